Background: an optimization exercise with open tools, aiming at small area. Do not read the settings as production practice.
Where RTL was checked, it was by simulation tests only, not by an equivalence proof against the original.
Order is by start time. A run may have started before the one above it ended, and the first run may already hold edits.
The series may have gaps, and a smaller design here may also do less where the tests do not look.
For runs 2 to 5, 10, 25, 26 and 39, only the layout was checked, not whether the RTL still works.
No driver is modelled on the clock port, so clocking that relies on it looks cheaper here than on a real chip.

File: flow/config.mk
export PLATFORM = sky130hd
export DESIGN_NAME = ambient_light_brightness_tracker
export DESIGN_NICKNAME = ambient_light_brightness_tracker
export VERILOG_FILES = /design/flow/design.v
export SDC_FILE = /design/flow/constraint.sdc
export NUM_CORES = 4
export LEC_CHECK = 0
export CAP_MARGIN = 20
export CORE_MARGIN = 2
export CORE_UTILIZATION = 40
export PLACE_DENSITY = 0.6
export SLEW_MARGIN = 20
File: flow/constraint.sdc
create_clock -name core_clock -period 7.0 [get_ports {aclk}]
set_input_delay 1.4000 -clock core_clock [delete_from_list [all_inputs] [get_ports {aclk}]]
set_output_delay 1.4000 -clock core_clock [all_outputs]
set_load 0.01 [all_outputs]
File: flow/design.v
package alb_pkg;
    localparam int SAMPLE_W   = 10;                     
    localparam int SAMPLE_MAX = (1 << SAMPLE_W) - 1;    
    localparam int LEVEL_W    = 5;                      
    localparam int CFG_W      = 4;                      
    localparam int CFG_IDX_W  = 2;
    localparam int IN_SPAN    = 1023;
    localparam int SPAN_W     = CFG_W + 2;              
    localparam int PROD_W     = 15;                     
    localparam int SPAN_SHIFT = PROD_W + 10;
    localparam int SPAN_RECIP = ((1 << SPAN_SHIFT) + IN_SPAN - 1) / IN_SPAN;
    localparam int RECIP_W    = 16;
    localparam int QUOT_W     = 6;                      
    localparam int TGT_W      = 7;                      
    typedef enum logic [CFG_IDX_W-1:0] {
        REG_AUTO_ENABLE  = 2'd0,
        REG_MANUAL_LEVEL = 2'd1,
        REG_MIN_LEVEL    = 2'd2,
        REG_MAX_LEVEL    = 2'd3
    } cfg_reg_t;
    typedef struct packed {
        logic             auto_enable;
        logic [CFG_W-1:0] manual_level;
        logic [CFG_W-1:0] min_level;
        logic [CFG_W-1:0] max_level;
    } cfg_t;
    typedef logic signed [LEVEL_W-1:0] level_t;
    typedef logic signed [QUOT_W-1:0]  quot_t;
endpackage
module alb_window #(
    parameter int WINDOW_LEN = 10,
    parameter int SUM_W      = 14
) (
    input  logic             aclk,
    input  logic             aresetn,
    input  alb_pkg::cfg_t             cfg,
    input  logic             in_valid,
    output logic             in_ready,
    input  logic [alb_pkg::SAMPLE_W-1:0] in_sample,
    output logic             out_valid,
    input  logic             out_ready,
    output logic [SUM_W-1:0] out_sum,
    output logic             out_manual
);
    localparam int IDX_W = (WINDOW_LEN > 1) ? $clog2(WINDOW_LEN) : 1;
    localparam logic [IDX_W-1:0] IDX_LAST = IDX_W'(WINDOW_LEN - 1);
    logic [alb_pkg::SAMPLE_W-1:0] win_mem [WINDOW_LEN];
    logic                s1_valid_reg;
    logic [alb_pkg::SAMPLE_W-1:0] s1_sample_reg;
    logic                s2_valid_reg;
    logic [SUM_W-1:0]    s2_sum_reg;
    logic                s2_manual_reg;
    logic [IDX_W-1:0]    idx_reg, idx_next, rd_addr;
    logic [SUM_W-1:0]    sum_reg, sum_update, sample_ext;
    logic                filled_reg, wrapped_reg;
    logic [alb_pkg::SAMPLE_W-1:0] fill_value_reg, rd_data_reg, old_sample;
    logic s2_ready, s1_fire, upd;
    assign s2_ready = !s2_valid_reg || out_ready;
    assign s1_fire  = s1_valid_reg && s2_ready;
    assign in_ready = !s1_valid_reg || s2_ready;
    assign upd      = s1_fire && cfg.auto_enable;
    assign idx_next = (idx_reg == IDX_LAST) ? '0 : idx_reg + 1'b1;
    assign rd_addr  = upd ? idx_next : idx_reg;
    always_comb begin
        if (!filled_reg) begin
            old_sample = s1_sample_reg;
        end else if (wrapped_reg) begin
            old_sample = rd_data_reg;
        end else begin
            old_sample = fill_value_reg;
        end
    end
    assign sample_ext = SUM_W'(s1_sample_reg);
    assign sum_update = filled_reg ? (sum_reg - SUM_W'(old_sample) + sample_ext)
                                   : (sample_ext * SUM_W'(WINDOW_LEN));
    always_ff @(posedge aclk) begin
        if (upd) begin
            win_mem[idx_reg] <= s1_sample_reg;
        end
        rd_data_reg <= win_mem[rd_addr];
    end
    always_ff @(posedge aclk) begin
        if (!aresetn) begin
            idx_reg      <= '0;
            sum_reg      <= '0;
            filled_reg   <= 1'b0;
            wrapped_reg  <= 1'b0;
            s1_valid_reg <= 1'b0;
            s2_valid_reg <= 1'b0;
        end else begin
            if (in_ready) begin
                s1_valid_reg <= in_valid;
            end
            if (s2_ready) begin
                s2_valid_reg <= s1_valid_reg;
            end
            if (upd) begin
                idx_reg    <= idx_next;
                sum_reg    <= sum_update;
                filled_reg <= 1'b1;
                if (idx_reg == IDX_LAST) begin
                    wrapped_reg <= 1'b1;
                end
            end
        end
    end
    always_ff @(posedge aclk) begin
        if (in_valid && in_ready) begin
            s1_sample_reg <= in_sample;
        end
        if (upd && !filled_reg) begin
            fill_value_reg <= s1_sample_reg;
        end
        if (s1_fire) begin
            s2_sum_reg    <= sum_update;
            s2_manual_reg <= !cfg.auto_enable;
        end
    end
    assign out_valid  = s2_valid_reg;
    assign out_sum    = s2_sum_reg;
    assign out_manual = s2_manual_reg;
endmodule
module alb_scale #(
    parameter int WINDOW_LEN = 10,
    parameter int SUM_W      = 14
) (
    input  logic             aclk,
    input  logic             aresetn,
    input  alb_pkg::cfg_t             cfg,
    input  logic             in_valid,
    output logic             in_ready,
    input  logic [SUM_W-1:0] in_sum,
    input  logic             in_manual,
    output logic             out_valid,
    input  logic             out_ready,
    output alb_pkg::quot_t            out_quot,
    output logic             out_manual
);
    localparam int LOG_N   = (WINDOW_LEN > 1) ? $clog2(WINDOW_LEN) : 1;
    localparam int AVG_K   = SUM_W + LOG_N;
    localparam int ARECIP_W = SUM_W + 1;
    localparam int APROD_W = SUM_W + ARECIP_W;
    localparam logic [ARECIP_W-1:0] AVG_RECIP =
        ARECIP_W'(((1 << AVG_K) + WINDOW_LEN - 1) / WINDOW_LEN);
    localparam int FULL_W  = alb_pkg::SAMPLE_W + 1 + alb_pkg::SPAN_W;
    localparam int QPROD_W = alb_pkg::PROD_W + alb_pkg::RECIP_W;
    localparam logic [alb_pkg::RECIP_W-1:0] SPAN_RECIP_C = alb_pkg::RECIP_W'(alb_pkg::SPAN_RECIP);
    logic                     s3_valid_reg, s4_valid_reg, s5_valid_reg;
    logic                     s3_manual_reg, s4_manual_reg, s5_manual_reg;
    logic [alb_pkg::SAMPLE_W-1:0]      s3_avg_reg;
    logic signed [alb_pkg::PROD_W:0]   s4_prod_reg;
    alb_pkg::quot_t                    s5_quot_reg;
    logic r3, r4, r5;
    logic [APROD_W-1:0]       avg_prod;
    logic signed [alb_pkg::SAMPLE_W:0] avg_m1;
    logic signed [alb_pkg::SPAN_W-1:0] span;
    logic signed [FULL_W-1:0] map_prod;
    logic                     prod_neg;
    logic [alb_pkg::PROD_W-1:0]        prod_mag;
    logic [QPROD_W-1:0]       quot_prod;
    alb_pkg::quot_t                    quot_mag, quot_next;
    assign r5 = !s5_valid_reg || out_ready;
    assign r4 = !s4_valid_reg || r5;
    assign r3 = !s3_valid_reg || r4;
    assign in_ready = r3;
    assign avg_prod = APROD_W'(in_sum) * APROD_W'(AVG_RECIP);
    assign avg_m1   = $signed({1'b0, s3_avg_reg}) - $signed((alb_pkg::SAMPLE_W + 1)'(1));
    assign span     = $signed({2'b00, cfg.min_level}) - $signed(alb_pkg::SPAN_W'(1))
                    - $signed({2'b00, cfg.max_level});
    assign map_prod = avg_m1 * span;
    assign prod_neg  = s4_prod_reg[alb_pkg::PROD_W];
    assign prod_mag  = prod_neg ? alb_pkg::PROD_W'(-s4_prod_reg) : alb_pkg::PROD_W'(s4_prod_reg);
    assign quot_prod = QPROD_W'(prod_mag) * QPROD_W'(SPAN_RECIP_C);
    assign quot_mag  = $signed({1'b0, quot_prod[alb_pkg::SPAN_SHIFT +: alb_pkg::QUOT_W-1]});
    assign quot_next = prod_neg ? -quot_mag : quot_mag;
    always_ff @(posedge aclk) begin
        if (!aresetn) begin
            s3_valid_reg <= 1'b0;
            s4_valid_reg <= 1'b0;
            s5_valid_reg <= 1'b0;
        end else begin
            if (r3) begin
                s3_valid_reg <= in_valid;
            end
            if (r4) begin
                s4_valid_reg <= s3_valid_reg;
            end
            if (r5) begin
                s5_valid_reg <= s4_valid_reg;
            end
        end
    end
    always_ff @(posedge aclk) begin
        if (in_valid && r3) begin
            s3_avg_reg    <= avg_prod[AVG_K +: alb_pkg::SAMPLE_W];
            s3_manual_reg <= in_manual;
        end
        if (s3_valid_reg && r4) begin
            s4_prod_reg   <= $signed(map_prod[alb_pkg::PROD_W:0]);
            s4_manual_reg <= s3_manual_reg;
        end
        if (s4_valid_reg && r5) begin
            s5_quot_reg   <= quot_next;
            s5_manual_reg <= s4_manual_reg;
        end
    end
    assign out_valid  = s5_valid_reg;
    assign out_quot   = s5_quot_reg;
    assign out_manual = s5_manual_reg;
endmodule
module alb_level (
    input  logic   aclk,
    input  logic   aresetn,
    input  alb_pkg::cfg_t   cfg,
    input  logic   in_valid,
    output logic   in_ready,
    input  alb_pkg::quot_t  in_quot,
    input  logic   in_manual,
    output logic   out_valid,
    input  logic   out_ready,
    output alb_pkg::level_t out_level,
    output logic   out_level_written,
    output alb_pkg::level_t out_target_level
);
    logic   out_valid_reg;
    alb_pkg::level_t level_out_reg, target_out_reg;
    logic   written_out_reg;
    alb_pkg::level_t cur_level_reg, cur_level_next;
    logic   changed;
    logic   fire;
    logic signed [alb_pkg::TGT_W-1:0] hi, lo, t_raw, t_clamp;
    alb_pkg::level_t target;
    assign in_ready = !out_valid_reg || out_ready;
    assign fire     = in_valid && in_ready;
    assign hi    = $signed({3'b000, cfg.max_level});
    assign lo    = $signed({3'b000, cfg.min_level}) - $signed(alb_pkg::TGT_W'(1));
    assign t_raw = alb_pkg::TGT_W'(in_quot) + hi;
    always_comb begin
        if (t_raw < lo) begin
            t_clamp = lo;
        end else if (t_raw > hi) begin
            t_clamp = hi;
        end else begin
            t_clamp = t_raw;
        end
    end
    assign target = $signed(t_clamp[alb_pkg::LEVEL_W-1:0]);
    always_comb begin
        cur_level_next = cur_level_reg;
        changed        = 1'b0;
        if (target > cur_level_reg) begin
            cur_level_next = cur_level_reg + alb_pkg::LEVEL_W'(1);
            changed        = 1'b1;
        end else if (target < cur_level_reg) begin
            cur_level_next = cur_level_reg - alb_pkg::LEVEL_W'(1);
            changed        = 1'b1;
        end
    end
    always_ff @(posedge aclk) begin
        if (!aresetn) begin
            out_valid_reg <= 1'b0;
            cur_level_reg <= '0;
        end else begin
            if (in_ready) begin
                out_valid_reg <= in_valid;
            end
            if (fire && !in_manual) begin
                cur_level_reg <= cur_level_next;
            end
        end
    end
    always_ff @(posedge aclk) begin
        if (fire) begin
            if (in_manual) begin
                level_out_reg   <= $signed({1'b0, cfg.manual_level});
                written_out_reg <= 1'b1;
                target_out_reg  <= '0;
            end else begin
                level_out_reg   <= cur_level_next;
                written_out_reg <= changed;
                target_out_reg  <= target;
            end
        end
    end
    assign out_valid         = out_valid_reg;
    assign out_level         = level_out_reg;
    assign out_level_written = written_out_reg;
    assign out_target_level  = target_out_reg;
endmodule
module ambient_light_brightness_tracker #(
    parameter int WINDOW_LEN = 10
) (
    input  logic                  aclk,
    input  logic                  aresetn,
    input  logic                  cfg_wr_en,
    input  logic [alb_pkg::CFG_IDX_W-1:0]  cfg_index,
    input  logic [alb_pkg::CFG_W-1:0]      cfg_wdata,
    input  logic                  s_valid,
    output logic                  s_ready,
    input  logic [alb_pkg::SAMPLE_W-1:0]   s_light_sample,
    output logic                  m_valid,
    input  logic                  m_ready,
    output logic signed [alb_pkg::LEVEL_W-1:0] m_level,
    output logic                  m_level_written,
    output logic signed [alb_pkg::LEVEL_W-1:0] m_target_level
);
    localparam int SUM_W = $clog2(WINDOW_LEN * alb_pkg::SAMPLE_MAX + 1);
    alb_pkg::cfg_t cfg_reg;
    logic             win_valid, win_ready, win_manual;
    logic [SUM_W-1:0] win_sum;
    logic             scl_valid, scl_ready, scl_manual;
    alb_pkg::quot_t            scl_quot;
    always_ff @(posedge aclk) begin
        if (!aresetn) begin
            cfg_reg.auto_enable  <= 1'b1;
            cfg_reg.manual_level <= alb_pkg::CFG_W'(8);
            cfg_reg.min_level    <= '0;
            cfg_reg.max_level    <= alb_pkg::CFG_W'(15);
        end else if (cfg_wr_en) begin
            case (cfg_index)
                alb_pkg::REG_AUTO_ENABLE:  cfg_reg.auto_enable  <= cfg_wdata[0];
                alb_pkg::REG_MANUAL_LEVEL: cfg_reg.manual_level <= cfg_wdata;
                alb_pkg::REG_MIN_LEVEL:    cfg_reg.min_level    <= cfg_wdata;
                alb_pkg::REG_MAX_LEVEL:    cfg_reg.max_level    <= cfg_wdata;
                default: ;
            endcase
        end
    end
    alb_window #(
        .WINDOW_LEN (WINDOW_LEN),
        .SUM_W      (SUM_W)
    ) u_window (
        .aclk       (aclk),
        .aresetn    (aresetn),
        .cfg        (cfg_reg),
        .in_valid   (s_valid),
        .in_ready   (s_ready),
        .in_sample  (s_light_sample),
        .out_valid  (win_valid),
        .out_ready  (win_ready),
        .out_sum    (win_sum),
        .out_manual (win_manual)
    );
    alb_scale #(
        .WINDOW_LEN (WINDOW_LEN),
        .SUM_W      (SUM_W)
    ) u_scale (
        .aclk       (aclk),
        .aresetn    (aresetn),
        .cfg        (cfg_reg),
        .in_valid   (win_valid),
        .in_ready   (win_ready),
        .in_sum     (win_sum),
        .in_manual  (win_manual),
        .out_valid  (scl_valid),
        .out_ready  (scl_ready),
        .out_quot   (scl_quot),
        .out_manual (scl_manual)
    );
    alb_level u_level (
        .aclk              (aclk),
        .aresetn           (aresetn),
        .cfg               (cfg_reg),
        .in_valid          (scl_valid),
        .in_ready          (scl_ready),
        .in_quot           (scl_quot),
        .in_manual         (scl_manual),
        .out_valid         (m_valid),
        .out_ready         (m_ready),
        .out_level         (m_level),
        .out_level_written (m_level_written),
        .out_target_level  (m_target_level)
    );
endmodule
File: flow/run.sh
#!/bin/bash
# synth_recipe.tcl (not shown) runs the flow's synth.tcl, then flattens the netlist and writes it again
# the make line also repeats each setting of config.mk as NAME=value (left out here)
make -C /OpenROAD-flow-scripts/flow DESIGN_CONFIG=/design/flow/config.mk WORK_HOME=/design/flow/orfs CLKGATE_MAP_FILE= SYNTH_SCRIPT=/design/flow/synth_recipe.tcl finish
==> flow_metrics.tcl, run 1 <==
set metrics [dict create \
    status "finished clean" \
    tightest_slew_ps 1040 \
    path_max_fanout 6 \
    synth_seq_cells 235 \
    multi_input_area_sq_um 10300 \
    wl_per_cell_um 16.0 \
    yosys.cell_types.count 81 \
    drtIter0Drc 650 \
    synth_ff_type "edfxtp_1" \
    cp-start-kind "flip-flop" \
    critical_path_class "flip-flop to flip-flop" \
    vias 11600 \
    async_reset_ff_share_pct 0 \
    min_path_type "flip-flop to flip-flop" \
    regArea_sq_um 6520 \
    final_cells 2288 \
    chipHeight_um 215 \
    tritoncts "done" \
    layout-drive-gt1-share_pct 6.43 \
    grt_first_pass_wirelength_mm 60.6 \
    dp_hpwl_mm 28.1 \
    cts.reportedPaths.clkPinSlew_ps 60 \
    cts-resized-gates 0 \
    post_cts_buffers 0 \
    ys_seq_area_share_pct 36.6 \
    cts_hold_buf 0 \
    grt_overflow 0 \
    timing.slew.headroom_pct 30.1 \
    synth_warnings 4 \
    drt_wl_total_mm 36.7 \
    initial_core_util_pct 40.4 \
    die_w_um 215 \
    synth_edf_count 181 \
    wl_met1_mm 17.4 \
    viasPerCell 5.06 \
    synthCells 1629 \
    timing.rr.start "cfg_reg[4]" \
    cts_buffer_depth 3 \
    synth_area_sq_um 17800 \
    fin_nets 2051 \
    grt_usage_pct 16.2 \
    clock_skew_ps 15.1 \
    reg2reg_slack_ps 660 \
    syn_to_final_growth_pct 10.8 \
    arrival_ps 6640 \
    cts_buffers 26 \
    grt_pass1_vias 11600 \
    top_level_ports 34 \
    slew_violations 0 \
    setup_viol 0 \
    wl_met2_mm 17.3 \
    ctsRootBufferMaster "clkbuf_16" \
    cts_sinks 235 \
    gp_congestion 0.845 \
    dp.cells 2239 \
    met3_length_mm 1.35 \
    portBuffers 33 \
    drc_errors 0 \
    min_path_cells 0 \
    rr_worst_depth 25 \
    min_to "u_scale.s4_manual_reg" \
    num-fill-cells 4153 \
    fin_crit_sh_pct 90.5 \
    insertion_delay_ps 570 \
    drv_cap 0 \
    first_pass_iters 5 \
    min_period_ps 6340 \
    top_layer "met4" \
    fmax_mhz 158 \
    r2r_end "u_scale.s4_prod_reg[15]" \
    hp-start "u_scale.s3_manual_reg" \
    coreArea_sq_um 44100 \
    timing.setup.tns_ps 0 \
    endpoint_kind "flip-flop" \
    largest_reg_flops 100 \
    antenna_found_initial 1 \
    required_ps 7300 \
    rsz0062_at_grt "no" \
    htreeDepth 1 \
    syn_avg_cell_area_sq_um 10.9 \
    rows 77 \
    hold_viol 0 \
    die_area_sq_um 46200 \
    grt_max_degree 49 \
    drtAntennaViolNets 0 \
]
[cell usage in the layout, fill, tap and decap left out, types with 26 or more instances in the layout]
| cell type | n |
|---|---|
| nor2_1 | 135 |
| mux2i_1 | 50 |
| clkbuf_16 | 27 |
| nor3_1 | 26 |
| o21ai_0 | 37 |
| xnor2_1 | 60 |
| dfxtp_1 | 54 |
| edfxtp_1 | 181 |
| inv_1 | 238 |
| clkdlybuf4s50_1 | 33 |
| xor2_1 | 27 |
| a21oi_1 | 63 |
| ha_1 | 237 |
| fa_1 | 118 |
| nand2_1 | 97 |
[layout make-up]
cell class / instances / area share (%)
flip-flops and latches: 235 / 33.0
multi-input cells: 1122 / 52.0
repair buffers: 51 / 2.36
inverters: 239 / 4.54
clock buffers: 40 / 3.92
clock inverters: 8 / 0.393
diodes: 1 / 0.0127
well taps: 592 / 3.75
[kinds of logic (layout without fill, tap and decap cells)]
group	count (synthesis)	after routing	share of synthesized area, %
simple gates	392	392	10.4
fa+ha+maj	355	355	29.9
buf+inv	272	338	5.86
flops	235	235	36.6
compound gates	224	224	8.56
xor+xnor	89	89	4.46
mux	62	62	4.22
other cells	0	1	0
[cell usage after synthesis, types with 37 or more instances]
master / instances / share of area (%)
fa_1: 118 / 13
mux2i_1: 50 / 2.8
dfxtp_1: 54 / 6.1
nor2_1: 135 / 2.8
o21ai_0: 37 / 1.0
edfxtp_1: 181 / 31
ha_1: 237 / 17
xnor2_1: 60 / 3.0
inv_1: 238 / 5.0
a21oi_1: 63 / 1.8
nand2_1: 97 / 2.0
[metrics by stage]
step,worst slack [ps],hold WS (ps),area (sq um),util [%]
after floorplan,900,400,17800,-
after global placement,817,413,18900,42.8
after detailed placement,656,411,18900,42.8
after CTS,655,418,19700,44.7
after global routing,213,427,19700,44.7
final,663,419,19700,44.7
[worst max-delay path, cell delays in order, from the launching register on]
cell and delay [ps]:
dfxtp_1 440, inv_1 70, ha_1 240, xnor2_1 280
inv_1 80, ha_1 320, a21o_1 190, a21oi_1 170
xor2_1 100, or2_2 300, fa_1 480, fa_1 540
inv_1 50, fa_1 530, inv_1 50, fa_1 560
inv_1 60, ha_1 280, a21o_1 180, a21oi_1 230
nor2b_1 100, o211ai_1 160, nand2_1 90, a41oi_1 290
a21oi_1 130, xnor2_1 140
[worst max-delay path by stage]
stage	startpoint	endpoint	slack, ps
4_1_cts	cfg_reg[4]	u_scale.s4_prod_reg[13]	660
3_5_place_dp	cfg_reg[4]	u_scale.s4_prod_reg[13]	660
3_3_place_gp	cfg_reg[4]	u_scale.s4_prod_reg[13]	820
6_report	cfg_reg[4]	u_scale.s4_prod_reg[15]	660
5_1_grt	cfg_reg[4]	u_scale.s4_prod_reg[14]	210
2_1_floorplan	cfg_reg[4]	u_scale.s4_prod_reg[13]	900
[layer usage]
metal,up-vias,global-route usage [%]
met5,-,0
met1,5661,22.4
li1,5712,-
met3,49,2.22
met2,164,27.1
met4,0,3.82
Power of run 1 is not shown: the default activity estimate is doubtful for this run.
==> run 2: changes to the inputs <==
==> flow/design.v (replaced) <==
package alb_pkg;
    localparam int SAMPLE_W   = 10;     
    localparam int LEVEL_W    = 5;      
    localparam int CFG_W      = 4;      
    localparam int CFG_IDX_W  = 2;
    localparam int WINDOW_LEN = 10;
    localparam int SUM_W      = 14;     
endpackage
module alb_window (
    input  logic                          aclk,
    input  logic                          aresetn,
    input  logic                          upd,       
    input  logic [alb_pkg::SAMPLE_W-1:0]  in_sample,
    output logic [alb_pkg::SUM_W-1:0]     sum
);
    localparam int N = alb_pkg::WINDOW_LEN;
    localparam int W = alb_pkg::SUM_W;
    logic [alb_pkg::SAMPLE_W-1:0] ent [N];    
    logic [3:0]                   cnt;        
    logic                         first;
    logic [W-1:0]                 op_a, op_b, op_c, csa_s, csa_c, sum_next;
    assign first = (cnt == 4'd0);
    assign op_a = sum | ({14{first}} & {in_sample, 3'b000});
    assign op_b = first ? 14'({in_sample, 1'b0}) : 14'(in_sample);
    assign op_c = first ? 14'd0 : ~{4'b0000, ent[N-1]};
    always_comb begin
        logic c;
        csa_s    = op_a ^ op_b ^ op_c;
        csa_c    = {(op_a[W-2:0] & op_b[W-2:0]) | (op_a[W-2:0] & op_c[W-2:0]) | (op_b[W-2:0] & op_c[W-2:0]), !first};
        c        = 1'b0;
        for (int i = 0; i < W; i++) begin
            sum_next[i] = csa_s[i] ^ csa_c[i] ^ c;
            c           = (csa_s[i] & csa_c[i]) | (csa_s[i] & c) | (csa_c[i] & c);
        end
    end
    always_ff @(posedge aclk) begin
        if (upd) begin
            ent[0] <= in_sample;
            for (int i = 1; i < N - 1; i++) begin
                ent[i] <= ent[i-1];
            end
        end
        if (upd && (first || cnt == 4'(N))) begin
            ent[N-1] <= first ? in_sample : ent[N-2];
        end
    end
    always_ff @(posedge aclk) begin
        if (!aresetn) begin
            cnt <= '0;
            sum <= '0;
        end else if (upd) begin
            if (cnt != 4'(N)) begin
                cnt <= cnt + 4'd1;
            end
            sum <= sum_next;
        end
    end
endmodule
module alb_scale (
    input  logic [alb_pkg::SUM_W-1:0]  sum,
    input  logic [alb_pkg::CFG_W-1:0]  min_level,
    input  logic [alb_pkg::CFG_W-1:0]  max_level,
    output logic [alb_pkg::CFG_W-1:0]  target
);
    function automatic [3:0] div5_step(input [3:0] v);
        case (v)
            4'd5:    div5_step = {1'b1, 3'd0};
            4'd6:    div5_step = {1'b1, 3'd1};
            4'd7:    div5_step = {1'b1, 3'd2};
            4'd8:    div5_step = {1'b1, 3'd3};
            4'd9:    div5_step = {1'b1, 3'd4};
            default: div5_step = {1'b0, v[2:0]};
        endcase
    endfunction
    function automatic [13:0] add14(input [13:0] a, input [13:0] b, input cin);
        logic c;
        c = cin;
        for (int i = 0; i < 14; i++) begin
            add14[i] = a[i] ^ b[i] ^ c;
            c        = (a[i] & b[i]) | (a[i] & c) | (b[i] & c);
        end
    endfunction
    logic [9:0]  avg, a;
    logic [4:0]  span;
    logic        crossed;
    logic [13:0] p;
    logic        c;
    logic [3:0]  quot;
    always_comb begin
        logic [2:0] r;
        logic [3:0] o;
        r = sum[13:11];
        for (int i = 9; i >= 0; i--) begin
            o      = div5_step({r, sum[i+1]});
            avg[i] = o[3];
            r      = o[2:0];
        end
    end
    always_comb begin
        logic z;
        z = 1'b1;
        for (int i = 0; i < 10; i++) begin
            a[i] = avg[i] ^ z;
            z    = z & !avg[i];
        end
    end
    always_comb begin
        logic [4:0] d;
        logic       b;
        b = 1'b0;
        for (int i = 0; i < 4; i++) begin
            d[i] = max_level[i] ^ min_level[i] ^ b;
            b    = (!max_level[i] & min_level[i]) | (!(max_level[i] ^ min_level[i]) & b);
        end
        crossed = b;
        b = 1'b1;
        for (int i = 0; i < 4; i++) begin
            span[i] = d[i] ^ b;
            b       = b & d[i];
        end
        span[4] = b;
    end
    always_comb begin
        logic [13:0] acc;
        acc = span[0] ? 14'(a) : 14'd0;
        acc = add14(acc, span[1] ? 14'(a) << 1 : 14'd0, 1'b0);
        acc = add14(acc, span[2] ? 14'(a) << 2 : 14'd0, 1'b0);
        acc = add14(acc, span[3] ? 14'(a) << 3 : 14'd0, 1'b0);
        p   = span[4] ? 14'(a) << 4 : acc;
    end
    always_comb begin
        logic cc;
        cc = 1'b1;
        for (int i = 0; i < 4; i++) begin
            cc = (p[i] & p[10+i]) | (p[i] & cc) | (p[10+i] & cc);
        end
        c = cc & (&p[9:4]);
    end
    always_comb begin
        logic cc;
        cc = c;
        for (int i = 0; i < 4; i++) begin
            quot[i] = p[10+i] ^ cc;
            cc      = cc & p[10+i];
        end
        if (avg == 10'd0) begin
            quot = 4'd0;
        end
    end
    always_comb begin
        logic b;
        b = 1'b0;
        for (int i = 0; i < 4; i++) begin
            if (crossed) begin
                target[i] = min_level[i] ^ !b;
                b         = b | min_level[i];
            end else begin
                target[i] = max_level[i] ^ quot[i] ^ b;
                b         = (!max_level[i] & quot[i]) | (!(max_level[i] ^ quot[i]) & b);
            end
        end
    end
endmodule
module alb_level (
    input  logic [alb_pkg::CFG_W-1:0]  level,
    input  logic [alb_pkg::CFG_W-1:0]  target,
    output logic [alb_pkg::CFG_W-1:0]  level_next,
    output logic                       moved
);
    always_comb begin
        level_next = level;
        moved      = 1'b1;
        if (target > level) begin
            level_next = level + 4'd1;
        end else if (target < level) begin
            level_next = level - 4'd1;
        end else begin
            moved      = 1'b0;
        end
    end
endmodule
module ambient_light_brightness_tracker (
    input  logic                  aclk,
    input  logic                  aresetn,
    input  logic                  cfg_wr_en,
    input  logic [alb_pkg::CFG_IDX_W-1:0]  cfg_index,
    input  logic [alb_pkg::CFG_W-1:0]      cfg_wdata,
    input  logic                  s_valid,
    output logic                  s_ready,
    input  logic [alb_pkg::SAMPLE_W-1:0]   s_light_sample,
    output logic                  m_valid,
    input  logic                  m_ready,
    output logic signed [alb_pkg::LEVEL_W-1:0] m_level,
    output logic                  m_level_written,
    output logic signed [alb_pkg::LEVEL_W-1:0] m_target_level
);
    logic                        auto_enable;
    logic [alb_pkg::CFG_W-1:0]   manual_level, min_level, max_level;
    logic                        v1, v2, r1, r2, upd;
    logic [alb_pkg::SUM_W-1:0]   sum;
    logic [alb_pkg::CFG_W-1:0]   target, tgt_reg, level_reg, level_next;
    logic                        moved;
    always_ff @(posedge aclk) begin
        if (!aresetn) begin
            auto_enable  <= 1'b1;
            manual_level <= 4'd8;
            min_level    <= 4'd0;
            max_level    <= 4'd15;
        end else if (cfg_wr_en) begin
            case (cfg_index)
                2'd0: auto_enable  <= cfg_wdata[0];
                2'd1: manual_level <= cfg_wdata;
                2'd2: min_level    <= cfg_wdata;
                2'd3: max_level    <= cfg_wdata;
                default: ;
            endcase
        end
    end
    assign r2      = !v2 || m_ready;
    assign r1      = !v1 || r2;
    assign s_ready = r1;
    assign upd     = s_valid && r1 && auto_enable;
    alb_window u_window (
        .aclk      (aclk),
        .aresetn   (aresetn),
        .upd       (upd),
        .in_sample (s_light_sample),
        .sum       (sum)
    );
    alb_scale u_scale (
        .sum       (sum),
        .min_level (min_level),
        .max_level (max_level),
        .target    (target)
    );
    alb_level u_level (
        .level      (level_reg),
        .target     (tgt_reg),
        .level_next (level_next),
        .moved      (moved)
    );
    always_ff @(posedge aclk) begin
        if (!aresetn) begin
            v1        <= 1'b0;
            v2        <= 1'b0;
            level_reg <= '0;
        end else begin
            if (r1) begin
                v1 <= s_valid;
            end
            if (r2) begin
                v2 <= v1;
            end
            if (v2 && m_ready && auto_enable) begin
                level_reg <= level_next;
            end
        end
    end
    always_ff @(posedge aclk) begin
        if (v1 && r2) begin
            tgt_reg <= target;
        end
    end
    assign m_valid         = v2;
    assign m_level         = auto_enable ? {1'b0, level_next} : {1'b0, manual_level};
    assign m_level_written = auto_enable ? moved : 1'b1;
    assign m_target_level  = auto_enable ? {1'b0, tgt_reg} : 5'd0;
endmodule
--- a/flow/config.mk
+++ b/flow/config.mk
@@ -5,6 +5,7 @@
 export SDC_FILE = /design/flow/constraint.sdc
 export NUM_CORES = 4
 export LEC_CHECK = 0
+export ABC_AREA = 1
 export CAP_MARGIN = 20
 export CORE_MARGIN = 2
 export CORE_UTILIZATION = 40
==> flow_metrics.tcl, run 2 <==
set metrics [dict create \
    setup_viol 4 \
    synth_top_cell_area_share_pct 37.2 \
    synth_common_cells "nand2_1, inv_1, edfxtp_1" \
    rsz0062_at_grt "yes" \
    hold_viol 0 \
    portBuffers 31 \
    fin_crit_sh_pct 175 \
    drtAntennaViolNets 0 \
    top_level_ports 34 \
    drc_errors 0 \
    critPathTopFamily "buffers and inverters" \
    cts.reportedPaths.clkPinSlew_ps 80 \
    async_reset_ff_share_pct 0 \
    tritoncts "done" \
    synth_area_sq_um 8390 \
    required_ps 7290 \
    drtIter0Drc 309 \
    viasPerCell 4.73 \
    path_max_fanout 5 \
    regArea_sq_um 3880 \
    antenna_found_initial 0 \
    first_pass_iters 6 \
    grt_overflow 0 \
    wl_per_cell_um 13.6 \
    cts_sinks 141 \
    syn_to_final_growth_pct 37.6 \
    final_cell_mix "buf_4, nand2_1, edfxtp_1" \
    layout.cells.most_common "buf_4" \
    arrival_ps 12510 \
    antenna-diode-count 0 \
    timing.slew.headroom_pct 43.7 \
    coreArea_sq_um 20400 \
    rr_worst_depth 101 \
    cts_buffer_depth 2 \
    layout-drive-gt1-share_pct 38.4 \
    gp_congestion 0.833 \
    die_w_um 149 \
    synthCells 859 \
    cpMaxStageDelayCell "fa_2" \
    worst-path-buf-inv 55 \
    synth_ff_type "edfxtp_1" \
    yosys.cell_types.count 42 \
    min_period_ps 12220 \
    min_path_cells 0 \
    num-fill-cells 1781 \
    die_area_sq_um 22100 \
    layout_setup_ws_ps -5220 \
    regMostFlops "u_window.ent" \
    dp_hpwl_mm 12.2 \
    synth_top_area_cell "edfxtp_1" \
    insertion_delay_ps 440 \
    synth.most_common_cell "nand2_1" \
    tightest_slew_ps 845 \
    clock_skew_ps 16.7 \
    largest_reg_flops 100 \
    drv_cap 0 \
    slew_violations 0 \
    drt_wl_total_mm 18.4 \
    endpoint_kind "flip-flop" \
    cts_hold_buf 0 \
    synth_edf_count 104 \
    cpMostUsedCell "buf_4" \
    grt_usage_pct 17.6 \
    htreeDepth 4 \
    ys_seq_area_share_pct 46.1 \
    fmax_mhz 81.8 \
    chipHeight_um 149 \
    so_faults "negative setup slack" \
    fin_nets 1178 \
    grt_first_pass_wirelength_mm 30.9 \
    grt_pass1_vias 6630 \
    synth_seq_cells 141 \
    synth_warnings 5 \
    post-route-util_pct 56.5 \
    critical_path_depth 101 \
    cts_buffers 17 \
    status "complete, but fails checks" \
    syn_avg_cell_area_sq_um 9.77 \
    whs_ps 419 \
    ys_top_cells_by_area "edfxtp_1, fa_1, dfxtp_1, nand2_1, ha_1" \
    rows 52 \
    critical_path_class "flip-flop to flip-flop" \
    initial_core_util_pct 41.1 \
    cp-start-kind "flip-flop" \
    min_path_type "flip-flop to flip-flop" \
    grt_max_degree 50 \
    critPathMaxStageDelay_ps 460 \
    ctsRootBufferMaster "clkbuf_16" \
    multi_input_area_sq_um 4570 \
    vias 6397 \
]
==> run 2: cell type report <==
type / instances / share of cell area (%)
inverters: 127 / 4.36
flip-flops and latches: 141 / 33.6
clock inverters: 15 / 1.77
well taps: 270 / 2.93
multi-input cells: 577 / 39.6
repair buffers: 205 / 14.1
clock buffers: 17 / 3.69
==> run 2: repair_timing <==
action	in CTS	in global routing
setup buffers	62	14
pin swaps	63	69
endpoints found under the setup margin	6	6
resized for setup	52	68
==> run 2: cells by family (layout without fill, tap and decap cells) <==
group	count (synthesis)	after routing	synth area share, %
XOR/XNOR	9	9	0.940
flip-flops	141	141	46.1
adder cells (fa/ha/maj)	88	88	18.0
AND/OR/NAND/NOR	377	377	21.4
AO/OA/AOI/OAI	100	100	6.83
other	1	2	0.0447
buffers and inverters	142	364	6.61
multiplexers	1	1	0.119
==> run 2: routing by layer <==
layer	share of wire [%]	global-route usage (%)
met5	0	0
met4	2.3	6.52
met3	2.4	3.30
met2	50	30.2
met1	45	22.3
==> run 2: per-stage QoR <==
step	instances	TNS [ps]	worst slack [ps]	cell area, sq um
floorplan	860	-18130	-4880	8590
global placement	1246	-21790	-5380	9910
detailed placement	1246	-22290	-5460	9910
CTS	1340	-18350	-4940	11200
global route	1352	-21900	-5860	11500
finish	1352	-19360	-5220	11500
==> run 2: worst register-to-register path, delay by kind of cell (launching register included) <==
kind,cells,cell delay (ps)
AO/OA/AOI/OAI,4,370
adder cells (fa/ha/maj),4,1200
buffers and inverters,55,6450
flip-flops,1,370
multiplexers,1,140
AND/OR/NAND/NOR,37,3580
==> run 2: path summary, 6_finish.rpt <==
check	to	startpoint	slack, ps
max	tgt_reg[2]	u_window.sum[11]	-5220
min	u_window.ent[6][1]	u_window.ent[5][1]	420
max reg2reg	tgt_reg[2]	u_window.sum[11]	-5220
min reg2reg	u_window.ent[6][1]	u_window.ent[5][1]	420
Power of run 2 is not shown: default switching activity piles up to over one toggle a cycle in this logic, so the estimate is an artifact.
==> run 3: changes to the inputs <==
--- a/flow/config.mk
+++ b/flow/config.mk
@@ -5,7 +5,6 @@
 export SDC_FILE = /design/flow/constraint.sdc
 export NUM_CORES = 4
 export LEC_CHECK = 0
-export ABC_AREA = 1
 export CAP_MARGIN = 20
 export CORE_MARGIN = 2
 export CORE_UTILIZATION = 40
==> flow_metrics.tcl, run 3 <==
set metrics [dict create \
    gp_congestion 0.882 \
    syn_avg_cell_area_sq_um 10.7 \
    required_ps 7240 \
    drc_errors 0 \
    die_w_um 155 \
    final_cells 1320 \
    cts.reportedPaths.clkPinSlew_ps 70 \
    use_met1_pct 24.9 \
    path_max_fanout 10 \
    slew_violations 0 \
    initial_core_util_pct 40.4 \
    setup_viol 4 \
    yosys.cell_types.count 89 \
    so_faults "negative setup slack" \
    layout.cells.most_common "buf_4" \
    antenna-diode-count 0 \
    use_met2_pct 28.7 \
    use_met3_pct 2.49 \
    cp-start-kind "flip-flop" \
    cts_buffer_depth 2 \
    grt_max_degree 66 \
    clock_skew_ps 10.3 \
    largest_reg_flops 100 \
    synth_area_sq_um 9100 \
    fin_crit_sh_pct 170 \
    dp.cells 1274 \
    grt_usage_pct 17.4 \
    num-fill-cells 1964 \
    coreArea_sq_um 22500 \
    regArea_sq_um 3880 \
    syn_to_final_growth_pct 30.3 \
    drtAntennaViolNets 0 \
    synth-compound-area-share_pct 11.7 \
    vias 6887 \
    synth_seq_cells 141 \
    dp_hpwl_mm 14.7 \
    top_level_ports 34 \
    layout_setup_ws_ps -4870 \
    hold_viol 0 \
    ys_seq_area_share_pct 42.5 \
    dpl-instance-area_sq_um 10800 \
    grt_first_pass_wirelength_mm 33.7 \
    synth_common_cells "nand2_1, edfxtp_1, fa_1" \
    wl_per_cell_um 15.5 \
    cts_buffers 17 \
    synthAdderAreaFrac_pct 16.7 \
    yosys-mux-area-fraction_pct 2.98 \
    async_reset_ff_share_pct 0 \
    busiest_layer "met2" \
    tightest_slew_ps 1000 \
    status "complete, but fails checks" \
    final_cell_mix "buf_4, nand2_1, edfxtp_1" \
    ctsRootBufferMaster "clkbuf_16" \
    htreeDepth 4 \
    cpMaxStageDelayCell "or4b_4" \
    ys_top_cells_by_area "edfxtp_1, fa_1, dfxtp_1, ha_1, nand2_1" \
    synth_top_cell_area_share_pct 34.3 \
    arrival_ps 12120 \
    critical_path_class "flip-flop to flip-flop" \
    synthCells 851 \
    synth_ff_type "edfxtp_1" \
    viasPerCell 5.22 \
    critPathMaxStageDelay_ps 490 \
    cts_sinks 141 \
    final_area_sq_um 11900 \
    synth_edf_count 104 \
    cts_hold_buf 0 \
    synth_warnings 5 \
    grt_overflow 0 \
    fmax_mhz 84.2 \
    synth_top_area_cell "edfxtp_1" \
    portBuffers 31 \
    fin_nets 1131 \
    synth-simple-area-share_pct 19.5 \
    timing.slew.headroom_pct 33.3 \
    synth_xor_area_share_pct 1.25 \
    die_area_sq_um 24000 \
    insertion_delay_ps 420 \
    chipHeight_um 155 \
    cpMostUsedCell "fa_2" \
    min_period_ps 11870 \
    synth.most_common_cell "nand2_1" \
    drt_wl_total_mm 20.4 \
    grt_pass1_vias 6648 \
    rows 55 \
    drv_cap 0 \
    antenna_found_initial 0 \
    tritoncts "done" \
    rsz0062_at_grt "yes" \
    multi_input_area_sq_um 5160 \
    synth_comb_area_leader "simple AND/OR/NAND/NOR gates" \
    min_path_type "flip-flop to flip-flop" \
    layout-drive-gt1-share_pct 30.8 \
    drtIter0Drc 537 \
    first_pass_iters 4 \
    regMostFlops "u_window.ent" \
    endpoint_kind "flip-flop" \
]
-- run 3: changes by cell type in the layout (fill, tap and decap cells not counted), moves of 24 or more --
cell | previous run | this run
nand2_1 | 137 | 113
nand2_4 | 28 | 0
nor2_1 | 68 | 33
nor2b_1 | 0 | 41
inv_1 | 95 | 44
nand2_2 | 32 | 0
-- run 3: path summary, 6_finish.rpt --
path / depth (start not counted) / slack [ps] / end / from
max: 48 / -4870 / tgt_reg[3] / u_window.sum[12]
min reg2reg: 0 / 420 / u_window.ent[7][0] / u_window.ent[6][0]
max reg2reg: 48 / -4870 / tgt_reg[3] / u_window.sum[12]
min: 0 / 420 / u_window.ent[7][0] / u_window.ent[6][0]
-- run 3: logic make-up (layout without fill, tap and decap cells) --
kind of cell    Yosys count  after routing
fa+ha+maj                89             89
simple gates            336            336
flops                   141            141
compound gates          144            144
xor+xnor                 13             13
buf+inv                 101            284
mux                      26             26
other cells               1              2
-- run 3: layout make-up --
type | count | area share [%]
multi-input combinational | 610 | 43.5
timing repair buffer | 200 | 13.8
tap | 285 | 3.01
sequential | 141 | 32.7
clock buffer | 17 | 3.59
inverter | 52 | 1.67
clock inverter | 15 | 1.64
-- run 3: stage by stage --
stage	worst slack [ps]	setup TNS [ps]	utilization (%)	hold WS [ps]
2_1_floorplan	-4660	-17010	-	400
3_3_place_gp	-5430	-21720	48.1	402
3_5_place_dp	-5470	-21850	48.1	405
4_1_cts	-4850	-17710	52.0	420
5_1_grt	-5350	-19540	52.7	420
6_report	-4870	-17700	52.7	418
-- run 3: metal layers --
layer	routed length [um]	up-vias
li1	-	3368
met1	9910	3371
met2	9760	132
met3	620	16
met4	115	0
met5	0	-
-- run 3: what timing repair did --
item	in CTS	in global routing
hold endpoints to repair	0	0
setup buffers	8	5
setup endpoints to repair	6	5
pin swaps	42	10
resized for setup	46	32
cloned	1	0
-- run 3: worst max-delay path, delay by kind of cell, from the launching register on --
family,cells,cell delay [ps]
xor+xnor,1,180
fa+ha+maj,19,6370
simple gates,8,1520
buf+inv,3,320
mux,2,270
flops,1,360
compound gates,15,2640
Power of run 3 is left out for the same reason.
==> run 4: changes to the inputs <==
--- a/flow/design.v
+++ b/flow/design.v
@@ -57,10 +57,16 @@
     end
 endmodule
 module alb_scale (
+    input  logic                       aclk,
+    input  logic                       aresetn,
+    input  logic                       in_valid,
+    output logic                       in_ready,
     input  logic [alb_pkg::SUM_W-1:0]  sum,
+    output logic                       out_valid,
+    input  logic                       out_ready,
     input  logic [alb_pkg::CFG_W-1:0]  min_level,
     input  logic [alb_pkg::CFG_W-1:0]  max_level,
-    output logic [alb_pkg::CFG_W-1:0]  target
+    output logic [alb_pkg::CFG_W-1:0]  quot
 );
     function automatic [3:0] div5_step(input [3:0] v);
         case (v)
@@ -80,12 +86,16 @@
             c        = (a[i] & b[i]) | (a[i] & c) | (b[i] & c);
         end
     endfunction
-    logic [9:0]  avg, a;
-    logic [4:0]  span;
-    logic        crossed;
+    logic        va_reg, vq_reg, ra, rq;
+    logic [9:0]  avg, a, a_reg;
+    logic        zero_reg;
+    logic [3:0]  d;
     logic [13:0] p;
     logic        c;
-    logic [3:0]  quot;
+    logic [3:0]  quot_next, quot_reg;
+    assign rq       = !vq_reg || out_ready;
+    assign ra       = !va_reg || rq;
+    assign in_ready = ra;
     always_comb begin
         logic [2:0] r;
         logic [3:0] o;
@@ -105,28 +115,20 @@
         end
     end
     always_comb begin
-        logic [4:0] d;
-        logic       b;
+        logic b;
         b = 1'b0;
         for (int i = 0; i < 4; i++) begin
             d[i] = max_level[i] ^ min_level[i] ^ b;
             b    = (!max_level[i] & min_level[i]) | (!(max_level[i] ^ min_level[i]) & b);
         end
-        crossed = b;
-        b = 1'b1;
-        for (int i = 0; i < 4; i++) begin
-            span[i] = d[i] ^ b;
-            b       = b & d[i];
-        end
-        span[4] = b;
     end
     always_comb begin
         logic [13:0] acc;
-        acc = span[0] ? 14'(a) : 14'd0;
-        acc = add14(acc, span[1] ? 14'(a) << 1 : 14'd0, 1'b0);
-        acc = add14(acc, span[2] ? 14'(a) << 2 : 14'd0, 1'b0);
-        acc = add14(acc, span[3] ? 14'(a) << 3 : 14'd0, 1'b0);
-        p   = span[4] ? 14'(a) << 4 : acc;
+        acc = d[0] ? 14'(a_reg) << 1 : 14'(a_reg);
+        acc = add14(acc, d[1] ? 14'(a_reg) << 1 : 14'd0, 1'b0);
+        acc = add14(acc, d[2] ? 14'(a_reg) << 2 : 14'd0, 1'b0);
+        acc = add14(acc, d[3] ? 14'(a_reg) << 3 : 14'd0, 1'b0);
+        p   = acc;
     end
     always_comb begin
         logic cc;
@@ -134,39 +136,57 @@
         for (int i = 0; i < 4; i++) begin
             cc = (p[i] & p[10+i]) | (p[i] & cc) | (p[10+i] & cc);
         end
-        c = cc & (&p[9:4]);
-    end
-    always_comb begin
-        logic cc;
+        c  = cc & (&p[9:4]);
         cc = c;
         for (int i = 0; i < 4; i++) begin
-            quot[i] = p[10+i] ^ cc;
-            cc      = cc & p[10+i];
-        end
-        if (avg == 10'd0) begin
-            quot = 4'd0;
-        end
-    end
-    always_comb begin
-        logic b;
-        b = 1'b0;
-        for (int i = 0; i < 4; i++) begin
-            if (crossed) begin
-                target[i] = min_level[i] ^ !b;
-                b         = b | min_level[i];
-            end else begin
-                target[i] = max_level[i] ^ quot[i] ^ b;
-                b         = (!max_level[i] & quot[i]) | (!(max_level[i] ^ quot[i]) & b);
-            end
-        end
-    end
+            quot_next[i] = p[10+i] ^ cc;
+            cc           = cc & p[10+i];
+        end
+        if (zero_reg) begin
+            quot_next = 4'd0;
+        end
+    end
+    always_ff @(posedge aclk) begin
+        if (!aresetn) begin
+            va_reg <= 1'b0;
+            vq_reg <= 1'b0;
+        end else begin
+            if (ra) begin
+                va_reg <= in_valid;
+            end
+            if (rq) begin
+                vq_reg <= va_reg;
+            end
+        end
+    end
+    always_ff @(posedge aclk) begin
+        if (in_valid && ra) begin
+            a_reg    <= a;
+            zero_reg <= (avg == 10'd0);
+        end
+        if (va_reg && rq) begin
+            quot_reg <= quot_next;
+        end
+    end
+    assign out_valid = vq_reg;
+    assign quot      = quot_reg;
 endmodule
 module alb_level (
+    input  logic [alb_pkg::CFG_W-1:0]  min_level,
+    input  logic [alb_pkg::CFG_W-1:0]  max_level,
+    input  logic [alb_pkg::CFG_W-1:0]  quot,
     input  logic [alb_pkg::CFG_W-1:0]  level,
-    input  logic [alb_pkg::CFG_W-1:0]  target,
+    output logic [alb_pkg::CFG_W-1:0]  target,
     output logic [alb_pkg::CFG_W-1:0]  level_next,
     output logic                       moved
 );
+    always_comb begin
+        if (min_level > max_level) begin
+            target = min_level - 4'd1;
+        end else begin
+            target = max_level - quot;
+        end
+    end
     always_comb begin
         level_next = level;
         moved      = 1'b1;
@@ -196,9 +216,9 @@
 );
     logic                        auto_enable;
     logic [alb_pkg::CFG_W-1:0]   manual_level, min_level, max_level;
-    logic                        v1, v2, r1, r2, upd;
+    logic                        v1, r1, r2, upd;
     logic [alb_pkg::SUM_W-1:0]   sum;
-    logic [alb_pkg::CFG_W-1:0]   target, tgt_reg, level_reg, level_next;
+    logic [alb_pkg::CFG_W-1:0]   quot, target, level_reg, level_next;
     logic                        moved;
     always_ff @(posedge aclk) begin
         if (!aresetn) begin
@@ -216,7 +236,6 @@
             endcase
         end
     end
-    assign r2      = !v2 || m_ready;
     assign r1      = !v1 || r2;
     assign s_ready = r1;
     assign upd     = s_valid && r1 && auto_enable;
@@ -228,41 +247,40 @@
         .sum       (sum)
     );
     alb_scale u_scale (
+        .aclk      (aclk),
+        .aresetn   (aresetn),
+        .in_valid  (v1),
+        .in_ready  (r2),
         .sum       (sum),
+        .out_valid (m_valid),
+        .out_ready (m_ready),
         .min_level (min_level),
         .max_level (max_level),
-        .target    (target)
+        .quot      (quot)
     );
     alb_level u_level (
+        .min_level  (min_level),
+        .max_level  (max_level),
+        .quot       (quot),
         .level      (level_reg),
-        .target     (tgt_reg),
+        .target     (target),
         .level_next (level_next),
         .moved      (moved)
     );
     always_ff @(posedge aclk) begin
         if (!aresetn) begin
             v1        <= 1'b0;
-            v2        <= 1'b0;
             level_reg <= '0;
         end else begin
             if (r1) begin
                 v1 <= s_valid;
             end
-            if (r2) begin
-                v2 <= v1;
-            end
-            if (v2 && m_ready && auto_enable) begin
+            if (m_valid && m_ready && auto_enable) begin
                 level_reg <= level_next;
             end
         end
     end
-    always_ff @(posedge aclk) begin
-        if (v1 && r2) begin
-            tgt_reg <= target;
-        end
-    end
-    assign m_valid         = v2;
     assign m_level         = auto_enable ? {1'b0, level_next} : {1'b0, manual_level};
     assign m_level_written = auto_enable ? moved : 1'b1;
-    assign m_target_level  = auto_enable ? {1'b0, tgt_reg} : 5'd0;
-endmodule
+    assign m_target_level  = auto_enable ? {1'b0, target} : 5'd0;
+endmodule
==> flow_metrics.tcl, run 4 <==
set metrics [dict create \
    layout-drive-gt1-share_pct 17.4 \
    insertion_delay_ps 430 \
    antenna-diode-count 0 \
    synth_top_area_cell "edfxtp_1" \
    cp-start-kind "flip-flop" \
    cts_sinks 153 \
    cts_buffers 17 \
    cpMaxStageDelayCell "fa_1" \
    rows 56 \
    synth_common_cells "edfxtp_1, nand2_1, inv_1" \
    post-route-util_pct 47.6 \
    tritoncts "done" \
    synth.most_common_cell "edfxtp_1" \
    htreeDepth 4 \
    async_reset_ff_share_pct 0 \
    die_area_sq_um 25200 \
    ctsRootBufferMaster "clkbuf_16" \
    ys_seq_area_share_pct 44.0 \
    top_level_ports 34 \
    min_period_ps 7880 \
    wl_per_cell_um 15.2 \
    largest_reg_flops 100 \
    grt_max_degree 71 \
    synth_area_sq_um 9590 \
    fmax_mhz 127 \
    cts.reportedPaths.clkPinSlew_ps 70 \
    yosys.cell_types.count 90 \
    chipHeight_um 159 \
    critPathTopFamily "adder cells" \
    syn_to_final_growth_pct 16.6 \
    layout_setup_ws_ps -883 \
    first_pass_iters 5 \
    drv_cap 0 \
    required_ps 7190 \
    drt_wl_total_mm 19.2 \
    layout.cells.most_common "edfxtp_1" \
    coreArea_sq_um 23500 \
    gp_congestion 0.832 \
    initial_core_util_pct 40.8 \
    fin_nets 1042 \
    final_cell_mix "edfxtp_1, nand2_1, inv_1" \
    slew_violations 0 \
    grt_first_pass_wirelength_mm 33.1 \
    die_w_um 159 \
    rsz0062_at_grt "yes" \
    worst-path-buf-inv 7 \
    drtAntennaViolNets 0 \
    fin_crit_sh_pct 113 \
    synth_edf_count 115 \
    grt_overflow 0 \
    dp_hpwl_mm 13.4 \
    clock_skew_ps 10.8 \
    whs_ps 413 \
    synthCells 884 \
    grt_usage_pct 16.0 \
    hold_viol 0 \
    synth_seq_cells 153 \
    synth_ff_type "edfxtp_1" \
    antenna_found_initial 0 \
    endpoint_kind "flip-flop" \
    status "complete, but fails checks" \
    drtIter0Drc 485 \
    viasPerCell 5.23 \
    ys_top_cells_by_area "edfxtp_1, fa_1, dfxtp_1, ha_1, nand2_1" \
    setup_viol 4 \
    drc_errors 0 \
    portBuffers 31 \
    synth_warnings 5 \
    synth_top_cell_area_share_pct 36.0 \
    grt_pass1_vias 6539 \
    tightest_slew_ps 1030 \
    dp_slack_ps -1130 \
    so_faults "negative setup slack" \
    timing.slew.headroom_pct 31.5 \
    min_path_type "flip-flop to flip-flop" \
    critical_path_class "flip-flop to flip-flop" \
    arrival_ps 8070 \
    syn_avg_cell_area_sq_um 10.8 \
    cts_buffer_depth 2 \
    path_max_fanout 3 \
    cpMostUsedCell "fa_2" \
    vias 6611 \
    critPathMaxStageDelay_ps 520 \
]
## run 4: layout make-up
type	count	area, sq um
fillers	2120	12300
inverters	67	254
multi-input cells	620	5050
clock inverters	15	201
repair buffers	74	631
clock buffers	17	425
flip-flops and latches	153	4220
well taps	319	399
## run 4: path summary, 6_finish.rpt
check / end / slack (ps) / cells after the start / from
setup reg to reg: u_scale.quot_reg[3] / -880 / 32 / max_level[0]
hold / removal: u_window.ent[1][2] / 410 / 0 / u_window.ent[0][2]
setup / recovery: u_scale.quot_reg[3] / -880 / 32 / max_level[0]
hold reg to reg: u_window.ent[1][2] / 410 / 0 / u_window.ent[0][2]
## run 4: what timing repair did
item / CTS / global route
setup buffers: 2 / 1
endpoints found under the setup margin: 6 / 5
resized for setup: 9 / 3
pin swaps: 12 / 3
hold buffers: 0 / 0
## run 4: through the flow
| stage | area, sq um | instances | setup TNS, ps |
|---|---|---|---|
| after global routing | 11200 | 1265 | -4350 |
| after CTS | 11200 | 1264 | -3380 |
| final | 11200 | 1265 | -3160 |
| after detailed placement | 10500 | 1230 | -5600 |
| after floorplan | 9740 | 885 | -3930 |
| after global placement | 10500 | 1230 | -5310 |
## run 4: worst reg2reg max path: cells and delay by family (launching register included)
family | cells | cell delay (ps)
buffers and inverters | 7 | 350
xor gates and xnor gates | 1 | 130
adders and majority gates | 21 | 6490
DFF | 1 | 340
and+or+nand+nor | 3 | 360
## run 4: per-layer routing
metal  share of wire (%)  vias to the layer above  global-route usage (%)
met3                 3.2                       16                    2.48
met5                   0                        -                       0
li1                    -                     3251                       -
met2                  48                      114                    26.2
met1                  48                     3230                    22.1
met4                 1.1                        0                    4.59
## run 4: cell families after synthesis
group	synth area share (%)
AO/OA/AOI/OAI	13.1
flip-flops	44.0
multiplexers	3.34
XOR/XNOR	1.64
buffers and inverters	5.15
AND/OR/NAND/NOR	16.9
adder cells (fa/ha/maj)	15.8
other	0.0391
Power of run 4 is not shown: the default activity estimate is doubtful for this run.
==> run 5: changes to the inputs <==
--- a/flow/config.mk
+++ b/flow/config.mk
@@ -5,6 +5,7 @@
 export SDC_FILE = /design/flow/constraint.sdc
 export NUM_CORES = 4
 export LEC_CHECK = 0
+export ABC_AREA = 1
 export CAP_MARGIN = 20
 export CORE_MARGIN = 2
 export CORE_UTILIZATION = 40
==> flow_metrics.tcl, run 5 <==
set metrics [dict create \
    status "complete, but fails checks" \
    so_faults "negative setup slack" \
    cp-start-kind "flip-flop" \
    tritoncts "done" \
    antenna-diode-count 0 \
    dp_hpwl_mm 11.8 \
    antenna_found_initial 0 \
    synthCells 903 \
    die_area_sq_um 23100 \
    ys_seq_area_share_pct 48.2 \
    synth.most_common_cell "nand2_1" \
    clock_skew_ps 5.65 \
    top_level_ports 34 \
    setup_viol 4 \
    critPathTopFamily "adder cells" \
    drtIter0Drc 349 \
    path_max_fanout 3 \
    grt_pass1_vias 5826 \
    wl_per_cell_um 12.4 \
    endpoint_kind "flip-flop" \
    drc_errors 0 \
    min_path_type "flip-flop to flip-flop" \
    rows 54 \
    htreeDepth 4 \
    layout-drive-gt1-share_pct 19.6 \
    worst-path-buf-inv 5 \
    chipHeight_um 152 \
    rsz0062_at_grt "yes" \
    synth_ff_type "edfxtp_1" \
    vias 5984 \
    hold_viol 0 \
    final_cell_mix "nand2_1, inv_1, edfxtp_1" \
    initial_core_util_pct 40.5 \
    layout.cells.most_common "nand2_1" \
    fin_nets 1083 \
    slew_violations 0 \
    coreArea_sq_um 21600 \
    first_pass_iters 4 \
    cpMostUsedCell "fa_2" \
    cts_sinks 153 \
    timing.slew.headroom_pct 32.5 \
    drv_cap 0 \
    fin_crit_sh_pct 111 \
    syn_to_final_growth_pct 18.7 \
    synth_area_sq_um 8750 \
    async_reset_ff_share_pct 0 \
    syn_avg_cell_area_sq_um 9.69 \
    min_period_ps 7740 \
    synth_common_cells "nand2_1, inv_1, edfxtp_1" \
    required_ps 7170 \
    grt_usage_pct 14.4 \
    synth_top_area_cell "edfxtp_1" \
    largest_reg_flops 100 \
    ctsRootBufferMaster "clkbuf_16" \
    cts_buffer_depth 2 \
    synth_edf_count 115 \
    layout_setup_ws_ps -736 \
    cts_buffers 17 \
    ys_top_cells_by_area "edfxtp_1, fa_1, dfxtp_1, nand2_1, inv_1" \
    synth_top_cell_area_share_pct 39.5 \
    viasPerCell 4.73 \
    gp_congestion 0.813 \
    grt_overflow 0 \
    fmax_mhz 129 \
    synth_warnings 5 \
    cpMaxStageDelayCell "fa_2" \
    drt_wl_total_mm 15.7 \
    portBuffers 31 \
    yosys.cell_types.count 39 \
    critical_path_class "flip-flop to flip-flop" \
    cts.reportedPaths.clkPinSlew_ps 60 \
    die_w_um 152 \
    arrival_ps 7910 \
    critPathMaxStageDelay_ps 560 \
    post-route-util_pct 48.0 \
    grt_first_pass_wirelength_mm 27.0 \
    tightest_slew_ps 1010 \
    synth_seq_cells 153 \
    insertion_delay_ps 420 \
    drtAntennaViolNets 0 \
    grt_max_degree 59 \
]
==> run 5: final timing paths <==
kind	startpoint	to	cells after the start	slack, ps
setup / recovery	max_level[0]	u_scale.quot_reg[3]	31	-740
setup reg to reg	max_level[0]	u_scale.quot_reg[3]	31	-740
hold reg to reg	u_window.ent[0][9]	u_window.ent[1][9]	0	420
hold / removal	u_window.ent[0][9]	u_window.ent[1][9]	0	420
==> run 5: cell families after synthesis <==
logic type               after synthesis  synth area share, %
AO/OA/AOI/OAI                        110                 7.01
XOR/XNOR                              12                 1.20
adder cells (fa/ha/maj)               88                 17.1
buffers and inverters                169                 7.40
flip-flops                           153                 48.2
other                                  1               0.0429
AND/OR/NAND/NOR                      370                 19.0
==> run 5: stage by stage <==
step	hold WS, ps	worst slack [ps]	setup TNS [ps]	std cells	instance area (sq um)
after floorplan	400	-839	-2880	904	8820
after global placement	400	-873	-4610	1232	9660
after detailed placement	405	-1010	-5300	1232	9660
after CTS	417	-850	-2910	1265	10300
after global routing	424	-993	-3430	1265	10400
final	415	-736	-2420	1265	10400
==> run 5: cell type report <==
class	instances	area, sq um
Fill cell	2000	11200
Multi-Input combinational cell	582	4040
Timing Repair Buffer	67	596
Inverter	153	577
Tap cell	280	350
Sequential cell	153	4220
Clock buffer	18	429
Clock inverter	12	169
==> run 5: what timing repair did <==
action,in CTS,in global routing
hold buffers,0,0
pin swaps,10,6
setup buffers,3,0
endpoints found under the setup margin,6,5
resized for setup,19,14
==> run 5: worst register-to-register path: cells and delay by family, from the launching register on <==
| family | cells | cell delay (ps) |
|---|---|---|
| adders and majority gates | 19 | 6170 |
| AOI/OAI and AO/OA | 4 | 490 |
| DFF | 1 | 330 |
| buffers and inverters | 5 | 280 |
| xor gates and xnor gates | 1 | 140 |
| and+or+nand+nor | 2 | 100 |
==> run 5: routing by layer <==
layer / up-vias / part of all wire (%) / global-route usage [%]
li1: 3075 / - / -
met1: 2829 / 47 / 18.7
met2: 70 / 48 / 24.0
met3: 10 / 3.6 / 3.54
met4: 0 / 1.1 / 4.14
met5: - / 0 / 0
Power of run 5 is left out: the tool's default activity adds up to more than one toggle a clock period on the data nets, which glitch-free logic cannot reach.
==> run 6: changes to the inputs <==
--- a/flow/design.v
+++ b/flow/design.v
@@ -86,15 +86,18 @@
             c        = (a[i] & b[i]) | (a[i] & c) | (b[i] & c);
         end
     endfunction
-    logic        va_reg, vq_reg, ra, rq;
+    logic        va_reg, vp_reg, vq_reg, ra, rp, rq;
     logic [9:0]  avg, a, a_reg;
     logic        zero_reg;
     logic [3:0]  d;
     logic [13:0] p;
+    logic [3:0]  p_hi_reg, p_lo_reg;
+    logic        p_ones_reg, zero_p_reg;
     logic        c;
     logic [3:0]  quot_next, quot_reg;
     assign rq       = !vq_reg || out_ready;
-    assign ra       = !va_reg || rq;
+    assign rp       = !vp_reg || rq;
+    assign ra       = !va_reg || rp;
     assign in_ready = ra;
     always_comb begin
         logic [2:0] r;
@@ -134,28 +137,32 @@
         logic cc;
         cc = 1'b1;
         for (int i = 0; i < 4; i++) begin
-            cc = (p[i] & p[10+i]) | (p[i] & cc) | (p[10+i] & cc);
-        end
-        c  = cc & (&p[9:4]);
+            cc = (p_lo_reg[i] & p_hi_reg[i]) | (p_lo_reg[i] & cc) | (p_hi_reg[i] & cc);
+        end
+        c  = cc & p_ones_reg;
         cc = c;
         for (int i = 0; i < 4; i++) begin
-            quot_next[i] = p[10+i] ^ cc;
-            cc           = cc & p[10+i];
-        end
-        if (zero_reg) begin
+            quot_next[i] = p_hi_reg[i] ^ cc;
+            cc           = cc & p_hi_reg[i];
+        end
+        if (zero_p_reg) begin
             quot_next = 4'd0;
         end
     end
     always_ff @(posedge aclk) begin
         if (!aresetn) begin
             va_reg <= 1'b0;
+            vp_reg <= 1'b0;
             vq_reg <= 1'b0;
         end else begin
             if (ra) begin
                 va_reg <= in_valid;
             end
+            if (rp) begin
+                vp_reg <= va_reg;
+            end
             if (rq) begin
-                vq_reg <= va_reg;
+                vq_reg <= vp_reg;
             end
         end
     end
@@ -164,7 +171,13 @@
             a_reg    <= a;
             zero_reg <= (avg == 10'd0);
         end
-        if (va_reg && rq) begin
+        if (va_reg && rp) begin
+            p_hi_reg   <= p[13:10];
+            p_lo_reg   <= p[3:0];
+            p_ones_reg <= &p[9:4];
+            zero_p_reg <= zero_reg;
+        end
+        if (vp_reg && rq) begin
             quot_reg <= quot_next;
         end
     end
--- a/flow/config.mk
+++ b/flow/config.mk
@@ -5,7 +5,6 @@
 export SDC_FILE = /design/flow/constraint.sdc
 export NUM_CORES = 4
 export LEC_CHECK = 0
-export ABC_AREA = 1
 export CAP_MARGIN = 20
 export CORE_MARGIN = 2
 export CORE_UTILIZATION = 40
==> flow_metrics.tcl, run 6 <==
set metrics [dict create \
    layout-drive-gt1-share_pct 11.7 \
    chipHeight_um 158 \
    timing.slew.headroom_pct 28.1 \
    cp-start-kind "flip-flop" \
    synth_common_cells "edfxtp_1, nand2_1, inv_1" \
    drt_wl_total_mm 17.6 \
    insertion_delay_ps 430 \
    initial_core_util_pct 40.7 \
    die_area_sq_um 25100 \
    synthCells 863 \
    ys_seq_area_share_pct 47.6 \
    worstPathCellList "inv_1, ha_2, fa_1, nor2b_1, ha_2, inv_1, fa_1, inv_1, fa_2, fa_2, fa_2, fa_2, fa_2, fa_2, fa_2, fa_2, fa_1, inv_1, fa_2, fa_2, fa_1, inv_1" \
    portBuffers 31 \
    synth_area_sq_um 9530 \
    syn_avg_cell_area_sq_um 11.0 \
    clock_skew_ps 18.8 \
    top_level_ports 34 \
    grt_overflow 0 \
    hold_viol 0 \
    cts_buffers 17 \
    die_w_um 158 \
    synth_warnings 5 \
    critical_path_class "flip-flop to flip-flop" \
    vias 6214 \
    ys_top_cells_by_area "edfxtp_1, fa_1, dfxtp_1, nand2_1, ha_1" \
    synth_top_area_cell "edfxtp_1" \
    drv_cap 0 \
    grt_usage_pct 15.1 \
    status "finished clean" \
    async_reset_ff_share_pct 0 \
    dp_hpwl_mm 12.5 \
    multi_input_area_sq_um 4590 \
    final_cell_mix "edfxtp_1, nand2_1, inv_1" \
    viasPerCell 5.05 \
    fin_crit_sh_pct 96.1 \
    setup_viol 0 \
    tightest_slew_ps 1080 \
    tritoncts "done" \
    num-fill-cells 2191 \
    regArea_sq_um 4540 \
    coreArea_sq_um 23400 \
    first_pass_iters 5 \
    gp_congestion 0.879 \
    fmax_mhz 149 \
    ctsRootBufferMaster "clkbuf_16" \
    cts_sinks 164 \
    htreeDepth 4 \
    required_ps 7190 \
    largest_reg_flops 100 \
    critPathMaxStageDelay_ps 510 \
    yosys.cell_types.count 76 \
    synth_edf_count 125 \
    wl_per_cell_um 14.3 \
    rsz0062_at_grt "no" \
    cpMostUsedCell "fa_2" \
    drtIter0Drc 365 \
    grt_max_degree 71 \
    synth.most_common_cell "edfxtp_1" \
    syn_to_final_growth_pct 14.3 \
    layout.cells.most_common "edfxtp_1" \
    antenna-diode-count 0 \
    grt_first_pass_wirelength_mm 29.7 \
    drtAntennaViolNets 0 \
    drc_errors 0 \
    synth_ff_type "edfxtp_1" \
    synth_seq_cells 164 \
    cpMaxStageDelayCell "fa_1" \
    rows 56 \
    endpoint_kind "flip-flop" \
    min_period_ps 6720 \
    grt_pass1_vias 6142 \
    cts_buffer_depth 2 \
    cts_hold_buf 0 \
    cts.reportedPaths.clkPinSlew_ps 70 \
    antenna_found_initial 0 \
    path_max_fanout 2 \
    whs_ps 415 \
    arrival_ps 6910 \
    min_path_type "flip-flop to flip-flop" \
    fin_nets 1007 \
    synth_top_cell_area_share_pct 39.4 \
    slew_violations 0 \
]
==> run 6: changes by cell type after synthesis, moves of 22 or more <==
cell     delta
and2_1     +26
inv_1      -73
nand2_1    -43
nand2_2    -36
nand3_1    -32
nor2_1     -40
nor2b_1    +30
o21ai_0    -22
==> run 6: path summary, 6_finish.rpt <==
kind | from | end | slack [ps] | depth (start not counted)
worst max-delay path | max_level[0] | u_scale.p_hi_reg[2] | 280 | 22
worst min-delay path | u_window.ent[2][1] | u_window.ent[3][1] | 420 | 0
worst max register to register | max_level[0] | u_scale.p_hi_reg[2] | 280 | 22
worst min register to register | u_window.ent[2][1] | u_window.ent[3][1] | 420 | 0
==> run 6: metal layers <==
layer  global-route usage [%]  share of wire [%]  vias up
met5                        0                  0        -
met4                     4.89                1.6        0
met3                     2.80                3.0       20
met2                     25.3                 47      102
met1                     19.7                 48     3015
li1                         -                  -     3077
==> run 6: area by class of cell <==
type,instances,share of cell area [%]
Clock buffer,17,3.90
Clock inverter,15,1.60
Inverter,70,2.43
Multi-Input combinational cell,590,42.1
Sequential cell,164,41.6
Tap cell,319,3.66
Timing Repair Buffer,55,4.66
==> run 6: cells by family after synthesis <==
kind of cell | share of synthesized area, %
xor+xnor | 1.56
fa+ha+maj | 15.9
simple gates | 16.3
buf+inv | 4.99
other cells | 0.0393
flops | 47.6
mux | 3.31
compound gates | 10.3
==> run 6: worst max-delay path: cells and delay by family, from the launching register on <==
kind | cells | cell delay [ps]
flops | 1 | 330
fa+ha+maj | 16 | 5830
buf+inv | 5 | 270
simple gates | 1 | 60
==> run 6: per-stage QoR <==
| stage | util, % | instances | TNS [ps] | worst slack [ps] | area, sq um |
|---|---|---|---|---|---|
| final | 46.6 | 1230 | 0 | 276 | 10900 |
| after global routing | 46.6 | 1230 | 0 | 13.1 | 10900 |
| after CTS | 46.5 | 1230 | 0 | 11.4 | 10900 |
| after detailed placement | 43.7 | 1197 | -1600 | -834 | 10200 |
| after global placement | 43.7 | 1197 | -1280 | -702 | 10200 |
| after floorplan | - | 864 | -71.9 | -71.9 | 9540 |
==> run 6: repair_timing <==
item,CTS,global route
setup buffers,1,0
endpoints found under the setup margin,3,3
gates resized for setup,21,10
pin swaps,10,5
Power of run 6 is not shown: the default activity estimate is doubtful for this run.
==> run 7: changes to the inputs <==
--- a/flow/config.mk
+++ b/flow/config.mk
@@ -5,6 +5,7 @@
 export SDC_FILE = /design/flow/constraint.sdc
 export NUM_CORES = 4
 export LEC_CHECK = 0
+export ABC_AREA = 1
 export CAP_MARGIN = 20
 export CORE_MARGIN = 2
 export CORE_UTILIZATION = 40
==> flow_metrics.tcl, run 7 <==
set metrics [dict create \
    status "finished clean" \
    cts_buffers 17 \
    setup_viol 0 \
    synth_area_sq_um 9110 \
    top_layer "met4" \
    drv_cap 0 \
    synth_ff_type "edfxtp_1" \
    top_level_ports 34 \
    fmax_mhz 147 \
    endpoint_kind "flip-flop" \
    grt_usage_pct 14.1 \
    cp-start-kind "flip-flop" \
    synth.most_common_cell "nand2_1" \
    whs_ps 421 \
    path_max_fanout 2 \
    synth_common_cells "nand2_1, inv_1, edfxtp_1" \
    synth_warnings 5 \
    grt_overflow 0 \
    grt_pass1_vias 5891 \
    cts_sinks 164 \
    final_cell_mix "nand2_1, inv_1, edfxtp_1" \
    crit_start "max_level[0]" \
    r2r_end "u_scale.p_hi_reg[2]" \
    ys_seq_area_share_pct 49.8 \
    fin_crit_sh_pct 97.2 \
    ys_top_cells_by_area "edfxtp_1, fa_1, dfxtp_1, nand2_1, inv_1" \
    layout-drive-gt1-share_pct 14.8 \
    cpMaxStageDelayCell "fa_1" \
    dp_slack_ps -585 \
    rr_worst_depth 22 \
    wl_met2_mm 7.47 \
    drtAntennaViolNets 0 \
    dp.cells 1234 \
    syn_avg_cell_area_sq_um 9.87 \
    vias 6010 \
    die_area_sq_um 24000 \
    chipHeight_um 155 \
    min_path_cells 0 \
    synth_top_area_cell "edfxtp_1" \
    required_ps 7200 \
    drtIter0Drc 344 \
    hold_viol 0 \
    dp_hpwl_mm 11.6 \
    grt_first_pass_wirelength_mm 27.0 \
    min_path_type "flip-flop to flip-flop" \
    portBuffers 31 \
    critical_path_depth 22 \
    antenna-diode-count 0 \
    ctsRootBufferMaster "clkbuf_16" \
    worstPathCellList "inv_1, ha_1, fa_1, buf_6, inv_1, nand2_1, fa_1, inv_1, fa_2, fa_2, fa_1, fa_2, fa_2, fa_2, fa_2, fa_2, fa_1, inv_1, fa_1, fa_2, fa_1, inv_1" \
    slew_violations 0 \
    rows 55 \
    die_w_um 155 \
    wl_per_cell_um 12.2 \
    fin_nets 1078 \
    cts.reportedPaths.clkPinSlew_ps 70 \
    final_area_sq_um 10500 \
    antenna_found_initial 0 \
    tightest_slew_ps 883 \
    cts_buffer_depth 2 \
    first_pass_iters 4 \
    critPathTopFamily "adder cells" \
    reg2reg_slack_ps 200 \
    synthCells 923 \
    async_reset_ff_share_pct 0 \
    timing.rr.start "max_level[0]" \
    worst-path-buf-inv 6 \
    critical_path_class "flip-flop to flip-flop" \
    syn_to_final_growth_pct 15.0 \
    met3_length_um 466 \
    cp-endpoint "u_scale.p_hi_reg[2]" \
    final_cells 1267 \
    drc_errors 0 \
    synth_edf_count 125 \
    coreArea_sq_um 22500 \
    wl_met1_mm 7.37 \
    cts_hold_buf 0 \
    rsz0062_at_grt "yes" \
    largest_reg_flops 100 \
    min_period_ps 6800 \
    htreeDepth 4 \
    drt_wl_total_mm 15.5 \
    dpl-instance-area_sq_um 9810 \
    initial_core_util_pct 40.5 \
    insertion_delay_ps 430 \
    cpMostUsedCell "fa_2" \
    synth_top_cell_area_share_pct 41.2 \
    grt_max_degree 93 \
    gp_congestion 0.817 \
    viasPerCell 4.74 \
    critPathMaxStageDelay_ps 520 \
    layout.cells.most_common "nand2_1" \
    timing.slew.headroom_pct 41.0 \
    clock_skew_ps 11.0 \
    synth_seq_cells 164 \
    tritoncts "done" \
    arrival_ps 7000 \
    layout_setup_ws_ps 197 \
    yosys.cell_types.count 39 \
]
[run 7: changes by cell type in the layout (fill, tap and decap cells not counted), moves of 30 or more]
cell     change
nor2_1      +35
inv_1       +81
nand2_1     +46
nand3_1     +32
nor2b_1     -30
nand2_2     +30
[run 7: final cells by class]
| class | instances | area, sq um |
|---|---|---|
| fill | 2141 | 12000 |
| sequential | 164 | 4540 |
| multi-input combinational | 582 | 3980 |
| inverter | 160 | 601 |
| clock buffer | 17 | 425 |
| timing repair buffer | 44 | 418 |
| tap | 285 | 357 |
| clock inverter | 15 | 161 |
[run 7: logic make-up after synthesis]
kind of cell / count (synthesis) / synth area share [%]
fa+ha+maj: 88 / 16.5
buf+inv: 178 / 7.46
compound gates: 105 / 6.44
flops: 164 / 49.8
other cells: 1 / 0.0412
xor+xnor: 12 / 1.15
simple gates: 375 / 18.7
[run 7: repair_timing]
action	4_1_cts	5_1_grt
pin swaps	3	9
endpoints found under the setup margin	3	5
setup buffers	0	1
gates resized for setup	6	21
[run 7: routing by layer]
metal | global-route usage (%) | up-vias
met1 | 18.5 | 2824
met2 | 23.2 | 79
met4 | 4.98 | 0
li1 | - | 3090
met3 | 2.98 | 17
met5 | 0 | -
[run 7: how the worst min path moves through the flow]
stage / startpoint / to / slack (ps)
4_1_cts: u_window.ent[6][9] / u_window.ent[7][9] / 420
2_1_floorplan: u_scale.zero_reg / u_scale.zero_p_reg / 400
3_5_place_dp: u_window.ent[1][3] / u_window.ent[2][3] / 400
5_1_grt: u_window.ent[1][3] / u_window.ent[2][3] / 430
6_report: u_window.ent[6][9] / u_window.ent[7][9] / 420
3_3_place_gp: u_window.ent[1][2] / u_window.ent[2][2] / 400
[run 7: through the flow]
step / TNS (ps) / utilization, %
global route: -30.2 / 46.5
global placement: -1130 / 43.6
detailed placement: -1340 / 43.6
CTS: 0 / 46.2
finish: 0 / 46.5
floorplan: 0 / -
Power of run 7 is not shown: default switching activity piles up to over one toggle a cycle in this logic, so the estimate is an artifact.
==> run 8: changes to the inputs <==
--- a/flow/config.mk
+++ b/flow/config.mk
@@ -9,5 +9,6 @@
 export CAP_MARGIN = 20
 export CORE_MARGIN = 2
 export CORE_UTILIZATION = 40
+export CTS_BUF_LIST = sky130_fd_sc_hd__clkbuf_8
 export PLACE_DENSITY = 0.6
 export SLEW_MARGIN = 20
==> flow_metrics.tcl, run 8 <==
set metrics [dict create \
    status "finished clean" \
    syn_avg_cell_area_sq_um 9.87 \
    regArea_sq_um 4540 \
    synth.most_common_cell "nand2_1" \
    drtAntennaViolNets 0 \
    syn_to_final_growth_pct 12.9 \
    tightest_slew_ps 866 \
    ctsRootBufferMaster "clkbuf_8" \
    fin_crit_sh_pct 97.1 \
    synth_common_cells "nand2_1, inv_1, edfxtp_1" \
    cts_buffers 17 \
    cp-start-kind "flip-flop" \
    synth_seq_cells 164 \
    multi_input_area_sq_um 3980 \
    setup_viol 0 \
    min_path_type "flip-flop to flip-flop" \
    rows 55 \
    min_period_ps 6790 \
    ys_seq_area_share_pct 49.8 \
    cts_sinks 164 \
    path_max_fanout 2 \
    async_reset_ff_share_pct 0 \
    synth_ff_type "edfxtp_1" \
    insertion_delay_ps 460 \
    endpoint_kind "flip-flop" \
    viasPerCell 4.74 \
    coreArea_sq_um 22500 \
    drtIter0Drc 353 \
    fmax_mhz 147 \
    grt_overflow 0 \
    htreeDepth 4 \
    layout.cells.most_common "nand2_1" \
    layout-drive-gt1-share_pct 14.9 \
    final_area_sq_um 10300 \
    initial_core_util_pct 40.5 \
    portBuffers 31 \
    timing.slew.headroom_pct 42.1 \
    drc_errors 0 \
    grt_pass1_vias 5861 \
    synth_edf_count 125 \
    cts_buffer_depth 2 \
    synth_top_cell_area_share_pct 41.2 \
    critical_path_class "flip-flop to flip-flop" \
    dp_hpwl_mm 11.6 \
    clock_skew_ps 15.9 \
    grt_usage_pct 14.0 \
    wl_per_cell_um 12.2 \
    gp_congestion 0.817 \
    slew_violations 0 \
    cts_hold_buf 0 \
    yosys.cell_types.count 39 \
    num-fill-cells 2161 \
    final_cell_mix "nand2_1, inv_1, edfxtp_1" \
    top_level_ports 34 \
    synth_warnings 5 \
    required_ps 7230 \
    die_w_um 155 \
    ys_top_cells_by_area "edfxtp_1, fa_1, dfxtp_1, nand2_1, inv_1" \
    chipHeight_um 155 \
    grt_max_degree 93 \
    hold_viol 0 \
    dpl-instance-area_sq_um 9810 \
    synthCells 923 \
    drt_wl_total_mm 15.4 \
    die_area_sq_um 24000 \
    drv_cap 0 \
    fin_nets 1078 \
    synth_area_sq_um 9110 \
    vias 6006 \
    largest_reg_flops 100 \
    post-route-util_pct 45.7 \
    grt_first_pass_wirelength_mm 27.0 \
    synth_top_area_cell "edfxtp_1" \
    tritoncts "done" \
    arrival_ps 7030 \
    antenna-diode-count 0 \
    first_pass_iters 5 \
    cts.reportedPaths.clkPinSlew_ps 100 \
    antenna_found_initial 0 \
]
## run 8: cell types whose count changed in the layout (fill, tap and decap cells not counted)
| cell | before | now |
|---|---|---|
| clkbuf_16 | 17 | 0 |
| clkbuf_8 | 0 | 17 |
| clkdlybuf4s50_1 | 30 | 31 |
| dfxtp_1 | 38 | 37 |
| dfxtp_2 | 1 | 2 |
| dlymetal6s2s_1 | 1 | 0 |
## run 8: worst max-delay path: stages, from the launching register on
cell	delay, ps
dfxtp_2	330
inv_1	50
ha_1	190
fa_1	520
buf_6	150
inv_1	70
nand2_1	70
fa_1	380
inv_1	70
fa_2	200
fa_2	450
fa_1	440
fa_2	350
fa_2	350
fa_2	390
fa_2	360
fa_2	410
fa_1	360
inv_1	80
fa_1	450
fa_2	400
fa_1	480
inv_1	40
## run 8: final timing paths
path	from	endpoint	slack, ps	cells past startpoint
max	max_level[0]	u_scale.p_hi_reg[2]	210	22
min	u_window.ent[1][5]	u_window.ent[2][5]	420	0
max reg2reg	max_level[0]	u_scale.p_hi_reg[2]	210	22
min reg2reg	u_window.ent[1][5]	u_window.ent[2][5]	420	0
## run 8: timing repair
action                                  in CTS  in global routing
setup buffers                                0                  1
pin swaps                                    3                 10
endpoints found under the setup margin       2                  5
hold endpoints to repair                     0                  0
gates resized for setup                      5                 22
## run 8: metrics by stage
step	hold WS (ps)	TNS [ps]	cells	worst slack, ps
global route	434	-3.03	1267	-1.60
global placement	403	-1130	1234	-539
floorplan	400	0	924	50.6
detailed placement	405	-1340	1234	-585
CTS	425	0	1266	20.8
finish	424	0	1267	205
## run 8: per-layer routing
metal,up-vias,share of wire [%],global-route usage [%]
met1,2826,48,18.4
li1,3085,-,-
met3,13,2.9,2.90
met2,82,48,23.2
met5,-,0,0
met4,0,1.1,4.76
## run 8: logic make-up (layout without fill, tap and decap cells)
family / Yosys count / in the layout / share of synthesized area [%]
adder cells (fa/ha/maj): 88 / 88 / 16.5
flip-flops: 164 / 164 / 49.8
buffers and inverters: 178 / 236 / 7.46
other: 1 / 2 / 0.0412
AO/OA/AOI/OAI: 105 / 105 / 6.44
AND/OR/NAND/NOR: 375 / 375 / 18.7
XOR/XNOR: 12 / 12 / 1.15
## run 8: cell type report
| type | instances | share of cell area [%] |
|---|---|---|
| clock buffers | 17 | 2.28 |
| clock inverters | 15 | 1.57 |
| inverters | 160 | 5.84 |
| multi-input cells | 582 | 38.7 |
| flip-flops and latches | 164 | 44.1 |
| well taps | 285 | 3.47 |
| repair buffers | 44 | 4.04 |
Power of run 8 is left out for the same reason.
==> run 9: changes to the inputs <==
--- a/flow/config.mk
+++ b/flow/config.mk
@@ -9,6 +9,6 @@
 export CAP_MARGIN = 20
 export CORE_MARGIN = 2
 export CORE_UTILIZATION = 40
-export CTS_BUF_LIST = sky130_fd_sc_hd__clkbuf_8
+export CTS_BUF_LIST = sky130_fd_sc_hd__clkbuf_4 sky130_fd_sc_hd__clkbuf_8
 export PLACE_DENSITY = 0.6
 export SLEW_MARGIN = 20
==> flow_metrics.tcl, run 9 <==
set metrics [dict create \
    rows 55 \
    drv_cap 0 \
    largest_reg_flops 100 \
    drt_wl_total_mm 15.4 \
    synth.most_common_cell "nand2_1" \
    critical_path_class "flip-flop to flip-flop" \
    grt_max_degree 93 \
    reg2reg_slack_ps 210 \
    yosys.cell_types.count 39 \
    arrival_ps 7030 \
    antenna-diode-count 0 \
    clock_skew_ps 15.9 \
    synth_area_sq_um 9110 \
    synth_edf_count 125 \
    vias 6006 \
    viasPerCell 4.74 \
    grt_first_pass_wirelength_mm 27.0 \
    insertion_delay_ps 460 \
    worst-path-buf-inv 6 \
    endpoint_kind "flip-flop" \
    ctsRootBufferMaster "clkbuf_8" \
    timing.rr.start "max_level[0]" \
    synthCells 923 \
    cts.reportedPaths.clkPinSlew_ps 100 \
    fmax_mhz 147 \
    cpMaxStageDelayCell "fa_1" \
    drc_errors 0 \
    final_cell_mix "nand2_1, inv_1, edfxtp_1" \
    die_w_um 155 \
    ys_top_cells_by_area "edfxtp_1, fa_1, dfxtp_1, nand2_1, inv_1" \
    hp-start "u_window.ent[1][5]" \
    required_ps 7230 \
    syn_to_final_growth_pct 12.9 \
    grt_overflow 0 \
    dp_slack_ps -585 \
    portBuffers 31 \
    cpMostUsedCell "fa_2" \
    worstPathCellList "inv_1, ha_1, fa_1, buf_6, inv_1, nand2_1, fa_1, inv_1, fa_2, fa_2, fa_1, fa_2, fa_2, fa_2, fa_2, fa_2, fa_1, inv_1, fa_1, fa_2, fa_1, inv_1" \
    drtIter0Drc 353 \
    gp_congestion 0.817 \
    setup_viol 0 \
    synth_ff_type "edfxtp_1" \
    initial_core_util_pct 40.5 \
    first_pass_iters 5 \
    slew_violations 0 \
    top_level_ports 34 \
    die_area_sq_um 24000 \
    cts_buffer_depth 2 \
    layout-drive-gt1-share_pct 14.9 \
    cp-start-kind "flip-flop" \
    rr_worst_depth 22 \
    timing.slew.headroom_pct 42.1 \
    grt_pass1_vias 5861 \
    layout_setup_ws_ps 205 \
    tritoncts "done" \
    hold_viol 0 \
    critPathTopFamily "adder cells" \
    crit_start "max_level[0]" \
    min_path_type "flip-flop to flip-flop" \
    cts_sinks 164 \
    synth_seq_cells 164 \
    htreeDepth 4 \
    syn_avg_cell_area_sq_um 9.87 \
    antenna_found_initial 0 \
    layout.cells.most_common "nand2_1" \
    dp_hpwl_mm 11.6 \
    path_max_fanout 2 \
    fin_nets 1078 \
    critPathMaxStageDelay_ps 520 \
    fin_crit_sh_pct 97.1 \
    synth_top_area_cell "edfxtp_1" \
    tightest_slew_ps 866 \
    grt_usage_pct 14.0 \
    critical_path_depth 22 \
    synth_warnings 5 \
    status "finished clean" \
    chipHeight_um 155 \
    wl_per_cell_um 12.2 \
    ys_seq_area_share_pct 49.8 \
    synth_top_cell_area_share_pct 41.2 \
    drtAntennaViolNets 0 \
    coreArea_sq_um 22500 \
    min_path_cells 0 \
    async_reset_ff_share_pct 0 \
    min_period_ps 6790 \
    synth_common_cells "nand2_1, inv_1, edfxtp_1" \
    cts_buffers 17 \
]
[run 9: cell counts after synthesis]
No cell type changed its count.
[run 9: final timing paths]
path / end
worst max-delay path: u_scale.p_hi_reg[2]
worst min-delay path: u_window.ent[2][5]
worst max register to register: u_scale.p_hi_reg[2]
worst min register to register: u_window.ent[2][5]
[run 9: worst register-to-register path, delay by kind of cell, from the launching register on]
family                     cells  cell delay [ps]
adders and majority gates     15             5730
and+or+nand+nor                1               70
DFF                            1              330
buffers and inverters          6              460
[run 9: final cells by class]
cell class                      count  area [sq um]
Sequential cell                   164          4540
Clock buffer                       17           234
Multi-Input combinational cell    582          3980
Fill cell                        2161         12200
Clock inverter                     15           161
Tap cell                          285           357
Timing Repair Buffer               44           415
Inverter                          160           601
[run 9: cells by family after synthesis]
logic type / count (synthesis) / synth area share, %
AND/OR/NAND/NOR: 375 / 18.7
buffers and inverters: 178 / 7.46
flip-flops: 164 / 49.8
AO/OA/AOI/OAI: 105 / 6.44
adder cells (fa/ha/maj): 88 / 16.5
XOR/XNOR: 12 / 1.15
other: 1 / 0.0412
[run 9: what timing repair did]
action	CTS	global route
pin swaps	3	10
endpoints found under the hold margin	0	0
hold buffers	0	0
setup buffers	0	1
endpoints found under the setup margin	2	5
gates resized for setup	5	22
[run 9: metal layers]
layer  wire [um]  global-route usage [%]
met1        7360                    18.4
met4         168                    4.76
met2        7450                    23.2
met5           0                       0
met3         440                    2.90
[run 9: through the flow]
step                TNS (ps)  utilization (%)  instances  hold slack [ps]  area (sq um)
floorplan                  0                -        924              400          9130
global placement       -1130             43.6       1234              403          9810
detailed placement     -1340             43.6       1234              405          9810
CTS                        0             45.4       1266              425         10200
global route           -3.03             45.7       1267              434         10300
finish                     0             45.7       1267              424         10300
Power of run 9 is left out for the same reason.
==> run 10: changes to the inputs <==
--- a/flow/design.v
+++ b/flow/design.v
@@ -11,22 +11,21 @@
     input  logic                          aresetn,
     input  logic                          upd,       
     input  logic [alb_pkg::SAMPLE_W-1:0]  in_sample,
-    output logic [alb_pkg::SUM_W-1:0]     sum
+    output logic [alb_pkg::SUM_W-1:0]     sum_m10
 );
     localparam int N = alb_pkg::WINDOW_LEN;
     localparam int W = alb_pkg::SUM_W;
     logic [alb_pkg::SAMPLE_W-1:0] ent [N];    
     logic [3:0]                   cnt;        
     logic                         first;
-    logic [W-1:0]                 op_a, op_b, op_c, csa_s, csa_c, sum_next;
+    logic [W-1:0]                 op_b, op_c, csa_s, csa_c, sum_next;
     assign first = (cnt == 4'd0);
-    assign op_a = sum | ({14{first}} & {in_sample, 3'b000});
-    assign op_b = first ? 14'({in_sample, 1'b0}) : 14'(in_sample);
-    assign op_c = first ? 14'd0 : ~{4'b0000, ent[N-1]};
+    assign op_b = first ? {3'b000, in_sample, 1'b0} : {4'b0000, in_sample};
+    assign op_c = first ? {1'b0, in_sample, 3'b000} : ~{4'b0000, ent[N-1]};
     always_comb begin
         logic c;
-        csa_s    = op_a ^ op_b ^ op_c;
-        csa_c    = {(op_a[W-2:0] & op_b[W-2:0]) | (op_a[W-2:0] & op_c[W-2:0]) | (op_b[W-2:0] & op_c[W-2:0]), !first};
+        csa_s    = sum_m10 ^ op_b ^ op_c;
+        csa_c    = {(sum_m10[W-2:0] & op_b[W-2:0]) | (sum_m10[W-2:0] & op_c[W-2:0]) | (op_b[W-2:0] & op_c[W-2:0]), !first};
         c        = 1'b0;
         for (int i = 0; i < W; i++) begin
             sum_next[i] = csa_s[i] ^ csa_c[i] ^ c;
@@ -46,13 +45,13 @@
     end
     always_ff @(posedge aclk) begin
         if (!aresetn) begin
-            cnt <= '0;
-            sum <= '0;
+            cnt     <= '0;
+            sum_m10 <= 14'h3ff6;    
         end else if (upd) begin
             if (cnt != 4'(N)) begin
                 cnt <= cnt + 4'd1;
             end
-            sum <= sum_next;
+            sum_m10 <= sum_next;
         end
     end
 endmodule
@@ -61,21 +60,26 @@
     input  logic                       aresetn,
     input  logic                       in_valid,
     output logic                       in_ready,
-    input  logic [alb_pkg::SUM_W-1:0]  sum,
+    input  logic [alb_pkg::SUM_W-1:0]  sum_m10,
     output logic                       out_valid,
     input  logic                       out_ready,
     input  logic [alb_pkg::CFG_W-1:0]  min_level,
     input  logic [alb_pkg::CFG_W-1:0]  max_level,
-    output logic [alb_pkg::CFG_W-1:0]  quot
-);
-    function automatic [3:0] div5_step(input [3:0] v);
+    output logic [alb_pkg::CFG_W-1:0]  target
+);
+    function automatic [4:0] div10_step(input [4:0] v);
         case (v)
-            4'd5:    div5_step = {1'b1, 3'd0};
-            4'd6:    div5_step = {1'b1, 3'd1};
-            4'd7:    div5_step = {1'b1, 3'd2};
-            4'd8:    div5_step = {1'b1, 3'd3};
-            4'd9:    div5_step = {1'b1, 3'd4};
-            default: div5_step = {1'b0, v[2:0]};
+            5'd10:   div10_step = {1'b1, 4'd0};
+            5'd11:   div10_step = {1'b1, 4'd1};
+            5'd12:   div10_step = {1'b1, 4'd2};
+            5'd13:   div10_step = {1'b1, 4'd3};
+            5'd14:   div10_step = {1'b1, 4'd4};
+            5'd15:   div10_step = {1'b1, 4'd5};
+            5'd16:   div10_step = {1'b1, 4'd6};
+            5'd17:   div10_step = {1'b1, 4'd7};
+            5'd18:   div10_step = {1'b1, 4'd8};
+            5'd19:   div10_step = {1'b1, 4'd9};
+            default: div10_step = {1'b0, v[3:0]};
         endcase
     endfunction
     function automatic [13:0] add14(input [13:0] a, input [13:0] b, input cin);
@@ -86,35 +90,27 @@
             c        = (a[i] & b[i]) | (a[i] & c) | (b[i] & c);
         end
     endfunction
-    logic        va_reg, vp_reg, vq_reg, ra, rp, rq;
-    logic [9:0]  avg, a, a_reg;
+    logic        va_reg, vp_reg, vt_reg, ra, rp, rt;
+    logic [9:0]  a, a_reg;
     logic        zero_reg;
     logic [3:0]  d;
+    logic        crossed;
     logic [13:0] p;
     logic [3:0]  p_hi_reg, p_lo_reg;
     logic        p_ones_reg, zero_p_reg;
-    logic        c;
-    logic [3:0]  quot_next, quot_reg;
-    assign rq       = !vq_reg || out_ready;
-    assign rp       = !vp_reg || rq;
+    logic [3:0]  quot, target_next, target_reg;
+    assign rt       = !vt_reg || out_ready;
+    assign rp       = !vp_reg || rt;
     assign ra       = !va_reg || rp;
     assign in_ready = ra;
     always_comb begin
-        logic [2:0] r;
-        logic [3:0] o;
-        r = sum[13:11];
+        logic [3:0] r;
+        logic [4:0] o;
+        r = sum_m10[13:10];
         for (int i = 9; i >= 0; i--) begin
-            o      = div5_step({r, sum[i+1]});
-            avg[i] = o[3];
-            r      = o[2:0];
-        end
-    end
-    always_comb begin
-        logic z;
-        z = 1'b1;
-        for (int i = 0; i < 10; i++) begin
-            a[i] = avg[i] ^ z;
-            z    = z & !avg[i];
+            o    = div10_step({r, sum_m10[i]});
+            a[i] = o[4];
+            r    = o[3:0];
         end
     end
     always_comb begin
@@ -124,6 +120,7 @@
             d[i] = max_level[i] ^ min_level[i] ^ b;
             b    = (!max_level[i] & min_level[i]) | (!(max_level[i] ^ min_level[i]) & b);
         end
+        crossed = b;
     end
     always_comb begin
         logic [13:0] acc;
@@ -139,21 +136,27 @@
         for (int i = 0; i < 4; i++) begin
             cc = (p_lo_reg[i] & p_hi_reg[i]) | (p_lo_reg[i] & cc) | (p_hi_reg[i] & cc);
         end
-        c  = cc & p_ones_reg;
-        cc = c;
+        cc = cc & p_ones_reg;
         for (int i = 0; i < 4; i++) begin
-            quot_next[i] = p_hi_reg[i] ^ cc;
-            cc           = cc & p_hi_reg[i];
+            quot[i] = p_hi_reg[i] ^ cc;
+            cc      = cc & p_hi_reg[i];
         end
         if (zero_p_reg) begin
-            quot_next = 4'd0;
+            quot = 4'd0;
+        end
+    end
+    always_comb begin
+        if (crossed) begin
+            target_next = min_level - 4'd1;
+        end else begin
+            target_next = max_level - quot;
         end
     end
     always_ff @(posedge aclk) begin
         if (!aresetn) begin
             va_reg <= 1'b0;
             vp_reg <= 1'b0;
-            vq_reg <= 1'b0;
+            vt_reg <= 1'b0;
         end else begin
             if (ra) begin
                 va_reg <= in_valid;
@@ -161,15 +164,15 @@
             if (rp) begin
                 vp_reg <= va_reg;
             end
-            if (rq) begin
-                vq_reg <= vp_reg;
+            if (rt) begin
+                vt_reg <= vp_reg;
             end
         end
     end
     always_ff @(posedge aclk) begin
         if (in_valid && ra) begin
             a_reg    <= a;
-            zero_reg <= (avg == 10'd0);
+            zero_reg <= sum_m10[13] & sum_m10[12];
         end
         if (va_reg && rp) begin
             p_hi_reg   <= p[13:10];
@@ -177,29 +180,19 @@
             p_ones_reg <= &p[9:4];
             zero_p_reg <= zero_reg;
         end
-        if (vp_reg && rq) begin
-            quot_reg <= quot_next;
-        end
-    end
-    assign out_valid = vq_reg;
-    assign quot      = quot_reg;
+        if (vp_reg && rt) begin
+            target_reg <= target_next;
+        end
+    end
+    assign out_valid = vt_reg;
+    assign target    = target_reg;
 endmodule
 module alb_level (
-    input  logic [alb_pkg::CFG_W-1:0]  min_level,
-    input  logic [alb_pkg::CFG_W-1:0]  max_level,
-    input  logic [alb_pkg::CFG_W-1:0]  quot,
+    input  logic [alb_pkg::CFG_W-1:0]  target,
     input  logic [alb_pkg::CFG_W-1:0]  level,
-    output logic [alb_pkg::CFG_W-1:0]  target,
     output logic [alb_pkg::CFG_W-1:0]  level_next,
     output logic                       moved
 );
-    always_comb begin
-        if (min_level > max_level) begin
-            target = min_level - 4'd1;
-        end else begin
-            target = max_level - quot;
-        end
-    end
     always_comb begin
         level_next = level;
         moved      = 1'b1;
@@ -230,8 +223,8 @@
     logic                        auto_enable;
     logic [alb_pkg::CFG_W-1:0]   manual_level, min_level, max_level;
     logic                        v1, r1, r2, upd;
-    logic [alb_pkg::SUM_W-1:0]   sum;
-    logic [alb_pkg::CFG_W-1:0]   quot, target, level_reg, level_next;
+    logic [alb_pkg::SUM_W-1:0]   sum_m10;
+    logic [alb_pkg::CFG_W-1:0]   target, level_reg, level_next;
     logic                        moved;
     always_ff @(posedge aclk) begin
         if (!aresetn) begin
@@ -257,26 +250,23 @@
         .aresetn   (aresetn),
         .upd       (upd),
         .in_sample (s_light_sample),
-        .sum       (sum)
+        .sum_m10   (sum_m10)
     );
     alb_scale u_scale (
         .aclk      (aclk),
         .aresetn   (aresetn),
         .in_valid  (v1),
         .in_ready  (r2),
-        .sum       (sum),
+        .sum_m10   (sum_m10),
         .out_valid (m_valid),
         .out_ready (m_ready),
         .min_level (min_level),
         .max_level (max_level),
-        .quot      (quot)
+        .target    (target)
     );
     alb_level u_level (
-        .min_level  (min_level),
-        .max_level  (max_level),
-        .quot       (quot),
+        .target     (target),
         .level      (level_reg),
-        .target     (target),
         .level_next (level_next),
         .moved      (moved)
     );
--- a/flow/config.mk
+++ b/flow/config.mk
@@ -9,6 +9,6 @@
 export CAP_MARGIN = 20
 export CORE_MARGIN = 2
 export CORE_UTILIZATION = 40
-export CTS_BUF_LIST = sky130_fd_sc_hd__clkbuf_4 sky130_fd_sc_hd__clkbuf_8
+export CTS_BUF_LIST = sky130_fd_sc_hd__clkbuf_8
 export PLACE_DENSITY = 0.6
 export SLEW_MARGIN = 20
==> flow_metrics.tcl, run 10 <==
set metrics [dict create \
    htreeDepth 4 \
    post_cts_buffers 0 \
    met3_length_um 426 \
    ys_seq_area_share_pct 51.2 \
    min_path_cells 0 \
    cts_sinks 164 \
    die_w_um 153 \
    top_level_ports 34 \
    timing.slew.headroom_pct 28.4 \
    synth_edf_count 125 \
    viasPerCell 4.68 \
    synth.most_common_cell "inv_1" \
    vias 5663 \
    rsz0062_at_grt "no" \
    grt_first_pass_wirelength_mm 25.3 \
    slew_violations 0 \
    synth_common_cells "inv_1, nand2_1, edfxtp_1" \
    synth_area_sq_um 8860 \
    fin_nets 1014 \
    critical_path_class "flip-flop to flip-flop" \
    whs_ps 419 \
    drt_wl_total_mm 15.1 \
    timing.setup.tns_ps 0 \
    min_period_ps 6760 \
    synth_seq_cells 164 \
    wl_met1_mm 7.46 \
    min_path_type "flip-flop to flip-flop" \
    status "finished clean" \
    largest_reg_flops 100 \
    grt_max_degree 82 \
    cts_buffer_depth 2 \
    setup_viol 0 \
    yosys.cell_types.count 42 \
    layout.cells.most_common "inv_1" \
    initial_core_util_pct 40.7 \
    dp_hpwl_mm 11.1 \
    wl_per_cell_um 12.5 \
    cts_hold_buf 0 \
    required_ps 7220 \
    gp_congestion 0.779 \
    coreArea_sq_um 21800 \
    drtAntennaViolNets 0 \
    cts_buffers 17 \
    tightest_slew_ps 1070 \
    synth_warnings 5 \
    ctsRootBufferMaster "clkbuf_8" \
    fin_crit_sh_pct 96.6 \
    async_reset_ff_share_pct 0 \
    hold_viol 0 \
    fmax_mhz 148 \
    wl_met2_mm 7.06 \
    ys_top_cells_by_area "edfxtp_1, fa_1, dfxtp_1, inv_1, nand2_1" \
    drc_errors 0 \
    insertion_delay_ps 460 \
    arrival_ps 6980 \
    cts.reportedPaths.clkPinSlew_ps 100 \
    antenna_found_initial 0 \
    synth_top_cell_area_share_pct 42.4 \
    grt_overflow 0 \
    drtIter0Drc 343 \
    chipHeight_um 153 \
    top_layer "met4" \
    endpoint_kind "flip-flop" \
    grt_pass1_vias 5406 \
    clock_skew_ps 12.9 \
    antenna-diode-count 0 \
    first_pass_iters 4 \
    grt_usage_pct 13.4 \
    rows 54 \
    portBuffers 31 \
    dp_slack_ps -775 \
    layout_setup_ws_ps 240 \
    path_max_fanout 3 \
    rr_worst_depth 24 \
    drv_cap 0 \
    synthCells 869 \
    synth_ff_type "edfxtp_1" \
    synth_top_area_cell "edfxtp_1" \
    syn_avg_cell_area_sq_um 10.2 \
    die_area_sq_um 23300 \
    syn_to_final_growth_pct 12.9 \
    tritoncts "done" \
    cp-start-kind "flip-flop" \
    final_cell_mix "inv_1, nand2_1, edfxtp_1" \
    layout-drive-gt1-share_pct 15.2 \
]
-- run 10: cell count changes after synthesis, sizes merged, moves of 3 or more --
cell / delta
nand2: -19
inv: +4
xor2: -3
a21oi: -12
nor2: -20
nor3: +3
nand4: -8
o211ai: +9
ha: -12
-- run 10: area by class of cell --
| cell class | count | area (sq um) |
|---|---|---|
| Fill cell | 2042 | 11800 |
| Sequential cell | 164 | 4530 |
| Multi-Input combinational cell | 521 | 3670 |
| Inverter | 164 | 618 |
| Timing Repair Buffer | 48 | 435 |
| Tap cell | 280 | 350 |
| Clock buffer | 17 | 234 |
| Clock inverter | 15 | 163 |
-- run 10: critical path: stages (launching register included) --
cell and delay (ps):
dfxtp_1 310, inv_1 90, ha_2 190, fa_2 460, nor2_1 130, ha_1 150
inv_1 50, fa_1 370, inv_1 80, fa_2 420, inv_1 90, fa_1 170
inv_1 50, fa_1 370, fa_1 390, fa_2 350, fa_2 350, fa_2 350
fa_2 350, fa_1 370, inv_1 80, fa_1 450, fa_2 400, fa_1 490
inv_1 40
-- run 10: worst paths after layout --
kind / from / end / slack, ps
max: max_level[0] / u_scale.p_hi_reg[2] / 240
min: u_window.ent[4][2] / u_window.ent[5][2] / 420
max reg2reg: max_level[0] / u_scale.p_hi_reg[2] / 240
min reg2reg: u_window.ent[4][2] / u_window.ent[5][2] / 420
-- run 10: kinds of logic (layout without fill, tap and decap cells) --
group	count (synthesis)	count (layout)	share of synthesized area, %
buffers and inverters	185	244	8.04
other	1	2	0.0423
DFF	164	164	51.2
and+or+nand+nor	331	331	17.8
adders and majority gates	77	77	15.5
xor gates and xnor gates	10	10	0.989
AOI/OAI and AO/OA	100	100	6.37
muxes	1	1	0.113
-- run 10: what timing repair did --
| item | CTS | global route |
|---|---|---|
| resized for setup | 13 | 12 |
| pin swaps | 4 | 4 |
| endpoints found under the setup margin | 3 | 4 |
-- run 10: through the flow --
step / cells / instance area [sq um] / util, %
after floorplan: 870 / 8860 / -
after global placement: 1177 / 9560 / 43.9
after detailed placement: 1177 / 9560 / 43.9
after CTS: 1209 / 9980 / 45.9
after global routing: 1209 / 10000 / 46.0
final: 1209 / 10000 / 46.0
-- run 10: metal layers --
layer	GRT usage, %	vias to the layer above
met1	18.3	2703
met4	4.41	0
met2	21.5	60
li1	-	2889
met3	2.90	11
met5	0	-
Power of run 10 is left out for the same reason.
==> run 11: changes to the inputs <==
--- a/flow/design.v
+++ b/flow/design.v
@@ -90,17 +90,16 @@
             c        = (a[i] & b[i]) | (a[i] & c) | (b[i] & c);
         end
     endfunction
-    logic        va_reg, vp_reg, vt_reg, ra, rp, rt;
+    logic        va_reg, vp_reg, ra, rp;
     logic [9:0]  a, a_reg;
     logic        zero_reg;
     logic [3:0]  d;
     logic        crossed;
     logic [13:0] p;
     logic [3:0]  p_hi_reg, p_lo_reg;
-    logic        p_ones_reg, zero_p_reg;
-    logic [3:0]  quot, target_next, target_reg;
-    assign rt       = !vt_reg || out_ready;
-    assign rp       = !vp_reg || rt;
+    logic        p_ones_reg;
+    logic [3:0]  quot;
+    assign rp       = !vp_reg || out_ready;
     assign ra       = !va_reg || rp;
     assign in_ready = ra;
     always_comb begin
@@ -141,31 +140,24 @@
             quot[i] = p_hi_reg[i] ^ cc;
             cc      = cc & p_hi_reg[i];
         end
-        if (zero_p_reg) begin
-            quot = 4'd0;
-        end
     end
     always_comb begin
         if (crossed) begin
-            target_next = min_level - 4'd1;
-        end else begin
-            target_next = max_level - quot;
+            target = min_level - 4'd1;
+        end else begin
+            target = max_level - quot;
         end
     end
     always_ff @(posedge aclk) begin
         if (!aresetn) begin
             va_reg <= 1'b0;
             vp_reg <= 1'b0;
-            vt_reg <= 1'b0;
         end else begin
             if (ra) begin
                 va_reg <= in_valid;
             end
             if (rp) begin
                 vp_reg <= va_reg;
-            end
-            if (rt) begin
-                vt_reg <= vp_reg;
             end
         end
     end
@@ -175,17 +167,12 @@
             zero_reg <= sum_m10[13] & sum_m10[12];
         end
         if (va_reg && rp) begin
-            p_hi_reg   <= p[13:10];
+            p_hi_reg   <= zero_reg ? 4'd0 : p[13:10];
             p_lo_reg   <= p[3:0];
-            p_ones_reg <= &p[9:4];
-            zero_p_reg <= zero_reg;
-        end
-        if (vp_reg && rt) begin
-            target_reg <= target_next;
-        end
-    end
-    assign out_valid = vt_reg;
-    assign target    = target_reg;
+            p_ones_reg <= !zero_reg && (&p[9:4]);
+        end
+    end
+    assign out_valid = vp_reg;
 endmodule
 module alb_level (
     input  logic [alb_pkg::CFG_W-1:0]  target,
==> flow_metrics.tcl, run 11 <==
set metrics [dict create \
    status "finished clean" \
    gp_congestion 0.784 \
    timing.slew.headroom_pct 40.0 \
    required_ps 7220 \
    dp_hpwl_mm 11.3 \
    top_level_ports 34 \
    clock_skew_ps 12.7 \
    regArea_sq_um 4360 \
    grt_usage_pct 14.6 \
    dp.cells 1161 \
    arrival_ps 6970 \
    drv_cap 0 \
    fmax_mhz 148 \
    min_period_ps 6750 \
    min_path_type "flip-flop to flip-flop" \
    timing.setup.tns_ps 0 \
    drtIter0Drc 245 \
    synth_area_sq_um 8660 \
    final_cell_mix "nand2_1, inv_1, edfxtp_1" \
    synth_ff_type "edfxtp_1" \
    grt_max_degree 65 \
    synth_top_cell_area_share_pct 41.6 \
    chipHeight_um 151 \
    layout_setup_ws_ps 250 \
    synth_seq_cells 158 \
    ctsRootBufferMaster "clkbuf_8" \
    largest_reg_flops 100 \
    num-fill-cells 1992 \
    layout.cells.most_common "nand2_1" \
    drt_wl_total_mm 15.3 \
    cts_sinks 158 \
    async_reset_ff_share_pct 0 \
    antenna-diode-count 0 \
    vias 5608 \
    die_area_sq_um 22800 \
    htreeDepth 4 \
    path_max_fanout 2 \
    coreArea_sq_um 21200 \
    synth_top_area_cell "edfxtp_1" \
    rsz0062_at_grt "no" \
    synth.most_common_cell "nand2_1" \
    cts_buffers 17 \
    viasPerCell 4.70 \
    ys_seq_area_share_pct 50.4 \
    antenna_found_initial 0 \
    multi_input_area_sq_um 3690 \
    drc_errors 0 \
    wl_per_cell_um 12.8 \
    die_w_um 151 \
    initial_core_util_pct 40.9 \
    ys_top_cells_by_area "edfxtp_1, fa_1, dfxtp_1, nand2_1, inv_1" \
    rows 53 \
    yosys.cell_types.count 45 \
    setup_viol 0 \
    slew_violations 0 \
    post-route-util_pct 46.5 \
    syn_avg_cell_area_sq_um 10.1 \
    cp-start-kind "flip-flop" \
    endpoint_kind "flip-flop" \
    first_pass_iters 4 \
    syn_to_final_growth_pct 13.5 \
    portBuffers 31 \
    synth_warnings 5 \
    hold_viol 0 \
    drtAntennaViolNets 0 \
    critical_path_class "flip-flop to flip-flop" \
    grt_first_pass_wirelength_mm 25.9 \
    fin_crit_sh_pct 96.4 \
    dp_slack_ps -891 \
    fin_nets 1004 \
    grt_pass1_vias 5544 \
    layout-drive-gt1-share_pct 16.1 \
    tritoncts "done" \
    cts.reportedPaths.clkPinSlew_ps 100 \
    synth_edf_count 120 \
    synth_common_cells "nand2_1, inv_1, edfxtp_1" \
    insertion_delay_ps 460 \
    final_cells 1194 \
    cts_buffer_depth 2 \
    tightest_slew_ps 900 \
    grt_overflow 0 \
    synthCells 855 \
]
-- run 11: cell count changes in the layout (fill, tap and decap cells not counted), moves of 3 or more --
| cell | before | now |
|---|---|---|
| nand3_2 | 13 | 8 |
| o21ai_1 | 6 | 2 |
| nand4_1 | 9 | 14 |
| nor2_1 | 69 | 65 |
| inv_1 | 150 | 138 |
| edfxtp_1 | 125 | 120 |
| a21oi_1 | 31 | 24 |
| nor2_2 | 3 | 6 |
| inv_2 | 13 | 17 |
| nand2_1 | 148 | 157 |
-- run 11: per-layer routing --
metal	track usage, %	vias to the layer above	wire, um
li1	-	2878	-
met1	19.1	2653	7370
met2	24.5	62	7330
met3	3.40	15	475
met4	3.93	0	166
met5	0	-	0
-- run 11: final timing paths --
path | cells past startpoint | endpoint | startpoint | slack [ps]
worst max-delay path | 22 | u_scale.p_hi_reg[2] | max_level[0] | 250
worst min-delay path | 0 | u_window.ent[3][2] | u_window.ent[2][2] | 420
worst max register to register | 22 | u_scale.p_hi_reg[2] | max_level[0] | 250
worst min register to register | 0 | u_window.ent[3][2] | u_window.ent[2][2] | 420
-- run 11: final cells by class --
cell class | count | share of cell area, %
Clock buffer | 17 | 2.38
Timing Repair Buffer | 49 | 4.63
Sequential cell | 158 | 44.4
Clock inverter | 15 | 1.50
Inverter | 157 | 6.02
Multi-Input combinational cell | 523 | 37.6
Tap cell | 275 | 3.50
-- run 11: metrics by stage --
step	hold WS (ps)	cell area, sq um
after global routing	427	9830
after detailed placement	405	9380
after global placement	401	9380
after CTS	425	9790
after floorplan	400	8660
final	420	9830
-- run 11: timing repair --
| item | in CTS | in global routing |
|---|---|---|
| pin swaps | 3 | 1 |
| hold buffers | 0 | 0 |
| endpoints found under the setup margin | 3 | 7 |
| setup buffers | 1 | 0 |
| gates cloned | 0 | 0 |
| gates resized for setup | 10 | 16 |
-- run 11: cells by family (layout without fill, tap and decap cells) --
logic type      Yosys count  count (layout)  synth area share, %
buf+inv                 175             238                 7.76
simple gates            338             338                 18.4
fa+ha+maj                77              77                 15.8
flops                   158             158                 50.4
xor+xnor                 10              10                 1.01
compound gates           96              96                 6.55
other cells               1               2               0.0433
-- run 11: critical path, stage by stage (launching register included) --
cell     delay, ps
dfxtp_1        330
inv_1           50
ha_1           190
fa_1           530
nor2_1          60
ha_1           170
inv_1           70
fa_1           160
inv_1           50
fa_1           380
fa_2           350
fa_2           360
fa_2           370
fa_2           340
fa_2           350
fa_1           470
fa_2           400
fa_1           480
inv_1           50
fa_1           430
fa_2           350
fa_1           480
nor2_1          60
Power of run 11 is left out for the same reason.
==> run 12: changes to the inputs <==
--- a/flow/config.mk
+++ b/flow/config.mk
@@ -8,7 +8,7 @@
 export ABC_AREA = 1
 export CAP_MARGIN = 20
 export CORE_MARGIN = 2
-export CORE_UTILIZATION = 40
+export CORE_UTILIZATION = 65
 export CTS_BUF_LIST = sky130_fd_sc_hd__clkbuf_8
-export PLACE_DENSITY = 0.6
+export PLACE_DENSITY = 0.8
 export SLEW_MARGIN = 20
==> flow_metrics.tcl, run 12 <==
set metrics [dict create \
    cts_buffer_depth 2 \
    cp-start-kind "flip-flop" \
    drt_wl_total_mm 15.7 \
    min_path_type "flip-flop to flip-flop" \
    vias 5949 \
    ctsRootBufferMaster "clkbuf_8" \
    htreeDepth 4 \
    dp_hpwl_mm 11.6 \
    grt_first_pass_wirelength_mm 26.8 \
    ys_top_cells_by_area "edfxtp_1, fa_1, dfxtp_1, nand2_1, inv_1" \
    tritoncts "done" \
    synth_area_sq_um 8660 \
    endpoint_kind "flip-flop" \
    grt_pass1_vias 6149 \
    cts_sinks 158 \
    viasPerCell 5.45 \
    hp-start "u_window.ent[4][3]" \
    coreArea_sq_um 13100 \
    chipHeight_um 119 \
    synth.most_common_cell "nand2_1" \
    yosys-mux-area-fraction_pct 0 \
    grt_max_degree 59 \
    whs_ps 422 \
    syn_to_final_growth_pct 11.8 \
    drtIter0Drc 333 \
    synth_top_area_cell "edfxtp_1" \
    hold_viol 0 \
    synth-simple-area-share_pct 18.4 \
    insertion_delay_ps 450 \
    path_max_fanout 2 \
    min_period_ps 6780 \
    reg2reg_slack_ps 220 \
    gp_congestion 0.876 \
    timing.slew.headroom_pct 29.9 \
    fmax_mhz 148 \
    layout-drive-gt1-share_pct 15.6 \
    portBuffers 31 \
    ys_seq_area_share_pct 50.4 \
    rsz0062_at_grt "yes" \
    async_reset_ff_share_pct 0 \
    arrival_ps 6980 \
    synth_xor_area_share_pct 1.01 \
    min_path_cells 0 \
    status "finished clean" \
    required_ps 7200 \
    cts_buffers 17 \
    tightest_slew_ps 1050 \
    synth_ff_type "edfxtp_1" \
    synthAdderAreaFrac_pct 15.8 \
    drv_cap 0 \
    setup_viol 0 \
    top_level_ports 34 \
    slew_violations 0 \
    synth_seq_cells 158 \
    initial_core_util_pct 65.9 \
    drtAntennaViolNets 0 \
    final_cell_mix "nand2_1, inv_1, edfxtp_1" \
    rr_worst_depth 22 \
    synth_warnings 5 \
    critical_path_class "flip-flop to flip-flop" \
    synth_edf_count 120 \
    grt_usage_pct 23.8 \
    rows 42 \
    fin_crit_sh_pct 96.8 \
    antenna-diode-count 0 \
    r2r_end "u_scale.p_hi_reg[2]" \
    drc_errors 0 \
    yosys.cell_types.count 45 \
    wl_per_cell_um 14.4 \
    clock_skew_ps 16.2 \
    synth_common_cells "nand2_1, inv_1, edfxtp_1" \
    min_to "u_window.ent[5][3]" \
    synth_top_cell_area_share_pct 41.6 \
    largest_reg_flops 100 \
    synthCells 855 \
    cts.reportedPaths.clkPinSlew_ps 90 \
    synth-compound-area-share_pct 6.55 \
    timing.rr.start "max_level[0]" \
    die_area_sq_um 14300 \
    synth_comb_area_leader "simple AND/OR/NAND/NOR gates" \
    grt_overflow 0 \
    layout.cells.most_common "nand2_1" \
    die_w_um 119 \
    antenna_found_initial 0 \
    fin_nets 1002 \
    syn_avg_cell_area_sq_um 10.1 \
    first_pass_iters 4 \
]
==> run 12: cell counts after synthesis <==
No cell type changed its count.
==> run 12: repair_timing <==
item | CTS | global route
hold buffers | 0 | 0
setup buffers | 1 | 0
endpoints found under the setup margin | 3 | 5
pin swaps | 3 | 5
resized for setup | 13 | 10
==> run 12: metrics by stage <==
stage	std cells	TNS [ps]	utilization [%]	setup WS, ps	cell area, sq um
global placement	1060	-1390	70.2	-692	9230
global route	1092	-20.5	73.7	-20.5	9680
finish	1092	0	73.7	224	9680
CTS	1092	0	73.5	2.31	9660
detailed placement	1060	-1870	70.2	-817	9230
floorplan	856	0	-	1.52	8660
==> run 12: layout make-up <==
class / count / area [sq um]
Multi-Input combinational cell: 523 / 3680
Fill cell: 878 / 3450
Timing Repair Buffer: 47 / 433
Clock buffer: 17 / 234
Tap cell: 176 / 220
Sequential cell: 158 / 4360
Inverter: 157 / 592
Clock inverter: 14 / 158
==> run 12: critical path, cell delays in order, from the launching register on <==
cell     delay, ps
dfxtp_1        320
inv_1           50
ha_1           190
fa_1           520
nor2_1          60
ha_1           180
inv_1           70
fa_1           160
inv_1           50
fa_1           370
fa_1           390
fa_2           350
fa_2           350
fa_2           350
fa_2           360
fa_1           480
fa_2           410
fa_1           480
inv_1           50
fa_1           440
fa_2           370
fa_1           480
nor2_1          40
==> run 12: worst max path at each step <==
stage / start / to / depth (start not counted)
3_5_place_dp: s_light_sample[0] / u_window.sum_m10[13] / 24
2_1_floorplan: s_light_sample[0] / u_window.sum_m10[13] / 23
3_3_place_gp: s_light_sample[0] / u_window.sum_m10[13] / 24
6_report: max_level[0] / u_scale.p_hi_reg[2] / 22
4_1_cts: s_light_sample[0] / u_window.sum_m10[13] / 24
5_1_grt: max_level[0] / u_scale.p_hi_reg[2] / 22
==> run 12: metal layers <==
metal	vias up	global-route usage, %	wire length [um]
met1	2891	28.0	6460
met3	35	4.07	612
met4	0	10.3	348
met5	-	0	0
li1	2866	-	-
met2	157	42.9	8320
==> run 12: cell families (layout without fill, tap and decap cells) <==
family,after synthesis,count (layout)
XOR/XNOR,10,10
flip-flops,158,158
other,1,2
AO/OA/AOI/OAI,96,96
adder cells (fa/ha/maj),77,77
AND/OR/NAND/NOR,338,338
buffers and inverters,175,235
Power of run 12 is left out for the same reason.
==> run 13: changes to the inputs <==
--- a/flow/config.mk
+++ b/flow/config.mk
@@ -6,9 +6,9 @@
 export NUM_CORES = 4
 export LEC_CHECK = 0
 export ABC_AREA = 1
-export CAP_MARGIN = 20
+export CAP_MARGIN = 0
 export CORE_MARGIN = 2
-export CORE_UTILIZATION = 65
+export CORE_UTILIZATION = 40
 export CTS_BUF_LIST = sky130_fd_sc_hd__clkbuf_8
-export PLACE_DENSITY = 0.8
-export SLEW_MARGIN = 20
+export PLACE_DENSITY = 0.6
+export SLEW_MARGIN = 0
==> flow_metrics.tcl, run 13 <==
set metrics [dict create \
    arrival_ps 6970 \
    async_reset_ff_share_pct 0 \
    drtAntennaViolNets 0 \
    final_cell_mix "nand2_1, inv_1, edfxtp_1" \
    synth_seq_cells 158 \
    reg2reg_slack_ps 250 \
    cts_buffers 17 \
    top_level_ports 34 \
    syn_to_final_growth_pct 13.5 \
    required_ps 7220 \
    min_path_type "flip-flop to flip-flop" \
    post-route-util_pct 46.4 \
    grt_max_degree 65 \
    htreeDepth 4 \
    synth_common_cells "nand2_1, inv_1, edfxtp_1" \
    grt_pass1_vias 5544 \
    regArea_sq_um 4360 \
    grt_usage_pct 14.6 \
    cts_buffer_depth 2 \
    fmax_mhz 148 \
    ctsRootBufferMaster "clkbuf_8" \
    insertion_delay_ps 460 \
    cts_hold_buf 0 \
    synth_warnings 5 \
    syn_avg_cell_area_sq_um 10.1 \
    fin_crit_sh_pct 96.4 \
    vias 5622 \
    drt_wl_total_mm 15.3 \
    fin_nets 1004 \
    synth.most_common_cell "nand2_1" \
    coreArea_sq_um 21200 \
    synth_top_cell_area_share_pct 41.6 \
    synth_area_sq_um 8660 \
    endpoint_kind "flip-flop" \
    cts_sinks 158 \
    status "finished clean" \
    rows 53 \
    gp_congestion 0.784 \
    synth_top_area_cell "edfxtp_1" \
    portBuffers 31 \
    ys_top_cells_by_area "edfxtp_1, fa_1, dfxtp_1, nand2_1, inv_1" \
    viasPerCell 4.71 \
    yosys.cell_types.count 45 \
    chipHeight_um 151 \
    use_met1_pct 19.1 \
    multi_input_area_sq_um 3690 \
    largest_reg_flops 100 \
    path_max_fanout 2 \
    clock_skew_ps 11.8 \
    num-fill-cells 1993 \
    initial_core_util_pct 40.9 \
    hold_viol 0 \
    layout.cells.most_common "nand2_1" \
    tritoncts "done" \
    slew_violations 0 \
    use_met3_pct 3.40 \
    drc_errors 0 \
    die_area_sq_um 22800 \
    cts.reportedPaths.clkPinSlew_ps 100 \
    antenna-diode-count 0 \
    busiest_layer "met2" \
    critical_path_class "flip-flop to flip-flop" \
    synthCells 855 \
    synth_ff_type "edfxtp_1" \
    wl_per_cell_um 12.8 \
    grt_overflow 0 \
    layout-drive-gt1-share_pct 16.0 \
    grt_first_pass_wirelength_mm 25.9 \
    dp_hpwl_mm 11.3 \
    drv_cap 0 \
    timing.slew.headroom_pct 22.3 \
    ys_seq_area_share_pct 50.4 \
    min_period_ps 6750 \
    cp-start-kind "flip-flop" \
    antenna_found_initial 0 \
    use_met2_pct 24.5 \
    tightest_slew_ps 1170 \
    drtIter0Drc 245 \
    rsz0062_at_grt "no" \
    die_w_um 151 \
    setup_viol 0 \
    synth_edf_count 120 \
    first_pass_iters 4 \
]
==> run 13: kinds of logic after synthesis <==
| logic type | count (synthesis) | share of synthesized area (%) |
|---|---|---|
| and+or+nand+nor | 338 | 18.4 |
| buffers and inverters | 175 | 7.76 |
| DFF | 158 | 50.4 |
| AOI/OAI and AO/OA | 96 | 6.55 |
| adders and majority gates | 77 | 15.8 |
| xor gates and xnor gates | 10 | 1.01 |
| other | 1 | 0.0433 |
==> run 13: path summary, 6_finish.rpt <==
path                 startpoint                   to  cells past startpoint
max reg2reg        max_level[0]  u_scale.p_hi_reg[2]                     22
min reg2reg  u_window.ent[2][2]   u_window.ent[3][2]                      0
min          u_window.ent[2][2]   u_window.ent[3][2]                      0
max                max_level[0]  u_scale.p_hi_reg[2]                     22
==> run 13: area by class of cell <==
| cell class | instances | share of cell area, % |
|---|---|---|
| sequential | 158 | 44.4 |
| multi-input combinational | 523 | 37.5 |
| clock inverter | 15 | 1.50 |
| timing repair buffer | 49 | 4.64 |
| inverter | 157 | 6.02 |
| tap | 275 | 3.50 |
| clock buffer | 17 | 2.38 |
==> run 13: metrics by stage <==
stage | hold WS, ps | instance area (sq um) | setup slack, ps | instances | TNS [ps]
final | 421 | 9820 | 250 | 1194 | 0
after floorplan | 400 | 8660 | 1.52 | 856 | 0
after detailed placement | 405 | 9380 | -891 | 1161 | -2050
after global placement | 401 | 9380 | -799 | 1161 | -1690
after global routing | 427 | 9820 | 26.7 | 1194 | 0
after CTS | 425 | 9790 | 4.05 | 1194 | 0
==> run 13: repair_timing <==
action | in CTS | in global routing
endpoints found under the setup margin | 3 | 7
gates resized for setup | 10 | 16
setup buffers | 1 | 0
pin swaps | 3 | 1
==> run 13: routing by layer <==
| metal | wire length, um | vias up | part of all wire [%] |
|---|---|---|---|
| li1 | - | 2877 | - |
| met1 | 7380 | 2669 | 48 |
| met2 | 7290 | 61 | 48 |
| met3 | 498 | 15 | 3.2 |
| met4 | 166 | 0 | 1.1 |
| met5 | 0 | - | 0 |
==> run 13: worst max-delay path: stages (launching register included) <==
cell	delay (ps)
dfxtp_1	330
inv_1	50
ha_1	190
fa_1	530
nor2_1	60
ha_1	170
inv_1	70
fa_1	160
inv_1	50
fa_1	380
fa_2	350
fa_2	360
fa_2	370
fa_2	340
fa_2	350
fa_1	470
fa_2	400
fa_1	480
inv_1	50
fa_1	430
fa_2	350
fa_1	480
nor2_1	60
Power of run 13 is left out for the same reason.
==> run 14: changes to the inputs <==
--- a/flow/config.mk
+++ b/flow/config.mk
@@ -6,9 +6,11 @@
 export NUM_CORES = 4
 export LEC_CHECK = 0
 export ABC_AREA = 1
-export CAP_MARGIN = 0
+export CAP_MARGIN = 20
 export CORE_MARGIN = 2
 export CORE_UTILIZATION = 40
 export CTS_BUF_LIST = sky130_fd_sc_hd__clkbuf_8
+export CTS_CLUSTER_DIAMETER = 100
+export CTS_CLUSTER_SIZE = 40
 export PLACE_DENSITY = 0.6
-export SLEW_MARGIN = 0
+export SLEW_MARGIN = 20
==> flow_metrics.tcl, run 14 <==
set metrics [dict create \
    endpoint_kind "flip-flop" \
    ys_seq_area_share_pct 50.4 \
    syn_avg_cell_area_sq_um 10.1 \
    timing.setup.tns_ps 0 \
    wl_per_cell_um 12.8 \
    synth_top_area_cell "edfxtp_1" \
    first_pass_iters 4 \
    slew_violations 0 \
    timing.slew.headroom_pct 40.0 \
    ys_top_cells_by_area "edfxtp_1, fa_1, dfxtp_1, nand2_1, inv_1" \
    yosys.cell_types.count 45 \
    rows 53 \
    synth.most_common_cell "nand2_1" \
    grt_pass1_vias 5544 \
    ctsRootBufferMaster "clkbuf_8" \
    drtAntennaViolNets 0 \
    layout.cells.most_common "nand2_1" \
    die_area_sq_um 22800 \
    grt_max_degree 65 \
    async_reset_ff_share_pct 0 \
    die_w_um 151 \
    min_path_type "flip-flop to flip-flop" \
    initial_core_util_pct 40.9 \
    syn_to_final_growth_pct 13.5 \
    synth_ff_type "edfxtp_1" \
    cts_buffers 17 \
    synth_seq_cells 158 \
    setup_viol 0 \
    fmax_mhz 148 \
    hold_viol 0 \
    synth_top_cell_area_share_pct 41.6 \
    dp_slack_ps -891 \
    synth_common_cells "nand2_1, inv_1, edfxtp_1" \
    cp-start-kind "flip-flop" \
    synth_edf_count 120 \
    grt_overflow 0 \
    synthCells 855 \
    reg2reg_slack_ps 250 \
    synth_warnings 5 \
    antenna_found_initial 0 \
    tightest_slew_ps 900 \
    final_cells 1194 \
    chipHeight_um 151 \
    drtIter0Drc 245 \
    gp_congestion 0.784 \
    fin_crit_sh_pct 96.4 \
    viasPerCell 4.70 \
    fin_nets 1004 \
    cts.reportedPaths.clkPinSlew_ps 100 \
    layout-drive-gt1-share_pct 16.1 \
    clock_skew_ps 12.7 \
    min_period_ps 6750 \
    status "finished clean" \
    final_cell_mix "nand2_1, inv_1, edfxtp_1" \
    drv_cap 0 \
    top_level_ports 34 \
    cts_buffer_depth 2 \
    htreeDepth 4 \
    coreArea_sq_um 21200 \
    arrival_ps 6970 \
    dp.cells 1161 \
    dp_hpwl_mm 11.3 \
    drc_errors 0 \
    grt_first_pass_wirelength_mm 25.9 \
    portBuffers 31 \
    synth_area_sq_um 8660 \
    drt_wl_total_mm 15.3 \
    antenna-diode-count 0 \
    required_ps 7220 \
    tritoncts "done" \
    largest_reg_flops 100 \
    vias 5608 \
    rsz0062_at_grt "no" \
    critical_path_class "flip-flop to flip-flop" \
    grt_usage_pct 14.6 \
    layout_setup_ws_ps 250 \
    path_max_fanout 2 \
    cts_sinks 158 \
    insertion_delay_ps 460 \
]
-- run 14: cell counts after synthesis --
Identical to the previous run, type by type.
-- run 14: routing by layer --
layer | global-route usage, % | up-vias | wire length (um)
li1 | - | 2878 | -
met1 | 19.1 | 2653 | 7370
met2 | 24.5 | 62 | 7330
met3 | 3.40 | 15 | 475
met4 | 3.93 | 0 | 166
met5 | 0 | - | 0
-- run 14: stage by stage --
stage / util, % / area [sq um] / hold WS [ps]
3_3_place_gp: 44.3 / 9380 / 401
4_1_cts: 46.3 / 9790 / 425
2_1_floorplan: - / 8660 / 400
5_1_grt: 46.5 / 9830 / 427
6_report: 46.5 / 9830 / 420
3_5_place_dp: 44.3 / 9380 / 405
-- run 14: cell families after synthesis --
family / after synthesis / synth area share, %
simple gates: 338 / 18.4
buf+inv: 175 / 7.76
flops: 158 / 50.4
compound gates: 96 / 6.55
fa+ha+maj: 77 / 15.8
xor+xnor: 10 / 1.01
other cells: 1 / 0.0433
-- run 14: path summary, 6_finish.rpt --
kind | start | end | cells past startpoint
setup / recovery | max_level[0] | u_scale.p_hi_reg[2] | 22
hold / removal | u_window.ent[2][2] | u_window.ent[3][2] | 0
setup reg to reg | max_level[0] | u_scale.p_hi_reg[2] | 22
hold reg to reg | u_window.ent[2][2] | u_window.ent[3][2] | 0
-- run 14: layout make-up --
| type | count | area, sq um |
|---|---|---|
| Clock inverter | 15 | 148 |
| Fill cell | 1992 | 11300 |
| Sequential cell | 158 | 4360 |
| Multi-Input combinational cell | 523 | 3690 |
| Clock buffer | 17 | 234 |
| Inverter | 157 | 592 |
| Timing Repair Buffer | 49 | 455 |
| Tap cell | 275 | 344 |
-- run 14: critical path: stages (launching register included) --
cell and delay [ps]:
dfxtp_1 330, inv_1 50, ha_1 190, fa_1 530
nor2_1 60, ha_1 170, inv_1 70, fa_1 160
inv_1 50, fa_1 380, fa_2 350, fa_2 360
fa_2 370, fa_2 340, fa_2 350, fa_1 470
fa_2 400, fa_1 480, inv_1 50, fa_1 430
fa_2 350, fa_1 480, nor2_1 60
-- run 14: repair_timing --
action                                  CTS  global route
hold endpoints to repair                  0             0
pin swaps                                 3             1
setup buffers                             1             0
resized for setup                        10            16
cloned                                    0             0
endpoints found under the setup margin    3             7
hold buffers                              0             0
Power of run 14 is left out for the same reason.
==> run 15: changes to the inputs <==
--- a/flow/config.mk
+++ b/flow/config.mk
@@ -9,8 +9,8 @@
 export CAP_MARGIN = 20
 export CORE_MARGIN = 2
 export CORE_UTILIZATION = 40
-export CTS_BUF_LIST = sky130_fd_sc_hd__clkbuf_8
-export CTS_CLUSTER_DIAMETER = 100
-export CTS_CLUSTER_SIZE = 40
+export CTS_BUF_LIST = sky130_fd_sc_hd__clkbuf_16
+export CTS_CLUSTER_DIAMETER = 150
+export CTS_CLUSTER_SIZE = 60
 export PLACE_DENSITY = 0.6
 export SLEW_MARGIN = 20
==> flow_metrics.tcl, run 15 <==
set metrics [dict create \
    status "finished clean" \
    grt_overflow 0 \
    synth_seq_cells 158 \
    rsz0062_at_grt "yes" \
    final_cell_mix "nand2_1, inv_1, edfxtp_1" \
    min_period_ps 6750 \
    tightest_slew_ps 916 \
    synth.most_common_cell "nand2_1" \
    ctsRootBufferMaster "clkbuf_16" \
    rr_worst_depth 22 \
    initial_core_util_pct 40.9 \
    cts_sinks 158 \
    syn_avg_cell_area_sq_um 10.1 \
    antenna_found_initial 0 \
    slew_violations 0 \
    fin_crit_sh_pct 96.4 \
    dp_slack_ps -891 \
    drtAntennaViolNets 0 \
    ys_seq_area_share_pct 50.4 \
    first_pass_iters 4 \
    setup_viol 0 \
    antenna-diode-count 0 \
    syn_to_final_growth_pct 15.6 \
    largest_reg_flops 100 \
    grt_usage_pct 14.6 \
    grt_max_degree 65 \
    wl_per_cell_um 12.9 \
    cts.reportedPaths.clkPinSlew_ps 70 \
    timing.rr.start "max_level[0]" \
    timing.slew.headroom_pct 38.9 \
    layout.cells.most_common "nand2_1" \
    whs_ps 418 \
    drc_errors 0 \
    synth_warnings 5 \
    synthCells 855 \
    dp.cells 1161 \
    insertion_delay_ps 430 \
    synth_area_sq_um 8660 \
    hp-start "u_window.ent[2][2]" \
    min_to "u_window.ent[3][2]" \
    chipHeight_um 151 \
    cts_hold_buf 0 \
    synth_top_area_cell "edfxtp_1" \
    cpMaxStageDelayCell "fa_1" \
    final_cells 1194 \
    htreeDepth 4 \
    rows 53 \
    cts_buffers 17 \
    required_ps 7180 \
    synth_top_cell_area_share_pct 41.6 \
    async_reset_ff_share_pct 0 \
    tritoncts "done" \
    drv_cap 0 \
    portBuffers 31 \
    synth_common_cells "nand2_1, inv_1, edfxtp_1" \
    synth_ff_type "edfxtp_1" \
    grt_first_pass_wirelength_mm 26.0 \
    hold_viol 0 \
    fin_nets 1004 \
    die_w_um 151 \
    coreArea_sq_um 21200 \
    gp_congestion 0.784 \
    path_max_fanout 2 \
    vias 5622 \
    grt_pass1_vias 5537 \
    dp_hpwl_mm 11.3 \
    arrival_ps 6930 \
    viasPerCell 4.71 \
    clock_skew_ps 12.4 \
    reg2reg_slack_ps 250 \
    yosys.cell_types.count 45 \
    synth_edf_count 120 \
    critical_path_class "flip-flop to flip-flop" \
    drtIter0Drc 268 \
    top_level_ports 34 \
    min_path_cells 0 \
    layout_setup_ws_ps 252 \
    layout-drive-gt1-share_pct 16.0 \
    critPathMaxStageDelay_ps 530 \
    die_area_sq_um 22800 \
    cp-start-kind "flip-flop" \
    r2r_end "u_scale.p_hi_reg[2]" \
    cts_buffer_depth 2 \
    worstPathCellList "inv_1, ha_1, fa_1, nor2_1, ha_1, inv_1, fa_1, inv_1, fa_1, fa_2, fa_2, fa_2, fa_2, fa_2, fa_1, fa_2, fa_1, inv_1, fa_1, fa_2, fa_1, nor2_1" \
    drt_wl_total_mm 15.4 \
    fmax_mhz 148 \
    ys_top_cells_by_area "edfxtp_1, fa_1, dfxtp_1, nand2_1, inv_1" \
    endpoint_kind "flip-flop" \
    min_path_type "flip-flop to flip-flop" \
]
[run 15: logic make-up (layout without fill, tap and decap cells)]
logic type,after synthesis,after routing,synth area share [%]
AND/OR/NAND/NOR,338,338,18.4
XOR/XNOR,10,10,1.01
flip-flops,158,158,50.4
AO/OA/AOI/OAI,96,96,6.55
other,1,2,0.0433
adder cells (fa/ha/maj),77,77,15.8
buffers and inverters,175,238,7.76
[run 15: worst max-delay path by stage]
stage,startpoint,endpoint,cells past startpoint
finish,max_level[0],u_scale.p_hi_reg[2],22
global route,u_window.cnt[0],u_window.sum_m10[13],26
CTS,s_light_sample[1],u_window.sum_m10[13],22
detailed placement,s_light_sample[0],u_window.sum_m10[13],24
global placement,s_light_sample[0],u_window.sum_m10[13],24
floorplan,s_light_sample[0],u_window.sum_m10[13],23
[run 15: repair_timing]
item / in CTS / in global routing
pin swaps: 3 / 1
endpoints found under the hold margin: 0 / 0
setup buffers: 1 / 0
resized for setup: 11 / 13
setup endpoints to repair: 3 / 6
[run 15: routing by layer]
| layer | wire length, um | up-vias | share of wire [%] | GRT usage [%] |
|---|---|---|---|---|
| met3 | 550 | 12 | 3.6 | 3.49 |
| li1 | - | 2878 | - | - |
| met2 | 7340 | 76 | 48 | 24.5 |
| met4 | 123 | 0 | 0.80 | 3.22 |
| met1 | 7420 | 2656 | 48 | 19.3 |
| met5 | 0 | - | 0 | 0 |
[run 15: stage by stage]
step / setup TNS, ps / util, % / area [sq um]
2_1_floorplan: 0 / - / 8660
3_3_place_gp: -1690 / 44.3 / 9380
3_5_place_dp: -2050 / 44.3 / 9380
4_1_cts: 0 / 47.2 / 9980
5_1_grt: -44.0 / 47.3 / 10000
6_report: 0 / 47.3 / 10000
[run 15: final cells by class]
cell class,instances,area [sq um]
tap,275,344
multi-input combinational,523,3680
timing repair buffer,49,455
clock inverter,15,148
fill,1969,11100
sequential,158,4360
clock buffer,17,425
inverter,157,592
[run 15: worst max-delay path: cells and delay by family (launching register included)]
kind	cells	cell delay (ps)
adders and majority gates	16	5810
buffers and inverters	4	220
DFF	1	320
and+or+nand+nor	2	120
Power of run 15 is left out for the same reason.
==> run 16: changes to the inputs <==
--- a/flow/design.v
+++ b/flow/design.v
@@ -142,10 +142,11 @@
         end
     end
     always_comb begin
-        if (crossed) begin
-            target = min_level - 4'd1;
-        end else begin
-            target = max_level - quot;
+        logic b;
+        b = 1'b0;
+        for (int i = 0; i < 4; i++) begin
+            target[i] = max_level[i] ^ quot[i] ^ b;
+            b         = (!max_level[i] & quot[i]) | (!(max_level[i] ^ quot[i]) & b);
         end
     end
     always_ff @(posedge aclk) begin
@@ -167,9 +168,9 @@
             zero_reg <= sum_m10[13] & sum_m10[12];
         end
         if (va_reg && rp) begin
-            p_hi_reg   <= zero_reg ? 4'd0 : p[13:10];
-            p_lo_reg   <= p[3:0];
-            p_ones_reg <= !zero_reg && (&p[9:4]);
+            p_hi_reg   <= crossed ? d : (zero_reg ? 4'd0 : p[13:10]);
+            p_lo_reg   <= crossed ? 4'hf : p[3:0];
+            p_ones_reg <= crossed || (!zero_reg && (&p[9:4]));
         end
     end
     assign out_valid = vp_reg;
@@ -180,15 +181,22 @@
     output logic [alb_pkg::CFG_W-1:0]  level_next,
     output logic                       moved
 );
-    always_comb begin
-        level_next = level;
-        moved      = 1'b1;
-        if (target > level) begin
-            level_next = level + 4'd1;
-        end else if (target < level) begin
-            level_next = level - 4'd1;
-        end else begin
-            moved      = 1'b0;
+    logic below;    
+    always_comb begin
+        logic b;
+        b = 1'b0;
+        for (int i = 0; i < 4; i++) begin
+            b = (!target[i] & level[i]) | (!(target[i] ^ level[i]) & b);
+        end
+        below = b;
+        moved = (target != level);
+    end
+    always_comb begin
+        logic c;
+        c = 1'b0;
+        for (int i = 0; i < 4; i++) begin
+            level_next[i] = level[i] ^ (i == 0 ? moved : below) ^ c;
+            c             = (level[i] & (i == 0 ? moved : below)) | (level[i] & c) | ((i == 0 ? moved : below) & c);
         end
     end
 endmodule
--- a/flow/config.mk
+++ b/flow/config.mk
@@ -9,8 +9,6 @@
 export CAP_MARGIN = 20
 export CORE_MARGIN = 2
 export CORE_UTILIZATION = 40
-export CTS_BUF_LIST = sky130_fd_sc_hd__clkbuf_16
-export CTS_CLUSTER_DIAMETER = 150
-export CTS_CLUSTER_SIZE = 60
+export CTS_BUF_LIST = sky130_fd_sc_hd__clkbuf_8
 export PLACE_DENSITY = 0.6
 export SLEW_MARGIN = 20
==> flow_metrics.tcl, run 16 <==
set metrics [dict create \
    status "finished clean" \
    fin_nets 956 \
    grt_pass1_vias 5406 \
    tritoncts "done" \
    die_area_sq_um 22300 \
    min_period_ps 6760 \
    timing.setup.tns_ps 0 \
    chipHeight_um 149 \
    multi_input_area_sq_um 3550 \
    ys_seq_area_share_pct 51.6 \
    async_reset_ff_share_pct 0 \
    grt_overflow 0 \
    htreeDepth 4 \
    min_path_type "flip-flop to flip-flop" \
    grt_usage_pct 14.4 \
    endpoint_kind "flip-flop" \
    final_area_sq_um 9680 \
    synth_edf_count 120 \
    layout-drive-gt1-share_pct 17.4 \
    synth.most_common_cell "inv_1" \
    dp_hpwl_mm 10.8 \
    use_met3_pct 3.18 \
    dpl-instance-area_sq_um 9170 \
    hp-start "u_window.ent[7][3]" \
    insertion_delay_ps 470 \
    syn_avg_cell_area_sq_um 10.5 \
    synth_ff_type "edfxtp_1" \
    busiest_layer "met2" \
    coreArea_sq_um 20900 \
    layout.cells.most_common "inv_1" \
    cp-start-kind "flip-flop" \
    slew_violations 0 \
    num-fill-cells 1988 \
    synth_common_cells "inv_1, nand2_1, edfxtp_1" \
    rows 53 \
    fmax_mhz 148 \
    critPathMaxStageDelay_ps 500 \
    ctsRootBufferMaster "clkbuf_8" \
    drv_cap 0 \
    cts.reportedPaths.clkPinSlew_ps 100 \
    synth_warnings 5 \
    fin_crit_sh_pct 96.6 \
    first_pass_iters 4 \
    syn_to_final_growth_pct 14.6 \
    drc_errors 0 \
    grt_first_pass_wirelength_mm 25.3 \
    largest_reg_flops 100 \
    grt_max_degree 64 \
    vias 5383 \
    synth_top_area_cell "edfxtp_1" \
    required_ps 7310 \
    viasPerCell 4.69 \
    timing.rr.start "max_level[0]" \
    synth_area_sq_um 8450 \
    crit_start "max_level[0]" \
    antenna-diode-count 0 \
    dp.cells 1112 \
    cpMaxStageDelayCell "fa_1" \
    use_met2_pct 23.7 \
    cts_hold_buf 0 \
    drtAntennaViolNets 0 \
    portBuffers 31 \
    antenna_found_initial 0 \
    cts_buffers 17 \
    path_max_fanout 3 \
    regArea_sq_um 4360 \
    gp_congestion 0.808 \
    top_level_ports 34 \
    synth_seq_cells 158 \
    hold_viol 0 \
    critical_path_class "flip-flop to flip-flop" \
    whs_ps 420 \
    drtIter0Drc 285 \
    use_met1_pct 19.0 \
    worstPathCellList "inv_1, ha_1, fa_1, buf_4, inv_1, nand2_1, fa_1, inv_1, fa_2, fa_2, fa_1, fa_2, fa_1, fa_1, fa_2, fa_2, fa_2, fa_2, fa_1, inv_1, fa_1, o21ai_1" \
    final_cells 1147 \
    initial_core_util_pct 40.5 \
    final_cell_mix "inv_1, nand2_1, edfxtp_1" \
    wl_per_cell_um 12.7 \
    synth_top_cell_area_share_pct 42.6 \
    timing.slew.headroom_pct 30.2 \
    die_w_um 149 \
    yosys.cell_types.count 39 \
    ys_top_cells_by_area "edfxtp_1, fa_1, dfxtp_1, inv_1, nand2_1" \
    cts_buffer_depth 2 \
    cts_sinks 158 \
    clock_skew_ps 14.7 \
    arrival_ps 7070 \
    critPathTopFamily "adder cells" \
    setup_viol 0 \
    drt_wl_total_mm 14.5 \
    synthCells 805 \
    tightest_slew_ps 1050 \
    worst-path-buf-inv 5 \
]
run 16: cell types whose count changed after synthesis, moves of 5 or more:
cell     delta
inv_1       -9
nand4_1     -5
inv_2       -6
nor2_1      +6
nand2_1    -29
run 16: per-stage QoR:
step	util [%]	setup slack, ps
finish	46.3	237
global route	46.3	-18.2
CTS	46.1	2.43
detailed placement	43.9	-845
global placement	43.9	-786
floorplan	-	2.54
run 16: cell type report:
class	instances	area share [%]
Timing Repair Buffer	51	4.78
Tap cell	275	3.55
Clock inverter	15	1.91
Sequential cell	158	45.1
Multi-Input combinational cell	488	36.7
Clock buffer	17	2.42
Inverter	143	5.57
run 16: repair_timing:
item / CTS / global route
gates cloned: 0 / 0
setup endpoints to repair: 4 / 5
setup buffers: 0 / 3
gates resized for setup: 15 / 15
pin swaps: 5 / 7
run 16: cell families (layout without fill, tap and decap cells):
kind of cell	Yosys count	after routing	share of synthesized area [%]
compound gates	96	96	6.43
xor+xnor	7	7	0.725
buf+inv	160	226	7.21
fa+ha+maj	76	76	16.3
simple gates	307	307	17.6
flops	158	158	51.6
other cells	1	2	0.0444
run 16: final timing paths:
path / end / slack, ps / cells after the start
hold reg to reg: u_window.ent[8][3] / 420 / 0
setup / recovery: u_scale.p_hi_reg[2] / 240 / 22
hold / removal: u_window.ent[8][3] / 420 / 0
setup reg to reg: u_scale.p_hi_reg[2] / 240 / 22
run 16: metal layers:
metal,up-vias,wire (um),share of wire (%)
met5,-,0,0
met3,15,464,3.2
met4,0,177,1.2
li1,2718,-,-
met1,2587,6830,47
met2,63,7050,49
Power of run 16 is left out for the same reason.
==> run 17: changes to the inputs <==
==> flow/flow/run.sh (new file) <==
#!/bin/bash
# Standard layout, with two changes: ABC maps for area only (flow/abc_area.script
# replaces ORFS's abc_area.script in a copy of the ORFS scripts), and the port
# buffers are the smallest buffer. Every tool's output goes to a log here.
set -euo pipefail
rm -rf scr
cp -r "$FLOW_HOME/scripts" scr
cp flow/abc_area.script scr/abc_area.script
bash standard.sh SCRIPTS_DIR="$PWD/scr" BUFFER_PORTS_ARGS="-buffer_cell sky130_fd_sc_hd__buf_1" > make_finish.log 2>&1
==> flow/flow/abc_area.script (new file) <==
strash
dch
map -a -B 0.9
strash
dch
map -a -B 0.9
topo
==> flow/standard.sh (new file) <==
#!/bin/bash
# synth_recipe.tcl (not shown) runs the flow's synth.tcl, then flattens the netlist and writes it again
# the make line also repeats each setting of config.mk as NAME=value (left out here)
make -C /OpenROAD-flow-scripts/flow DESIGN_CONFIG=/design/flow/config.mk WORK_HOME=/design/flow/orfs CLKGATE_MAP_FILE= SYNTH_SCRIPT=/design/flow/synth_recipe.tcl "${@:-finish}"
removed: flow/run.sh
==> flow_metrics.tcl, run 17 <==
set metrics [dict create \
    status "finished clean" \
    slew_violations 0 \
    chipHeight_um 144 \
    drc_errors 0 \
    synth_common_cells "edfxtp_1, clkinv_1, nor2_1" \
    antenna_found_initial 0 \
    worst-path-buf-inv 4 \
    path_max_fanout 2 \
    layout.cells.most_common "edfxtp_1" \
    regArea_sq_um 4370 \
    syn_to_final_growth_pct 14.2 \
    tritoncts "done" \
    synth_ff_type "edfxtp_1" \
    fin_nets 865 \
    reg2reg_slack_ps 240 \
    fin_crit_sh_pct 96.5 \
    final_area_sq_um 8930 \
    critPathMaxStageDelay_ps 550 \
    dp_slack_ps -371 \
    num-fill-cells 1767 \
    fmax_mhz 148 \
    busiest_layer "met2" \
    min_path_cells 0 \
    use_met3_pct 3.73 \
    synth_warnings 5 \
    grt_first_pass_wirelength_mm 22.1 \
    portBuffers 31 \
    hold_viol 0 \
    initial_core_util_pct 40.4 \
    timing.setup.tns_ps 0 \
    endpoint_kind "flip-flop" \
    wl_per_cell_um 12.6 \
    layout_setup_ws_ps 243 \
    final_cell_mix "edfxtp_1, clkinv_1, nor2_1" \
    rows 51 \
    die_w_um 144 \
    yosys.cell_types.count 29 \
    grt_usage_pct 13.9 \
    timing.slew.headroom_pct 38.5 \
    rr_worst_depth 22 \
    cts_sinks 158 \
    dp.cells 1011 \
    syn_avg_cell_area_sq_um 11.2 \
    timing.rr.start "max_level[0]" \
    ys_top_cells_by_area "edfxtp_1, fa_1, dfxtp_1, clkinv_1, nor2_1" \
    clock_skew_ps 12.9 \
    ys_seq_area_share_pct 55.8 \
    multi_input_area_sq_um 3160 \
    synth_seq_cells 158 \
    setup_viol 0 \
    coreArea_sq_um 19300 \
    cts_buffers 17 \
    critical_path_class "flip-flop to flip-flop" \
    viasPerCell 4.70 \
    dp_hpwl_mm 9.48 \
    critPathTopFamily "adder cells" \
    grt_overflow 0 \
    drtAntennaViolNets 0 \
    min_period_ps 6760 \
    htreeDepth 4 \
    tightest_slew_ps 919 \
    die_area_sq_um 20700 \
    drv_cap 0 \
    cts.reportedPaths.clkPinSlew_ps 100 \
    synth_edf_count 120 \
    synth_top_cell_area_share_pct 46.1 \
    final_cells 1045 \
    vias 4912 \
    use_met1_pct 17.9 \
    gp_congestion 0.748 \
    drt_wl_total_mm 13.1 \
    first_pass_iters 5 \
    synthCells 701 \
    drtIter0Drc 215 \
    dpl-instance-area_sq_um 8400 \
    cp-start-kind "flip-flop" \
    ctsRootBufferMaster "clkbuf_8" \
    use_met2_pct 23.5 \
    async_reset_ff_share_pct 0 \
    grt_max_degree 83 \
    synth_top_area_cell "edfxtp_1" \
    arrival_ps 7050 \
    r2r_end "u_scale.p_hi_reg[2]" \
    cts_buffer_depth 2 \
    cpMaxStageDelayCell "fa_2" \
    required_ps 7300 \
    hp-start "u_window.ent[1][8]" \
    layout-drive-gt1-share_pct 12.8 \
    synth_area_sq_um 7820 \
    top_level_ports 34 \
    worstPathCellList "clkinv_1, ha_2, fa_2, nor2_1, ha_1, clkinv_1, fa_1, clkinv_1, fa_1, fa_1, fa_2, fa_2, fa_2, fa_2, fa_1, fa_2, fa_2, fa_1, fa_1, clkinv_1, fa_1, o22ai_1" \
    grt_pass1_vias 4757 \
    largest_reg_flops 100 \
    antenna-diode-count 0 \
    min_to "u_window.ent[2][8]" \
    min_path_type "flip-flop to flip-flop" \
    insertion_delay_ps 450 \
    synth.most_common_cell "edfxtp_1" \
]
## run 17: changes by cell type in the layout (fill, tap and decap cells not counted), moves of 9 or more
cell / delta
o21ai_0: +19
o211ai_1: -9
nor2_1: +35
a21oi_1: +24
clkinv_1: +105
nand2_1: -57
inv_2: -10
nand2_2: -28
nand3_1: -20
inv_1: -130
clkdlybuf4s50_1: -29
nand2_4: -11
buf_1: +29
## run 17: kinds of logic (layout without fill, tap and decap cells)
| group | after synthesis | count (layout) | synth area share [%] |
|---|---|---|---|
| buffers and inverters | 109 | 187 | 5.33 |
| adders and majority gates | 76 | 76 | 17.6 |
| other | 1 | 2 | 0.0480 |
| DFF | 158 | 158 | 55.8 |
| AOI/OAI and AO/OA | 137 | 137 | 9.35 |
| xor gates and xnor gates | 7 | 7 | 0.784 |
| and+or+nand+nor | 213 | 213 | 11.0 |
## run 17: area by class of cell
class                   instances  area share, %
well taps                     265           3.71
flip-flops and latches        158           48.9
clock inverters                14           2.00
multi-input cells             435           35.4
clock buffers                  17           2.62
inverters                     107           4.53
repair buffers                 49           2.82
## run 17: how the worst max path moves through the flow
stage | startpoint | endpoint | cells after the start
global placement | s_light_sample[0] | u_window.sum_m10[13] | 25
detailed placement | s_light_sample[0] | u_window.sum_m10[13] | 25
CTS | max_level[0] | u_scale.p_hi_reg[2] | 22
floorplan | s_light_sample[0] | u_window.sum_m10[13] | 24
global route | max_level[0] | u_scale.p_hi_reg[2] | 24
finish | max_level[0] | u_scale.p_hi_reg[2] | 22
## run 17: through the flow
step | hold slack (ps) | utilization [%]
final | 415 | 46.2
after floorplan | 400 | -
after global routing | 429 | 46.2
after detailed placement | 405 | 43.5
after global placement | 401 | 43.5
after CTS | 420 | 45.8
## run 17: routing by layer
metal	up-vias	wire, um
met5	-	0
met4	0	137
met3	11	432
met2	61	6370
met1	2354	6170
li1	2486	-
## run 17: what timing repair did
action                     CTS  global route
setup buffers                2             0
setup endpoints to repair    1             7
pin swaps                    5             8
resized for setup           12            23
hold buffers                 0             0
Power of run 17 is left out for the same reason.
==> run 18: changes to the inputs <==
==> flow/flow/run.sh (replaced) <==
#!/bin/bash
# Standard layout, with three changes: ABC maps for area only (flow/abc_area.script
# replaces ORFS's abc_area.script in a copy of the ORFS scripts), the port
# buffers are the smallest buffer, and clock tree synthesis adds no dummy loads.
# Every tool's output goes to a log here.
set -euo pipefail
rm -rf scr
cp -r "$FLOW_HOME/scripts" scr
cp flow/abc_area.script scr/abc_area.script
bash standard.sh SCRIPTS_DIR="$PWD/scr" BUFFER_PORTS_ARGS="-buffer_cell sky130_fd_sc_hd__buf_1" \
    CTS_ARGS="-sink_clustering_enable -repair_clock_nets -buf_list sky130_fd_sc_hd__clkbuf_16 -dont_use_dummy_load -sink_clustering_size 40 -sink_clustering_max_diameter 150" \
    > make_finish.log 2>&1
==> flow_metrics.tcl, run 18 <==
set metrics [dict create \
    portBuffers 31 \
    arrival_ps 6980 \
    endpoint_kind "flip-flop" \
    fin_crit_sh_pct 96.1 \
    grt_pass1_vias 4765 \
    yosys.cell_types.count 29 \
    timing.slew.headroom_pct 38.6 \
    grt_overflow 0 \
    cts_buffers 17 \
    slew_violations 0 \
    final_cells 1031 \
    rows 51 \
    cts_buffer_depth 2 \
    vias 4918 \
    drt_wl_total_mm 13.2 \
    viasPerCell 4.77 \
    antenna-diode-count 0 \
    cts_hold_buf 0 \
    cts.reportedPaths.clkPinSlew_ps 70 \
    synth.most_common_cell "edfxtp_1" \
    wl_per_cell_um 12.8 \
    synth_top_cell_area_share_pct 46.1 \
    antenna_found_initial 0 \
    synth_ff_type "edfxtp_1" \
    final_cell_mix "edfxtp_1, nor2_1, clkinv_1" \
    grt_first_pass_wirelength_mm 22.1 \
    synth_area_sq_um 7820 \
    top_level_ports 34 \
    synth_edf_count 120 \
    grt_usage_pct 14.0 \
    first_pass_iters 4 \
    syn_avg_cell_area_sq_um 11.2 \
    drv_cap 0 \
    rsz0062_at_grt "no" \
    tritoncts "done" \
    chipHeight_um 144 \
    synth_top_area_cell "edfxtp_1" \
    ctsRootBufferMaster "clkbuf_16" \
    dp.cells 1011 \
    whs_ps 415 \
    num-fill-cells 1758 \
    reg2reg_slack_ps 270 \
    htreeDepth 4 \
    clock_skew_ps 20.2 \
    insertion_delay_ps 420 \
    cts_sinks 158 \
    gp_congestion 0.748 \
    fin_nets 865 \
    drtIter0Drc 207 \
    die_w_um 144 \
    setup_viol 0 \
    tightest_slew_ps 917 \
    layout.cells.most_common "edfxtp_1" \
    synth_warnings 5 \
    ys_seq_area_share_pct 55.8 \
    layout-drive-gt1-share_pct 11.5 \
    async_reset_ff_share_pct 0 \
    status "finished clean" \
    syn_to_final_growth_pct 14.4 \
    min_path_type "flip-flop to flip-flop" \
    min_period_ps 6730 \
    fmax_mhz 149 \
    initial_core_util_pct 40.4 \
    largest_reg_flops 100 \
    path_max_fanout 2 \
    grt_max_degree 83 \
    die_area_sq_um 20700 \
    synth_common_cells "edfxtp_1, clkinv_1, nor2_1" \
    dp_hpwl_mm 9.48 \
    hold_viol 0 \
    drc_errors 0 \
    cp-start-kind "flip-flop" \
    ys_top_cells_by_area "edfxtp_1, fa_1, dfxtp_1, clkinv_1, nor2_1" \
    required_ps 7250 \
    critical_path_class "flip-flop to flip-flop" \
    synth_seq_cells 158 \
    timing.setup.tns_ps 0 \
    coreArea_sq_um 19300 \
    synthCells 701 \
    drtAntennaViolNets 0 \
]
-- run 18: cell counts after synthesis --
Identical to the previous run, type by type.
-- run 18: area by class of cell --
| class | instances | area [sq um] | area share (%) |
|---|---|---|---|
| clock buffer | 17 | 425 | 4.76 |
| inverter | 107 | 403 | 4.51 |
| multi-input combinational | 435 | 3170 | 35.4 |
| sequential | 158 | 4360 | 48.8 |
| tap | 265 | 332 | 3.71 |
| timing repair buffer | 49 | 250 | 2.80 |
-- run 18: kinds of logic (layout without fill, tap and decap cells) --
group,after synthesis,after routing,synth area share [%]
DFF,158,158,55.8
adders and majority gates,76,76,17.6
AOI/OAI and AO/OA,137,137,9.35
xor gates and xnor gates,7,7,0.784
other,1,2,0.0480
buffers and inverters,109,173,5.33
and+or+nand+nor,213,213,11.0
-- run 18: worst max-delay path, stage by stage (launching register included) --
cell and delay (ps):
dfxtp_1 320, inv_2 40, ha_2 170, fa_2 560
nor2_1 50, ha_1 180, clkinv_1 50, fa_1 160
clkinv_1 70, fa_2 340, fa_1 420, fa_2 350
fa_2 350, fa_2 350, fa_2 350, fa_1 490
fa_2 410, fa_2 480, fa_1 440, fa_1 380
clkinv_1 70, fa_1 400, o22ai_1 110
-- run 18: through the flow --
| stage | utilization (%) | cell area [sq um] | setup WS (ps) |
|---|---|---|---|
| finish | 46.2 | 8940 | 271 |
| detailed placement | 43.5 | 8400 | -371 |
| global placement | 43.5 | 8400 | -318 |
| global route | 46.2 | 8940 | 11.6 |
| CTS | 45.9 | 8870 | 20.8 |
| floorplan | - | 7860 | 14.6 |
-- run 18: path summary, 6_finish.rpt --
path / start / end / cells past startpoint
min reg2reg: u_window.ent[5][7] / u_window.ent[6][7] / 0
max reg2reg: max_level[0] / u_scale.p_hi_reg[2] / 22
min: u_window.ent[5][7] / u_window.ent[6][7] / 0
max: max_level[0] / u_scale.p_hi_reg[2] / 22
-- run 18: timing repair --
action,in CTS,in global routing
pin swaps,4,5
gates resized for setup,10,25
cloned,0,0
endpoints found under the setup margin,1,7
setup buffers,2,0
-- run 18: layer usage --
layer / wire, um / GRT usage, % / up-vias
li1: - / - / 2475
met1: 6120 / 17.8 / 2350
met2: 6410 / 23.2 / 80
met3: 494 / 4.23 / 13
met4: 157 / 4.23 / 0
met5: 0 / 0 / -
Power of run 18 is left out for the same reason.
==> run 19: changes to the inputs <==
--- a/flow/flow/run.sh
+++ b/flow/flow/run.sh
@@ -8,5 +8,5 @@
 cp -r "$FLOW_HOME/scripts" scr
 cp flow/abc_area.script scr/abc_area.script
 bash standard.sh SCRIPTS_DIR="$PWD/scr" BUFFER_PORTS_ARGS="-buffer_cell sky130_fd_sc_hd__buf_1" \
-    CTS_ARGS="-sink_clustering_enable -repair_clock_nets -buf_list sky130_fd_sc_hd__clkbuf_16 -dont_use_dummy_load -sink_clustering_size 40 -sink_clustering_max_diameter 150" \
+    CTS_ARGS="-sink_clustering_enable -repair_clock_nets -buf_list sky130_fd_sc_hd__clkbuf_8 -dont_use_dummy_load -sink_clustering_size 30 -sink_clustering_max_diameter 120" \
     > make_finish.log 2>&1
==> flow_metrics.tcl, run 19 <==
set metrics [dict create \
    ys_seq_area_share_pct 55.8 \
    syn_avg_cell_area_sq_um 11.2 \
    synth_warnings 5 \
    timing.setup.tns_ps 0 \
    clock_skew_ps 31.7 \
    synth_edf_count 120 \
    drtAntennaViolNets 0 \
    drv_cap 0 \
    insertion_delay_ps 450 \
    portBuffers 31 \
    first_pass_iters 4 \
    fmax_mhz 148 \
    top_level_ports 34 \
    antenna-diode-count 0 \
    slew_violations 0 \
    syn_to_final_growth_pct 11.9 \
    ctsRootBufferMaster "clkbuf_8" \
    hold_viol 0 \
    gp_congestion 0.748 \
    synth_ff_type "edfxtp_1" \
    synth_seq_cells 158 \
    hp-start "u_window.ent[5][7]" \
    cts_hold_buf 0 \
    critPathMaxStageDelay_ps 550 \
    synth_top_area_cell "edfxtp_1" \
    min_period_ps 6770 \
    endpoint_kind "flip-flop" \
    coreArea_sq_um 19300 \
    grt_max_degree 83 \
    tritoncts "done" \
    drtIter0Drc 217 \
    required_ps 7270 \
    cts_buffers 17 \
    fin_crit_sh_pct 96.7 \
    grt_usage_pct 13.9 \
    dp_hpwl_mm 9.48 \
    setup_viol 0 \
    rows 51 \
    final_cell_mix "edfxtp_1, nor2_1, clkinv_1" \
    fin_nets 865 \
    grt_pass1_vias 4752 \
    viasPerCell 4.74 \
    synth_area_sq_um 7820 \
    wl_per_cell_um 12.8 \
    min_to "u_window.ent[6][7]" \
    synth_common_cells "edfxtp_1, clkinv_1, nor2_1" \
    cts.reportedPaths.clkPinSlew_ps 90 \
    status "finished clean" \
    cts_buffer_depth 2 \
    htreeDepth 4 \
    largest_reg_flops 100 \
    initial_core_util_pct 40.4 \
    worstPathCellList "inv_2, ha_2, fa_2, nor2_1, ha_1, clkinv_1, fa_1, clkinv_1, fa_1, fa_1, fa_2, fa_2, fa_2, fa_2, fa_1, fa_2, fa_2, fa_1, fa_1, clkinv_1, fa_1, o22ai_1" \
    cpMaxStageDelayCell "fa_2" \
    antenna_found_initial 0 \
    drc_errors 0 \
    min_path_cells 0 \
    chipHeight_um 144 \
    synthCells 701 \
    synth_top_cell_area_share_pct 46.1 \
    drt_wl_total_mm 13.1 \
    min_path_type "flip-flop to flip-flop" \
    arrival_ps 7040 \
    die_w_um 144 \
    grt_first_pass_wirelength_mm 22.0 \
    r2r_end "u_scale.p_hi_reg[2]" \
    critical_path_class "flip-flop to flip-flop" \
    ys_top_cells_by_area "edfxtp_1, fa_1, dfxtp_1, clkinv_1, nor2_1" \
    path_max_fanout 2 \
    die_area_sq_um 20700 \
    synth.most_common_cell "edfxtp_1" \
    async_reset_ff_share_pct 0 \
    reg2reg_slack_ps 230 \
    grt_overflow 0 \
    vias 4892 \
    tightest_slew_ps 930 \
    cp-start-kind "flip-flop" \
    layout.cells.most_common "edfxtp_1" \
    timing.rr.start "max_level[0]" \
    rr_worst_depth 22 \
    cts_sinks 158 \
    layout-drive-gt1-share_pct 11.4 \
    timing.slew.headroom_pct 38.0 \
    yosys.cell_types.count 29 \
]
run 19: per-layer routing:
layer,wire length [um],global-route usage [%]
met5,0,0
met4,143,4.18
met2,6350,23.2
met1,6230,17.8
met3,424,3.73
run 19: repair_timing:
action,CTS,global route
pin swaps,5,10
gates cloned,0,0
gates resized for setup,12,23
setup endpoints to repair,1,7
endpoints found under the hold margin,0,0
setup buffers,2,0
run 19: logic make-up (layout without fill, tap and decap cells):
kind of cell / after synthesis / in the layout / synth area share [%]
AOI/OAI and AO/OA: 137 / 137 / 9.35
xor gates and xnor gates: 7 / 7 / 0.784
adders and majority gates: 76 / 76 / 17.6
buffers and inverters: 109 / 173 / 5.33
DFF: 158 / 158 / 55.8
other: 1 / 2 / 0.0480
and+or+nand+nor: 213 / 213 / 11.0
run 19: worst max-delay path: cells and delay by family, from the launching register on:
family / cells / cell delay, ps
AND/OR/NAND/NOR: 1 / 50
AO/OA/AOI/OAI: 1 / 120
buffers and inverters: 4 / 230
flip-flops: 1 / 330
adder cells (fa/ha/maj): 16 / 5870
run 19: layout make-up:
class                   instances  area (sq um)
well taps                     265           332
repair buffers                 49           250
flip-flops and latches        158          4360
inverters                     107           404
multi-input cells             435          3160
fillers                      1788         10600
clock buffers                  17           234
run 19: worst max path at each step:
| stage | cells past startpoint | end | start |
|---|---|---|---|
| global route | 23 | m_level[3] | u_scale.p_hi_reg[1] |
| global placement | 25 | u_window.sum_m10[13] | s_light_sample[0] |
| detailed placement | 25 | u_window.sum_m10[13] | s_light_sample[0] |
| floorplan | 24 | u_window.sum_m10[13] | s_light_sample[0] |
| finish | 22 | u_scale.p_hi_reg[2] | max_level[0] |
| CTS | 22 | u_scale.p_hi_reg[2] | max_level[0] |
run 19: stage by stage:
step                      cells  hold slack, ps  utilization, %  area, sq um  worst slack, ps
after CTS                  1030             405            44.9         8680             22.7
after global routing       1031             405            45.2         8750            -3.32
after floorplan             702             400               -         7860             14.6
after global placement     1011             401            43.5         8400             -318
after detailed placement   1011             405            43.5         8400             -371
final                      1031             412            45.2         8750              229
Power of run 19 is left out for the same reason.
==> run 20: changes to the inputs <==
--- a/flow/flow/run.sh
+++ b/flow/flow/run.sh
@@ -8,5 +8,5 @@
 cp -r "$FLOW_HOME/scripts" scr
 cp flow/abc_area.script scr/abc_area.script
 bash standard.sh SCRIPTS_DIR="$PWD/scr" BUFFER_PORTS_ARGS="-buffer_cell sky130_fd_sc_hd__buf_1" \
-    CTS_ARGS="-sink_clustering_enable -repair_clock_nets -buf_list sky130_fd_sc_hd__clkbuf_8 -dont_use_dummy_load -sink_clustering_size 30 -sink_clustering_max_diameter 120" \
+    CTS_ARGS="-sink_clustering_enable -repair_clock_nets -buf_list sky130_fd_sc_hd__clkbuf_8 -dont_use_dummy_load" \
     > make_finish.log 2>&1
==> flow_metrics.tcl, run 20 <==
set metrics [dict create \
    critPathMaxStageDelay_ps 550 \
    timing.setup.tns_ps 0 \
    min_path_cells 0 \
    viasPerCell 4.74 \
    worst-path-buf-inv 4 \
    portBuffers 31 \
    critPathTopFamily "adder cells" \
    synth_top_cell_area_share_pct 46.1 \
    fin_crit_sh_pct 96.7 \
    grt_overflow 0 \
    reg2reg_slack_ps 230 \
    rows 51 \
    status "finished clean" \
    yosys.cell_types.count 29 \
    min_to "u_window.ent[6][7]" \
    synth_ff_type "edfxtp_1" \
    drt_wl_total_mm 13.1 \
    fmax_mhz 148 \
    layout.cells.most_common "edfxtp_1" \
    wl_per_cell_um 12.8 \
    clock_skew_ps 31.7 \
    antenna-diode-count 0 \
    slew_violations 0 \
    insertion_delay_ps 450 \
    coreArea_sq_um 19300 \
    syn_avg_cell_area_sq_um 11.2 \
    regArea_sq_um 4360 \
    hp-start "u_window.ent[5][7]" \
    r2r_end "u_scale.p_hi_reg[2]" \
    setup_viol 0 \
    crit_start "max_level[0]" \
    drtAntennaViolNets 0 \
    grt_first_pass_wirelength_mm 22.0 \
    endpoint_kind "flip-flop" \
    hold_viol 0 \
    timing.rr.start "max_level[0]" \
    synth_common_cells "edfxtp_1, clkinv_1, nor2_1" \
    min_period_ps 6770 \
    syn_to_final_growth_pct 11.9 \
    final_cell_mix "edfxtp_1, nor2_1, clkinv_1" \
    layout-drive-gt1-share_pct 11.4 \
    synth_edf_count 120 \
    vias 4892 \
    path_max_fanout 2 \
    cp-start-kind "flip-flop" \
    grt_max_degree 83 \
    cts_sinks 158 \
    tritoncts "done" \
    synthCells 701 \
    drc_errors 0 \
    grt_usage_pct 13.9 \
    gp_congestion 0.748 \
    ys_seq_area_share_pct 55.8 \
    layout_setup_ws_ps 229 \
    min_path_type "flip-flop to flip-flop" \
    required_ps 7270 \
    htreeDepth 4 \
    synth_warnings 5 \
    arrival_ps 7040 \
    whs_ps 412 \
    grt_pass1_vias 4752 \
    tightest_slew_ps 930 \
    drv_cap 0 \
    synth_top_area_cell "edfxtp_1" \
    worstPathCellList "inv_2, ha_2, fa_2, nor2_1, ha_1, clkinv_1, fa_1, clkinv_1, fa_1, fa_1, fa_2, fa_2, fa_2, fa_2, fa_1, fa_2, fa_2, fa_1, fa_1, clkinv_1, fa_1, o22ai_1" \
    drtIter0Drc 217 \
    die_w_um 144 \
    cts_buffer_depth 2 \
    ctsRootBufferMaster "clkbuf_8" \
    first_pass_iters 4 \
    dp_slack_ps -371 \
    synth_seq_cells 158 \
    timing.slew.headroom_pct 38.0 \
    fin_nets 865 \
    top_level_ports 34 \
    final_area_sq_um 8750 \
    rr_worst_depth 22 \
    async_reset_ff_share_pct 0 \
    antenna_found_initial 0 \
    cts_buffers 17 \
    dpl-instance-area_sq_um 8400 \
    ys_top_cells_by_area "edfxtp_1, fa_1, dfxtp_1, clkinv_1, nor2_1" \
    num-fill-cells 1788 \
    critical_path_class "flip-flop to flip-flop" \
    chipHeight_um 144 \
    dp_hpwl_mm 9.48 \
    synth.most_common_cell "edfxtp_1" \
    initial_core_util_pct 40.4 \
    largest_reg_flops 100 \
    cts.reportedPaths.clkPinSlew_ps 90 \
    die_area_sq_um 20700 \
    synth_area_sq_um 7820 \
    multi_input_area_sq_um 3160 \
    cpMaxStageDelayCell "fa_2" \
]
[run 20: cell counts in the layout (fill, tap and decap cells not counted)]
Identical to the previous run, type by type.
[run 20: kinds of logic after synthesis]
kind of cell	after synthesis	share of synthesized area, %
xor+xnor	7	0.784
buf+inv	109	5.33
other cells	1	0.0480
simple gates	213	11.0
flops	158	55.8
fa+ha+maj	76	17.6
compound gates	137	9.35
[run 20: what timing repair did]
item | 4_1_cts | 5_1_grt
gates resized for setup | 12 | 23
setup buffers | 2 | 0
hold buffers | 0 | 0
pin swaps | 5 | 10
endpoints found under the setup margin | 1 | 7
[run 20: area by class of cell]
| type | instances | share of cell area (%) |
|---|---|---|
| repair buffers | 49 | 2.86 |
| well taps | 265 | 3.79 |
| multi-input cells | 435 | 36.2 |
| inverters | 107 | 4.62 |
| clock buffers | 17 | 2.67 |
| flip-flops and latches | 158 | 49.9 |
[run 20: per-stage QoR]
step	utilization (%)	instances
floorplan	-	702
global placement	43.5	1011
detailed placement	43.5	1011
CTS	44.9	1030
global route	45.2	1031
finish	45.2	1031
[run 20: layer usage]
layer  GRT usage (%)  routed length, um  vias to the layer above
met1            17.8               6230                     2350
met2            23.2               6350                       61
li1                -                  -                     2470
met3            3.73                424                       11
met4            4.18                143                        0
met5               0                  0                        -
[run 20: how the worst max path moves through the flow]
| stage | endpoint | slack (ps) | depth (start not counted) |
|---|---|---|---|
| finish | u_scale.p_hi_reg[2] | 230 | 22 |
| CTS | u_scale.p_hi_reg[2] | 20 | 22 |
| detailed placement | u_window.sum_m10[13] | -370 | 25 |
| floorplan | u_window.sum_m10[13] | 10 | 24 |
| global placement | u_window.sum_m10[13] | -320 | 25 |
| global route | m_level[3] | -3 | 23 |
Power of run 20 is left out for the same reason.
==> run 21: changes to the inputs <==
--- a/flow/config.mk
+++ b/flow/config.mk
@@ -10,5 +10,7 @@
 export CORE_MARGIN = 2
 export CORE_UTILIZATION = 40
 export CTS_BUF_LIST = sky130_fd_sc_hd__clkbuf_8
+export GPL_ROUTABILITY_DRIVEN = 0
+export GPL_TIMING_DRIVEN = 0
 export PLACE_DENSITY = 0.6
 export SLEW_MARGIN = 20
==> flow_metrics.tcl, run 21 <==
set metrics [dict create \
    endpoint_kind "flip-flop" \
    cts_buffers 17 \
    post-route-util_pct 45.6 \
    die_area_sq_um 20700 \
    cts_buffer_depth 2 \
    synthCells 701 \
    async_reset_ff_share_pct 0 \
    dp_hpwl_mm 9.55 \
    drv_cap 0 \
    chipHeight_um 144 \
    min_path_type "flip-flop to flip-flop" \
    hp-start "u_window.ent[3][0]" \
    min_period_ps 6760 \
    grt_first_pass_wirelength_mm 22.1 \
    grt_overflow 0 \
    synth_edf_count 120 \
    grt_pass1_vias 4769 \
    largest_reg_flops 100 \
    die_w_um 144 \
    ys_seq_area_share_pct 55.8 \
    critPathMaxStageDelay_ps 560 \
    timing.slew.headroom_pct 37.7 \
    arrival_ps 7030 \
    cts.reportedPaths.clkPinSlew_ps 90 \
    grt_max_degree 24 \
    fmax_mhz 148 \
    required_ps 7260 \
    synth.most_common_cell "edfxtp_1" \
    path_max_fanout 3 \
    drtAntennaViolNets 0 \
    ys_top_cells_by_area "edfxtp_1, fa_1, dfxtp_1, clkinv_1, nor2_1" \
    synth_ff_type "edfxtp_1" \
    cts_hold_buf 0 \
    hold_viol 0 \
    drtIter0Drc 247 \
    synth_area_sq_um 7820 \
    portBuffers 31 \
    syn_avg_cell_area_sq_um 11.2 \
    grt_usage_pct 13.7 \
    antenna-diode-count 0 \
    worstPathCellList "inv_2, ha_4, fa_2, nor2_1, ha_1, clkinv_1, fa_1, clkinv_1, fa_2, fa_1, fa_2, fa_2, fa_1, fa_2, fa_1, fa_2, fa_2, fa_1, fa_1, clkinv_1, fa_1, o22ai_1" \
    final_cell_mix "edfxtp_1, nor2_1, clkinv_1" \
    setup_viol 0 \
    cp-start-kind "flip-flop" \
    syn_to_final_growth_pct 12.8 \
    final_area_sq_um 8820 \
    insertion_delay_ps 450 \
    cpMaxStageDelayCell "fa_2" \
    synth_top_area_cell "edfxtp_1" \
    viasPerCell 4.76 \
    whs_ps 415 \
    layout.cells.most_common "edfxtp_1" \
    tightest_slew_ps 935 \
    layout-drive-gt1-share_pct 11.3 \
    rows 51 \
    fin_nets 862 \
    drt_wl_total_mm 13.2 \
    wl_per_cell_um 12.8 \
    initial_core_util_pct 40.4 \
    top_level_ports 34 \
    tritoncts "done" \
    critical_path_class "flip-flop to flip-flop" \
    vias 4889 \
    crit_start "max_level[0]" \
    synth_seq_cells 158 \
    htreeDepth 4 \
    dpl-instance-area_sq_um 8420 \
    first_pass_iters 4 \
    timing.rr.start "max_level[0]" \
    synth_top_cell_area_share_pct 46.1 \
    drc_errors 0 \
    yosys.cell_types.count 29 \
    synth_common_cells "edfxtp_1, clkinv_1, nor2_1" \
    clock_skew_ps 28.4 \
    slew_violations 0 \
    ctsRootBufferMaster "clkbuf_8" \
    fin_crit_sh_pct 96.6 \
    status "finished clean" \
    synth_warnings 5 \
    rsz0062_at_grt "no" \
    cts_sinks 158 \
    coreArea_sq_um 19300 \
    antenna_found_initial 0 \
]
==> run 21: cell count changes in the layout (fill, tap and decap cells not counted), moves of 2 or more <==
cell / previous run / this run
xnor2_1: 3 / 5
xnor2_2: 2 / 0
o21ai_0: 61 / 59
fa_1: 31 / 33
fa_2: 26 / 24
buf_8: 0 / 4
buf_16: 0 / 2
buf_4: 17 / 8
==> run 21: worst paths after layout <==
check,endpoint,slack [ps],depth (start not counted)
max,u_scale.p_hi_reg[2],240,22
min,u_window.ent[4][0],410,0
max reg2reg,u_scale.p_hi_reg[2],240,22
min reg2reg,u_window.ent[4][0],410,0
==> run 21: per-layer routing <==
metal / GRT usage [%] / share of wire (%) / up-vias
li1: - / - / 2467
met1: 17.7 / 48 / 2354
met2: 22.8 / 47 / 57
met3: 3.40 / 3.5 / 11
met4: 4.08 / 1.2 / 0
met5: 0 / 0 / -
==> run 21: repair_timing <==
item	in CTS	in global routing
endpoints found under the hold margin	0	0
gates resized for setup	8	33
pin swaps	1	8
gates cloned	0	1
endpoints found under the setup margin	5	8
setup buffers	3	3
==> run 21: area by class of cell <==
type                       count  area, sq um
clock buffer                  17          234
tap                          265          332
buffer                         2         15.0
sequential                   158         4360
inverter                     107          409
fill                        1789        10500
multi-input combinational    436         3190
timing repair buffer          43          278
==> run 21: cell families (layout without fill, tap and decap cells) <==
kind of cell	count (synthesis)	after routing	synth area share (%)
compound gates	137	137	9.35
xor+xnor	7	7	0.784
fa+ha+maj	76	76	17.6
buf+inv	109	169	5.33
flops	158	158	55.8
other cells	1	2	0.0480
simple gates	213	214	11.0
==> run 21: worst max-delay path, delay by kind of cell (launching register included) <==
kind	cells	cell delay (ps)
AOI/OAI and AO/OA	1	130
adders and majority gates	16	5830
buffers and inverters	4	250
DFF	1	320
and+or+nand+nor	1	60
==> run 21: metrics by stage <==
stage	instances	TNS, ps	setup WS, ps
2_1_floorplan	702	0	14.6
3_3_place_gp	998	-18540	-1530
3_5_place_dp	1004	-1220	-408
4_1_cts	1024	-15.1	-15.1
5_1_grt	1028	0	2.00
6_report	1028	0	237
Power of run 21 is left out for the same reason.
==> run 22: changes to the inputs <==
--- a/flow/config.mk
+++ b/flow/config.mk
@@ -8,9 +8,7 @@
 export ABC_AREA = 1
 export CAP_MARGIN = 20
 export CORE_MARGIN = 2
-export CORE_UTILIZATION = 40
+export CORE_UTILIZATION = 60
 export CTS_BUF_LIST = sky130_fd_sc_hd__clkbuf_8
-export GPL_ROUTABILITY_DRIVEN = 0
-export GPL_TIMING_DRIVEN = 0
-export PLACE_DENSITY = 0.6
+export PLACE_DENSITY = 0.75
 export SLEW_MARGIN = 20
==> flow_metrics.tcl, run 22 <==
set metrics [dict create \
    top_level_ports 34 \
    synth_top_area_cell "edfxtp_1" \
    htreeDepth 4 \
    min_period_ps 6810 \
    synth_seq_cells 158 \
    min_path_cells 0 \
    rsz0062_at_grt "yes" \
    hp-start "u_window.ent[5][4]" \
    final_area_sq_um 8630 \
    yosys.cell_types.count 29 \
    min_to "u_window.ent[6][4]" \
    timing.slew.headroom_pct 26.3 \
    synth_common_cells "edfxtp_1, clkinv_1, nor2_1" \
    dp.cells 913 \
    portBuffers 31 \
    required_ps 7270 \
    num-fill-cells 940 \
    synth_area_sq_um 7820 \
    arrival_ps 7080 \
    setup_viol 0 \
    syn_to_final_growth_pct 10.4 \
    cpMaxStageDelayCell "fa_1" \
    endpoint_kind "flip-flop" \
    drt_wl_total_mm 13.7 \
    min_path_type "flip-flop to flip-flop" \
    final_cells 931 \
    antenna-diode-count 0 \
    reg2reg_slack_ps 190 \
    synthCells 701 \
    drc_errors 0 \
    status "finished clean" \
    synth_warnings 5 \
    largest_reg_flops 100 \
    vias 5055 \
    layout-drive-gt1-share_pct 12.3 \
    ys_top_cells_by_area "edfxtp_1, fa_1, dfxtp_1, clkinv_1, nor2_1" \
    gp_congestion 0.893 \
    insertion_delay_ps 440 \
    tightest_slew_ps 1100 \
    antenna_found_initial 0 \
    cts_buffers 17 \
    final_cell_mix "edfxtp_1, clkinv_1, nor2_1" \
    slew_violations 0 \
    drtIter0Drc 227 \
    clock_skew_ps 38.8 \
    async_reset_ff_share_pct 0 \
    chipHeight_um 118 \
    grt_usage_pct 21.0 \
    wl_per_cell_um 14.7 \
    cpMostUsedCell "fa_2" \
    initial_core_util_pct 61.7 \
    die_w_um 118 \
    syn_avg_cell_area_sq_um 11.2 \
    coreArea_sq_um 12700 \
    fin_nets 858 \
    worstPathCellList "inv_2, ha_1, fa_1, nor2_1, ha_2, clkinv_1, fa_2, clkinv_1, fa_2, fa_2, fa_2, fa_2, fa_2, fa_2, fa_2, fa_1, fa_2, fa_1, fa_1, clkinv_1, fa_1, o22ai_2" \
    die_area_sq_um 14000 \
    synth_top_cell_area_share_pct 46.1 \
    cts_sinks 158 \
    grt_first_pass_wirelength_mm 23.1 \
    timing.rr.start "max_level[0]" \
    drv_cap 0 \
    layout.cells.most_common "edfxtp_1" \
    cts.reportedPaths.clkPinSlew_ps 90 \
    fin_crit_sh_pct 97.3 \
    tritoncts "done" \
    dpl-instance-area_sq_um 8250 \
    critPathMaxStageDelay_ps 550 \
    synth_edf_count 120 \
    rr_worst_depth 22 \
    synth_ff_type "edfxtp_1" \
    dp_hpwl_mm 9.81 \
    cts_buffer_depth 2 \
    ys_seq_area_share_pct 55.8 \
    drtAntennaViolNets 0 \
    rows 41 \
    fmax_mhz 147 \
    first_pass_iters 4 \
    r2r_end "u_scale.p_hi_reg[2]" \
    synth.most_common_cell "edfxtp_1" \
    viasPerCell 5.43 \
    path_max_fanout 3 \
    hold_viol 0 \
    grt_max_degree 73 \
    ctsRootBufferMaster "clkbuf_8" \
    grt_overflow 0 \
    grt_pass1_vias 5175 \
    critical_path_class "flip-flop to flip-flop" \
    cp-start-kind "flip-flop" \
]
run 22: cell types whose count changed in the layout (fill, tap and decap cells not counted), sizes merged:
cell	before	now
clkbuf	18	19
clkinv	104	105
nand3	15	14
buf	44	40
inv	3	2
run 22: what timing repair did:
item,in CTS,in global routing
hold buffers,0,0
setup endpoints to repair,1,7
resized for setup,14,36
pin swaps,3,7
setup buffers,0,1
run 22: cell type report:
| cell class | instances | area (sq um) | area share, % |
|---|---|---|---|
| flip-flops and latches | 158 | 4360 | 50.6 |
| clock buffers | 17 | 234 | 2.71 |
| multi-input cells | 435 | 3210 | 37.2 |
| well taps | 172 | 215 | 2.49 |
| inverters | 107 | 404 | 4.68 |
| repair buffers | 42 | 201 | 2.33 |
run 22: per-stage QoR:
| step | setup slack, ps | utilization, % | TNS, ps | hold slack [ps] |
|---|---|---|---|---|
| 6_report | 192 | 68.1 | 0 | 410 |
| 5_1_grt | -65.7 | 68.1 | -75.2 | 424 |
| 4_1_cts | 13.0 | 67.2 | 0 | 411 |
| 3_5_place_dp | -405 | 65.1 | -635 | 405 |
| 3_3_place_gp | -188 | 65.1 | -188 | 405 |
| 2_1_floorplan | 14.6 | - | 0 | 400 |
run 22: cell families (layout without fill, tap and decap cells):
| kind of cell | after synthesis | after routing | synth area share, % |
|---|---|---|---|
| adders and majority gates | 76 | 76 | 17.6 |
| DFF | 158 | 158 | 55.8 |
| buffers and inverters | 109 | 166 | 5.33 |
| other | 1 | 2 | 0.0480 |
| xor gates and xnor gates | 7 | 7 | 0.784 |
| AOI/OAI and AO/OA | 137 | 137 | 9.35 |
| and+or+nand+nor | 213 | 213 | 11.0 |
run 22: critical path: cells and delay by family, from the launching register on:
| family | cells | cell delay, ps |
|---|---|---|
| adder cells (fa/ha/maj) | 16 | 5890 |
| flip-flops | 1 | 330 |
| buffers and inverters | 4 | 250 |
| AO/OA/AOI/OAI | 1 | 120 |
| AND/OR/NAND/NOR | 1 | 60 |
run 22: worst max-delay path by stage:
stage / startpoint / endpoint / slack [ps] / cells past startpoint
after floorplan: s_light_sample[0] / u_window.sum_m10[13] / 10 / 24
after global routing: u_window.sum_m10[13] / u_scale.a_reg[0] / -70 / 45
final: max_level[0] / u_scale.p_hi_reg[2] / 190 / 22
after global placement: s_light_sample[0] / u_window.sum_m10[13] / -190 / 25
after CTS: max_level[0] / u_scale.p_hi_reg[2] / 10 / 24
after detailed placement: s_light_sample[0] / u_window.sum_m10[13] / -400 / 25
run 22: metal layers:
layer  track usage (%)  up-vias  share of wire (%)
met4              7.08        0                2.2
met1              25.0     2466                 42
met3              5.21       24                3.9
li1                  -     2453                  -
met2              37.3      112                 52
met5                 0        -                  0
Power of run 22 is left out for the same reason.
==> run 23: changes to the inputs <==
==> flow/flow/abc_area.script (replaced) <==
strash
dch
amap
topo
--- a/flow/config.mk
+++ b/flow/config.mk
@@ -8,7 +8,7 @@
 export ABC_AREA = 1
 export CAP_MARGIN = 20
 export CORE_MARGIN = 2
-export CORE_UTILIZATION = 60
+export CORE_UTILIZATION = 40
 export CTS_BUF_LIST = sky130_fd_sc_hd__clkbuf_8
-export PLACE_DENSITY = 0.75
+export PLACE_DENSITY = 0.6
 export SLEW_MARGIN = 20
==> flow_metrics.tcl, run 23 <==
set metrics [dict create \
    synth_area_sq_um 7800 \
    layout_setup_ws_ps 167 \
    drt_wl_total_mm 13.7 \
    initial_core_util_pct 40.5 \
    synthAdderAreaFrac_pct 17.7 \
    ys_seq_area_share_pct 55.9 \
    yosys.cell_types.count 36 \
    synth_edf_count 120 \
    coreArea_sq_um 19300 \
    dp.cells 956 \
    synth_ff_type "edfxtp_1" \
    worstPathCellList "inv_2, ha_4, fa_2, nor2_2, ha_2, inv_2, fa_2, inv_2, fa_2, fa_2, fa_2, fa_2, fa_1, fa_2, fa_2, fa_2, fa_2, fa_1, fa_2, inv_2, fa_1, o22ai_2" \
    reg2reg_slack_ps 170 \
    arrival_ps 7000 \
    setup_viol 0 \
    chipHeight_um 144 \
    endpoint_kind "flip-flop" \
    cts_sinks 158 \
    hold_viol 0 \
    synth-compound-area-share_pct 12.4 \
    viasPerCell 5.06 \
    synth_xor_area_share_pct 0 \
    slew_violations 0 \
    tritoncts "done" \
    grt_overflow 0 \
    synth_warnings 5 \
    synthCells 649 \
    first_pass_iters 4 \
    die_w_um 144 \
    gp_congestion 0.818 \
    async_reset_ff_share_pct 0 \
    syn_avg_cell_area_sq_um 12.0 \
    top_level_ports 34 \
    grt_pass1_vias 4857 \
    fin_crit_sh_pct 97.6 \
    status "finished clean" \
    grt_max_degree 73 \
    ys_top_cells_by_area "edfxtp_1, fa_1, dfxtp_1, clkinv_1, nor2_1" \
    fmax_mhz 146 \
    cts.reportedPaths.clkPinSlew_ps 60 \
    cpMaxStageDelayCell "fa_2" \
    largest_reg_flops 100 \
    antenna_found_initial 0 \
    min_path_type "flip-flop to flip-flop" \
    rsz0062_at_grt "yes" \
    cpMostUsedCell "fa_2" \
    grt_usage_pct 14.1 \
    grt_first_pass_wirelength_mm 22.7 \
    cts_buffer_depth 2 \
    synth-simple-area-share_pct 8.88 \
    drtIter0Drc 292 \
    path_max_fanout 4 \
    syn_to_final_growth_pct 13.4 \
    critPathTopFamily "adder cells" \
    insertion_delay_ps 450 \
    synth.most_common_cell "edfxtp_1" \
    num-fill-cells 1783 \
    timing.slew.headroom_pct 40.5 \
    yosys-mux-area-fraction_pct 0 \
    die_area_sq_um 20600 \
    critical_path_class "flip-flop to flip-flop" \
    portBuffers 31 \
    layout-drive-gt1-share_pct 15.3 \
    vias 4939 \
    rows 51 \
    synth_common_cells "edfxtp_1, clkinv_1, nor2_1" \
    wl_per_cell_um 14.0 \
    critPathMaxStageDelay_ps 590 \
    htreeDepth 4 \
    clock_skew_ps 28.9 \
    synth_top_area_cell "edfxtp_1" \
    cp-start-kind "flip-flop" \
    post-route-util_pct 45.9 \
    fin_nets 810 \
    drv_cap 0 \
    required_ps 7170 \
    dp_slack_ps -351 \
    synth_seq_cells 158 \
    min_period_ps 6830 \
    cts_buffers 17 \
    synth_comb_area_leader "adder cells" \
    drtAntennaViolNets 0 \
    tightest_slew_ps 893 \
    final_cell_mix "edfxtp_1, clkinv_1, nor2_1" \
    drc_errors 0 \
    final_cells 976 \
    antenna-diode-count 0 \
    synth_top_cell_area_share_pct 46.2 \
    layout.cells.most_common "edfxtp_1" \
    ctsRootBufferMaster "clkbuf_8" \
    dp_hpwl_mm 9.84 \
    worst-path-buf-inv 4 \
    timing.setup.tns_ps 0 \
]
[run 23: cell families after synthesis]
| group | Yosys count |
|---|---|
| DFF | 158 |
| and+or+nand+nor | 156 |
| AOI/OAI and AO/OA | 155 |
| buffers and inverters | 103 |
| adders and majority gates | 76 |
| other | 1 |
[run 23: path summary, 6_finish.rpt]
path | from | cells past startpoint | endpoint
hold reg to reg | u_window.ent[2][0] | 0 | u_window.ent[3][0]
setup / recovery | max_level[0] | 22 | u_scale.p_hi_reg[2]
setup reg to reg | max_level[0] | 22 | u_scale.p_hi_reg[2]
hold / removal | u_window.ent[2][0] | 0 | u_window.ent[3][0]
[run 23: final cells by class]
class | count | area [sq um] | share of cell area [%]
Clock buffer | 17 | 234 | 2.64
Inverter | 101 | 387 | 4.37
Multi-Input combinational cell | 389 | 3290 | 37.2
Sequential cell | 158 | 4370 | 49.4
Tap cell | 265 | 332 | 3.75
Timing Repair Buffer | 46 | 229 | 2.59
[run 23: what timing repair did]
| action | CTS | global route |
|---|---|---|
| setup buffers | 0 | 3 |
| hold buffers | 0 | 0 |
| pin swaps | 10 | 20 |
| endpoints found under the setup margin | 2 | 5 |
| gates resized for setup | 27 | 56 |
[run 23: per-layer routing]
metal	up-vias	track usage (%)	routed length [um]
met3	18	3.23	431
met5	-	0	0
met4	0	5.26	219
met2	68	24.1	6870
li1	2391	-	-
met1	2462	17.5	6170
[run 23: worst register-to-register path: stages, from the launching register on]
cell     delay (ps)
dfxtp_2         320
inv_2            40
ha_4            150
fa_2            590
nor2_2           60
ha_2            170
inv_2            50
fa_2            180
inv_2            40
fa_2            350
fa_2            350
fa_2            350
fa_2            370
fa_1            500
fa_2            410
fa_2            410
fa_2            400
fa_2            410
fa_1            560
fa_2            200
inv_2            40
fa_1            550
o22ai_2          70
[run 23: stage by stage]
| step | hold WS [ps] | cell area (sq um) |
|---|---|---|
| final | 420 | 8850 |
| after global routing | 421 | 8850 |
| after CTS | 415 | 8670 |
| after detailed placement | 405 | 8350 |
| after global placement | 403 | 8350 |
| after floorplan | 400 | 7820 |
Power of run 23 is left out for the same reason.
==> run 24: changes to the inputs <==
==> flow/flow/abc_area.script (replaced) <==
strash
dch
map -a -B 0.9
mfs
strash
dch
map -a -B 0.9
topo
==> flow_metrics.tcl, run 24 <==
set metrics [dict create \
    use_met1_pct 17.7 \
    syn_avg_cell_area_sq_um 11.3 \
    timing.slew.headroom_pct 33.6 \
    fin_crit_sh_pct 98.2 \
    use_met3_pct 3.53 \
    wl_per_cell_um 12.7 \
    antenna_found_initial 0 \
    dp_hpwl_mm 9.27 \
    layout.cells.most_common "edfxtp_1" \
    synth.most_common_cell "edfxtp_1" \
    antenna-diode-count 0 \
    cts.reportedPaths.clkPinSlew_ps 70 \
    required_ps 7170 \
    insertion_delay_ps 440 \
    drtIter0Drc 249 \
    synth_top_cell_area_share_pct 46.3 \
    final_area_sq_um 8780 \
    die_area_sq_um 20600 \
    grt_pass1_vias 4695 \
    final_cells 1022 \
    busiest_layer "met2" \
    cp-start-kind "flip-flop" \
    ys_seq_area_share_pct 56.1 \
    use_met2_pct 22.9 \
    final_cell_mix "edfxtp_1, nor2_1, clkinv_1" \
    synth_ff_type "edfxtp_1" \
    tightest_slew_ps 996 \
    largest_reg_flops 100 \
    clock_skew_ps 27.8 \
    gp_congestion 0.772 \
    drtAntennaViolNets 0 \
    grt_usage_pct 13.6 \
    min_path_cells 0 \
    async_reset_ff_share_pct 0 \
    cts_buffers 17 \
    synth_top_area_cell "edfxtp_1" \
    min_path_type "flip-flop to flip-flop" \
    ys_top_cells_by_area "edfxtp_1, fa_1, dfxtp_1, clkinv_1, nor2_1" \
    first_pass_iters 4 \
    layout_setup_ws_ps 128 \
    cts_buffer_depth 2 \
    hold_viol 0 \
    portBuffers 31 \
    fin_nets 856 \
    drv_cap 0 \
    synth_seq_cells 158 \
    cts_sinks 158 \
    dp_slack_ps -362 \
    dpl-instance-area_sq_um 8380 \
    vias 4836 \
    yosys.cell_types.count 29 \
    initial_core_util_pct 40.4 \
    rr_worst_depth 22 \
    ctsRootBufferMaster "clkbuf_8" \
    critical_path_class "flip-flop to flip-flop" \
    htreeDepth 4 \
    syn_to_final_growth_pct 12.9 \
    timing.setup.tns_ps 0 \
    die_w_um 143 \
    layout-drive-gt1-share_pct 14.1 \
    synth_edf_count 120 \
    top_level_ports 34 \
    synth_area_sq_um 7780 \
    rsz0062_at_grt "yes" \
    coreArea_sq_um 19300 \
    drt_wl_total_mm 12.9 \
    rows 51 \
    arrival_ps 7040 \
    min_period_ps 6870 \
    synth_common_cells "edfxtp_1, clkinv_1, nor2_1" \
    synth_warnings 5 \
    status "finished clean" \
    slew_violations 0 \
    grt_max_degree 87 \
    tritoncts "done" \
    grt_first_pass_wirelength_mm 21.9 \
    synthCells 690 \
    setup_viol 0 \
    grt_overflow 0 \
    fmax_mhz 146 \
    dp.cells 1002 \
    path_max_fanout 3 \
    chipHeight_um 143 \
    drc_errors 0 \
    viasPerCell 4.73 \
    endpoint_kind "flip-flop" \
]
## run 24: cell count changes after synthesis, sizes merged, moves of 7 or more
cell	change
nand2	+49
o21ai	+28
a21oi	+19
o22ai	-19
o21a	-16
or2	-15
nor2	+14
o221ai	-7
## run 24: final timing paths
kind                          to                from  slack [ps]
max          u_scale.p_hi_reg[2]        max_level[0]         130
min           u_window.ent[6][1]  u_window.ent[5][1]         410
max reg2reg  u_scale.p_hi_reg[2]        max_level[0]         130
min reg2reg   u_window.ent[6][1]  u_window.ent[5][1]         410
## run 24: stage by stage
step / utilization (%) / hold slack [ps]
floorplan: - / 400
global placement: 43.4 / 401
detailed placement: 43.5 / 405
CTS: 44.9 / 413
global route: 45.5 / 420
finish: 45.5 / 411
## run 24: cells by family after synthesis
| group | after synthesis | share of synthesized area (%) |
|---|---|---|
| AO/OA/AOI/OAI | 140 | 9.54 |
| adder cells (fa/ha/maj) | 76 | 17.7 |
| flip-flops | 158 | 56.1 |
| AND/OR/NAND/NOR | 199 | 10.3 |
| XOR/XNOR | 9 | 1.01 |
| buffers and inverters | 107 | 5.26 |
| other | 1 | 0.0482 |
## run 24: cell type report
type / instances / area [sq um]
multi-input cells: 426 / 3170
flip-flops and latches: 158 / 4370
clock buffers: 17 / 234
repair buffers: 51 / 275
fillers: 1808 / 10500
well taps: 265 / 332
inverters: 105 / 395
## run 24: worst max-delay path, stage by stage (launching register included)
cell and delay (ps):
dfxtp_2 330, inv_2 50, ha_4 150, fa_2 570
nor2_2 40, ha_2 170, inv_2 60, fa_2 180
inv_2 40, fa_1 400, fa_2 350, fa_2 430
fa_2 410, fa_2 400, fa_2 400, fa_2 400
fa_2 410, fa_2 410, fa_1 570, fa_2 210
inv_2 40, fa_1 540, o22ai_2 60
## run 24: metal layers
layer  vias up  wire [um]
li1       2449          -
met1      2318       6200
met2        61       6250
met3         8        408
met4         0         86
met5         -          0
## run 24: what timing repair did
action,4_1_cts,5_1_grt
pin swaps,3,26
gates resized for setup,13,45
hold buffers,0,0
setup endpoints to repair,1,7
setup buffers,1,2
cloned,0,0
Power of run 24 is left out for the same reason.
==> run 25: changes to the inputs <==
--- a/flow/design.v
+++ b/flow/design.v
@@ -96,8 +96,8 @@
     logic [3:0]  d;
     logic        crossed;
     logic [13:0] p;
-    logic [3:0]  p_hi_reg, p_lo_reg;
-    logic        p_ones_reg;
+    logic [3:0]  p_hi_reg;
+    logic        c, c_reg;
     logic [3:0]  quot;
     assign rp       = !vp_reg || out_ready;
     assign ra       = !va_reg || rp;
@@ -133,9 +133,13 @@
         logic cc;
         cc = 1'b1;
         for (int i = 0; i < 4; i++) begin
-            cc = (p_lo_reg[i] & p_hi_reg[i]) | (p_lo_reg[i] & cc) | (p_hi_reg[i] & cc);
-        end
-        cc = cc & p_ones_reg;
+            cc = (p[i] & p[10+i]) | (p[i] & cc) | (p[10+i] & cc);
+        end
+        c = cc & (&p[9:4]);
+    end
+    always_comb begin
+        logic cc;
+        cc = c_reg;
         for (int i = 0; i < 4; i++) begin
             quot[i] = p_hi_reg[i] ^ cc;
             cc      = cc & p_hi_reg[i];
@@ -168,9 +172,8 @@
             zero_reg <= sum_m10[13] & sum_m10[12];
         end
         if (va_reg && rp) begin
-            p_hi_reg   <= crossed ? d : (zero_reg ? 4'd0 : p[13:10]);
-            p_lo_reg   <= crossed ? 4'hf : p[3:0];
-            p_ones_reg <= crossed || (!zero_reg && (&p[9:4]));
+            p_hi_reg <= crossed ? d : (zero_reg ? 4'd0 : p[13:10]);
+            c_reg    <= crossed || (!zero_reg && c);
         end
     end
     assign out_valid = vp_reg;
==> flow/flow/abc_area.script (replaced) <==
strash
dch
map -a -B 0.9
strash
dch
map -a -B 0.9
topo
==> flow_metrics.tcl, run 25 <==
set metrics [dict create \
    drtAntennaViolNets 0 \
    first_pass_iters 5 \
    grt_pass1_vias 4767 \
    cpMostUsedCell "fa_2" \
    cts_buffer_depth 2 \
    timing.setup.tns_ps -78.2 \
    grt_usage_pct 14.4 \
    drv_cap 0 \
    synth_top_area_cell "edfxtp_1" \
    setup_viol 1 \
    endpoint_kind "flip-flop" \
    synth_edf_count 116 \
    wl_per_cell_um 12.7 \
    cts_hold_buf 0 \
    fmax_mhz 141 \
    drtIter0Drc 281 \
    cp-start-kind "flip-flop" \
    final_cell_mix "edfxtp_1, clkinv_1, nor2_1" \
    layout_setup_ws_ps -78.2 \
    tightest_slew_ps 916 \
    coreArea_sq_um 18800 \
    grt_max_degree 72 \
    initial_core_util_pct 40.9 \
    synthCells 700 \
    ys_top_cells_by_area "edfxtp_1, fa_1, dfxtp_1, clkinv_1, nor2_1" \
    synth_ff_type "edfxtp_1" \
    critPathMaxStageDelay_ps 560 \
    drt_wl_total_mm 13.1 \
    insertion_delay_ps 460 \
    cpMaxStageDelayCell "fa_2" \
    dp.cells 1009 \
    async_reset_ff_share_pct 0 \
    top_level_ports 34 \
    rows 50 \
    die_w_um 143 \
    num-fill-cells 1761 \
    chipHeight_um 143 \
    path_max_fanout 3 \
    viasPerCell 4.76 \
    synth_area_sq_um 7700 \
    synth_seq_cells 154 \
    slew_violations 0 \
    arrival_ps 7320 \
    largest_reg_flops 100 \
    so_faults "negative setup slack" \
    critical_path_class "flip-flop to flip-flop" \
    ctsRootBufferMaster "clkbuf_8" \
    grt_first_pass_wirelength_mm 22.6 \
    gp_congestion 0.752 \
    synth.most_common_cell "edfxtp_1" \
    status "complete, but fails checks" \
    cts.reportedPaths.clkPinSlew_ps 80 \
    fin_nets 870 \
    layout.cells.most_common "edfxtp_1" \
    cts_sinks 154 \
    synth_warnings 5 \
    portBuffers 31 \
    required_ps 7240 \
    tritoncts "done" \
    antenna_found_initial 0 \
    vias 4912 \
    cts_buffers 17 \
    final_cells 1031 \
    ys_seq_area_share_pct 55.1 \
    hold_viol 0 \
    fin_crit_sh_pct 101 \
    min_period_ps 7080 \
    syn_to_final_growth_pct 13.4 \
    rsz0062_at_grt "yes" \
    grt_overflow 0 \
    drc_errors 0 \
    syn_avg_cell_area_sq_um 11.0 \
    timing.slew.headroom_pct 38.7 \
    clock_skew_ps 33.2 \
    yosys.cell_types.count 27 \
    dp_hpwl_mm 9.56 \
    min_path_type "flip-flop to flip-flop" \
    layout-drive-gt1-share_pct 14.5 \
    synth_top_cell_area_share_pct 45.2 \
    htreeDepth 4 \
    synth_common_cells "edfxtp_1, clkinv_1, nor2_1" \
    post-route-util_pct 46.4 \
    antenna-diode-count 0 \
    die_area_sq_um 20400 \
]
==> run 25: cell types whose count changed in the layout (fill, tap and decap cells not counted), moves of 4 or more <==
cell      before  now
nand2_1       67   63
inv_2         10    1
clkinv_2       1    8
edfxtp_1     120  116
nor2_1        99  103
nand3_1       11   16
clkinv_1      94  104
==> run 25: repair_timing <==
action | in CTS | in global routing
resized for setup | 39 | 25
pin swaps | 30 | 30
setup buffers | 3 | 1
setup endpoints to repair | 3 | 7
==> run 25: layer usage <==
metal / routed length (um) / GRT usage, % / vias to the layer above
met5: 0 / 0 / -
met4: 106 / 3.60 / 0
met3: 566 / 4.43 / 8
li1: - / - / 2484
met2: 6240 / 23.1 / 74
met1: 6210 / 19.1 / 2346
==> run 25: metrics by stage <==
stage               cell area, sq um  hold slack [ps]  setup WS [ps]
floorplan                       7750              400           -367
global placement                8320              402           -435
detailed placement              8320              405           -626
CTS                             8670              405           -527
global route                    8740              407           -365
finish                          8740              405          -78.2
==> run 25: kinds of logic (layout without fill, tap and decap cells) <==
group | Yosys count | count (layout) | share of synthesized area (%)
xor gates and xnor gates | 7 | 7 | 0.796
DFF | 154 | 154 | 55.1
and+or+nand+nor | 205 | 205 | 10.7
buffers and inverters | 116 | 186 | 5.75
other | 1 | 2 | 0.0487
adders and majority gates | 76 | 76 | 17.9
AOI/OAI and AO/OA | 141 | 141 | 9.76
==> run 25: area by class of cell <==
class | instances | area (sq um) | area share [%]
Multi-Input combinational cell | 431 | 3190 | 36.5
Tap cell | 260 | 325 | 3.72
Clock buffer | 17 | 234 | 2.68
Inverter | 114 | 440 | 5.04
Timing Repair Buffer | 55 | 302 | 3.45
Sequential cell | 154 | 4250 | 48.6
==> run 25: final timing paths <==
check	cells after the start	from	slack (ps)	endpoint
max reg2reg	30	max_level[0]	-80	u_scale.c_reg
min	0	u_window.ent[2][7]	400	u_window.ent[3][7]
max	30	max_level[0]	-80	u_scale.c_reg
min reg2reg	0	u_window.ent[2][7]	400	u_window.ent[3][7]
==> run 25: critical path: cells and delay by family (launching register included) <==
| kind | cells | cell delay (ps) |
|---|---|---|
| DFF | 1 | 340 |
| adders and majority gates | 16 | 5490 |
| AOI/OAI and AO/OA | 3 | 360 |
| and+or+nand+nor | 3 | 280 |
| buffers and inverters | 8 | 420 |
Power of run 25 is left out for the same reason.
==> run 26: changes to the inputs <==
--- a/flow/design.v
+++ b/flow/design.v
@@ -92,12 +92,11 @@
     endfunction
     logic        va_reg, vp_reg, ra, rp;
     logic [9:0]  a, a_reg;
-    logic        zero_reg;
     logic [3:0]  d;
     logic        crossed;
     logic [13:0] p;
-    logic [3:0]  p_hi_reg;
-    logic        c, c_reg;
+    logic [3:0]  p_hi_reg, p_lo_reg;
+    logic        p_ones_reg;
     logic [3:0]  quot;
     assign rp       = !vp_reg || out_ready;
     assign ra       = !va_reg || rp;
@@ -133,13 +132,9 @@
         logic cc;
         cc = 1'b1;
         for (int i = 0; i < 4; i++) begin
-            cc = (p[i] & p[10+i]) | (p[i] & cc) | (p[10+i] & cc);
-        end
-        c = cc & (&p[9:4]);
-    end
-    always_comb begin
-        logic cc;
-        cc = c_reg;
+            cc = (p_lo_reg[i] & p_hi_reg[i]) | (p_lo_reg[i] & cc) | (p_hi_reg[i] & cc);
+        end
+        cc = cc & p_ones_reg;
         for (int i = 0; i < 4; i++) begin
             quot[i] = p_hi_reg[i] ^ cc;
             cc      = cc & p_hi_reg[i];
@@ -168,12 +163,12 @@
     end
     always_ff @(posedge aclk) begin
         if (in_valid && ra) begin
-            a_reg    <= a;
-            zero_reg <= sum_m10[13] & sum_m10[12];
+            a_reg <= a;
         end
         if (va_reg && rp) begin
-            p_hi_reg <= crossed ? d : (zero_reg ? 4'd0 : p[13:10]);
-            c_reg    <= crossed || (!zero_reg && c);
+            p_hi_reg   <= crossed ? d : p[13:10];
+            p_lo_reg   <= crossed ? 4'hf : p[3:0];
+            p_ones_reg <= crossed || (&p[9:4]);
         end
     end
     assign out_valid = vp_reg;
==> flow_metrics.tcl, run 26 <==
set metrics [dict create \
    ctsRootBufferMaster "clkbuf_8" \
    grt_overflow 0 \
    htreeDepth 4 \
    use_met1_pct 18.1 \
    grt_first_pass_wirelength_mm 22.2 \
    tightest_slew_ps 923 \
    antenna-diode-count 0 \
    worstPathCellList "clkinv_1, ha_2, fa_2, nor2_2, ha_2, clkinv_1, fa_1, clkinv_1, fa_2, inv_2, fa_2, inv_2, fa_2, fa_2, fa_2, fa_2, fa_2, fa_2, fa_2, clkinv_1, fa_2, fa_2, fa_1, o21ai_0" \
    antenna_found_initial 0 \
    dp_hpwl_mm 9.60 \
    cpMostUsedCell "fa_2" \
    cts.reportedPaths.clkPinSlew_ps 90 \
    syn_avg_cell_area_sq_um 11.1 \
    dp_slack_ps -416 \
    first_pass_iters 4 \
    arrival_ps 6960 \
    fin_crit_sh_pct 97.0 \
    use_met2_pct 22.8 \
    dpl-instance-area_sq_um 8420 \
    num-fill-cells 1830 \
    busiest_layer "met2" \
    synth_seq_cells 157 \
    drtIter0Drc 254 \
    yosys.cell_types.count 28 \
    synthCells 700 \
    setup_viol 0 \
    ys_top_cells_by_area "edfxtp_1, fa_1, dfxtp_1, clkinv_1, nor2_1" \
    largest_reg_flops 100 \
    coreArea_sq_um 19300 \
    timing.rr.start "max_level[0]" \
    min_period_ps 6790 \
    cts_sinks 157 \
    rr_worst_depth 24 \
    layout_setup_ws_ps 211 \
    ys_seq_area_share_pct 55.5 \
    critical_path_class "flip-flop to flip-flop" \
    layout.cells.most_common "edfxtp_1" \
    grt_usage_pct 13.8 \
    crit_start "max_level[0]" \
    drc_errors 0 \
    fmax_mhz 147 \
    gp_congestion 0.742 \
    hold_viol 0 \
    status "finished clean" \
    r2r_end "u_scale.p_hi_reg[2]" \
    timing.slew.headroom_pct 38.5 \
    synth_top_cell_area_share_pct 45.8 \
    wl_per_cell_um 12.7 \
    critPathMaxStageDelay_ps 530 \
    rows 51 \
    final_cell_mix "edfxtp_1, clkinv_1, nor2_1" \
    tritoncts "done" \
    die_area_sq_um 20600 \
    required_ps 7170 \
    grt_max_degree 78 \
    cp-start-kind "flip-flop" \
    drv_cap 0 \
    async_reset_ff_share_pct 0 \
    drt_wl_total_mm 13.1 \
    insertion_delay_ps 450 \
    critPathTopFamily "adder cells" \
    vias 4829 \
    syn_to_final_growth_pct 12.9 \
    synth_common_cells "edfxtp_1, clkinv_1, nor2_1" \
    die_w_um 144 \
    min_path_type "flip-flop to flip-flop" \
    slew_violations 0 \
    synth_edf_count 119 \
    layout-drive-gt1-share_pct 14.4 \
    cpMaxStageDelayCell "fa_2" \
    endpoint_kind "flip-flop" \
    portBuffers 31 \
    clock_skew_ps 43.8 \
    path_max_fanout 3 \
    cp-endpoint "u_scale.p_hi_reg[2]" \
    grt_pass1_vias 4697 \
    cts_buffer_depth 2 \
    fin_nets 865 \
    cts_buffers 17 \
    synth_warnings 5 \
    viasPerCell 4.68 \
    synth.most_common_cell "edfxtp_1" \
    top_level_ports 34 \
    critical_path_depth 24 \
    rsz0062_at_grt "yes" \
    reg2reg_slack_ps 210 \
    synth_ff_type "edfxtp_1" \
    synth_area_sq_um 7800 \
    drtAntennaViolNets 0 \
    final_area_sq_um 8810 \
    whs_ps 408 \
    synth_top_area_cell "edfxtp_1" \
    initial_core_util_pct 40.5 \
    chipHeight_um 144 \
    use_met3_pct 3.53 \
    worst-path-buf-inv 6 \
]
==> run 26: cell count changes in the layout (fill, tap and decap cells not counted), sizes merged, moves of 3 or more <==
cell | previous run | this run
nand2 | 64 | 76
clkinv | 112 | 108
edfxtp | 116 | 119
nor3 | 8 | 11
nor2 | 108 | 93
or2 | 4 | 7
o21ai | 72 | 65
buf | 53 | 49
==> run 26: per-stage QoR <==
| step | TNS, ps | util, % | instances |
|---|---|---|---|
| floorplan | 0 | - | 701 |
| global placement | -378 | 43.7 | 1013 |
| detailed placement | -707 | 43.7 | 1013 |
| CTS | 0 | 45.0 | 1030 |
| global route | -87.8 | 45.7 | 1031 |
| finish | 0 | 45.7 | 1031 |
==> run 26: worst min path at each step <==
stage,startpoint,end,slack (ps),depth (start not counted)
floorplan,u_window.ent[0][0],u_window.ent[1][0],400,0
finish,u_window.ent[5][7],u_window.ent[6][7],410,0
global route,u_window.ent[0][6],u_window.ent[1][6],410,0
detailed placement,u_window.ent[6][1],u_window.ent[7][1],410,0
global placement,u_window.ent[0][2],u_window.ent[1][2],400,0
CTS,u_window.ent[5][7],u_window.ent[6][7],400,0
==> run 26: what timing repair did <==
| item | 4_1_cts | 5_1_grt |
|---|---|---|
| gates resized for setup | 6 | 45 |
| setup buffers | 0 | 1 |
| pin swaps | 1 | 12 |
| hold buffers | 0 | 0 |
| setup endpoints to repair | 2 | 7 |
==> run 26: worst reg2reg max path: cells and delay by family, from the launching register on <==
kind,cells,cell delay [ps]
AO/OA/AOI/OAI,1,90
flip-flops,1,320
adder cells (fa/ha/maj),16,5630
AND/OR/NAND/NOR,1,100
buffers and inverters,6,410
==> run 26: logic make-up after synthesis <==
kind of cell | after synthesis | share of synthesized area [%]
other | 1 | 0.0481
flip-flops | 157 | 55.5
AO/OA/AOI/OAI | 138 | 9.57
buffers and inverters | 114 | 5.58
XOR/XNOR | 8 | 0.898
adder cells (fa/ha/maj) | 76 | 17.7
AND/OR/NAND/NOR | 206 | 10.7
==> run 26: per-layer routing <==
layer | vias up | part of all wire [%]
li1 | 2473 | -
met3 | 11 | 2.8
met5 | - | 0
met2 | 52 | 47
met1 | 2293 | 49
met4 | 0 | 1.2
==> run 26: area by class of cell <==
cell class	count	area, sq um	area share, %
clock buffers	17	234	2.66
inverters	112	422	4.79
multi-input cells	430	3220	36.6
well taps	265	332	3.76
repair buffers	50	260	2.95
flip-flops and latches	157	4340	49.2
Power of run 26 is left out for the same reason.
==> run 27: changes to the inputs <==
--- a/flow/design.v
+++ b/flow/design.v
@@ -163,12 +163,12 @@
     end
     always_ff @(posedge aclk) begin
         if (in_valid && ra) begin
-            a_reg <= a;
+            a_reg <= crossed ? 10'h3ff : a;
         end
         if (va_reg && rp) begin
-            p_hi_reg   <= crossed ? d : p[13:10];
-            p_lo_reg   <= crossed ? 4'hf : p[3:0];
-            p_ones_reg <= crossed || (&p[9:4]);
+            p_hi_reg   <= p[13:10];
+            p_lo_reg   <= p[3:0];
+            p_ones_reg <= &p[9:4];
         end
     end
     assign out_valid = vp_reg;
==> flow_metrics.tcl, run 27 <==
set metrics [dict create \
    status "finished clean" \
    grt_first_pass_wirelength_mm 22.7 \
    timing.slew.headroom_pct 41.7 \
    min_path_type "flip-flop to flip-flop" \
    die_area_sq_um 20600 \
    setup_viol 0 \
    synthCells 700 \
    synth.most_common_cell "edfxtp_1" \
    synth_seq_cells 157 \
    synth_top_cell_area_share_pct 46.0 \
    dp_hpwl_mm 10.1 \
    initial_core_util_pct 41.2 \
    dpl-instance-area_sq_um 8330 \
    fin_crit_sh_pct 96.7 \
    cts_hold_buf 0 \
    tritoncts "done" \
    syn_to_final_growth_pct 11.0 \
    first_pass_iters 4 \
    tightest_slew_ps 872 \
    fin_nets 856 \
    cts_buffers 17 \
    synth_top_area_cell "edfxtp_1" \
    portBuffers 31 \
    htreeDepth 4 \
    grt_max_degree 60 \
    synth_ff_type "edfxtp_1" \
    final_area_sq_um 8630 \
    grt_overflow 0 \
    cts_sinks 157 \
    async_reset_ff_share_pct 0 \
    drc_errors 0 \
    arrival_ps 6940 \
    fmax_mhz 148 \
    post-route-util_pct 45.7 \
    timing.setup.tns_ps 0 \
    grt_usage_pct 14.0 \
    ys_seq_area_share_pct 55.7 \
    antenna-diode-count 0 \
    rows 50 \
    insertion_delay_ps 460 \
    ctsRootBufferMaster "clkbuf_8" \
    synth_warnings 5 \
    drtAntennaViolNets 0 \
    min_period_ps 6770 \
    synth_edf_count 119 \
    syn_avg_cell_area_sq_um 11.1 \
    synth_common_cells "edfxtp_1, clkinv_1, nor2_1" \
    layout-drive-gt1-share_pct 9.91 \
    coreArea_sq_um 18900 \
    slew_violations 0 \
    viasPerCell 4.86 \
    yosys.cell_types.count 28 \
    hold_viol 0 \
    clock_skew_ps 45.4 \
    top_level_ports 34 \
    synth_area_sq_um 7780 \
    grt_pass1_vias 5027 \
    critical_path_class "flip-flop to flip-flop" \
    drt_wl_total_mm 13.4 \
    die_w_um 143 \
    layout.cells.most_common "edfxtp_1" \
    drv_cap 0 \
    required_ps 7180 \
    antenna_found_initial 0 \
    endpoint_kind "flip-flop" \
    drtIter0Drc 295 \
    ys_top_cells_by_area "edfxtp_1, fa_1, dfxtp_1, clkinv_1, nor2_1" \
    cp-start-kind "flip-flop" \
    cts.reportedPaths.clkPinSlew_ps 100 \
    cts_buffer_depth 2 \
    final_cell_mix "edfxtp_1, clkinv_1, nor2_1" \
    vias 4946 \
    largest_reg_flops 100 \
    gp_congestion 0.809 \
    wl_per_cell_um 13.2 \
    path_max_fanout 3 \
    reg2reg_slack_ps 230 \
    chipHeight_um 143 \
]
-- run 27: cell types whose count changed after synthesis, moves of 2 or more --
cell      delta
nor2_1      +14
o21ai_0     +11
nand2_1      -9
nor3_1       -6
nand3_1      -5
a21oi_1      +4
a22oi_1      -3
o211ai_1     +3
or2_2        -3
a21o_2       -2
-- run 27: final timing paths --
check	to	cells after the start	start
worst max-delay path	u_scale.p_hi_reg[2]	24	max_level[0]
worst min-delay path	u_window.ent[2][3]	0	u_window.ent[1][3]
worst max register to register	u_scale.p_hi_reg[2]	24	max_level[0]
worst min register to register	u_window.ent[2][3]	0	u_window.ent[1][3]
-- run 27: cell families after synthesis --
kind of cell	share of synthesized area [%]
buffers and inverters	5.60
other	0.0482
and+or+nand+nor	10.0
adders and majority gates	17.7
xor gates and xnor gates	0.788
DFF	55.7
AOI/OAI and AO/OA	10.1
-- run 27: layout make-up --
cell class              instances  area [sq um]
well taps                     260           325
inverters                     112           423
repair buffers                 41           196
clock buffers                  17           234
fillers                      1762         10300
multi-input cells             430          3120
flip-flops and latches        157          4340
-- run 27: critical path, cell delays in order (launching register included) --
cell and delay (ps):
dfxtp_2 330, inv_2 40, ha_4 150, fa_2 490, nor2_2 140, ha_2 170, clkinv_1 70, fa_2 330
inv_2 60, fa_1 410, inv_2 80, fa_2 190, inv_2 40, fa_2 330, fa_2 350, fa_2 340
fa_2 360, fa_2 400, fa_2 360, fa_1 550, inv_2 50, fa_2 380, fa_2 340, fa_1 490
clkinv_1 60
-- run 27: stage by stage --
stage               worst slack [ps]  std cells  hold WS, ps
finish                           231       1017          403
global route                   -35.8       1017          407
CTS                            -9.35       1017          401
detailed placement              -376       1000          405
global placement                -219       1000          403
floorplan                       6.68        701          400
-- run 27: what timing repair did --
item | CTS | global route
setup endpoints to repair | 1 | 4
setup buffers | 0 | 0
pin swaps | 4 | 5
resized for setup | 7 | 23
-- run 27: layer usage --
metal	share of wire, %	global-route usage [%]	vias up	wire length, um
met3	3.7	3.57	7	497
met1	45	17.2	2427	6010
met2	51	24.6	71	6800
li1	-	-	2441	-
met5	0	0	-	0
met4	0.81	4.02	0	109
Power of run 27 is left out for the same reason.
==> run 28: changes to the inputs <==
--- a/flow/design.v
+++ b/flow/design.v
@@ -90,7 +90,7 @@
             c        = (a[i] & b[i]) | (a[i] & c) | (b[i] & c);
         end
     endfunction
-    logic        va_reg, vp_reg, ra, rp;
+    logic        va_reg, vp_reg, adv;
     logic [9:0]  a, a_reg;
     logic [3:0]  d;
     logic        crossed;
@@ -98,9 +98,8 @@
     logic [3:0]  p_hi_reg, p_lo_reg;
     logic        p_ones_reg;
     logic [3:0]  quot;
-    assign rp       = !vp_reg || out_ready;
-    assign ra       = !va_reg || rp;
-    assign in_ready = ra;
+    assign adv      = !vp_reg || out_ready;
+    assign in_ready = adv;
     always_comb begin
         logic [3:0] r;
         logic [4:0] o;
@@ -153,19 +152,17 @@
             va_reg <= 1'b0;
             vp_reg <= 1'b0;
         end else begin
-            if (ra) begin
+            if (adv) begin
                 va_reg <= in_valid;
-            end
-            if (rp) begin
                 vp_reg <= va_reg;
             end
         end
     end
     always_ff @(posedge aclk) begin
-        if (in_valid && ra) begin
+        if (adv) begin
             a_reg <= crossed ? 10'h3ff : a;
         end
-        if (va_reg && rp) begin
+        if (adv) begin
             p_hi_reg   <= p[13:10];
             p_lo_reg   <= p[3:0];
             p_ones_reg <= &p[9:4];
@@ -235,7 +232,7 @@
             endcase
         end
     end
-    assign r1      = !v1 || r2;
+    assign r1      = r2;
     assign s_ready = r1;
     assign upd     = s_valid && r1 && auto_enable;
     alb_window u_window (
==> flow_metrics.tcl, run 28 <==
set metrics [dict create \
    status "finished clean" \
    fin_nets 848 \
    coreArea_sq_um 18800 \
    num-fill-cells 1736 \
    rsz0062_at_grt "yes" \
    hold_viol 0 \
    initial_core_util_pct 41.1 \
    regArea_sq_um 4340 \
    cts.reportedPaths.clkPinSlew_ps 80 \
    arrival_ps 7110 \
    rows 50 \
    syn_avg_cell_area_sq_um 11.2 \
    antenna-diode-count 0 \
    grt_overflow 0 \
    first_pass_iters 4 \
    grt_usage_pct 14.2 \
    endpoint_kind "flip-flop" \
    ys_top_cells_by_area "edfxtp_1, fa_1, dfxtp_1, clkinv_1, nor2_1" \
    synth_top_area_cell "edfxtp_1" \
    slew_violations 0 \
    clock_skew_ps 24.1 \
    grt_first_pass_wirelength_mm 22.7 \
    setup_viol 0 \
    portBuffers 31 \
    htreeDepth 4 \
    wl_met1_mm 6.02 \
    drv_cap 0 \
    cts_buffers 17 \
    path_max_fanout 2 \
    synth.most_common_cell "edfxtp_1" \
    fmax_mhz 144 \
    ctsRootBufferMaster "clkbuf_8" \
    viasPerCell 4.86 \
    tritoncts "done" \
    synth_ff_type "edfxtp_1" \
    grt_pass1_vias 5045 \
    die_area_sq_um 20500 \
    timing.slew.headroom_pct 32.3 \
    multi_input_area_sq_um 3110 \
    synth_top_cell_area_share_pct 46.1 \
    syn_to_final_growth_pct 11.0 \
    synth_common_cells "edfxtp_1, clkinv_1, nor2_1" \
    wl_per_cell_um 13.1 \
    cp-start-kind "flip-flop" \
    critical_path_class "flip-flop to flip-flop" \
    antenna_found_initial 0 \
    layout-drive-gt1-share_pct 10.1 \
    largest_reg_flops 100 \
    fin_crit_sh_pct 99.1 \
    ys_seq_area_share_pct 56.0 \
    yosys.cell_types.count 27 \
    synthCells 693 \
    drtIter0Drc 313 \
    cts_hold_buf 0 \
    synth_warnings 5 \
    layout_setup_ws_ps 64.7 \
    met3_length_um 533 \
    grt_max_degree 80 \
    wl_met2_mm 6.58 \
    chipHeight_um 143 \
    min_path_type "flip-flop to flip-flop" \
    synth_area_sq_um 7750 \
    final_cell_mix "edfxtp_1, clkinv_1, nor2_1" \
    synth_seq_cells 157 \
    cts_buffer_depth 2 \
    insertion_delay_ps 430 \
    dp_hpwl_mm 9.88 \
    die_w_um 143 \
    drtAntennaViolNets 0 \
    tightest_slew_ps 1020 \
    synth_edf_count 119 \
    dp_slack_ps -364 \
    layout.cells.most_common "edfxtp_1" \
    cts_sinks 157 \
    top_level_ports 34 \
    min_period_ps 6940 \
    required_ps 7180 \
    gp_congestion 0.806 \
    top_layer "met4" \
    drc_errors 0 \
    async_reset_ff_share_pct 0 \
    vias 4904 \
    drt_wl_total_mm 13.2 \
]
[run 28: cell count changes in the layout (fill, tap and decap cells not counted), moves of 3 or more]
cell,previous run,this run
o21ai_0,73,58
nand2_1,67,77
nor2_1,105,95
clkinv_1,106,98
nand3_1,10,17
fa_1,34,39
fa_2,23,18
inv_2,5,8
nor3_2,0,3
o211ai_1,3,0
o21ai_1,1,4
[run 28: kinds of logic after synthesis]
family | Yosys count | synth area share, %
AO/OA/AOI/OAI | 133 | 9.09
XOR/XNOR | 8 | 0.905
adder cells (fa/ha/maj) | 76 | 17.8
buffers and inverters | 109 | 5.38
flip-flops | 157 | 56.0
other | 1 | 0.0484
AND/OR/NAND/NOR | 209 | 10.8
[run 28: layout make-up]
class                      count  area share (%)
sequential                   157            50.5
multi-input combinational    428            36.2
inverter                     107            4.70
tap                          260            3.79
clock buffer                  17            2.72
timing repair buffer          40            2.15
[run 28: critical path, stage by stage (launching register included)]
cell	delay (ps)
dfxtp_2	320
inv_2	40
ha_4	150
fa_2	460
nor2_2	110
ha_2	180
inv_2	40
fa_2	320
inv_2	70
fa_2	430
inv_2	70
fa_2	180
inv_2	40
fa_2	390
fa_2	400
fa_2	400
fa_2	400
fa_2	410
fa_2	400
fa_1	520
inv_2	40
fa_2	340
fa_2	400
fa_1	530
inv_2	30
[run 28: path summary, 6_finish.rpt]
check	start	endpoint	slack, ps	cells past startpoint
setup reg to reg	max_level[0]	u_scale.p_hi_reg[2]	60	24
hold reg to reg	u_window.ent[4][3]	u_window.ent[5][3]	410	0
hold / removal	u_window.ent[4][3]	u_window.ent[5][3]	410	0
setup / recovery	max_level[0]	u_scale.p_hi_reg[2]	60	24
[run 28: through the flow]
stage	area [sq um]	cells	TNS, ps	hold slack, ps	utilization, %
6_report	8590	1009	0	406	45.6
5_1_grt	8590	1009	-182	402	45.6
2_1_floorplan	7770	694	0	400	-
3_3_place_gp	8260	991	-556	402	43.9
3_5_place_dp	8260	991	-895	405	43.9
4_1_cts	8510	1008	0	402	45.2
[run 28: timing repair]
| action | 4_1_cts | 5_1_grt |
|---|---|---|
| setup endpoints to repair | 1 | 5 |
| setup buffers | 0 | 1 |
| resized for setup | 6 | 39 |
| gates cloned | 0 | 0 |
| pin swaps | 3 | 17 |
[run 28: routing by layer]
layer | vias up | GRT usage [%]
li1 | 2417 | -
met4 | 0 | 4.27
met3 | 6 | 3.42
met5 | - | 0
met1 | 2392 | 17.8
met2 | 89 | 24.3
Power of run 28 is not shown: the default activity estimate is doubtful for this run.
==> run 29: changes to the inputs <==
--- a/flow/config.mk
+++ b/flow/config.mk
@@ -10,5 +10,5 @@
 export CORE_MARGIN = 2
 export CORE_UTILIZATION = 40
 export CTS_BUF_LIST = sky130_fd_sc_hd__clkbuf_8
-export PLACE_DENSITY = 0.6
+export PLACE_DENSITY = 0.5
 export SLEW_MARGIN = 20
==> flow_metrics.tcl, run 29 <==
set metrics [dict create \
    final_cell_mix "edfxtp_1, clkinv_1, nor2_1" \
    antenna_found_initial 0 \
    synth_common_cells "edfxtp_1, clkinv_1, nor2_1" \
    timing.slew.headroom_pct 39.7 \
    drc_errors 0 \
    critPathTopFamily "adder cells" \
    gp_congestion 0.796 \
    drtIter0Drc 214 \
    drv_cap 0 \
    die_w_um 143 \
    grt_overflow 0 \
    cpMaxStageDelayCell "fa_2" \
    cpMostUsedCell "fa_2" \
    num-fill-cells 1760 \
    tritoncts "done" \
    required_ps 7180 \
    status "finished clean" \
    async_reset_ff_share_pct 0 \
    fin_crit_sh_pct 96.0 \
    grt_pass1_vias 4893 \
    worstPathCellList "inv_2, ha_4, fa_2, buf_4, clkinv_1, nand2_1, fa_1, clkinv_1, fa_1, fa_2, fa_2, fa_2, fa_2, fa_2, fa_1, fa_2, fa_1, clkinv_1, fa_1, fa_2, fa_1, clkinv_1" \
    grt_usage_pct 14.4 \
    reg2reg_slack_ps 280 \
    final_area_sq_um 8620 \
    dp.cells 996 \
    layout.cells.most_common "edfxtp_1" \
    clock_skew_ps 38.9 \
    synth_edf_count 119 \
    largest_reg_flops 100 \
    fmax_mhz 149 \
    portBuffers 31 \
    initial_core_util_pct 41.1 \
    htreeDepth 4 \
    arrival_ps 6900 \
    synth_top_cell_area_share_pct 46.1 \
    setup_viol 0 \
    synth_ff_type "edfxtp_1" \
    hold_viol 0 \
    vias 4869 \
    syn_avg_cell_area_sq_um 11.2 \
    rsz0062_at_grt "yes" \
    cts_hold_buf 0 \
    final_cells 1014 \
    drtAntennaViolNets 0 \
    chipHeight_um 143 \
    coreArea_sq_um 18800 \
    synth.most_common_cell "edfxtp_1" \
    syn_to_final_growth_pct 11.3 \
    cts_sinks 157 \
    top_level_ports 34 \
    dp_hpwl_mm 9.84 \
    dpl-instance-area_sq_um 8300 \
    cp-start-kind "flip-flop" \
    ys_seq_area_share_pct 56.0 \
    antenna-diode-count 0 \
    ys_top_cells_by_area "edfxtp_1, fa_1, dfxtp_1, clkinv_1, nor2_1" \
    synth_warnings 5 \
    fin_nets 853 \
    synthCells 693 \
    slew_violations 0 \
    drt_wl_total_mm 13.4 \
    viasPerCell 4.80 \
    wl_per_cell_um 13.2 \
    path_max_fanout 2 \
    critPathMaxStageDelay_ps 550 \
    grt_max_degree 81 \
    tightest_slew_ps 904 \
    layout-drive-gt1-share_pct 9.42 \
    grt_first_pass_wirelength_mm 22.9 \
    insertion_delay_ps 450 \
    min_path_type "flip-flop to flip-flop" \
    cts_buffers 17 \
    worst-path-buf-inv 6 \
    synth_top_area_cell "edfxtp_1" \
    die_area_sq_um 20500 \
    synth_area_sq_um 7750 \
    synth_seq_cells 157 \
    critical_path_class "flip-flop to flip-flop" \
    ctsRootBufferMaster "clkbuf_8" \
    yosys.cell_types.count 27 \
    cts.reportedPaths.clkPinSlew_ps 70 \
    min_period_ps 6720 \
    cts_buffer_depth 2 \
    endpoint_kind "flip-flop" \
    first_pass_iters 4 \
    rows 50 \
]
run 29: worst paths after layout:
check,depth (start not counted),end,from
worst min register to register,0,u_window.ent[4][1],u_window.ent[3][1]
worst min-delay path,0,u_window.ent[4][1],u_window.ent[3][1]
worst max-delay path,22,u_scale.p_hi_reg[2],max_level[0]
worst max register to register,22,u_scale.p_hi_reg[2],max_level[0]
run 29: through the flow:
step	TNS (ps)	setup WS, ps	hold slack (ps)	utilization, %
after CTS	0	40.5	401	45.4
after global placement	-611	-298	401	44.1
final	0	279	405	45.8
after detailed placement	-895	-370	405	44.1
after global routing	-29.5	-29.5	414	45.8
after floorplan	0	6.68	400	-
run 29: what timing repair did:
item / CTS / global route
setup endpoints to repair: 1 / 6
gates resized for setup: 7 / 23
setup buffers: 0 / 1
pin swaps: 3 / 2
hold endpoints to repair: 0 / 0
run 29: final cells by class:
cell class	instances	area, sq um	share of cell area, %
multi-input cells	428	3100	36.0
clock buffers	17	234	2.71
inverters	107	404	4.69
well taps	260	325	3.77
flip-flops and latches	157	4340	50.3
repair buffers	45	223	2.58
run 29: cell families after synthesis:
logic type	count (synthesis)	synth area share, %
flip-flops	157	56.0
AO/OA/AOI/OAI	133	9.09
XOR/XNOR	8	0.905
adder cells (fa/ha/maj)	76	17.8
buffers and inverters	109	5.38
other	1	0.0484
AND/OR/NAND/NOR	209	10.8
run 29: metal layers:
| layer | vias up | track usage [%] | share of wire (%) |
|---|---|---|---|
| met4 | 0 | 4.33 | 1.1 |
| met3 | 11 | 3.76 | 3.3 |
| met5 | - | 0 | 0 |
| met2 | 61 | 23.9 | 49 |
| met1 | 2371 | 18.6 | 47 |
| li1 | 2426 | - | - |
Power of run 29 is not shown: the default activity estimate is doubtful for this run.
==> run 30: changes to the inputs <==
--- a/flow/config.mk
+++ b/flow/config.mk
@@ -8,7 +8,7 @@
 export ABC_AREA = 1
 export CAP_MARGIN = 20
 export CORE_MARGIN = 2
-export CORE_UTILIZATION = 40
+export CORE_UTILIZATION = 50
 export CTS_BUF_LIST = sky130_fd_sc_hd__clkbuf_8
-export PLACE_DENSITY = 0.5
+export PLACE_DENSITY = 0.7
 export SLEW_MARGIN = 20
==> flow_metrics.tcl, run 30 <==
set metrics [dict create \
    drv_cap 0 \
    worstPathCellList "clkinv_2, ha_2, fa_2, nor2_4, ha_4, clkinv_2, fa_2, clkinv_2, fa_2, clkinv_2, fa_2, clkinv_2, fa_2, fa_2, fa_2, fa_2, fa_2, fa_2, fa_2, clkinv_2, fa_2, fa_2, fa_1, clkinv_1" \
    first_pass_iters 5 \
    use_met1_pct 21.8 \
    chipHeight_um 128 \
    tightest_slew_ps 1070 \
    portBuffers 31 \
    ys_seq_area_share_pct 56.0 \
    synth_top_cell_area_share_pct 46.1 \
    rsz0062_at_grt "yes" \
    layout.cells.most_common "edfxtp_1" \
    synth.most_common_cell "edfxtp_1" \
    dp_hpwl_mm 10.0 \
    critPathMaxStageDelay_ps 550 \
    insertion_delay_ps 440 \
    grt_first_pass_wirelength_mm 23.0 \
    ctsRootBufferMaster "clkbuf_8" \
    vias 4942 \
    syn_to_final_growth_pct 10.2 \
    critical_path_class "flip-flop to flip-flop" \
    synth_warnings 5 \
    htreeDepth 4 \
    drtIter0Drc 257 \
    required_ps 7160 \
    grt_overflow 0 \
    drc_errors 0 \
    async_reset_ff_share_pct 0 \
    synth_seq_cells 157 \
    use_met3_pct 4.66 \
    antenna-diode-count 0 \
    timing.slew.headroom_pct 28.9 \
    largest_reg_flops 100 \
    grt_max_degree 75 \
    cts_sinks 157 \
    final_area_sq_um 8540 \
    die_w_um 128 \
    final_cell_mix "edfxtp_1, clkinv_1, nor2_1" \
    use_met2_pct 31.9 \
    cts_buffer_depth 2 \
    die_area_sq_um 16500 \
    dpl-instance-area_sq_um 8190 \
    cts.reportedPaths.clkPinSlew_ps 80 \
    fin_nets 850 \
    worst-path-buf-inv 7 \
    busiest_layer "met2" \
    antenna_found_initial 0 \
    wl_per_cell_um 14.5 \
    synth_top_area_cell "edfxtp_1" \
    synth_ff_type "edfxtp_1" \
    gp_congestion 0.867 \
    cts_buffers 17 \
    synth_area_sq_um 7750 \
    drtAntennaViolNets 0 \
    hold_viol 0 \
    syn_avg_cell_area_sq_um 11.2 \
    tritoncts "done" \
    viasPerCell 5.26 \
    slew_violations 0 \
    cts_hold_buf 0 \
    path_max_fanout 2 \
    arrival_ps 6990 \
    dp_slack_ps -492 \
    synth_edf_count 119 \
    setup_viol 0 \
    min_path_type "flip-flop to flip-flop" \
    rows 45 \
    ys_top_cells_by_area "edfxtp_1, fa_1, dfxtp_1, clkinv_1, nor2_1" \
    grt_usage_pct 18.0 \
    min_period_ps 6820 \
    top_level_ports 34 \
    synth_common_cells "edfxtp_1, clkinv_1, nor2_1" \
    fmax_mhz 147 \
    grt_pass1_vias 5049 \
    layout-drive-gt1-share_pct 10.7 \
    critPathTopFamily "adder cells" \
    cpMaxStageDelayCell "fa_2" \
    num-fill-cells 1300 \
    endpoint_kind "flip-flop" \
    coreArea_sq_um 15100 \
    cp-start-kind "flip-flop" \
    layout_setup_ws_ps 176 \
    clock_skew_ps 32.6 \
    cpMostUsedCell "fa_2" \
    fin_crit_sh_pct 97.5 \
    status "finished clean" \
    yosys.cell_types.count 27 \
    initial_core_util_pct 51.1 \
    drt_wl_total_mm 13.6 \
    synthCells 693 \
]
-- run 30: cell counts after synthesis --
Identical to the previous run, type by type.
-- run 30: repair_timing --
item / 4_1_cts / 5_1_grt
setup buffers: 1 / 0
pin swaps: 17 / 7
resized for setup: 22 / 24
hold endpoints to repair: 0 / 0
setup endpoints to repair: 2 / 6
-- run 30: path summary, 6_finish.rpt --
| check | startpoint | to | slack (ps) | cells past startpoint |
|---|---|---|---|---|
| hold reg to reg | u_window.ent[5][3] | u_window.ent[6][3] | 390 | 0 |
| setup / recovery | max_level[0] | u_scale.p_hi_reg[2] | 180 | 24 |
| hold / removal | u_window.ent[5][3] | u_window.ent[6][3] | 390 | 0 |
| setup reg to reg | max_level[0] | u_scale.p_hi_reg[2] | 180 | 24 |
-- run 30: area by class of cell --
type	count	area (sq um)	area share, %
Timing Repair Buffer	42	200	2.34
Sequential cell	157	4340	50.8
Multi-Input combinational cell	428	3120	36.6
Clock buffer	17	234	2.74
Tap cell	188	235	2.75
Inverter	107	413	4.84
-- run 30: logic make-up (layout without fill, tap and decap cells) --
logic type                 after synthesis  count (layout)  share of synthesized area [%]
and+or+nand+nor                        209             209                           10.8
AOI/OAI and AO/OA                      133             133                           9.09
adders and majority gates               76              76                           17.8
buffers and inverters                  109             166                           5.38
xor gates and xnor gates                 8               8                          0.905
DFF                                    157             157                           56.0
other                                    1               2                         0.0484
-- run 30: metrics by stage --
stage / utilization, % / TNS, ps / hold WS [ps] / std cells
6_report: 56.4 / 0 / 395 / 939
5_1_grt: 56.4 / -64.0 / 396 / 939
4_1_cts: 55.9 / -83.7 / 398 / 939
3_5_place_dp: 54.0 / -1240 / 405 / 921
3_3_place_gp: 54.0 / -503 / 404 / 921
2_1_floorplan: - / 0 / 400 / 694
-- run 30: per-layer routing --
layer,share of wire (%),routed length [um]
met1,42,5760
met2,52,7100
met3,4.1,563
met4,1.5,207
met5,0,0
Power of run 30 is not shown: the default activity estimate is doubtful for this run.
==> run 31: changes to the inputs <==
--- a/flow/design.v
+++ b/flow/design.v
@@ -97,7 +97,7 @@
     logic [13:0] p;
     logic [3:0]  p_hi_reg, p_lo_reg;
     logic        p_ones_reg;
-    logic [3:0]  quot;
+    logic        c;
     assign adv      = !vp_reg || out_ready;
     assign in_ready = adv;
     always_comb begin
@@ -133,18 +133,14 @@
         for (int i = 0; i < 4; i++) begin
             cc = (p_lo_reg[i] & p_hi_reg[i]) | (p_lo_reg[i] & cc) | (p_hi_reg[i] & cc);
         end
-        cc = cc & p_ones_reg;
-        for (int i = 0; i < 4; i++) begin
-            quot[i] = p_hi_reg[i] ^ cc;
-            cc      = cc & p_hi_reg[i];
-        end
-    end
-    always_comb begin
-        logic b;
-        b = 1'b0;
-        for (int i = 0; i < 4; i++) begin
-            target[i] = max_level[i] ^ quot[i] ^ b;
-            b         = (!max_level[i] & quot[i]) | (!(max_level[i] ^ quot[i]) & b);
+        c = cc & p_ones_reg;
+    end
+    always_comb begin
+        logic cc;
+        cc = !c;
+        for (int i = 0; i < 4; i++) begin
+            target[i] = max_level[i] ^ !p_hi_reg[i] ^ cc;
+            cc        = (max_level[i] & !p_hi_reg[i]) | (max_level[i] & cc) | (!p_hi_reg[i] & cc);
         end
     end
     always_ff @(posedge aclk) begin
--- a/flow/config.mk
+++ b/flow/config.mk
@@ -8,7 +8,7 @@
 export ABC_AREA = 1
 export CAP_MARGIN = 20
 export CORE_MARGIN = 2
-export CORE_UTILIZATION = 50
+export CORE_UTILIZATION = 40
 export CTS_BUF_LIST = sky130_fd_sc_hd__clkbuf_8
-export PLACE_DENSITY = 0.7
+export PLACE_DENSITY = 0.6
 export SLEW_MARGIN = 20
==> flow_metrics.tcl, run 31 <==
set metrics [dict create \
    synth-simple-area-share_pct 10.9 \
    arrival_ps 7030 \
    worstPathCellList "clkinv_1, ha_2, fa_2, nor2_2, ha_2, inv_2, fa_2, clkinv_1, fa_2, fa_2, fa_2, fa_2, fa_2, fa_2, fa_2, fa_2, fa_2, inv_2, fa_2, fa_2, fa_1, clkinv_1" \
    cts_hold_buf 0 \
    grt_overflow 0 \
    synth.most_common_cell "edfxtp_1" \
    first_pass_iters 5 \
    critical_path_class "flip-flop to flip-flop" \
    viasPerCell 4.78 \
    htreeDepth 4 \
    critPathTopFamily "adder cells" \
    portBuffers 31 \
    synth-compound-area-share_pct 8.73 \
    synthAdderAreaFrac_pct 17.9 \
    status "finished clean" \
    grt_first_pass_wirelength_mm 22.4 \
    ys_seq_area_share_pct 56.1 \
    fin_nets 847 \
    final_cells 1011 \
    synth_top_area_cell "edfxtp_1" \
    ys_top_cells_by_area "edfxtp_1, fa_1, dfxtp_1, clkinv_1, nor2_1" \
    fin_crit_sh_pct 97.6 \
    cpMaxStageDelayCell "fa_2" \
    synth_comb_area_leader "adder cells" \
    layout-drive-gt1-share_pct 9.72 \
    synth_area_sq_um 7720 \
    initial_core_util_pct 41.0 \
    yosys-mux-area-fraction_pct 0 \
    grt_usage_pct 14.1 \
    drtAntennaViolNets 0 \
    rr_worst_depth 22 \
    cts_buffer_depth 2 \
    r2r_end "u_scale.p_hi_reg[2]" \
    hold_viol 0 \
    vias 4833 \
    path_max_fanout 2 \
    syn_avg_cell_area_sq_um 11.2 \
    timing.rr.start "max_level[0]" \
    timing.setup.tns_ps 0 \
    critical_path_depth 22 \
    synth_warnings 5 \
    critPathMaxStageDelay_ps 580 \
    dp_slack_ps -288 \
    setup_viol 0 \
    dp.cells 991 \
    drtIter0Drc 246 \
    antenna-diode-count 0 \
    layout.cells.most_common "edfxtp_1" \
    yosys.cell_types.count 28 \
    top_level_ports 34 \
    crit_start "max_level[0]" \
    grt_max_degree 59 \
    grt_pass1_vias 4976 \
    cpMostUsedCell "fa_2" \
    min_period_ps 6830 \
    cts.reportedPaths.clkPinSlew_ps 100 \
    wl_per_cell_um 13.1 \
    drt_wl_total_mm 13.2 \
    die_area_sq_um 20400 \
    synthCells 691 \
    insertion_delay_ps 460 \
    syn_to_final_growth_pct 11.0 \
    hp-start "u_window.ent[5][5]" \
    synth_ff_type "edfxtp_1" \
    final_cell_mix "edfxtp_1, clkinv_1, nor2_1" \
    clock_skew_ps 38.7 \
    async_reset_ff_share_pct 0 \
    dp_hpwl_mm 9.76 \
    whs_ps 388 \
    drv_cap 0 \
    fmax_mhz 146 \
    synth_edf_count 119 \
    largest_reg_flops 100 \
    drc_errors 0 \
    min_to "u_window.ent[6][5]" \
    reg2reg_slack_ps 170 \
    slew_violations 0 \
    synth_xor_area_share_pct 0.794 \
    die_w_um 143 \
    cts_buffers 17 \
    synth_top_cell_area_share_pct 46.3 \
    min_path_cells 0 \
    antenna_found_initial 0 \
    required_ps 7200 \
    ctsRootBufferMaster "clkbuf_8" \
    chipHeight_um 143 \
    timing.slew.headroom_pct 41.8 \
    gp_congestion 0.791 \
    min_path_type "flip-flop to flip-flop" \
    worst-path-buf-inv 5 \
    tritoncts "done" \
    coreArea_sq_um 18800 \
    cts_sinks 157 \
    rows 50 \
    tightest_slew_ps 873 \
    layout_setup_ws_ps 169 \
    cp-start-kind "flip-flop" \
    endpoint_kind "flip-flop" \
    synth_seq_cells 157 \
    synth_common_cells "edfxtp_1, clkinv_1, nor2_1" \
]
run 31: cell count changes after synthesis, sizes merged, moves of 3 or more:
cell,before,now
nand2,78,82
a21oi,54,51
ha,19,15
maj3,0,3
nor3,8,4
run 31: cells by family (layout without fill, tap and decap cells):
group | count (synthesis) | in the layout
buffers and inverters | 111 | 170
DFF | 157 | 157
other | 1 | 2
adders and majority gates | 76 | 76
AOI/OAI and AO/OA | 127 | 127
and+or+nand+nor | 212 | 212
xor gates and xnor gates | 7 | 7
run 31: what timing repair did:
item | CTS | global route
setup buffers | 1 | 2
gates resized for setup | 4 | 24
pin swaps | 3 | 5
setup endpoints to repair | 1 | 7
gates cloned | 0 | 0
run 31: area by class of cell:
cell class	count	area, sq um
Clock buffer	17	234
Fill cell	1767	10300
Inverter	109	410
Multi-Input combinational cell	424	3050
Sequential cell	157	4340
Tap cell	260	325
Timing Repair Buffer	44	216
run 31: layer usage:
metal  wire length (um)  vias up  part of all wire (%)  global-route usage (%)
li1                   -     2409                     -                       -
met1               5950     2351                    45                    17.2
met2               6720       64                    51                    24.2
met3                468        9                   3.5                    2.88
met4                120        0                  0.91                    6.10
met5                  0        -                     0                       0
run 31: stage by stage:
step,util [%],area [sq um]
floorplan,-,7760
global placement,43.9,8260
detailed placement,43.9,8260
CTS,45.2,8510
global route,45.5,8570
finish,45.5,8570
run 31: how the worst max path moves through the flow:
stage	slack, ps	end
floorplan	30	u_scale.p_hi_reg[2]
global placement	-210	u_window.sum_m10[13]
detailed placement	-290	u_window.sum_m10[13]
CTS	20	u_scale.p_hi_reg[2]
global route	-8	u_scale.p_hi_reg[2]
finish	170	u_scale.p_hi_reg[2]
Power of run 31 is not shown: the default activity estimate is doubtful for this run.
==> run 32: changes to the inputs <==
--- a/flow/flow/run.sh
+++ b/flow/flow/run.sh
@@ -7,6 +7,6 @@
 rm -rf scr
 cp -r "$FLOW_HOME/scripts" scr
 cp flow/abc_area.script scr/abc_area.script
-bash standard.sh SCRIPTS_DIR="$PWD/scr" BUFFER_PORTS_ARGS="-buffer_cell sky130_fd_sc_hd__buf_1" \
+bash standard.sh SCRIPTS_DIR="$PWD/scr" BUFFER_PORTS_ARGS="-buffer_cell sky130_fd_sc_hd__buf_1" RECOVER_POWER=100 \
     CTS_ARGS="-sink_clustering_enable -repair_clock_nets -buf_list sky130_fd_sc_hd__clkbuf_8 -dont_use_dummy_load" \
     > make_finish.log 2>&1
==> flow_metrics.tcl, run 32 <==
set metrics [dict create \
    status "complete, but fails checks" \
    so_faults "max-capacitance violations, max-slew violations" \
    grt_usage_pct 14.1 \
    yosys.cell_types.count 28 \
    layout.cells.most_common "edfxtp_1" \
    layout-drive-gt1-share_pct 9.45 \
    coreArea_sq_um 18800 \
    timing.slew.headroom_pct -82.6 \
    setup_viol 0 \
    drt_wl_total_mm 13.3 \
    synthCells 691 \
    ys_top_cells_by_area "edfxtp_1, fa_1, dfxtp_1, clkinv_1, nor2_1" \
    synth_common_cells "edfxtp_1, clkinv_1, nor2_1" \
    synth_ff_type "edfxtp_1" \
    cp-start-kind "flip-flop" \
    worstPathCellList "clkinv_1, ha_2, fa_2, nor2_1, ha_2, inv_2, fa_2, clkinv_1, fa_2, fa_2, fa_2, fa_2, fa_2, fa_2, fa_2, fa_2, fa_2, inv_2, fa_2, fa_2, fa_1, clkinv_1" \
    viasPerCell 4.78 \
    cpMostUsedCell "fa_2" \
    first_pass_iters 5 \
    grt_first_pass_wirelength_mm 22.4 \
    cts_buffers 17 \
    gp_congestion 0.791 \
    synth_area_sq_um 7720 \
    min_period_ps 6830 \
    synth_top_area_cell "edfxtp_1" \
    initial_core_util_pct 41.0 \
    drv_cap 1 \
    synth.most_common_cell "edfxtp_1" \
    final_cell_mix "edfxtp_1, clkinv_1, nor2_1" \
    dp_hpwl_mm 9.76 \
    cpMaxStageDelayCell "fa_2" \
    die_w_um 143 \
    fin_nets 847 \
    die_area_sq_um 20400 \
    drtAntennaViolNets 0 \
    tightest_slew_ps 2740 \
    async_reset_ff_share_pct 0 \
    slew_violations 59 \
    drc_errors 0 \
    grt_overflow 0 \
    ys_seq_area_share_pct 56.1 \
    arrival_ps 7030 \
    top_level_ports 34 \
    cts_hold_buf 0 \
    drtIter0Drc 268 \
    synth_seq_cells 157 \
    htreeDepth 4 \
    antenna-diode-count 0 \
    grt_max_degree 59 \
    synth_top_cell_area_share_pct 46.3 \
    cts_sinks 157 \
    tritoncts "done" \
    fmax_mhz 146 \
    timing.setup.tns_ps 0 \
    synth_edf_count 119 \
    portBuffers 31 \
    hold_viol 0 \
    syn_to_final_growth_pct 10.9 \
    critical_path_class "flip-flop to flip-flop" \
    required_ps 7200 \
    cts_buffer_depth 2 \
    cts.reportedPaths.clkPinSlew_ps 100 \
    rows 50 \
    fin_crit_sh_pct 97.5 \
    wl_per_cell_um 13.1 \
    post-route-util_pct 45.5 \
    synth_warnings 5 \
    chipHeight_um 143 \
    path_max_fanout 2 \
    clock_skew_ps 35.2 \
    ctsRootBufferMaster "clkbuf_8" \
    critPathMaxStageDelay_ps 580 \
    insertion_delay_ps 460 \
    antenna_found_initial 0 \
    min_path_type "flip-flop to flip-flop" \
    vias 4835 \
    largest_reg_flops 100 \
    grt_pass1_vias 4976 \
    endpoint_kind "flip-flop" \
    reg2reg_slack_ps 170 \
    syn_avg_cell_area_sq_um 11.2 \
]
run 32: worst paths after layout:
check	from	depth (start not counted)	endpoint
worst min-delay path	u_window.ent[5][5]	0	u_window.ent[6][5]
worst max register to register	max_level[0]	22	u_scale.p_hi_reg[2]
worst min register to register	u_window.ent[5][5]	0	u_window.ent[6][5]
worst max-delay path	max_level[0]	22	u_scale.p_hi_reg[2]
run 32: final cells by class:
cell class / instances / area (sq um)
clock buffers: 17 / 234
multi-input cells: 424 / 3050
repair buffers: 44 / 213
fillers: 1767 / 10300
flip-flops and latches: 157 / 4340
well taps: 260 / 325
inverters: 109 / 410
run 32: layer usage:
layer	track usage (%)	vias up	wire [um]
li1	-	2412	-
met1	17.2	2342	6040
met2	24.2	69	6650
met3	2.88	12	429
met4	6.10	0	145
met5	0	-	0
run 32: worst max-delay path: cells and delay by family (launching register included):
family / cells / cell delay [ps]
DFF: 1 / 340
and+or+nand+nor: 1 / 60
buffers and inverters: 5 / 310
adders and majority gates: 16 / 5890
run 32: cell families after synthesis:
| group | after synthesis | share of synthesized area [%] |
|---|---|---|
| and+or+nand+nor | 212 | 10.9 |
| DFF | 157 | 56.1 |
| AOI/OAI and AO/OA | 127 | 8.73 |
| buffers and inverters | 111 | 5.49 |
| adders and majority gates | 76 | 17.9 |
| xor gates and xnor gates | 7 | 0.794 |
| other | 1 | 0.0486 |
run 32: through the flow:
step	instances	hold WS, ps	area, sq um	setup slack, ps
after floorplan	692	400	7760	31.6
after global placement	991	403	8260	-209
after detailed placement	991	405	8260	-288
after CTS	1009	388	8510	19.2
after global routing	1011	392	8560	-14.3
final	1011	390	8560	172
run 32: repair_timing:
action                                  in CTS  in global routing
pin swaps                                    3                  5
gates resized for setup                      4                 24
endpoints found under the setup margin       1                  7
cloned                                       0                  0
setup buffers                                1                  2
Power of run 32 is not shown: the default activity estimate is doubtful for this run.
==> run 33: changes to the inputs <==
--- a/flow/flow/run.sh
+++ b/flow/flow/run.sh
@@ -7,6 +7,6 @@
 rm -rf scr
 cp -r "$FLOW_HOME/scripts" scr
 cp flow/abc_area.script scr/abc_area.script
-bash standard.sh SCRIPTS_DIR="$PWD/scr" BUFFER_PORTS_ARGS="-buffer_cell sky130_fd_sc_hd__buf_1" RECOVER_POWER=100 \
+bash standard.sh SCRIPTS_DIR="$PWD/scr" BUFFER_PORTS_ARGS="-buffer_cell sky130_fd_sc_hd__buf_1" \
     CTS_ARGS="-sink_clustering_enable -repair_clock_nets -buf_list sky130_fd_sc_hd__clkbuf_8 -dont_use_dummy_load" \
     > make_finish.log 2>&1
==> flow/flow/abc_area.script (replaced) <==
strash
dch
map -a -B 0.9
mfs2
strash
dch
map -a -B 0.9
topo
==> flow_metrics.tcl, run 33 <==
set metrics [dict create \
    status "finished clean" \
    slew_violations 0 \
    rows 50 \
    grt_pass1_vias 4942 \
    largest_reg_flops 100 \
    synthAdderAreaFrac_pct 18.0 \
    hold_viol 0 \
    critical_path_class "flip-flop to flip-flop" \
    die_w_um 143 \
    grt_usage_pct 14.2 \
    rr_worst_depth 24 \
    chipHeight_um 143 \
    drtAntennaViolNets 0 \
    synth_top_area_cell "edfxtp_1" \
    first_pass_iters 4 \
    grt_max_degree 71 \
    synth_common_cells "edfxtp_1, clkinv_1, nor2_1" \
    htreeDepth 4 \
    drc_errors 0 \
    dp.cells 950 \
    wl_per_cell_um 13.7 \
    antenna-diode-count 0 \
    worstPathCellList "inv_2, ha_4, fa_2, nor2_2, ha_2, clkinv_1, fa_1, clkinv_1, fa_1, inv_2, fa_1, inv_2, fa_2, fa_2, fa_2, fa_2, fa_2, fa_2, fa_1, inv_2, fa_2, fa_2, fa_1, clkinv_1" \
    final_cell_mix "edfxtp_1, clkinv_1, nor2_1" \
    min_path_type "flip-flop to flip-flop" \
    antenna_found_initial 0 \
    ctsRootBufferMaster "clkbuf_8" \
    num-fill-cells 1761 \
    synth_top_cell_area_share_pct 46.6 \
    cts.reportedPaths.clkPinSlew_ps 90 \
    synth.most_common_cell "edfxtp_1" \
    cts_buffer_depth 2 \
    synth_area_sq_um 7670 \
    tritoncts "done" \
    synth_warnings 5 \
    fmax_mhz 148 \
    layout.cells.most_common "edfxtp_1" \
    endpoint_kind "flip-flop" \
    use_met2_pct 23.7 \
    gp_congestion 0.808 \
    timing.slew.headroom_pct 33.0 \
    required_ps 7200 \
    cts_sinks 157 \
    grt_first_pass_wirelength_mm 22.6 \
    arrival_ps 6970 \
    dp_hpwl_mm 9.60 \
    cpMaxStageDelayCell "fa_1" \
    coreArea_sq_um 18800 \
    ys_top_cells_by_area "edfxtp_1, fa_1, dfxtp_1, clkinv_1, nor2_1" \
    grt_overflow 0 \
    busiest_layer "met2" \
    min_path_cells 0 \
    final_cells 967 \
    cpMostUsedCell "fa_2" \
    ys_seq_area_share_pct 56.5 \
    synthCells 676 \
    drv_cap 0 \
    syn_avg_cell_area_sq_um 11.4 \
    fin_nets 829 \
    cts_hold_buf 0 \
    synth-compound-area-share_pct 8.97 \
    synth_seq_cells 157 \
    portBuffers 31 \
    use_met1_pct 18.0 \
    cts_buffers 17 \
    insertion_delay_ps 450 \
    yosys-mux-area-fraction_pct 0 \
    tightest_slew_ps 1000 \
    clock_skew_ps 28.2 \
    drtIter0Drc 279 \
    synth_xor_area_share_pct 1.03 \
    top_level_ports 34 \
    min_period_ps 6770 \
    synth_edf_count 119 \
    async_reset_ff_share_pct 0 \
    cp-start-kind "flip-flop" \
    vias 4870 \
    synth_ff_type "edfxtp_1" \
    viasPerCell 5.04 \
    drt_wl_total_mm 13.2 \
    synth_comb_area_leader "adder cells" \
    fin_crit_sh_pct 96.7 \
    syn_to_final_growth_pct 10.4 \
    layout-drive-gt1-share_pct 9.00 \
    die_area_sq_um 20300 \
    initial_core_util_pct 40.9 \
    synth-simple-area-share_pct 9.90 \
    yosys.cell_types.count 29 \
    use_met3_pct 3.47 \
    critPathMaxStageDelay_ps 520 \
    path_max_fanout 3 \
    setup_viol 0 \
]
run 33: cell count changes after synthesis, moves of 2 or more:
cell and change:
clkinv_1 +2, a21oi_1 +3, nand3_1 -2, o21a_1 -3, xor2_1 +2, nor2_1 -4
nand2_1 -19, nor3_1 +2, o22ai_1 +4
run 33: layer usage:
layer / part of all wire [%] / routed length (um) / vias to the layer above
li1: - / - / 2367
met1: 46 / 6070 / 2404
met2: 49 / 6530 / 82
met3: 3.3 / 433 / 17
met4: 1.3 / 166 / 0
met5: 0 / 0 / -
run 33: path summary, 6_finish.rpt:
| check | from | to | slack (ps) |
|---|---|---|---|
| setup / recovery | max_level[0] | u_scale.p_hi_reg[2] | 230 |
| hold reg to reg | u_window.ent[2][7] | u_window.ent[3][7] | 400 |
| hold / removal | u_window.ent[2][7] | u_window.ent[3][7] | 400 |
| setup reg to reg | max_level[0] | u_scale.p_hi_reg[2] | 230 |
run 33: metrics by stage:
| stage | setup WS (ps) | setup TNS (ps) | instance area, sq um | hold WS, ps | util [%] |
|---|---|---|---|---|---|
| 2_1_floorplan | 31.6 | 0 | 7710 | 400 | - |
| 3_3_place_gp | -208 | -416 | 8180 | 404 | 43.6 |
| 3_5_place_dp | -313 | -653 | 8180 | 405 | 43.6 |
| 4_1_cts | 3.82 | 0 | 8420 | 396 | 44.9 |
| 5_1_grt | -12.8 | -28.6 | 8480 | 404 | 45.2 |
| 6_report | 230 | 0 | 8480 | 399 | 45.2 |
run 33: area by class of cell:
cell class / instances / area [sq um] / area share [%]
Timing Repair Buffer: 41 / 193 / 2.27
Clock buffer: 17 / 234 / 2.76
Inverter: 111 / 418 / 4.93
Multi-Input combinational cell: 407 / 3000 / 35.4
Sequential cell: 157 / 4340 / 51.1
Tap cell: 234 / 293 / 3.45
run 33: cells by family after synthesis:
group | Yosys count
AND/OR/NAND/NOR | 189
flip-flops | 157
AO/OA/AOI/OAI | 131
buffers and inverters | 113
adder cells (fa/ha/maj) | 76
XOR/XNOR | 9
other | 1
run 33: worst max-delay path: cells and delay by family (launching register included):
kind | cells | cell delay, ps
fa+ha+maj | 16 | 5650
buf+inv | 7 | 400
flops | 1 | 340
simple gates | 1 | 130
run 33: timing repair:
action / 4_1_cts / 5_1_grt
endpoints found under the hold margin: 0 / 0
setup buffers: 0 / 0
setup endpoints to repair: 1 / 8
pin swaps: 3 / 5
gates resized for setup: 1 / 23
Power of run 33 is not shown: the default activity estimate is doubtful for this run.
==> run 34: changes to the inputs <==
==> flow/flow/abc_area.script (replaced) <==
strash
dch
map -a -B 0.9
mfs2
strash
dch
map -a -B 0.9
mfs2
strash
dch
map -a -B 0.9
topo
==> flow_metrics.tcl, run 34 <==
set metrics [dict create \
    reg2reg_slack_ps 160 \
    cts_buffers 17 \
    portBuffers 31 \
    arrival_ps 7030 \
    die_area_sq_um 20400 \
    coreArea_sq_um 18800 \
    chipHeight_um 143 \
    tightest_slew_ps 813 \
    min_period_ps 6840 \
    htreeDepth 4 \
    vias 4808 \
    initial_core_util_pct 41.0 \
    endpoint_kind "flip-flop" \
    status "finished clean" \
    cts_hold_buf 0 \
    syn_to_final_growth_pct 11.1 \
    fin_nets 843 \
    insertion_delay_ps 460 \
    drt_wl_total_mm 13.4 \
    cp-start-kind "flip-flop" \
    crit_start "max_level[0]" \
    grt_first_pass_wirelength_mm 22.5 \
    synth_top_area_cell "edfxtp_1" \
    ys_seq_area_share_pct 56.3 \
    syn_avg_cell_area_sq_um 11.2 \
    largest_reg_flops 100 \
    cts_buffer_depth 2 \
    layout.cells.most_common "edfxtp_1" \
    viasPerCell 4.90 \
    critPathMaxStageDelay_ps 550 \
    fin_crit_sh_pct 97.7 \
    antenna_found_initial 0 \
    r2r_end "u_scale.p_hi_reg[2]" \
    grt_pass1_vias 4912 \
    antenna-diode-count 0 \
    first_pass_iters 6 \
    drv_cap 0 \
    critical_path_class "flip-flop to flip-flop" \
    hold_viol 0 \
    synth.most_common_cell "edfxtp_1" \
    synth_ff_type "edfxtp_1" \
    rr_worst_depth 22 \
    drtAntennaViolNets 0 \
    die_w_um 143 \
    fmax_mhz 146 \
    min_path_cells 0 \
    min_path_type "flip-flop to flip-flop" \
    cts_sinks 157 \
    wl_per_cell_um 13.6 \
    dpl-instance-area_sq_um 8220 \
    rows 50 \
    timing.slew.headroom_pct 45.8 \
    rsz0062_at_grt "yes" \
    path_max_fanout 2 \
    timing.rr.start "max_level[0]" \
    synth_warnings 5 \
    drc_errors 0 \
    top_level_ports 34 \
    grt_overflow 0 \
    final_cell_mix "edfxtp_1, nor2_1, clkinv_1" \
    min_to "u_window.ent[6][5]" \
    dp_hpwl_mm 9.89 \
    synth_seq_cells 157 \
    ys_top_cells_by_area "edfxtp_1, fa_1, dfxtp_1, nor2_1, clkinv_1" \
    cpMostUsedCell "fa_2" \
    layout-drive-gt1-share_pct 10.0 \
    synth_common_cells "edfxtp_1, nor2_1, clkinv_1" \
    final_area_sq_um 8560 \
    setup_viol 0 \
    synthCells 687 \
    synth_area_sq_um 7700 \
    grt_usage_pct 14.2 \
    cts.reportedPaths.clkPinSlew_ps 100 \
    slew_violations 0 \
    hp-start "u_window.ent[5][5]" \
    synth_top_cell_area_share_pct 46.4 \
    worstPathCellList "clkinv_2, ha_2, fa_2, buf_4, clkinv_1, nand2_2, fa_2, clkinv_1, fa_2, fa_2, fa_2, fa_2, fa_2, fa_2, fa_1, fa_2, fa_1, clkinv_2, fa_2, fa_2, fa_1, clkinv_1" \
    ctsRootBufferMaster "clkbuf_8" \
    synth_edf_count 119 \
    tritoncts "done" \
    drtIter0Drc 244 \
    cpMaxStageDelayCell "fa_2" \
    async_reset_ff_share_pct 0 \
    yosys.cell_types.count 28 \
    grt_max_degree 73 \
    required_ps 7190 \
    gp_congestion 0.815 \
    clock_skew_ps 34.5 \
]
run 34: cell types whose count changed after synthesis, sizes merged, moves of 2 or more:
cell | before | now
a21oi | 54 | 48
a31oi | 3 | 1
clkinv | 111 | 104
nand2 | 63 | 76
nor2 | 97 | 116
o21ai | 62 | 56
o22ai | 5 | 3
run 34: worst max-delay path by stage:
stage	to	slack, ps	depth (start not counted)
floorplan	u_scale.p_hi_reg[2]	30	22
global placement	u_window.sum_m10[12]	-220	21
detailed placement	u_window.sum_m10[13]	-310	24
CTS	u_scale.p_hi_reg[2]	9	23
global route	u_scale.p_hi_reg[2]	-60	24
finish	u_scale.p_hi_reg[2]	160	22
run 34: stage by stage:
stage	TNS [ps]	worst slack (ps)	instances	util [%]	hold WS, ps
detailed placement	-706	-315	962	43.8	405
floorplan	0	31.6	688	-	400
finish	0	158	981	45.6	403
global route	-86.6	-60.5	981	45.6	407
global placement	-438	-220	962	43.8	404
CTS	0	9.33	980	45.2	410
run 34: kinds of logic after synthesis:
family                     after synthesis  synth area share [%]
and+or+nand+nor                        221                  11.4
DFF                                    157                  56.3
AOI/OAI and AO/OA                      116                  7.95
buffers and inverters                  106                  5.26
adders and majority gates               76                  17.9
xor gates and xnor gates                10                  1.14
other                                    1                0.0487
run 34: repair_timing:
| action | 4_1_cts | 5_1_grt |
|---|---|---|
| endpoints found under the setup margin | 1 | 8 |
| resized for setup | 13 | 16 |
| setup buffers | 1 | 0 |
| pin swaps | 12 | 3 |
run 34: layout make-up:
class	instances	area [sq um]
repair buffers	44	235
flip-flops and latches	157	4340
clock buffers	17	234
fillers	1750	10200
well taps	234	293
inverters	104	399
multi-input cells	425	3060
run 34: routing by layer:
layer / part of all wire, % / track usage [%] / vias to the layer above
met2: 49 / 23.8 / 55
li1: - / - / 2389
met1: 47 / 18.0 / 2345
met5: 0 / 0 / -
met3: 2.6 / 2.82 / 19
met4: 1.9 / 5.99 / 0
run 34: critical path: cells and delay by family (launching register included):
family                   cells  cell delay [ps]
flip-flops                   1              340
AND/OR/NAND/NOR              1               90
adder cells (fa/ha/maj)     15             5700
buffers and inverters        6              450
Power of run 34 is not shown: the default activity estimate is doubtful for this run.
==> run 35: changes to the inputs <==
==> flow/flow/abc_area.script (replaced) <==
strash
dch
map -a -B 0.9
mfs2
strash
dch
map -a -B 0.9
topo
--- a/flow/config.mk
+++ b/flow/config.mk
@@ -8,7 +8,7 @@
 export ABC_AREA = 1
 export CAP_MARGIN = 20
 export CORE_MARGIN = 2
-export CORE_UTILIZATION = 40
+export CORE_UTILIZATION = 45
 export CTS_BUF_LIST = sky130_fd_sc_hd__clkbuf_8
 export PLACE_DENSITY = 0.6
 export SLEW_MARGIN = 20
==> flow_metrics.tcl, run 35 <==
set metrics [dict create \
    status "finished clean" \
    synth_area_sq_um 7670 \
    antenna_found_initial 0 \
    coreArea_sq_um 16600 \
    insertion_delay_ps 440 \
    synth_common_cells "edfxtp_1, clkinv_1, nor2_1" \
    slew_violations 0 \
    vias 4748 \
    rr_worst_depth 24 \
    min_path_cells 0 \
    cts_buffer_depth 2 \
    min_period_ps 6910 \
    drtAntennaViolNets 0 \
    final_cells 953 \
    path_max_fanout 2 \
    synth_seq_cells 157 \
    cp-start-kind "flip-flop" \
    final_area_sq_um 8480 \
    arrival_ps 7080 \
    wl_per_cell_um 13.7 \
    grt_overflow 0 \
    ys_seq_area_share_pct 56.5 \
    fin_crit_sh_pct 98.7 \
    drt_wl_total_mm 13.0 \
    chipHeight_um 135 \
    layout-drive-gt1-share_pct 10.5 \
    num-fill-cells 1498 \
    fmax_mhz 145 \
    htreeDepth 4 \
    cts_hold_buf 0 \
    synth.most_common_cell "edfxtp_1" \
    syn_avg_cell_area_sq_um 11.4 \
    largest_reg_flops 100 \
    dp.cells 935 \
    antenna-diode-count 0 \
    min_path_type "flip-flop to flip-flop" \
    timing.slew.headroom_pct 31.9 \
    cts_sinks 157 \
    synth_warnings 5 \
    async_reset_ff_share_pct 0 \
    layout.cells.most_common "edfxtp_1" \
    initial_core_util_pct 46.1 \
    required_ps 7180 \
    rows 47 \
    critical_path_class "flip-flop to flip-flop" \
    syn_to_final_growth_pct 10.5 \
    cts_buffers 17 \
    viasPerCell 4.98 \
    synth_top_cell_area_share_pct 46.6 \
    yosys.cell_types.count 29 \
    synth_edf_count 119 \
    dpl-instance-area_sq_um 8160 \
    gp_congestion 0.861 \
    hold_viol 0 \
    grt_first_pass_wirelength_mm 22.5 \
    synth_top_area_cell "edfxtp_1" \
    synth_ff_type "edfxtp_1" \
    first_pass_iters 4 \
    tightest_slew_ps 1020 \
    drc_errors 0 \
    post-route-util_pct 51.0 \
    fin_nets 829 \
    final_cell_mix "edfxtp_1, clkinv_1, nor2_1" \
    timing.setup.tns_ps 0 \
    grt_pass1_vias 4837 \
    grt_max_degree 83 \
    portBuffers 31 \
    cts.reportedPaths.clkPinSlew_ps 80 \
    clock_skew_ps 23.9 \
    ctsRootBufferMaster "clkbuf_8" \
    synthCells 676 \
    drv_cap 0 \
    endpoint_kind "flip-flop" \
    die_w_um 135 \
    grt_usage_pct 15.9 \
    ys_top_cells_by_area "edfxtp_1, fa_1, dfxtp_1, clkinv_1, nor2_1" \
    drtIter0Drc 255 \
    dp_hpwl_mm 9.56 \
    rsz0062_at_grt "yes" \
    die_area_sq_um 18100 \
    top_level_ports 34 \
    setup_viol 0 \
    tritoncts "done" \
]
## run 35: logic make-up after synthesis
logic type                 synth area share [%]
other                                    0.0489
and+or+nand+nor                            9.90
xor gates and xnor gates                   1.03
buffers and inverters                      5.62
adders and majority gates                  18.0
AOI/OAI and AO/OA                          8.97
DFF                                        56.5
## run 35: cell type report
class / count / area (sq um) / area share, %
clock buffer: 17 / 234 / 2.76
inverter: 111 / 419 / 4.94
multi-input combinational: 407 / 3020 / 35.6
sequential: 157 / 4340 / 51.1
tap: 220 / 275 / 3.25
timing repair buffer: 41 / 194 / 2.29
## run 35: final timing paths
kind / start / end / slack [ps]
min: u_window.ent[1][1] / u_window.ent[2][1] / 400
max reg2reg: max_level[0] / u_scale.p_hi_reg[2] / 90
min reg2reg: u_window.ent[1][1] / u_window.ent[2][1] / 400
max: max_level[0] / u_scale.p_hi_reg[2] / 90
## run 35: critical path: stages (launching register included)
cell and delay, ps:
dfxtp_2 340, inv_2 50, ha_4 150, fa_2 450
buf_4 150, clkinv_1 70, nand2_2 60, fa_2 360
inv_2 60, fa_2 430, inv_2 60, fa_2 190
inv_2 40, fa_2 390, fa_2 410, fa_2 410
fa_2 390, fa_2 350, fa_2 380, fa_1 520
inv_2 40, fa_2 410, fa_2 400, fa_1 500
inv_2 30
## run 35: what timing repair did
item,in CTS,in global routing
setup endpoints to repair,1,8
gates resized for setup,2,35
setup buffers,0,1
pin swaps,2,16
cloned,0,0
## run 35: layer usage
layer	GRT usage [%]	share of wire [%]	up-vias
met5	0	0	-
met4	4.97	1.4	0
met3	4.13	3.4	13
met2	26.1	48	73
met1	20.9	47	2295
li1	-	-	2367
## run 35: through the flow
step / hold WS (ps) / setup slack, ps
after global routing: 401 / -106
after CTS: 399 / 11.8
after global placement: 403 / -228
after detailed placement: 405 / -318
after floorplan: 400 / 31.6
final: 396 / 93.2
Power of run 35 is not shown: the default activity estimate is doubtful for this run.
==> run 36: changes to the inputs <==
--- a/flow/config.mk
+++ b/flow/config.mk
@@ -8,7 +8,7 @@
 export ABC_AREA = 1
 export CAP_MARGIN = 20
 export CORE_MARGIN = 2
-export CORE_UTILIZATION = 45
+export CORE_UTILIZATION = 35
 export CTS_BUF_LIST = sky130_fd_sc_hd__clkbuf_8
 export PLACE_DENSITY = 0.6
 export SLEW_MARGIN = 20
==> flow_metrics.tcl, run 36 <==
set metrics [dict create \
    status "finished clean" \
    timing.slew.headroom_pct 30.9 \
    initial_core_util_pct 35.4 \
    critical_path_class "flip-flop to flip-flop" \
    dp_hpwl_mm 9.46 \
    layout-drive-gt1-share_pct 9.21 \
    first_pass_iters 4 \
    grt_first_pass_wirelength_mm 22.9 \
    synth_edf_count 119 \
    required_ps 7180 \
    synth_area_sq_um 7670 \
    synthCells 676 \
    syn_avg_cell_area_sq_um 11.4 \
    vias 4769 \
    timing.setup.tns_ps 0 \
    layout.cells.most_common "edfxtp_1" \
    ctsRootBufferMaster "clkbuf_8" \
    min_path_type "flip-flop to flip-flop" \
    tightest_slew_ps 1030 \
    cp-start-kind "flip-flop" \
    setup_viol 0 \
    ys_seq_area_share_pct 56.5 \
    num-fill-cells 2091 \
    tritoncts "done" \
    drc_errors 0 \
    synth_common_cells "edfxtp_1, clkinv_1, nor2_1" \
    synthAdderAreaFrac_pct 18.0 \
    portBuffers 31 \
    grt_usage_pct 12.1 \
    wl_per_cell_um 12.6 \
    cts_hold_buf 0 \
    grt_max_degree 75 \
    drtIter0Drc 267 \
    syn_to_final_growth_pct 11.7 \
    hold_viol 0 \
    final_cell_mix "edfxtp_1, clkinv_1, nor2_1" \
    drtAntennaViolNets 0 \
    cpMaxStageDelayCell "fa_2" \
    path_max_fanout 3 \
    grt_pass1_vias 4879 \
    gp_congestion 0.771 \
    whs_ps 407 \
    fmax_mhz 148 \
    worstPathCellList "clkinv_1, ha_2, fa_2, nor2_1, ha_1, clkinv_1, fa_2, clkinv_1, fa_2, fa_2, fa_2, fa_2, fa_2, fa_2, fa_1, fa_2, fa_2, clkinv_1, fa_2, fa_2, fa_1, clkinv_1" \
    insertion_delay_ps 450 \
    grt_overflow 0 \
    clock_skew_ps 29.7 \
    chipHeight_um 152 \
    htreeDepth 4 \
    largest_reg_flops 100 \
    top_level_ports 34 \
    yosys-mux-area-fraction_pct 0 \
    drt_wl_total_mm 12.9 \
    async_reset_ff_share_pct 0 \
    fin_crit_sh_pct 96.6 \
    synth-compound-area-share_pct 8.97 \
    synth_seq_cells 157 \
    synth_top_area_cell "edfxtp_1" \
    synth_warnings 5 \
    cts_buffer_depth 2 \
    cts_buffers 17 \
    antenna-diode-count 0 \
    synth_top_cell_area_share_pct 46.6 \
    fin_nets 834 \
    dpl-instance-area_sq_um 8270 \
    yosys.cell_types.count 29 \
    synth_xor_area_share_pct 1.03 \
    synth_comb_area_leader "adder cells" \
    synth_ff_type "edfxtp_1" \
    endpoint_kind "flip-flop" \
    slew_violations 0 \
    viasPerCell 4.68 \
    cts_sinks 157 \
    die_area_sq_um 23100 \
    synth-simple-area-share_pct 9.90 \
    rows 54 \
    reg2reg_slack_ps 240 \
    rsz0062_at_grt "yes" \
    critPathMaxStageDelay_ps 570 \
    cpMostUsedCell "fa_2" \
    ys_top_cells_by_area "edfxtp_1, fa_1, dfxtp_1, clkinv_1, nor2_1" \
    arrival_ps 6940 \
    final_area_sq_um 8570 \
    synth.most_common_cell "edfxtp_1" \
    min_period_ps 6760 \
    antenna_found_initial 0 \
    drv_cap 0 \
    cts.reportedPaths.clkPinSlew_ps 90 \
    die_w_um 152 \
    coreArea_sq_um 21700 \
]
run 36: cell type report:
| class | count | area [sq um] | area share [%] |
|---|---|---|---|
| Sequential cell | 157 | 4340 | 50.6 |
| Multi-Input combinational cell | 407 | 3000 | 35.0 |
| Clock buffer | 17 | 234 | 2.73 |
| Tap cell | 280 | 350 | 4.09 |
| Inverter | 111 | 419 | 4.89 |
| Timing Repair Buffer | 46 | 231 | 2.70 |
run 36: logic make-up (layout without fill, tap and decap cells):
kind of cell    Yosys count  in the layout
other cells               1              2
simple gates            189            189
fa+ha+maj                76             76
xor+xnor                  9              9
buf+inv                 113            174
compound gates          131            131
flops                   157            157
run 36: timing repair:
item,4_1_cts,5_1_grt
pin swaps,1,8
resized for setup,2,18
endpoints found under the setup margin,1,5
setup buffers,0,1
run 36: stage by stage:
step                      setup slack [ps]  std cells  utilization [%]
after global placement                -222       1000             38.1
after global routing                 -33.2       1018             39.5
final                                  241       1018             39.5
after CTS                             32.0       1017             39.2
after detailed placement              -271       1000             38.1
after floorplan                       31.6        677                -
run 36: worst max-delay path, delay by kind of cell (launching register included):
| kind | cells | cell delay (ps) |
|---|---|---|
| adders and majority gates | 16 | 5800 |
| DFF | 1 | 340 |
| buffers and inverters | 5 | 320 |
| and+or+nand+nor | 1 | 50 |
run 36: final timing paths:
path	endpoint	cells after the start	startpoint
hold / removal	u_window.ent[8][5]	0	u_window.ent[7][5]
hold reg to reg	u_window.ent[8][5]	0	u_window.ent[7][5]
setup reg to reg	u_scale.p_hi_reg[2]	22	max_level[0]
setup / recovery	u_scale.p_hi_reg[2]	22	max_level[0]
run 36: per-layer routing:
metal  global-route usage (%)  wire length (um)  vias up
li1                         -                 -     2376
met1                     16.5              6300     2312
met2                     19.2              6000       73
met3                     3.59               455        8
met4                     3.12               111        0
met5                        0                 0        -
Power of run 36 is not shown: the default activity estimate is doubtful for this run.
==> run 37: changes to the inputs <==
--- a/flow/config.mk
+++ b/flow/config.mk
@@ -8,7 +8,7 @@
 export ABC_AREA = 1
 export CAP_MARGIN = 20
 export CORE_MARGIN = 2
-export CORE_UTILIZATION = 35
+export CORE_UTILIZATION = 40
 export CTS_BUF_LIST = sky130_fd_sc_hd__clkbuf_8
-export PLACE_DENSITY = 0.6
+export PLACE_DENSITY = 0.65
 export SLEW_MARGIN = 20
==> flow_metrics.tcl, run 37 <==
set metrics [dict create \
    grt_first_pass_wirelength_mm 21.8 \
    grt_usage_pct 13.8 \
    reg2reg_slack_ps 190 \
    viasPerCell 4.84 \
    cp-start-kind "flip-flop" \
    layout-drive-gt1-share_pct 8.29 \
    dp_hpwl_mm 9.18 \
    synth_seq_cells 157 \
    cts_buffer_depth 2 \
    post_cts_buffers 0 \
    synth_area_sq_um 7670 \
    synth_comb_area_leader "adder cells" \
    setup_viol 0 \
    drc_errors 0 \
    drtIter0Drc 225 \
    busiest_layer "met2" \
    synth_top_cell_area_share_pct 46.6 \
    tightest_slew_ps 1010 \
    r2r_end "u_scale.p_hi_reg[2]" \
    ys_top_cells_by_area "edfxtp_1, fa_1, dfxtp_1, clkinv_1, nor2_1" \
    synth_common_cells "edfxtp_1, clkinv_1, nor2_1" \
    min_path_type "flip-flop to flip-flop" \
    drtAntennaViolNets 0 \
    yosys-mux-area-fraction_pct 0 \
    syn_avg_cell_area_sq_um 11.4 \
    async_reset_ff_share_pct 0 \
    crit_start "max_level[0]" \
    die_w_um 143 \
    timing.rr.start "max_level[0]" \
    path_max_fanout 3 \
    min_period_ps 6810 \
    fin_nets 832 \
    synth-compound-area-share_pct 8.97 \
    use_met3_pct 3.43 \
    cts_sinks 157 \
    layout.cells.most_common "edfxtp_1" \
    endpoint_kind "flip-flop" \
    yosys.cell_types.count 29 \
    synth.most_common_cell "edfxtp_1" \
    rsz0062_at_grt "yes" \
    grt_max_degree 76 \
    insertion_delay_ps 460 \
    chipHeight_um 143 \
    first_pass_iters 5 \
    synth_ff_type "edfxtp_1" \
    die_area_sq_um 20300 \
    clock_skew_ps 34.3 \
    wl_per_cell_um 13.0 \
    use_met1_pct 18.1 \
    timing.setup.tns_ps 0 \
    critical_path_class "flip-flop to flip-flop" \
    fmax_mhz 147 \
    portBuffers 31 \
    synth_top_area_cell "edfxtp_1" \
    coreArea_sq_um 18800 \
    initial_core_util_pct 40.9 \
    required_ps 7200 \
    synth_xor_area_share_pct 1.03 \
    cts_buffers 17 \
    rr_worst_depth 22 \
    synthCells 676 \
    grt_overflow 0 \
    synth-simple-area-share_pct 9.90 \
    use_met2_pct 22.3 \
    cp-endpoint "u_scale.p_hi_reg[2]" \
    ys_seq_area_share_pct 56.5 \
    status "finished clean" \
    synthAdderAreaFrac_pct 18.0 \
    slew_violations 0 \
    fin_crit_sh_pct 97.3 \
    arrival_ps 7010 \
    rows 50 \
    final_cell_mix "edfxtp_1, clkinv_1, nor2_1" \
    htreeDepth 4 \
    timing.slew.headroom_pct 32.3 \
    antenna_found_initial 0 \
    drt_wl_total_mm 12.7 \
    antenna-diode-count 0 \
    ctsRootBufferMaster "clkbuf_8" \
    largest_reg_flops 100 \
    gp_congestion 0.766 \
    syn_to_final_growth_pct 10.4 \
    drv_cap 0 \
    synth_warnings 5 \
    hold_viol 0 \
    vias 4698 \
    top_level_ports 34 \
    cts.reportedPaths.clkPinSlew_ps 80 \
    grt_pass1_vias 4655 \
    tritoncts "done" \
    synth_edf_count 119 \
]
## run 37: cell types whose count changed in the layout (fill, tap and decap cells not counted), sizes merged
cell	previous run	this run
clkbuf	19	17
clkinv	110	109
inv	1	2
## run 37: worst min path at each step
stage / end / depth (start not counted) / slack (ps) / start
after floorplan: u_window.ent[1][0] / 0 / 400 / u_window.ent[0][0]
after global placement: u_window.ent[2][1] / 0 / 400 / u_window.ent[1][1]
after detailed placement: u_window.ent[2][1] / 0 / 400 / u_window.ent[1][1]
after CTS: u_window.ent[7][3] / 0 / 410 / u_window.ent[6][3]
after global routing: u_window.ent[7][3] / 0 / 410 / u_window.ent[6][3]
final: u_window.ent[7][3] / 0 / 410 / u_window.ent[6][3]
## run 37: metrics by stage
step	instance area [sq um]	cells	hold WS (ps)	setup WS (ps)	utilization [%]
after CTS	8450	970	410	34.8	45.0
final	8480	970	410	190	45.2
after floorplan	7710	677	400	31.6	-
after global placement	8210	953	401	-200	43.7
after detailed placement	8210	953	405	-283	43.7
after global routing	8480	970	415	-64.8	45.2
## run 37: cell type report
| class | instances | area (sq um) |
|---|---|---|
| repair buffers | 44 | 214 |
| flip-flops and latches | 157 | 4340 |
| fillers | 1755 | 10300 |
| multi-input cells | 407 | 2980 |
| clock buffers | 17 | 234 |
| well taps | 234 | 293 |
| inverters | 111 | 418 |
## run 37: routing by layer
metal	up-vias	part of all wire, %
li1	2370	-
met3	14	3.2
met4	0	1.5
met2	66	46
met5	-	0
met1	2248	49
## run 37: cells by family (layout without fill, tap and decap cells)
kind of cell	after synthesis	after routing
other	1	2
AO/OA/AOI/OAI	131	131
buffers and inverters	113	172
flip-flops	157	157
XOR/XNOR	9	9
adder cells (fa/ha/maj)	76	76
AND/OR/NAND/NOR	189	189
## run 37: what timing repair did
action / 4_1_cts / 5_1_grt
cloned: 0 / 0
endpoints found under the setup margin: 1 / 8
hold buffers: 0 / 0
gates resized for setup: 2 / 11
pin swaps: 1 / 1
## run 37: critical path: stages, from the launching register on
cell	delay, ps
dfxtp_2	330
inv_2	40
ha_1	180
fa_2	560
nor2_1	50
ha_1	170
clkinv_1	50
fa_1	150
clkinv_1	70
fa_2	340
fa_2	340
fa_2	350
fa_2	350
fa_2	350
fa_1	490
fa_2	420
fa_2	400
fa_1	540
clkinv_1	90
fa_2	410
fa_2	340
fa_1	490
clkinv_1	50
Power of run 37 is not shown: the default activity estimate is doubtful for this run.
==> run 38: changes to the inputs <==
--- a/flow/config.mk
+++ b/flow/config.mk
@@ -10,5 +10,5 @@
 export CORE_MARGIN = 2
 export CORE_UTILIZATION = 40
 export CTS_BUF_LIST = sky130_fd_sc_hd__clkbuf_8
-export PLACE_DENSITY = 0.65
+export PLACE_DENSITY = 0.55
 export SLEW_MARGIN = 20
==> flow_metrics.tcl, run 38 <==
set metrics [dict create \
    cp-start-kind "flip-flop" \
    synth.most_common_cell "edfxtp_1" \
    multi_input_area_sq_um 3000 \
    synthAdderAreaFrac_pct 18.0 \
    critPathMaxStageDelay_ps 600 \
    critical_path_class "flip-flop to flip-flop" \
    dpl-instance-area_sq_um 8190 \
    ys_seq_area_share_pct 56.5 \
    grt_usage_pct 14.1 \
    insertion_delay_ps 450 \
    hold_viol 0 \
    cts_buffer_depth 2 \
    drt_wl_total_mm 13.1 \
    cpMaxStageDelayCell "fa_2" \
    timing.setup.tns_ps 0 \
    grt_pass1_vias 4899 \
    syn_to_final_growth_pct 10.7 \
    yosys-mux-area-fraction_pct 0 \
    synth_seq_cells 157 \
    regArea_sq_um 4340 \
    rows 50 \
    vias 4799 \
    grt_max_degree 73 \
    synth_top_area_cell "edfxtp_1" \
    drtAntennaViolNets 0 \
    ys_top_cells_by_area "edfxtp_1, fa_1, dfxtp_1, clkinv_1, nor2_1" \
    synthCells 676 \
    drv_cap 0 \
    chipHeight_um 143 \
    rsz0062_at_grt "yes" \
    fin_nets 831 \
    synth_common_cells "edfxtp_1, clkinv_1, nor2_1" \
    final_area_sq_um 8490 \
    num-fill-cells 1750 \
    synth_edf_count 119 \
    layout.cells.most_common "edfxtp_1" \
    critPathTopFamily "adder cells" \
    gp_congestion 0.795 \
    min_path_type "flip-flop to flip-flop" \
    synth_ff_type "edfxtp_1" \
    synth-compound-area-share_pct 8.97 \
    drtIter0Drc 208 \
    fmax_mhz 146 \
    required_ps 7200 \
    clock_skew_ps 31.0 \
    cpMostUsedCell "fa_2" \
    die_w_um 143 \
    arrival_ps 7040 \
    path_max_fanout 2 \
    timing.slew.headroom_pct 30.3 \
    syn_avg_cell_area_sq_um 11.4 \
    htreeDepth 4 \
    synth-simple-area-share_pct 9.90 \
    largest_reg_flops 100 \
    setup_viol 0 \
    tightest_slew_ps 1040 \
    dp_hpwl_mm 9.65 \
    synth_warnings 5 \
    antenna-diode-count 0 \
    die_area_sq_um 20300 \
    synth_comb_area_leader "adder cells" \
    cts_buffers 17 \
    initial_core_util_pct 40.9 \
    coreArea_sq_um 18800 \
    synth_top_cell_area_share_pct 46.6 \
    synth_area_sq_um 7670 \
    drc_errors 0 \
    viasPerCell 4.95 \
    layout-drive-gt1-share_pct 9.80 \
    grt_first_pass_wirelength_mm 22.5 \
    portBuffers 31 \
    fin_crit_sh_pct 97.7 \
    status "finished clean" \
    endpoint_kind "flip-flop" \
    final_cell_mix "edfxtp_1, clkinv_1, nor2_1" \
    ctsRootBufferMaster "clkbuf_8" \
    yosys.cell_types.count 29 \
    synth_xor_area_share_pct 1.03 \
    cts_sinks 157 \
    worst-path-buf-inv 7 \
    tritoncts "done" \
    min_period_ps 6840 \
    top_level_ports 34 \
    async_reset_ff_share_pct 0 \
    first_pass_iters 5 \
    slew_violations 0 \
    cts.reportedPaths.clkPinSlew_ps 80 \
    worstPathCellList "inv_2, ha_4, fa_2, nor2_2, ha_2, inv_2, fa_2, inv_2, fa_2, clkinv_2, fa_2, clkinv_2, fa_2, fa_2, fa_2, fa_2, fa_2, fa_2, fa_2, inv_4, fa_2, fa_2, fa_1, inv_2" \
    wl_per_cell_um 13.6 \
    grt_overflow 0 \
    antenna_found_initial 0 \
]
==> run 38: changes by cell type in the layout (fill, tap and decap cells not counted), moves of 2 or more <==
cell      previous run  this run
inv_2                2         5
ha_1                15        13
clkinv_1           108       102
o21ai_1              1         3
o21ai_0             61        59
inv_4                0         2
fa_1                43        41
fa_2                15        17
==> run 38: worst paths after layout <==
kind / slack, ps / endpoint / from / cells after the start
worst min register to register: 410 / u_window.ent[2][2] / u_window.ent[1][2] / 0
worst max register to register: 160 / u_scale.p_hi_reg[2] / max_level[0] / 24
worst max-delay path: 160 / u_scale.p_hi_reg[2] / max_level[0] / 24
worst min-delay path: 410 / u_window.ent[2][2] / u_window.ent[1][2] / 0
==> run 38: layout make-up <==
type | instances | area share, %
Timing Repair Buffer | 43 | 2.45
Tap cell | 234 | 3.45
Sequential cell | 157 | 51.1
Inverter | 111 | 4.99
Multi-Input combinational cell | 407 | 35.3
Clock buffer | 17 | 2.75
==> run 38: layer usage <==
layer / GRT usage (%) / wire length (um)
met5: 0 / 0
met4: 4.38 / 136
met3: 3.13 / 440
met2: 23.9 / 6410
met1: 18.0 / 6150
==> run 38: cells by family (layout without fill, tap and decap cells) <==
group,count (synthesis),in the layout
fa+ha+maj,76,76
other cells,1,2
buf+inv,113,171
xor+xnor,9,9
flops,157,157
simple gates,189,189
compound gates,131,131
==> run 38: through the flow <==
| stage | std cells | hold WS (ps) | utilization, % | setup WS (ps) |
|---|---|---|---|---|
| after floorplan | 677 | 400 | - | 31.6 |
| after global placement | 951 | 402 | 43.6 | -228 |
| after detailed placement | 951 | 405 | 43.6 | -347 |
| after CTS | 969 | 416 | 45.0 | 23.7 |
| after global routing | 969 | 421 | 45.3 | -16.0 |
| final | 969 | 413 | 45.3 | 164 |
==> run 38: timing repair <==
action,4_1_cts,5_1_grt
pin swaps,12,15
hold buffers,0,0
hold endpoints to repair,0,0
setup buffers,1,0
gates resized for setup,10,21
setup endpoints to repair,1,7
Power of run 38 is not shown: the default activity estimate is doubtful for this run.
==> run 39: changes to the inputs <==
--- a/flow/design.v
+++ b/flow/design.v
@@ -92,12 +92,11 @@
     endfunction
     logic        va_reg, vp_reg, adv;
     logic [9:0]  a, a_reg;
-    logic [3:0]  d;
-    logic        crossed;
+    logic [3:0]  d, d_reg;
+    logic        crossed, crossed_reg;
     logic [13:0] p;
-    logic [3:0]  p_hi_reg, p_lo_reg;
-    logic        p_ones_reg;
-    logic        c;
+    logic [3:0]  p_hi_reg;
+    logic        c, c_reg;
     assign adv      = !vp_reg || out_ready;
     assign in_ready = adv;
     always_comb begin
@@ -121,23 +120,23 @@
     end
     always_comb begin
         logic [13:0] acc;
-        acc = d[0] ? 14'(a_reg) << 1 : 14'(a_reg);
-        acc = add14(acc, d[1] ? 14'(a_reg) << 1 : 14'd0, 1'b0);
-        acc = add14(acc, d[2] ? 14'(a_reg) << 2 : 14'd0, 1'b0);
-        acc = add14(acc, d[3] ? 14'(a_reg) << 3 : 14'd0, 1'b0);
+        acc = d_reg[0] ? 14'(a_reg) << 1 : 14'(a_reg);
+        acc = add14(acc, d_reg[1] ? 14'(a_reg) << 1 : 14'd0, 1'b0);
+        acc = add14(acc, d_reg[2] ? 14'(a_reg) << 2 : 14'd0, 1'b0);
+        acc = add14(acc, d_reg[3] ? 14'(a_reg) << 3 : 14'd0, 1'b0);
         p   = acc;
     end
     always_comb begin
         logic cc;
         cc = 1'b1;
         for (int i = 0; i < 4; i++) begin
-            cc = (p_lo_reg[i] & p_hi_reg[i]) | (p_lo_reg[i] & cc) | (p_hi_reg[i] & cc);
-        end
-        c = cc & p_ones_reg;
+            cc = (p[i] & p[10+i]) | (p[i] & cc) | (p[10+i] & cc);
+        end
+        c = cc & (&p[9:4]);
     end
     always_comb begin
         logic cc;
-        cc = !c;
+        cc = !c_reg;
         for (int i = 0; i < 4; i++) begin
             target[i] = max_level[i] ^ !p_hi_reg[i] ^ cc;
             cc        = (max_level[i] & !p_hi_reg[i]) | (max_level[i] & cc) | (!p_hi_reg[i] & cc);
@@ -155,13 +154,16 @@
         end
     end
     always_ff @(posedge aclk) begin
+        d_reg       <= d;
+        crossed_reg <= crossed;
+    end
+    always_ff @(posedge aclk) begin
         if (adv) begin
-            a_reg <= crossed ? 10'h3ff : a;
+            a_reg <= crossed_reg ? 10'h3ff : a;
         end
         if (adv) begin
-            p_hi_reg   <= p[13:10];
-            p_lo_reg   <= p[3:0];
-            p_ones_reg <= &p[9:4];
+            p_hi_reg <= p[13:10];
+            c_reg    <= c;
         end
     end
     assign out_valid = vp_reg;
--- a/flow/config.mk
+++ b/flow/config.mk
@@ -10,5 +10,5 @@
 export CORE_MARGIN = 2
 export CORE_UTILIZATION = 40
 export CTS_BUF_LIST = sky130_fd_sc_hd__clkbuf_8
-export PLACE_DENSITY = 0.55
+export PLACE_DENSITY = 0.6
 export SLEW_MARGIN = 20
==> flow_metrics.tcl, run 39 <==
set metrics [dict create \
    status "finished clean" \
    cpMaxStageDelayCell "fa_1" \
    syn_to_final_growth_pct 10.7 \
    layout.cells.most_common "edfxtp_1" \
    synthAdderAreaFrac_pct 17.5 \
    wl_per_cell_um 13.4 \
    top_layer "met4" \
    rsz0062_at_grt "yes" \
    top_level_ports 34 \
    fin_nets 845 \
    synth_ff_type "edfxtp_1" \
    yosys-mux-area-fraction_pct 0 \
    gp_congestion 0.804 \
    dp_slack_ps -371 \
    wl_met2_mm 6.50 \
    cts_buffers 17 \
    rr_worst_depth 22 \
    coreArea_sq_um 18800 \
    synth_common_cells "edfxtp_1, clkinv_1, nor2_1" \
    met3_length_um 445 \
    cpMostUsedCell "fa_1" \
    tritoncts "done" \
    hold_viol 0 \
    slew_violations 0 \
    synth_seq_cells 158 \
    timing.rr.start "u_scale.d_reg[1]" \
    wl_met1_mm 6.03 \
    r2r_end "u_scale.c_reg" \
    cts_hold_buf 0 \
    min_period_ps 6830 \
    cts_sinks 158 \
    yosys.cell_types.count 25 \
    cp-endpoint "u_window.sum_m10[12]" \
    arrival_ps 7180 \
    critPathMaxStageDelay_ps 430 \
    final_cell_mix "edfxtp_1, clkinv_1, nor2_1" \
    grt_usage_pct 13.9 \
    antenna-diode-count 0 \
    drtIter0Drc 198 \
    grt_max_degree 87 \
    multi_input_area_sq_um 3030 \
    final_cells 983 \
    portBuffers 31 \
    synth_comb_area_leader "adder cells" \
    chipHeight_um 143 \
    critical_path_class "input pin to flip-flop" \
    timing.slew.headroom_pct 36.5 \
    crit_start "s_light_sample[0]" \
    synth_xor_area_share_pct 1.02 \
    tightest_slew_ps 953 \
    antenna_found_initial 0 \
    drc_errors 0 \
    drtAntennaViolNets 0 \
    insertion_delay_ps 440 \
    required_ps 7350 \
    min_path_type "flip-flop to flip-flop" \
    ctsRootBufferMaster "clkbuf_8" \
    htreeDepth 4 \
    synthCells 688 \
    worstPathCellList "clkbuf_2, clkinv_1, nor2_2, fa_1, ha_1, clkinv_1, fa_1, clkinv_1, fa_1, fa_1, fa_1, fa_1, fa_1, fa_1, fa_1, fa_1, fa_1, fa_1, clkinv_1, fa_1, o21ai_0" \
    setup_viol 0 \
    drt_wl_total_mm 13.2 \
    reg2reg_slack_ps 220 \
    grt_first_pass_wirelength_mm 22.3 \
    initial_core_util_pct 41.0 \
    synth-simple-area-share_pct 10.5 \
    fmax_mhz 146 \
    ys_top_cells_by_area "edfxtp_1, fa_1, dfxtp_1, clkinv_1, nor2_1" \
    layout-drive-gt1-share_pct 10.0 \
    num-fill-cells 1737 \
    ys_seq_area_share_pct 56.1 \
    dp.cells 966 \
    synth_edf_count 115 \
    first_pass_iters 4 \
    largest_reg_flops 100 \
    viasPerCell 4.92 \
    cp-start-kind "input pin" \
    synth_top_cell_area_share_pct 44.9 \
    cts_buffer_depth 2 \
    fin_crit_sh_pct 97.6 \
    layout_setup_ws_ps 167 \
    die_area_sq_um 20400 \
    async_reset_ff_share_pct 0 \
    drv_cap 0 \
    endpoint_kind "flip-flop" \
    path_max_fanout 3 \
    grt_overflow 0 \
    grt_pass1_vias 5002 \
    vias 4838 \
    timing.setup.tns_ps 0 \
    clock_skew_ps 26.5 \
    synth_warnings 5 \
    synth-compound-area-share_pct 9.25 \
    die_w_um 143 \
    synth.most_common_cell "edfxtp_1" \
    syn_avg_cell_area_sq_um 11.2 \
    regArea_sq_um 4320 \
    rows 50 \
    synth_area_sq_um 7700 \
    cts.reportedPaths.clkPinSlew_ps 90 \
    dp_hpwl_mm 9.55 \
    synth_top_area_cell "edfxtp_1" \
]
-- run 39: final cells by class --
type / count / share of cell area [%]
Clock buffer: 17 / 2.75
Inverter: 111 / 4.93
Multi-Input combinational cell: 418 / 35.6
Sequential cell: 158 / 50.7
Tap cell: 234 / 3.44
Timing Repair Buffer: 45 / 2.61
-- run 39: logic make-up (layout without fill, tap and decap cells) --
logic type,count (synthesis),after routing
XOR/XNOR,9,9
flip-flops,158,158
AO/OA/AOI/OAI,134,134
buffers and inverters,113,173
AND/OR/NAND/NOR,200,200
other,1,2
adder cells (fa/ha/maj),73,73
-- run 39: repair_timing --
action                     4_1_cts  5_1_grt
setup buffers                    0        0
resized for setup                5       32
pin swaps                        0        8
setup endpoints to repair        1        5
-- run 39: worst min-delay path by stage --
stage,slack (ps),cells past startpoint,end,startpoint
floorplan,400,0,u_window.ent[1][0],u_window.ent[0][0]
global placement,400,0,u_window.ent[3][1],u_window.ent[2][1]
detailed placement,400,0,u_window.ent[3][7],u_window.ent[2][7]
CTS,420,0,u_window.ent[5][7],u_window.ent[4][7]
global route,420,0,u_window.ent[4][0],u_window.ent[3][0]
finish,410,0,u_window.ent[4][0],u_window.ent[3][0]
-- run 39: stage by stage --
| stage | area, sq um | hold WS [ps] | util [%] |
|---|---|---|---|
| final | 8520 | 413 | 45.4 |
| after CTS | 8450 | 415 | 45.0 |
| after floorplan | 7700 | 400 | - |
| after global placement | 8210 | 402 | 43.7 |
| after detailed placement | 8210 | 405 | 43.7 |
| after global routing | 8520 | 420 | 45.4 |
-- run 39: layer usage --
metal  vias up  track usage [%]
li1       2398                -
met1      2343             16.7
met2        82             24.3
met3        15             3.39
met4         0             4.74
met5         -                0
-- run 39: worst max-delay path, delay by kind of cell --
| family | cells | cell delay [ps] |
|---|---|---|
| buf+inv | 5 | 410 |
| simple gates | 1 | 120 |
| fa+ha+maj | 14 | 5050 |
| compound gates | 1 | 180 |
Power of run 39 is left out: the tool's default activity adds up to more than one toggle a clock period on the data nets, which glitch-free logic cannot reach.
==> run 40: changes to the inputs <==
--- a/flow/design.v
+++ b/flow/design.v
@@ -92,11 +92,12 @@
     endfunction
     logic        va_reg, vp_reg, adv;
     logic [9:0]  a, a_reg;
-    logic [3:0]  d, d_reg;
-    logic        crossed, crossed_reg;
+    logic [3:0]  d;
+    logic        crossed;
     logic [13:0] p;
-    logic [3:0]  p_hi_reg;
-    logic        c, c_reg;
+    logic [3:0]  p_hi_reg, p_lo_reg;
+    logic        p_ones_reg;
+    logic        c;
     assign adv      = !vp_reg || out_ready;
     assign in_ready = adv;
     always_comb begin
@@ -120,23 +121,23 @@
     end
     always_comb begin
         logic [13:0] acc;
-        acc = d_reg[0] ? 14'(a_reg) << 1 : 14'(a_reg);
-        acc = add14(acc, d_reg[1] ? 14'(a_reg) << 1 : 14'd0, 1'b0);
-        acc = add14(acc, d_reg[2] ? 14'(a_reg) << 2 : 14'd0, 1'b0);
-        acc = add14(acc, d_reg[3] ? 14'(a_reg) << 3 : 14'd0, 1'b0);
+        acc = d[0] ? 14'(a_reg) << 1 : 14'(a_reg);
+        acc = add14(acc, d[1] ? 14'(a_reg) << 1 : 14'd0, 1'b0);
+        acc = add14(acc, d[2] ? 14'(a_reg) << 2 : 14'd0, 1'b0);
+        acc = add14(acc, d[3] ? 14'(a_reg) << 3 : 14'd0, 1'b0);
         p   = acc;
     end
     always_comb begin
         logic cc;
         cc = 1'b1;
         for (int i = 0; i < 4; i++) begin
-            cc = (p[i] & p[10+i]) | (p[i] & cc) | (p[10+i] & cc);
-        end
-        c = cc & (&p[9:4]);
+            cc = (p_lo_reg[i] & p_hi_reg[i]) | (p_lo_reg[i] & cc) | (p_hi_reg[i] & cc);
+        end
+        c = cc & p_ones_reg;
     end
     always_comb begin
         logic cc;
-        cc = !c_reg;
+        cc = !c;
         for (int i = 0; i < 4; i++) begin
             target[i] = max_level[i] ^ !p_hi_reg[i] ^ cc;
             cc        = (max_level[i] & !p_hi_reg[i]) | (max_level[i] & cc) | (!p_hi_reg[i] & cc);
@@ -154,16 +155,13 @@
         end
     end
     always_ff @(posedge aclk) begin
-        d_reg       <= d;
-        crossed_reg <= crossed;
-    end
-    always_ff @(posedge aclk) begin
         if (adv) begin
-            a_reg <= crossed_reg ? 10'h3ff : a;
+            a_reg <= crossed ? 10'h3ff : a;
         end
         if (adv) begin
-            p_hi_reg <= p[13:10];
-            c_reg    <= c;
+            p_hi_reg   <= p[13:10];
+            p_lo_reg   <= p[3:0];
+            p_ones_reg <= &p[9:4];
         end
     end
     assign out_valid = vp_reg;
==> flow/flow/run.sh (replaced) <==
#!/bin/bash
# Standard layout, with these changes: ABC maps for area only (flow/abc_area.script
# replaces ORFS's abc_area.script in a copy of the ORFS scripts), the port
# buffers are the smallest buffer, and clock tree synthesis builds its tree from
# clkbuf_4 without dummy loads, then upsizes to clkbuf_8 each clock buffer whose
# loads would see a slew above 105 ps (flow/ckfix.tcl).
# Every tool's output goes to a log here (make_finish.log, and ORFS's own logs).
set -euo pipefail
rm -rf scr
cp -r "$FLOW_HOME/scripts" scr
cp flow/abc_area.script scr/abc_area.script
sed -i "s|^log_cmd clock_tree_synthesis {\*}\$cts_args\$|&\nsource $PWD/flow/ckfix.tcl\nck_fix 0.105 sky130_fd_sc_hd__clkbuf_8|" scr/cts.tcl
grep -q "ck_fix 0.105" scr/cts.tcl
bash standard.sh SCRIPTS_DIR="$PWD/scr" BUFFER_PORTS_ARGS="-buffer_cell sky130_fd_sc_hd__buf_1" \
    CTS_ARGS="-sink_clustering_enable -repair_clock_nets -buf_list sky130_fd_sc_hd__clkbuf_4 -dont_use_dummy_load" \
    > make_finish.log 2>&1
==> flow/flow/ckfix.tcl (new file) <==
# Upsize clock buffers whose flip-flop loads see a slew above the limit.
proc ck_fix {limit bigger} {
  estimate_parasitics -placement
  set n 0
  foreach inst [get_cells *] {
    set c [get_property $inst ref_name]
    if {![string match "sky130_fd_sc_hd__clkbuf_*" $c] || $c eq $bigger} { continue }
    set worst 0
    foreach pin [get_pins -of_objects $inst -filter "direction == output"] {
      foreach l [get_pins -of_objects [get_nets -of_objects $pin] -filter "direction == input"] {
        set s [get_property $l slew_max]
        if {$s > $worst} { set worst $s }
      }
    }
    if {$worst > $limit} { replace_cell $inst $bigger; incr n }
  }
  puts "ck_fix: upsized $n clock buffers to $bigger"
}
==> flow_metrics.tcl, run 40 <==
set metrics [dict create \
    status "finished clean" \
    wl_per_cell_um 13.6 \
    synth_area_sq_um 7670 \
    drtAntennaViolNets 0 \
    worst-path-buf-inv 6 \
    critical_path_class "flip-flop to flip-flop" \
    chipHeight_um 143 \
    tightest_slew_ps 996 \
    first_pass_iters 4 \
    use_met2_pct 23.7 \
    num-fill-cells 1767 \
    initial_core_util_pct 40.9 \
    cts.reportedPaths.clkPinSlew_ps 90 \
    synth_warnings 5 \
    synth.most_common_cell "edfxtp_1" \
    synth_ff_type "edfxtp_1" \
    multi_input_area_sq_um 3000 \
    use_met3_pct 3.36 \
    cts_buffers 17 \
    synth_top_cell_area_share_pct 46.6 \
    drv_cap 0 \
    cts_sinks 157 \
    yosys.cell_types.count 29 \
    cpMostUsedCell "fa_2" \
    critPathTopFamily "adder cells" \
    die_area_sq_um 20300 \
    dp_hpwl_mm 9.60 \
    syn_to_final_growth_pct 9.72 \
    antenna_found_initial 0 \
    worstPathCellList "ha_4, fa_2, nor2_2, ha_2, clkinv_1, fa_1, clkinv_1, fa_1, inv_2, fa_1, inv_2, fa_2, fa_2, fa_2, fa_2, fa_2, fa_2, fa_1, inv_2, fa_2, fa_2, fa_1, clkinv_1" \
    setup_viol 0 \
    critPathMaxStageDelay_ps 520 \
    min_period_ps 6790 \
    largest_reg_flops 100 \
    fin_crit_sh_pct 97.1 \
    ys_top_cells_by_area "edfxtp_1, fa_1, dfxtp_1, clkinv_1, nor2_1" \
    vias 4813 \
    synth_edf_count 119 \
    post-route-util_pct 44.9 \
    timing.slew.headroom_pct 33.6 \
    regArea_sq_um 4340 \
    tritoncts "done" \
    final_cell_mix "edfxtp_1, clkinv_1, nor2_1" \
    fmax_mhz 147 \
    coreArea_sq_um 18800 \
    gp_congestion 0.808 \
    insertion_delay_ps 430 \
    layout-drive-gt1-share_pct 8.87 \
    use_met1_pct 17.9 \
    top_level_ports 34 \
    syn_avg_cell_area_sq_um 11.4 \
    grt_usage_pct 14.1 \
    slew_violations 0 \
    async_reset_ff_share_pct 0 \
    grt_overflow 0 \
    rows 50 \
    viasPerCell 4.98 \
    layout.cells.most_common "edfxtp_1" \
    portBuffers 31 \
    required_ps 7170 \
    grt_first_pass_wirelength_mm 22.6 \
    grt_max_degree 71 \
    grt_pass1_vias 4961 \
    cpMaxStageDelayCell "fa_1" \
    synthCells 676 \
    ys_seq_area_share_pct 56.5 \
    path_max_fanout 3 \
    clock_skew_ps 33.4 \
    hold_viol 0 \
    arrival_ps 6970 \
    antenna-diode-count 0 \
    drtIter0Drc 216 \
    min_path_type "flip-flop to flip-flop" \
    endpoint_kind "flip-flop" \
    drt_wl_total_mm 13.1 \
    drc_errors 0 \
    synth_top_area_cell "edfxtp_1" \
    synth_seq_cells 157 \
    synth_common_cells "edfxtp_1, clkinv_1, nor2_1" \
    fin_nets 829 \
    busiest_layer "met2" \
    cp-start-kind "flip-flop" \
    die_w_um 143 \
]
## run 40: metrics by stage
step	instances	area (sq um)	setup slack [ps]	TNS [ps]	hold slack, ps
final	967	8420	206	0	401
after global routing	967	8420	-37.2	-47.2	412
after CTS	967	8360	3.89	0	397
after detailed placement	950	8180	-313	-653	405
after global placement	950	8180	-208	-416	404
after floorplan	677	7710	31.6	0	400
## run 40: final cells by class
type                            instances  share of cell area, %
Inverter                              111                   4.96
Sequential cell                       157                   51.5
Multi-Input combinational cell        407                   35.7
Clock buffer                           17                   2.11
Tap cell                              234                   3.48
Timing Repair Buffer                   41                   2.29
## run 40: routing by layer
layer	vias up	share of wire [%]	wire length (um)
li1	2368	-	-
met2	56	50	6540
met5	-	0	0
met4	0	1.4	181
met1	2373	45	5960
met3	16	3.4	452
## run 40: worst paths after layout
kind / endpoint / slack [ps] / cells after the start / from
worst max-delay path: u_scale.p_hi_reg[2] / 210 / 23 / min_level[0]
worst min-delay path: u_window.ent[2][8] / 400 / 0 / u_window.ent[1][8]
worst max register to register: u_scale.p_hi_reg[2] / 210 / 23 / min_level[0]
worst min register to register: u_window.ent[2][8] / 400 / 0 / u_window.ent[1][8]
## run 40: worst reg2reg max path, stage by stage (launching register included)
cell and delay (ps):
dfxtp_1 400, ha_4 160, fa_2 470, nor2_2 130, ha_2 200, clkinv_1 70
fa_1 360, clkinv_1 60, fa_1 410, inv_2 70, fa_1 180, inv_2 50
fa_2 330, fa_2 340, fa_2 340, fa_2 350, fa_2 410, fa_2 370
fa_1 520, inv_2 50, fa_2 380, fa_2 340, fa_1 490, clkinv_1 50
## run 40: kinds of logic after synthesis
family                   synth area share [%]
AND/OR/NAND/NOR                          9.90
flip-flops                               56.5
AO/OA/AOI/OAI                            8.97
buffers and inverters                    5.62
adder cells (fa/ha/maj)                  18.0
XOR/XNOR                                 1.03
other                                  0.0489
## run 40: what timing repair did
action	CTS	global route
hold buffers	0	0
endpoints found under the setup margin	1	8
setup buffers	0	0
resized for setup	1	22
pin swaps	3	5
Power of run 40 is not shown: the default activity estimate is doubtful for this run.
==> run 41: changes to the inputs <==
==> flow/flow/run.sh (replaced) <==
#!/bin/bash
# Standard layout, with these changes: ABC maps for area only (flow/abc_area.script
# replaces ORFS's abc_area.script in a copy of the ORFS scripts), the port
# buffers are the smallest buffer, and clock tree synthesis builds its tree from
# clkbuf_4 without dummy loads, then upsizes to clkbuf_8 each clock buffer whose
# flip-flop clock pins would see a slew above 115 ps (flow/ckfix.tcl).
# Every tool's output goes to a log here (make_finish.log, and ORFS's own logs).
set -euo pipefail
rm -rf scr
cp -r "$FLOW_HOME/scripts" scr
cp flow/abc_area.script scr/abc_area.script
sed -i "s|^log_cmd clock_tree_synthesis {\*}\$cts_args\$|&\nsource $PWD/flow/ckfix.tcl\nck_fix 0.115 sky130_fd_sc_hd__clkbuf_8|" scr/cts.tcl
grep -q "ck_fix 0.115" scr/cts.tcl
bash standard.sh SCRIPTS_DIR="$PWD/scr" BUFFER_PORTS_ARGS="-buffer_cell sky130_fd_sc_hd__buf_1" \
    CTS_ARGS="-sink_clustering_enable -repair_clock_nets -buf_list sky130_fd_sc_hd__clkbuf_4 -dont_use_dummy_load" \
    > make_finish.log 2>&1
--- a/flow/flow/ckfix.tcl
+++ b/flow/flow/ckfix.tcl
@@ -1,4 +1,4 @@
-# Upsize clock buffers whose flip-flop loads see a slew above the limit.
+# Upsize clock buffers whose flip-flop clock pins see a slew above the limit.
 proc ck_fix {limit bigger} {
   estimate_parasitics -placement
   set n 0
@@ -8,6 +8,7 @@
     set worst 0
     foreach pin [get_pins -of_objects $inst -filter "direction == output"] {
       foreach l [get_pins -of_objects [get_nets -of_objects $pin] -filter "direction == input"] {
+        if {[get_property $l name] ne "CLK"} { continue }
         set s [get_property $l slew_max]
         if {$s > $worst} { set worst $s }
       }
==> flow_metrics.tcl, run 41 <==
set metrics [dict create \
    min_period_ps 6780 \
    top_level_ports 34 \
    cts.reportedPaths.clkPinSlew_ps 100 \
    num-fill-cells 1770 \
    clock_skew_ps 33.0 \
    synth_edf_count 119 \
    vias 4815 \
    whs_ps 407 \
    yosys.cell_types.count 29 \
    rows 50 \
    dpl-instance-area_sq_um 8180 \
    dp_slack_ps -313 \
    grt_max_degree 71 \
    layout.cells.most_common "edfxtp_1" \
    die_area_sq_um 20300 \
    layout-drive-gt1-share_pct 9.82 \
    coreArea_sq_um 18800 \
    syn_avg_cell_area_sq_um 11.4 \
    synth_top_area_cell "edfxtp_1" \
    final_area_sq_um 8430 \
    synth_ff_type "edfxtp_1" \
    drv_cap 0 \
    arrival_ps 7070 \
    ys_seq_area_share_pct 56.5 \
    slew_violations 0 \
    synthCells 676 \
    drtIter0Drc 189 \
    fin_nets 829 \
    antenna_found_initial 1 \
    wl_per_cell_um 13.6 \
    tritoncts "done" \
    cts_buffers 17 \
    gp_congestion 0.808 \
    tightest_slew_ps 1030 \
    cts_hold_buf 0 \
    grt_first_pass_wirelength_mm 22.6 \
    grt_usage_pct 14.1 \
    initial_core_util_pct 40.9 \
    ys_top_cells_by_area "edfxtp_1, fa_1, dfxtp_1, clkinv_1, nor2_1" \
    grt_pass1_vias 4951 \
    viasPerCell 4.97 \
    path_max_fanout 3 \
    critical_path_class "flip-flop to flip-flop" \
    synth_common_cells "edfxtp_1, clkinv_1, nor2_1" \
    min_path_type "flip-flop to flip-flop" \
    syn_to_final_growth_pct 9.85 \
    timing.slew.headroom_pct 31.0 \
    setup_viol 0 \
    cp-start-kind "flip-flop" \
    async_reset_ff_share_pct 0 \
    chipHeight_um 143 \
    rsz0062_at_grt "yes" \
    synth_warnings 5 \
    synth.most_common_cell "edfxtp_1" \
    reg2reg_slack_ps 220 \
    drtAntennaViolNets 0 \
    synth_area_sq_um 7670 \
    required_ps 7290 \
    hold_viol 0 \
    insertion_delay_ps 560 \
    first_pass_iters 4 \
    die_w_um 143 \
    final_cell_mix "edfxtp_1, clkinv_1, nor2_1" \
    fmax_mhz 148 \
    synth_top_cell_area_share_pct 46.6 \
    drc_errors 0 \
    drt_wl_total_mm 13.1 \
    layout_setup_ws_ps 223 \
    endpoint_kind "flip-flop" \
    cts_sinks 157 \
    grt_overflow 0 \
    largest_reg_flops 100 \
    fin_crit_sh_pct 96.8 \
    status "finished clean" \
    dp_hpwl_mm 9.60 \
    timing.setup.tns_ps 0 \
    portBuffers 31 \
    synth_seq_cells 157 \
]
run 41: cell count changes in the layout (fill, tap and decap cells not counted), sizes merged:
cell and change:
clkbuf -1, diode +1, buf +1, inv +1
clkinv -1
run 41: timing repair:
action | 4_1_cts | 5_1_grt
resized for setup | 1 | 31
pin swaps | 3 | 12
setup buffers | 0 | 0
endpoints found under the setup margin | 1 | 8
run 41: worst paths after layout:
path | from | endpoint | cells past startpoint
setup / recovery | max_level[0] | u_scale.p_hi_reg[2] | 22
hold / removal | u_window.ent[6][5] | u_window.ent[7][5] | 0
setup reg to reg | max_level[0] | u_scale.p_hi_reg[2] | 22
hold reg to reg | u_window.ent[6][5] | u_window.ent[7][5] | 0
run 41: cell type report:
cell class | instances | area (sq um) | area share, %
flip-flops and latches | 157 | 4340 | 51.4
inverters | 111 | 418 | 4.96
well taps | 234 | 293 | 3.47
diodes | 1 | 2.50 | 0.0297
repair buffers | 41 | 193 | 2.29
multi-input cells | 407 | 3020 | 35.9
clock buffers | 17 | 165 | 1.96
run 41: logic make-up after synthesis:
logic type	Yosys count	synth area share, %
XOR/XNOR	9	1.03
flip-flops	157	56.5
other	1	0.0489
buffers and inverters	113	5.62
AND/OR/NAND/NOR	189	9.90
AO/OA/AOI/OAI	131	8.97
adder cells (fa/ha/maj)	76	18.0
run 41: worst max-delay path: stages, from the launching register on:
cell,delay (ps)
dfxtp_2,330
clkinv_1,70
ha_2,180
fa_2,580
nor2_2,50
ha_2,170
clkinv_1,50
fa_1,150
clkinv_1,70
fa_1,380
fa_2,350
fa_2,340
fa_2,340
fa_2,350
fa_1,400
fa_1,490
fa_2,410
fa_1,520
inv_2,50
fa_2,380
fa_2,340
fa_1,490
clkinv_1,50
run 41: per-stage QoR:
step	std cells	utilization, %
after floorplan	677	-
after global placement	950	43.6
after detailed placement	950	43.6
after CTS	967	44.5
after global routing	968	44.9
final	968	44.9
run 41: routing by layer:
metal,GRT usage [%],share of wire (%),routed length (um)
met1,17.9,46,6000
met2,23.7,49,6490
met3,2.96,3.1,407
met4,5.32,1.8,236
met5,0,0,0
Power of run 41 is not shown: the default activity estimate is doubtful for this run.

-- afterwards: timing with drivers on the ports --
In the flow no input, the clock included, has a driving cell. The finished layouts below were timed again as built, in two steps. Step 1: set_driving_cell puts a clkbuf_16 on aclk and a buf_2 on each other input, an assumption about the parent block. Step 2 times the ports against the registers' clock, not the clock port: input delays grow and output delays shrink by t, the midpoint of the rising clock arrivals with the driver on. Slacks: no drivers / after step 1 / after step 2; pairs: no drivers / after step 1.
run | t, ns | setup slack, ns | worst setup path at the end | clock arrival spread, ns | slew at the worst register clock pin (ns)
run 1 | 0.611 | 0.663 / 0.663 / 0.663 | register to register | 0.016 / 0.016 | 0.07 / 0.07
run 2 | 0.477 | -5.220 / -5.220 / -5.220 | register to register | 0.017 / 0.017 | 0.08 / 0.08
run 3 | 0.451 | -4.873 / -4.873 / -4.873 | register to register | 0.011 / 0.012 | 0.07 / 0.07
run 4 | 0.471 | -0.883 / -0.883 / -0.883 | register to register | 0.011 / 0.011 | 0.08 / 0.08
run 5 | 0.462 | -0.736 / -0.736 / -0.736 | register to register | 0.009 / 0.009 | 0.06 / 0.06
run 6 | 0.470 | 0.276 / 0.276 / -0.132 | input to register | 0.019 / 0.019 | 0.08 / 0.08
run 7 | 0.469 | 0.197 / 0.197 / -0.075 | input to register | 0.015 / 0.015 | 0.07 / 0.07
run 8 | 0.491 | 0.205 / 0.205 / -0.227 | input to register | 0.018 / 0.018 | 0.10 / 0.10
run 9 | 0.491 | 0.205 / 0.205 / -0.227 | input to register | 0.018 / 0.018 | 0.10 / 0.10
run 10 | 0.494 | 0.240 / 0.240 / -0.144 | input to register | 0.016 / 0.015 | 0.10 / 0.10
run 11 | 0.492 | 0.250 / 0.250 / -0.222 | input to register | 0.013 / 0.013 | 0.10 / 0.10
run 12 | 0.476 | 0.224 / 0.224 / -0.221 | input to register | 0.017 / 0.016 | 0.09 / 0.09
run 13 | 0.494 | 0.250 / 0.250 / -0.220 | input to register | 0.012 / 0.012 | 0.10 / 0.10
run 14 | 0.492 | 0.250 / 0.250 / -0.222 | input to register | 0.013 / 0.013 | 0.10 / 0.10
run 15 | 0.462 | 0.252 / 0.252 / -0.164 | input to register | 0.012 / 0.013 | 0.07 / 0.07
run 16 | 0.495 | 0.237 / 0.237 / -0.245 | input to register | 0.018 / 0.018 | 0.10 / 0.10
run 17 | 0.481 | 0.243 / 0.243 / -0.134 | input to register | 0.014 / 0.014 | 0.10 / 0.10
run 18 | 0.454 | 0.271 / 0.271 / -0.086 | input to register | 0.025 / 0.025 | 0.07 / 0.07
run 19 | 0.473 | 0.229 / 0.229 / -0.077 | input to register | 0.035 / 0.035 | 0.09 / 0.09
run 20 | 0.473 | 0.229 / 0.229 / -0.077 | input to register | 0.035 / 0.035 | 0.09 / 0.09
run 21 | 0.471 | 0.237 / 0.237 / -0.119 | input to register | 0.032 / 0.032 | 0.09 / 0.09
run 22 | 0.461 | 0.192 / 0.192 / -0.234 | input to register | 0.039 / 0.039 | 0.09 / 0.09
run 23 | 0.475 | 0.167 / 0.167 / -0.227 | input to register | 0.029 / 0.029 | 0.09 / 0.09
run 24 | 0.458 | 0.128 / 0.128 / -0.151 | input to register | 0.034 / 0.033 | 0.09 / 0.09
run 25 | 0.476 | -0.078 / -0.078 / -0.214 | input to register | 0.033 / 0.034 | 0.09 / 0.09
run 26 | 0.462 | 0.211 / 0.211 / -0.103 | input to register | 0.044 / 0.044 | 0.10 / 0.10
run 27 | 0.474 | 0.231 / 0.231 / -0.219 | input to register | 0.047 / 0.047 | 0.10 / 0.10
run 28 | 0.459 | 0.065 / 0.065 / -0.147 | input to register | 0.027 / 0.027 | 0.08 / 0.08
run 29 | 0.466 | 0.279 / 0.279 / -0.163 | input to register | 0.039 / 0.039 | 0.09 / 0.09
run 30 | 0.463 | 0.176 / 0.176 / -0.203 | input to register | 0.040 / 0.039 | 0.08 / 0.08
run 31 | 0.478 | 0.169 / 0.169 / -0.184 | input to register | 0.048 / 0.048 | 0.10 / 0.10
run 32 | 0.476 | 0.172 / 0.172 / -0.194 | input to register | 0.044 / 0.044 | 0.10 / 0.10
run 33 | 0.468 | 0.230 / 0.230 / -0.165 | input to register | 0.039 / 0.039 | 0.09 / 0.09
run 34 | 0.478 | 0.158 / 0.158 / -0.194 | input to register | 0.040 / 0.040 | 0.10 / 0.10
run 35 | 0.460 | 0.093 / 0.093 / -0.157 | input to register | 0.025 / 0.024 | 0.08 / 0.08
run 36 | 0.472 | 0.241 / 0.241 / -0.176 | input to register | 0.036 / 0.037 | 0.09 / 0.09
run 37 | 0.480 | 0.190 / 0.190 / -0.215 | input to register | 0.041 / 0.041 | 0.10 / 0.10
run 38 | 0.469 | 0.164 / 0.164 / -0.226 | input to register | 0.036 / 0.036 | 0.10 / 0.10
run 39 | 0.469 | 0.167 / 0.182 / -0.287 | input to register | 0.030 / 0.029 | 0.09 / 0.09
run 40 | 0.454 | 0.206 / 0.206 / -0.152 | input to register | 0.034 / 0.034 | 0.10 / 0.10
run 41 | 0.580 | 0.223 / 0.223 / -0.249 | input to register | 0.036 / 0.036 | 0.11 / 0.11
For run 16, which loses most, drivers alone change the setup slack by 0.000 ns; drivers and shift together by -0.482 ns.
